From an optimization exercise on the open Yosys and OpenROAD flow, aimed at small area and a short achievable clock period; shortcuts taken in it are not production practice.
RTL that was checked went through simulation tests only; none was proved equivalent to the original.
Runs are listed by start time; runs that overlapped did not see each other's results, and the first one shown may already differ from the original design.
Some runs may be left out. An edit can pass the tests and still lose a function that they never use.
No functional check of the RTL was part of runs 2 to 5, 7 and 13.
Power figures rest on the tool's default switching activity, not on a simulated workload.

==> flow/design.v <==
`default_nettype none
package fmul_pkg;
   localparam int word_w = 32;
   localparam int exp_w  = 8;
   localparam int frac_w = 23;
   localparam int mant_w = 24;
   localparam int prod_w = 48;
   localparam int expi_w = 10;
   localparam logic [exp_w-1:0] exp_max = 8'd255;
   localparam logic [expi_w-1:0] bias_adj = 10'd126;
   localparam int stage_count = 4;
   typedef enum logic [2:0] {
      spec_none     = 3'd0,
      spec_nan_b    = 3'd1,
      spec_nan_a    = 3'd2,
      spec_zero_inf = 3'd3,
      spec_inf      = 3'd4
   } spec_t;
endpackage
`default_nettype wire
`default_nettype none
`timescale 1ns/100ps
module fmul_unpack (
   input  logic                          clk,
   input  logic                          rst_n,
   input  logic                          in_valid,
   input  logic [fmul_pkg::word_w-1:0]   a,
   input  logic [fmul_pkg::word_w-1:0]   b,
   output logic                          s1_valid,
   output logic                          s1_sign,
   output logic [fmul_pkg::mant_w-1:0]   s1_mant_a,
   output logic [fmul_pkg::mant_w-1:0]   s1_mant_b,
   output logic [fmul_pkg::exp_w-1:0]    s1_exp_a,
   output logic [fmul_pkg::exp_w-1:0]    s1_exp_b,
   output fmul_pkg::spec_t               s1_class,
   output logic [fmul_pkg::word_w-1:0]   s1_payload
);
   logic [fmul_pkg::exp_w-1:0]  exp_a;
   logic [fmul_pkg::exp_w-1:0]  exp_b;
   logic [fmul_pkg::frac_w-1:0] frac_a;
   logic [fmul_pkg::frac_w-1:0] frac_b;
   logic                        sign;
   logic                        nan_a;
   logic                        nan_b;
   logic                        inf_a;
   logic                        inf_b;
   logic                        zero_a;
   logic                        zero_b;
   fmul_pkg::spec_t             cls;
   logic [fmul_pkg::word_w-1:0] special;
   assign exp_a  = a[fmul_pkg::word_w-2 -: fmul_pkg::exp_w];
   assign exp_b  = b[fmul_pkg::word_w-2 -: fmul_pkg::exp_w];
   assign frac_a = a[fmul_pkg::frac_w-1:0];
   assign frac_b = b[fmul_pkg::frac_w-1:0];
   assign sign   = a[fmul_pkg::word_w-1] ^ b[fmul_pkg::word_w-1];
   assign nan_a  = (exp_a == fmul_pkg::exp_max) && (frac_a != '0);
   assign nan_b  = (exp_b == fmul_pkg::exp_max) && (frac_b != '0);
   assign inf_a  = (exp_a == fmul_pkg::exp_max) && (frac_a == '0);
   assign inf_b  = (exp_b == fmul_pkg::exp_max) && (frac_b == '0);
   assign zero_a = (exp_a == '0) && (frac_a == '0);
   assign zero_b = (exp_b == '0) && (frac_b == '0);
   always_comb begin
      special = {sign, fmul_pkg::exp_max, {fmul_pkg::frac_w{1'b0}}};
      if (nan_b) begin
         cls     = fmul_pkg::spec_nan_b;
         special = {b[fmul_pkg::word_w-1], fmul_pkg::exp_max, 1'b1,
                    frac_b[fmul_pkg::frac_w-2:0]};
      end else if (nan_a) begin
         cls     = fmul_pkg::spec_nan_a;
         special = {a[fmul_pkg::word_w-1], fmul_pkg::exp_max, 1'b1,
                    frac_a[fmul_pkg::frac_w-2:0]};
      end else if ((inf_a && zero_b) || (inf_b && zero_a)) begin
         cls     = fmul_pkg::spec_zero_inf;
         special = {1'b1, fmul_pkg::exp_max, 1'b1, {(fmul_pkg::frac_w-1){1'b0}}};
      end else if (inf_a || inf_b) begin
         cls     = fmul_pkg::spec_inf;
      end else begin
         cls     = fmul_pkg::spec_none;
      end
   end
   always_ff @(posedge clk or negedge rst_n) begin
      if (!rst_n) begin
         s1_valid <= 1'b0;
      end else begin
         s1_valid <= in_valid;
      end
   end
   always_ff @(posedge clk) begin
      s1_sign    <= sign;
      s1_mant_a  <= {|exp_a, frac_a};
      s1_mant_b  <= {|exp_b, frac_b};
      s1_exp_a   <= (exp_a == '0) ? {{(fmul_pkg::exp_w-1){1'b0}}, 1'b1} : exp_a;
      s1_exp_b   <= (exp_b == '0) ? {{(fmul_pkg::exp_w-1){1'b0}}, 1'b1} : exp_b;
      s1_class   <= cls;
      s1_payload <= special;
   end
endmodule
`default_nettype wire
`default_nettype none
`timescale 1ns/100ps
module fmul_mant_mult (
   input  logic                          clk,
   input  logic                          rst_n,
   input  logic                          s1_valid,
   input  logic                          s1_sign,
   input  logic [fmul_pkg::mant_w-1:0]   s1_mant_a,
   input  logic [fmul_pkg::mant_w-1:0]   s1_mant_b,
   input  logic [fmul_pkg::exp_w-1:0]    s1_exp_a,
   input  logic [fmul_pkg::exp_w-1:0]    s1_exp_b,
   input  fmul_pkg::spec_t               s1_class,
   input  logic [fmul_pkg::word_w-1:0]   s1_payload,
   output logic                          s2_valid,
   output logic                          s2_sign,
   output logic [fmul_pkg::prod_w-1:0]   s2_prod,
   output logic [fmul_pkg::expi_w-1:0]   s2_exp_sum,
   output fmul_pkg::spec_t               s2_class,
   output logic [fmul_pkg::word_w-1:0]   s2_payload
);
   logic [fmul_pkg::prod_w-1:0] prod;
   logic [fmul_pkg::expi_w-1:0] exp_sum;
   assign prod    = {{fmul_pkg::mant_w{1'b0}}, s1_mant_a} * {{fmul_pkg::mant_w{1'b0}}, s1_mant_b};
   assign exp_sum = {{(fmul_pkg::expi_w-fmul_pkg::exp_w){1'b0}}, s1_exp_a}
                  + {{(fmul_pkg::expi_w-fmul_pkg::exp_w){1'b0}}, s1_exp_b}
                  - fmul_pkg::bias_adj;
   always_ff @(posedge clk or negedge rst_n) begin
      if (!rst_n) begin
         s2_valid <= 1'b0;
      end else begin
         s2_valid <= s1_valid;
      end
   end
   always_ff @(posedge clk) begin
      s2_sign    <= s1_sign;
      s2_prod    <= prod;
      s2_exp_sum <= exp_sum;
      s2_class   <= s1_class;
      s2_payload <= s1_payload;
   end
endmodule
`default_nettype wire
`default_nettype none
`timescale 1ns/100ps
module fmul_normalize (
   input  logic                                        clk,
   input  logic                                        rst_n,
   input  logic                                        s2_valid,
   input  logic                                        s2_sign,
   input  logic [fmul_pkg::prod_w-1:0]                 s2_prod,
   input  logic [fmul_pkg::expi_w-1:0]                 s2_exp_sum,
   input  fmul_pkg::spec_t                             s2_class,
   input  logic [fmul_pkg::word_w-1:0]                 s2_payload,
   output logic                                        s3_valid,
   output logic                                        s3_sign,
   output logic [fmul_pkg::prod_w+fmul_pkg::frac_w-1:0] s3_mant,
   output logic [fmul_pkg::exp_w-1:0]                  s3_exp,
   output logic [fmul_pkg::exp_w-1:0]                  s3_exp_inc,
   output fmul_pkg::spec_t                             s3_class,
   output logic [fmul_pkg::word_w-1:0]                 s3_payload
);
   logic [fmul_pkg::expi_w-1:0]                 lz;
   logic [fmul_pkg::prod_w-1:0]                 prod_sh;
   logic [fmul_pkg::expi_w-1:0]                 exp_t;
   logic [fmul_pkg::expi_w-1:0]                 exp_t_inc;
   logic [fmul_pkg::expi_w-1:0]                 rshift;
   logic [fmul_pkg::prod_w+fmul_pkg::frac_w-1:0] mant_wide;
   logic [fmul_pkg::prod_w+fmul_pkg::frac_w-1:0] mant_al;
   function automatic logic [fmul_pkg::exp_w-1:0] sat_exp(
      input logic [fmul_pkg::expi_w-1:0] e
   );
      if (e[fmul_pkg::expi_w-1]) begin
         sat_exp = '0;
      end else if (|e[fmul_pkg::expi_w-2:fmul_pkg::exp_w]) begin
         sat_exp = fmul_pkg::exp_max;
      end else begin
         sat_exp = e[fmul_pkg::exp_w-1:0];
      end
   endfunction
   always_comb begin
      lz = fmul_pkg::expi_w'(fmul_pkg::prod_w);
      for (int i = 0; i < fmul_pkg::prod_w; i++) begin
         if (s2_prod[i]) begin
            lz = fmul_pkg::expi_w'(fmul_pkg::prod_w - 1 - i);
         end
      end
   end
   assign prod_sh   = s2_prod << lz;
   assign exp_t     = s2_exp_sum - lz;
   assign exp_t_inc = exp_t + 1'b1;
   assign rshift    = 1'b1 - exp_t;
   assign mant_wide = {prod_sh, {fmul_pkg::frac_w{1'b0}}};
   always_comb begin
      if (exp_t[fmul_pkg::expi_w-1]) begin
         mant_al = mant_wide >> rshift;
      end else if (exp_t == '0) begin
         mant_al = mant_wide >> 1;
      end else begin
         mant_al = mant_wide;
      end
   end
   always_ff @(posedge clk or negedge rst_n) begin
      if (!rst_n) begin
         s3_valid <= 1'b0;
      end else begin
         s3_valid <= s2_valid;
      end
   end
   always_ff @(posedge clk) begin
      s3_sign    <= s2_sign;
      s3_mant    <= mant_al;
      s3_exp     <= sat_exp(exp_t);
      s3_exp_inc <= sat_exp(exp_t_inc);
      s3_class   <= s2_class;
      s3_payload <= s2_payload;
   end
endmodule
`default_nettype wire
`default_nettype none
`timescale 1ns/100ps
module fmul_round_pack (
   input  logic                                        clk,
   input  logic                                        rst_n,
   input  logic                                        s3_valid,
   input  logic                                        s3_sign,
   input  logic [fmul_pkg::prod_w+fmul_pkg::frac_w-1:0] s3_mant,
   input  logic [fmul_pkg::exp_w-1:0]                  s3_exp,
   input  logic [fmul_pkg::exp_w-1:0]                  s3_exp_inc,
   input  fmul_pkg::spec_t                             s3_class,
   input  logic [fmul_pkg::word_w-1:0]                 s3_payload,
   output logic                                        out_valid,
   output logic [fmul_pkg::word_w-1:0]                 y,
   output logic                                        ovf
);
   logic [fmul_pkg::mant_w-1:0] keep;
   logic                        rbit;
   logic [fmul_pkg::mant_w:0]   rnd;
   logic [fmul_pkg::exp_w-1:0]  exp_fin;
   logic                        ordinary;
   logic                        ovf_next;
   logic [fmul_pkg::word_w-1:0] y_next;
   assign keep = s3_mant[$bits(s3_mant)-1 -: fmul_pkg::mant_w];
   assign rbit = s3_mant[$bits(s3_mant)-1-fmul_pkg::mant_w];
   assign rnd = {1'b0, keep} + {{fmul_pkg::mant_w{1'b0}}, rbit};
   always_comb begin
      if (rnd[fmul_pkg::mant_w]) begin
         exp_fin = s3_exp_inc;
      end else if (rnd[fmul_pkg::mant_w-1] && (s3_exp == '0)) begin
         exp_fin = {{(fmul_pkg::exp_w-1){1'b0}}, 1'b1};
      end else if (rnd[fmul_pkg::mant_w-1:0] == '0) begin
         exp_fin = '0;
      end else begin
         exp_fin = s3_exp;
      end
   end
   assign ordinary = (s3_class == fmul_pkg::spec_none);
   assign ovf_next = s3_valid && ordinary && (exp_fin == fmul_pkg::exp_max);
   always_comb begin
      if (!ordinary) begin
         y_next = s3_payload;
      end else if (exp_fin == fmul_pkg::exp_max) begin
         y_next = {s3_sign, fmul_pkg::exp_max, {fmul_pkg::frac_w{1'b0}}};
      end else begin
         y_next = {s3_sign, exp_fin, rnd[fmul_pkg::frac_w-1:0]};
      end
   end
   always_ff @(posedge clk or negedge rst_n) begin
      if (!rst_n) begin
         out_valid <= 1'b0;
         ovf       <= 1'b0;
      end else begin
         out_valid <= s3_valid;
         ovf       <= ovf_next;
      end
   end
   always_ff @(posedge clk) begin
      y <= y_next;
   end
endmodule
`default_nettype wire
`default_nettype none
`timescale 1ns/100ps
module fmul_pipe (
   input  logic                        clk,
   input  logic                        rst_n,
   input  logic                        in_valid,
   input  logic [fmul_pkg::word_w-1:0] a,
   input  logic [fmul_pkg::word_w-1:0] b,
   output logic                        out_valid,
   output logic [fmul_pkg::word_w-1:0] y,
   output logic                        ovf
);
   logic                        s1_valid;
   logic                        s1_sign;
   logic [fmul_pkg::mant_w-1:0] s1_mant_a;
   logic [fmul_pkg::mant_w-1:0] s1_mant_b;
   logic [fmul_pkg::exp_w-1:0]  s1_exp_a;
   logic [fmul_pkg::exp_w-1:0]  s1_exp_b;
   fmul_pkg::spec_t             s1_class;
   logic [fmul_pkg::word_w-1:0] s1_payload;
   logic                        s2_valid;
   logic                        s2_sign;
   logic [fmul_pkg::prod_w-1:0] s2_prod;
   logic [fmul_pkg::expi_w-1:0] s2_exp_sum;
   fmul_pkg::spec_t             s2_class;
   logic [fmul_pkg::word_w-1:0] s2_payload;
   logic                                        s3_valid;
   logic                                        s3_sign;
   logic [fmul_pkg::prod_w+fmul_pkg::frac_w-1:0] s3_mant;
   logic [fmul_pkg::exp_w-1:0]                  s3_exp;
   logic [fmul_pkg::exp_w-1:0]                  s3_exp_inc;
   fmul_pkg::spec_t                             s3_class;
   logic [fmul_pkg::word_w-1:0]                 s3_payload;
   fmul_unpack fmul_unpack_i (
      .clk        (clk),
      .rst_n      (rst_n),
      .in_valid   (in_valid),
      .a          (a),
      .b          (b),
      .s1_valid   (s1_valid),
      .s1_sign    (s1_sign),
      .s1_mant_a  (s1_mant_a),
      .s1_mant_b  (s1_mant_b),
      .s1_exp_a   (s1_exp_a),
      .s1_exp_b   (s1_exp_b),
      .s1_class   (s1_class),
      .s1_payload (s1_payload)
   );
   fmul_mant_mult fmul_mant_mult_i (
      .clk        (clk),
      .rst_n      (rst_n),
      .s1_valid   (s1_valid),
      .s1_sign    (s1_sign),
      .s1_mant_a  (s1_mant_a),
      .s1_mant_b  (s1_mant_b),
      .s1_exp_a   (s1_exp_a),
      .s1_exp_b   (s1_exp_b),
      .s1_class   (s1_class),
      .s1_payload (s1_payload),
      .s2_valid   (s2_valid),
      .s2_sign    (s2_sign),
      .s2_prod    (s2_prod),
      .s2_exp_sum (s2_exp_sum),
      .s2_class   (s2_class),
      .s2_payload (s2_payload)
   );
   fmul_normalize fmul_normalize_i (
      .clk        (clk),
      .rst_n      (rst_n),
      .s2_valid   (s2_valid),
      .s2_sign    (s2_sign),
      .s2_prod    (s2_prod),
      .s2_exp_sum (s2_exp_sum),
      .s2_class   (s2_class),
      .s2_payload (s2_payload),
      .s3_valid   (s3_valid),
      .s3_sign    (s3_sign),
      .s3_mant    (s3_mant),
      .s3_exp     (s3_exp),
      .s3_exp_inc (s3_exp_inc),
      .s3_class   (s3_class),
      .s3_payload (s3_payload)
   );
   fmul_round_pack fmul_round_pack_i (
      .clk        (clk),
      .rst_n      (rst_n),
      .s3_valid   (s3_valid),
      .s3_sign    (s3_sign),
      .s3_mant    (s3_mant),
      .s3_exp     (s3_exp),
      .s3_exp_inc (s3_exp_inc),
      .s3_class   (s3_class),
      .s3_payload (s3_payload),
      .out_valid  (out_valid),
      .y          (y),
      .ovf        (ovf)
   );
endmodule
`default_nettype wire
==> flow/run.sh <==
#!/bin/bash
# synth_recipe.tcl (not shown) runs the flow's synth.tcl, then flattens the netlist and writes it again
# the make line also repeats each setting of config.mk as NAME=value (left out here)
make -C /OpenROAD-flow-scripts/flow DESIGN_CONFIG=/design/flow/config.mk WORK_HOME=/design/flow/orfs CLKGATE_MAP_FILE= SYNTH_SCRIPT=/design/flow/synth_recipe.tcl finish
==> flow/config.mk <==
export PLATFORM = sky130hd
export DESIGN_NAME = fmul_pipe
export DESIGN_NICKNAME = fmul_pipe
export VERILOG_FILES = /design/flow/design.v
export SDC_FILE = /design/flow/constraint.sdc
export NUM_CORES = 4
export LEC_CHECK = 0
export CAP_MARGIN = 20
export CORE_MARGIN = 2
export CORE_UTILIZATION = 40
export SLEW_MARGIN = 20
==> flow/constraint.sdc <==
create_clock -name core_clock -period 7.5 [get_ports {clk}]
set_input_delay 1.5000 -clock core_clock [delete_from_list [all_inputs] [get_ports {clk}]]
set_output_delay 1.5000 -clock core_clock [all_outputs]
set_load 0.01 [all_outputs]
==> results of run 1 <==
[area by class of cell]
cell class | instances | area (sq um) | area share [%]
clock buffers | 42 | 876 | 2.37
multi-input cells | 2762 | 24700 | 66.7
well taps | 1070 | 1340 | 3.62
clock inverters | 12 | 154 | 0.416
inverters | 528 | 1980 | 5.36
flip-flops and latches | 284 | 5750 | 15.5
repair buffers | 237 | 2200 | 5.95
[layer usage]
layer | share of wire [%] | global-route usage, % | up-vias
met5 | 0.013 | 0 | -
met1 | 44 | 33.2 | 13800
met3 | 6.7 | 2.85 | 175
met2 | 47 | 38.9 | 1060
met4 | 2.7 | 6.24 | 2
li1 | - | - | 12600
[layout by cell type (no fill, tap or decap), types with 11 or more instances in the layout]
cell             count
inv_1              523
nand2_1            502
fa_1               484
and2_1             258
dfxtp_1            255
ha_1               194
nor2_1             160
a21oi_1            138
buf_4              118
clkdlybuf4s50_1    100
o21ai_0             94
nand3_1             85
xnor2_1             65
nor3_1              58
mux2i_1             47
o211ai_1            46
nor4_1              41
o31ai_1             37
a31oi_1             34
a211oi_1            34
a22o_1              34
clkbuf_16           31
a21o_1              28
mux2_2              28
o22ai_1             28
xor2_1              27
or3_1               22
nand4_1             21
nand2b_1            20
dfxtp_2             20
and3_1              19
o21a_1              14
or2_2               14
mux4_2              13
o21bai_1            12
or4_1               11
nor2b_1             11
[through the flow]
stage / area [sq um] / setup TNS (ns)
6_report: 37000 / 0
3_3_place_gp: 35800 / -0.0110
2_1_floorplan: 33200 / 0
5_1_grt: 37000 / -0.00639
3_5_place_dp: 35800 / -0.304
4_1_cts: 36800 / 0
[cell families (layout without fill, tap and decap cells)]
logic type      Yosys count  count (layout)  share of synthesized area [%]
flops                   284             284                           17.2
xor+xnor                 92              92                           2.43
simple gates           1251            1251                           18.3
mux                      88              88                           3.25
buf+inv                 751             819                           8.67
fa+ha+maj               679             679                           36.5
compound gates          652             652                           13.6
[flip-flops by register name (all words and copies together) (netlist names), 3 cells and up]
signal                       count
fmul_unpack_i.s1_exp_b           8
fmul_mant_mult_i.s2_exp_sum     10
fmul_mant_mult_i.s2_prod        48
fmul_normalize_i.s3_payload     24
fmul_mant_mult_i.s2_class        3
fmul_round_pack_i.y             32
fmul_normalize_i.s3_exp          8
fmul_mant_mult_i.s2_payload     24
fmul_normalize_i.s3_mant        25
fmul_unpack_i.s1_mant_a         24
fmul_normalize_i.s3_class        3
fmul_unpack_i.s1_mant_b         24
fmul_unpack_i.s1_payload        24
fmul_normalize_i.s3_exp_inc      8
fmul_unpack_i.s1_class           3
fmul_unpack_i.s1_exp_a           8
[final timing paths]
path | start | endpoint | cells after the start
max | fmul_unpack_i.s1_mant_a[17] | fmul_mant_mult_i.s2_prod[47] | 26
min | fmul_mant_mult_i.s2_payload[8] | fmul_normalize_i.s3_payload[8] | 0
max reg2reg | fmul_unpack_i.s1_mant_a[17] | fmul_mant_mult_i.s2_prod[47] | 26
min reg2reg | fmul_mant_mult_i.s2_payload[8] | fmul_normalize_i.s3_payload[8] | 0
max in group asynchronous | rst_n | fmul_round_pack_i.out_valid | 1
min in group asynchronous | rst_n | fmul_round_pack_i.ovf | 1
[repair_timing]
action / CTS / global route
hold endpoints to repair: 0 / 0
endpoints found under the setup margin: 2 / 7
resized for setup: 5 / 52
pin swaps: 0 / 3
cloned: 0 / 1
hold buffers: 0 / 0
==> metrics.md, run 1 <==
| Metric | Value |
|---|---|
| Vias/cell | `5.59` |
| Final setup margin | `0.332 ns` |
| EDFF count, synth | `0` |
| Worst EP arrival | `7.67 ns` |
| Routed vias | `27600` |
| Flop2flop setup slack | `0.33 ns` |
| Post-route insts no fill | `4935` |
| Yosys warnings | `4` |
| Post-Syn Area | `33200 sq um` |
| Max_slew headroom | `25.8%` |
| Pre-CTS WS | `-0.171 ns` |
| DR WL/cell | `20.6 microns` |
| Ys flop type | `dfxtp_1` |
| TritonCTS Buffers | `30` |
| Worst min-delay path class | `flop to flop` |
| Clk sink count | `284` |
| CTS Buffer Depth | `3` |
| Share of cells above drive strength 1 | `8.28%` |
| Port bufs | `100` |
| Syn_nets | `4543` |
| Placed cell count | `4880` |
| Worst path top cell family by delay | `adder cells` |
| Max cap viols | `0` |
| Synth Area per Inst | `8.74 sq um` |
| Period Utilization, post-route | `95.6%` |
| Fillers | `8101` |
| CP most frequent cell | `fa_1` |
| Antenna-violating nets left | `0` |
| Worst Tran Pin Value | `1.10 ns` |
| IO Pins | `101` |
| Cell taking the most area after synthesis | `fa_1` |
| DRC viols | `0` |
| WP buf/inv | `4` |
| Chip Width | `292 microns` |
| CP Data Required Time | `8.01 ns` |
| Top cell type's share of synthesized area | `29.2%` |
| Clock Pin Slew Worst Setup and Hold Paths | `0.06 ns` |
| Row count | `105` |
| Clock root cell | `clkbuf_16` |
| Top post-synthesis cells by count | `inv_1, nand2_1, fa_1` |
| Grt ovf | `0` |
| Post-synthesis cell count | `3797` |
| Vias in the first global route | `27500` |
| Yosys cell types | `97` |
| Run status | `timing/DRC/antenna clean` |
| H-Tree Depth | `1` |
| Die Y | `292 microns` |
| Max-slew violations | `0` |
| Top cells by area, synth | `fa_1, dfxtp_1, ha_1, inv_1, nand2_1` |
| Post-synthesis async set-or-reset flop share | `1.76%` |
| Min Clock Period, post-route | `7.17 ns` |
| Die Area | `85300 sq um` |
| Critical path class | `flop to flop` |
| Longest individual stage delay on the worst path | `0.55 ns` |
| Core Region | `82100 sq um` |
| # setup viols final | `0` |
| Largest net degree at the start of global routing | `54` |
| WL final | `102000 microns` |
| Layout area overhead | `11.4%` |
| Hpwl dp | `82300 microns` |
| Total GRT Usage | `23.7%` |
| Initial Utilization | `40.4%` |
| Post-CTS Setup Inserts | `0` |
| Seq/Total Area, Yosys | `17.2%` |
| Yosys reg bits | `284` |
| Final Hold Viols | `0` |
| Crit Path Max Fanout | `21` |
| DR iter-0 viols | `2386` |
| Worst-skew pair later-pin latency | `0.59 ns` |
| Drt pass-1 iters | `5` |
| CP max stage cell | `fa_1` |
| CP Launch Type | `flop` |
| Worst Hold Slack | `0.326 ns` |
| Initial antenna violation count | `3` |
| Worst Skew | `0.0280 ns` |
| First-pass GRT wire length | `159000 microns` |
| Finished Core Util | `45.1%` |
| Top-count cell post-synth | `inv_1` |
| Final Wtd Congestion | `0.995` |
| Nets@finish | `4589` |
| CP endpoint kind | `flop` |
| Fmax | `0.140 GHz` |
| CTS tree | `done` |
| Antenna Cells | `0` |
Power of run 1 is left out: the tool's default activity adds up to more than one toggle a clock period on the data nets, which glitch-free logic cannot reach.
--- run 2: outline of the changes from run 1 ---
flow/design.v: 377 -> 2226 lines; modules unchanged: 0
  fmul_unpack: edited, 75 -> 74 lines
  fmul_mant_mult: edited, 39 -> 1945 lines, shown in part
  fmul_norm_plan: new, 23 lines
  fmul_normalize: edited, 73 -> 21 lines
  fmul_round_pack: edited, 59 -> 22 lines
  fmul_pipe: edited, 96 -> 111 lines
  code outside the modules changed too, not shown
==> module fmul_unpack as of run 2 <==
module fmul_unpack (
   input  wire [31:0] a,
   input  wire [31:0] b,
   output wire [23:0] ma,        
   output wire [12:0] b_one,     
   output wire [11:0] b_two,
   output wire [11:0] b_neg,
   output wire [8:0]  esum,      
   output wire [4:0]  lz,        
   output wire        sign,      
   output wire        special,   
   output wire        quiet,     
   output wire        zero       
);
   wire [7:0]  ea = a[30:23];
   wire [7:0]  eb = b[30:23];
   wire [22:0] fa = a[22:0];
   wire [22:0] fb = b[22:0];
   wire ea_z = (ea == 8'd0);
   wire eb_z = (eb == 8'd0);
   wire ea_m = (ea == 8'hff);
   wire eb_m = (eb == 8'hff);
   wire fa_z = (fa == 23'd0);
   wire fb_z = (fb == 23'd0);
   wire nan_a  = ea_m & ~fa_z;
   wire nan_b  = eb_m & ~fb_z;
   wire inf_a  = ea_m & fa_z;
   wire inf_b  = eb_m & fb_z;
   wire zero_a = ea_z & fa_z;
   wire zero_b = eb_z & fb_z;
   wire zinf   = (inf_a & zero_b) | (inf_b & zero_a);
   wire one_a = nan_b | (~nan_a & (inf_a | inf_b));
   wire one_b = ~nan_b & (nan_a | inf_a | inf_b);
   wire [23:0] mb = one_b ? 24'h800000 : {~eb_z, fb};
   assign ma = one_a ? 24'h800000 : {~ea_z, fa};
   wire [25:0] bx = {1'b0, mb, 1'b0};
   genvar j;
   generate
      for (j = 0; j < 12; j = j + 1) begin : g_booth
         assign b_one[j] = bx[2*j+1] ^ bx[2*j];
         assign b_two[j] = (bx[2*j+2] & ~bx[2*j+1] & ~bx[2*j]) |
                           (~bx[2*j+2] & bx[2*j+1] & bx[2*j]);
         assign b_neg[j] = bx[2*j+2];
      end
   endgenerate
   assign b_one[12] = mb[23];
   assign esum = {1'b0, ea[7:1], ea[0] | ea_z} + {1'b0, eb[7:1], eb[0] | eb_z};
   function automatic [4:0] lzc_sub(input [22:0] f);
      reg [31:0] x;
      reg [4:0]  n;
      begin
         x = {1'b0, f, 8'hff};
         n[4] = (x[31:16] == 16'd0);
         x = n[4] ? {x[15:0], 16'd0} : x;
         n[3] = (x[31:24] == 8'd0);
         x = n[3] ? {x[23:0], 8'd0} : x;
         n[2] = (x[31:28] == 4'd0);
         x = n[2] ? {x[27:0], 4'd0} : x;
         n[1] = (x[31:30] == 2'd0);
         x = n[1] ? {x[29:0], 2'd0} : x;
         n[0] = ~x[31];
         lzc_sub = n;
      end
   endfunction
   wire [4:0] lza = ea_z ? lzc_sub(fa) : 5'd0;
   wire [4:0] lzb = eb_z ? lzc_sub(fb) : 5'd0;
   assign lz = (ea_m | eb_m) ? 5'd0 : (lza | lzb);
   assign special = ea_m | eb_m;
   assign quiet   = nan_a | nan_b | zinf;
   assign sign    = nan_b ? b[31] :
                    nan_a ? a[31] :
                    zinf  ? 1'b1  : a[31] ^ b[31];
   assign zero    = zero_a | zero_b;
endmodule
==> module fmul_mant_mult, changes in run 2, first 45 of 1982 lines <==
@@ -1,39 +1,1945 @@
 module fmul_mant_mult (
-   input  logic                          clk,
-   input  logic                          rst_n,
-   input  logic                          s1_valid,
-   input  logic                          s1_sign,
-   input  logic [fmul_pkg::mant_w-1:0]   s1_mant_a,
-   input  logic [fmul_pkg::mant_w-1:0]   s1_mant_b,
-   input  logic [fmul_pkg::exp_w-1:0]    s1_exp_a,
-   input  logic [fmul_pkg::exp_w-1:0]    s1_exp_b,
-   input  fmul_pkg::spec_t               s1_class,
-   input  logic [fmul_pkg::word_w-1:0]   s1_payload,
-   output logic                          s2_valid,
-   output logic                          s2_sign,
-   output logic [fmul_pkg::prod_w-1:0]   s2_prod,
-   output logic [fmul_pkg::expi_w-1:0]   s2_exp_sum,
-   output fmul_pkg::spec_t               s2_class,
-   output logic [fmul_pkg::word_w-1:0]   s2_payload
+   input  wire [23:0] a,
+   input  wire [12:0] one,
+   input  wire [11:0] two,
+   input  wire [11:0] neg,
+   output wire [47:0] r0,
+   output wire [47:0] r1
 );
-   logic [fmul_pkg::prod_w-1:0] prod;
-   logic [fmul_pkg::expi_w-1:0] exp_sum;
-   assign prod    = {{fmul_pkg::mant_w{1'b0}}, s1_mant_a} * {{fmul_pkg::mant_w{1'b0}}, s1_mant_b};
-   assign exp_sum = {{(fmul_pkg::expi_w-fmul_pkg::exp_w){1'b0}}, s1_exp_a}
-                  + {{(fmul_pkg::expi_w-fmul_pkg::exp_w){1'b0}}, s1_exp_b}
-                  - fmul_pkg::bias_adj;
-   always_ff @(posedge clk or negedge rst_n) begin
-      if (!rst_n) begin
-         s2_valid <= 1'b0;
-      end else begin
-         s2_valid <= s1_valid;
-      end
-   end
-   always_ff @(posedge clk) begin
-      s2_sign    <= s1_sign;
-      s2_prod    <= prod;
-      s2_exp_sum <= exp_sum;
-      s2_class   <= s1_class;
-      s2_payload <= s1_payload;
-   end
==> module fmul_norm_plan as of run 2 <==
module fmul_norm_plan (
   input  wire [8:0] esum,
   input  wire [4:0] lz,
   input  wire       special,
   input  wire       zero,
   output wire       normal,    
   output wire [5:0] sh,        
   output wire       sh_out,    
   output wire [7:0] ebase,     
   output wire [3:0] ge         
);
   wire [9:0] d   = {1'b0, esum} - {5'd0, lz};
   wire [9:0] em2 = d - 10'd128;
   wire [9:0] tf  = 10'd151 - {1'b0, esum};
   assign normal = special | (~zero & ~d[9] & (d[8] | d[7]));
   assign ebase  = normal ? em2[7:0] : 8'd0;
   assign ge[0]  = normal & (em2[8:0] >= 9'd255);
   assign ge[1]  = normal & (em2[8:0] >= 9'd254);
   assign ge[2]  = normal & (em2[8:0] >= 9'd253);
   assign ge[3]  = normal & (em2[8:0] >= 9'd252);
   assign sh     = normal ? {1'b0, 5'd23 - lz} : tf[5:0];
   assign sh_out = ~normal & (|tf[9:6]);
endmodule
==> module fmul_normalize as of run 2 <==
module fmul_normalize (
   input  wire [47:0] r0,
   input  wire [47:0] r1,
   input  wire        normal,
   input  wire [5:0]  sh,
   input  wire        sh_out,
   output wire [24:0] mant,      
   output wire        up         
);
   wire [47:0] p = r0 + r1;
   wire [48:0] l0 = {p, 1'b0};
   wire [48:0] l5 = sh[5] ? {32'd0, l0[48:32]} : l0;
   wire [40:0] l4 = sh[4] ? {8'd0, l5[48:16]} : l5[40:0];
   wire [32:0] l3 = sh[3] ? l4[40:8] : l4[32:0];
   wire [28:0] l2 = sh[2] ? l3[32:4] : l3[28:0];
   wire [26:0] l1 = sh[1] ? l2[28:2] : l2[26:0];
   wire [25:0] w0 = sh[0] ? l1[26:1] : l1[25:0];
   wire [25:0] win = sh_out ? 26'd0 : w0;
   assign up   = normal & win[25];
   assign mant = up ? win[25:1] : win[24:0];
endmodule
==> module fmul_round_pack as of run 2 <==
module fmul_round_pack (
   input  wire [24:0] mant,
   input  wire        up,
   input  wire [7:0]  ebase,
   input  wire [3:0]  ge,
   input  wire        sign,
   input  wire        special,
   input  wire        quiet,
   output wire [31:0] y,
   output wire        ovf
);
   wire [23:0] m   = mant[24:1];
   wire        inc = mant[0];
   wire [24:0] r   = {1'b0, m} + {24'd0, inc};
   wire [1:0]  j   = {1'b0, up} + {1'b0, r[24] | r[23]} + {1'b0, r[24]};
   wire [7:0]  e   = ebase + {6'd0, j};
   wire        big = ge[j];
   assign ovf = ~special & big;
   assign y   = special ? {sign, 8'hff, r[22] | quiet, r[21:0]} :
                big     ? {sign, 8'hff, 23'd0} :
                          {sign, e, r[22:0]};
endmodule
==> module fmul_pipe as of run 2 <==
module fmul_pipe (
   input  wire        clk,
   input  wire        rst_n,
   input  wire        in_valid,
   input  wire [31:0] a,
   input  wire [31:0] b,
   output wire        out_valid,
   output wire [31:0] y,
   output wire        ovf
);
   wire [23:0] u_ma;
   wire [12:0] u_one;
   wire [11:0] u_two, u_neg;
   wire [8:0]  u_esum;
   wire [4:0]  u_lz;
   wire        u_sign, u_special, u_quiet, u_zero;
   fmul_unpack u_unpack (
      .a(a), .b(b),
      .ma(u_ma), .b_one(u_one), .b_two(u_two), .b_neg(u_neg),
      .esum(u_esum), .lz(u_lz),
      .sign(u_sign), .special(u_special), .quiet(u_quiet), .zero(u_zero)
   );
   reg         s1_valid;
   reg  [23:0] s1_ma;
   reg  [12:0] s1_one;
   reg  [11:0] s1_two, s1_neg;
   reg  [8:0]  s1_esum;
   reg  [4:0]  s1_lz;
   reg         s1_sign, s1_special, s1_quiet, s1_zero;
   always @(posedge clk or negedge rst_n)
      if (!rst_n) s1_valid <= 1'b0;
      else        s1_valid <= in_valid;
   always @(posedge clk) begin
      s1_ma      <= u_ma;
      s1_one     <= u_one;
      s1_two     <= u_two;
      s1_neg     <= u_neg;
      s1_esum    <= u_esum;
      s1_lz      <= u_lz;
      s1_sign    <= u_sign;
      s1_special <= u_special;
      s1_quiet   <= u_quiet;
      s1_zero    <= u_zero;
   end
   wire [47:0] m_r0, m_r1;
   wire        p_normal, p_sh_out;
   wire [5:0]  p_sh;
   wire [7:0]  p_ebase;
   wire [3:0]  p_ge;
   fmul_mant_mult u_mult (
      .a(s1_ma), .one(s1_one), .two(s1_two), .neg(s1_neg), .r0(m_r0), .r1(m_r1)
   );
   fmul_norm_plan u_plan (
      .esum(s1_esum), .lz(s1_lz), .special(s1_special), .zero(s1_zero),
      .normal(p_normal), .sh(p_sh), .sh_out(p_sh_out), .ebase(p_ebase), .ge(p_ge)
   );
   reg         s2_valid;
   reg  [47:0] s2_r0, s2_r1;
   reg         s2_normal, s2_sh_out;
   reg  [5:0]  s2_sh;
   reg  [7:0]  s2_ebase;
   reg  [3:0]  s2_ge;
   reg         s2_sign, s2_special, s2_quiet;
   always @(posedge clk or negedge rst_n)
      if (!rst_n) s2_valid <= 1'b0;
      else        s2_valid <= s1_valid;
   always @(posedge clk) begin
      s2_r0      <= m_r0;
      s2_r1      <= m_r1;
      s2_normal  <= p_normal;
      s2_sh      <= p_sh;
      s2_sh_out  <= p_sh_out;
      s2_ebase   <= p_ebase;
      s2_ge      <= p_ge;
      s2_sign    <= s1_sign;
      s2_special <= s1_special;
      s2_quiet   <= s1_quiet;
   end
   wire [24:0] n_mant;
   wire        n_up;
   fmul_normalize u_norm (
      .r0(s2_r0), .r1(s2_r1), .normal(s2_normal), .sh(s2_sh), .sh_out(s2_sh_out),
      .mant(n_mant), .up(n_up)
   );
   reg         s3_valid;
   reg  [24:0] s3_mant;
   reg         s3_up;
   reg  [7:0]  s3_ebase;
   reg  [3:0]  s3_ge;
   reg         s3_sign, s3_special, s3_quiet;
   always @(posedge clk or negedge rst_n)
      if (!rst_n) s3_valid <= 1'b0;
      else        s3_valid <= s2_valid;
   always @(posedge clk) begin
      s3_mant    <= n_mant;
      s3_up      <= n_up;
      s3_ebase   <= s2_ebase;
      s3_ge      <= s2_ge;
      s3_sign    <= s2_sign;
      s3_special <= s2_special;
      s3_quiet   <= s2_quiet;
   end
   wire r_ovf;
   fmul_round_pack u_round (
      .mant(s3_mant), .up(s3_up), .ebase(s3_ebase), .ge(s3_ge),
      .sign(s3_sign), .special(s3_special), .quiet(s3_quiet),
      .y(y), .ovf(r_ovf)
   );
   assign out_valid = s3_valid;
   assign ovf       = s3_valid & r_ovf;
endmodule
--- a/flow/config.mk
+++ b/flow/config.mk
@@ -7,2 +7,3 @@
 export LEC_CHECK = 0
+export ABC_AREA = 1
 export CAP_MARGIN = 20
@@ -10,2 +11,3 @@
 export CORE_UTILIZATION = 40
+export SETUP_SLACK_MARGIN = 3.5
 export SLEW_MARGIN = 20
==> metrics.md, run 2 <==
| Metric | Value |
|---|---|
| Run status | `timing/DRC/antenna clean` |
| Top post-synthesis cells by count | `nand2_1, inv_1, xor2_1` |
| Hpwl dp | `65600 microns (-20%)` |
| Nets@finish | `4374 (-4.7%)` |
| Yosys reg bits | `240 (-15%)` |
| Die Area | `68500 sq um (-20%)` |
| CP Launch Type | `flop` |
| Most common cell after layout, fill and taps aside | `nand2_1` |
| CTS Buffer Depth | `3 (unchanged)` |
| RSZ-0062 raised after global routing | `yes` |
| First-pass GRT wire length | `143000 microns (-10%)` |
| # hold bufs at CTS | `0 (unchanged)` |
| Period Utilization, post-route | `84.7% (-11 points)` |
| Simple-gate area share of the yosys netlist | `23.9% (+5.6 points)` |
| Chip Width | `262 microns (-10%)` |
| WL final | `95400 microns (-6.2%)` |
| Clock root cell | `clkbuf_16` |
| Drt pass-1 iters | `7 (+2)` |
| Compound-gate portion of the synthesized area | `10.1% (-3.5 points)` |
| Share of cells above drive strength 1 | `13.9% (+5.6 points)` |
| Total power draw | `0.0141 W` |
| Post-synthesis cell count | `3745 (-1.4%)` |
| Final Wtd Congestion | `0.953 (-4.2%)` |
| TritonCTS Buffers | `27 (-10%)` |
| Flop2flop setup slack | `3.55 ns (+3.22 ns)` |
| Core Region | `65700 sq um (-20%)` |
| Max-slew violations | `0 (unchanged)` |
| CP Data Required Time | `6.00 ns (-2.01 ns)` |
| H-Tree Depth | `1 (unchanged)` |
| Initial antenna violation count | `0 (-3)` |
| IR drop worst, VDD | `0.000220 V` |
| Pre-CTS WS | `1.44 ns (+1.61 ns)` |
| DR WL/cell | `19.7 microns (-4.3%)` |
| Worst Tran Pin Value | `0.730 ns (-0.368 ns)` |
| Layout area overhead | `18.4%` |
| Total GRT Usage | `27.1% (+3.4 points)` |
| Routed vias | `25900 (-6.2%)` |
| Clock Pin Slew Worst Setup and Hold Paths | `0.08 ns (+0.02 ns)` |
| Combinational family with the most area after synthesis | `adder cells` |
| Initial Utilization | `40.4% (about the same)` |
| CP max stage cell | `dfxtp_2` |
| Worst EP arrival | `4.86 ns (-2.81 ns)` |
| Final setup margin | `1.14 ns (+0.812 ns)` |
| Longest individual stage delay on the worst path | `0.35 ns (-0.20 ns)` |
| Max_slew headroom | `51.0% (+25 points)` |
| Min Clock Period, post-route | `6.36 ns (-0.812 ns)` |
| Max cap viols | `0 (unchanged)` |
| Post-Syn Area | `26600 sq um (-20%)` |
| Vias/cell | `5.35 (-4.3%)` |
| CP endpoint kind | `output port` |
| Xor-xnor portion of the synthesized cell area | `10.6% (+8.2 points)` |
| Vias in the first global route | `25300 (-8.3%)` |
| DRC viols | `0 (unchanged)` |
| Adder-cell area share of the yosys netlist | `24.1% (-12 points)` |
| Yosys cell types | `49 (-49%)` |
| Crit Path Max Fanout | `2 (-90%)` |
| Cell taking the most area after synthesis | `fa_1` |
| PD cells | `449 nW/um^2` |
| Worst Skew | `0.0410 ns (+0.0130 ns)` |
| Multiplexer share of the synthesized area | `0% (-3.2 points)` |
| Clk sink count | `240 (-15%)` |
| Largest net degree at the start of global routing | `38 (-30%)` |
| CTS tree | `done` |
| Grt ovf | `0 (unchanged)` |
| Largest register FFs | `48 (unchanged)` |
| Min-Delay Path Depth | `0 (unchanged)` |
| Reg2reg path depth | `9 (-65%)` |
| Largest register by flop count | `s2_r0` |
| Final Hold Viols | `0 (unchanged)` |
| Yosys warnings | `2 (-2)` |
| Commonest non-fill, non-tap cells in the layout | `nand2_1, inv_1, xor2_1` |
| Largest regs | `s2_r0 (48), s2_r1 (47), s3_mant (25)` |
| Top cells by area, synth | `fa_1, dfxtp_1, nand2_1, xor2_1, inv_1` |
| Fmax | `0.157 GHz (+13%)` |
| Synth Area per Inst | `7.10 sq um (-19%)` |
| # setup viols final | `0 (unchanged)` |
| Top cell type's share of synthesized area | `20.0% (-9.2 points)` |
| Syn_nets | `4166 (-8.3%)` |
| Antenna-violating nets left | `0 (unchanged)` |
| Port bufs | `100 (unchanged)` |
| Post-synthesis async set-or-reset flop share | `1.25% (-0.51 points)` |
| Row count | `94 (-10%)` |
| Static Leak | `15.8 nW` |
| Critical path class | `flop to output port` |
| EDFF count, synth | `0 (unchanged)` |
| Top-count cell post-synth | `nand2_1` |
| IO Pins | `101 (unchanged)` |
| Setup_tns | `0 ns (unchanged)` |
| Worst-skew pair later-pin latency | `0.59 ns (about the same)` |
| CP most frequent cell | `buf_4` |
| Ys flop type | `dfxtp_1` |
| Antenna Cells | `0 (unchanged)` |
| Worst min-delay path class | `flop to flop` |
| DR iter-0 viols | `2480 (+3.9%)` |
| Die Y | `262 microns (-10%)` |
| Seq/Total Area, Yosys | `18.1% (+0.93 points)` |
## run 2: cell count changes after synthesis, sizes merged, moves of 59 or more
cell,previous run,this run
nand2,503,818
xnor2,65,6
inv,527,732
fa,484,265
xor2,27,316
o22ai,28,276
nand3,85,308
ha,195,89
and2,258,3
clkbuf,185,100
## run 2: routing by layer
metal  track usage (%)  wire [microns]
met1              34.5           37800
met2              44.0           42900
met3              6.79           10300
met4              10.9            4420
met5                 0               0
## run 2: cell families (layout without fill, tap and decap cells)
| group | count (synthesis) | in the layout |
|---|---|---|
| adders and majority gates | 354 | 354 |
| DFF | 240 | 240 |
| xor gates and xnor gates | 322 | 322 |
| AOI/OAI and AO/OA | 452 | 452 |
| and+or+nand+nor | 1462 | 1462 |
| buffers and inverters | 915 | 1144 |
## run 2: path summary, 6_finish.rpt
path / start / endpoint
worst max-delay path: s3_mant[1] / y[3]
worst min-delay path: s2_ebase[1] / s3_ebase[1]
worst max register to register: s1_one[3] / s2_r1[17]
worst min register to register: s2_ebase[1] / s3_ebase[1]
max in group asynchronous: rst_n / s1_valid
min in group asynchronous: rst_n / s3_valid
## run 2: power breakdown
part	internal (W)	total, W	leakage [nW]	switching, W
combinational	0.00384	0.0107	13.3	0.00681
sequential	0.00182	0.00205	2.03	0.000234
clock	0.000827	0.00143	0.456	0.000602
## run 2: area by class of cell
cell class                      count  area [sq um]
Clock buffer                       28           689
Clock inverter                     22           283
Fill cell                        6474         34300
Inverter                          739          2900
Multi-Input combinational cell   2590         18700
Sequential cell                   240          4850
Tap cell                          864          1080
Timing Repair Buffer              330          2840
Timing Repair inverter             25           149
## run 2: worst max-delay path, delay by kind of cell, from the launching register on
kind | cells | cell delay [ns]
flip-flops | 1 | 0.35
buffers and inverters | 29 | 3.52
AND/OR/NAND/NOR | 3 | 0.26
adder cells (fa/ha/maj) | 1 | 0.14
## run 2: stage by stage
| step | instance area, sq um | instances | hold slack, ns | util (%) |
|---|---|---|---|---|
| 2_1_floorplan | 26700 | 3745 | 0.310 | - |
| 3_3_place_gp | 28400 | 4579 | 0.310 | 43.2 |
| 3_5_place_dp | 28400 | 4579 | 0.312 | 43.2 |
| 4_1_cts | 30700 | 4793 | 0.327 | 46.7 |
| 5_1_grt | 31500 | 4838 | 0.330 | 47.9 |
| 6_report | 31500 | 4838 | 0.325 | 47.9 |
## run 2: repair_timing
action                                  4_1_cts  5_1_grt
endpoints found under the setup margin       63       77
cloned                                       15       10
gates resized for setup                     146      168
pin swaps                                    23       32
setup buffers                               149       35
==> run 3, diff against run 2 <==
--- a/flow/config.mk
+++ b/flow/config.mk
@@ -11,3 +11,2 @@
 export CORE_UTILIZATION = 40
-export SETUP_SLACK_MARGIN = 3.5
 export SLEW_MARGIN = 20
==> metrics.md, run 3 <==
| Metric | Value |
|---|---|
| Run status | `timing/DRC/antenna clean` |
| Routed vias | `24600 (-4.8%)` |
| Worst-skew pair later-pin latency | `0.59 ns (about the same)` |
| EDFF count, synth | `0 (unchanged)` |
| # hold bufs at CTS | `0 (unchanged)` |
| Post-synthesis cell count | `3745 (unchanged)` |
| Worst Tran Pin Value | `1.18 ns (+0.453 ns)` |
| Critical path class | `flop to output port` |
| Commonest non-fill, non-tap cells in the layout | `nand2_1, inv_1, xor2_1` |
| Die Y | `262 microns (unchanged)` |
| First-pass GRT wire length | `136000 microns (-5.0%)` |
| Drt pass-1 iters | `8 (+1)` |
| Reg-to-Reg End | `s2_r1[26]` |
| Combinational family with the most area after synthesis | `adder cells` |
| CTS tree | `done` |
| Post-Syn Area | `26600 sq um (unchanged)` |
| Post-synthesis async set-or-reset flop share | `1.25% (unchanged)` |
| Top routing layer used | `met4` |
| Worst min-delay path class | `flop to flop` |
| Multiplexer share of the synthesized area | `0% (unchanged)` |
| Xor-xnor portion of the synthesized cell area | `10.6% (unchanged)` |
| Fmax | `0.141 GHz (-10%)` |
| Placed cell count | `4578 (-0.022%)` |
| CP endpoint kind | `output port` |
| WL met3 | `7600 microns (-26%)` |
| Largest regs | `s2_r0 (48), s2_r1 (47), s3_mant (25)` |
| Clock root cell | `clkbuf_16` |
| Largest register FFs | `48 (unchanged)` |
| Seq/Total Area, Yosys | `18.1% (unchanged)` |
| RSZ-0062 raised after global routing | `no` |
| Largest net degree at the start of global routing | `38 (unchanged)` |
| Chip Width | `262 microns (unchanged)` |
| Port bufs | `100 (unchanged)` |
| H-Tree Depth | `1 (unchanged)` |
| Hpwl dp | `65700 microns (+0.19%)` |
| Vias/cell | `5.32 (-0.57%)` |
| Flop2flop setup slack | `2.98 ns (-0.57 ns)` |
| Max cap viols | `0 (unchanged)` |
| Max-slew violations | `0 (unchanged)` |
| DR iter-0 viols | `2276 (-8.2%)` |
| Worst Setup SP | `s3_mant[0]` |
| Adder-cell area share of the yosys netlist | `24.1% (unchanged)` |
| CTS Buffer Depth | `3 (unchanged)` |
| Top post-synthesis cells by count | `nand2_1, inv_1, xor2_1` |
| Final Hold Viols | `0 (unchanged)` |
| Core Region | `65700 sq um (unchanged)` |
| Layout area overhead | `10.3%` |
| Most common cell after layout, fill and taps aside | `nand2_1` |
| Grt ovf | `0 (unchanged)` |
| Share of cells above drive strength 1 | `4.73% (-9.2 points)` |
| CP Launch Type | `flop` |
| DR WL/cell | `19.0 microns (-3.9%)` |
| Synth Area per Inst | `7.10 sq um (unchanged)` |
| Post-route insts no fill | `4632 (-4.3%)` |
| Compound-gate portion of the synthesized area | `10.1% (unchanged)` |
| Antenna-violating nets left | `0 (unchanged)` |
| DRC viols | `0 (unchanged)` |
| Syn_nets | `4166 (unchanged)` |
| Simple-gate area share of the yosys netlist | `23.9% (unchanged)` |
| Row count | `94 (unchanged)` |
| Clock Pin Slew Worst Setup and Hold Paths | `0.06 ns (-0.02 ns)` |
| Top cell type's share of synthesized area | `20.0% (unchanged)` |
| Top cells by area, synth | `fa_1, dfxtp_1, nand2_1, xor2_1, inv_1` |
| Setup_tns | `0 ns (unchanged)` |
| WL final | `87900 microns (-7.9%)` |
| Metal1 wirelength | `37500 microns (-0.86%)` |
| Min Clock Period, post-route | `7.07 ns (+0.712 ns)` |
| Largest register by flop count | `s2_r0` |
| # setup viols final | `0 (unchanged)` |
| Reg2reg path depth | `11 (+2)` |
| Crit Path Max Fanout | `4 (+2)` |
| Vias in the first global route | `24100 (-4.6%)` |
| Nets@finish | `4168 (-4.7%)` |
| IO Pins | `101 (unchanged)` |
| Period Utilization, post-route | `94.2% (+9.5 points)` |
| Clk sink count | `240 (unchanged)` |
| Ys flop type | `dfxtp_1` |
| Initial antenna violation count | `3 (+3)` |
| Die Area | `68500 sq um (unchanged)` |
| WL met2 | `38900 microns (-9.3%)` |
| Cell taking the most area after synthesis | `fa_1` |
| Worst Skew | `0.0326 ns (-0.00841 ns)` |
| Yosys cell types | `49 (unchanged)` |
| Initial Utilization | `40.4% (unchanged)` |
| Top-count cell post-synth | `nand2_1` |
| Total GRT Usage | `25.6% (-1.5 points)` |
| TritonCTS Buffers | `28 (+3.7%)` |
| Final Wtd Congestion | `0.972 (+1.9%)` |
| CP endpoint | `y[29]` |
| CP Data Required Time | `6.00 ns (about the same)` |
| Worst EP arrival | `5.57 ns (+0.71 ns)` |
| Reg2Reg Launch Point | `s1_neg[6]` |
| Yosys warnings | `2 (unchanged)` |
| Max_slew headroom | `21.0% (-30 points)` |
| Yosys reg bits | `240 (unchanged)` |
==> run 3: cell type report <==
type / instances / area, sq um
timing repair buffer: 148 / 1380
clock buffer: 35 / 777
sequential: 240 / 4820
clock inverter: 15 / 200
tap: 864 / 1080
multi-input combinational: 2590 / 18300
fill: 6697 / 36400
antenna: 1 / 2.50
inverter: 739 / 2780
==> run 3: metrics by stage <==
step	hold WS, ns	cell area (sq um)	utilization [%]	setup slack [ns]
floorplan	0.310	26600	-	2.12
global placement	0.310	28300	43.0	0.992
detailed placement	0.312	28300	43.0	0.733
CTS	0.321	29300	44.5	0.0948
global route	0.331	29300	44.6	0.0188
finish	0.320	29300	44.6	0.433
==> run 3: critical path, stage by stage, from the launching register on <==
cell and delay (ns):
dfxtp_1 0.32, ha_1 0.17, ha_1 0.22, inv_1 0.07
nor3_1 0.31, nand2_1 0.16, nor3_1 0.31, nand3_1 0.15
nor2_1 0.15, nand2_1 0.09, nor2_1 0.17, nand2_1 0.10
nor2_1 0.18, nand2_1 0.11, nand2_1 0.10, o31ai_1 0.10
fa_1 0.57, inv_1 0.10, ha_1 0.22, fa_1 0.46
nand3_1 0.14, nor3_1 0.06, xor2_1 0.14, nand2_1 0.06
clkdlybuf4s50_1 0.53
==> run 3: logic make-up after synthesis <==
family / count (synthesis)
and+or+nand+nor: 1462
buffers and inverters: 915
AOI/OAI and AO/OA: 452
adders and majority gates: 354
xor gates and xnor gates: 322
DFF: 240
==> run 3: worst min path at each step <==
stage	startpoint	endpoint	slack (ns)	cells after the start
4_1_cts	s2_ebase[1]	s3_ebase[1]	0.32	0
2_1_floorplan	s1_quiet	s2_quiet	0.31	0
6_report	s2_ebase[1]	s3_ebase[1]	0.32	0
3_3_place_gp	s2_ebase[7]	s3_ebase[7]	0.31	0
5_1_grt	s2_ebase[1]	s3_ebase[1]	0.33	0
3_5_place_dp	s2_ebase[1]	s3_ebase[1]	0.31	0
==> run 3: layer usage <==
metal  global-route usage [%]  vias up
li1                         -    11700
met1                     34.1    11500
met2                     40.8     1083
met3                     5.10      274
met4                     10.1        0
met5                        0        -
==> run 3: repair_timing <==
action,4_1_cts,5_1_grt
resized for setup,0,3
setup endpoints to repair,0,16
setup buffers,0,1
endpoints found under the hold margin,0,0
Power of run 3 is not shown: the default activity estimate is doubtful for this run.
==> run 4, diff against run 3 <==
--- a/flow/design.v
+++ b/flow/design.v
@@ -102,2 +102,5 @@
    input  wire [11:0] neg,
+   input  wire [12:0] one_n,
+   input  wire [11:0] two_n,
+   input  wire [11:0] neg_n,
    output wire [47:0] r0,
@@ -130,3 +133,2 @@
    wire pp0_24;
-   wire ns0;
    wire pp1_0;
@@ -156,3 +158,2 @@
    wire pp1_24;
-   wire ns1;
    wire pp2_0;
@@ -182,3 +183,2 @@
    wire pp2_24;
-   wire ns2;
    wire pp3_0;
@@ -208,3 +208,2 @@
    wire pp3_24;
-   wire ns3;
    wire pp4_0;
@@ -234,3 +233,2 @@
    wire pp4_24;
-   wire ns4;
    wire pp5_0;
@@ -260,3 +258,2 @@
    wire pp5_24;
-   wire ns5;
    wire pp6_0;
@@ -286,3 +283,2 @@
    wire pp6_24;
-   wire ns6;
    wire pp7_0;
@@ -312,3 +308,2 @@
    wire pp7_24;
-   wire ns7;
    wire pp8_0;
@@ -338,3 +333,2 @@
    wire pp8_24;
-   wire ns8;
    wire pp9_0;
@@ -364,3 +358,2 @@
    wire pp9_24;
-   wire ns9;
    wire pp10_0;
@@ -390,3 +383,2 @@
    wire pp10_24;
-   wire ns10;
    wire pp11_0;
@@ -416,3 +408,2 @@
    wire pp11_24;
-   wire ns11;
    wire pp12_0;
@@ -1038,15 +1029,14 @@
    assign pp0_12 = ((one[0] & a[12]) | (two[0] & a[11])) ^ neg[0];
-   assign pp0_13 = ((one[0] & a[13]) | (two[0] & a[12])) ^ neg[0];
-   assign pp0_14 = ((one[0] & a[14]) | (two[0] & a[13])) ^ neg[0];
-   assign pp0_15 = ((one[0] & a[15]) | (two[0] & a[14])) ^ neg[0];
-   assign pp0_16 = ((one[0] & a[16]) | (two[0] & a[15])) ^ neg[0];
-   assign pp0_17 = ((one[0] & a[17]) | (two[0] & a[16])) ^ neg[0];
-   assign pp0_18 = ((one[0] & a[18]) | (two[0] & a[17])) ^ neg[0];
-   assign pp0_19 = ((one[0] & a[19]) | (two[0] & a[18])) ^ neg[0];
-   assign pp0_20 = ((one[0] & a[20]) | (two[0] & a[19])) ^ neg[0];
-   assign pp0_21 = ((one[0] & a[21]) | (two[0] & a[20])) ^ neg[0];
-   assign pp0_22 = ((one[0] & a[22]) | (two[0] & a[21])) ^ neg[0];
-   assign pp0_23 = ((one[0] & a[23]) | (two[0] & a[22])) ^ neg[0];
-   assign pp0_24 = ((two[0] & a[23])) ^ neg[0];
-   assign ns0 = ~neg[0];
+   assign pp0_13 = ((~one_n[0] & a[13]) | (~two_n[0] & a[12])) ^ ~neg_n[0];
+   assign pp0_14 = ((~one_n[0] & a[14]) | (~two_n[0] & a[13])) ^ ~neg_n[0];
+   assign pp0_15 = ((~one_n[0] & a[15]) | (~two_n[0] & a[14])) ^ ~neg_n[0];
+   assign pp0_16 = ((~one_n[0] & a[16]) | (~two_n[0] & a[15])) ^ ~neg_n[0];
+   assign pp0_17 = ((~one_n[0] & a[17]) | (~two_n[0] & a[16])) ^ ~neg_n[0];
+   assign pp0_18 = ((~one_n[0] & a[18]) | (~two_n[0] & a[17])) ^ ~neg_n[0];
+   assign pp0_19 = ((~one_n[0] & a[19]) | (~two_n[0] & a[18])) ^ ~neg_n[0];
+   assign pp0_20 = ((~one_n[0] & a[20]) | (~two_n[0] & a[19])) ^ ~neg_n[0];
+   assign pp0_21 = ((~one_n[0] & a[21]) | (~two_n[0] & a[20])) ^ ~neg_n[0];
+   assign pp0_22 = ((~one_n[0] & a[22]) | (~two_n[0] & a[21])) ^ ~neg_n[0];
+   assign pp0_23 = ((~one_n[0] & a[23]) | (~two_n[0] & a[22])) ^ ~neg_n[0];
+   assign pp0_24 = ((~two_n[0] & a[23])) ^ ~neg_n[0];
    assign pp1_0 = ((one[1] & a[0])) ^ neg[1];
@@ -1064,15 +1054,14 @@
    assign pp1_12 = ((one[1] & a[12]) | (two[1] & a[11])) ^ neg[1];
-   assign pp1_13 = ((one[1] & a[13]) | (two[1] & a[12])) ^ neg[1];
-   assign pp1_14 = ((one[1] & a[14]) | (two[1] & a[13])) ^ neg[1];
-   assign pp1_15 = ((one[1] & a[15]) | (two[1] & a[14])) ^ neg[1];
-   assign pp1_16 = ((one[1] & a[16]) | (two[1] & a[15])) ^ neg[1];
-   assign pp1_17 = ((one[1] & a[17]) | (two[1] & a[16])) ^ neg[1];
-   assign pp1_18 = ((one[1] & a[18]) | (two[1] & a[17])) ^ neg[1];
-   assign pp1_19 = ((one[1] & a[19]) | (two[1] & a[18])) ^ neg[1];
-   assign pp1_20 = ((one[1] & a[20]) | (two[1] & a[19])) ^ neg[1];
-   assign pp1_21 = ((one[1] & a[21]) | (two[1] & a[20])) ^ neg[1];
-   assign pp1_22 = ((one[1] & a[22]) | (two[1] & a[21])) ^ neg[1];
-   assign pp1_23 = ((one[1] & a[23]) | (two[1] & a[22])) ^ neg[1];
-   assign pp1_24 = ((two[1] & a[23])) ^ neg[1];
-   assign ns1 = ~neg[1];
+   assign pp1_13 = ((~one_n[1] & a[13]) | (~two_n[1] & a[12])) ^ ~neg_n[1];
+   assign pp1_14 = ((~one_n[1] & a[14]) | (~two_n[1] & a[13])) ^ ~neg_n[1];
+   assign pp1_15 = ((~one_n[1] & a[15]) | (~two_n[1] & a[14])) ^ ~neg_n[1];
+   assign pp1_16 = ((~one_n[1] & a[16]) | (~two_n[1] & a[15])) ^ ~neg_n[1];
+   assign pp1_17 = ((~one_n[1] & a[17]) | (~two_n[1] & a[16])) ^ ~neg_n[1];
+   assign pp1_18 = ((~one_n[1] & a[18]) | (~two_n[1] & a[17])) ^ ~neg_n[1];
+   assign pp1_19 = ((~one_n[1] & a[19]) | (~two_n[1] & a[18])) ^ ~neg_n[1];
+   assign pp1_20 = ((~one_n[1] & a[20]) | (~two_n[1] & a[19])) ^ ~neg_n[1];
+   assign pp1_21 = ((~one_n[1] & a[21]) | (~two_n[1] & a[20])) ^ ~neg_n[1];
+   assign pp1_22 = ((~one_n[1] & a[22]) | (~two_n[1] & a[21])) ^ ~neg_n[1];
+   assign pp1_23 = ((~one_n[1] & a[23]) | (~two_n[1] & a[22])) ^ ~neg_n[1];
+   assign pp1_24 = ((~two_n[1] & a[23])) ^ ~neg_n[1];
    assign pp2_0 = ((one[2] & a[0])) ^ neg[2];
@@ -1090,15 +1079,14 @@
    assign pp2_12 = ((one[2] & a[12]) | (two[2] & a[11])) ^ neg[2];
-   assign pp2_13 = ((one[2] & a[13]) | (two[2] & a[12])) ^ neg[2];
-   assign pp2_14 = ((one[2] & a[14]) | (two[2] & a[13])) ^ neg[2];
-   assign pp2_15 = ((one[2] & a[15]) | (two[2] & a[14])) ^ neg[2];
-   assign pp2_16 = ((one[2] & a[16]) | (two[2] & a[15])) ^ neg[2];
-   assign pp2_17 = ((one[2] & a[17]) | (two[2] & a[16])) ^ neg[2];
-   assign pp2_18 = ((one[2] & a[18]) | (two[2] & a[17])) ^ neg[2];
-   assign pp2_19 = ((one[2] & a[19]) | (two[2] & a[18])) ^ neg[2];
-   assign pp2_20 = ((one[2] & a[20]) | (two[2] & a[19])) ^ neg[2];
-   assign pp2_21 = ((one[2] & a[21]) | (two[2] & a[20])) ^ neg[2];
-   assign pp2_22 = ((one[2] & a[22]) | (two[2] & a[21])) ^ neg[2];
-   assign pp2_23 = ((one[2] & a[23]) | (two[2] & a[22])) ^ neg[2];
-   assign pp2_24 = ((two[2] & a[23])) ^ neg[2];
-   assign ns2 = ~neg[2];
+   assign pp2_13 = ((~one_n[2] & a[13]) | (~two_n[2] & a[12])) ^ ~neg_n[2];
+   assign pp2_14 = ((~one_n[2] & a[14]) | (~two_n[2] & a[13])) ^ ~neg_n[2];
+   assign pp2_15 = ((~one_n[2] & a[15]) | (~two_n[2] & a[14])) ^ ~neg_n[2];
+   assign pp2_16 = ((~one_n[2] & a[16]) | (~two_n[2] & a[15])) ^ ~neg_n[2];
+   assign pp2_17 = ((~one_n[2] & a[17]) | (~two_n[2] & a[16])) ^ ~neg_n[2];
+   assign pp2_18 = ((~one_n[2] & a[18]) | (~two_n[2] & a[17])) ^ ~neg_n[2];
+   assign pp2_19 = ((~one_n[2] & a[19]) | (~two_n[2] & a[18])) ^ ~neg_n[2];
+   assign pp2_20 = ((~one_n[2] & a[20]) | (~two_n[2] & a[19])) ^ ~neg_n[2];
+   assign pp2_21 = ((~one_n[2] & a[21]) | (~two_n[2] & a[20])) ^ ~neg_n[2];
+   assign pp2_22 = ((~one_n[2] & a[22]) | (~two_n[2] & a[21])) ^ ~neg_n[2];
+   assign pp2_23 = ((~one_n[2] & a[23]) | (~two_n[2] & a[22])) ^ ~neg_n[2];
+   assign pp2_24 = ((~two_n[2] & a[23])) ^ ~neg_n[2];
    assign pp3_0 = ((one[3] & a[0])) ^ neg[3];
@@ -1116,15 +1104,14 @@
    assign pp3_12 = ((one[3] & a[12]) | (two[3] & a[11])) ^ neg[3];
-   assign pp3_13 = ((one[3] & a[13]) | (two[3] & a[12])) ^ neg[3];
-   assign pp3_14 = ((one[3] & a[14]) | (two[3] & a[13])) ^ neg[3];
-   assign pp3_15 = ((one[3] & a[15]) | (two[3] & a[14])) ^ neg[3];
-   assign pp3_16 = ((one[3] & a[16]) | (two[3] & a[15])) ^ neg[3];
-   assign pp3_17 = ((one[3] & a[17]) | (two[3] & a[16])) ^ neg[3];
-   assign pp3_18 = ((one[3] & a[18]) | (two[3] & a[17])) ^ neg[3];
-   assign pp3_19 = ((one[3] & a[19]) | (two[3] & a[18])) ^ neg[3];
-   assign pp3_20 = ((one[3] & a[20]) | (two[3] & a[19])) ^ neg[3];
-   assign pp3_21 = ((one[3] & a[21]) | (two[3] & a[20])) ^ neg[3];
-   assign pp3_22 = ((one[3] & a[22]) | (two[3] & a[21])) ^ neg[3];
-   assign pp3_23 = ((one[3] & a[23]) | (two[3] & a[22])) ^ neg[3];
-   assign pp3_24 = ((two[3] & a[23])) ^ neg[3];
-   assign ns3 = ~neg[3];
+   assign pp3_13 = ((~one_n[3] & a[13]) | (~two_n[3] & a[12])) ^ ~neg_n[3];
+   assign pp3_14 = ((~one_n[3] & a[14]) | (~two_n[3] & a[13])) ^ ~neg_n[3];
+   assign pp3_15 = ((~one_n[3] & a[15]) | (~two_n[3] & a[14])) ^ ~neg_n[3];
+   assign pp3_16 = ((~one_n[3] & a[16]) | (~two_n[3] & a[15])) ^ ~neg_n[3];
+   assign pp3_17 = ((~one_n[3] & a[17]) | (~two_n[3] & a[16])) ^ ~neg_n[3];
+   assign pp3_18 = ((~one_n[3] & a[18]) | (~two_n[3] & a[17])) ^ ~neg_n[3];
+   assign pp3_19 = ((~one_n[3] & a[19]) | (~two_n[3] & a[18])) ^ ~neg_n[3];
+   assign pp3_20 = ((~one_n[3] & a[20]) | (~two_n[3] & a[19])) ^ ~neg_n[3];
+   assign pp3_21 = ((~one_n[3] & a[21]) | (~two_n[3] & a[20])) ^ ~neg_n[3];
+   assign pp3_22 = ((~one_n[3] & a[22]) | (~two_n[3] & a[21])) ^ ~neg_n[3];
+   assign pp3_23 = ((~one_n[3] & a[23]) | (~two_n[3] & a[22])) ^ ~neg_n[3];
+   assign pp3_24 = ((~two_n[3] & a[23])) ^ ~neg_n[3];
    assign pp4_0 = ((one[4] & a[0])) ^ neg[4];
@@ -1142,15 +1129,14 @@
    assign pp4_12 = ((one[4] & a[12]) | (two[4] & a[11])) ^ neg[4];
-   assign pp4_13 = ((one[4] & a[13]) | (two[4] & a[12])) ^ neg[4];
-   assign pp4_14 = ((one[4] & a[14]) | (two[4] & a[13])) ^ neg[4];
-   assign pp4_15 = ((one[4] & a[15]) | (two[4] & a[14])) ^ neg[4];
-   assign pp4_16 = ((one[4] & a[16]) | (two[4] & a[15])) ^ neg[4];
-   assign pp4_17 = ((one[4] & a[17]) | (two[4] & a[16])) ^ neg[4];
-   assign pp4_18 = ((one[4] & a[18]) | (two[4] & a[17])) ^ neg[4];
-   assign pp4_19 = ((one[4] & a[19]) | (two[4] & a[18])) ^ neg[4];
-   assign pp4_20 = ((one[4] & a[20]) | (two[4] & a[19])) ^ neg[4];
-   assign pp4_21 = ((one[4] & a[21]) | (two[4] & a[20])) ^ neg[4];
-   assign pp4_22 = ((one[4] & a[22]) | (two[4] & a[21])) ^ neg[4];
-   assign pp4_23 = ((one[4] & a[23]) | (two[4] & a[22])) ^ neg[4];
-   assign pp4_24 = ((two[4] & a[23])) ^ neg[4];
-   assign ns4 = ~neg[4];
+   assign pp4_13 = ((~one_n[4] & a[13]) | (~two_n[4] & a[12])) ^ ~neg_n[4];
+   assign pp4_14 = ((~one_n[4] & a[14]) | (~two_n[4] & a[13])) ^ ~neg_n[4];
+   assign pp4_15 = ((~one_n[4] & a[15]) | (~two_n[4] & a[14])) ^ ~neg_n[4];
+   assign pp4_16 = ((~one_n[4] & a[16]) | (~two_n[4] & a[15])) ^ ~neg_n[4];
+   assign pp4_17 = ((~one_n[4] & a[17]) | (~two_n[4] & a[16])) ^ ~neg_n[4];
+   assign pp4_18 = ((~one_n[4] & a[18]) | (~two_n[4] & a[17])) ^ ~neg_n[4];
+   assign pp4_19 = ((~one_n[4] & a[19]) | (~two_n[4] & a[18])) ^ ~neg_n[4];
+   assign pp4_20 = ((~one_n[4] & a[20]) | (~two_n[4] & a[19])) ^ ~neg_n[4];
+   assign pp4_21 = ((~one_n[4] & a[21]) | (~two_n[4] & a[20])) ^ ~neg_n[4];
+   assign pp4_22 = ((~one_n[4] & a[22]) | (~two_n[4] & a[21])) ^ ~neg_n[4];
+   assign pp4_23 = ((~one_n[4] & a[23]) | (~two_n[4] & a[22])) ^ ~neg_n[4];
+   assign pp4_24 = ((~two_n[4] & a[23])) ^ ~neg_n[4];
    assign pp5_0 = ((one[5] & a[0])) ^ neg[5];
@@ -1168,15 +1154,14 @@
    assign pp5_12 = ((one[5] & a[12]) | (two[5] & a[11])) ^ neg[5];
-   assign pp5_13 = ((one[5] & a[13]) | (two[5] & a[12])) ^ neg[5];
-   assign pp5_14 = ((one[5] & a[14]) | (two[5] & a[13])) ^ neg[5];
-   assign pp5_15 = ((one[5] & a[15]) | (two[5] & a[14])) ^ neg[5];
-   assign pp5_16 = ((one[5] & a[16]) | (two[5] & a[15])) ^ neg[5];
-   assign pp5_17 = ((one[5] & a[17]) | (two[5] & a[16])) ^ neg[5];
-   assign pp5_18 = ((one[5] & a[18]) | (two[5] & a[17])) ^ neg[5];
-   assign pp5_19 = ((one[5] & a[19]) | (two[5] & a[18])) ^ neg[5];
-   assign pp5_20 = ((one[5] & a[20]) | (two[5] & a[19])) ^ neg[5];
-   assign pp5_21 = ((one[5] & a[21]) | (two[5] & a[20])) ^ neg[5];
-   assign pp5_22 = ((one[5] & a[22]) | (two[5] & a[21])) ^ neg[5];
-   assign pp5_23 = ((one[5] & a[23]) | (two[5] & a[22])) ^ neg[5];
-   assign pp5_24 = ((two[5] & a[23])) ^ neg[5];
-   assign ns5 = ~neg[5];
+   assign pp5_13 = ((~one_n[5] & a[13]) | (~two_n[5] & a[12])) ^ ~neg_n[5];
+   assign pp5_14 = ((~one_n[5] & a[14]) | (~two_n[5] & a[13])) ^ ~neg_n[5];
+   assign pp5_15 = ((~one_n[5] & a[15]) | (~two_n[5] & a[14])) ^ ~neg_n[5];
+   assign pp5_16 = ((~one_n[5] & a[16]) | (~two_n[5] & a[15])) ^ ~neg_n[5];
+   assign pp5_17 = ((~one_n[5] & a[17]) | (~two_n[5] & a[16])) ^ ~neg_n[5];
+   assign pp5_18 = ((~one_n[5] & a[18]) | (~two_n[5] & a[17])) ^ ~neg_n[5];
+   assign pp5_19 = ((~one_n[5] & a[19]) | (~two_n[5] & a[18])) ^ ~neg_n[5];
+   assign pp5_20 = ((~one_n[5] & a[20]) | (~two_n[5] & a[19])) ^ ~neg_n[5];
+   assign pp5_21 = ((~one_n[5] & a[21]) | (~two_n[5] & a[20])) ^ ~neg_n[5];
+   assign pp5_22 = ((~one_n[5] & a[22]) | (~two_n[5] & a[21])) ^ ~neg_n[5];
+   assign pp5_23 = ((~one_n[5] & a[23]) | (~two_n[5] & a[22])) ^ ~neg_n[5];
+   assign pp5_24 = ((~two_n[5] & a[23])) ^ ~neg_n[5];
    assign pp6_0 = ((one[6] & a[0])) ^ neg[6];
@@ -1194,15 +1179,14 @@
    assign pp6_12 = ((one[6] & a[12]) | (two[6] & a[11])) ^ neg[6];
-   assign pp6_13 = ((one[6] & a[13]) | (two[6] & a[12])) ^ neg[6];
-   assign pp6_14 = ((one[6] & a[14]) | (two[6] & a[13])) ^ neg[6];
-   assign pp6_15 = ((one[6] & a[15]) | (two[6] & a[14])) ^ neg[6];
-   assign pp6_16 = ((one[6] & a[16]) | (two[6] & a[15])) ^ neg[6];
-   assign pp6_17 = ((one[6] & a[17]) | (two[6] & a[16])) ^ neg[6];
-   assign pp6_18 = ((one[6] & a[18]) | (two[6] & a[17])) ^ neg[6];
-   assign pp6_19 = ((one[6] & a[19]) | (two[6] & a[18])) ^ neg[6];
-   assign pp6_20 = ((one[6] & a[20]) | (two[6] & a[19])) ^ neg[6];
-   assign pp6_21 = ((one[6] & a[21]) | (two[6] & a[20])) ^ neg[6];
-   assign pp6_22 = ((one[6] & a[22]) | (two[6] & a[21])) ^ neg[6];
-   assign pp6_23 = ((one[6] & a[23]) | (two[6] & a[22])) ^ neg[6];
-   assign pp6_24 = ((two[6] & a[23])) ^ neg[6];
-   assign ns6 = ~neg[6];
+   assign pp6_13 = ((~one_n[6] & a[13]) | (~two_n[6] & a[12])) ^ ~neg_n[6];
+   assign pp6_14 = ((~one_n[6] & a[14]) | (~two_n[6] & a[13])) ^ ~neg_n[6];
+   assign pp6_15 = ((~one_n[6] & a[15]) | (~two_n[6] & a[14])) ^ ~neg_n[6];
+   assign pp6_16 = ((~one_n[6] & a[16]) | (~two_n[6] & a[15])) ^ ~neg_n[6];
+   assign pp6_17 = ((~one_n[6] & a[17]) | (~two_n[6] & a[16])) ^ ~neg_n[6];
+   assign pp6_18 = ((~one_n[6] & a[18]) | (~two_n[6] & a[17])) ^ ~neg_n[6];
+   assign pp6_19 = ((~one_n[6] & a[19]) | (~two_n[6] & a[18])) ^ ~neg_n[6];
+   assign pp6_20 = ((~one_n[6] & a[20]) | (~two_n[6] & a[19])) ^ ~neg_n[6];
+   assign pp6_21 = ((~one_n[6] & a[21]) | (~two_n[6] & a[20])) ^ ~neg_n[6];
+   assign pp6_22 = ((~one_n[6] & a[22]) | (~two_n[6] & a[21])) ^ ~neg_n[6];
+   assign pp6_23 = ((~one_n[6] & a[23]) | (~two_n[6] & a[22])) ^ ~neg_n[6];
+   assign pp6_24 = ((~two_n[6] & a[23])) ^ ~neg_n[6];
    assign pp7_0 = ((one[7] & a[0])) ^ neg[7];
@@ -1220,15 +1204,14 @@
    assign pp7_12 = ((one[7] & a[12]) | (two[7] & a[11])) ^ neg[7];
-   assign pp7_13 = ((one[7] & a[13]) | (two[7] & a[12])) ^ neg[7];
-   assign pp7_14 = ((one[7] & a[14]) | (two[7] & a[13])) ^ neg[7];
-   assign pp7_15 = ((one[7] & a[15]) | (two[7] & a[14])) ^ neg[7];
-   assign pp7_16 = ((one[7] & a[16]) | (two[7] & a[15])) ^ neg[7];
-   assign pp7_17 = ((one[7] & a[17]) | (two[7] & a[16])) ^ neg[7];
-   assign pp7_18 = ((one[7] & a[18]) | (two[7] & a[17])) ^ neg[7];
-   assign pp7_19 = ((one[7] & a[19]) | (two[7] & a[18])) ^ neg[7];
-   assign pp7_20 = ((one[7] & a[20]) | (two[7] & a[19])) ^ neg[7];
-   assign pp7_21 = ((one[7] & a[21]) | (two[7] & a[20])) ^ neg[7];
-   assign pp7_22 = ((one[7] & a[22]) | (two[7] & a[21])) ^ neg[7];
-   assign pp7_23 = ((one[7] & a[23]) | (two[7] & a[22])) ^ neg[7];
-   assign pp7_24 = ((two[7] & a[23])) ^ neg[7];
-   assign ns7 = ~neg[7];
+   assign pp7_13 = ((~one_n[7] & a[13]) | (~two_n[7] & a[12])) ^ ~neg_n[7];
+   assign pp7_14 = ((~one_n[7] & a[14]) | (~two_n[7] & a[13])) ^ ~neg_n[7];
+   assign pp7_15 = ((~one_n[7] & a[15]) | (~two_n[7] & a[14])) ^ ~neg_n[7];
+   assign pp7_16 = ((~one_n[7] & a[16]) | (~two_n[7] & a[15])) ^ ~neg_n[7];
+   assign pp7_17 = ((~one_n[7] & a[17]) | (~two_n[7] & a[16])) ^ ~neg_n[7];
+   assign pp7_18 = ((~one_n[7] & a[18]) | (~two_n[7] & a[17])) ^ ~neg_n[7];
+   assign pp7_19 = ((~one_n[7] & a[19]) | (~two_n[7] & a[18])) ^ ~neg_n[7];
+   assign pp7_20 = ((~one_n[7] & a[20]) | (~two_n[7] & a[19])) ^ ~neg_n[7];
+   assign pp7_21 = ((~one_n[7] & a[21]) | (~two_n[7] & a[20])) ^ ~neg_n[7];
+   assign pp7_22 = ((~one_n[7] & a[22]) | (~two_n[7] & a[21])) ^ ~neg_n[7];
+   assign pp7_23 = ((~one_n[7] & a[23]) | (~two_n[7] & a[22])) ^ ~neg_n[7];
+   assign pp7_24 = ((~two_n[7] & a[23])) ^ ~neg_n[7];
    assign pp8_0 = ((one[8] & a[0])) ^ neg[8];
@@ -1246,15 +1229,14 @@
    assign pp8_12 = ((one[8] & a[12]) | (two[8] & a[11])) ^ neg[8];
-   assign pp8_13 = ((one[8] & a[13]) | (two[8] & a[12])) ^ neg[8];
-   assign pp8_14 = ((one[8] & a[14]) | (two[8] & a[13])) ^ neg[8];
-   assign pp8_15 = ((one[8] & a[15]) | (two[8] & a[14])) ^ neg[8];
-   assign pp8_16 = ((one[8] & a[16]) | (two[8] & a[15])) ^ neg[8];
-   assign pp8_17 = ((one[8] & a[17]) | (two[8] & a[16])) ^ neg[8];
-   assign pp8_18 = ((one[8] & a[18]) | (two[8] & a[17])) ^ neg[8];
-   assign pp8_19 = ((one[8] & a[19]) | (two[8] & a[18])) ^ neg[8];
-   assign pp8_20 = ((one[8] & a[20]) | (two[8] & a[19])) ^ neg[8];
-   assign pp8_21 = ((one[8] & a[21]) | (two[8] & a[20])) ^ neg[8];
-   assign pp8_22 = ((one[8] & a[22]) | (two[8] & a[21])) ^ neg[8];
-   assign pp8_23 = ((one[8] & a[23]) | (two[8] & a[22])) ^ neg[8];
-   assign pp8_24 = ((two[8] & a[23])) ^ neg[8];
-   assign ns8 = ~neg[8];
+   assign pp8_13 = ((~one_n[8] & a[13]) | (~two_n[8] & a[12])) ^ ~neg_n[8];
+   assign pp8_14 = ((~one_n[8] & a[14]) | (~two_n[8] & a[13])) ^ ~neg_n[8];
+   assign pp8_15 = ((~one_n[8] & a[15]) | (~two_n[8] & a[14])) ^ ~neg_n[8];
+   assign pp8_16 = ((~one_n[8] & a[16]) | (~two_n[8] & a[15])) ^ ~neg_n[8];
+   assign pp8_17 = ((~one_n[8] & a[17]) | (~two_n[8] & a[16])) ^ ~neg_n[8];
+   assign pp8_18 = ((~one_n[8] & a[18]) | (~two_n[8] & a[17])) ^ ~neg_n[8];
+   assign pp8_19 = ((~one_n[8] & a[19]) | (~two_n[8] & a[18])) ^ ~neg_n[8];
+   assign pp8_20 = ((~one_n[8] & a[20]) | (~two_n[8] & a[19])) ^ ~neg_n[8];
+   assign pp8_21 = ((~one_n[8] & a[21]) | (~two_n[8] & a[20])) ^ ~neg_n[8];
+   assign pp8_22 = ((~one_n[8] & a[22]) | (~two_n[8] & a[21])) ^ ~neg_n[8];
+   assign pp8_23 = ((~one_n[8] & a[23]) | (~two_n[8] & a[22])) ^ ~neg_n[8];
+   assign pp8_24 = ((~two_n[8] & a[23])) ^ ~neg_n[8];
    assign pp9_0 = ((one[9] & a[0])) ^ neg[9];
@@ -1272,15 +1254,14 @@
    assign pp9_12 = ((one[9] & a[12]) | (two[9] & a[11])) ^ neg[9];
-   assign pp9_13 = ((one[9] & a[13]) | (two[9] & a[12])) ^ neg[9];
-   assign pp9_14 = ((one[9] & a[14]) | (two[9] & a[13])) ^ neg[9];
-   assign pp9_15 = ((one[9] & a[15]) | (two[9] & a[14])) ^ neg[9];
-   assign pp9_16 = ((one[9] & a[16]) | (two[9] & a[15])) ^ neg[9];
-   assign pp9_17 = ((one[9] & a[17]) | (two[9] & a[16])) ^ neg[9];
-   assign pp9_18 = ((one[9] & a[18]) | (two[9] & a[17])) ^ neg[9];
-   assign pp9_19 = ((one[9] & a[19]) | (two[9] & a[18])) ^ neg[9];
-   assign pp9_20 = ((one[9] & a[20]) | (two[9] & a[19])) ^ neg[9];
-   assign pp9_21 = ((one[9] & a[21]) | (two[9] & a[20])) ^ neg[9];
-   assign pp9_22 = ((one[9] & a[22]) | (two[9] & a[21])) ^ neg[9];
-   assign pp9_23 = ((one[9] & a[23]) | (two[9] & a[22])) ^ neg[9];
-   assign pp9_24 = ((two[9] & a[23])) ^ neg[9];
-   assign ns9 = ~neg[9];
+   assign pp9_13 = ((~one_n[9] & a[13]) | (~two_n[9] & a[12])) ^ ~neg_n[9];
+   assign pp9_14 = ((~one_n[9] & a[14]) | (~two_n[9] & a[13])) ^ ~neg_n[9];
+   assign pp9_15 = ((~one_n[9] & a[15]) | (~two_n[9] & a[14])) ^ ~neg_n[9];
+   assign pp9_16 = ((~one_n[9] & a[16]) | (~two_n[9] & a[15])) ^ ~neg_n[9];
+   assign pp9_17 = ((~one_n[9] & a[17]) | (~two_n[9] & a[16])) ^ ~neg_n[9];
+   assign pp9_18 = ((~one_n[9] & a[18]) | (~two_n[9] & a[17])) ^ ~neg_n[9];
+   assign pp9_19 = ((~one_n[9] & a[19]) | (~two_n[9] & a[18])) ^ ~neg_n[9];
+   assign pp9_20 = ((~one_n[9] & a[20]) | (~two_n[9] & a[19])) ^ ~neg_n[9];
+   assign pp9_21 = ((~one_n[9] & a[21]) | (~two_n[9] & a[20])) ^ ~neg_n[9];
+   assign pp9_22 = ((~one_n[9] & a[22]) | (~two_n[9] & a[21])) ^ ~neg_n[9];
+   assign pp9_23 = ((~one_n[9] & a[23]) | (~two_n[9] & a[22])) ^ ~neg_n[9];
+   assign pp9_24 = ((~two_n[9] & a[23])) ^ ~neg_n[9];
    assign pp10_0 = ((one[10] & a[0])) ^ neg[10];
@@ -1298,15 +1279,14 @@
    assign pp10_12 = ((one[10] & a[12]) | (two[10] & a[11])) ^ neg[10];
-   assign pp10_13 = ((one[10] & a[13]) | (two[10] & a[12])) ^ neg[10];
-   assign pp10_14 = ((one[10] & a[14]) | (two[10] & a[13])) ^ neg[10];
-   assign pp10_15 = ((one[10] & a[15]) | (two[10] & a[14])) ^ neg[10];
-   assign pp10_16 = ((one[10] & a[16]) | (two[10] & a[15])) ^ neg[10];
-   assign pp10_17 = ((one[10] & a[17]) | (two[10] & a[16])) ^ neg[10];
-   assign pp10_18 = ((one[10] & a[18]) | (two[10] & a[17])) ^ neg[10];
-   assign pp10_19 = ((one[10] & a[19]) | (two[10] & a[18])) ^ neg[10];
-   assign pp10_20 = ((one[10] & a[20]) | (two[10] & a[19])) ^ neg[10];
-   assign pp10_21 = ((one[10] & a[21]) | (two[10] & a[20])) ^ neg[10];
-   assign pp10_22 = ((one[10] & a[22]) | (two[10] & a[21])) ^ neg[10];
-   assign pp10_23 = ((one[10] & a[23]) | (two[10] & a[22])) ^ neg[10];
-   assign pp10_24 = ((two[10] & a[23])) ^ neg[10];
-   assign ns10 = ~neg[10];
+   assign pp10_13 = ((~one_n[10] & a[13]) | (~two_n[10] & a[12])) ^ ~neg_n[10];
+   assign pp10_14 = ((~one_n[10] & a[14]) | (~two_n[10] & a[13])) ^ ~neg_n[10];
+   assign pp10_15 = ((~one_n[10] & a[15]) | (~two_n[10] & a[14])) ^ ~neg_n[10];
+   assign pp10_16 = ((~one_n[10] & a[16]) | (~two_n[10] & a[15])) ^ ~neg_n[10];
+   assign pp10_17 = ((~one_n[10] & a[17]) | (~two_n[10] & a[16])) ^ ~neg_n[10];
+   assign pp10_18 = ((~one_n[10] & a[18]) | (~two_n[10] & a[17])) ^ ~neg_n[10];
+   assign pp10_19 = ((~one_n[10] & a[19]) | (~two_n[10] & a[18])) ^ ~neg_n[10];
+   assign pp10_20 = ((~one_n[10] & a[20]) | (~two_n[10] & a[19])) ^ ~neg_n[10];
+   assign pp10_21 = ((~one_n[10] & a[21]) | (~two_n[10] & a[20])) ^ ~neg_n[10];
+   assign pp10_22 = ((~one_n[10] & a[22]) | (~two_n[10] & a[21])) ^ ~neg_n[10];
+   assign pp10_23 = ((~one_n[10] & a[23]) | (~two_n[10] & a[22])) ^ ~neg_n[10];
+   assign pp10_24 = ((~two_n[10] & a[23])) ^ ~neg_n[10];
    assign pp11_0 = ((one[11] & a[0])) ^ neg[11];
@@ -1324,15 +1304,14 @@
    assign pp11_12 = ((one[11] & a[12]) | (two[11] & a[11])) ^ neg[11];
-   assign pp11_13 = ((one[11] & a[13]) | (two[11] & a[12])) ^ neg[11];
-   assign pp11_14 = ((one[11] & a[14]) | (two[11] & a[13])) ^ neg[11];
-   assign pp11_15 = ((one[11] & a[15]) | (two[11] & a[14])) ^ neg[11];
-   assign pp11_16 = ((one[11] & a[16]) | (two[11] & a[15])) ^ neg[11];
-   assign pp11_17 = ((one[11] & a[17]) | (two[11] & a[16])) ^ neg[11];
-   assign pp11_18 = ((one[11] & a[18]) | (two[11] & a[17])) ^ neg[11];
-   assign pp11_19 = ((one[11] & a[19]) | (two[11] & a[18])) ^ neg[11];
-   assign pp11_20 = ((one[11] & a[20]) | (two[11] & a[19])) ^ neg[11];
-   assign pp11_21 = ((one[11] & a[21]) | (two[11] & a[20])) ^ neg[11];
-   assign pp11_22 = ((one[11] & a[22]) | (two[11] & a[21])) ^ neg[11];
-   assign pp11_23 = ((one[11] & a[23]) | (two[11] & a[22])) ^ neg[11];
-   assign pp11_24 = ((two[11] & a[23])) ^ neg[11];
-   assign ns11 = ~neg[11];
+   assign pp11_13 = ((~one_n[11] & a[13]) | (~two_n[11] & a[12])) ^ ~neg_n[11];
+   assign pp11_14 = ((~one_n[11] & a[14]) | (~two_n[11] & a[13])) ^ ~neg_n[11];
+   assign pp11_15 = ((~one_n[11] & a[15]) | (~two_n[11] & a[14])) ^ ~neg_n[11];
+   assign pp11_16 = ((~one_n[11] & a[16]) | (~two_n[11] & a[15])) ^ ~neg_n[11];
+   assign pp11_17 = ((~one_n[11] & a[17]) | (~two_n[11] & a[16])) ^ ~neg_n[11];
+   assign pp11_18 = ((~one_n[11] & a[18]) | (~two_n[11] & a[17])) ^ ~neg_n[11];
+   assign pp11_19 = ((~one_n[11] & a[19]) | (~two_n[11] & a[18])) ^ ~neg_n[11];
+   assign pp11_20 = ((~one_n[11] & a[20]) | (~two_n[11] & a[19])) ^ ~neg_n[11];
+   assign pp11_21 = ((~one_n[11] & a[21]) | (~two_n[11] & a[20])) ^ ~neg_n[11];
+   assign pp11_22 = ((~one_n[11] & a[22]) | (~two_n[11] & a[21])) ^ ~neg_n[11];
+   assign pp11_23 = ((~one_n[11] & a[23]) | (~two_n[11] & a[22])) ^ ~neg_n[11];
+   assign pp11_24 = ((~two_n[11] & a[23])) ^ ~neg_n[11];
    assign pp12_0 = one[12] & a[0];
@@ -1350,15 +1329,15 @@
    assign pp12_12 = one[12] & a[12];
-   assign pp12_13 = one[12] & a[13];
-   assign pp12_14 = one[12] & a[14];
-   assign pp12_15 = one[12] & a[15];
-   assign pp12_16 = one[12] & a[16];
-   assign pp12_17 = one[12] & a[17];
-   assign pp12_18 = one[12] & a[18];
-   assign pp12_19 = one[12] & a[19];
-   assign pp12_20 = one[12] & a[20];
-   assign pp12_21 = one[12] & a[21];
-   assign pp12_22 = one[12] & a[22];
-   assign pp12_23 = one[12] & a[23];
-   assign kc0 = ~ns0;
-   assign kc1 = ~ns0;
+   assign pp12_13 = ~one_n[12] & a[13];
+   assign pp12_14 = ~one_n[12] & a[14];
+   assign pp12_15 = ~one_n[12] & a[15];
+   assign pp12_16 = ~one_n[12] & a[16];
+   assign pp12_17 = ~one_n[12] & a[17];
+   assign pp12_18 = ~one_n[12] & a[18];
+   assign pp12_19 = ~one_n[12] & a[19];
+   assign pp12_20 = ~one_n[12] & a[20];
+   assign pp12_21 = ~one_n[12] & a[21];
+   assign pp12_22 = ~one_n[12] & a[22];
+   assign pp12_23 = ~one_n[12] & a[23];
+   assign kc0 = ~neg_n[0];
+   assign kc1 = ~neg_n[0];
    assign kc2 = ~pp10_8;
@@ -1437,4 +1416,4 @@
    assign fc23 = (pp7_12 & pp8_10) | (pp7_12 & pp9_8) | (pp8_10 & pp9_8);
-   assign fs24 = ns0 ^ ns1 ^ pp10_7;
-   assign fc24 = (ns0 & ns1) | (ns0 & pp10_7) | (ns1 & pp10_7);
+   assign fs24 = neg_n[0] ^ neg_n[1] ^ pp10_7;
+   assign fc24 = (neg_n[0] & neg_n[1]) | (neg_n[0] & pp10_7) | (neg_n[1] & pp10_7);
    assign fs25 = pp11_5 ^ pp12_3 ^ pp2_23;
@@ -1451,4 +1430,4 @@
    assign fc30 = (pp6_16 & pp7_14) | (pp6_16 & pp8_12) | (pp7_14 & pp8_12);
-   assign fs31 = ns2 ^ pp10_8 ^ pp10_9;
-   assign fc31 = (ns2 & pp10_8) | (ns2 & pp10_9) | (pp10_8 & pp10_9);
+   assign fs31 = neg_n[2] ^ pp10_8 ^ pp10_9;
+   assign fc31 = (neg_n[2] & pp10_8) | (neg_n[2] & pp10_9) | (pp10_8 & pp10_9);
    assign fs32 = pp11_7 ^ pp12_5 ^ pp3_23;
@@ -1461,4 +1440,4 @@
    assign fc35 = (pp4_22 & pp5_20) | (pp4_22 & pp6_18) | (pp5_20 & pp6_18);
-   assign fs36 = ns3 ^ pp10_10 ^ pp10_11;
-   assign fc36 = (ns3 & pp10_10) | (ns3 & pp10_11) | (pp10_10 & pp10_11);
+   assign fs36 = neg_n[3] ^ pp10_10 ^ pp10_11;
+   assign fc36 = (neg_n[3] & pp10_10) | (neg_n[3] & pp10_11) | (pp10_10 & pp10_11);
    assign fs37 = pp11_9 ^ pp12_7 ^ pp4_23;
@@ -1467,4 +1446,4 @@
    assign fc38 = (pp11_10 & pp12_8) | (pp11_10 & pp4_24) | (pp12_8 & pp4_24);
-   assign fs39 = ns4 ^ pp10_12 ^ pp10_13;
-   assign fc39 = (ns4 & pp10_12) | (ns4 & pp10_13) | (pp10_12 & pp10_13);
+   assign fs39 = neg_n[4] ^ pp10_12 ^ pp10_13;
+   assign fc39 = (neg_n[4] & pp10_12) | (neg_n[4] & pp10_13) | (pp10_12 & pp10_13);
    assign hs8 = neg[5] ^ pp0_10;
@@ -1607,4 +1586,4 @@
    assign fc102 = (pp9_16 & kc5) | (pp9_16 & fc39) | (kc5 & fc39);
-   assign fs103 = ns5 ^ pp10_14 ^ pp10_15;
-   assign fc103 = (ns5 & pp10_14) | (ns5 & pp10_15) | (pp10_14 & pp10_15);
+   assign fs103 = neg_n[5] ^ pp10_14 ^ pp10_15;
+   assign fc103 = (neg_n[5] & pp10_14) | (neg_n[5] & pp10_15) | (pp10_14 & pp10_15);
    assign fs104 = pp11_13 ^ pp12_11 ^ pp6_23;
@@ -1617,4 +1596,4 @@
    assign fc107 = (pp7_22 & pp8_20) | (pp7_22 & pp9_18) | (pp8_20 & pp9_18);
-   assign fs108 = ns6 ^ pp10_16 ^ pp10_17;
-   assign fc108 = (ns6 & pp10_16) | (ns6 & pp10_17) | (pp10_16 & pp10_17);
+   assign fs108 = neg_n[6] ^ pp10_16 ^ pp10_17;
+   assign fc108 = (neg_n[6] & pp10_16) | (neg_n[6] & pp10_17) | (pp10_16 & pp10_17);
    assign fs109 = pp11_15 ^ pp12_13 ^ pp7_23;
@@ -1623,4 +1602,4 @@
    assign fc110 = (pp11_16 & pp12_14) | (pp11_16 & pp7_24) | (pp12_14 & pp7_24);
-   assign fs111 = ns7 ^ pp10_18 ^ pp10_19;
-   assign fc111 = (ns7 & pp10_18) | (ns7 & pp10_19) | (pp10_18 & pp10_19);
+   assign fs111 = neg_n[7] ^ pp10_18 ^ pp10_19;
+   assign fc111 = (neg_n[7] & pp10_18) | (neg_n[7] & pp10_19) | (pp10_18 & pp10_19);
    assign hs14 = neg[3] ^ pp0_6;
@@ -1761,4 +1740,4 @@
    assign fc175 = (pp9_22 & kc8) | (pp9_22 & fc111) | (kc8 & fc111);
-   assign fs176 = ns8 ^ pp10_20 ^ pp10_21;
-   assign fc176 = (ns8 & pp10_20) | (ns8 & pp10_21) | (pp10_20 & pp10_21);
+   assign fs176 = neg_n[8] ^ pp10_20 ^ pp10_21;
+   assign fc176 = (neg_n[8] & pp10_20) | (neg_n[8] & pp10_21) | (pp10_20 & pp10_21);
    assign fs177 = pp11_19 ^ pp12_17 ^ pp9_23;
@@ -1767,4 +1746,4 @@
    assign fc178 = (pp11_20 & pp12_18) | (pp11_20 & pp9_24) | (pp12_18 & pp9_24);
-   assign fs179 = ns9 ^ pp10_22 ^ pp10_23;
-   assign fc179 = (ns9 & pp10_22) | (ns9 & pp10_23) | (pp10_22 & pp10_23);
+   assign fs179 = neg_n[9] ^ pp10_22 ^ pp10_23;
+   assign fc179 = (neg_n[9] & pp10_22) | (neg_n[9] & pp10_23) | (pp10_22 & pp10_23);
    assign hs18 = neg[2] ^ pp0_4;
@@ -1851,4 +1830,4 @@
    assign fc218 = (pp11_22 & pp12_20) | (pp11_22 & kc10) | (pp12_20 & kc10);
-   assign fs219 = ns10 ^ pp10_24 ^ pp11_23;
-   assign fc219 = (ns10 & pp10_24) | (ns10 & pp11_23) | (pp10_24 & pp11_23);
+   assign fs219 = neg_n[10] ^ pp10_24 ^ pp11_23;
+   assign fc219 = (neg_n[10] & pp10_24) | (neg_n[10] & pp11_23) | (pp10_24 & pp11_23);
    assign hs20 = neg[1] ^ pp0_2;
@@ -1943,4 +1922,4 @@
    assign fc262 = (pp12_22 & kc11) | (pp12_22 & fc219) | (kc11 & fc219);
-   assign fs263 = ns11 ^ pp11_24 ^ pp12_23;
-   assign fc263 = (ns11 & pp11_24) | (ns11 & pp12_23) | (pp11_24 & pp12_23);
+   assign fs263 = neg_n[11] ^ pp11_24 ^ pp12_23;
+   assign fc263 = (neg_n[11] & pp11_24) | (neg_n[11] & pp12_23) | (pp11_24 & pp12_23);
    assign r0[0] = neg[0];
@@ -2044,2 +2023,318 @@
 `default_nettype none
+module fmul_add (
+   input  wire [47:0] a,
+   input  wire [47:0] b,
+   output wire [47:0] s
+);
+   wire [47:0] g = a & b;
+   wire [47:0] p = a ^ b;
+   wire pg0;
+   wire pg1;
+   wire pp1;
+   wire pg2;
+   wire pp2;
+   wire pg3;
+   wire pp3;
+   wire pg4;
+   wire pp4;
+   wire pg5;
+   wire pp5;
+   wire pg6;
+   wire pp6;
+   wire pg7;
+   wire pp7;
+   wire pg8;
+   wire pp8;
+   wire pg9;
+   wire pp9;
+   wire pg10;
+   wire pp10;
+   wire pg11;
+   wire pp11;
+   wire pg12;
+   wire pp12;
+   wire pg13;
+   wire pp13;
+   wire pg14;
+   wire pp14;
+   wire pg15;
+   wire pp15;
+   wire pg16;
+   wire pp16;
+   wire pg17;
+   wire pp17;
+   wire pg18;
+   wire pp18;
+   wire pg19;
+   wire pp19;
+   wire pg20;
+   wire pp20;
+   wire pg21;
+   wire pp21;
+   wire pg22;
+   wire pp22;
+   wire pg23;
+   wire pp23;
+   wire pg24;
+   wire pg25;
+   wire pp25;
+   wire pg26;
+   wire pp26;
+   wire pg27;
+   wire pp27;
+   wire pg28;
+   wire pp28;
+   wire pg29;
+   wire pp29;
+   wire pg30;
+   wire pp30;
+   wire pg31;
+   wire pp31;
+   wire pg32;
+   wire pp32;
+   wire pg33;
+   wire pp33;
+   wire pg34;
+   wire pp34;
+   wire pg35;
+   wire pp35;
+   wire pg36;
+   wire pg37;
+   wire pp37;
+   wire pg38;
+   wire pp38;
+   wire pg39;
+   wire pp39;
+   wire pg40;
+   wire pp40;
+   wire pg41;
+   wire pp41;
+   wire pg42;
+   wire pg43;
+   wire pp43;
+   wire pg44;
+   wire pp44;
+   wire pg45;
+   wire pg46;
+   wire pg47;
+   wire pg48;
+   wire pg49;
+   wire pg50;
+   wire pg51;
+   wire pg52;
+   wire pg53;
+   wire pg54;
+   wire pg55;
+   wire pg56;
+   wire pg57;
+   wire pg58;
+   wire pg59;
+   wire pg60;
+   wire pg61;
+   wire pg62;
+   wire pg63;
+   wire pg64;
+   wire pg65;
+   wire pg66;
+   wire pg67;
+   wire pg68;
+   wire pg69;
+   wire pg70;
+   wire pg71;
+   wire pg72;
+   wire pg73;
+   wire pg74;
+   wire pg75;
+   wire pg76;
+   wire pg77;
+   wire pg78;
+   wire pg79;
+   wire pg80;
+   wire pg81;
+   wire pg82;
+   wire pg83;
+   wire pg84;
+   wire pg85;
+   wire pg86;
+   wire pg87;
+   assign pg0 = g[1] | (p[1] & g[0]);
+   assign pg1 = g[3] | (p[3] & g[2]);
+   assign pp1 = p[3] & p[2];
+   assign pg2 = g[5] | (p[5] & g[4]);
+   assign pp2 = p[5] & p[4];
+   assign pg3 = g[7] | (p[7] & g[6]);
+   assign pp3 = p[7] & p[6];
+   assign pg4 = g[9] | (p[9] & g[8]);
+   assign pp4 = p[9] & p[8];
+   assign pg5 = g[11] | (p[11] & g[10]);
+   assign pp5 = p[11] & p[10];
+   assign pg6 = g[13] | (p[13] & g[12]);
+   assign pp6 = p[13] & p[12];
+   assign pg7 = g[15] | (p[15] & g[14]);
+   assign pp7 = p[15] & p[14];
+   assign pg8 = g[17] | (p[17] & g[16]);
+   assign pp8 = p[17] & p[16];
+   assign pg9 = g[19] | (p[19] & g[18]);
+   assign pp9 = p[19] & p[18];
+   assign pg10 = g[21] | (p[21] & g[20]);
+   assign pp10 = p[21] & p[20];
+   assign pg11 = g[23] | (p[23] & g[22]);
+   assign pp11 = p[23] & p[22];
+   assign pg12 = g[25] | (p[25] & g[24]);
+   assign pp12 = p[25] & p[24];
+   assign pg13 = g[27] | (p[27] & g[26]);
+   assign pp13 = p[27] & p[26];
+   assign pg14 = g[29] | (p[29] & g[28]);
+   assign pp14 = p[29] & p[28];
+   assign pg15 = g[31] | (p[31] & g[30]);
+   assign pp15 = p[31] & p[30];
+   assign pg16 = g[33] | (p[33] & g[32]);
+   assign pp16 = p[33] & p[32];
+   assign pg17 = g[35] | (p[35] & g[34]);
+   assign pp17 = p[35] & p[34];
+   assign pg18 = g[37] | (p[37] & g[36]);
+   assign pp18 = p[37] & p[36];
+   assign pg19 = g[39] | (p[39] & g[38]);
+   assign pp19 = p[39] & p[38];
+   assign pg20 = g[41] | (p[41] & g[40]);
+   assign pp20 = p[41] & p[40];
+   assign pg21 = g[43] | (p[43] & g[42]);
+   assign pp21 = p[43] & p[42];
+   assign pg22 = g[45] | (p[45] & g[44]);
+   assign pp22 = p[45] & p[44];
+   assign pg23 = g[47] | (p[47] & g[46]);
+   assign pp23 = p[47] & p[46];
+   assign pg24 = pg1 | (pp1 & pg0);
+   assign pg25 = pg3 | (pp3 & pg2);
+   assign pp25 = pp3 & pp2;
+   assign pg26 = pg5 | (pp5 & pg4);
+   assign pp26 = pp5 & pp4;
+   assign pg27 = pg7 | (pp7 & pg6);
+   assign pp27 = pp7 & pp6;
+   assign pg28 = pg9 | (pp9 & pg8);
+   assign pp28 = pp9 & pp8;
+   assign pg29 = pg11 | (pp11 & pg10);
+   assign pp29 = pp11 & pp10;
+   assign pg30 = pg13 | (pp13 & pg12);
+   assign pp30 = pp13 & pp12;
+   assign pg31 = pg15 | (pp15 & pg14);
+   assign pp31 = pp15 & pp14;
+   assign pg32 = pg17 | (pp17 & pg16);
+   assign pp32 = pp17 & pp16;
+   assign pg33 = pg19 | (pp19 & pg18);
+   assign pp33 = pp19 & pp18;
+   assign pg34 = pg21 | (pp21 & pg20);
+   assign pp34 = pp21 & pp20;
+   assign pg35 = pg23 | (pp23 & pg22);
+   assign pp35 = pp23 & pp22;
+   assign pg36 = pg25 | (pp25 & pg24);
+   assign pg37 = pg27 | (pp27 & pg26);
+   assign pp37 = pp27 & pp26;
+   assign pg38 = pg29 | (pp29 & pg28);
+   assign pp38 = pp29 & pp28;
+   assign pg39 = pg31 | (pp31 & pg30);
+   assign pp39 = pp31 & pp30;
+   assign pg40 = pg33 | (pp33 & pg32);
+   assign pp40 = pp33 & pp32;
+   assign pg41 = pg35 | (pp35 & pg34);
+   assign pp41 = pp35 & pp34;
+   assign pg42 = pg37 | (pp37 & pg36);
+   assign pg43 = pg39 | (pp39 & pg38);
+   assign pp43 = pp39 & pp38;
+   assign pg44 = pg41 | (pp41 & pg40);
+   assign pp44 = pp41 & pp40;
+   assign pg45 = pg43 | (pp43 & pg42);
+   assign pg46 = pg44 | (pp44 & pg45);
+   assign pg47 = pg38 | (pp38 & pg42);
+   assign pg48 = pg40 | (pp40 & pg45);
+   assign pg49 = pg26 | (pp26 & pg36);
+   assign pg50 = pg28 | (pp28 & pg42);
+   assign pg51 = pg30 | (pp30 & pg47);
+   assign pg52 = pg32 | (pp32 & pg45);
+   assign pg53 = pg34 | (pp34 & pg48);
+   assign pg54 = pg2 | (pp2 & pg24);
+   assign pg55 = pg4 | (pp4 & pg36);
+   assign pg56 = pg6 | (pp6 & pg49);
+   assign pg57 = pg8 | (pp8 & pg42);
+   assign pg58 = pg10 | (pp10 & pg50);
+   assign pg59 = pg12 | (pp12 & pg47);
+   assign pg60 = pg14 | (pp14 & pg51);
+   assign pg61 = pg16 | (pp16 & pg45);
+   assign pg62 = pg18 | (pp18 & pg52);
+   assign pg63 = pg20 | (pp20 & pg48);
+   assign pg64 = pg22 | (pp22 & pg53);
+   assign pg65 = g[2] | (p[2] & pg0);
+   assign pg66 = g[4] | (p[4] & pg24);
+   assign pg67 = g[6] | (p[6] & pg54);
+   assign pg68 = g[8] | (p[8] & pg36);
+   assign pg69 = g[10] | (p[10] & pg55);
+   assign pg70 = g[12] | (p[12] & pg49);
+   assign pg71 = g[14] | (p[14] & pg56);
+   assign pg72 = g[16] | (p[16] & pg42);
+   assign pg73 = g[18] | (p[18] & pg57);
+   assign pg74 = g[20] | (p[20] & pg50);
+   assign pg75 = g[22] | (p[22] & pg58);
+   assign pg76 = g[24] | (p[24] & pg47);
+   assign pg77 = g[26] | (p[26] & pg59);
+   assign pg78 = g[28] | (p[28] & pg51);
+   assign pg79 = g[30] | (p[30] & pg60);
+   assign pg80 = g[32] | (p[32] & pg45);
+   assign pg81 = g[34] | (p[34] & pg61);
+   assign pg82 = g[36] | (p[36] & pg52);
+   assign pg83 = g[38] | (p[38] & pg62);
+   assign pg84 = g[40] | (p[40] & pg48);
+   assign pg85 = g[42] | (p[42] & pg63);
+   assign pg86 = g[44] | (p[44] & pg53);
+   assign pg87 = g[46] | (p[46] & pg64);
+   assign s[0] = p[0];
+   assign s[1] = p[1] ^ g[0];
+   assign s[2] = p[2] ^ pg0;
+   assign s[3] = p[3] ^ pg65;
+   assign s[4] = p[4] ^ pg24;
+   assign s[5] = p[5] ^ pg66;
+   assign s[6] = p[6] ^ pg54;
+   assign s[7] = p[7] ^ pg67;
+   assign s[8] = p[8] ^ pg36;
+   assign s[9] = p[9] ^ pg68;
+   assign s[10] = p[10] ^ pg55;
+   assign s[11] = p[11] ^ pg69;
+   assign s[12] = p[12] ^ pg49;
+   assign s[13] = p[13] ^ pg70;
+   assign s[14] = p[14] ^ pg56;
+   assign s[15] = p[15] ^ pg71;
+   assign s[16] = p[16] ^ pg42;
+   assign s[17] = p[17] ^ pg72;
+   assign s[18] = p[18] ^ pg57;
+   assign s[19] = p[19] ^ pg73;
+   assign s[20] = p[20] ^ pg50;
+   assign s[21] = p[21] ^ pg74;
+   assign s[22] = p[22] ^ pg58;
+   assign s[23] = p[23] ^ pg75;
+   assign s[24] = p[24] ^ pg47;
+   assign s[25] = p[25] ^ pg76;
+   assign s[26] = p[26] ^ pg59;
+   assign s[27] = p[27] ^ pg77;
+   assign s[28] = p[28] ^ pg51;
+   assign s[29] = p[29] ^ pg78;
+   assign s[30] = p[30] ^ pg60;
+   assign s[31] = p[31] ^ pg79;
+   assign s[32] = p[32] ^ pg45;
+   assign s[33] = p[33] ^ pg80;
+   assign s[34] = p[34] ^ pg61;
+   assign s[35] = p[35] ^ pg81;
+   assign s[36] = p[36] ^ pg52;
+   assign s[37] = p[37] ^ pg82;
+   assign s[38] = p[38] ^ pg62;
+   assign s[39] = p[39] ^ pg83;
+   assign s[40] = p[40] ^ pg48;
+   assign s[41] = p[41] ^ pg84;
+   assign s[42] = p[42] ^ pg63;
+   assign s[43] = p[43] ^ pg85;
+   assign s[44] = p[44] ^ pg53;
+   assign s[45] = p[45] ^ pg86;
+   assign s[46] = p[46] ^ pg64;
+   assign s[47] = p[47] ^ pg87;
+endmodule
+`default_nettype wire
+`default_nettype none
 module fmul_norm_plan (
@@ -2076,3 +2371,4 @@
 );
-   wire [47:0] p = r0 + r1;
+   wire [47:0] p;
+   fmul_add u_add (.a(r0), .b(r1), .s(p));
    wire [48:0] l0 = {p, 1'b0};
@@ -2103,10 +2399,27 @@
    wire        inc = mant[0];
-   wire [24:0] r   = {1'b0, m} + {24'd0, inc};
-   wire [1:0]  j   = {1'b0, up} + {1'b0, r[24] | r[23]} + {1'b0, r[24]};
-   wire [7:0]  e   = ebase + {6'd0, j};
+   wire [23:0] o0 = m;
+   wire [23:0] o1, o2, o3, o4, ones;
+   genvar i;
+   generate
+      for (i = 0; i < 24; i = i + 1) begin : g_pre
+         assign o1[i]   = ((i / 1) % 2)  ? o0[i] & o0[(i / 1) * 1 - 1]   : o0[i];
+         assign o2[i]   = ((i / 2) % 2)  ? o1[i] & o1[(i / 2) * 2 - 1]   : o1[i];
+         assign o3[i]   = ((i / 4) % 2)  ? o2[i] & o2[(i / 4) * 4 - 1]   : o2[i];
+         assign o4[i]   = ((i / 8) % 2)  ? o3[i] & o3[(i / 8) * 8 - 1]   : o3[i];
+         assign ones[i] = ((i / 16) % 2) ? o4[i] & o4[(i / 16) * 16 - 1] : o4[i];
+      end
+   endgenerate
+   wire [22:0] frac = m[22:0] ^ {ones[21:0] & {22{inc}}, inc};
+   wire        r24  = inc & ones[23];
+   wire        r23  = m[23] ^ (inc & ones[22]);
+   wire [1:0]  j    = {1'b0, up} + {r24, r23 & ~r24};
+   wire [7:0]  e1 = ebase + 8'd1;
+   wire [7:0]  e2 = ebase + 8'd2;
+   wire [7:0]  e3 = ebase + 8'd3;
+   wire [7:0]  e  = j[1] ? (j[0] ? e3 : e2) : (j[0] ? e1 : ebase);
    wire        big = ge[j];
    assign ovf = ~special & big;
-   assign y   = special ? {sign, 8'hff, r[22] | quiet, r[21:0]} :
+   assign y   = special ? {sign, 8'hff, frac[22] | quiet, frac[21:0]} :
                 big     ? {sign, 8'hff, 23'd0} :
-                          {sign, e, r[22:0]};
+                          {sign, e, frac};
 endmodule
@@ -2140,2 +2453,4 @@
    reg  [11:0] s1_two, s1_neg;
+   reg  [12:0] s1_one_n;         
+   reg  [11:0] s1_two_n, s1_neg_n;
    reg  [8:0]  s1_esum;
@@ -2151,2 +2466,5 @@
       s1_neg     <= u_neg;
+      s1_one_n   <= ~u_one;
+      s1_two_n   <= ~u_two;
+      s1_neg_n   <= ~u_neg;
       s1_esum    <= u_esum;
@@ -2164,3 +2482,4 @@
    fmul_mant_mult u_mult (
-      .a(s1_ma), .one(s1_one), .two(s1_two), .neg(s1_neg), .r0(m_r0), .r1(m_r1)
+      .a(s1_ma), .one(s1_one), .two(s1_two), .neg(s1_neg),
+      .one_n(s1_one_n), .two_n(s1_two_n), .neg_n(s1_neg_n), .r0(m_r0), .r1(m_r1)
    );
--- a/flow/config.mk
+++ b/flow/config.mk
@@ -10,3 +10,3 @@
 export CORE_MARGIN = 2
-export CORE_UTILIZATION = 40
+export CORE_UTILIZATION = 65
 export SLEW_MARGIN = 20
==> metrics.md, run 4 <==
| Metric | Value |
|---|---|
| Layout area overhead | `7.80%` |
| Port bufs | `100 (unchanged)` |
| Reg2reg path depth | `26 (+15)` |
| Top cells by area, synth | `fa_1, dfxtp_1, xor2_1, inv_1, o22ai_1` |
| Syn_nets | `3583 (-14%)` |
| RSZ-0062 raised after global routing | `no` |
| TritonCTS Buffers | `30 (+7.1%)` |
| Die Y | `201 microns (-23%)` |
| Die Area | `40600 sq um (-41%)` |
| Worst Tran Pin Value | `1.13 ns (-0.0552 ns)` |
| CP endpoint kind | `output port` |
| Most common cell after layout, fill and taps aside | `inv_1` |
| First-pass GRT wire length | `116000 microns (-15%)` |
| P_int | `0.00615 W` |
| Max_slew headroom | `24.7% (+3.7 points)` |
| Share of cells above drive strength 1 | `5.04% (+0.32 points)` |
| Clk pwr share | `11.8%` |
| Ys flop type | `dfxtp_1` |
| Crit Path Max Fanout | `24 (+20)` |
| Fmax | `0.150 GHz (+6.4%)` |
| Worst min-delay path class | `flop to flop` |
| Post-synthesis async set-or-reset flop share | `1.09% (-0.16 points)` |
| DR iter-0 viols | `2032 (-11%)` |
| Clock root cell | `clkbuf_16` |
| Top post-synthesis cells by count | `inv_1, nand2_1, xor2_1` |
| Row count | `72 (-23%)` |
| Sw Ratio | `50.0%` |
| Clock Pin Slew Worst Setup and Hold Paths | `0.06 ns (about the same)` |
| Yosys cell types | `57 (+16%)` |
| Worst EP arrival | `5.14 ns (-0.43 ns)` |
| Yosys warnings | `2 (unchanged)` |
| IR drop worst, VDD | `0.000238 V` |
| WL final | `72700 microns (-17%)` |
| Setup_tns | `0 ns (unchanged)` |
| CP Launch Type | `flop` |
| Worst Skew | `0.0193 ns (-0.0133 ns)` |
| Static Leak | `13.4 nW` |
| DRC viols | `0 (unchanged)` |
| Min Clock Period, post-route | `6.64 ns (-0.422 ns)` |
| CP Data Required Time | `6.00 ns (about the same)` |
| Reg-to-Reg End | `s3_mant[16]` |
| CTS tree | `done` |
| Initial antenna violation count | `0 (-3)` |
| DR WL/cell | `19.9 microns (+4.9%)` |
| Total GRT Usage | `36.2% (+11 points)` |
| Critical path class | `flop to output port` |
| Hpwl dp | `56800 microns (-13%)` |
| Cell taking the most area after synthesis | `fa_1` |
| Post-Syn Area | `25300 sq um (-4.7%)` |
| Vias/cell | `5.91 (+11%)` |
| Period Utilization, post-route | `88.6% (-5.6 points)` |
| Routed vias | `21600 (-12%)` |
| CTS resizes | `0 (unchanged)` |
| Synth Area per Inst | `8.07 sq um (+14%)` |
| Worst-skew pair later-pin latency | `0.58 ns (about the same)` |
| CTS Buffer Depth | `3 (unchanged)` |
| IO Pins | `101 (unchanged)` |
| Largest net degree at the start of global routing | `33 (-13%)` |
| Clk sink count | `276 (+15%)` |
| Total power draw | `0.0123 W` |
| Top-count cell post-synth | `inv_1` |
| # hold bufs at CTS | `0 (unchanged)` |
| Top cell type's share of synthesized area | `22.6% (+2.6 points)` |
| # setup viols final | `0 (unchanged)` |
| Post-synthesis cell count | `3140 (-16%)` |
| Final Hold Viols | `0 (unchanged)` |
| Chip Width | `201 microns (-23%)` |
| Sequential cell area | `5540 sq um (+15%)` |
| Yosys reg bits | `276 (+15%)` |
| Antenna Cells | `0 (-1)` |
| Initial Utilization | `65.7% (+25 points)` |
| Fillers | `3167 (-53%)` |
| Core Region | `38600 sq um (-41%)` |
| Run status | `timing/DRC/antenna clean` |
| Area of the multi-input gates | `16700 sq um (-8.7%)` |
| Reg2Reg Launch Point | `s2_r0[0]` |
| Antenna-violating nets left | `0 (unchanged)` |
| EDFF count, synth | `0 (unchanged)` |
| Max cap viols | `0 (unchanged)` |
| Sequential Power Share | `19.4%` |
| Worst Setup SP | `s3_mant[0]` |
| Largest regs | `s2_r0 (48), s2_r1 (47), s3_mant (25)` |
| Max-slew violations | `0 (unchanged)` |
| Combinational power share | `68.8%` |
| Final Wtd Congestion | `1.00 (+3.1%)` |
| PD cells | `450 nW/um^2` |
| Largest register FFs | `48 (unchanged)` |
| Drt pass-1 iters | `8 (unchanged)` |
| Net Switching | `0.00614 W` |
| Commonest non-fill, non-tap cells in the layout | `inv_1, nand2_1, xor2_1` |
| Post-CTS Setup Inserts | `0 (unchanged)` |
| Flop2flop setup slack | `2.82 ns (-0.16 ns)` |
| Pre-CTS WS | `1.53 ns (+0.796 ns)` |
| CP endpoint | `y[15]` |
| Final setup margin | `0.855 ns (+0.422 ns)` |
| Nets@finish | `3554 (-15%)` |
| Grt ovf | `0 (unchanged)` |
| H-Tree Depth | `1 (unchanged)` |
| Largest register by flop count | `s2_r0` |
| Seq/Total Area, Yosys | `21.9% (+3.7 points)` |
| Vias in the first global route | `22300 (-7.5%)` |
run 4: cell count changes after synthesis, moves of 25 or more:
cell,previous run,this run
o22ai_1,276,301
a21oi_1,88,54
nor2_1,200,151
nand2_1,805,406
nand3_1,292,166
inv_1,714,588
dfxtp_1,237,273
o21ai_1,3,33
nand4_1,50,14
run 4: layout make-up:
class / instances / area share (%)
clock buffers: 37 / 2.92
clock inverters: 18 / 0.659
inverters: 635 / 8.72
multi-input cells: 2058 / 61.1
flip-flops and latches: 276 / 20.3
well taps: 518 / 2.37
repair buffers: 110 / 3.94
run 4: how the worst min path moves through the flow:
stage	startpoint	end	depth (start not counted)	slack, ns
6_report	s2_ebase[7]	s3_ebase[7]	0	0.33
5_1_grt	s2_ebase[4]	s3_ebase[4]	0	0.33
4_1_cts	s2_ebase[7]	s3_ebase[7]	0	0.33
3_5_place_dp	s2_ebase[7]	s3_ebase[7]	0	0.31
3_3_place_gp	s2_ebase[4]	s3_ebase[4]	0	0.31
2_1_floorplan	s1_quiet	s2_quiet	0	0.31
run 4: critical path, cell delays in order, from the launching register on:
cell             delay, ns
dfxtp_1               0.46
nand4_2               0.16
nor2_2                0.18
nand2_2               0.11
nor3_4                0.16
nand2_2               0.13
nor2_2                0.14
nand2_2               0.14
inv_2                 0.09
nand4_2               0.09
or2_1                 0.25
xor2_1                0.14
inv_1                 0.06
ha_1                  0.44
inv_1                 0.14
or2_2                 0.29
o211ai_1              0.11
o21ai_2               0.09
nand2_1               0.57
nand3_1               0.15
inv_1                 0.10
clkdlybuf4s50_1       0.55
run 4: power by group through the flow:
stage               logic, W  registers [W]  clock network (W)
floorplan            0.00587        0.00222                  0
global placement     0.00811        0.00238                  0
detailed placement   0.00832        0.00240                  0
CTS                  0.00837        0.00238            0.00147
global route         0.00957        0.00243            0.00153
finish               0.00845        0.00238            0.00146
run 4: cell families (layout without fill, tap and decap cells):
kind of cell             after synthesis  in the layout  share of synthesized area, %
flip-flops                           276            276                          21.9
XOR/XNOR                             337            337                          11.6
multiplexers                           7              7                         0.281
adder cells (fa/ha/maj)              376            376                          27.0
buffers and inverters                806            800                          12.3
AND/OR/NAND/NOR                      825            825                          14.4
AO/OA/AOI/OAI                        513            513                          12.5
run 4: routing by layer:
layer | vias to the layer above | part of all wire (%) | global-route usage (%)
li1 | 9848 | - | -
met1 | 10300 | 40 | 46.6
met2 | 1212 | 46 | 59.8
met3 | 239 | 11 | 8.08
met4 | 0 | 4.0 | 13.9
met5 | - | 0 | 0
run 4: through the flow:
| step | instance area, sq um | util (%) | hold WS [ns] | std cells |
|---|---|---|---|---|
| 6_report | 27300 | 70.9 | 0.326 | 3652 |
| 5_1_grt | 27300 | 70.9 | 0.331 | 3652 |
| 4_1_cts | 27300 | 70.9 | 0.326 | 3652 |
| 3_5_place_dp | 26300 | 68.3 | 0.312 | 3597 |
| 3_3_place_gp | 26300 | 68.3 | 0.312 | 3597 |
| 2_1_floorplan | 25300 | - | 0.310 | 3140 |
==> run 5, diff against run 4 <==
--- a/flow/config.mk
+++ b/flow/config.mk
@@ -10,3 +10,3 @@
 export CORE_MARGIN = 2
-export CORE_UTILIZATION = 65
+export CORE_UTILIZATION = 40
 export SLEW_MARGIN = 20
==> metrics.md, run 5 <==
| Metric | Value |
|---|---|
| Static Leak | `13.5 nW (+0.76%)` |
| Post-synthesis cell count | `3140 (unchanged)` |
| Seq/Total Area, Yosys | `21.9% (unchanged)` |
| Simple-gate area share of the yosys netlist | `14.4% (unchanged)` |
| Initial Utilization | `40.3% (-25 points)` |
| PD cells | `439 nW/um^2 (-2.5%)` |
| # hold bufs at CTS | `0 (unchanged)` |
| Post-synthesis async set-or-reset flop share | `1.09% (unchanged)` |
| RSZ-0062 raised after global routing | `no` |
| Max cap viols | `0 (unchanged)` |
| Period Utilization, post-route | `86.4% (-2.2 points)` |
| Worst Skew | `0.0214 ns (+0.00211 ns)` |
| Largest register by flop count | `s2_r0` |
| Nets@finish | `3563 (+0.25%)` |
| Xor-xnor portion of the synthesized cell area | `11.6% (unchanged)` |
| Clock Pin Slew Worst Setup and Hold Paths | `0.06 ns (about the same)` |
| Syn_nets | `3583 (unchanged)` |
| First-pass GRT wire length | `116000 microns (about the same)` |
| Net Switching | `0.00601 W (-2.1%)` |
| Layout area overhead | `9.99%` |
| Run status | `timing/DRC/antenna clean` |
| Initial antenna violation count | `0 (unchanged)` |
| Combinational power share | `67.9% (-0.9 points)` |
| Antenna Cells | `0 (unchanged)` |
| CP Launch Type | `flop` |
| H-Tree Depth | `1 (unchanged)` |
| Top-count cell post-synth | `inv_1` |
| M1 GR Usage | `30.4% (-16 points)` |
| Yosys reg bits | `276 (unchanged)` |
| Post-Syn Area | `25300 sq um (unchanged)` |
| Synth Area per Inst | `8.07 sq um (unchanged)` |
| DR WL/cell | `18.4 microns (-7.6%)` |
| Worst-skew pair later-pin latency | `0.61 ns (+0.03 ns)` |
| Adder-cell area share of the yosys netlist | `27.0% (unchanged)` |
| Row count | `92 (+28%)` |
| Final Wtd Congestion | `0.934 (-6.7%)` |
| CTS tree | `done` |
| Yosys cell types | `57 (unchanged)` |
| Worst EP arrival | `4.98 ns (-0.16 ns)` |
| Commonest non-fill, non-tap cells in the layout | `inv_1, nand2_1, xor2_1` |
| Compound-gate portion of the synthesized area | `12.5% (unchanged)` |
| Cell taking the most area after synthesis | `fa_1` |
| Worst min-delay path class | `flop to flop` |
| Crit Path Max Fanout | `24 (unchanged)` |
| Min Clock Period, post-route | `6.48 ns (-0.165 ns)` |
| Clk sink count | `276 (unchanged)` |
| Max-slew violations | `0 (unchanged)` |
| Sequential Power Share | `19.3% (about the same)` |
| Grt ovf | `0 (unchanged)` |
| Yosys warnings | `2 (unchanged)` |
| Grt peak-use layer | `met2` |
| Top post-synthesis cells by count | `inv_1, nand2_1, xor2_1` |
| DRC viols | `0 (unchanged)` |
| Clock root cell | `clkbuf_16` |
| Routed vias | `20600 (-4.7%)` |
| Die Area | `65400 sq um (+61%)` |
| CP Data Required Time | `6.00 ns (about the same)` |
| Global routing usage on met3 | `3.97% (-4.1 points)` |
| Antenna-violating nets left | `0 (unchanged)` |
| Largest net degree at the start of global routing | `33 (unchanged)` |
| Total GRT Usage | `22.3% (-14 points)` |
| Met2 Use GR | `35.8% (-24 points)` |
| Largest regs | `s2_r0 (48), s2_r1 (47), s3_mant (25)` |
| Vias/cell | `5.16 (-13%)` |
| P_int | `0.00621 W (+1.1%)` |
| IR drop worst, VDD | `0.000195 V (-18%)` |
| Post-CTS Setup Inserts | `0 (unchanged)` |
| Combinational family with the most area after synthesis | `adder cells` |
| Final Hold Viols | `0 (unchanged)` |
| CP endpoint kind | `output port` |
| EDFF count, synth | `0 (unchanged)` |
| Top cells by area, synth | `fa_1, dfxtp_1, xor2_1, inv_1, o22ai_1` |
| Top cell type's share of synthesized area | `22.6% (unchanged)` |
| WL final | `73400 microns (+0.93%)` |
| Total power draw | `0.0122 W (-0.49%)` |
| Largest register FFs | `48 (unchanged)` |
| Ys flop type | `dfxtp_1` |
| Worst Tran Pin Value | `1.11 ns (-0.0213 ns)` |
| Core Region | `62900 sq um (+63%)` |
| CTS Buffer Depth | `3 (unchanged)` |
| Drt pass-1 iters | `5 (-3)` |
| Share of cells above drive strength 1 | `5.41% (+0.37 points)` |
| Vias in the first global route | `20600 (-7.6%)` |
| Fmax | `0.154 GHz (+2.6%)` |
| IO Pins | `101 (unchanged)` |
| Port bufs | `100 (unchanged)` |
| Hpwl dp | `56900 microns (+0.20%)` |
| Die Y | `256 microns (+27%)` |
| Clk pwr share | `12.7% (+0.9 points)` |
| Sw Ratio | `49.2% (-0.80 points)` |
| CTS resizes | `0 (unchanged)` |
| Setup_tns | `0 ns (unchanged)` |
| DR iter-0 viols | `1888 (-7.1%)` |
| Most common cell after layout, fill and taps aside | `inv_1` |
| Chip Width | `256 microns (+27%)` |
| Max_slew headroom | `26.1% (+1.4 points)` |
| Multiplexer share of the synthesized area | `0.281% (unchanged)` |
| TritonCTS Buffers | `31 (+3.3%)` |
| # setup viols final | `0 (unchanged)` |
| Critical path class | `flop to output port` |
-- run 5: cell counts after synthesis --
No cell type changed its count.
-- run 5: area by class of cell --
type	count	area, sq um
fill	6401	35000
multi-input combinational	2058	16700
sequential	276	5540
inverter	635	2380
timing repair buffer	118	1140
tap	846	1060
clock buffer	38	862
clock inverter	18	201
-- run 5: worst max-delay path: stages (launching register included) --
cell and delay (ns):
dfxtp_1 0.43, nand4_2 0.14, nor2_2 0.17, nand2_2 0.10
nor3_4 0.15, nand2_2 0.12, nor2_2 0.12, nand2_2 0.11
inv_2 0.08, nand4_2 0.09, or2_1 0.26, xor2_1 0.14
inv_1 0.05, ha_1 0.42, inv_1 0.13, or2_2 0.29
o211ai_1 0.11, o21ai_2 0.09, nand2_1 0.60, nand3_1 0.15
inv_1 0.09, clkdlybuf4s50_1 0.53
-- run 5: per-stage QoR --
step	hold WS, ns	setup slack, ns	util, %	area (sq um)	cells
floorplan	0.310	2.71	-	25300	3140
global placement	0.310	1.62	42.7	26800	3933
detailed placement	0.312	1.56	42.7	26800	3933
CTS	0.318	0.899	44.4	27900	3989
global route	0.327	0.476	44.4	27900	3989
finish	0.318	1.02	44.4	27900	3989
-- run 5: cell families after synthesis --
kind of cell | count (synthesis)
muxes | 7
buffers and inverters | 806
AOI/OAI and AO/OA | 513
and+or+nand+nor | 825
DFF | 276
xor gates and xnor gates | 337
adders and majority gates | 376
-- run 5: path summary, 6_finish.rpt --
kind / from / end / slack, ns / cells after the start
max: s3_mant[0] / y[2] / 1.02 / 21
min: s2_ge[0] / s3_ge[0] / 0.32 / 0
max reg2reg: s2_r0[0] / s3_mant[16] / 2.86 / 26
min reg2reg: s2_ge[0] / s3_ge[0] / 0.32 / 0
max in group asynchronous: rst_n / s2_valid / 6.28 / 1
min in group asynchronous: rst_n / s1_valid / 1.08 / 1
-- run 5: power groups by stage --
stage                     sequential (W)  clock (W)  combinational [W]
after global placement           0.00239          0            0.00819
after floorplan                  0.00222          0            0.00587
after detailed placement         0.00239          0            0.00831
after CTS                        0.00236    0.00160            0.00834
after global routing             0.00242    0.00166            0.00952
final                            0.00236    0.00156            0.00831
-- run 5: routing by layer --
| layer | up-vias | routed length, microns |
|---|---|---|
| li1 | 9868 | - |
| met1 | 9710 | 31900 |
| met2 | 863 | 32900 |
| met3 | 143 | 6290 |
| met4 | 2 | 2140 |
| met5 | - | 76 |
==> run 6, diff against run 5 <==
--- a/flow/design.v
+++ b/flow/design.v
@@ -106,3 +106,4 @@
    output wire [47:0] r0,
-   output wire [47:0] r1
+   output wire [47:0] r1,
+   output wire [47:0] r2
 );
@@ -924,94 +925,2 @@
    wire fc219;
-   wire hs20;
-   wire hc20;
-   wire hs21;
-   wire hc21;
-   wire fs220;
-   wire fc220;
-   wire fs221;
-   wire fc221;
-   wire fs222;
-   wire fc222;
-   wire fs223;
-   wire fc223;
-   wire fs224;
-   wire fc224;
-   wire fs225;
-   wire fc225;
-   wire fs226;
-   wire fc226;
-   wire fs227;
-   wire fc227;
-   wire fs228;
-   wire fc228;
-   wire fs229;
-   wire fc229;
-   wire fs230;
-   wire fc230;
-   wire fs231;
-   wire fc231;
-   wire fs232;
-   wire fc232;
-   wire fs233;
-   wire fc233;
-   wire fs234;
-   wire fc234;
-   wire fs235;
-   wire fc235;
-   wire fs236;
-   wire fc236;
-   wire fs237;
-   wire fc237;
-   wire fs238;
-   wire fc238;
-   wire fs239;
-   wire fc239;
-   wire fs240;
-   wire fc240;
-   wire fs241;
-   wire fc241;
-   wire fs242;
-   wire fc242;
-   wire fs243;
-   wire fc243;
-   wire fs244;
-   wire fc244;
-   wire fs245;
-   wire fc245;
-   wire fs246;
-   wire fc246;
-   wire fs247;
-   wire fc247;
-   wire fs248;
-   wire fc248;
-   wire fs249;
-   wire fc249;
-   wire fs250;
-   wire fc250;
-   wire fs251;
-   wire fc251;
-   wire fs252;
-   wire fc252;
-   wire fs253;
-   wire fc253;
-   wire fs254;
-   wire fc254;
-   wire fs255;
-   wire fc255;
-   wire fs256;
-   wire fc256;
-   wire fs257;
-   wire fc257;
-   wire fs258;
-   wire fc258;
-   wire fs259;
-   wire fc259;
-   wire fs260;
-   wire fc260;
-   wire fs261;
-   wire fc261;
-   wire fs262;
-   wire fc262;
-   wire fs263;
-   wire fc263;
    assign pp0_0 = ((one[0] & a[0])) ^ neg[0];
@@ -1832,190 +1741,146 @@
    assign fc219 = (neg_n[10] & pp10_24) | (neg_n[10] & pp11_23) | (pp10_24 & pp11_23);
-   assign hs20 = neg[1] ^ pp0_2;
-   assign hc20 = neg[1] & pp0_2;
-   assign hs21 = pp0_3 ^ pp1_1;
-   assign hc21 = pp0_3 & pp1_1;
-   assign fs220 = pp1_2 ^ pp2_0 ^ hs18;
-   assign fc220 = (pp1_2 & pp2_0) | (pp1_2 & hs18) | (pp2_0 & hs18);
-   assign fs221 = pp2_1 ^ hc18 ^ hs19;
-   assign fc221 = (pp2_1 & hc18) | (pp2_1 & hs19) | (hc18 & hs19);
-   assign fs222 = hc19 ^ hs14 ^ fs180;
-   assign fc222 = (hc19 & hs14) | (hc19 & fs180) | (hs14 & fs180);
-   assign fs223 = hs15 ^ fc180 ^ fs181;
-   assign fc223 = (hs15 & fc180) | (hs15 & fs181) | (fc180 & fs181);
-   assign fs224 = fs112 ^ fc181 ^ fs182;
-   assign fc224 = (fs112 & fc181) | (fs112 & fs182) | (fc181 & fs182);
-   assign fs225 = fs113 ^ fc182 ^ fs183;
-   assign fc225 = (fs113 & fc182) | (fs113 & fs183) | (fc182 & fs183);
-   assign fs226 = fc183 ^ fs115 ^ fs184;
-   assign fc226 = (fc183 & fs115) | (fc183 & fs184) | (fs115 & fs184);
-   assign fs227 = fs117 ^ fc184 ^ fs185;
-   assign fc227 = (fs117 & fc184) | (fs117 & fs185) | (fc184 & fs185);
-   assign fs228 = fs119 ^ fc185 ^ fs186;
-   assign fc228 = (fs119 & fc185) | (fs119 & fs186) | (fc185 & fs186);
-   assign fs229 = fs121 ^ fc186 ^ fs187;
-   assign fc229 = (fs121 & fc186) | (fs121 & fs187) | (fc186 & fs187);
-   assign fs230 = fs123 ^ fc187 ^ fs188;
-   assign fc230 = (fs123 & fc187) | (fs123 & fs188) | (fc187 & fs188);
-   assign fs231 = fs125 ^ fc188 ^ fs189;
-   assign fc231 = (fs125 & fc188) | (fs125 & fs189) | (fc188 & fs189);
-   assign fs232 = fc189 ^ fs127 ^ fs190;
-   assign fc232 = (fc189 & fs127) | (fc189 & fs190) | (fs127 & fs190);
-   assign fs233 = fc190 ^ fs129 ^ fs191;
-   assign fc233 = (fc190 & fs129) | (fc190 & fs191) | (fs129 & fs191);
-   assign fs234 = fs131 ^ fc191 ^ fs192;
-   assign fc234 = (fs131 & fc191) | (fs131 & fs192) | (fc191 & fs192);
-   assign fs235 = fs133 ^ fc192 ^ fs193;
-   assign fc235 = (fs133 & fc192) | (fs133 & fs193) | (fc192 & fs193);
-   assign fs236 = fs135 ^ fc193 ^ fs194;
-   assign fc236 = (fs135 & fc193) | (fs135 & fs194) | (fc193 & fs194);
-   assign fs237 = fs137 ^ fc194 ^ fs195;
-   assign fc237 = (fs137 & fc194) | (fs137 & fs195) | (fc194 & fs195);
-   assign fs238 = fs139 ^ fc195 ^ fs196;
-   assign fc238 = (fs139 & fc195) | (fs139 & fs196) | (fc195 & fs196);
-   assign fs239 = fs141 ^ fc196 ^ fs197;
-   assign fc239 = (fs141 & fc196) | (fs141 & fs197) | (fc196 & fs197);
-   assign fs240 = fs143 ^ fc197 ^ fs198;
-   assign fc240 = (fs143 & fc197) | (fs143 & fs198) | (fc197 & fs198);
-   assign fs241 = fs145 ^ fc198 ^ fs199;
-   assign fc241 = (fs145 & fc198) | (fs145 & fs199) | (fc198 & fs199);
-   assign fs242 = fs147 ^ fc199 ^ fs200;
-   assign fc242 = (fs147 & fc199) | (fs147 & fs200) | (fc199 & fs200);
-   assign fs243 = fs149 ^ fc200 ^ fs201;
-   assign fc243 = (fs149 & fc200) | (fs149 & fs201) | (fc200 & fs201);
-   assign fs244 = fs151 ^ fc201 ^ fs202;
-   assign fc244 = (fs151 & fc201) | (fs151 & fs202) | (fc201 & fs202);
-   assign fs245 = fs153 ^ fc202 ^ fs203;
-   assign fc245 = (fs153 & fc202) | (fs153 & fs203) | (fc202 & fs203);
-   assign fs246 = fs155 ^ fc203 ^ fs204;
-   assign fc246 = (fs155 & fc203) | (fs155 & fs204) | (fc203 & fs204);
-   assign fs247 = fs157 ^ fc204 ^ fs205;
-   assign fc247 = (fs157 & fc204) | (fs157 & fs205) | (fc204 & fs205);
-   assign fs248 = fs159 ^ fc205 ^ fs206;
-   assign fc248 = (fs159 & fc205) | (fs159 & fs206) | (fc205 & fs206);
-   assign fs249 = fs161 ^ fc206 ^ fs207;
-   assign fc249 = (fs161 & fc206) | (fs161 & fs207) | (fc206 & fs207);
-   assign fs250 = fs163 ^ fc207 ^ fs208;
-   assign fc250 = (fs163 & fc207) | (fs163 & fs208) | (fc207 & fs208);
-   assign fs251 = fs165 ^ fs209 ^ fc208;
-   assign fc251 = (fs165 & fs209) | (fs165 & fc208) | (fs209 & fc208);
-   assign fs252 = fc165 ^ fs210 ^ fc209;
-   assign fc252 = (fc165 & fs210) | (fc165 & fc209) | (fs210 & fc209);
-   assign fs253 = fs169 ^ fc210 ^ fs211;
-   assign fc253 = (fs169 & fc210) | (fs169 & fs211) | (fc210 & fs211);
-   assign fs254 = fs171 ^ fc211 ^ fs212;
-   assign fc254 = (fs171 & fc211) | (fs171 & fs212) | (fc211 & fs212);
-   assign fs255 = fs173 ^ fc212 ^ fs213;
-   assign fc255 = (fs173 & fc212) | (fs173 & fs213) | (fc212 & fs213);
-   assign fs256 = fs175 ^ fc213 ^ fs214;
-   assign fc256 = (fs175 & fc213) | (fs175 & fs214) | (fc213 & fs214);
-   assign fs257 = fc175 ^ fs215 ^ fc214;
-   assign fc257 = (fc175 & fs215) | (fc175 & fc214) | (fs215 & fc214);
-   assign fs258 = fs178 ^ fc215 ^ fs216;
-   assign fc258 = (fs178 & fc215) | (fs178 & fs216) | (fc215 & fs216);
-   assign fs259 = fs179 ^ fc216 ^ fs217;
-   assign fc259 = (fs179 & fc216) | (fs179 & fs217) | (fc216 & fs217);
-   assign fs260 = fc179 ^ fs218 ^ fc217;
-   assign fc260 = (fc179 & fs218) | (fc179 & fc217) | (fs218 & fc217);
-   assign fs261 = pp12_21 ^ fc218 ^ fs219;
-   assign fc261 = (pp12_21 & fc218) | (pp12_21 & fs219) | (fc218 & fs219);
-   assign fs262 = pp12_22 ^ kc11 ^ fc219;
-   assign fc262 = (pp12_22 & kc11) | (pp12_22 & fc219) | (kc11 & fc219);
-   assign fs263 = neg_n[11] ^ pp11_24 ^ pp12_23;
-   assign fc263 = (neg_n[11] & pp11_24) | (neg_n[11] & pp12_23) | (pp11_24 & pp12_23);
    assign r0[0] = neg[0];
    assign r1[0] = pp0_0;
+   assign r2[0] = 1'b0;
    assign r0[1] = pp0_1;
    assign r1[1] = 1'b0;
-   assign r0[2] = pp1_0;
-   assign r1[2] = hs20;
-   assign r0[3] = hc20;
-   assign r1[3] = hs21;
-   assign r0[4] = hc21;
-   assign r1[4] = fs220;
-   assign r0[5] = fc220;
-   assign r1[5] = fs221;
-   assign r0[6] = fc221;
-   assign r1[6] = fs222;
-   assign r0[7] = fc222;
-   assign r1[7] = fs223;
-   assign r0[8] = fc223;
-   assign r1[8] = fs224;
-   assign r0[9] = fc224;
-   assign r1[9] = fs225;
-   assign r0[10] = fc225;
-   assign r1[10] = fs226;
-   assign r0[11] = fc226;
-   assign r1[11] = fs227;
-   assign r0[12] = fc227;
-   assign r1[12] = fs228;
-   assign r0[13] = fc228;
-   assign r1[13] = fs229;
-   assign r0[14] = fc229;
-   assign r1[14] = fs230;
-   assign r0[15] = fc230;
-   assign r1[15] = fs231;
-   assign r0[16] = fc231;
-   assign r1[16] = fs232;
-   assign r0[17] = fc232;
-   assign r1[17] = fs233;
-   assign r0[18] = fc233;
-   assign r1[18] = fs234;
-   assign r0[19] = fc234;
-   assign r1[19] = fs235;
-   assign r0[20] = fc235;
-   assign r1[20] = fs236;
-   assign r0[21] = fc236;
-   assign r1[21] = fs237;
-   assign r0[22] = fc237;
-   assign r1[22] = fs238;
-   assign r0[23] = fc238;
-   assign r1[23] = fs239;
-   assign r0[24] = fc239;
-   assign r1[24] = fs240;
-   assign r0[25] = fc240;
-   assign r1[25] = fs241;
-   assign r0[26] = fc241;
-   assign r1[26] = fs242;
-   assign r0[27] = fc242;
-   assign r1[27] = fs243;
-   assign r0[28] = fc243;
-   assign r1[28] = fs244;
-   assign r0[29] = fc244;
-   assign r1[29] = fs245;
-   assign r0[30] = fc245;
-   assign r1[30] = fs246;
-   assign r0[31] = fc246;
-   assign r1[31] = fs247;
-   assign r0[32] = fc247;
-   assign r1[32] = fs248;
-   assign r0[33] = fc248;
-   assign r1[33] = fs249;
-   assign r0[34] = fc249;
-   assign r1[34] = fs250;
-   assign r0[35] = fc250;
-   assign r1[35] = fs251;
-   assign r0[36] = fs252;
-   assign r1[36] = fc251;
-   assign r0[37] = fs253;
-   assign r1[37] = fc252;
-   assign r0[38] = fc253;
-   assign r1[38] = fs254;
-   assign r0[39] = fc254;
-   assign r1[39] = fs255;
-   assign r0[40] = fc255;
-   assign r1[40] = fs256;
-   assign r0[41] = fs257;
-   assign r1[41] = fc256;
-   assign r0[42] = fs258;
-   assign r1[42] = fc257;
-   assign r0[43] = fc258;
-   assign r1[43] = fs259;
-   assign r0[44] = fc259;
-   assign r1[44] = fs260;
-   assign r0[45] = fs261;
-   assign r1[45] = fc260;
-   assign r0[46] = fc261;
-   assign r1[46] = fs262;
-   assign r0[47] = fs263;
-   assign r1[47] = fc262;
+   assign r2[1] = 1'b0;
+   assign r0[2] = neg[1];
+   assign r1[2] = pp0_2;
+   assign r2[2] = pp1_0;
+   assign r0[3] = pp0_3;
+   assign r1[3] = pp1_1;
+   assign r2[3] = 1'b0;
+   assign r0[4] = pp1_2;
+   assign r1[4] = pp2_0;
+   assign r2[4] = hs18;
+   assign r0[5] = pp2_1;
+   assign r1[5] = hc18;
+   assign r2[5] = hs19;
+   assign r0[6] = hc19;
+   assign r1[6] = hs14;
+   assign r2[6] = fs180;
+   assign r0[7] = hs15;
+   assign r1[7] = fc180;
+   assign r2[7] = fs181;
+   assign r0[8] = fs112;
+   assign r1[8] = fc181;
+   assign r2[8] = fs182;
+   assign r0[9] = fs113;
+   assign r1[9] = fc182;
+   assign r2[9] = fs183;
+   assign r0[10] = fc183;
+   assign r1[10] = fs115;
+   assign r2[10] = fs184;
+   assign r0[11] = fs117;
+   assign r1[11] = fc184;
+   assign r2[11] = fs185;
+   assign r0[12] = fs119;
+   assign r1[12] = fc185;
+   assign r2[12] = fs186;
+   assign r0[13] = fs121;
+   assign r1[13] = fc186;
+   assign r2[13] = fs187;
+   assign r0[14] = fs123;
+   assign r1[14] = fc187;
+   assign r2[14] = fs188;
+   assign r0[15] = fs125;
+   assign r1[15] = fc188;
+   assign r2[15] = fs189;
+   assign r0[16] = fc189;
+   assign r1[16] = fs127;
+   assign r2[16] = fs190;
+   assign r0[17] = fc190;
+   assign r1[17] = fs129;
+   assign r2[17] = fs191;
+   assign r0[18] = fs131;
+   assign r1[18] = fc191;
+   assign r2[18] = fs192;
+   assign r0[19] = fs133;
+   assign r1[19] = fc192;
+   assign r2[19] = fs193;
+   assign r0[20] = fs135;
+   assign r1[20] = fc193;
+   assign r2[20] = fs194;
+   assign r0[21] = fs137;
+   assign r1[21] = fc194;
+   assign r2[21] = fs195;
+   assign r0[22] = fs139;
+   assign r1[22] = fc195;
+   assign r2[22] = fs196;
+   assign r0[23] = fs141;
+   assign r1[23] = fc196;
+   assign r2[23] = fs197;
+   assign r0[24] = fs143;
+   assign r1[24] = fc197;
+   assign r2[24] = fs198;
+   assign r0[25] = fs145;
+   assign r1[25] = fc198;
+   assign r2[25] = fs199;
+   assign r0[26] = fs147;
+   assign r1[26] = fc199;
+   assign r2[26] = fs200;
+   assign r0[27] = fs149;
+   assign r1[27] = fc200;
+   assign r2[27] = fs201;
+   assign r0[28] = fs151;
+   assign r1[28] = fc201;
+   assign r2[28] = fs202;
+   assign r0[29] = fs153;
+   assign r1[29] = fc202;
+   assign r2[29] = fs203;
+   assign r0[30] = fs155;
+   assign r1[30] = fc203;
+   assign r2[30] = fs204;
+   assign r0[31] = fs157;
+   assign r1[31] = fc204;
+   assign r2[31] = fs205;
+   assign r0[32] = fs159;
+   assign r1[32] = fc205;
+   assign r2[32] = fs206;
+   assign r0[33] = fs161;
+   assign r1[33] = fc206;
+   assign r2[33] = fs207;
+   assign r0[34] = fs163;
+   assign r1[34] = fc207;
+   assign r2[34] = fs208;
+   assign r0[35] = fs165;
+   assign r1[35] = fs209;
+   assign r2[35] = fc208;
+   assign r0[36] = fc165;
+   assign r1[36] = fs210;
+   assign r2[36] = fc209;
+   assign r0[37] = fs169;
+   assign r1[37] = fc210;
+   assign r2[37] = fs211;
+   assign r0[38] = fs171;
+   assign r1[38] = fc211;
+   assign r2[38] = fs212;
+   assign r0[39] = fs173;
+   assign r1[39] = fc212;
+   assign r2[39] = fs213;
+   assign r0[40] = fs175;
+   assign r1[40] = fc213;
+   assign r2[40] = fs214;
+   assign r0[41] = fc175;
+   assign r1[41] = fs215;
+   assign r2[41] = fc214;
+   assign r0[42] = fs178;
+   assign r1[42] = fc215;
+   assign r2[42] = fs216;
+   assign r0[43] = fs179;
+   assign r1[43] = fc216;
+   assign r2[43] = fs217;
+   assign r0[44] = fc179;
+   assign r1[44] = fs218;
+   assign r2[44] = fc217;
+   assign r0[45] = pp12_21;
+   assign r1[45] = fc218;
+   assign r2[45] = fs219;
+   assign r0[46] = pp12_22;
+   assign r1[46] = kc11;
+   assign r2[46] = fc219;
+   assign r0[47] = neg_n[11];
+   assign r1[47] = pp11_24;
+   assign r2[47] = pp12_23;
 endmodule
@@ -2362,5 +2227,14 @@
 endmodule
-module fmul_normalize (
+module fmul_sum (
    input  wire [47:0] r0,
    input  wire [47:0] r1,
+   input  wire [47:0] r2,
+   output wire [47:0] p
+);
+   wire [47:0] s = r0 ^ r1 ^ r2;
+   wire [47:0] c = (r0 & r1) | (r0 & r2) | (r1 & r2);
+   fmul_add u_add (.a(s), .b({c[46:0], 1'b0}), .s(p));
+endmodule
+module fmul_normalize (
+   input  wire [47:0] p,
    input  wire        normal,
@@ -2371,4 +2245,2 @@
 );
-   wire [47:0] p;
-   fmul_add u_add (.a(r0), .b(r1), .s(p));
    wire [48:0] l0 = {p, 1'b0};
@@ -2433,5 +2305,5 @@
    input  wire [31:0] b,
-   output wire        out_valid,
-   output wire [31:0] y,
-   output wire        ovf
+   output reg         out_valid,
+   output reg  [31:0] y,
+   output reg         ovf
 );
@@ -2476,3 +2348,3 @@
    end
-   wire [47:0] m_r0, m_r1;
+   wire [47:0] m_r0, m_r1, m_r2;
    wire        p_normal, p_sh_out;
@@ -2483,3 +2355,4 @@
       .a(s1_ma), .one(s1_one), .two(s1_two), .neg(s1_neg),
-      .one_n(s1_one_n), .two_n(s1_two_n), .neg_n(s1_neg_n), .r0(m_r0), .r1(m_r1)
+      .one_n(s1_one_n), .two_n(s1_two_n), .neg_n(s1_neg_n),
+      .r0(m_r0), .r1(m_r1), .r2(m_r2)
    );
@@ -2490,3 +2363,3 @@
    reg         s2_valid;
-   reg  [47:0] s2_r0, s2_r1;
+   reg  [47:0] s2_r0, s2_r1, s2_r2;
    reg         s2_normal, s2_sh_out;
@@ -2502,2 +2375,3 @@
       s2_r1      <= m_r1;
+      s2_r2      <= m_r2;
       s2_normal  <= p_normal;
@@ -2511,11 +2385,8 @@
    end
-   wire [24:0] n_mant;
-   wire        n_up;
-   fmul_normalize u_norm (
-      .r0(s2_r0), .r1(s2_r1), .normal(s2_normal), .sh(s2_sh), .sh_out(s2_sh_out),
-      .mant(n_mant), .up(n_up)
-   );
+   wire [47:0] a_p;
+   fmul_sum u_sum (.r0(s2_r0), .r1(s2_r1), .r2(s2_r2), .p(a_p));
    reg         s3_valid;
-   reg  [24:0] s3_mant;
-   reg         s3_up;
+   reg  [47:0] s3_p;
+   reg         s3_normal, s3_sh_out;
+   reg  [5:0]  s3_sh;
    reg  [7:0]  s3_ebase;
@@ -2527,4 +2398,6 @@
    always @(posedge clk) begin
-      s3_mant    <= n_mant;
-      s3_up      <= n_up;
+      s3_p       <= a_p;
+      s3_normal  <= s2_normal;
+      s3_sh      <= s2_sh;
+      s3_sh_out  <= s2_sh_out;
       s3_ebase   <= s2_ebase;
@@ -2535,10 +2408,43 @@
    end
-   wire r_ovf;
+   wire [24:0] n_mant;
+   wire        n_up;
+   fmul_normalize u_norm (
+      .p(s3_p), .normal(s3_normal), .sh(s3_sh), .sh_out(s3_sh_out),
+      .mant(n_mant), .up(n_up)
+   );
+   reg         s4_valid;
+   reg  [24:0] s4_mant;
+   reg         s4_up;
+   reg  [7:0]  s4_ebase;
+   reg  [3:0]  s4_ge;
+   reg         s4_sign, s4_special, s4_quiet;
+   always @(posedge clk or negedge rst_n)
+      if (!rst_n) s4_valid <= 1'b0;
+      else        s4_valid <= s3_valid;
+   always @(posedge clk) begin
+      s4_mant    <= n_mant;
+      s4_up      <= n_up;
+      s4_ebase   <= s3_ebase;
+      s4_ge      <= s3_ge;
+      s4_sign    <= s3_sign;
+      s4_special <= s3_special;
+      s4_quiet   <= s3_quiet;
+   end
+   wire [31:0] r_y;
+   wire        r_ovf;
    fmul_round_pack u_round (
-      .mant(s3_mant), .up(s3_up), .ebase(s3_ebase), .ge(s3_ge),
-      .sign(s3_sign), .special(s3_special), .quiet(s3_quiet),
-      .y(y), .ovf(r_ovf)
+      .mant(s4_mant), .up(s4_up), .ebase(s4_ebase), .ge(s4_ge),
+      .sign(s4_sign), .special(s4_special), .quiet(s4_quiet),
+      .y(r_y), .ovf(r_ovf)
    );
-   assign out_valid = s3_valid;
-   assign ovf       = s3_valid & r_ovf;
+   always @(posedge clk or negedge rst_n)
+      if (!rst_n) begin
+         out_valid <= 1'b0;
+         ovf       <= 1'b0;
+      end else begin
+         out_valid <= s4_valid;
+         ovf       <= s4_valid & r_ovf;
+      end
+   always @(posedge clk)
+      y <= r_y;
 endmodule
--- a/flow/config.mk
+++ b/flow/config.mk
@@ -7,6 +7,5 @@
 export LEC_CHECK = 0
-export ABC_AREA = 1
 export CAP_MARGIN = 20
 export CORE_MARGIN = 2
-export CORE_UTILIZATION = 40
+export CORE_UTILIZATION = 60
 export SLEW_MARGIN = 20
==> metrics.md, run 6 <==
| Metric | Value |
|---|---|
| Period Utilization, post-route | `57.0% (-29 points)` |
| Worst min-delay path class | `flop to flop` |
| CP Data Required Time | `7.95 ns (+1.95 ns)` |
| Top cell type's share of synthesized area | `29.8% (+7.2 points)` |
| Cell taking the most area after synthesis | `dfxtp_1` |
| Chip Width | `221 microns (-14%)` |
| Worst Skew | `0.0277 ns (+0.00634 ns)` |
| Min Clock Period, post-route | `4.28 ns (-2.20 ns)` |
| Initial antenna violation count | `3 (+3)` |
| Layout area overhead | `9.23%` |
| Sequential cell area | `8580 sq um (+55%)` |
| Critical path class | `flop to flop` |
| Initial Utilization | `60.7% (+20 points)` |
| TritonCTS Buffers | `44 (+42%)` |
| Nets@finish | `3350 (-6.0%)` |
| # hold bufs at CTS | `0 (unchanged)` |
| Most common cell after layout, fill and taps aside | `dfxtp_1` |
| CP max stage cell | `fa_1` |
| Worst Tran Pin Value | `1.11 ns (+0.00696 ns)` |
| Finished Core Util | `66.3% (+22 points)` |
| H-Tree Depth | `2 (+1)` |
| Longest individual stage delay on the worst path | `0.54 ns (-0.06 ns)` |
| WL final | `80800 microns (+10%)` |
| Post-CTS Setup Inserts | `0 (unchanged)` |
| CTS tree | `done` |
| DRC viols | `0 (unchanged)` |
| Drt pass-1 iters | `7 (+2)` |
| Total GRT Usage | `33.0% (+11 points)` |
| CTS resizes | `0 (unchanged)` |
| Largest regs | `s2_r0 (48), s3_p (48), s2_r1 (47)` |
| Final Hold Viols | `0 (unchanged)` |
| Syn_nets | `3385 (-5.5%)` |
| Area of the multi-input gates | `17400 sq um (+4.1%)` |
| Clk sink count | `427 (+55%)` |
| Max-slew violations | `0 (unchanged)` |
| CTS Buffer Depth | `3 (unchanged)` |
| Run status | `timing/DRC/antenna clean` |
| Top-count cell post-synth | `dfxtp_1` |
| Antenna-violating nets left | `0 (unchanged)` |
| Hold_sp | `s3_ebase[2]` |
| Vias in the first global route | `21200 (+2.8%)` |
| Row count | `79 (-14%)` |
| Top post-synthesis cells by count | `dfxtp_1, inv_1, fa_1` |
| Die Y | `221 microns (-14%)` |
| Seq/Total Area, Yosys | `30.4% (+8.5 points)` |
| DR iter-0 viols | `2674 (+42%)` |
| PD cells | `468 nW/um^2 (+6.6%)` |
| EDFF count, synth | `0 (unchanged)` |
| Fillers | `3705 (-42%)` |
| Post-synthesis async set-or-reset flop share | `1.41% (+0.32 points)` |
| Yosys reg bits | `427 (+55%)` |
| Worst-skew pair later-pin latency | `0.60 ns (about the same)` |
| Post-synthesis cell count | `2943 (-6.3%)` |
| CP endpoint kind | `flop` |
| CP Cell Sequence | `inv_1 > fa_1 > inv_1 > ha_1 > nor2_1 > a2111oi_0 > a221o_1 > nand4_1 > a21boi_0 > a31o_2 > a2111oi_0 > nor3_1 > fa_1` |
| Hpwl dp | `61100 microns (+7.3%)` |
| IR drop worst, VDD | `0.000600 V (+210%)` |
| IO Pins | `101 (unchanged)` |
| # setup viols final | `0 (unchanged)` |
| Clock root cell | `clkbuf_16` |
| Fmax | `0.234 GHz (+51%)` |
| Routed vias | `21200 (+2.8%)` |
| Yosys cell types | `67 (+18%)` |
| Setup_tns | `0 ns (unchanged)` |
| Top cells by area, synth | `dfxtp_1, fa_1, xnor2_1, inv_1, xor2_1` |
| Synth Area per Inst | `9.60 sq um (+19%)` |
| Yosys warnings | `2 (unchanged)` |
| Worst Setup SP | `s2_r0[5]` |
| Max cap viols | `0 (unchanged)` |
| Max_slew headroom | `25.6% (-0.48 points)` |
| Vias/cell | `5.96 (+15%)` |
| Static Leak | `13.4 nW (-0.54%)` |
| CP Launch Type | `flop` |
| Post-Syn Area | `28200 sq um (+11%)` |
| Clock Pin Slew Worst Setup and Hold Paths | `0.06 ns (about the same)` |
| Ys flop type | `dfxtp_1` |
| Core Region | `46600 sq um (-26%)` |
| Grt ovf | `0 (unchanged)` |
| Share of cells above drive strength 1 | `5.07% (-0.34 points)` |
| Worst EP arrival | `4.73 ns (-0.25 ns)` |
| Reg2Reg Launch Point | `s2_r0[5]` |
| Commonest non-fill, non-tap cells in the layout | `dfxtp_1, inv_1, fa_1` |
| Die Area | `48800 sq um (-25%)` |
| Final Wtd Congestion | `1.06 (+13%)` |
| RSZ-0062 raised after global routing | `no` |
| DR WL/cell | `22.8 microns (+24%)` |
| Largest net degree at the start of global routing | `43 (+30%)` |
| Port bufs | `100 (unchanged)` |
| Crit Path Max Fanout | `4 (-83%)` |
| First-pass GRT wire length | `125000 microns (+7.9%)` |
run 6: logic make-up after synthesis:
kind of cell	synth area share [%]
buffers and inverters	8.08
AO/OA/AOI/OAI	12.8
AND/OR/NAND/NOR	8.86
flip-flops	30.4
XOR/XNOR	11.9
adder cells (fa/ha/maj)	24.2
multiplexers	3.77
run 6: final timing paths:
check	to	slack, ns	cells past startpoint
max reg2reg	s3_p[38]	3.22	13
max	s3_p[38]	3.22	13
min	s4_ebase[2]	0.32	0
min reg2reg	s4_ebase[2]	0.32	0
max in group asynchronous	s4_valid	6.12	1
min in group asynchronous	s1_valid	1.16	1
run 6: power breakdown:
part	switching (W)	total (W)	leakage, nW	internal (W)
Sequential	0.000593	0.00379	3.60	0.00320
Clock	0.000915	0.00217	0.706	0.00126
Combinational	0.00492	0.00847	9.12	0.00355
Total	0.00643	0.0144	13.4	0.00800
run 6: stage by stage:
step / instances / total power [W] / setup WS (ns) / hold slack, ns / instance area, sq um
after floorplan: 2943 / 0.00912 / 3.64 / 0.310 / 28200
after global placement: 3469 / 0.0118 / 2.68 / 0.312 / 29400
after detailed placement: 3469 / 0.0121 / 2.66 / 0.312 / 29400
after CTS: 3548 / 0.0143 / 3.25 / 0.325 / 30800
after global routing: 3548 / 0.0156 / 2.84 / 0.330 / 30800
final: 3549 / 0.0144 / 3.22 / 0.325 / 30900
run 6: final cells by class:
| class | instances | share of cell area, % |
|---|---|---|
| clock inverters | 16 | 0.564 |
| well taps | 607 | 2.46 |
| clock buffers | 63 | 4.12 |
| diodes | 1 | 0.00811 |
| inverters | 391 | 4.76 |
| multi-input cells | 1916 | 56.4 |
| flip-flops and latches | 427 | 27.8 |
| repair buffers | 128 | 3.93 |
run 6: routing by layer:
metal | share of wire, % | vias up | global-route usage [%]
met3 | 12 | 148 | 10.0
met5 | 0.016 | - | 0
li1 | - | 9547 | -
met1 | 43 | 10300 | 47.3
met4 | 2.7 | 2 | 8.42
met2 | 43 | 1185 | 48.9
run 6: critical path: cells and delay by family, from the launching register on:
| family | cells | cell delay, ns |
|---|---|---|
| flip-flops | 1 | 0.31 |
| buffers and inverters | 2 | 0.10 |
| AO/OA/AOI/OAI | 5 | 1.85 |
| adder cells (fa/ha/maj) | 3 | 1.29 |
| AND/OR/NAND/NOR | 3 | 0.60 |
==> run 7, diff against run 6 <==
--- a/flow/design.v
+++ b/flow/design.v
@@ -28,3 +28,4 @@
    output wire [11:0] b_neg,
-   output wire [8:0]  esum,      
+   output wire [7:0]  ea_e,      
+   output wire [7:0]  eb_e,
    output wire [4:0]  lz,        
@@ -54,5 +55,4 @@
    wire one_b = ~nan_b & (nan_a | inf_a | inf_b);
-   wire [23:0] mb = one_b ? 24'h800000 : {~eb_z, fb};
    assign ma = one_a ? 24'h800000 : {~ea_z, fa};
-   wire [25:0] bx = {1'b0, mb, 1'b0};
+   wire [25:0] bx = {2'b00, ~eb_z, fb, 1'b0};
    genvar j;
@@ -60,10 +60,20 @@
       for (j = 0; j < 12; j = j + 1) begin : g_booth
-         assign b_one[j] = bx[2*j+1] ^ bx[2*j];
-         assign b_two[j] = (bx[2*j+2] & ~bx[2*j+1] & ~bx[2*j]) |
-                           (~bx[2*j+2] & bx[2*j+1] & bx[2*j]);
-         assign b_neg[j] = bx[2*j+2];
+         wire one_r = bx[2*j+1] ^ bx[2*j];
+         wire two_r = (bx[2*j+2] & ~bx[2*j+1] & ~bx[2*j]) |
+                      (~bx[2*j+2] & bx[2*j+1] & bx[2*j]);
+         wire neg_r = bx[2*j+2];
+         if (j == 11) begin : g_top
+            assign b_one[j] = ~one_b & one_r;
+            assign b_two[j] = one_b | two_r;
+            assign b_neg[j] = one_b | neg_r;
+         end else begin : g_low
+            assign b_one[j] = ~one_b & one_r;
+            assign b_two[j] = ~one_b & two_r;
+            assign b_neg[j] = ~one_b & neg_r;
+         end
       end
    endgenerate
-   assign b_one[12] = mb[23];
-   assign esum = {1'b0, ea[7:1], ea[0] | ea_z} + {1'b0, eb[7:1], eb[0] | eb_z};
+   assign b_one[12] = one_b | ~eb_z;
+   assign ea_e = {ea[7:1], ea[0] | ea_z};
+   assign eb_e = {eb[7:1], eb[0] | eb_z};
    function automatic [4:0] lzc_sub(input [22:0] f);
@@ -99,2 +109,3 @@
    input  wire [23:0] a,
+   input  wire [23:0] a_n,
    input  wire [12:0] one,
@@ -1075,176 +1086,176 @@
    assign pp5_24 = ((~two_n[5] & a[23])) ^ ~neg_n[5];
-   assign pp6_0 = ((one[6] & a[0])) ^ neg[6];
-   assign pp6_1 = ((one[6] & a[1]) | (two[6] & a[0])) ^ neg[6];
-   assign pp6_2 = ((one[6] & a[2]) | (two[6] & a[1])) ^ neg[6];
-   assign pp6_3 = ((one[6] & a[3]) | (two[6] & a[2])) ^ neg[6];
-   assign pp6_4 = ((one[6] & a[4]) | (two[6] & a[3])) ^ neg[6];
-   assign pp6_5 = ((one[6] & a[5]) | (two[6] & a[4])) ^ neg[6];
-   assign pp6_6 = ((one[6] & a[6]) | (two[6] & a[5])) ^ neg[6];
-   assign pp6_7 = ((one[6] & a[7]) | (two[6] & a[6])) ^ neg[6];
-   assign pp6_8 = ((one[6] & a[8]) | (two[6] & a[7])) ^ neg[6];
-   assign pp6_9 = ((one[6] & a[9]) | (two[6] & a[8])) ^ neg[6];
-   assign pp6_10 = ((one[6] & a[10]) | (two[6] & a[9])) ^ neg[6];
-   assign pp6_11 = ((one[6] & a[11]) | (two[6] & a[10])) ^ neg[6];
-   assign pp6_12 = ((one[6] & a[12]) | (two[6] & a[11])) ^ neg[6];
-   assign pp6_13 = ((~one_n[6] & a[13]) | (~two_n[6] & a[12])) ^ ~neg_n[6];
-   assign pp6_14 = ((~one_n[6] & a[14]) | (~two_n[6] & a[13])) ^ ~neg_n[6];
-   assign pp6_15 = ((~one_n[6] & a[15]) | (~two_n[6] & a[14])) ^ ~neg_n[6];
-   assign pp6_16 = ((~one_n[6] & a[16]) | (~two_n[6] & a[15])) ^ ~neg_n[6];
-   assign pp6_17 = ((~one_n[6] & a[17]) | (~two_n[6] & a[16])) ^ ~neg_n[6];
-   assign pp6_18 = ((~one_n[6] & a[18]) | (~two_n[6] & a[17])) ^ ~neg_n[6];
-   assign pp6_19 = ((~one_n[6] & a[19]) | (~two_n[6] & a[18])) ^ ~neg_n[6];
-   assign pp6_20 = ((~one_n[6] & a[20]) | (~two_n[6] & a[19])) ^ ~neg_n[6];
-   assign pp6_21 = ((~one_n[6] & a[21]) | (~two_n[6] & a[20])) ^ ~neg_n[6];
-   assign pp6_22 = ((~one_n[6] & a[22]) | (~two_n[6] & a[21])) ^ ~neg_n[6];
-   assign pp6_23 = ((~one_n[6] & a[23]) | (~two_n[6] & a[22])) ^ ~neg_n[6];
-   assign pp6_24 = ((~two_n[6] & a[23])) ^ ~neg_n[6];
-   assign pp7_0 = ((one[7] & a[0])) ^ neg[7];
-   assign pp7_1 = ((one[7] & a[1]) | (two[7] & a[0])) ^ neg[7];
-   assign pp7_2 = ((one[7] & a[2]) | (two[7] & a[1])) ^ neg[7];
-   assign pp7_3 = ((one[7] & a[3]) | (two[7] & a[2])) ^ neg[7];
-   assign pp7_4 = ((one[7] & a[4]) | (two[7] & a[3])) ^ neg[7];
-   assign pp7_5 = ((one[7] & a[5]) | (two[7] & a[4])) ^ neg[7];
-   assign pp7_6 = ((one[7] & a[6]) | (two[7] & a[5])) ^ neg[7];
-   assign pp7_7 = ((one[7] & a[7]) | (two[7] & a[6])) ^ neg[7];
-   assign pp7_8 = ((one[7] & a[8]) | (two[7] & a[7])) ^ neg[7];
-   assign pp7_9 = ((one[7] & a[9]) | (two[7] & a[8])) ^ neg[7];
-   assign pp7_10 = ((one[7] & a[10]) | (two[7] & a[9])) ^ neg[7];
-   assign pp7_11 = ((one[7] & a[11]) | (two[7] & a[10])) ^ neg[7];
-   assign pp7_12 = ((one[7] & a[12]) | (two[7] & a[11])) ^ neg[7];
-   assign pp7_13 = ((~one_n[7] & a[13]) | (~two_n[7] & a[12])) ^ ~neg_n[7];
-   assign pp7_14 = ((~one_n[7] & a[14]) | (~two_n[7] & a[13])) ^ ~neg_n[7];
-   assign pp7_15 = ((~one_n[7] & a[15]) | (~two_n[7] & a[14])) ^ ~neg_n[7];
-   assign pp7_16 = ((~one_n[7] & a[16]) | (~two_n[7] & a[15])) ^ ~neg_n[7];
-   assign pp7_17 = ((~one_n[7] & a[17]) | (~two_n[7] & a[16])) ^ ~neg_n[7];
-   assign pp7_18 = ((~one_n[7] & a[18]) | (~two_n[7] & a[17])) ^ ~neg_n[7];
-   assign pp7_19 = ((~one_n[7] & a[19]) | (~two_n[7] & a[18])) ^ ~neg_n[7];
-   assign pp7_20 = ((~one_n[7] & a[20]) | (~two_n[7] & a[19])) ^ ~neg_n[7];
-   assign pp7_21 = ((~one_n[7] & a[21]) | (~two_n[7] & a[20])) ^ ~neg_n[7];
-   assign pp7_22 = ((~one_n[7] & a[22]) | (~two_n[7] & a[21])) ^ ~neg_n[7];
-   assign pp7_23 = ((~one_n[7] & a[23]) | (~two_n[7] & a[22])) ^ ~neg_n[7];
-   assign pp7_24 = ((~two_n[7] & a[23])) ^ ~neg_n[7];
-   assign pp8_0 = ((one[8] & a[0])) ^ neg[8];
-   assign pp8_1 = ((one[8] & a[1]) | (two[8] & a[0])) ^ neg[8];
-   assign pp8_2 = ((one[8] & a[2]) | (two[8] & a[1])) ^ neg[8];
-   assign pp8_3 = ((one[8] & a[3]) | (two[8] & a[2])) ^ neg[8];
-   assign pp8_4 = ((one[8] & a[4]) | (two[8] & a[3])) ^ neg[8];
-   assign pp8_5 = ((one[8] & a[5]) | (two[8] & a[4])) ^ neg[8];
-   assign pp8_6 = ((one[8] & a[6]) | (two[8] & a[5])) ^ neg[8];
-   assign pp8_7 = ((one[8] & a[7]) | (two[8] & a[6])) ^ neg[8];
-   assign pp8_8 = ((one[8] & a[8]) | (two[8] & a[7])) ^ neg[8];
-   assign pp8_9 = ((one[8] & a[9]) | (two[8] & a[8])) ^ neg[8];
-   assign pp8_10 = ((one[8] & a[10]) | (two[8] & a[9])) ^ neg[8];
-   assign pp8_11 = ((one[8] & a[11]) | (two[8] & a[10])) ^ neg[8];
-   assign pp8_12 = ((one[8] & a[12]) | (two[8] & a[11])) ^ neg[8];
-   assign pp8_13 = ((~one_n[8] & a[13]) | (~two_n[8] & a[12])) ^ ~neg_n[8];
-   assign pp8_14 = ((~one_n[8] & a[14]) | (~two_n[8] & a[13])) ^ ~neg_n[8];
-   assign pp8_15 = ((~one_n[8] & a[15]) | (~two_n[8] & a[14])) ^ ~neg_n[8];
-   assign pp8_16 = ((~one_n[8] & a[16]) | (~two_n[8] & a[15])) ^ ~neg_n[8];
-   assign pp8_17 = ((~one_n[8] & a[17]) | (~two_n[8] & a[16])) ^ ~neg_n[8];
-   assign pp8_18 = ((~one_n[8] & a[18]) | (~two_n[8] & a[17])) ^ ~neg_n[8];
-   assign pp8_19 = ((~one_n[8] & a[19]) | (~two_n[8] & a[18])) ^ ~neg_n[8];
-   assign pp8_20 = ((~one_n[8] & a[20]) | (~two_n[8] & a[19])) ^ ~neg_n[8];
-   assign pp8_21 = ((~one_n[8] & a[21]) | (~two_n[8] & a[20])) ^ ~neg_n[8];
-   assign pp8_22 = ((~one_n[8] & a[22]) | (~two_n[8] & a[21])) ^ ~neg_n[8];
-   assign pp8_23 = ((~one_n[8] & a[23]) | (~two_n[8] & a[22])) ^ ~neg_n[8];
-   assign pp8_24 = ((~two_n[8] & a[23])) ^ ~neg_n[8];
-   assign pp9_0 = ((one[9] & a[0])) ^ neg[9];
-   assign pp9_1 = ((one[9] & a[1]) | (two[9] & a[0])) ^ neg[9];
-   assign pp9_2 = ((one[9] & a[2]) | (two[9] & a[1])) ^ neg[9];
-   assign pp9_3 = ((one[9] & a[3]) | (two[9] & a[2])) ^ neg[9];
-   assign pp9_4 = ((one[9] & a[4]) | (two[9] & a[3])) ^ neg[9];
-   assign pp9_5 = ((one[9] & a[5]) | (two[9] & a[4])) ^ neg[9];
-   assign pp9_6 = ((one[9] & a[6]) | (two[9] & a[5])) ^ neg[9];
-   assign pp9_7 = ((one[9] & a[7]) | (two[9] & a[6])) ^ neg[9];
-   assign pp9_8 = ((one[9] & a[8]) | (two[9] & a[7])) ^ neg[9];
-   assign pp9_9 = ((one[9] & a[9]) | (two[9] & a[8])) ^ neg[9];
-   assign pp9_10 = ((one[9] & a[10]) | (two[9] & a[9])) ^ neg[9];
-   assign pp9_11 = ((one[9] & a[11]) | (two[9] & a[10])) ^ neg[9];
-   assign pp9_12 = ((one[9] & a[12]) | (two[9] & a[11])) ^ neg[9];
-   assign pp9_13 = ((~one_n[9] & a[13]) | (~two_n[9] & a[12])) ^ ~neg_n[9];
-   assign pp9_14 = ((~one_n[9] & a[14]) | (~two_n[9] & a[13])) ^ ~neg_n[9];
-   assign pp9_15 = ((~one_n[9] & a[15]) | (~two_n[9] & a[14])) ^ ~neg_n[9];
-   assign pp9_16 = ((~one_n[9] & a[16]) | (~two_n[9] & a[15])) ^ ~neg_n[9];
-   assign pp9_17 = ((~one_n[9] & a[17]) | (~two_n[9] & a[16])) ^ ~neg_n[9];
-   assign pp9_18 = ((~one_n[9] & a[18]) | (~two_n[9] & a[17])) ^ ~neg_n[9];
-   assign pp9_19 = ((~one_n[9] & a[19]) | (~two_n[9] & a[18])) ^ ~neg_n[9];
-   assign pp9_20 = ((~one_n[9] & a[20]) | (~two_n[9] & a[19])) ^ ~neg_n[9];
-   assign pp9_21 = ((~one_n[9] & a[21]) | (~two_n[9] & a[20])) ^ ~neg_n[9];
-   assign pp9_22 = ((~one_n[9] & a[22]) | (~two_n[9] & a[21])) ^ ~neg_n[9];
-   assign pp9_23 = ((~one_n[9] & a[23]) | (~two_n[9] & a[22])) ^ ~neg_n[9];
-   assign pp9_24 = ((~two_n[9] & a[23])) ^ ~neg_n[9];
-   assign pp10_0 = ((one[10] & a[0])) ^ neg[10];
-   assign pp10_1 = ((one[10] & a[1]) | (two[10] & a[0])) ^ neg[10];
-   assign pp10_2 = ((one[10] & a[2]) | (two[10] & a[1])) ^ neg[10];
-   assign pp10_3 = ((one[10] & a[3]) | (two[10] & a[2])) ^ neg[10];
-   assign pp10_4 = ((one[10] & a[4]) | (two[10] & a[3])) ^ neg[10];
-   assign pp10_5 = ((one[10] & a[5]) | (two[10] & a[4])) ^ neg[10];
-   assign pp10_6 = ((one[10] & a[6]) | (two[10] & a[5])) ^ neg[10];
-   assign pp10_7 = ((one[10] & a[7]) | (two[10] & a[6])) ^ neg[10];
-   assign pp10_8 = ((one[10] & a[8]) | (two[10] & a[7])) ^ neg[10];
-   assign pp10_9 = ((one[10] & a[9]) | (two[10] & a[8])) ^ neg[10];
-   assign pp10_10 = ((one[10] & a[10]) | (two[10] & a[9])) ^ neg[10];
-   assign pp10_11 = ((one[10] & a[11]) | (two[10] & a[10])) ^ neg[10];
-   assign pp10_12 = ((one[10] & a[12]) | (two[10] & a[11])) ^ neg[10];
-   assign pp10_13 = ((~one_n[10] & a[13]) | (~two_n[10] & a[12])) ^ ~neg_n[10];
-   assign pp10_14 = ((~one_n[10] & a[14]) | (~two_n[10] & a[13])) ^ ~neg_n[10];
-   assign pp10_15 = ((~one_n[10] & a[15]) | (~two_n[10] & a[14])) ^ ~neg_n[10];
-   assign pp10_16 = ((~one_n[10] & a[16]) | (~two_n[10] & a[15])) ^ ~neg_n[10];
-   assign pp10_17 = ((~one_n[10] & a[17]) | (~two_n[10] & a[16])) ^ ~neg_n[10];
-   assign pp10_18 = ((~one_n[10] & a[18]) | (~two_n[10] & a[17])) ^ ~neg_n[10];
-   assign pp10_19 = ((~one_n[10] & a[19]) | (~two_n[10] & a[18])) ^ ~neg_n[10];
-   assign pp10_20 = ((~one_n[10] & a[20]) | (~two_n[10] & a[19])) ^ ~neg_n[10];
-   assign pp10_21 = ((~one_n[10] & a[21]) | (~two_n[10] & a[20])) ^ ~neg_n[10];
-   assign pp10_22 = ((~one_n[10] & a[22]) | (~two_n[10] & a[21])) ^ ~neg_n[10];
-   assign pp10_23 = ((~one_n[10] & a[23]) | (~two_n[10] & a[22])) ^ ~neg_n[10];
-   assign pp10_24 = ((~two_n[10] & a[23])) ^ ~neg_n[10];
-   assign pp11_0 = ((one[11] & a[0])) ^ neg[11];
-   assign pp11_1 = ((one[11] & a[1]) | (two[11] & a[0])) ^ neg[11];
-   assign pp11_2 = ((one[11] & a[2]) | (two[11] & a[1])) ^ neg[11];
-   assign pp11_3 = ((one[11] & a[3]) | (two[11] & a[2])) ^ neg[11];
-   assign pp11_4 = ((one[11] & a[4]) | (two[11] & a[3])) ^ neg[11];
-   assign pp11_5 = ((one[11] & a[5]) | (two[11] & a[4])) ^ neg[11];
-   assign pp11_6 = ((one[11] & a[6]) | (two[11] & a[5])) ^ neg[11];
-   assign pp11_7 = ((one[11] & a[7]) | (two[11] & a[6])) ^ neg[11];
-   assign pp11_8 = ((one[11] & a[8]) | (two[11] & a[7])) ^ neg[11];
-   assign pp11_9 = ((one[11] & a[9]) | (two[11] & a[8])) ^ neg[11];
-   assign pp11_10 = ((one[11] & a[10]) | (two[11] & a[9])) ^ neg[11];
-   assign pp11_11 = ((one[11] & a[11]) | (two[11] & a[10])) ^ neg[11];
-   assign pp11_12 = ((one[11] & a[12]) | (two[11] & a[11])) ^ neg[11];
-   assign pp11_13 = ((~one_n[11] & a[13]) | (~two_n[11] & a[12])) ^ ~neg_n[11];
-   assign pp11_14 = ((~one_n[11] & a[14]) | (~two_n[11] & a[13])) ^ ~neg_n[11];
-   assign pp11_15 = ((~one_n[11] & a[15]) | (~two_n[11] & a[14])) ^ ~neg_n[11];
-   assign pp11_16 = ((~one_n[11] & a[16]) | (~two_n[11] & a[15])) ^ ~neg_n[11];
-   assign pp11_17 = ((~one_n[11] & a[17]) | (~two_n[11] & a[16])) ^ ~neg_n[11];
-   assign pp11_18 = ((~one_n[11] & a[18]) | (~two_n[11] & a[17])) ^ ~neg_n[11];
-   assign pp11_19 = ((~one_n[11] & a[19]) | (~two_n[11] & a[18])) ^ ~neg_n[11];
-   assign pp11_20 = ((~one_n[11] & a[20]) | (~two_n[11] & a[19])) ^ ~neg_n[11];
-   assign pp11_21 = ((~one_n[11] & a[21]) | (~two_n[11] & a[20])) ^ ~neg_n[11];
-   assign pp11_22 = ((~one_n[11] & a[22]) | (~two_n[11] & a[21])) ^ ~neg_n[11];
-   assign pp11_23 = ((~one_n[11] & a[23]) | (~two_n[11] & a[22])) ^ ~neg_n[11];
-   assign pp11_24 = ((~two_n[11] & a[23])) ^ ~neg_n[11];
-   assign pp12_0 = one[12] & a[0];
-   assign pp12_1 = one[12] & a[1];
-   assign pp12_2 = one[12] & a[2];
-   assign pp12_3 = one[12] & a[3];
-   assign pp12_4 = one[12] & a[4];
-   assign pp12_5 = one[12] & a[5];
-   assign pp12_6 = one[12] & a[6];
-   assign pp12_7 = one[12] & a[7];
-   assign pp12_8 = one[12] & a[8];
-   assign pp12_9 = one[12] & a[9];
-   assign pp12_10 = one[12] & a[10];
-   assign pp12_11 = one[12] & a[11];
-   assign pp12_12 = one[12] & a[12];
-   assign pp12_13 = ~one_n[12] & a[13];
-   assign pp12_14 = ~one_n[12] & a[14];
-   assign pp12_15 = ~one_n[12] & a[15];
-   assign pp12_16 = ~one_n[12] & a[16];
-   assign pp12_17 = ~one_n[12] & a[17];
-   assign pp12_18 = ~one_n[12] & a[18];
-   assign pp12_19 = ~one_n[12] & a[19];
-   assign pp12_20 = ~one_n[12] & a[20];
-   assign pp12_21 = ~one_n[12] & a[21];
-   assign pp12_22 = ~one_n[12] & a[22];
-   assign pp12_23 = ~one_n[12] & a[23];
+   assign pp6_0 = ((one[6] & ~a_n[0])) ^ neg[6];
+   assign pp6_1 = ((one[6] & ~a_n[1]) | (two[6] & ~a_n[0])) ^ neg[6];
+   assign pp6_2 = ((one[6] & ~a_n[2]) | (two[6] & ~a_n[1])) ^ neg[6];
+   assign pp6_3 = ((one[6] & ~a_n[3]) | (two[6] & ~a_n[2])) ^ neg[6];
+   assign pp6_4 = ((one[6] & ~a_n[4]) | (two[6] & ~a_n[3])) ^ neg[6];
+   assign pp6_5 = ((one[6] & ~a_n[5]) | (two[6] & ~a_n[4])) ^ neg[6];
+   assign pp6_6 = ((one[6] & ~a_n[6]) | (two[6] & ~a_n[5])) ^ neg[6];
+   assign pp6_7 = ((one[6] & ~a_n[7]) | (two[6] & ~a_n[6])) ^ neg[6];
+   assign pp6_8 = ((one[6] & ~a_n[8]) | (two[6] & ~a_n[7])) ^ neg[6];
+   assign pp6_9 = ((one[6] & ~a_n[9]) | (two[6] & ~a_n[8])) ^ neg[6];
+   assign pp6_10 = ((one[6] & ~a_n[10]) | (two[6] & ~a_n[9])) ^ neg[6];
+   assign pp6_11 = ((one[6] & ~a_n[11]) | (two[6] & ~a_n[10])) ^ neg[6];
+   assign pp6_12 = ((one[6] & ~a_n[12]) | (two[6] & ~a_n[11])) ^ neg[6];
+   assign pp6_13 = ((~one_n[6] & ~a_n[13]) | (~two_n[6] & ~a_n[12])) ^ ~neg_n[6];
+   assign pp6_14 = ((~one_n[6] & ~a_n[14]) | (~two_n[6] & ~a_n[13])) ^ ~neg_n[6];
+   assign pp6_15 = ((~one_n[6] & ~a_n[15]) | (~two_n[6] & ~a_n[14])) ^ ~neg_n[6];
+   assign pp6_16 = ((~one_n[6] & ~a_n[16]) | (~two_n[6] & ~a_n[15])) ^ ~neg_n[6];
+   assign pp6_17 = ((~one_n[6] & ~a_n[17]) | (~two_n[6] & ~a_n[16])) ^ ~neg_n[6];
+   assign pp6_18 = ((~one_n[6] & ~a_n[18]) | (~two_n[6] & ~a_n[17])) ^ ~neg_n[6];
+   assign pp6_19 = ((~one_n[6] & ~a_n[19]) | (~two_n[6] & ~a_n[18])) ^ ~neg_n[6];
+   assign pp6_20 = ((~one_n[6] & ~a_n[20]) | (~two_n[6] & ~a_n[19])) ^ ~neg_n[6];
+   assign pp6_21 = ((~one_n[6] & ~a_n[21]) | (~two_n[6] & ~a_n[20])) ^ ~neg_n[6];
+   assign pp6_22 = ((~one_n[6] & ~a_n[22]) | (~two_n[6] & ~a_n[21])) ^ ~neg_n[6];
+   assign pp6_23 = ((~one_n[6] & ~a_n[23]) | (~two_n[6] & ~a_n[22])) ^ ~neg_n[6];
+   assign pp6_24 = ((~two_n[6] & ~a_n[23])) ^ ~neg_n[6];
+   assign pp7_0 = ((one[7] & ~a_n[0])) ^ neg[7];
+   assign pp7_1 = ((one[7] & ~a_n[1]) | (two[7] & ~a_n[0])) ^ neg[7];
+   assign pp7_2 = ((one[7] & ~a_n[2]) | (two[7] & ~a_n[1])) ^ neg[7];
+   assign pp7_3 = ((one[7] & ~a_n[3]) | (two[7] & ~a_n[2])) ^ neg[7];
+   assign pp7_4 = ((one[7] & ~a_n[4]) | (two[7] & ~a_n[3])) ^ neg[7];
+   assign pp7_5 = ((one[7] & ~a_n[5]) | (two[7] & ~a_n[4])) ^ neg[7];
+   assign pp7_6 = ((one[7] & ~a_n[6]) | (two[7] & ~a_n[5])) ^ neg[7];
+   assign pp7_7 = ((one[7] & ~a_n[7]) | (two[7] & ~a_n[6])) ^ neg[7];
+   assign pp7_8 = ((one[7] & ~a_n[8]) | (two[7] & ~a_n[7])) ^ neg[7];
+   assign pp7_9 = ((one[7] & ~a_n[9]) | (two[7] & ~a_n[8])) ^ neg[7];
+   assign pp7_10 = ((one[7] & ~a_n[10]) | (two[7] & ~a_n[9])) ^ neg[7];
+   assign pp7_11 = ((one[7] & ~a_n[11]) | (two[7] & ~a_n[10])) ^ neg[7];
+   assign pp7_12 = ((one[7] & ~a_n[12]) | (two[7] & ~a_n[11])) ^ neg[7];
+   assign pp7_13 = ((~one_n[7] & ~a_n[13]) | (~two_n[7] & ~a_n[12])) ^ ~neg_n[7];
+   assign pp7_14 = ((~one_n[7] & ~a_n[14]) | (~two_n[7] & ~a_n[13])) ^ ~neg_n[7];
+   assign pp7_15 = ((~one_n[7] & ~a_n[15]) | (~two_n[7] & ~a_n[14])) ^ ~neg_n[7];
+   assign pp7_16 = ((~one_n[7] & ~a_n[16]) | (~two_n[7] & ~a_n[15])) ^ ~neg_n[7];
+   assign pp7_17 = ((~one_n[7] & ~a_n[17]) | (~two_n[7] & ~a_n[16])) ^ ~neg_n[7];
+   assign pp7_18 = ((~one_n[7] & ~a_n[18]) | (~two_n[7] & ~a_n[17])) ^ ~neg_n[7];
+   assign pp7_19 = ((~one_n[7] & ~a_n[19]) | (~two_n[7] & ~a_n[18])) ^ ~neg_n[7];
+   assign pp7_20 = ((~one_n[7] & ~a_n[20]) | (~two_n[7] & ~a_n[19])) ^ ~neg_n[7];
+   assign pp7_21 = ((~one_n[7] & ~a_n[21]) | (~two_n[7] & ~a_n[20])) ^ ~neg_n[7];
+   assign pp7_22 = ((~one_n[7] & ~a_n[22]) | (~two_n[7] & ~a_n[21])) ^ ~neg_n[7];
+   assign pp7_23 = ((~one_n[7] & ~a_n[23]) | (~two_n[7] & ~a_n[22])) ^ ~neg_n[7];
+   assign pp7_24 = ((~two_n[7] & ~a_n[23])) ^ ~neg_n[7];
+   assign pp8_0 = ((one[8] & ~a_n[0])) ^ neg[8];
+   assign pp8_1 = ((one[8] & ~a_n[1]) | (two[8] & ~a_n[0])) ^ neg[8];
+   assign pp8_2 = ((one[8] & ~a_n[2]) | (two[8] & ~a_n[1])) ^ neg[8];
+   assign pp8_3 = ((one[8] & ~a_n[3]) | (two[8] & ~a_n[2])) ^ neg[8];
+   assign pp8_4 = ((one[8] & ~a_n[4]) | (two[8] & ~a_n[3])) ^ neg[8];
+   assign pp8_5 = ((one[8] & ~a_n[5]) | (two[8] & ~a_n[4])) ^ neg[8];
+   assign pp8_6 = ((one[8] & ~a_n[6]) | (two[8] & ~a_n[5])) ^ neg[8];
+   assign pp8_7 = ((one[8] & ~a_n[7]) | (two[8] & ~a_n[6])) ^ neg[8];
+   assign pp8_8 = ((one[8] & ~a_n[8]) | (two[8] & ~a_n[7])) ^ neg[8];
+   assign pp8_9 = ((one[8] & ~a_n[9]) | (two[8] & ~a_n[8])) ^ neg[8];
+   assign pp8_10 = ((one[8] & ~a_n[10]) | (two[8] & ~a_n[9])) ^ neg[8];
+   assign pp8_11 = ((one[8] & ~a_n[11]) | (two[8] & ~a_n[10])) ^ neg[8];
+   assign pp8_12 = ((one[8] & ~a_n[12]) | (two[8] & ~a_n[11])) ^ neg[8];
+   assign pp8_13 = ((~one_n[8] & ~a_n[13]) | (~two_n[8] & ~a_n[12])) ^ ~neg_n[8];
+   assign pp8_14 = ((~one_n[8] & ~a_n[14]) | (~two_n[8] & ~a_n[13])) ^ ~neg_n[8];
+   assign pp8_15 = ((~one_n[8] & ~a_n[15]) | (~two_n[8] & ~a_n[14])) ^ ~neg_n[8];
+   assign pp8_16 = ((~one_n[8] & ~a_n[16]) | (~two_n[8] & ~a_n[15])) ^ ~neg_n[8];
+   assign pp8_17 = ((~one_n[8] & ~a_n[17]) | (~two_n[8] & ~a_n[16])) ^ ~neg_n[8];
+   assign pp8_18 = ((~one_n[8] & ~a_n[18]) | (~two_n[8] & ~a_n[17])) ^ ~neg_n[8];
+   assign pp8_19 = ((~one_n[8] & ~a_n[19]) | (~two_n[8] & ~a_n[18])) ^ ~neg_n[8];
+   assign pp8_20 = ((~one_n[8] & ~a_n[20]) | (~two_n[8] & ~a_n[19])) ^ ~neg_n[8];
+   assign pp8_21 = ((~one_n[8] & ~a_n[21]) | (~two_n[8] & ~a_n[20])) ^ ~neg_n[8];
+   assign pp8_22 = ((~one_n[8] & ~a_n[22]) | (~two_n[8] & ~a_n[21])) ^ ~neg_n[8];
+   assign pp8_23 = ((~one_n[8] & ~a_n[23]) | (~two_n[8] & ~a_n[22])) ^ ~neg_n[8];
+   assign pp8_24 = ((~two_n[8] & ~a_n[23])) ^ ~neg_n[8];
+   assign pp9_0 = ((one[9] & ~a_n[0])) ^ neg[9];
+   assign pp9_1 = ((one[9] & ~a_n[1]) | (two[9] & ~a_n[0])) ^ neg[9];
+   assign pp9_2 = ((one[9] & ~a_n[2]) | (two[9] & ~a_n[1])) ^ neg[9];
+   assign pp9_3 = ((one[9] & ~a_n[3]) | (two[9] & ~a_n[2])) ^ neg[9];
+   assign pp9_4 = ((one[9] & ~a_n[4]) | (two[9] & ~a_n[3])) ^ neg[9];
+   assign pp9_5 = ((one[9] & ~a_n[5]) | (two[9] & ~a_n[4])) ^ neg[9];
+   assign pp9_6 = ((one[9] & ~a_n[6]) | (two[9] & ~a_n[5])) ^ neg[9];
+   assign pp9_7 = ((one[9] & ~a_n[7]) | (two[9] & ~a_n[6])) ^ neg[9];
+   assign pp9_8 = ((one[9] & ~a_n[8]) | (two[9] & ~a_n[7])) ^ neg[9];
+   assign pp9_9 = ((one[9] & ~a_n[9]) | (two[9] & ~a_n[8])) ^ neg[9];
+   assign pp9_10 = ((one[9] & ~a_n[10]) | (two[9] & ~a_n[9])) ^ neg[9];
+   assign pp9_11 = ((one[9] & ~a_n[11]) | (two[9] & ~a_n[10])) ^ neg[9];
+   assign pp9_12 = ((one[9] & ~a_n[12]) | (two[9] & ~a_n[11])) ^ neg[9];
+   assign pp9_13 = ((~one_n[9] & ~a_n[13]) | (~two_n[9] & ~a_n[12])) ^ ~neg_n[9];
+   assign pp9_14 = ((~one_n[9] & ~a_n[14]) | (~two_n[9] & ~a_n[13])) ^ ~neg_n[9];
+   assign pp9_15 = ((~one_n[9] & ~a_n[15]) | (~two_n[9] & ~a_n[14])) ^ ~neg_n[9];
+   assign pp9_16 = ((~one_n[9] & ~a_n[16]) | (~two_n[9] & ~a_n[15])) ^ ~neg_n[9];
+   assign pp9_17 = ((~one_n[9] & ~a_n[17]) | (~two_n[9] & ~a_n[16])) ^ ~neg_n[9];
+   assign pp9_18 = ((~one_n[9] & ~a_n[18]) | (~two_n[9] & ~a_n[17])) ^ ~neg_n[9];
+   assign pp9_19 = ((~one_n[9] & ~a_n[19]) | (~two_n[9] & ~a_n[18])) ^ ~neg_n[9];
+   assign pp9_20 = ((~one_n[9] & ~a_n[20]) | (~two_n[9] & ~a_n[19])) ^ ~neg_n[9];
+   assign pp9_21 = ((~one_n[9] & ~a_n[21]) | (~two_n[9] & ~a_n[20])) ^ ~neg_n[9];
+   assign pp9_22 = ((~one_n[9] & ~a_n[22]) | (~two_n[9] & ~a_n[21])) ^ ~neg_n[9];
+   assign pp9_23 = ((~one_n[9] & ~a_n[23]) | (~two_n[9] & ~a_n[22])) ^ ~neg_n[9];
+   assign pp9_24 = ((~two_n[9] & ~a_n[23])) ^ ~neg_n[9];
+   assign pp10_0 = ((one[10] & ~a_n[0])) ^ neg[10];
+   assign pp10_1 = ((one[10] & ~a_n[1]) | (two[10] & ~a_n[0])) ^ neg[10];
+   assign pp10_2 = ((one[10] & ~a_n[2]) | (two[10] & ~a_n[1])) ^ neg[10];
+   assign pp10_3 = ((one[10] & ~a_n[3]) | (two[10] & ~a_n[2])) ^ neg[10];
+   assign pp10_4 = ((one[10] & ~a_n[4]) | (two[10] & ~a_n[3])) ^ neg[10];
+   assign pp10_5 = ((one[10] & ~a_n[5]) | (two[10] & ~a_n[4])) ^ neg[10];
+   assign pp10_6 = ((one[10] & ~a_n[6]) | (two[10] & ~a_n[5])) ^ neg[10];
+   assign pp10_7 = ((one[10] & ~a_n[7]) | (two[10] & ~a_n[6])) ^ neg[10];
+   assign pp10_8 = ((one[10] & ~a_n[8]) | (two[10] & ~a_n[7])) ^ neg[10];
+   assign pp10_9 = ((one[10] & ~a_n[9]) | (two[10] & ~a_n[8])) ^ neg[10];
+   assign pp10_10 = ((one[10] & ~a_n[10]) | (two[10] & ~a_n[9])) ^ neg[10];
+   assign pp10_11 = ((one[10] & ~a_n[11]) | (two[10] & ~a_n[10])) ^ neg[10];
+   assign pp10_12 = ((one[10] & ~a_n[12]) | (two[10] & ~a_n[11])) ^ neg[10];
+   assign pp10_13 = ((~one_n[10] & ~a_n[13]) | (~two_n[10] & ~a_n[12])) ^ ~neg_n[10];
+   assign pp10_14 = ((~one_n[10] & ~a_n[14]) | (~two_n[10] & ~a_n[13])) ^ ~neg_n[10];
+   assign pp10_15 = ((~one_n[10] & ~a_n[15]) | (~two_n[10] & ~a_n[14])) ^ ~neg_n[10];
+   assign pp10_16 = ((~one_n[10] & ~a_n[16]) | (~two_n[10] & ~a_n[15])) ^ ~neg_n[10];
+   assign pp10_17 = ((~one_n[10] & ~a_n[17]) | (~two_n[10] & ~a_n[16])) ^ ~neg_n[10];
+   assign pp10_18 = ((~one_n[10] & ~a_n[18]) | (~two_n[10] & ~a_n[17])) ^ ~neg_n[10];
+   assign pp10_19 = ((~one_n[10] & ~a_n[19]) | (~two_n[10] & ~a_n[18])) ^ ~neg_n[10];
+   assign pp10_20 = ((~one_n[10] & ~a_n[20]) | (~two_n[10] & ~a_n[19])) ^ ~neg_n[10];
+   assign pp10_21 = ((~one_n[10] & ~a_n[21]) | (~two_n[10] & ~a_n[20])) ^ ~neg_n[10];
+   assign pp10_22 = ((~one_n[10] & ~a_n[22]) | (~two_n[10] & ~a_n[21])) ^ ~neg_n[10];
+   assign pp10_23 = ((~one_n[10] & ~a_n[23]) | (~two_n[10] & ~a_n[22])) ^ ~neg_n[10];
+   assign pp10_24 = ((~two_n[10] & ~a_n[23])) ^ ~neg_n[10];
+   assign pp11_0 = ((one[11] & ~a_n[0])) ^ neg[11];
+   assign pp11_1 = ((one[11] & ~a_n[1]) | (two[11] & ~a_n[0])) ^ neg[11];
+   assign pp11_2 = ((one[11] & ~a_n[2]) | (two[11] & ~a_n[1])) ^ neg[11];
+   assign pp11_3 = ((one[11] & ~a_n[3]) | (two[11] & ~a_n[2])) ^ neg[11];
+   assign pp11_4 = ((one[11] & ~a_n[4]) | (two[11] & ~a_n[3])) ^ neg[11];
+   assign pp11_5 = ((one[11] & ~a_n[5]) | (two[11] & ~a_n[4])) ^ neg[11];
+   assign pp11_6 = ((one[11] & ~a_n[6]) | (two[11] & ~a_n[5])) ^ neg[11];
+   assign pp11_7 = ((one[11] & ~a_n[7]) | (two[11] & ~a_n[6])) ^ neg[11];
+   assign pp11_8 = ((one[11] & ~a_n[8]) | (two[11] & ~a_n[7])) ^ neg[11];
+   assign pp11_9 = ((one[11] & ~a_n[9]) | (two[11] & ~a_n[8])) ^ neg[11];
+   assign pp11_10 = ((one[11] & ~a_n[10]) | (two[11] & ~a_n[9])) ^ neg[11];
+   assign pp11_11 = ((one[11] & ~a_n[11]) | (two[11] & ~a_n[10])) ^ neg[11];
+   assign pp11_12 = ((one[11] & ~a_n[12]) | (two[11] & ~a_n[11])) ^ neg[11];
+   assign pp11_13 = ((~one_n[11] & ~a_n[13]) | (~two_n[11] & ~a_n[12])) ^ ~neg_n[11];
+   assign pp11_14 = ((~one_n[11] & ~a_n[14]) | (~two_n[11] & ~a_n[13])) ^ ~neg_n[11];
+   assign pp11_15 = ((~one_n[11] & ~a_n[15]) | (~two_n[11] & ~a_n[14])) ^ ~neg_n[11];
+   assign pp11_16 = ((~one_n[11] & ~a_n[16]) | (~two_n[11] & ~a_n[15])) ^ ~neg_n[11];
+   assign pp11_17 = ((~one_n[11] & ~a_n[17]) | (~two_n[11] & ~a_n[16])) ^ ~neg_n[11];
+   assign pp11_18 = ((~one_n[11] & ~a_n[18]) | (~two_n[11] & ~a_n[17])) ^ ~neg_n[11];
+   assign pp11_19 = ((~one_n[11] & ~a_n[19]) | (~two_n[11] & ~a_n[18])) ^ ~neg_n[11];
+   assign pp11_20 = ((~one_n[11] & ~a_n[20]) | (~two_n[11] & ~a_n[19])) ^ ~neg_n[11];
+   assign pp11_21 = ((~one_n[11] & ~a_n[21]) | (~two_n[11] & ~a_n[20])) ^ ~neg_n[11];
+   assign pp11_22 = ((~one_n[11] & ~a_n[22]) | (~two_n[11] & ~a_n[21])) ^ ~neg_n[11];
+   assign pp11_23 = ((~one_n[11] & ~a_n[23]) | (~two_n[11] & ~a_n[22])) ^ ~neg_n[11];
+   assign pp11_24 = ((~two_n[11] & ~a_n[23])) ^ ~neg_n[11];
+   assign pp12_0 = one[12] & ~a_n[0];
+   assign pp12_1 = one[12] & ~a_n[1];
+   assign pp12_2 = one[12] & ~a_n[2];
+   assign pp12_3 = one[12] & ~a_n[3];
+   assign pp12_4 = one[12] & ~a_n[4];
+   assign pp12_5 = one[12] & ~a_n[5];
+   assign pp12_6 = one[12] & ~a_n[6];
+   assign pp12_7 = one[12] & ~a_n[7];
+   assign pp12_8 = one[12] & ~a_n[8];
+   assign pp12_9 = one[12] & ~a_n[9];
+   assign pp12_10 = one[12] & ~a_n[10];
+   assign pp12_11 = one[12] & ~a_n[11];
+   assign pp12_12 = one[12] & ~a_n[12];
+   assign pp12_13 = ~one_n[12] & ~a_n[13];
+   assign pp12_14 = ~one_n[12] & ~a_n[14];
+   assign pp12_15 = ~one_n[12] & ~a_n[15];
+   assign pp12_16 = ~one_n[12] & ~a_n[16];
+   assign pp12_17 = ~one_n[12] & ~a_n[17];
+   assign pp12_18 = ~one_n[12] & ~a_n[18];
+   assign pp12_19 = ~one_n[12] & ~a_n[19];
+   assign pp12_20 = ~one_n[12] & ~a_n[20];
+   assign pp12_21 = ~one_n[12] & ~a_n[21];
+   assign pp12_22 = ~one_n[12] & ~a_n[22];
+   assign pp12_23 = ~one_n[12] & ~a_n[23];
    assign kc0 = ~neg_n[0];
@@ -2205,3 +2216,4 @@
 module fmul_norm_plan (
-   input  wire [8:0] esum,
+   input  wire [7:0] ea_e,
+   input  wire [7:0] eb_e,
    input  wire [4:0] lz,
@@ -2215,2 +2227,3 @@
 );
+   wire [8:0] esum = {1'b0, ea_e} + {1'b0, eb_e};
    wire [9:0] d   = {1'b0, esum} - {5'd0, lz};
@@ -2271,7 +2284,7 @@
    wire        inc = mant[0];
-   wire [23:0] o0 = m;
-   wire [23:0] o1, o2, o3, o4, ones;
+   wire [22:0] o0 = m[22:0];
+   wire [22:0] o1, o2, o3, o4, ones;
    genvar i;
    generate
-      for (i = 0; i < 24; i = i + 1) begin : g_pre
+      for (i = 0; i < 23; i = i + 1) begin : g_pre
          assign o1[i]   = ((i / 1) % 2)  ? o0[i] & o0[(i / 1) * 1 - 1]   : o0[i];
@@ -2284,10 +2297,14 @@
    wire [22:0] frac = m[22:0] ^ {ones[21:0] & {22{inc}}, inc};
-   wire        r24  = inc & ones[23];
-   wire        r23  = m[23] ^ (inc & ones[22]);
-   wire [1:0]  j    = {1'b0, up} + {r24, r23 & ~r24};
-   wire [7:0]  e1 = ebase + 8'd1;
-   wire [7:0]  e2 = ebase + 8'd2;
-   wire [7:0]  e3 = ebase + 8'd3;
-   wire [7:0]  e  = j[1] ? (j[0] ? e3 : e2) : (j[0] ? e1 : ebase);
-   wire        big = ge[j];
+   wire        c23  = inc & ones[22];
+   wire        j0_1 = up ^ m[23];
+   wire        j0_2 = up & m[23];
+   wire [5:0]  eh   = ebase[7:2];
+   wire [5:0]  eh1  = ebase[7:2] + 6'd1;
+   wire [2:0]  lo0  = {1'b0, ebase[1:0]} + {1'b0, j0_2, j0_1};
+   wire [2:0]  lo1  = {1'b0, ebase[1:0]} + {1'b0, j0_2, j0_1} + 3'd1;
+   wire [2:0]  lo   = c23 ? lo1 : lo0;
+   wire [7:0]  e    = {lo[2] ? eh1 : eh, lo[1:0]};
+   wire        big0 = j0_2 ? ge[2] : j0_1 ? ge[1] : ge[0];
+   wire        big1 = j0_2 ? ge[3] : j0_1 ? ge[2] : ge[1];
+   wire        big  = c23 ? big1 : big0;
    assign ovf = ~special & big;
@@ -2312,3 +2329,3 @@
    wire [11:0] u_two, u_neg;
-   wire [8:0]  u_esum;
+   wire [7:0]  u_ea_e, u_eb_e;
    wire [4:0]  u_lz;
@@ -2318,3 +2335,3 @@
       .ma(u_ma), .b_one(u_one), .b_two(u_two), .b_neg(u_neg),
-      .esum(u_esum), .lz(u_lz),
+      .ea_e(u_ea_e), .eb_e(u_eb_e), .lz(u_lz),
       .sign(u_sign), .special(u_special), .quiet(u_quiet), .zero(u_zero)
@@ -2323,2 +2340,3 @@
    reg  [23:0] s1_ma;
+   reg  [23:0] s1_ma_n;          
    reg  [12:0] s1_one;
@@ -2327,3 +2345,3 @@
    reg  [11:0] s1_two_n, s1_neg_n;
-   reg  [8:0]  s1_esum;
+   reg  [7:0]  s1_ea_e, s1_eb_e;
    reg  [4:0]  s1_lz;
@@ -2335,2 +2353,3 @@
       s1_ma      <= u_ma;
+      s1_ma_n    <= ~u_ma;
       s1_one     <= u_one;
@@ -2341,3 +2360,4 @@
       s1_neg_n   <= ~u_neg;
-      s1_esum    <= u_esum;
+      s1_ea_e    <= u_ea_e;
+      s1_eb_e    <= u_eb_e;
       s1_lz      <= u_lz;
@@ -2354,3 +2374,3 @@
    fmul_mant_mult u_mult (
-      .a(s1_ma), .one(s1_one), .two(s1_two), .neg(s1_neg),
+      .a(s1_ma), .a_n(s1_ma_n), .one(s1_one), .two(s1_two), .neg(s1_neg),
       .one_n(s1_one_n), .two_n(s1_two_n), .neg_n(s1_neg_n),
@@ -2359,3 +2379,3 @@
    fmul_norm_plan u_plan (
-      .esum(s1_esum), .lz(s1_lz), .special(s1_special), .zero(s1_zero),
+      .ea_e(s1_ea_e), .eb_e(s1_eb_e), .lz(s1_lz), .special(s1_special), .zero(s1_zero),
       .normal(p_normal), .sh(p_sh), .sh_out(p_sh_out), .ebase(p_ebase), .ge(p_ge)
--- a/flow/config.mk
+++ b/flow/config.mk
@@ -7,2 +7,3 @@
 export LEC_CHECK = 0
+export ABC_AREA = 1
 export CAP_MARGIN = 20
==> metrics.md, run 7 <==
| Metric | Value |
|---|---|
| Post-CTS Setup Inserts | `0 (unchanged)` |
| Ys flop type | `dfxtp_1` |
| Post-route insts no fill | `3918 (+10%)` |
| Port bufs | `100 (unchanged)` |
| Min Clock Period, post-route | `4.06 ns (-0.222 ns)` |
| CTS Buffer Depth | `3 (unchanged)` |
| Largest regs | `s2_r0 (48), s3_p (48), s2_r1 (47)` |
| Global routing usage on met3 | `5.61% (-4.4 points)` |
| Top cells by area, synth | `dfxtp_1, fa_1, xor2_1, inv_1, o22ai_1` |
| Final Wtd Congestion | `0.986 (-6.7%)` |
| Commonest non-fill, non-tap cells in the layout | `inv_1, dfxtp_1, nand2_1` |
| Most common cell after layout, fill and taps aside | `inv_1` |
| First-pass GRT wire length | `124000 microns (-1.2%)` |
| Max-slew violations | `0 (unchanged)` |
| Layout area overhead | `9.16% (about the same)` |
| Final setup margin | `3.44 ns (+0.222 ns)` |
| Seq/Total Area, Yosys | `31.7% (+1.3 points)` |
| Cell taking the most area after synthesis | `dfxtp_1` |
| Top post-synthesis cells by count | `inv_1, dfxtp_1, nand2_1` |
| DR iter-0 viols | `1877 (-30%)` |
| RSZ-0062 raised after global routing | `no` |
| CTS resizes | `0 (unchanged)` |
| Core Region | `47700 sq um (+2.6%)` |
| Reg2Reg Launch Point | `s1_one[12]` |
| Reg2reg path depth | `7 (-6)` |
| TritonCTS Buffers | `47 (+6.8%)` |
| Run status | `timing/DRC/antenna clean` |
| Top cell type's share of synthesized area | `31.2% (+1.3 points)` |
| Placed cell count | `3833 (+10%)` |
| Die Y | `224 microns (+1.3%)` |
| Routed vias | `22200 (+4.8%)` |
| Worst min-delay path class | `flop to flop` |
| Static Leak | `15.0 nW (+11%)` |
| Drt pass-1 iters | `6 (-1)` |
| Row count | `80 (+1.3%)` |
| Grt ovf | `0 (unchanged)` |
| Worst Tran Pin Value | `1.02 ns (-0.0964 ns)` |
| Critical path class | `input pin to flop` |
| Synth Area per Inst | `8.83 sq um (-7.9%)` |
| Final Hold Viols | `0 (unchanged)` |
| Worst EP arrival | `4.53 ns (-0.20 ns)` |
| Share of cells above drive strength 1 | `5.33% (+0.26 points)` |
| Yosys reg bits | `458 (+7.3%)` |
| Pre-CTS WS | `2.92 ns (+0.254 ns)` |
| Max_slew headroom | `32.1% (+6.5 points)` |
| Initial antenna violation count | `0 (-3)` |
| Reg-to-Reg End | `s2_r2[25]` |
| Antenna-violating nets left | `0 (unchanged)` |
| Syn_nets | `3726 (+10%)` |
| IO Pins | `101 (unchanged)` |
| # hold bufs at CTS | `0 (unchanged)` |
| Clk sink count | `458 (+7.3%)` |
| Met2 Use GR | `54.3% (+5.4 points)` |
| # setup viols final | `0 (unchanged)` |
| Top-count cell post-synth | `inv_1` |
| Grt peak-use layer | `met2` |
| Yosys warnings | `2 (unchanged)` |
| H-Tree Depth | `2 (unchanged)` |
| Total GRT Usage | `32.1% (-0.97 points)` |
| Antenna Cells | `0 (-1)` |
| Clock Pin Slew Worst Setup and Hold Paths | `0.06 ns (about the same)` |
| Chip Width | `224 microns (+1.3%)` |
| Hpwl dp | `62700 microns (+2.6%)` |
| DR WL/cell | `20.1 microns (-12%)` |
| Max cap viols | `0 (unchanged)` |
| Largest net degree at the start of global routing | `57 (+33%)` |
| IR drop worst, VDD | `0.000266 V (-56%)` |
| CP endpoint kind | `flop` |
| CP max stage cell | `nor2_2` |
| M1 GR Usage | `40.2% (-7.1 points)` |
| End of the worst hold path | `s4_ebase[5]` |
| Min-Delay Path Depth | `0 (unchanged)` |
| Post-synthesis cell count | `3284 (+12%)` |
| Clock root cell | `clkbuf_16` |
| Fmax | `0.247 GHz (+5.5%)` |
| WL final | `78900 microns (-2.4%)` |
| PD cells | `447 nW/um^2 (-4.3%)` |
| Yosys cell types | `65 (-3.0%)` |
| Post-synthesis async set-or-reset flop share | `1.31% (-0.095 points)` |
| DRC viols | `0 (unchanged)` |
| Setup_tns | `0 ns (unchanged)` |
| Flop2flop setup slack | `3.45 ns (+0.23 ns)` |
| CTS tree | `done` |
| Longest individual stage delay on the worst path | `0.81 ns (+0.27 ns)` |
| Initial Utilization | `60.8% (+0.097 points)` |
| Crit Path Max Fanout | `24 (+20)` |
| Post-Syn Area | `29000 sq um (+2.7%)` |
| Worst Skew | `0.0266 ns (-0.00116 ns)` |
| CP Data Required Time | `7.97 ns (+0.02 ns)` |
| Die Area | `50100 sq um (+2.7%)` |
| Vias/cell | `5.66 (-5.1%)` |
| CP Cell Sequence | `clkdlybuf4s50_1 > nand2_1 > nor4_1 > inv_1 > nand2_1 > inv_1 > nor2_2 > inv_1 > o211ai_1 > inv_1` |
| Total power draw | `0.0142 W (-1.8%)` |
| Worst-skew pair later-pin latency | `0.60 ns (about the same)` |
| CP Launch Type | `input pin` |
| EDFF count, synth | `0 (unchanged)` |
| Nets@finish | `3709 (+11%)` |
| Hold_sp | `s3_ebase[5]` |
| Period Utilization, post-route | `54.1% (-3.0 points)` |
| Vias in the first global route | `22600 (+7.0%)` |
| CP most frequent cell | `inv_1` |
run 7: cell count changes in the layout (fill, tap and decap cells not counted), sizes merged, moves of 31 or more:
cell and change:
a22oi -155, and2 -33, dfxtp +31, inv +228
mux2i -51, nand2 +211, nand3 +48, nor2b -33
o21ai +97, o22ai +152, xnor2 -224, xor2 +188
run 7: per-stage QoR:
step	instance area [sq um]	hold slack [ns]	utilization [%]
5_1_grt	31700	0.327	66.3
4_1_cts	31700	0.320	66.3
2_1_floorplan	29000	0.310	-
3_5_place_dp	30100	0.312	63.0
6_report	31700	0.322	66.3
3_3_place_gp	30100	0.310	63.0
run 7: cell type report:
cell class / count / area, sq um
multi-input combinational: 2027 / 16700
fill: 3963 / 16100
sequential: 458 / 9200
inverter: 628 / 2360
clock buffer: 57 / 1270
timing repair buffer: 105 / 1040
tap: 615 / 769
clock inverter: 28 / 330
run 7: cell families (layout without fill, tap and decap cells):
| family | count (synthesis) | after routing | share of synthesized area [%] |
|---|---|---|---|
| fa+ha+maj | 375 | 375 | 23.6 |
| compound gates | 586 | 586 | 12.3 |
| xor+xnor | 348 | 348 | 10.6 |
| buf+inv | 799 | 818 | 10.7 |
| simple gates | 710 | 710 | 10.8 |
| flops | 458 | 458 | 31.7 |
| mux | 8 | 8 | 0.276 |
run 7: worst max-delay path by stage:
stage,from,end,slack (ns),cells after the start
5_1_grt,s1_ea_e[0],s2_sh[0],3.18,20
4_1_cts,s1_ea_e[0],s2_sh[0],3.48,20
3_5_place_dp,a[23],s1_two_n[11],2.92,10
3_3_place_gp,a[23],s1_two_n[11],2.99,10
2_1_floorplan,s1_ea_e[0],s2_ge[1],4.15,20
6_report,a[23],s1_two_n[11],3.44,10
run 7: where the power goes:
group / internal, W / switching, W / total (W)
clock network: 0.00140 / 0.000991 / 0.00239
registers: 0.00337 / 0.000536 / 0.00391
logic: 0.00312 / 0.00475 / 0.00787
total: 0.00789 / 0.00628 / 0.0142
run 7: critical path, delay by kind of cell:
| family | cells | cell delay (ns) |
|---|---|---|
| compound gates | 1 | 0.15 |
| simple gates | 4 | 1.90 |
| buf+inv | 5 | 0.98 |
run 7: layer usage:
| metal | part of all wire [%] | vias to the layer above |
|---|---|---|
| li1 | - | 10300 |
| met1 | 40 | 10600 |
| met2 | 47 | 996 |
| met3 | 7.4 | 237 |
| met4 | 4.7 | 0 |
| met5 | 0 | - |
==> run 8, diff against run 7 <==
==> flow/design.v: back to that of run 6 <==
==> metrics.md, run 8 <==
| Metric | Value |
|---|---|
| Top post-synthesis cells by count | `inv_1, dfxtp_1, nand2_1` |
| Run status | `timing/DRC/antenna clean` |
| Yosys warnings | `2 (unchanged)` |
| Finished Core Util | `66.1% (-0.21 points)` |
| Chip Width | `221 microns (-1.3%)` |
| Vias/cell | `5.68 (+0.37%)` |
| Die Area | `48800 sq um (-2.6%)` |
| Cell taking the most area after synthesis | `dfxtp_1` |
| Static Leak | `14.7 nW (-1.9%)` |
| CP endpoint kind | `flop` |
| DRC viols | `0 (unchanged)` |
| Final instance area | `30800 sq um (-2.8%)` |
| Grt ovf | `0 (unchanged)` |
| Crit Path Max Fanout | `8 (-67%)` |
| Port bufs | `100 (unchanged)` |
| Reg2reg path depth | `22 (+15)` |
| Initial Utilization | `60.7% (-0.094 points)` |
| Yosys reg bits | `427 (-6.8%)` |
| Setup_tns | `0 ns (unchanged)` |
| CP max stage cell | `nor2_1` |
| Reg-to-Reg End | `y[6]` |
| Largest net degree at the start of global routing | `50 (-12%)` |
| IO Pins | `101 (unchanged)` |
| DR iter-0 viols | `1956 (+4.2%)` |
| EDFF count, synth | `0 (unchanged)` |
| CP Data Required Time | `8.01 ns (+0.04 ns)` |
| Reg2Reg Launch Point | `s4_mant[3]` |
| Critical path class | `input pin to flop` |
| Post-Syn Area | `28200 sq um (-2.6%)` |
| Max_slew headroom | `25.0% (-7.1 points)` |
| CP Launch Type | `input pin` |
| Total GRT Usage | `31.7% (-0.39 points)` |
| Hpwl dp | `59400 microns (-5.3%)` |
| Placed inst area | `29400 sq um (-2.3%)` |
| Period Utilization, post-route | `55.7% (+1.6 points)` |
| Max-slew violations | `0 (unchanged)` |
| Vias in the first global route | `23000 (+1.4%)` |
| Core Region | `46600 sq um (-2.5%)` |
| First-pass GRT wire length | `122000 microns (-1.1%)` |
| Hold_sp | `s3_ebase[1]` |
| Post-synthesis async set-or-reset flop share | `1.41% (+0.095 points)` |
| Top cell type's share of synthesized area | `29.8% (-1.4 points)` |
| Die Y | `221 microns (-1.3%)` |
| Commonest non-fill, non-tap cells in the layout | `inv_1, dfxtp_1, nand2_1` |
| Antenna Cells | `0 (unchanged)` |
| Antenna-violating nets left | `0 (unchanged)` |
| Post-CTS Setup Inserts | `0 (unchanged)` |
| # setup viols final | `0 (unchanged)` |
| CTS Buffer Depth | `3 (unchanged)` |
| Flop2flop setup slack | `3.51 ns (+0.06 ns)` |
| Yosys cell types | `64 (-1.5%)` |
| Synth Area per Inst | `8.71 sq um (-1.4%)` |
| Drt pass-1 iters | `6 (unchanged)` |
| Worst Setup SP | `b[30]` |
| CTS resizes | `0 (unchanged)` |
| CP Cell Sequence | `clkdlybuf4s50_1 > or4_1 > nor2_1 > or2_2 > ha_1 > inv_1 > fa_1 > o21ai_0 > a21oi_1 > nor2_1 > nor2_1 > o21ai_0 > a21o_1` |
| Fmax | `0.239 GHz (-2.9%)` |
| CP endpoint | `s1_esum[8]` |
| CTS tree | `done` |
| Worst Tran Pin Value | `1.12 ns (+0.106 ns)` |
| TritonCTS Buffers | `42 (-11%)` |
| Pre-CTS WS | `2.68 ns (-0.235 ns)` |
| Layout area overhead | `8.99%` |
| Final Wtd Congestion | `0.992 (+0.56%)` |
| CP most frequent cell | `nor2_1` |
| # hold bufs at CTS | `0 (unchanged)` |
| Post-route insts no fill | `3866 (-1.3%)` |
| Share of cells above drive strength 1 | `5.52% (+0.19 points)` |
| Initial antenna violation count | `0 (unchanged)` |
| Worst EP arrival | `4.69 ns (+0.16 ns)` |
| Top cells by area, synth | `dfxtp_1, fa_1, xor2_1, inv_1, o22ai_1` |
| Placed cell count | `3791 (-1.1%)` |
| IR drop worst, VDD | `0.000513 V (+93%)` |
| PD cells | `438 nW/um^2 (-2.2%)` |
| Worst Skew | `0.0236 ns (-0.00298 ns)` |
| Clk sink count | `427 (-6.8%)` |
| Max cap viols | `0 (unchanged)` |
| Min Clock Period, post-route | `4.18 ns (+0.120 ns)` |
| Longest individual stage delay on the worst path | `0.56 ns (-0.25 ns)` |
| WL final | `76900 microns (-2.5%)` |
| Routed vias | `21900 (-0.97%)` |
| Post-synthesis cell count | `3243 (-1.2%)` |
| Largest regs | `s2_r0 (48), s3_p (48), s2_r1 (47)` |
| Row count | `79 (-1.3%)` |
| Worst min-delay path class | `flop to flop` |
| Final setup margin | `3.32 ns (-0.120 ns)` |
| Seq/Total Area, Yosys | `30.4% (-1.3 points)` |
| Worst-skew pair later-pin latency | `0.58 ns (-0.02 ns)` |
| Syn_nets | `3685 (-1.1%)` |
| Ys flop type | `dfxtp_1` |
| RSZ-0062 raised after global routing | `no` |
| H-Tree Depth | `2 (unchanged)` |
| Top-count cell post-synth | `inv_1` |
| Final Hold Viols | `0 (unchanged)` |
| Most common cell after layout, fill and taps aside | `inv_1` |
| Clock Pin Slew Worst Setup and Hold Paths | `0.07 ns (about the same)` |
| Nets@finish | `3671 (-1.0%)` |
| Clock root cell | `clkbuf_16` |
| DR WL/cell | `19.9 microns (-1.1%)` |
## run 8: cell types whose count changed in the layout (fill, tap and decap cells not counted), sizes merged, moves of 7 or more
cell / before / now
nand3: 83 / 109
o21ai: 171 / 163
dfxtp: 452 / 421
o22ai: 285 / 297
nor2: 200 / 151
buf: 5 / 12
and3: 9 / 0
a21boi: 12 / 0
nand2: 353 / 398
nor3: 24 / 12
clkinv: 28 / 18
## run 8: logic make-up after synthesis
kind of cell | count (synthesis) | share of synthesized area (%)
fa+ha+maj | 375 | 24.2
compound gates | 566 | 11.9
xor+xnor | 348 | 10.8
flops | 427 | 30.4
mux | 14 | 0.501
buf+inv | 796 | 10.9
simple gates | 717 | 11.4
## run 8: routing by layer
| layer | vias up | wire [microns] | track usage (%) |
|---|---|---|---|
| met5 | - | 0 | 0 |
| met4 | 0 | 3110 | 12.8 |
| met3 | 201 | 6390 | 6.51 |
| met2 | 927 | 35700 | 52.4 |
| met1 | 10600 | 31700 | 40.7 |
| li1 | 10200 | - | - |
## run 8: worst min-delay path by stage
stage / endpoint / slack [ns] / cells after the start
after global routing: s4_ebase[4] / 0.33 / 0
final: s4_ebase[1] / 0.32 / 0
after global placement: s4_ebase[1] / 0.31 / 0
after floorplan: s2_quiet / 0.31 / 0
after CTS: s4_ebase[1] / 0.32 / 0
after detailed placement: s3_ebase[7] / 0.31 / 0
## run 8: per-stage QoR
step                power (W)  hold slack [ns]
detailed placement     0.0113            0.312
CTS                    0.0135            0.322
global placement       0.0111            0.311
floorplan             0.00892            0.310
finish                 0.0135            0.321
global route           0.0148            0.331
## run 8: critical path, delay by kind of cell
| kind | cells | cell delay [ns] |
|---|---|---|
| AO/OA/AOI/OAI | 4 | 0.65 |
| adder cells (fa/ha/maj) | 2 | 0.55 |
| buffers and inverters | 2 | 0.51 |
| AND/OR/NAND/NOR | 5 | 1.47 |
## run 8: area by class of cell
cell class                      count  area, sq um
Clock buffer                       58         1200
Clock inverter                     16          198
Fill cell                        3834        15800
Inverter                          626         2360
Multi-Input combinational cell   2020        16600
Sequential cell                   427         8580
Tap cell                          607          759
Timing Repair Buffer              112         1100
## run 8: report_power, final
group / switching, W / internal, W
sequential: 0.000493 / 0.00320
combinational: 0.00461 / 0.00305
clock: 0.000882 / 0.00124
total: 0.00598 / 0.00749
==> run 9, diff against run 8 <==
--- a/flow/design.v
+++ b/flow/design.v
@@ -28,3 +28,4 @@
    output wire [11:0] b_neg,
-   output wire [8:0]  esum,      
+   output wire [7:0]  ea_e,      
+   output wire [7:0]  eb_e,
    output wire [4:0]  lz,        
@@ -54,5 +55,4 @@
    wire one_b = ~nan_b & (nan_a | inf_a | inf_b);
-   wire [23:0] mb = one_b ? 24'h800000 : {~eb_z, fb};
    assign ma = one_a ? 24'h800000 : {~ea_z, fa};
-   wire [25:0] bx = {1'b0, mb, 1'b0};
+   wire [25:0] bx = {2'b00, ~eb_z, fb, 1'b0};
    genvar j;
@@ -60,10 +60,20 @@
       for (j = 0; j < 12; j = j + 1) begin : g_booth
-         assign b_one[j] = bx[2*j+1] ^ bx[2*j];
-         assign b_two[j] = (bx[2*j+2] & ~bx[2*j+1] & ~bx[2*j]) |
-                           (~bx[2*j+2] & bx[2*j+1] & bx[2*j]);
-         assign b_neg[j] = bx[2*j+2];
+         wire one_r = bx[2*j+1] ^ bx[2*j];
+         wire two_r = (bx[2*j+2] & ~bx[2*j+1] & ~bx[2*j]) |
+                      (~bx[2*j+2] & bx[2*j+1] & bx[2*j]);
+         wire neg_r = bx[2*j+2];
+         if (j == 11) begin : g_top
+            assign b_one[j] = ~one_b & one_r;
+            assign b_two[j] = one_b | two_r;
+            assign b_neg[j] = one_b | neg_r;
+         end else begin : g_low
+            assign b_one[j] = ~one_b & one_r;
+            assign b_two[j] = ~one_b & two_r;
+            assign b_neg[j] = ~one_b & neg_r;
+         end
       end
    endgenerate
-   assign b_one[12] = mb[23];
-   assign esum = {1'b0, ea[7:1], ea[0] | ea_z} + {1'b0, eb[7:1], eb[0] | eb_z};
+   assign b_one[12] = one_b | ~eb_z;
+   assign ea_e = {ea[7:1], ea[0] | ea_z};
+   assign eb_e = {eb[7:1], eb[0] | eb_z};
    function automatic [4:0] lzc_sub(input [22:0] f);
@@ -99,2 +109,3 @@
    input  wire [23:0] a,
+   input  wire [23:0] a_n,
    input  wire [12:0] one,
@@ -1075,176 +1086,176 @@
    assign pp5_24 = ((~two_n[5] & a[23])) ^ ~neg_n[5];
-   assign pp6_0 = ((one[6] & a[0])) ^ neg[6];
-   assign pp6_1 = ((one[6] & a[1]) | (two[6] & a[0])) ^ neg[6];
-   assign pp6_2 = ((one[6] & a[2]) | (two[6] & a[1])) ^ neg[6];
-   assign pp6_3 = ((one[6] & a[3]) | (two[6] & a[2])) ^ neg[6];
-   assign pp6_4 = ((one[6] & a[4]) | (two[6] & a[3])) ^ neg[6];
-   assign pp6_5 = ((one[6] & a[5]) | (two[6] & a[4])) ^ neg[6];
-   assign pp6_6 = ((one[6] & a[6]) | (two[6] & a[5])) ^ neg[6];
-   assign pp6_7 = ((one[6] & a[7]) | (two[6] & a[6])) ^ neg[6];
-   assign pp6_8 = ((one[6] & a[8]) | (two[6] & a[7])) ^ neg[6];
-   assign pp6_9 = ((one[6] & a[9]) | (two[6] & a[8])) ^ neg[6];
-   assign pp6_10 = ((one[6] & a[10]) | (two[6] & a[9])) ^ neg[6];
-   assign pp6_11 = ((one[6] & a[11]) | (two[6] & a[10])) ^ neg[6];
-   assign pp6_12 = ((one[6] & a[12]) | (two[6] & a[11])) ^ neg[6];
-   assign pp6_13 = ((~one_n[6] & a[13]) | (~two_n[6] & a[12])) ^ ~neg_n[6];
-   assign pp6_14 = ((~one_n[6] & a[14]) | (~two_n[6] & a[13])) ^ ~neg_n[6];
-   assign pp6_15 = ((~one_n[6] & a[15]) | (~two_n[6] & a[14])) ^ ~neg_n[6];
-   assign pp6_16 = ((~one_n[6] & a[16]) | (~two_n[6] & a[15])) ^ ~neg_n[6];
-   assign pp6_17 = ((~one_n[6] & a[17]) | (~two_n[6] & a[16])) ^ ~neg_n[6];
-   assign pp6_18 = ((~one_n[6] & a[18]) | (~two_n[6] & a[17])) ^ ~neg_n[6];
-   assign pp6_19 = ((~one_n[6] & a[19]) | (~two_n[6] & a[18])) ^ ~neg_n[6];
-   assign pp6_20 = ((~one_n[6] & a[20]) | (~two_n[6] & a[19])) ^ ~neg_n[6];
-   assign pp6_21 = ((~one_n[6] & a[21]) | (~two_n[6] & a[20])) ^ ~neg_n[6];
-   assign pp6_22 = ((~one_n[6] & a[22]) | (~two_n[6] & a[21])) ^ ~neg_n[6];
-   assign pp6_23 = ((~one_n[6] & a[23]) | (~two_n[6] & a[22])) ^ ~neg_n[6];
-   assign pp6_24 = ((~two_n[6] & a[23])) ^ ~neg_n[6];
-   assign pp7_0 = ((one[7] & a[0])) ^ neg[7];
-   assign pp7_1 = ((one[7] & a[1]) | (two[7] & a[0])) ^ neg[7];
-   assign pp7_2 = ((one[7] & a[2]) | (two[7] & a[1])) ^ neg[7];
-   assign pp7_3 = ((one[7] & a[3]) | (two[7] & a[2])) ^ neg[7];
-   assign pp7_4 = ((one[7] & a[4]) | (two[7] & a[3])) ^ neg[7];
-   assign pp7_5 = ((one[7] & a[5]) | (two[7] & a[4])) ^ neg[7];
-   assign pp7_6 = ((one[7] & a[6]) | (two[7] & a[5])) ^ neg[7];
-   assign pp7_7 = ((one[7] & a[7]) | (two[7] & a[6])) ^ neg[7];
-   assign pp7_8 = ((one[7] & a[8]) | (two[7] & a[7])) ^ neg[7];
-   assign pp7_9 = ((one[7] & a[9]) | (two[7] & a[8])) ^ neg[7];
-   assign pp7_10 = ((one[7] & a[10]) | (two[7] & a[9])) ^ neg[7];
-   assign pp7_11 = ((one[7] & a[11]) | (two[7] & a[10])) ^ neg[7];
-   assign pp7_12 = ((one[7] & a[12]) | (two[7] & a[11])) ^ neg[7];
-   assign pp7_13 = ((~one_n[7] & a[13]) | (~two_n[7] & a[12])) ^ ~neg_n[7];
-   assign pp7_14 = ((~one_n[7] & a[14]) | (~two_n[7] & a[13])) ^ ~neg_n[7];
-   assign pp7_15 = ((~one_n[7] & a[15]) | (~two_n[7] & a[14])) ^ ~neg_n[7];
-   assign pp7_16 = ((~one_n[7] & a[16]) | (~two_n[7] & a[15])) ^ ~neg_n[7];
-   assign pp7_17 = ((~one_n[7] & a[17]) | (~two_n[7] & a[16])) ^ ~neg_n[7];
-   assign pp7_18 = ((~one_n[7] & a[18]) | (~two_n[7] & a[17])) ^ ~neg_n[7];
-   assign pp7_19 = ((~one_n[7] & a[19]) | (~two_n[7] & a[18])) ^ ~neg_n[7];
-   assign pp7_20 = ((~one_n[7] & a[20]) | (~two_n[7] & a[19])) ^ ~neg_n[7];
-   assign pp7_21 = ((~one_n[7] & a[21]) | (~two_n[7] & a[20])) ^ ~neg_n[7];
-   assign pp7_22 = ((~one_n[7] & a[22]) | (~two_n[7] & a[21])) ^ ~neg_n[7];
-   assign pp7_23 = ((~one_n[7] & a[23]) | (~two_n[7] & a[22])) ^ ~neg_n[7];
-   assign pp7_24 = ((~two_n[7] & a[23])) ^ ~neg_n[7];
-   assign pp8_0 = ((one[8] & a[0])) ^ neg[8];
-   assign pp8_1 = ((one[8] & a[1]) | (two[8] & a[0])) ^ neg[8];
-   assign pp8_2 = ((one[8] & a[2]) | (two[8] & a[1])) ^ neg[8];
-   assign pp8_3 = ((one[8] & a[3]) | (two[8] & a[2])) ^ neg[8];
-   assign pp8_4 = ((one[8] & a[4]) | (two[8] & a[3])) ^ neg[8];
-   assign pp8_5 = ((one[8] & a[5]) | (two[8] & a[4])) ^ neg[8];
-   assign pp8_6 = ((one[8] & a[6]) | (two[8] & a[5])) ^ neg[8];
-   assign pp8_7 = ((one[8] & a[7]) | (two[8] & a[6])) ^ neg[8];
-   assign pp8_8 = ((one[8] & a[8]) | (two[8] & a[7])) ^ neg[8];
-   assign pp8_9 = ((one[8] & a[9]) | (two[8] & a[8])) ^ neg[8];
-   assign pp8_10 = ((one[8] & a[10]) | (two[8] & a[9])) ^ neg[8];
-   assign pp8_11 = ((one[8] & a[11]) | (two[8] & a[10])) ^ neg[8];
-   assign pp8_12 = ((one[8] & a[12]) | (two[8] & a[11])) ^ neg[8];
-   assign pp8_13 = ((~one_n[8] & a[13]) | (~two_n[8] & a[12])) ^ ~neg_n[8];
-   assign pp8_14 = ((~one_n[8] & a[14]) | (~two_n[8] & a[13])) ^ ~neg_n[8];
-   assign pp8_15 = ((~one_n[8] & a[15]) | (~two_n[8] & a[14])) ^ ~neg_n[8];
-   assign pp8_16 = ((~one_n[8] & a[16]) | (~two_n[8] & a[15])) ^ ~neg_n[8];
-   assign pp8_17 = ((~one_n[8] & a[17]) | (~two_n[8] & a[16])) ^ ~neg_n[8];
-   assign pp8_18 = ((~one_n[8] & a[18]) | (~two_n[8] & a[17])) ^ ~neg_n[8];
-   assign pp8_19 = ((~one_n[8] & a[19]) | (~two_n[8] & a[18])) ^ ~neg_n[8];
-   assign pp8_20 = ((~one_n[8] & a[20]) | (~two_n[8] & a[19])) ^ ~neg_n[8];
-   assign pp8_21 = ((~one_n[8] & a[21]) | (~two_n[8] & a[20])) ^ ~neg_n[8];
-   assign pp8_22 = ((~one_n[8] & a[22]) | (~two_n[8] & a[21])) ^ ~neg_n[8];
-   assign pp8_23 = ((~one_n[8] & a[23]) | (~two_n[8] & a[22])) ^ ~neg_n[8];
-   assign pp8_24 = ((~two_n[8] & a[23])) ^ ~neg_n[8];
-   assign pp9_0 = ((one[9] & a[0])) ^ neg[9];
-   assign pp9_1 = ((one[9] & a[1]) | (two[9] & a[0])) ^ neg[9];
-   assign pp9_2 = ((one[9] & a[2]) | (two[9] & a[1])) ^ neg[9];
-   assign pp9_3 = ((one[9] & a[3]) | (two[9] & a[2])) ^ neg[9];
-   assign pp9_4 = ((one[9] & a[4]) | (two[9] & a[3])) ^ neg[9];
-   assign pp9_5 = ((one[9] & a[5]) | (two[9] & a[4])) ^ neg[9];
-   assign pp9_6 = ((one[9] & a[6]) | (two[9] & a[5])) ^ neg[9];
-   assign pp9_7 = ((one[9] & a[7]) | (two[9] & a[6])) ^ neg[9];
-   assign pp9_8 = ((one[9] & a[8]) | (two[9] & a[7])) ^ neg[9];
-   assign pp9_9 = ((one[9] & a[9]) | (two[9] & a[8])) ^ neg[9];
-   assign pp9_10 = ((one[9] & a[10]) | (two[9] & a[9])) ^ neg[9];
-   assign pp9_11 = ((one[9] & a[11]) | (two[9] & a[10])) ^ neg[9];
-   assign pp9_12 = ((one[9] & a[12]) | (two[9] & a[11])) ^ neg[9];
-   assign pp9_13 = ((~one_n[9] & a[13]) | (~two_n[9] & a[12])) ^ ~neg_n[9];
-   assign pp9_14 = ((~one_n[9] & a[14]) | (~two_n[9] & a[13])) ^ ~neg_n[9];
-   assign pp9_15 = ((~one_n[9] & a[15]) | (~two_n[9] & a[14])) ^ ~neg_n[9];
-   assign pp9_16 = ((~one_n[9] & a[16]) | (~two_n[9] & a[15])) ^ ~neg_n[9];
-   assign pp9_17 = ((~one_n[9] & a[17]) | (~two_n[9] & a[16])) ^ ~neg_n[9];
-   assign pp9_18 = ((~one_n[9] & a[18]) | (~two_n[9] & a[17])) ^ ~neg_n[9];
-   assign pp9_19 = ((~one_n[9] & a[19]) | (~two_n[9] & a[18])) ^ ~neg_n[9];
-   assign pp9_20 = ((~one_n[9] & a[20]) | (~two_n[9] & a[19])) ^ ~neg_n[9];
-   assign pp9_21 = ((~one_n[9] & a[21]) | (~two_n[9] & a[20])) ^ ~neg_n[9];
-   assign pp9_22 = ((~one_n[9] & a[22]) | (~two_n[9] & a[21])) ^ ~neg_n[9];
-   assign pp9_23 = ((~one_n[9] & a[23]) | (~two_n[9] & a[22])) ^ ~neg_n[9];
-   assign pp9_24 = ((~two_n[9] & a[23])) ^ ~neg_n[9];
-   assign pp10_0 = ((one[10] & a[0])) ^ neg[10];
-   assign pp10_1 = ((one[10] & a[1]) | (two[10] & a[0])) ^ neg[10];
-   assign pp10_2 = ((one[10] & a[2]) | (two[10] & a[1])) ^ neg[10];
-   assign pp10_3 = ((one[10] & a[3]) | (two[10] & a[2])) ^ neg[10];
-   assign pp10_4 = ((one[10] & a[4]) | (two[10] & a[3])) ^ neg[10];
-   assign pp10_5 = ((one[10] & a[5]) | (two[10] & a[4])) ^ neg[10];
-   assign pp10_6 = ((one[10] & a[6]) | (two[10] & a[5])) ^ neg[10];
-   assign pp10_7 = ((one[10] & a[7]) | (two[10] & a[6])) ^ neg[10];
-   assign pp10_8 = ((one[10] & a[8]) | (two[10] & a[7])) ^ neg[10];
-   assign pp10_9 = ((one[10] & a[9]) | (two[10] & a[8])) ^ neg[10];
-   assign pp10_10 = ((one[10] & a[10]) | (two[10] & a[9])) ^ neg[10];
-   assign pp10_11 = ((one[10] & a[11]) | (two[10] & a[10])) ^ neg[10];
-   assign pp10_12 = ((one[10] & a[12]) | (two[10] & a[11])) ^ neg[10];
-   assign pp10_13 = ((~one_n[10] & a[13]) | (~two_n[10] & a[12])) ^ ~neg_n[10];
-   assign pp10_14 = ((~one_n[10] & a[14]) | (~two_n[10] & a[13])) ^ ~neg_n[10];
-   assign pp10_15 = ((~one_n[10] & a[15]) | (~two_n[10] & a[14])) ^ ~neg_n[10];
-   assign pp10_16 = ((~one_n[10] & a[16]) | (~two_n[10] & a[15])) ^ ~neg_n[10];
-   assign pp10_17 = ((~one_n[10] & a[17]) | (~two_n[10] & a[16])) ^ ~neg_n[10];
-   assign pp10_18 = ((~one_n[10] & a[18]) | (~two_n[10] & a[17])) ^ ~neg_n[10];
-   assign pp10_19 = ((~one_n[10] & a[19]) | (~two_n[10] & a[18])) ^ ~neg_n[10];
-   assign pp10_20 = ((~one_n[10] & a[20]) | (~two_n[10] & a[19])) ^ ~neg_n[10];
-   assign pp10_21 = ((~one_n[10] & a[21]) | (~two_n[10] & a[20])) ^ ~neg_n[10];
-   assign pp10_22 = ((~one_n[10] & a[22]) | (~two_n[10] & a[21])) ^ ~neg_n[10];
-   assign pp10_23 = ((~one_n[10] & a[23]) | (~two_n[10] & a[22])) ^ ~neg_n[10];
-   assign pp10_24 = ((~two_n[10] & a[23])) ^ ~neg_n[10];
-   assign pp11_0 = ((one[11] & a[0])) ^ neg[11];
-   assign pp11_1 = ((one[11] & a[1]) | (two[11] & a[0])) ^ neg[11];
-   assign pp11_2 = ((one[11] & a[2]) | (two[11] & a[1])) ^ neg[11];
-   assign pp11_3 = ((one[11] & a[3]) | (two[11] & a[2])) ^ neg[11];
-   assign pp11_4 = ((one[11] & a[4]) | (two[11] & a[3])) ^ neg[11];
-   assign pp11_5 = ((one[11] & a[5]) | (two[11] & a[4])) ^ neg[11];
-   assign pp11_6 = ((one[11] & a[6]) | (two[11] & a[5])) ^ neg[11];
-   assign pp11_7 = ((one[11] & a[7]) | (two[11] & a[6])) ^ neg[11];
-   assign pp11_8 = ((one[11] & a[8]) | (two[11] & a[7])) ^ neg[11];
-   assign pp11_9 = ((one[11] & a[9]) | (two[11] & a[8])) ^ neg[11];
-   assign pp11_10 = ((one[11] & a[10]) | (two[11] & a[9])) ^ neg[11];
-   assign pp11_11 = ((one[11] & a[11]) | (two[11] & a[10])) ^ neg[11];
-   assign pp11_12 = ((one[11] & a[12]) | (two[11] & a[11])) ^ neg[11];
-   assign pp11_13 = ((~one_n[11] & a[13]) | (~two_n[11] & a[12])) ^ ~neg_n[11];
-   assign pp11_14 = ((~one_n[11] & a[14]) | (~two_n[11] & a[13])) ^ ~neg_n[11];
-   assign pp11_15 = ((~one_n[11] & a[15]) | (~two_n[11] & a[14])) ^ ~neg_n[11];
-   assign pp11_16 = ((~one_n[11] & a[16]) | (~two_n[11] & a[15])) ^ ~neg_n[11];
-   assign pp11_17 = ((~one_n[11] & a[17]) | (~two_n[11] & a[16])) ^ ~neg_n[11];
-   assign pp11_18 = ((~one_n[11] & a[18]) | (~two_n[11] & a[17])) ^ ~neg_n[11];
-   assign pp11_19 = ((~one_n[11] & a[19]) | (~two_n[11] & a[18])) ^ ~neg_n[11];
-   assign pp11_20 = ((~one_n[11] & a[20]) | (~two_n[11] & a[19])) ^ ~neg_n[11];
-   assign pp11_21 = ((~one_n[11] & a[21]) | (~two_n[11] & a[20])) ^ ~neg_n[11];
-   assign pp11_22 = ((~one_n[11] & a[22]) | (~two_n[11] & a[21])) ^ ~neg_n[11];
-   assign pp11_23 = ((~one_n[11] & a[23]) | (~two_n[11] & a[22])) ^ ~neg_n[11];
-   assign pp11_24 = ((~two_n[11] & a[23])) ^ ~neg_n[11];
-   assign pp12_0 = one[12] & a[0];
-   assign pp12_1 = one[12] & a[1];
-   assign pp12_2 = one[12] & a[2];
-   assign pp12_3 = one[12] & a[3];
-   assign pp12_4 = one[12] & a[4];
-   assign pp12_5 = one[12] & a[5];
-   assign pp12_6 = one[12] & a[6];
-   assign pp12_7 = one[12] & a[7];
-   assign pp12_8 = one[12] & a[8];
-   assign pp12_9 = one[12] & a[9];
-   assign pp12_10 = one[12] & a[10];
-   assign pp12_11 = one[12] & a[11];
-   assign pp12_12 = one[12] & a[12];
-   assign pp12_13 = ~one_n[12] & a[13];
-   assign pp12_14 = ~one_n[12] & a[14];
-   assign pp12_15 = ~one_n[12] & a[15];
-   assign pp12_16 = ~one_n[12] & a[16];
-   assign pp12_17 = ~one_n[12] & a[17];
-   assign pp12_18 = ~one_n[12] & a[18];
-   assign pp12_19 = ~one_n[12] & a[19];
-   assign pp12_20 = ~one_n[12] & a[20];
-   assign pp12_21 = ~one_n[12] & a[21];
-   assign pp12_22 = ~one_n[12] & a[22];
-   assign pp12_23 = ~one_n[12] & a[23];
+   assign pp6_0 = ((one[6] & ~a_n[0])) ^ neg[6];
+   assign pp6_1 = ((one[6] & ~a_n[1]) | (two[6] & ~a_n[0])) ^ neg[6];
+   assign pp6_2 = ((one[6] & ~a_n[2]) | (two[6] & ~a_n[1])) ^ neg[6];
+   assign pp6_3 = ((one[6] & ~a_n[3]) | (two[6] & ~a_n[2])) ^ neg[6];
+   assign pp6_4 = ((one[6] & ~a_n[4]) | (two[6] & ~a_n[3])) ^ neg[6];
+   assign pp6_5 = ((one[6] & ~a_n[5]) | (two[6] & ~a_n[4])) ^ neg[6];
+   assign pp6_6 = ((one[6] & ~a_n[6]) | (two[6] & ~a_n[5])) ^ neg[6];
+   assign pp6_7 = ((one[6] & ~a_n[7]) | (two[6] & ~a_n[6])) ^ neg[6];
+   assign pp6_8 = ((one[6] & ~a_n[8]) | (two[6] & ~a_n[7])) ^ neg[6];
+   assign pp6_9 = ((one[6] & ~a_n[9]) | (two[6] & ~a_n[8])) ^ neg[6];
+   assign pp6_10 = ((one[6] & ~a_n[10]) | (two[6] & ~a_n[9])) ^ neg[6];
+   assign pp6_11 = ((one[6] & ~a_n[11]) | (two[6] & ~a_n[10])) ^ neg[6];
+   assign pp6_12 = ((one[6] & ~a_n[12]) | (two[6] & ~a_n[11])) ^ neg[6];
+   assign pp6_13 = ((~one_n[6] & ~a_n[13]) | (~two_n[6] & ~a_n[12])) ^ ~neg_n[6];
+   assign pp6_14 = ((~one_n[6] & ~a_n[14]) | (~two_n[6] & ~a_n[13])) ^ ~neg_n[6];
+   assign pp6_15 = ((~one_n[6] & ~a_n[15]) | (~two_n[6] & ~a_n[14])) ^ ~neg_n[6];
+   assign pp6_16 = ((~one_n[6] & ~a_n[16]) | (~two_n[6] & ~a_n[15])) ^ ~neg_n[6];
+   assign pp6_17 = ((~one_n[6] & ~a_n[17]) | (~two_n[6] & ~a_n[16])) ^ ~neg_n[6];
+   assign pp6_18 = ((~one_n[6] & ~a_n[18]) | (~two_n[6] & ~a_n[17])) ^ ~neg_n[6];
+   assign pp6_19 = ((~one_n[6] & ~a_n[19]) | (~two_n[6] & ~a_n[18])) ^ ~neg_n[6];
+   assign pp6_20 = ((~one_n[6] & ~a_n[20]) | (~two_n[6] & ~a_n[19])) ^ ~neg_n[6];
+   assign pp6_21 = ((~one_n[6] & ~a_n[21]) | (~two_n[6] & ~a_n[20])) ^ ~neg_n[6];
+   assign pp6_22 = ((~one_n[6] & ~a_n[22]) | (~two_n[6] & ~a_n[21])) ^ ~neg_n[6];
+   assign pp6_23 = ((~one_n[6] & ~a_n[23]) | (~two_n[6] & ~a_n[22])) ^ ~neg_n[6];
+   assign pp6_24 = ((~two_n[6] & ~a_n[23])) ^ ~neg_n[6];
+   assign pp7_0 = ((one[7] & ~a_n[0])) ^ neg[7];
+   assign pp7_1 = ((one[7] & ~a_n[1]) | (two[7] & ~a_n[0])) ^ neg[7];
+   assign pp7_2 = ((one[7] & ~a_n[2]) | (two[7] & ~a_n[1])) ^ neg[7];
+   assign pp7_3 = ((one[7] & ~a_n[3]) | (two[7] & ~a_n[2])) ^ neg[7];
+   assign pp7_4 = ((one[7] & ~a_n[4]) | (two[7] & ~a_n[3])) ^ neg[7];
+   assign pp7_5 = ((one[7] & ~a_n[5]) | (two[7] & ~a_n[4])) ^ neg[7];
+   assign pp7_6 = ((one[7] & ~a_n[6]) | (two[7] & ~a_n[5])) ^ neg[7];
+   assign pp7_7 = ((one[7] & ~a_n[7]) | (two[7] & ~a_n[6])) ^ neg[7];
+   assign pp7_8 = ((one[7] & ~a_n[8]) | (two[7] & ~a_n[7])) ^ neg[7];
+   assign pp7_9 = ((one[7] & ~a_n[9]) | (two[7] & ~a_n[8])) ^ neg[7];
+   assign pp7_10 = ((one[7] & ~a_n[10]) | (two[7] & ~a_n[9])) ^ neg[7];
+   assign pp7_11 = ((one[7] & ~a_n[11]) | (two[7] & ~a_n[10])) ^ neg[7];
+   assign pp7_12 = ((one[7] & ~a_n[12]) | (two[7] & ~a_n[11])) ^ neg[7];
+   assign pp7_13 = ((~one_n[7] & ~a_n[13]) | (~two_n[7] & ~a_n[12])) ^ ~neg_n[7];
+   assign pp7_14 = ((~one_n[7] & ~a_n[14]) | (~two_n[7] & ~a_n[13])) ^ ~neg_n[7];
+   assign pp7_15 = ((~one_n[7] & ~a_n[15]) | (~two_n[7] & ~a_n[14])) ^ ~neg_n[7];
+   assign pp7_16 = ((~one_n[7] & ~a_n[16]) | (~two_n[7] & ~a_n[15])) ^ ~neg_n[7];
+   assign pp7_17 = ((~one_n[7] & ~a_n[17]) | (~two_n[7] & ~a_n[16])) ^ ~neg_n[7];
+   assign pp7_18 = ((~one_n[7] & ~a_n[18]) | (~two_n[7] & ~a_n[17])) ^ ~neg_n[7];
+   assign pp7_19 = ((~one_n[7] & ~a_n[19]) | (~two_n[7] & ~a_n[18])) ^ ~neg_n[7];
+   assign pp7_20 = ((~one_n[7] & ~a_n[20]) | (~two_n[7] & ~a_n[19])) ^ ~neg_n[7];
+   assign pp7_21 = ((~one_n[7] & ~a_n[21]) | (~two_n[7] & ~a_n[20])) ^ ~neg_n[7];
+   assign pp7_22 = ((~one_n[7] & ~a_n[22]) | (~two_n[7] & ~a_n[21])) ^ ~neg_n[7];
+   assign pp7_23 = ((~one_n[7] & ~a_n[23]) | (~two_n[7] & ~a_n[22])) ^ ~neg_n[7];
+   assign pp7_24 = ((~two_n[7] & ~a_n[23])) ^ ~neg_n[7];
+   assign pp8_0 = ((one[8] & ~a_n[0])) ^ neg[8];
+   assign pp8_1 = ((one[8] & ~a_n[1]) | (two[8] & ~a_n[0])) ^ neg[8];
+   assign pp8_2 = ((one[8] & ~a_n[2]) | (two[8] & ~a_n[1])) ^ neg[8];
+   assign pp8_3 = ((one[8] & ~a_n[3]) | (two[8] & ~a_n[2])) ^ neg[8];
+   assign pp8_4 = ((one[8] & ~a_n[4]) | (two[8] & ~a_n[3])) ^ neg[8];
+   assign pp8_5 = ((one[8] & ~a_n[5]) | (two[8] & ~a_n[4])) ^ neg[8];
+   assign pp8_6 = ((one[8] & ~a_n[6]) | (two[8] & ~a_n[5])) ^ neg[8];
+   assign pp8_7 = ((one[8] & ~a_n[7]) | (two[8] & ~a_n[6])) ^ neg[8];
+   assign pp8_8 = ((one[8] & ~a_n[8]) | (two[8] & ~a_n[7])) ^ neg[8];
+   assign pp8_9 = ((one[8] & ~a_n[9]) | (two[8] & ~a_n[8])) ^ neg[8];
+   assign pp8_10 = ((one[8] & ~a_n[10]) | (two[8] & ~a_n[9])) ^ neg[8];
+   assign pp8_11 = ((one[8] & ~a_n[11]) | (two[8] & ~a_n[10])) ^ neg[8];
+   assign pp8_12 = ((one[8] & ~a_n[12]) | (two[8] & ~a_n[11])) ^ neg[8];
+   assign pp8_13 = ((~one_n[8] & ~a_n[13]) | (~two_n[8] & ~a_n[12])) ^ ~neg_n[8];
+   assign pp8_14 = ((~one_n[8] & ~a_n[14]) | (~two_n[8] & ~a_n[13])) ^ ~neg_n[8];
+   assign pp8_15 = ((~one_n[8] & ~a_n[15]) | (~two_n[8] & ~a_n[14])) ^ ~neg_n[8];
+   assign pp8_16 = ((~one_n[8] & ~a_n[16]) | (~two_n[8] & ~a_n[15])) ^ ~neg_n[8];
+   assign pp8_17 = ((~one_n[8] & ~a_n[17]) | (~two_n[8] & ~a_n[16])) ^ ~neg_n[8];
+   assign pp8_18 = ((~one_n[8] & ~a_n[18]) | (~two_n[8] & ~a_n[17])) ^ ~neg_n[8];
+   assign pp8_19 = ((~one_n[8] & ~a_n[19]) | (~two_n[8] & ~a_n[18])) ^ ~neg_n[8];
+   assign pp8_20 = ((~one_n[8] & ~a_n[20]) | (~two_n[8] & ~a_n[19])) ^ ~neg_n[8];
+   assign pp8_21 = ((~one_n[8] & ~a_n[21]) | (~two_n[8] & ~a_n[20])) ^ ~neg_n[8];
+   assign pp8_22 = ((~one_n[8] & ~a_n[22]) | (~two_n[8] & ~a_n[21])) ^ ~neg_n[8];
+   assign pp8_23 = ((~one_n[8] & ~a_n[23]) | (~two_n[8] & ~a_n[22])) ^ ~neg_n[8];
+   assign pp8_24 = ((~two_n[8] & ~a_n[23])) ^ ~neg_n[8];
+   assign pp9_0 = ((one[9] & ~a_n[0])) ^ neg[9];
+   assign pp9_1 = ((one[9] & ~a_n[1]) | (two[9] & ~a_n[0])) ^ neg[9];
+   assign pp9_2 = ((one[9] & ~a_n[2]) | (two[9] & ~a_n[1])) ^ neg[9];
+   assign pp9_3 = ((one[9] & ~a_n[3]) | (two[9] & ~a_n[2])) ^ neg[9];
+   assign pp9_4 = ((one[9] & ~a_n[4]) | (two[9] & ~a_n[3])) ^ neg[9];
+   assign pp9_5 = ((one[9] & ~a_n[5]) | (two[9] & ~a_n[4])) ^ neg[9];
+   assign pp9_6 = ((one[9] & ~a_n[6]) | (two[9] & ~a_n[5])) ^ neg[9];
+   assign pp9_7 = ((one[9] & ~a_n[7]) | (two[9] & ~a_n[6])) ^ neg[9];
+   assign pp9_8 = ((one[9] & ~a_n[8]) | (two[9] & ~a_n[7])) ^ neg[9];
+   assign pp9_9 = ((one[9] & ~a_n[9]) | (two[9] & ~a_n[8])) ^ neg[9];
+   assign pp9_10 = ((one[9] & ~a_n[10]) | (two[9] & ~a_n[9])) ^ neg[9];
+   assign pp9_11 = ((one[9] & ~a_n[11]) | (two[9] & ~a_n[10])) ^ neg[9];
+   assign pp9_12 = ((one[9] & ~a_n[12]) | (two[9] & ~a_n[11])) ^ neg[9];
+   assign pp9_13 = ((~one_n[9] & ~a_n[13]) | (~two_n[9] & ~a_n[12])) ^ ~neg_n[9];
+   assign pp9_14 = ((~one_n[9] & ~a_n[14]) | (~two_n[9] & ~a_n[13])) ^ ~neg_n[9];
+   assign pp9_15 = ((~one_n[9] & ~a_n[15]) | (~two_n[9] & ~a_n[14])) ^ ~neg_n[9];
+   assign pp9_16 = ((~one_n[9] & ~a_n[16]) | (~two_n[9] & ~a_n[15])) ^ ~neg_n[9];
+   assign pp9_17 = ((~one_n[9] & ~a_n[17]) | (~two_n[9] & ~a_n[16])) ^ ~neg_n[9];
+   assign pp9_18 = ((~one_n[9] & ~a_n[18]) | (~two_n[9] & ~a_n[17])) ^ ~neg_n[9];
+   assign pp9_19 = ((~one_n[9] & ~a_n[19]) | (~two_n[9] & ~a_n[18])) ^ ~neg_n[9];
+   assign pp9_20 = ((~one_n[9] & ~a_n[20]) | (~two_n[9] & ~a_n[19])) ^ ~neg_n[9];
+   assign pp9_21 = ((~one_n[9] & ~a_n[21]) | (~two_n[9] & ~a_n[20])) ^ ~neg_n[9];
+   assign pp9_22 = ((~one_n[9] & ~a_n[22]) | (~two_n[9] & ~a_n[21])) ^ ~neg_n[9];
+   assign pp9_23 = ((~one_n[9] & ~a_n[23]) | (~two_n[9] & ~a_n[22])) ^ ~neg_n[9];
+   assign pp9_24 = ((~two_n[9] & ~a_n[23])) ^ ~neg_n[9];
+   assign pp10_0 = ((one[10] & ~a_n[0])) ^ neg[10];
+   assign pp10_1 = ((one[10] & ~a_n[1]) | (two[10] & ~a_n[0])) ^ neg[10];
+   assign pp10_2 = ((one[10] & ~a_n[2]) | (two[10] & ~a_n[1])) ^ neg[10];
+   assign pp10_3 = ((one[10] & ~a_n[3]) | (two[10] & ~a_n[2])) ^ neg[10];
+   assign pp10_4 = ((one[10] & ~a_n[4]) | (two[10] & ~a_n[3])) ^ neg[10];
+   assign pp10_5 = ((one[10] & ~a_n[5]) | (two[10] & ~a_n[4])) ^ neg[10];
+   assign pp10_6 = ((one[10] & ~a_n[6]) | (two[10] & ~a_n[5])) ^ neg[10];
+   assign pp10_7 = ((one[10] & ~a_n[7]) | (two[10] & ~a_n[6])) ^ neg[10];
+   assign pp10_8 = ((one[10] & ~a_n[8]) | (two[10] & ~a_n[7])) ^ neg[10];
+   assign pp10_9 = ((one[10] & ~a_n[9]) | (two[10] & ~a_n[8])) ^ neg[10];
+   assign pp10_10 = ((one[10] & ~a_n[10]) | (two[10] & ~a_n[9])) ^ neg[10];
+   assign pp10_11 = ((one[10] & ~a_n[11]) | (two[10] & ~a_n[10])) ^ neg[10];
+   assign pp10_12 = ((one[10] & ~a_n[12]) | (two[10] & ~a_n[11])) ^ neg[10];
+   assign pp10_13 = ((~one_n[10] & ~a_n[13]) | (~two_n[10] & ~a_n[12])) ^ ~neg_n[10];
+   assign pp10_14 = ((~one_n[10] & ~a_n[14]) | (~two_n[10] & ~a_n[13])) ^ ~neg_n[10];
+   assign pp10_15 = ((~one_n[10] & ~a_n[15]) | (~two_n[10] & ~a_n[14])) ^ ~neg_n[10];
+   assign pp10_16 = ((~one_n[10] & ~a_n[16]) | (~two_n[10] & ~a_n[15])) ^ ~neg_n[10];
+   assign pp10_17 = ((~one_n[10] & ~a_n[17]) | (~two_n[10] & ~a_n[16])) ^ ~neg_n[10];
+   assign pp10_18 = ((~one_n[10] & ~a_n[18]) | (~two_n[10] & ~a_n[17])) ^ ~neg_n[10];
+   assign pp10_19 = ((~one_n[10] & ~a_n[19]) | (~two_n[10] & ~a_n[18])) ^ ~neg_n[10];
+   assign pp10_20 = ((~one_n[10] & ~a_n[20]) | (~two_n[10] & ~a_n[19])) ^ ~neg_n[10];
+   assign pp10_21 = ((~one_n[10] & ~a_n[21]) | (~two_n[10] & ~a_n[20])) ^ ~neg_n[10];
+   assign pp10_22 = ((~one_n[10] & ~a_n[22]) | (~two_n[10] & ~a_n[21])) ^ ~neg_n[10];
+   assign pp10_23 = ((~one_n[10] & ~a_n[23]) | (~two_n[10] & ~a_n[22])) ^ ~neg_n[10];
+   assign pp10_24 = ((~two_n[10] & ~a_n[23])) ^ ~neg_n[10];
+   assign pp11_0 = ((one[11] & ~a_n[0])) ^ neg[11];
+   assign pp11_1 = ((one[11] & ~a_n[1]) | (two[11] & ~a_n[0])) ^ neg[11];
+   assign pp11_2 = ((one[11] & ~a_n[2]) | (two[11] & ~a_n[1])) ^ neg[11];
+   assign pp11_3 = ((one[11] & ~a_n[3]) | (two[11] & ~a_n[2])) ^ neg[11];
+   assign pp11_4 = ((one[11] & ~a_n[4]) | (two[11] & ~a_n[3])) ^ neg[11];
+   assign pp11_5 = ((one[11] & ~a_n[5]) | (two[11] & ~a_n[4])) ^ neg[11];
+   assign pp11_6 = ((one[11] & ~a_n[6]) | (two[11] & ~a_n[5])) ^ neg[11];
+   assign pp11_7 = ((one[11] & ~a_n[7]) | (two[11] & ~a_n[6])) ^ neg[11];
+   assign pp11_8 = ((one[11] & ~a_n[8]) | (two[11] & ~a_n[7])) ^ neg[11];
+   assign pp11_9 = ((one[11] & ~a_n[9]) | (two[11] & ~a_n[8])) ^ neg[11];
+   assign pp11_10 = ((one[11] & ~a_n[10]) | (two[11] & ~a_n[9])) ^ neg[11];
+   assign pp11_11 = ((one[11] & ~a_n[11]) | (two[11] & ~a_n[10])) ^ neg[11];
+   assign pp11_12 = ((one[11] & ~a_n[12]) | (two[11] & ~a_n[11])) ^ neg[11];
+   assign pp11_13 = ((~one_n[11] & ~a_n[13]) | (~two_n[11] & ~a_n[12])) ^ ~neg_n[11];
+   assign pp11_14 = ((~one_n[11] & ~a_n[14]) | (~two_n[11] & ~a_n[13])) ^ ~neg_n[11];
+   assign pp11_15 = ((~one_n[11] & ~a_n[15]) | (~two_n[11] & ~a_n[14])) ^ ~neg_n[11];
+   assign pp11_16 = ((~one_n[11] & ~a_n[16]) | (~two_n[11] & ~a_n[15])) ^ ~neg_n[11];
+   assign pp11_17 = ((~one_n[11] & ~a_n[17]) | (~two_n[11] & ~a_n[16])) ^ ~neg_n[11];
+   assign pp11_18 = ((~one_n[11] & ~a_n[18]) | (~two_n[11] & ~a_n[17])) ^ ~neg_n[11];
+   assign pp11_19 = ((~one_n[11] & ~a_n[19]) | (~two_n[11] & ~a_n[18])) ^ ~neg_n[11];
+   assign pp11_20 = ((~one_n[11] & ~a_n[20]) | (~two_n[11] & ~a_n[19])) ^ ~neg_n[11];
+   assign pp11_21 = ((~one_n[11] & ~a_n[21]) | (~two_n[11] & ~a_n[20])) ^ ~neg_n[11];
+   assign pp11_22 = ((~one_n[11] & ~a_n[22]) | (~two_n[11] & ~a_n[21])) ^ ~neg_n[11];
+   assign pp11_23 = ((~one_n[11] & ~a_n[23]) | (~two_n[11] & ~a_n[22])) ^ ~neg_n[11];
+   assign pp11_24 = ((~two_n[11] & ~a_n[23])) ^ ~neg_n[11];
+   assign pp12_0 = one[12] & ~a_n[0];
+   assign pp12_1 = one[12] & ~a_n[1];
+   assign pp12_2 = one[12] & ~a_n[2];
+   assign pp12_3 = one[12] & ~a_n[3];
+   assign pp12_4 = one[12] & ~a_n[4];
+   assign pp12_5 = one[12] & ~a_n[5];
+   assign pp12_6 = one[12] & ~a_n[6];
+   assign pp12_7 = one[12] & ~a_n[7];
+   assign pp12_8 = one[12] & ~a_n[8];
+   assign pp12_9 = one[12] & ~a_n[9];
+   assign pp12_10 = one[12] & ~a_n[10];
+   assign pp12_11 = one[12] & ~a_n[11];
+   assign pp12_12 = one[12] & ~a_n[12];
+   assign pp12_13 = ~one_n[12] & ~a_n[13];
+   assign pp12_14 = ~one_n[12] & ~a_n[14];
+   assign pp12_15 = ~one_n[12] & ~a_n[15];
+   assign pp12_16 = ~one_n[12] & ~a_n[16];
+   assign pp12_17 = ~one_n[12] & ~a_n[17];
+   assign pp12_18 = ~one_n[12] & ~a_n[18];
+   assign pp12_19 = ~one_n[12] & ~a_n[19];
+   assign pp12_20 = ~one_n[12] & ~a_n[20];
+   assign pp12_21 = ~one_n[12] & ~a_n[21];
+   assign pp12_22 = ~one_n[12] & ~a_n[22];
+   assign pp12_23 = ~one_n[12] & ~a_n[23];
    assign kc0 = ~neg_n[0];
@@ -2205,3 +2216,4 @@
 module fmul_norm_plan (
-   input  wire [8:0] esum,
+   input  wire [7:0] ea_e,
+   input  wire [7:0] eb_e,
    input  wire [4:0] lz,
@@ -2215,2 +2227,3 @@
 );
+   wire [8:0] esum = {1'b0, ea_e} + {1'b0, eb_e};
    wire [9:0] d   = {1'b0, esum} - {5'd0, lz};
@@ -2271,7 +2284,7 @@
    wire        inc = mant[0];
-   wire [23:0] o0 = m;
-   wire [23:0] o1, o2, o3, o4, ones;
+   wire [22:0] o0 = m[22:0];
+   wire [22:0] o1, o2, o3, o4, ones;
    genvar i;
    generate
-      for (i = 0; i < 24; i = i + 1) begin : g_pre
+      for (i = 0; i < 23; i = i + 1) begin : g_pre
          assign o1[i]   = ((i / 1) % 2)  ? o0[i] & o0[(i / 1) * 1 - 1]   : o0[i];
@@ -2284,10 +2297,14 @@
    wire [22:0] frac = m[22:0] ^ {ones[21:0] & {22{inc}}, inc};
-   wire        r24  = inc & ones[23];
-   wire        r23  = m[23] ^ (inc & ones[22]);
-   wire [1:0]  j    = {1'b0, up} + {r24, r23 & ~r24};
-   wire [7:0]  e1 = ebase + 8'd1;
-   wire [7:0]  e2 = ebase + 8'd2;
-   wire [7:0]  e3 = ebase + 8'd3;
-   wire [7:0]  e  = j[1] ? (j[0] ? e3 : e2) : (j[0] ? e1 : ebase);
-   wire        big = ge[j];
+   wire        c23  = inc & ones[22];
+   wire        j0_1 = up ^ m[23];
+   wire        j0_2 = up & m[23];
+   wire [5:0]  eh   = ebase[7:2];
+   wire [5:0]  eh1  = ebase[7:2] + 6'd1;
+   wire [2:0]  lo0  = {1'b0, ebase[1:0]} + {1'b0, j0_2, j0_1};
+   wire [2:0]  lo1  = {1'b0, ebase[1:0]} + {1'b0, j0_2, j0_1} + 3'd1;
+   wire [2:0]  lo   = c23 ? lo1 : lo0;
+   wire [7:0]  e    = {lo[2] ? eh1 : eh, lo[1:0]};
+   wire        big0 = j0_2 ? ge[2] : j0_1 ? ge[1] : ge[0];
+   wire        big1 = j0_2 ? ge[3] : j0_1 ? ge[2] : ge[1];
+   wire        big  = c23 ? big1 : big0;
    assign ovf = ~special & big;
@@ -2312,3 +2329,3 @@
    wire [11:0] u_two, u_neg;
-   wire [8:0]  u_esum;
+   wire [7:0]  u_ea_e, u_eb_e;
    wire [4:0]  u_lz;
@@ -2318,3 +2335,3 @@
       .ma(u_ma), .b_one(u_one), .b_two(u_two), .b_neg(u_neg),
-      .esum(u_esum), .lz(u_lz),
+      .ea_e(u_ea_e), .eb_e(u_eb_e), .lz(u_lz),
       .sign(u_sign), .special(u_special), .quiet(u_quiet), .zero(u_zero)
@@ -2323,2 +2340,3 @@
    reg  [23:0] s1_ma;
+   reg  [23:0] s1_ma_n;          
    reg  [12:0] s1_one;
@@ -2327,3 +2345,3 @@
    reg  [11:0] s1_two_n, s1_neg_n;
-   reg  [8:0]  s1_esum;
+   reg  [7:0]  s1_ea_e, s1_eb_e;
    reg  [4:0]  s1_lz;
@@ -2335,2 +2353,3 @@
       s1_ma      <= u_ma;
+      s1_ma_n    <= ~u_ma;
       s1_one     <= u_one;
@@ -2341,3 +2360,4 @@
       s1_neg_n   <= ~u_neg;
-      s1_esum    <= u_esum;
+      s1_ea_e    <= u_ea_e;
+      s1_eb_e    <= u_eb_e;
       s1_lz      <= u_lz;
@@ -2354,3 +2374,3 @@
    fmul_mant_mult u_mult (
-      .a(s1_ma), .one(s1_one), .two(s1_two), .neg(s1_neg),
+      .a(s1_ma), .a_n(s1_ma_n), .one(s1_one), .two(s1_two), .neg(s1_neg),
       .one_n(s1_one_n), .two_n(s1_two_n), .neg_n(s1_neg_n),
@@ -2359,3 +2379,3 @@
    fmul_norm_plan u_plan (
-      .esum(s1_esum), .lz(s1_lz), .special(s1_special), .zero(s1_zero),
+      .ea_e(s1_ea_e), .eb_e(s1_eb_e), .lz(s1_lz), .special(s1_special), .zero(s1_zero),
       .normal(p_normal), .sh(p_sh), .sh_out(p_sh_out), .ebase(p_ebase), .ge(p_ge)
@@ -2414,20 +2434,2 @@
    );
-   reg         s4_valid;
-   reg  [24:0] s4_mant;
-   reg         s4_up;
-   reg  [7:0]  s4_ebase;
-   reg  [3:0]  s4_ge;
-   reg         s4_sign, s4_special, s4_quiet;
-   always @(posedge clk or negedge rst_n)
-      if (!rst_n) s4_valid <= 1'b0;
-      else        s4_valid <= s3_valid;
-   always @(posedge clk) begin
-      s4_mant    <= n_mant;
-      s4_up      <= n_up;
-      s4_ebase   <= s3_ebase;
-      s4_ge      <= s3_ge;
-      s4_sign    <= s3_sign;
-      s4_special <= s3_special;
-      s4_quiet   <= s3_quiet;
-   end
    wire [31:0] r_y;
@@ -2435,4 +2437,4 @@
    fmul_round_pack u_round (
-      .mant(s4_mant), .up(s4_up), .ebase(s4_ebase), .ge(s4_ge),
-      .sign(s4_sign), .special(s4_special), .quiet(s4_quiet),
+      .mant(n_mant), .up(n_up), .ebase(s3_ebase), .ge(s3_ge),
+      .sign(s3_sign), .special(s3_special), .quiet(s3_quiet),
       .y(r_y), .ovf(r_ovf)
@@ -2444,4 +2446,4 @@
       end else begin
-         out_valid <= s4_valid;
-         ovf       <= s4_valid & r_ovf;
+         out_valid <= s3_valid;
+         ovf       <= s3_valid & r_ovf;
       end
==> metrics.md, run 9 <==
| Metric | Value |
|---|---|
| Run status | `timing/DRC/antenna clean` |
| Xor-xnor portion of the synthesized cell area | `10.6% (-0.19 points)` |
| TritonCTS Buffers | `45 (+7.1%)` |
| First-pass GRT wire length | `126000 microns (+3.1%)` |
| Worst Tran Pin Value | `0.992 ns (-0.132 ns)` |
| CTS resizes | `0 (unchanged)` |
| Share of cells above drive strength 1 | `4.32% (-1.2 points)` |
| DR WL/cell | `19.6 microns (-1.7%)` |
| Die Y | `223 microns (+0.89%)` |
| Placed cell count | `3982 (+5.0%)` |
| Combinational family with the most area after synthesis | `adder cells` |
| Worst EP arrival | `5.39 ns (+0.70 ns)` |
| RSZ-0062 raised after global routing | `no` |
| Core Region | `47500 sq um (+2.1%)` |
| Seq/Total Area, Yosys | `29.0% (-1.3 points)` |
| Top cells by area, synth | `dfxtp_1, fa_1, xor2_1, inv_1, nand2_1` |
| Largest net degree at the start of global routing | `56 (+12%)` |
| Top-count cell post-synth | `inv_1` |
| Area of the multi-input gates | `17200 sq um (+3.9%)` |
| # hold bufs at CTS | `0 (unchanged)` |
| Worst-skew pair later-pin latency | `0.59 ns (about the same)` |
| EDFF count, synth | `0 (unchanged)` |
| Multiplexer share of the synthesized area | `0% (-0.50 points)` |
| Nets@finish | `3856 (+5.0%)` |
| Top post-synthesis cells by count | `inv_1, nand2_1, dfxtp_1` |
| Final setup margin | `2.55 ns (-0.772 ns)` |
| Top cell type's share of synthesized area | `28.6% (-1.2 points)` |
| Vias/cell | `5.73 (+1.0%)` |
| Compound-gate portion of the synthesized area | `9.17% (-2.7 points)` |
| H-Tree Depth | `2 (unchanged)` |
| IR drop worst, VDD | `0.000247 V (-52%)` |
| Initial antenna violation count | `0 (unchanged)` |
| Static Leak | `15.3 nW (+3.9%)` |
| Synth Area per Inst | `8.36 sq um (-4.1%)` |
| Total GRT Usage | `32.6% (+0.94 points)` |
| Largest regs | `s2_r0 (48), s3_p (48), s2_r1 (47)` |
| CTS Buffer Depth | `3 (unchanged)` |
| Vias in the first global route | `23500 (+2.4%)` |
| Syn_nets | `3884 (+5.4%)` |
| Final Hold Viols | `0 (unchanged)` |
| Min Clock Period, post-route | `4.95 ns (+0.772 ns)` |
| CP Data Required Time | `7.95 ns (-0.06 ns)` |
| Hpwl dp | `62500 microns (+5.3%)` |
| Crit Path Max Fanout | `43 (+35)` |
| Fillers | `4068 (+6.1%)` |
| DR iter-0 viols | `2221 (+14%)` |
| Critical path class | `flop to flop` |
| Simple-gate area share of the yosys netlist | `16.3% (+4.9 points)` |
| CP endpoint kind | `flop` |
| Drt pass-1 iters | `7 (+1)` |
| Most common cell after layout, fill and taps aside | `inv_1` |
| Yosys reg bits | `416 (-2.6%)` |
| PD cells | `459 nW/um^2 (+5.0%)` |
| Worst Skew | `0.0157 ns (-0.00788 ns)` |
| Adder-cell area share of the yosys netlist | `23.8% (-0.41 points)` |
| Pre-CTS WS | `2.68 ns (-0.00766 ns)` |
| Ys flop type | `dfxtp_1` |
| Post-Syn Area | `28800 sq um (+1.8%)` |
| Final Wtd Congestion | `0.994 (+0.23%)` |
| Cell taking the most area after synthesis | `dfxtp_1` |
| Yosys warnings | `2 (unchanged)` |
| Post-synthesis cell count | `3442 (+6.1%)` |
| IO Pins | `101 (unchanged)` |
| Clock root cell | `clkbuf_16` |
| Row count | `80 (+1.3%)` |
| Sequential cell area | `8350 sq um (-2.6%)` |
| Post-synthesis async set-or-reset flop share | `1.20% (-0.20 points)` |
| Layout area overhead | `8.76%` |
| Antenna-violating nets left | `0 (unchanged)` |
| Clk sink count | `416 (-2.6%)` |
| Fmax | `0.202 GHz (-16%)` |
| Total power draw | `0.0144 W (+6.6%)` |
| CTS tree | `done` |
| Max_slew headroom | `33.2% (+8.2 points)` |
| Die Area | `49700 sq um (+1.8%)` |
| Routed vias | `23300 (+6.2%)` |
| Commonest non-fill, non-tap cells in the layout | `inv_1, nand2_1, dfxtp_1` |
| Initial Utilization | `60.5% (-0.18 points)` |
| Setup_tns | `0 ns (unchanged)` |
| Post-route insts no fill | `4064 (+5.1%)` |
| Antenna Cells | `0 (unchanged)` |
| Worst min-delay path class | `flop to flop` |
| Port bufs | `100 (unchanged)` |
| Max-slew violations | `0 (unchanged)` |
| Yosys cell types | `49 (-23%)` |
| # setup viols final | `0 (unchanged)` |
| DRC viols | `0 (unchanged)` |
| Max cap viols | `0 (unchanged)` |
| Chip Width | `223 microns (+0.89%)` |
| Post-CTS Setup Inserts | `0 (unchanged)` |
| Period Utilization, post-route | `66.0% (+10 points)` |
| CP Launch Type | `flop` |
| Grt ovf | `0 (unchanged)` |
| WL final | `79500 microns (+3.4%)` |
| Clock Pin Slew Worst Setup and Hold Paths | `0.06 ns (about the same)` |
[run 9: final timing paths]
| check | cells past startpoint | from | endpoint | slack [ns] |
|---|---|---|---|---|
| setup / recovery | 23 | s3_sh[3] | y[30] | 2.55 |
| hold / removal | 0 | s2_ebase[1] | s3_ebase[1] | 0.33 |
| setup reg to reg | 23 | s3_sh[3] | y[30] | 2.55 |
| hold reg to reg | 0 | s2_ebase[1] | s3_ebase[1] | 0.33 |
| max in group asynchronous | 1 | rst_n | s3_valid | 6.18 |
| min in group asynchronous | 1 | rst_n | s1_valid | 1.14 |
[run 9: stage by stage]
stage / instance area, sq um / hold WS (ns) / utilization (%)
floorplan: 28800 / 0.310 / -
global placement: 29800 / 0.311 / 62.6
detailed placement: 29800 / 0.312 / 62.6
CTS: 31300 / 0.326 / 65.8
global route: 31300 / 0.330 / 65.8
finish: 31300 / 0.326 / 65.8
[run 9: power by group]
part | leakage [nW] | switching [W] | internal, W
registers | 3.51 | 0.000462 | 0.00307
clock network | 0.738 | 0.000941 | 0.00129
logic | 11.0 | 0.00527 | 0.00334
[run 9: layer usage]
metal	track usage (%)	vias to the layer above	wire length [microns]
li1	-	10800	-
met1	42.7	11200	32800
met2	52.4	1091	35700
met3	5.68	226	6560
met4	16.4	0	4450
met5	0	-	0
[run 9: cell families after synthesis]
kind of cell / Yosys count
XOR/XNOR: 348
AND/OR/NAND/NOR: 1057
AO/OA/AOI/OAI: 437
flip-flops: 416
buffers and inverters: 809
adder cells (fa/ha/maj): 375
[run 9: cell type report]
| cell class | count | area share, % |
|---|---|---|
| multi-input cells | 2217 | 55.1 |
| flip-flops and latches | 416 | 26.7 |
| inverters | 625 | 7.53 |
| clock buffers | 58 | 3.95 |
| repair buffers | 109 | 3.42 |
| well taps | 615 | 2.46 |
| clock inverters | 24 | 0.856 |
[run 9: critical path: stages, from the launching register on]
cell and delay, ns:
dfxtp_1 0.30, buf_4 0.30, inv_1 0.28, buf_4 0.29, nor2_2 0.21, nand3_1 0.13, nand3_1 0.12, nand3_1 0.10
nand3_2 0.12, nand3_2 0.60, nand2_1 0.27, ha_1 0.31, ha_1 0.20, inv_1 0.06, fa_1 0.40, inv_1 0.09
ha_1 0.14, nand2_1 0.05, nor2_1 0.18, nand3_1 0.13, nand2_2 0.15, nand2_1 0.17, nand2_1 0.12, nand3_1 0.08
==> run 10, diff against run 9 <==
--- a/flow/config.mk
+++ b/flow/config.mk
@@ -11,2 +11,3 @@
 export CORE_UTILIZATION = 60
+export SETUP_SLACK_MARGIN = 4.5
 export SLEW_MARGIN = 20
==> metrics.md, run 10 <==
| Metric | Value |
|---|---|
| Run status | `timing/DRC/antenna clean` |
| Commonest non-fill, non-tap cells in the layout | `inv_1, nand2_1, dfxtp_1` |
| DR WL/cell | `24.2 microns (+24%)` |
| Crit Path Max Fanout | `4 (-91%)` |
| # setup viols final | `0 (unchanged)` |
| Placed inst area | `30000 sq um (+0.68%)` |
| Sequential cell area | `8560 sq um (+2.5%)` |
| Yosys reg bits | `416 (unchanged)` |
| Top cells by area, synth | `dfxtp_1, fa_1, xor2_1, inv_1, nand2_1` |
| Initial Utilization | `60.5% (unchanged)` |
| Top cell type's share of synthesized area | `28.6% (unchanged)` |
| PD cells | `489 nW/um^2 (+6.5%)` |
| Core Region | `47500 sq um (unchanged)` |
| Post-synthesis async set-or-reset flop share | `1.20% (unchanged)` |
| WL final | `106000 microns (+34%)` |
| Clk sink count | `416 (unchanged)` |
| Setup_tns | `0 ns (unchanged)` |
| Post-route insts no fill | `4388 (+8.0%)` |
| Largest regs | `s2_r0 (48), s3_p (48), s2_r1 (47)` |
| Layout area overhead | `31.7%` |
| Worst-skew pair later-pin latency | `0.63 ns (+0.04 ns)` |
| Fmax | `0.270 GHz (+34%)` |
| Max cap viols | `0 (unchanged)` |
| Fillers | `2866 (-30%)` |
| Worst Skew | `0.0373 ns (+0.0216 ns)` |
| Min Clock Period, post-route | `3.70 ns (-1.25 ns)` |
| EDFF count, synth | `0 (unchanged)` |
| Longest individual stage delay on the worst path | `0.50 ns (-0.10 ns)` |
| Clock root cell | `clkbuf_16` |
| Final Hold Viols | `0 (unchanged)` |
| Adder-cell area share of the yosys netlist | `23.8% (unchanged)` |
| Chip Width | `223 microns (unchanged)` |
| Period Utilization, post-route | `49.4% (-17 points)` |
| Clock Pin Slew Worst Setup and Hold Paths | `0.07 ns (about the same)` |
| RSZ-0062 raised after global routing | `yes` |
| Antenna Cells | `0 (unchanged)` |
| Yosys warnings | `2 (unchanged)` |
| Xor-xnor portion of the synthesized cell area | `10.6% (unchanged)` |
| Top-count cell post-synth | `inv_1` |
| Most common cell after layout, fill and taps aside | `inv_1` |
| Worst EP arrival | `4.20 ns (-1.19 ns)` |
| Ys flop type | `dfxtp_1` |
| Multiplexer share of the synthesized area | `0% (unchanged)` |
| DRC viols | `0 (unchanged)` |
| Vias in the first global route | `26100 (+11%)` |
| Total GRT Usage | `38.0% (+5.4 points)` |
| Final Wtd Congestion | `0.948 (-4.6%)` |
| Simple-gate area share of the yosys netlist | `16.3% (unchanged)` |
| First-pass GRT wire length | `146000 microns (+15%)` |
| Syn_nets | `3884 (unchanged)` |
| Worst Tran Pin Value | `0.907 ns (-0.0853 ns)` |
| Synth Area per Inst | `8.36 sq um (unchanged)` |
| Final instance area | `37900 sq um (+21%)` |
| CTS Buffer Depth | `3 (unchanged)` |
| Top post-synthesis cells by count | `inv_1, nand2_1, dfxtp_1` |
| Die Area | `49700 sq um (unchanged)` |
| Die Y | `223 microns (unchanged)` |
| CP most frequent cell | `nand2_2` |
| Static Leak | `17.7 nW (+16%)` |
| CTS tree | `done` |
| CP max stage cell | `fa_1` |
| Seq/Total Area, Yosys | `29.0% (unchanged)` |
| Area of the multi-input gates | `20300 sq um (+18%)` |
| Placed cell count | `3981 (-0.025%)` |
| Critical path class | `flop to flop` |
| Share of cells above drive strength 1 | `31.0% (+27 points)` |
| # hold bufs at CTS | `0 (unchanged)` |
| Antenna-violating nets left | `0 (unchanged)` |
| H-Tree Depth | `2 (unchanged)` |
| CP Cell Sequence | `fa_1 > ha_1 > a21oi_2 > nor3_1 > nor2_1 > nand2_1 > a221oi_2 > nand2_2 > nand2_2 > nand2_2 > nand3_2 > nand2_2 > fa_2 > xnor2_2 > xnor2_1 > xor2_1` |
| Total power draw | `0.0185 W (+29%)` |
| Drt pass-1 iters | `7 (unchanged)` |
| Row count | `80 (unchanged)` |
| Worst min-delay path class | `flop to flop` |
| Largest net degree at the start of global routing | `56 (unchanged)` |
| Compound-gate portion of the synthesized area | `9.17% (unchanged)` |
| CP endpoint kind | `flop` |
| Yosys cell types | `49 (unchanged)` |
| IO Pins | `101 (unchanged)` |
| CP Data Required Time | `7.99 ns (+0.04 ns)` |
| Post-synthesis cell count | `3442 (unchanged)` |
| TritonCTS Buffers | `45 (unchanged)` |
| Grt ovf | `0 (unchanged)` |
| Hpwl dp | `64000 microns (+2.4%)` |
| Cell taking the most area after synthesis | `dfxtp_1` |
| Port bufs | `100 (unchanged)` |
| CP Launch Type | `flop` |
| Routed vias | `27100 (+16%)` |
| IR drop worst, VDD | `0.000314 V (+27%)` |
| Max-slew violations | `0 (unchanged)` |
| Combinational family with the most area after synthesis | `adder cells` |
| DR iter-0 viols | `3317 (+49%)` |
| Initial antenna violation count | `2 (+2)` |
| Max_slew headroom | `39.5% (+6.3 points)` |
| Nets@finish | `4179 (+8.4%)` |
| Post-Syn Area | `28800 sq um (unchanged)` |
| Vias/cell | `6.17 (+7.6%)` |
==> run 10: stage by stage <==
step	hold WS (ns)	utilization, %	setup WS (ns)
6_report	0.318	79.7	3.80
4_1_cts	0.322	73.7	3.92
5_1_grt	0.329	79.7	3.68
3_3_place_gp	0.310	63.0	3.02
3_5_place_dp	0.312	63.0	2.93
2_1_floorplan	0.310	-	4.23
==> run 10: per-layer routing <==
layer	wire (microns)	vias up	part of all wire (%)	GRT usage [%]
met2	49200	1976	46	62.0
met5	13	-	0.012	0
li1	-	11400	-	-
met3	11500	602	11	6.69
met1	37900	13100	36	48.1
met4	7710	2	7.3	21.1
==> run 10: layout make-up <==
| type | count | area share [%] |
|---|---|---|
| timing repair buffer | 415 | 10.5 |
| tap | 615 | 2.03 |
| timing repair inverter | 8 | 0.175 |
| multi-input combinational | 2226 | 53.7 |
| clock buffer | 61 | 3.29 |
| clock inverter | 22 | 0.872 |
| inverter | 625 | 6.82 |
| sequential | 416 | 22.6 |
==> run 10: kinds of logic (layout without fill, tap and decap cells) <==
logic type / count (synthesis) / count (layout)
buf+inv: 809 / 1131
simple gates: 1057 / 1066
flops: 416 / 416
fa+ha+maj: 375 / 375
xor+xnor: 348 / 348
compound gates: 437 / 437
==> run 10: path summary, 6_finish.rpt <==
kind	startpoint	to	slack, ns	depth (start not counted)
worst max-delay path	s2_r0[33]	s3_p[47]	3.80	16
min in group asynchronous	rst_n	s1_valid	1.09	1
worst max register to register	s2_r0[33]	s3_p[47]	3.80	16
worst min register to register	s2_ebase[6]	s3_ebase[6]	0.32	0
max in group asynchronous	rst_n	ovf	6.20	1
worst min-delay path	s2_ebase[6]	s3_ebase[6]	0.32	0
==> run 10: report_power, final <==
| group | leakage (nW) | total [W] | internal, W | switching [W] |
|---|---|---|---|---|
| clock | 0.760 | 0.00239 | 0.00139 | 0.000999 |
| combinational | 13.4 | 0.0125 | 0.00532 | 0.00718 |
| sequential | 3.53 | 0.00363 | 0.00307 | 0.000559 |
| total | 17.7 | 0.0185 | 0.00978 | 0.00874 |
==> run 10: timing repair <==
item	CTS	global route
endpoints found under the setup margin	274	214
gates resized for setup	552	505
setup buffers	180	122
gates cloned	21	1
pin swaps	171	213
==> run 10: critical path: cells and delay by family (launching register included) <==
kind	cells	cell delay (ns)
xor+xnor	3	0.69
fa+ha+maj	3	1.27
simple gates	8	0.80
compound gates	2	0.47
flops	1	0.33
==> run 11, diff against run 10 <==
--- a/flow/config.mk
+++ b/flow/config.mk
@@ -11,3 +11,3 @@
 export CORE_UTILIZATION = 60
-export SETUP_SLACK_MARGIN = 4.5
+export SETUP_SLACK_MARGIN = 3.5
 export SLEW_MARGIN = 20
==> metrics.md, run 11 <==
| Metric | Value |
|---|---|
| CP Data Required Time | `7.96 ns (-0.03 ns)` |
| Share of cells above drive strength 1 | `5.90% (-25 points)` |
| Final Hold Viols | `0 (unchanged)` |
| Post-synthesis async set-or-reset flop share | `1.20% (unchanged)` |
| DR WL/cell | `19.9 microns (-18%)` |
| Final instance area | `31800 sq um (-16%)` |
| Reg2reg path depth | `7 (-9)` |
| EDFF count, synth | `0 (unchanged)` |
| CP endpoint kind | `flop` |
| H-Tree Depth | `2 (unchanged)` |
| Worst Skew | `0.0160 ns (-0.0213 ns)` |
| Total GRT Usage | `32.9% (-5.1 points)` |
| Hpwl dp | `62500 microns (-2.3%)` |
| Vias in the first global route | `23700 (-9.5%)` |
| # hold bufs at CTS | `0 (unchanged)` |
| Yosys reg bits | `416 (unchanged)` |
| Syn_nets | `3884 (unchanged)` |
| Post-Syn Area | `28800 sq um (unchanged)` |
| Worst-skew pair later-pin latency | `0.58 ns (-0.05 ns)` |
| Post-route insts no fill | `4092 (-6.7%)` |
| Final Wtd Congestion | `0.994 (+4.9%)` |
| Grt ovf | `0 (unchanged)` |
| Static Leak | `15.4 nW (-13%)` |
| Cell taking the most area after synthesis | `dfxtp_1` |
| Layout area overhead | `10.5%` |
| Most common cell after layout, fill and taps aside | `inv_1` |
| Drt pass-1 iters | `6 (-1)` |
| Clock Pin Slew Worst Setup and Hold Paths | `0.06 ns (about the same)` |
| Fmax | `0.260 GHz (-3.8%)` |
| CP Launch Type | `flop` |
| Hold_sp | `s2_ebase[7]` |
| RSZ-0062 raised after global routing | `no` |
| Chip Width | `223 microns (unchanged)` |
| Max-slew violations | `0 (unchanged)` |
| Flop2flop setup slack | `3.65 ns (-0.14 ns)` |
| CTS Buffer Depth | `3 (unchanged)` |
| Antenna-violating nets left | `0 (unchanged)` |
| Routed vias | `23600 (-13%)` |
| WL final | `81300 microns (-23%)` |
| Crit Path Max Fanout | `16 (+12)` |
| DR iter-0 viols | `2272 (-32%)` |
| Yosys warnings | `2 (unchanged)` |
| PD cells | `465 nW/um^2 (-4.9%)` |
| Initial Utilization | `60.5% (unchanged)` |
| Critical path class | `flop to flop` |
| Largest net degree at the start of global routing | `56 (unchanged)` |
| Top-count cell post-synth | `inv_1` |
| Max cap viols | `0 (unchanged)` |
| Port bufs | `100 (unchanged)` |
| Post-synthesis cell count | `3442 (unchanged)` |
| End of the worst hold path | `s3_ebase[7]` |
| Clk sink count | `416 (unchanged)` |
| Vias/cell | `5.76 (-6.6%)` |
| Synth Area per Inst | `8.36 sq um (unchanged)` |
| Die Area | `49700 sq um (unchanged)` |
| Yosys cell types | `49 (unchanged)` |
| Row count | `80 (unchanged)` |
| IO Pins | `101 (unchanged)` |
| Ys flop type | `dfxtp_1` |
| Top cell type's share of synthesized area | `28.6% (unchanged)` |
| Nets@finish | `3883 (-7.1%)` |
| Setup_tns | `0 ns (unchanged)` |
| CTS tree | `done` |
| TritonCTS Buffers | `45 (unchanged)` |
| Min Clock Period, post-route | `3.85 ns (+0.145 ns)` |
| Worst Hold Slack | `0.325 ns (+0.00696 ns)` |
| Period Utilization, post-route | `51.3% (+1.9 points)` |
| Initial antenna violation count | `0 (-2)` |
| Placed inst area | `29800 sq um (-0.67%)` |
| Core Region | `47500 sq um (unchanged)` |
| Reg2Reg Launch Point | `s1_one[12]` |
| IR drop worst, VDD | `0.000248 V (-21%)` |
| Largest regs | `s2_r0 (48), s3_p (48), s2_r1 (47)` |
| Worst Tran Pin Value | `0.988 ns (+0.0817 ns)` |
| Min-Delay Path Depth | `0 (unchanged)` |
| First-pass GRT wire length | `127000 microns (-13%)` |
| DRC viols | `0 (unchanged)` |
| Run status | `timing/DRC/antenna clean` |
| Commonest non-fill, non-tap cells in the layout | `inv_1, nand2_1, dfxtp_1` |
| Placed cell count | `3982 (+0.025%)` |
| Clock root cell | `clkbuf_16` |
| Total power draw | `0.0148 W (-20%)` |
| Worst EP arrival | `4.30 ns (+0.10 ns)` |
| Reg-to-Reg End | `s2_r2[25]` |
| Top post-synthesis cells by count | `inv_1, nand2_1, dfxtp_1` |
| Die Y | `223 microns (unchanged)` |
| Max_slew headroom | `33.4% (-6.1 points)` |
| Seq/Total Area, Yosys | `29.0% (unchanged)` |
| # setup viols final | `0 (unchanged)` |
| Top cells by area, synth | `dfxtp_1, fa_1, xor2_1, inv_1, nand2_1` |
| Worst min-delay path class | `flop to flop` |
-- run 11: metrics by stage --
step | setup WS [ns] | utilization [%]
after floorplan | 4.04 | -
after global placement | 2.78 | 62.6
after detailed placement | 2.68 | 62.6
after CTS | 3.50 | 66.2
after global routing | 3.39 | 66.8
final | 3.65 | 66.8
-- run 11: final cells by class --
class | count | area (sq um)
clock buffer | 58 | 1230
tap | 615 | 769
antenna | 1 | 2.50
inverter | 625 | 2390
multi-input combinational | 2220 | 17500
clock inverter | 24 | 268
fill | 4017 | 15800
timing repair buffer | 131 | 1290
sequential | 416 | 8360
timing repair inverter | 2 | 12.5
-- run 11: critical path: stages (launching register included) --
cell and delay (ns):
dfxtp_1 0.83, clkinvlp_4 0.64, xor2_1 0.37, fa_1 0.45, inv_1 0.08, fa_1 0.45
fa_1 0.44, fa_1 0.45
-- run 11: how the worst max path moves through the flow --
| stage | endpoint | slack [ns] | start |
|---|---|---|---|
| floorplan | y[25] | 4.04 | s3_sh[5] |
| global placement | y[30] | 2.78 | s3_sh[3] |
| detailed placement | y[30] | 2.68 | s3_sh[3] |
| CTS | y[30] | 3.50 | s3_sh[5] |
| global route | s3_p[47] | 3.39 | s2_r0[2] |
| finish | s2_r2[25] | 3.65 | s1_one[12] |
-- run 11: layer usage --
layer  wire [microns]  share of wire [%]  vias up  GRT usage (%)
met1            33400                 41    11400           43.2
li1                 -                  -    10800              -
met4             4300                5.3        0           16.7
met3             7040                8.7      215           5.98
met5                0                  0        -              0
met2            36600                 45     1147           52.6
-- run 11: what timing repair did --
action	4_1_cts	5_1_grt
endpoints found under the setup margin	45	98
endpoints found under the hold margin	0	0
gates cloned	4	2
pin swaps	3	11
gates resized for setup	19	39
setup buffers	7	14
-- run 11: power by group --
| part | switching, W | internal, W |
|---|---|---|
| clock | 0.000944 | 0.00129 |
| combinational | 0.00546 | 0.00355 |
| sequential | 0.000469 | 0.00307 |
-- run 11: kinds of logic (layout without fill, tap and decap cells) --
group	count (synthesis)	after routing	share of synthesized area, %
xor+xnor	348	348	10.6
compound gates	437	437	9.17
fa+ha+maj	375	375	23.8
other cells	0	1	0
simple gates	1057	1060	16.3
buf+inv	809	840	11.1
flops	416	416	29.0
==> run 12, diff against run 11 <==
--- a/flow/config.mk
+++ b/flow/config.mk
@@ -11,3 +11,3 @@
 export CORE_UTILIZATION = 60
-export SETUP_SLACK_MARGIN = 3.5
+export SETUP_SLACK_MARGIN = 3.9
 export SLEW_MARGIN = 20
==> metrics.md, run 12 <==
| Metric | Value |
|---|---|
| PD cells | `478 nW/um^2 (+2.9%)` |
| IO Pins | `101 (unchanged)` |
| Multiplexer share of the synthesized area | `0% (unchanged)` |
| Top post-synthesis cells by count | `inv_1, nand2_1, dfxtp_1` |
| Post-synthesis cell count | `3442 (unchanged)` |
| Combinational family with the most area after synthesis | `adder cells` |
| Cell taking the most area after synthesis | `dfxtp_1` |
| Sequential cell area | `8370 sq um (+0.21%)` |
| Clock root cell | `clkbuf_16` |
| # setup viols final | `0 (unchanged)` |
| CTS tree | `done` |
| EDFF count, synth | `0 (unchanged)` |
| CP Cell Sequence | `clkdlybuf4s50_1 > inv_1 > nand4_1 > nor2_1 > nand2_4 > o21ai_1 > inv_1 > nand2_1 > nor2_1 > nand3_1 > nand2_1 > nor2_1 > nand3_1 > nand2_1 > nor2_1 > nand2_1 > nand2_1 > a21oi_1` |
| CP max stage cell | `o21ai_1` |
| CP Launch Type | `input pin` |
| Critical path class | `input pin to flop` |
| Post-synthesis async set-or-reset flop share | `1.20% (unchanged)` |
| Max_slew headroom | `28.1% (-5.3 points)` |
| Clk sink count | `416 (unchanged)` |
| Static Leak | `15.7 nW (+2.0%)` |
| Final Wtd Congestion | `0.994 (unchanged)` |
| H-Tree Depth | `2 (unchanged)` |
| Drt pass-1 iters | `8 (+2)` |
| Longest individual stage delay on the worst path | `0.40 ns (-0.43 ns)` |
| Fmax | `0.271 GHz (+4.4%)` |
| Top cell type's share of synthesized area | `28.6% (unchanged)` |
| Most common cell after layout, fill and taps aside | `inv_1` |
| Post-route insts no fill | `4125 (+0.81%)` |
| DR WL/cell | `20.3 microns (+1.9%)` |
| Run status | `timing/DRC/antenna clean` |
| Adder-cell area share of the yosys netlist | `23.8% (unchanged)` |
| Ys flop type | `dfxtp_1` |
| DR iter-0 viols | `2470 (+8.7%)` |
| Simple-gate area share of the yosys netlist | `16.3% (unchanged)` |
| DRC viols | `0 (unchanged)` |
| Setup_tns | `0 ns (unchanged)` |
| Nets@finish | `3916 (+0.85%)` |
| Worst-skew pair later-pin latency | `0.59 ns (about the same)` |
| Final Hold Viols | `0 (unchanged)` |
| Grt ovf | `0 (unchanged)` |
| Area of the multi-input gates | `18000 sq um (+3.0%)` |
| Clock Pin Slew Worst Setup and Hold Paths | `0.06 ns (about the same)` |
| Xor-xnor portion of the synthesized cell area | `10.6% (unchanged)` |
| Top cells by area, synth | `dfxtp_1, fa_1, xor2_1, inv_1, nand2_1` |
| Fillers | `3893 (-3.1%)` |
| Total power draw | `0.0156 W (+5.8%)` |
| Top-count cell post-synth | `inv_1` |
| Max cap viols | `0 (unchanged)` |
| Compound-gate portion of the synthesized area | `9.17% (unchanged)` |
| WL final | `83500 microns (+2.8%)` |
| CTS Buffer Depth | `3 (unchanged)` |
| Yosys warnings | `2 (unchanged)` |
| Initial antenna violation count | `0 (unchanged)` |
| Largest regs | `s2_r0 (48), s3_p (48), s2_r1 (47)` |
| Period Utilization, post-route | `49.1% (-2.2 points)` |
| Crit Path Max Fanout | `12 (-4)` |
| Port bufs | `100 (unchanged)` |
| Total GRT Usage | `33.4% (+0.44 points)` |
| Largest net degree at the start of global routing | `56 (unchanged)` |
| Yosys cell types | `49 (unchanged)` |
| Seq/Total Area, Yosys | `29.0% (unchanged)` |
| Worst Tran Pin Value | `1.07 ns (+0.0783 ns)` |
| Worst EP arrival | `4.18 ns (-0.12 ns)` |
| CP Data Required Time | `8.00 ns (+0.04 ns)` |
| Die Y | `223 microns (unchanged)` |
| Worst min-delay path class | `flop to flop` |
| Worst Skew | `0.0154 ns (-0.000608 ns)` |
| Vias/cell | `5.78 (+0.25%)` |
| Vias in the first global route | `23800 (+0.79%)` |
| Antenna-violating nets left | `0 (unchanged)` |
| Yosys reg bits | `416 (unchanged)` |
| Share of cells above drive strength 1 | `9.38% (+3.5 points)` |
| Core Region | `47500 sq um (unchanged)` |
| RSZ-0062 raised after global routing | `yes` |
| Placed cell count | `3982 (unchanged)` |
| First-pass GRT wire length | `129000 microns (+1.4%)` |
| Routed vias | `23800 (+1.1%)` |
| Chip Width | `223 microns (unchanged)` |
| CP most frequent cell | `nand2_1` |
| Worst Hold Slack | `0.325 ns (+0.000310 ns)` |
| IR drop worst, VDD | `0.000252 V (+1.6%)` |
| Max-slew violations | `0 (unchanged)` |
| Die Area | `49700 sq um (unchanged)` |
| Syn_nets | `3884 (unchanged)` |
| TritonCTS Buffers | `45 (unchanged)` |
| Hpwl dp | `62500 microns (unchanged)` |
| CP endpoint kind | `flop` |
| Initial Utilization | `60.5% (unchanged)` |
| Min Clock Period, post-route | `3.68 ns (-0.163 ns)` |
| Synth Area per Inst | `8.36 sq um (unchanged)` |
| Layout area overhead | `13.7%` |
| Post-Syn Area | `28800 sq um (unchanged)` |
| Commonest non-fill, non-tap cells in the layout | `inv_1, nand2_1, dfxtp_1` |
| Row count | `80 (unchanged)` |
-- run 12: cell counts after synthesis --
Identical to the previous run, type by type.
-- run 12: where the power goes --
part	switching, W	total, W	internal (W)
clock network	0.000943	0.00223	0.00129
logic	0.00586	0.00986	0.00401
registers	0.000476	0.00355	0.00307
total	0.00727	0.0156	0.00837
-- run 12: area by class of cell --
class / count / area share [%]
diodes: 1 / 0.00765
flip-flops and latches: 416 / 25.6
repair buffers: 162 / 5.02
clock buffers: 58 / 3.78
inverters: 625 / 7.36
repair inverters: 3 / 0.0727
clock inverters: 24 / 0.819
well taps: 615 / 2.35
multi-input cells: 2221 / 55.0
-- run 12: stage by stage --
step / setup slack, ns / area (sq um) / utilization (%)
2_1_floorplan: 4.04 / 28800 / -
3_3_place_gp: 2.78 / 29800 / 62.6
3_5_place_dp: 2.68 / 29800 / 62.6
4_1_cts: 3.87 / 31800 / 67.0
5_1_grt: 3.72 / 32700 / 68.8
6_report: 3.82 / 32700 / 68.8
-- run 12: cells by family (layout without fill, tap and decap cells) --
| kind of cell | after synthesis | after routing |
|---|---|---|
| and+or+nand+nor | 1057 | 1061 |
| buffers and inverters | 809 | 872 |
| AOI/OAI and AO/OA | 437 | 437 |
| DFF | 416 | 416 |
| adders and majority gates | 375 | 375 |
| xor gates and xnor gates | 348 | 348 |
| other | 0 | 1 |
-- run 12: final timing paths --
check / from / to / slack, ns / cells after the start
setup / recovery: a[9] / s1_lz[0] / 3.82 / 18
hold / removal: s2_ebase[7] / s3_ebase[7] / 0.33 / 0
setup reg to reg: s2_r0[2] / s3_p[47] / 3.89 / 23
hold reg to reg: s2_ebase[7] / s3_ebase[7] / 0.33 / 0
max in group asynchronous: rst_n / out_valid / 6.18 / 1
min in group asynchronous: rst_n / s3_valid / 1.14 / 1
-- run 12: per-layer routing --
metal	GRT usage (%)	share of wire, %
met2	53.6	45
met4	16.7	5.4
met5	0	0
met1	43.5	41
met3	6.03	8.3
-- run 12: worst max-delay path, delay by kind of cell --
kind                   cells  cell delay (ns)
AO/OA/AOI/OAI              2             0.59
buffers and inverters      3             0.64
AND/OR/NAND/NOR           13             1.43
-- run 12: what timing repair did --
action	CTS	global route
hold endpoints to repair	0	0
gates cloned	6	6
gates resized for setup	77	114
setup endpoints to repair	167	177
hold buffers	0	0
pin swaps	21	50
setup buffers	17	31
==> run 13, diff against run 12 <==
--- a/flow/design.v
+++ b/flow/design.v
@@ -55,4 +55,5 @@
    wire one_b = ~nan_b & (nan_a | inf_a | inf_b);
+   wire [23:0] mb = one_b ? 24'h800000 : {~eb_z, fb};
    assign ma = one_a ? 24'h800000 : {~ea_z, fa};
-   wire [25:0] bx = {2'b00, ~eb_z, fb, 1'b0};
+   wire [25:0] bx = {1'b0, mb, 1'b0};
    genvar j;
@@ -60,18 +61,9 @@
       for (j = 0; j < 12; j = j + 1) begin : g_booth
-         wire one_r = bx[2*j+1] ^ bx[2*j];
-         wire two_r = (bx[2*j+2] & ~bx[2*j+1] & ~bx[2*j]) |
-                      (~bx[2*j+2] & bx[2*j+1] & bx[2*j]);
-         wire neg_r = bx[2*j+2];
-         if (j == 11) begin : g_top
-            assign b_one[j] = ~one_b & one_r;
-            assign b_two[j] = one_b | two_r;
-            assign b_neg[j] = one_b | neg_r;
-         end else begin : g_low
-            assign b_one[j] = ~one_b & one_r;
-            assign b_two[j] = ~one_b & two_r;
-            assign b_neg[j] = ~one_b & neg_r;
-         end
+         assign b_one[j] = bx[2*j+1] ^ bx[2*j];
+         assign b_two[j] = (bx[2*j+2] & ~bx[2*j+1] & ~bx[2*j]) |
+                           (~bx[2*j+2] & bx[2*j+1] & bx[2*j]);
+         assign b_neg[j] = bx[2*j+2];
       end
    endgenerate
-   assign b_one[12] = one_b | ~eb_z;
+   assign b_one[12] = mb[23];
    assign ea_e = {ea[7:1], ea[0] | ea_z};
@@ -109,3 +101,2 @@
    input  wire [23:0] a,
-   input  wire [23:0] a_n,
    input  wire [12:0] one,
@@ -113,5 +104,2 @@
    input  wire [11:0] neg,
-   input  wire [12:0] one_n,
-   input  wire [11:0] two_n,
-   input  wire [11:0] neg_n,
    output wire [47:0] r0,
@@ -145,2 +133,3 @@
    wire pp0_24;
+   wire ns0;
    wire pp1_0;
@@ -170,2 +159,3 @@
    wire pp1_24;
+   wire ns1;
    wire pp2_0;
@@ -195,2 +185,3 @@
    wire pp2_24;
+   wire ns2;
    wire pp3_0;
@@ -220,2 +211,3 @@
    wire pp3_24;
+   wire ns3;
    wire pp4_0;
@@ -245,2 +237,3 @@
    wire pp4_24;
+   wire ns4;
    wire pp5_0;
@@ -270,2 +263,3 @@
    wire pp5_24;
+   wire ns5;
    wire pp6_0;
@@ -295,2 +289,3 @@
    wire pp6_24;
+   wire ns6;
    wire pp7_0;
@@ -320,2 +315,3 @@
    wire pp7_24;
+   wire ns7;
    wire pp8_0;
@@ -345,2 +341,3 @@
    wire pp8_24;
+   wire ns8;
    wire pp9_0;
@@ -370,2 +367,3 @@
    wire pp9_24;
+   wire ns9;
    wire pp10_0;
@@ -395,2 +393,3 @@
    wire pp10_24;
+   wire ns10;
    wire pp11_0;
@@ -420,2 +419,3 @@
    wire pp11_24;
+   wire ns11;
    wire pp12_0;
@@ -949,14 +949,15 @@
    assign pp0_12 = ((one[0] & a[12]) | (two[0] & a[11])) ^ neg[0];
-   assign pp0_13 = ((~one_n[0] & a[13]) | (~two_n[0] & a[12])) ^ ~neg_n[0];
-   assign pp0_14 = ((~one_n[0] & a[14]) | (~two_n[0] & a[13])) ^ ~neg_n[0];
-   assign pp0_15 = ((~one_n[0] & a[15]) | (~two_n[0] & a[14])) ^ ~neg_n[0];
-   assign pp0_16 = ((~one_n[0] & a[16]) | (~two_n[0] & a[15])) ^ ~neg_n[0];
-   assign pp0_17 = ((~one_n[0] & a[17]) | (~two_n[0] & a[16])) ^ ~neg_n[0];
-   assign pp0_18 = ((~one_n[0] & a[18]) | (~two_n[0] & a[17])) ^ ~neg_n[0];
-   assign pp0_19 = ((~one_n[0] & a[19]) | (~two_n[0] & a[18])) ^ ~neg_n[0];
-   assign pp0_20 = ((~one_n[0] & a[20]) | (~two_n[0] & a[19])) ^ ~neg_n[0];
-   assign pp0_21 = ((~one_n[0] & a[21]) | (~two_n[0] & a[20])) ^ ~neg_n[0];
-   assign pp0_22 = ((~one_n[0] & a[22]) | (~two_n[0] & a[21])) ^ ~neg_n[0];
-   assign pp0_23 = ((~one_n[0] & a[23]) | (~two_n[0] & a[22])) ^ ~neg_n[0];
-   assign pp0_24 = ((~two_n[0] & a[23])) ^ ~neg_n[0];
+   assign pp0_13 = ((one[0] & a[13]) | (two[0] & a[12])) ^ neg[0];
+   assign pp0_14 = ((one[0] & a[14]) | (two[0] & a[13])) ^ neg[0];
+   assign pp0_15 = ((one[0] & a[15]) | (two[0] & a[14])) ^ neg[0];
+   assign pp0_16 = ((one[0] & a[16]) | (two[0] & a[15])) ^ neg[0];
+   assign pp0_17 = ((one[0] & a[17]) | (two[0] & a[16])) ^ neg[0];
+   assign pp0_18 = ((one[0] & a[18]) | (two[0] & a[17])) ^ neg[0];
+   assign pp0_19 = ((one[0] & a[19]) | (two[0] & a[18])) ^ neg[0];
+   assign pp0_20 = ((one[0] & a[20]) | (two[0] & a[19])) ^ neg[0];
+   assign pp0_21 = ((one[0] & a[21]) | (two[0] & a[20])) ^ neg[0];
+   assign pp0_22 = ((one[0] & a[22]) | (two[0] & a[21])) ^ neg[0];
+   assign pp0_23 = ((one[0] & a[23]) | (two[0] & a[22])) ^ neg[0];
+   assign pp0_24 = ((two[0] & a[23])) ^ neg[0];
+   assign ns0 = ~neg[0];
    assign pp1_0 = ((one[1] & a[0])) ^ neg[1];
@@ -974,14 +975,15 @@
    assign pp1_12 = ((one[1] & a[12]) | (two[1] & a[11])) ^ neg[1];
-   assign pp1_13 = ((~one_n[1] & a[13]) | (~two_n[1] & a[12])) ^ ~neg_n[1];
-   assign pp1_14 = ((~one_n[1] & a[14]) | (~two_n[1] & a[13])) ^ ~neg_n[1];
-   assign pp1_15 = ((~one_n[1] & a[15]) | (~two_n[1] & a[14])) ^ ~neg_n[1];
-   assign pp1_16 = ((~one_n[1] & a[16]) | (~two_n[1] & a[15])) ^ ~neg_n[1];
-   assign pp1_17 = ((~one_n[1] & a[17]) | (~two_n[1] & a[16])) ^ ~neg_n[1];
-   assign pp1_18 = ((~one_n[1] & a[18]) | (~two_n[1] & a[17])) ^ ~neg_n[1];
-   assign pp1_19 = ((~one_n[1] & a[19]) | (~two_n[1] & a[18])) ^ ~neg_n[1];
-   assign pp1_20 = ((~one_n[1] & a[20]) | (~two_n[1] & a[19])) ^ ~neg_n[1];
-   assign pp1_21 = ((~one_n[1] & a[21]) | (~two_n[1] & a[20])) ^ ~neg_n[1];
-   assign pp1_22 = ((~one_n[1] & a[22]) | (~two_n[1] & a[21])) ^ ~neg_n[1];
-   assign pp1_23 = ((~one_n[1] & a[23]) | (~two_n[1] & a[22])) ^ ~neg_n[1];
-   assign pp1_24 = ((~two_n[1] & a[23])) ^ ~neg_n[1];
+   assign pp1_13 = ((one[1] & a[13]) | (two[1] & a[12])) ^ neg[1];
+   assign pp1_14 = ((one[1] & a[14]) | (two[1] & a[13])) ^ neg[1];
+   assign pp1_15 = ((one[1] & a[15]) | (two[1] & a[14])) ^ neg[1];
+   assign pp1_16 = ((one[1] & a[16]) | (two[1] & a[15])) ^ neg[1];
+   assign pp1_17 = ((one[1] & a[17]) | (two[1] & a[16])) ^ neg[1];
+   assign pp1_18 = ((one[1] & a[18]) | (two[1] & a[17])) ^ neg[1];
+   assign pp1_19 = ((one[1] & a[19]) | (two[1] & a[18])) ^ neg[1];
+   assign pp1_20 = ((one[1] & a[20]) | (two[1] & a[19])) ^ neg[1];
+   assign pp1_21 = ((one[1] & a[21]) | (two[1] & a[20])) ^ neg[1];
+   assign pp1_22 = ((one[1] & a[22]) | (two[1] & a[21])) ^ neg[1];
+   assign pp1_23 = ((one[1] & a[23]) | (two[1] & a[22])) ^ neg[1];
+   assign pp1_24 = ((two[1] & a[23])) ^ neg[1];
+   assign ns1 = ~neg[1];
    assign pp2_0 = ((one[2] & a[0])) ^ neg[2];
@@ -999,14 +1001,15 @@
    assign pp2_12 = ((one[2] & a[12]) | (two[2] & a[11])) ^ neg[2];
-   assign pp2_13 = ((~one_n[2] & a[13]) | (~two_n[2] & a[12])) ^ ~neg_n[2];
-   assign pp2_14 = ((~one_n[2] & a[14]) | (~two_n[2] & a[13])) ^ ~neg_n[2];
-   assign pp2_15 = ((~one_n[2] & a[15]) | (~two_n[2] & a[14])) ^ ~neg_n[2];
-   assign pp2_16 = ((~one_n[2] & a[16]) | (~two_n[2] & a[15])) ^ ~neg_n[2];
-   assign pp2_17 = ((~one_n[2] & a[17]) | (~two_n[2] & a[16])) ^ ~neg_n[2];
-   assign pp2_18 = ((~one_n[2] & a[18]) | (~two_n[2] & a[17])) ^ ~neg_n[2];
-   assign pp2_19 = ((~one_n[2] & a[19]) | (~two_n[2] & a[18])) ^ ~neg_n[2];
-   assign pp2_20 = ((~one_n[2] & a[20]) | (~two_n[2] & a[19])) ^ ~neg_n[2];
-   assign pp2_21 = ((~one_n[2] & a[21]) | (~two_n[2] & a[20])) ^ ~neg_n[2];
-   assign pp2_22 = ((~one_n[2] & a[22]) | (~two_n[2] & a[21])) ^ ~neg_n[2];
-   assign pp2_23 = ((~one_n[2] & a[23]) | (~two_n[2] & a[22])) ^ ~neg_n[2];
-   assign pp2_24 = ((~two_n[2] & a[23])) ^ ~neg_n[2];
+   assign pp2_13 = ((one[2] & a[13]) | (two[2] & a[12])) ^ neg[2];
+   assign pp2_14 = ((one[2] & a[14]) | (two[2] & a[13])) ^ neg[2];
+   assign pp2_15 = ((one[2] & a[15]) | (two[2] & a[14])) ^ neg[2];
+   assign pp2_16 = ((one[2] & a[16]) | (two[2] & a[15])) ^ neg[2];
+   assign pp2_17 = ((one[2] & a[17]) | (two[2] & a[16])) ^ neg[2];
+   assign pp2_18 = ((one[2] & a[18]) | (two[2] & a[17])) ^ neg[2];
+   assign pp2_19 = ((one[2] & a[19]) | (two[2] & a[18])) ^ neg[2];
+   assign pp2_20 = ((one[2] & a[20]) | (two[2] & a[19])) ^ neg[2];
+   assign pp2_21 = ((one[2] & a[21]) | (two[2] & a[20])) ^ neg[2];
+   assign pp2_22 = ((one[2] & a[22]) | (two[2] & a[21])) ^ neg[2];
+   assign pp2_23 = ((one[2] & a[23]) | (two[2] & a[22])) ^ neg[2];
+   assign pp2_24 = ((two[2] & a[23])) ^ neg[2];
+   assign ns2 = ~neg[2];
    assign pp3_0 = ((one[3] & a[0])) ^ neg[3];
@@ -1024,14 +1027,15 @@
    assign pp3_12 = ((one[3] & a[12]) | (two[3] & a[11])) ^ neg[3];
-   assign pp3_13 = ((~one_n[3] & a[13]) | (~two_n[3] & a[12])) ^ ~neg_n[3];
-   assign pp3_14 = ((~one_n[3] & a[14]) | (~two_n[3] & a[13])) ^ ~neg_n[3];
-   assign pp3_15 = ((~one_n[3] & a[15]) | (~two_n[3] & a[14])) ^ ~neg_n[3];
-   assign pp3_16 = ((~one_n[3] & a[16]) | (~two_n[3] & a[15])) ^ ~neg_n[3];
-   assign pp3_17 = ((~one_n[3] & a[17]) | (~two_n[3] & a[16])) ^ ~neg_n[3];
-   assign pp3_18 = ((~one_n[3] & a[18]) | (~two_n[3] & a[17])) ^ ~neg_n[3];
-   assign pp3_19 = ((~one_n[3] & a[19]) | (~two_n[3] & a[18])) ^ ~neg_n[3];
-   assign pp3_20 = ((~one_n[3] & a[20]) | (~two_n[3] & a[19])) ^ ~neg_n[3];
-   assign pp3_21 = ((~one_n[3] & a[21]) | (~two_n[3] & a[20])) ^ ~neg_n[3];
-   assign pp3_22 = ((~one_n[3] & a[22]) | (~two_n[3] & a[21])) ^ ~neg_n[3];
-   assign pp3_23 = ((~one_n[3] & a[23]) | (~two_n[3] & a[22])) ^ ~neg_n[3];
-   assign pp3_24 = ((~two_n[3] & a[23])) ^ ~neg_n[3];
+   assign pp3_13 = ((one[3] & a[13]) | (two[3] & a[12])) ^ neg[3];
+   assign pp3_14 = ((one[3] & a[14]) | (two[3] & a[13])) ^ neg[3];
+   assign pp3_15 = ((one[3] & a[15]) | (two[3] & a[14])) ^ neg[3];
+   assign pp3_16 = ((one[3] & a[16]) | (two[3] & a[15])) ^ neg[3];
+   assign pp3_17 = ((one[3] & a[17]) | (two[3] & a[16])) ^ neg[3];
+   assign pp3_18 = ((one[3] & a[18]) | (two[3] & a[17])) ^ neg[3];
+   assign pp3_19 = ((one[3] & a[19]) | (two[3] & a[18])) ^ neg[3];
+   assign pp3_20 = ((one[3] & a[20]) | (two[3] & a[19])) ^ neg[3];
+   assign pp3_21 = ((one[3] & a[21]) | (two[3] & a[20])) ^ neg[3];
+   assign pp3_22 = ((one[3] & a[22]) | (two[3] & a[21])) ^ neg[3];
+   assign pp3_23 = ((one[3] & a[23]) | (two[3] & a[22])) ^ neg[3];
+   assign pp3_24 = ((two[3] & a[23])) ^ neg[3];
+   assign ns3 = ~neg[3];
    assign pp4_0 = ((one[4] & a[0])) ^ neg[4];
@@ -1049,14 +1053,15 @@
    assign pp4_12 = ((one[4] & a[12]) | (two[4] & a[11])) ^ neg[4];
-   assign pp4_13 = ((~one_n[4] & a[13]) | (~two_n[4] & a[12])) ^ ~neg_n[4];
-   assign pp4_14 = ((~one_n[4] & a[14]) | (~two_n[4] & a[13])) ^ ~neg_n[4];
-   assign pp4_15 = ((~one_n[4] & a[15]) | (~two_n[4] & a[14])) ^ ~neg_n[4];
-   assign pp4_16 = ((~one_n[4] & a[16]) | (~two_n[4] & a[15])) ^ ~neg_n[4];
-   assign pp4_17 = ((~one_n[4] & a[17]) | (~two_n[4] & a[16])) ^ ~neg_n[4];
-   assign pp4_18 = ((~one_n[4] & a[18]) | (~two_n[4] & a[17])) ^ ~neg_n[4];
-   assign pp4_19 = ((~one_n[4] & a[19]) | (~two_n[4] & a[18])) ^ ~neg_n[4];
-   assign pp4_20 = ((~one_n[4] & a[20]) | (~two_n[4] & a[19])) ^ ~neg_n[4];
-   assign pp4_21 = ((~one_n[4] & a[21]) | (~two_n[4] & a[20])) ^ ~neg_n[4];
-   assign pp4_22 = ((~one_n[4] & a[22]) | (~two_n[4] & a[21])) ^ ~neg_n[4];
-   assign pp4_23 = ((~one_n[4] & a[23]) | (~two_n[4] & a[22])) ^ ~neg_n[4];
-   assign pp4_24 = ((~two_n[4] & a[23])) ^ ~neg_n[4];
+   assign pp4_13 = ((one[4] & a[13]) | (two[4] & a[12])) ^ neg[4];
+   assign pp4_14 = ((one[4] & a[14]) | (two[4] & a[13])) ^ neg[4];
+   assign pp4_15 = ((one[4] & a[15]) | (two[4] & a[14])) ^ neg[4];
+   assign pp4_16 = ((one[4] & a[16]) | (two[4] & a[15])) ^ neg[4];
+   assign pp4_17 = ((one[4] & a[17]) | (two[4] & a[16])) ^ neg[4];
+   assign pp4_18 = ((one[4] & a[18]) | (two[4] & a[17])) ^ neg[4];
+   assign pp4_19 = ((one[4] & a[19]) | (two[4] & a[18])) ^ neg[4];
+   assign pp4_20 = ((one[4] & a[20]) | (two[4] & a[19])) ^ neg[4];
+   assign pp4_21 = ((one[4] & a[21]) | (two[4] & a[20])) ^ neg[4];
+   assign pp4_22 = ((one[4] & a[22]) | (two[4] & a[21])) ^ neg[4];
+   assign pp4_23 = ((one[4] & a[23]) | (two[4] & a[22])) ^ neg[4];
+   assign pp4_24 = ((two[4] & a[23])) ^ neg[4];
+   assign ns4 = ~neg[4];
    assign pp5_0 = ((one[5] & a[0])) ^ neg[5];
@@ -1074,190 +1079,197 @@
    assign pp5_12 = ((one[5] & a[12]) | (two[5] & a[11])) ^ neg[5];
-   assign pp5_13 = ((~one_n[5] & a[13]) | (~two_n[5] & a[12])) ^ ~neg_n[5];
-   assign pp5_14 = ((~one_n[5] & a[14]) | (~two_n[5] & a[13])) ^ ~neg_n[5];
-   assign pp5_15 = ((~one_n[5] & a[15]) | (~two_n[5] & a[14])) ^ ~neg_n[5];
-   assign pp5_16 = ((~one_n[5] & a[16]) | (~two_n[5] & a[15])) ^ ~neg_n[5];
-   assign pp5_17 = ((~one_n[5] & a[17]) | (~two_n[5] & a[16])) ^ ~neg_n[5];
-   assign pp5_18 = ((~one_n[5] & a[18]) | (~two_n[5] & a[17])) ^ ~neg_n[5];
-   assign pp5_19 = ((~one_n[5] & a[19]) | (~two_n[5] & a[18])) ^ ~neg_n[5];
-   assign pp5_20 = ((~one_n[5] & a[20]) | (~two_n[5] & a[19])) ^ ~neg_n[5];
-   assign pp5_21 = ((~one_n[5] & a[21]) | (~two_n[5] & a[20])) ^ ~neg_n[5];
-   assign pp5_22 = ((~one_n[5] & a[22]) | (~two_n[5] & a[21])) ^ ~neg_n[5];
-   assign pp5_23 = ((~one_n[5] & a[23]) | (~two_n[5] & a[22])) ^ ~neg_n[5];
-   assign pp5_24 = ((~two_n[5] & a[23])) ^ ~neg_n[5];
-   assign pp6_0 = ((one[6] & ~a_n[0])) ^ neg[6];
-   assign pp6_1 = ((one[6] & ~a_n[1]) | (two[6] & ~a_n[0])) ^ neg[6];
-   assign pp6_2 = ((one[6] & ~a_n[2]) | (two[6] & ~a_n[1])) ^ neg[6];
-   assign pp6_3 = ((one[6] & ~a_n[3]) | (two[6] & ~a_n[2])) ^ neg[6];
-   assign pp6_4 = ((one[6] & ~a_n[4]) | (two[6] & ~a_n[3])) ^ neg[6];
-   assign pp6_5 = ((one[6] & ~a_n[5]) | (two[6] & ~a_n[4])) ^ neg[6];
-   assign pp6_6 = ((one[6] & ~a_n[6]) | (two[6] & ~a_n[5])) ^ neg[6];
-   assign pp6_7 = ((one[6] & ~a_n[7]) | (two[6] & ~a_n[6])) ^ neg[6];
-   assign pp6_8 = ((one[6] & ~a_n[8]) | (two[6] & ~a_n[7])) ^ neg[6];
-   assign pp6_9 = ((one[6] & ~a_n[9]) | (two[6] & ~a_n[8])) ^ neg[6];
-   assign pp6_10 = ((one[6] & ~a_n[10]) | (two[6] & ~a_n[9])) ^ neg[6];
-   assign pp6_11 = ((one[6] & ~a_n[11]) | (two[6] & ~a_n[10])) ^ neg[6];
-   assign pp6_12 = ((one[6] & ~a_n[12]) | (two[6] & ~a_n[11])) ^ neg[6];
-   assign pp6_13 = ((~one_n[6] & ~a_n[13]) | (~two_n[6] & ~a_n[12])) ^ ~neg_n[6];
-   assign pp6_14 = ((~one_n[6] & ~a_n[14]) | (~two_n[6] & ~a_n[13])) ^ ~neg_n[6];
-   assign pp6_15 = ((~one_n[6] & ~a_n[15]) | (~two_n[6] & ~a_n[14])) ^ ~neg_n[6];
-   assign pp6_16 = ((~one_n[6] & ~a_n[16]) | (~two_n[6] & ~a_n[15])) ^ ~neg_n[6];
-   assign pp6_17 = ((~one_n[6] & ~a_n[17]) | (~two_n[6] & ~a_n[16])) ^ ~neg_n[6];
-   assign pp6_18 = ((~one_n[6] & ~a_n[18]) | (~two_n[6] & ~a_n[17])) ^ ~neg_n[6];
-   assign pp6_19 = ((~one_n[6] & ~a_n[19]) | (~two_n[6] & ~a_n[18])) ^ ~neg_n[6];
-   assign pp6_20 = ((~one_n[6] & ~a_n[20]) | (~two_n[6] & ~a_n[19])) ^ ~neg_n[6];
-   assign pp6_21 = ((~one_n[6] & ~a_n[21]) | (~two_n[6] & ~a_n[20])) ^ ~neg_n[6];
-   assign pp6_22 = ((~one_n[6] & ~a_n[22]) | (~two_n[6] & ~a_n[21])) ^ ~neg_n[6];
-   assign pp6_23 = ((~one_n[6] & ~a_n[23]) | (~two_n[6] & ~a_n[22])) ^ ~neg_n[6];
-   assign pp6_24 = ((~two_n[6] & ~a_n[23])) ^ ~neg_n[6];
-   assign pp7_0 = ((one[7] & ~a_n[0])) ^ neg[7];
-   assign pp7_1 = ((one[7] & ~a_n[1]) | (two[7] & ~a_n[0])) ^ neg[7];
-   assign pp7_2 = ((one[7] & ~a_n[2]) | (two[7] & ~a_n[1])) ^ neg[7];
-   assign pp7_3 = ((one[7] & ~a_n[3]) | (two[7] & ~a_n[2])) ^ neg[7];
-   assign pp7_4 = ((one[7] & ~a_n[4]) | (two[7] & ~a_n[3])) ^ neg[7];
-   assign pp7_5 = ((one[7] & ~a_n[5]) | (two[7] & ~a_n[4])) ^ neg[7];
-   assign pp7_6 = ((one[7] & ~a_n[6]) | (two[7] & ~a_n[5])) ^ neg[7];
-   assign pp7_7 = ((one[7] & ~a_n[7]) | (two[7] & ~a_n[6])) ^ neg[7];
-   assign pp7_8 = ((one[7] & ~a_n[8]) | (two[7] & ~a_n[7])) ^ neg[7];
-   assign pp7_9 = ((one[7] & ~a_n[9]) | (two[7] & ~a_n[8])) ^ neg[7];
-   assign pp7_10 = ((one[7] & ~a_n[10]) | (two[7] & ~a_n[9])) ^ neg[7];
-   assign pp7_11 = ((one[7] & ~a_n[11]) | (two[7] & ~a_n[10])) ^ neg[7];
-   assign pp7_12 = ((one[7] & ~a_n[12]) | (two[7] & ~a_n[11])) ^ neg[7];
-   assign pp7_13 = ((~one_n[7] & ~a_n[13]) | (~two_n[7] & ~a_n[12])) ^ ~neg_n[7];
-   assign pp7_14 = ((~one_n[7] & ~a_n[14]) | (~two_n[7] & ~a_n[13])) ^ ~neg_n[7];
-   assign pp7_15 = ((~one_n[7] & ~a_n[15]) | (~two_n[7] & ~a_n[14])) ^ ~neg_n[7];
-   assign pp7_16 = ((~one_n[7] & ~a_n[16]) | (~two_n[7] & ~a_n[15])) ^ ~neg_n[7];
-   assign pp7_17 = ((~one_n[7] & ~a_n[17]) | (~two_n[7] & ~a_n[16])) ^ ~neg_n[7];
-   assign pp7_18 = ((~one_n[7] & ~a_n[18]) | (~two_n[7] & ~a_n[17])) ^ ~neg_n[7];
-   assign pp7_19 = ((~one_n[7] & ~a_n[19]) | (~two_n[7] & ~a_n[18])) ^ ~neg_n[7];
-   assign pp7_20 = ((~one_n[7] & ~a_n[20]) | (~two_n[7] & ~a_n[19])) ^ ~neg_n[7];
-   assign pp7_21 = ((~one_n[7] & ~a_n[21]) | (~two_n[7] & ~a_n[20])) ^ ~neg_n[7];
-   assign pp7_22 = ((~one_n[7] & ~a_n[22]) | (~two_n[7] & ~a_n[21])) ^ ~neg_n[7];
-   assign pp7_23 = ((~one_n[7] & ~a_n[23]) | (~two_n[7] & ~a_n[22])) ^ ~neg_n[7];
-   assign pp7_24 = ((~two_n[7] & ~a_n[23])) ^ ~neg_n[7];
-   assign pp8_0 = ((one[8] & ~a_n[0])) ^ neg[8];
-   assign pp8_1 = ((one[8] & ~a_n[1]) | (two[8] & ~a_n[0])) ^ neg[8];
-   assign pp8_2 = ((one[8] & ~a_n[2]) | (two[8] & ~a_n[1])) ^ neg[8];
-   assign pp8_3 = ((one[8] & ~a_n[3]) | (two[8] & ~a_n[2])) ^ neg[8];
-   assign pp8_4 = ((one[8] & ~a_n[4]) | (two[8] & ~a_n[3])) ^ neg[8];
-   assign pp8_5 = ((one[8] & ~a_n[5]) | (two[8] & ~a_n[4])) ^ neg[8];
-   assign pp8_6 = ((one[8] & ~a_n[6]) | (two[8] & ~a_n[5])) ^ neg[8];
-   assign pp8_7 = ((one[8] & ~a_n[7]) | (two[8] & ~a_n[6])) ^ neg[8];
-   assign pp8_8 = ((one[8] & ~a_n[8]) | (two[8] & ~a_n[7])) ^ neg[8];
-   assign pp8_9 = ((one[8] & ~a_n[9]) | (two[8] & ~a_n[8])) ^ neg[8];
-   assign pp8_10 = ((one[8] & ~a_n[10]) | (two[8] & ~a_n[9])) ^ neg[8];
-   assign pp8_11 = ((one[8] & ~a_n[11]) | (two[8] & ~a_n[10])) ^ neg[8];
-   assign pp8_12 = ((one[8] & ~a_n[12]) | (two[8] & ~a_n[11])) ^ neg[8];
-   assign pp8_13 = ((~one_n[8] & ~a_n[13]) | (~two_n[8] & ~a_n[12])) ^ ~neg_n[8];
-   assign pp8_14 = ((~one_n[8] & ~a_n[14]) | (~two_n[8] & ~a_n[13])) ^ ~neg_n[8];
-   assign pp8_15 = ((~one_n[8] & ~a_n[15]) | (~two_n[8] & ~a_n[14])) ^ ~neg_n[8];
-   assign pp8_16 = ((~one_n[8] & ~a_n[16]) | (~two_n[8] & ~a_n[15])) ^ ~neg_n[8];
-   assign pp8_17 = ((~one_n[8] & ~a_n[17]) | (~two_n[8] & ~a_n[16])) ^ ~neg_n[8];
-   assign pp8_18 = ((~one_n[8] & ~a_n[18]) | (~two_n[8] & ~a_n[17])) ^ ~neg_n[8];
-   assign pp8_19 = ((~one_n[8] & ~a_n[19]) | (~two_n[8] & ~a_n[18])) ^ ~neg_n[8];
-   assign pp8_20 = ((~one_n[8] & ~a_n[20]) | (~two_n[8] & ~a_n[19])) ^ ~neg_n[8];
-   assign pp8_21 = ((~one_n[8] & ~a_n[21]) | (~two_n[8] & ~a_n[20])) ^ ~neg_n[8];
-   assign pp8_22 = ((~one_n[8] & ~a_n[22]) | (~two_n[8] & ~a_n[21])) ^ ~neg_n[8];
-   assign pp8_23 = ((~one_n[8] & ~a_n[23]) | (~two_n[8] & ~a_n[22])) ^ ~neg_n[8];
-   assign pp8_24 = ((~two_n[8] & ~a_n[23])) ^ ~neg_n[8];
-   assign pp9_0 = ((one[9] & ~a_n[0])) ^ neg[9];
-   assign pp9_1 = ((one[9] & ~a_n[1]) | (two[9] & ~a_n[0])) ^ neg[9];
-   assign pp9_2 = ((one[9] & ~a_n[2]) | (two[9] & ~a_n[1])) ^ neg[9];
-   assign pp9_3 = ((one[9] & ~a_n[3]) | (two[9] & ~a_n[2])) ^ neg[9];
-   assign pp9_4 = ((one[9] & ~a_n[4]) | (two[9] & ~a_n[3])) ^ neg[9];
-   assign pp9_5 = ((one[9] & ~a_n[5]) | (two[9] & ~a_n[4])) ^ neg[9];
-   assign pp9_6 = ((one[9] & ~a_n[6]) | (two[9] & ~a_n[5])) ^ neg[9];
-   assign pp9_7 = ((one[9] & ~a_n[7]) | (two[9] & ~a_n[6])) ^ neg[9];
-   assign pp9_8 = ((one[9] & ~a_n[8]) | (two[9] & ~a_n[7])) ^ neg[9];
-   assign pp9_9 = ((one[9] & ~a_n[9]) | (two[9] & ~a_n[8])) ^ neg[9];
-   assign pp9_10 = ((one[9] & ~a_n[10]) | (two[9] & ~a_n[9])) ^ neg[9];
-   assign pp9_11 = ((one[9] & ~a_n[11]) | (two[9] & ~a_n[10])) ^ neg[9];
-   assign pp9_12 = ((one[9] & ~a_n[12]) | (two[9] & ~a_n[11])) ^ neg[9];
-   assign pp9_13 = ((~one_n[9] & ~a_n[13]) | (~two_n[9] & ~a_n[12])) ^ ~neg_n[9];
-   assign pp9_14 = ((~one_n[9] & ~a_n[14]) | (~two_n[9] & ~a_n[13])) ^ ~neg_n[9];
-   assign pp9_15 = ((~one_n[9] & ~a_n[15]) | (~two_n[9] & ~a_n[14])) ^ ~neg_n[9];
-   assign pp9_16 = ((~one_n[9] & ~a_n[16]) | (~two_n[9] & ~a_n[15])) ^ ~neg_n[9];
-   assign pp9_17 = ((~one_n[9] & ~a_n[17]) | (~two_n[9] & ~a_n[16])) ^ ~neg_n[9];
-   assign pp9_18 = ((~one_n[9] & ~a_n[18]) | (~two_n[9] & ~a_n[17])) ^ ~neg_n[9];
-   assign pp9_19 = ((~one_n[9] & ~a_n[19]) | (~two_n[9] & ~a_n[18])) ^ ~neg_n[9];
-   assign pp9_20 = ((~one_n[9] & ~a_n[20]) | (~two_n[9] & ~a_n[19])) ^ ~neg_n[9];
-   assign pp9_21 = ((~one_n[9] & ~a_n[21]) | (~two_n[9] & ~a_n[20])) ^ ~neg_n[9];
-   assign pp9_22 = ((~one_n[9] & ~a_n[22]) | (~two_n[9] & ~a_n[21])) ^ ~neg_n[9];
-   assign pp9_23 = ((~one_n[9] & ~a_n[23]) | (~two_n[9] & ~a_n[22])) ^ ~neg_n[9];
-   assign pp9_24 = ((~two_n[9] & ~a_n[23])) ^ ~neg_n[9];
-   assign pp10_0 = ((one[10] & ~a_n[0])) ^ neg[10];
-   assign pp10_1 = ((one[10] & ~a_n[1]) | (two[10] & ~a_n[0])) ^ neg[10];
-   assign pp10_2 = ((one[10] & ~a_n[2]) | (two[10] & ~a_n[1])) ^ neg[10];
-   assign pp10_3 = ((one[10] & ~a_n[3]) | (two[10] & ~a_n[2])) ^ neg[10];
-   assign pp10_4 = ((one[10] & ~a_n[4]) | (two[10] & ~a_n[3])) ^ neg[10];
-   assign pp10_5 = ((one[10] & ~a_n[5]) | (two[10] & ~a_n[4])) ^ neg[10];
-   assign pp10_6 = ((one[10] & ~a_n[6]) | (two[10] & ~a_n[5])) ^ neg[10];
-   assign pp10_7 = ((one[10] & ~a_n[7]) | (two[10] & ~a_n[6])) ^ neg[10];
-   assign pp10_8 = ((one[10] & ~a_n[8]) | (two[10] & ~a_n[7])) ^ neg[10];
-   assign pp10_9 = ((one[10] & ~a_n[9]) | (two[10] & ~a_n[8])) ^ neg[10];
-   assign pp10_10 = ((one[10] & ~a_n[10]) | (two[10] & ~a_n[9])) ^ neg[10];
-   assign pp10_11 = ((one[10] & ~a_n[11]) | (two[10] & ~a_n[10])) ^ neg[10];
-   assign pp10_12 = ((one[10] & ~a_n[12]) | (two[10] & ~a_n[11])) ^ neg[10];
-   assign pp10_13 = ((~one_n[10] & ~a_n[13]) | (~two_n[10] & ~a_n[12])) ^ ~neg_n[10];
-   assign pp10_14 = ((~one_n[10] & ~a_n[14]) | (~two_n[10] & ~a_n[13])) ^ ~neg_n[10];
-   assign pp10_15 = ((~one_n[10] & ~a_n[15]) | (~two_n[10] & ~a_n[14])) ^ ~neg_n[10];
-   assign pp10_16 = ((~one_n[10] & ~a_n[16]) | (~two_n[10] & ~a_n[15])) ^ ~neg_n[10];
-   assign pp10_17 = ((~one_n[10] & ~a_n[17]) | (~two_n[10] & ~a_n[16])) ^ ~neg_n[10];
-   assign pp10_18 = ((~one_n[10] & ~a_n[18]) | (~two_n[10] & ~a_n[17])) ^ ~neg_n[10];
-   assign pp10_19 = ((~one_n[10] & ~a_n[19]) | (~two_n[10] & ~a_n[18])) ^ ~neg_n[10];
-   assign pp10_20 = ((~one_n[10] & ~a_n[20]) | (~two_n[10] & ~a_n[19])) ^ ~neg_n[10];
-   assign pp10_21 = ((~one_n[10] & ~a_n[21]) | (~two_n[10] & ~a_n[20])) ^ ~neg_n[10];
-   assign pp10_22 = ((~one_n[10] & ~a_n[22]) | (~two_n[10] & ~a_n[21])) ^ ~neg_n[10];
-   assign pp10_23 = ((~one_n[10] & ~a_n[23]) | (~two_n[10] & ~a_n[22])) ^ ~neg_n[10];
-   assign pp10_24 = ((~two_n[10] & ~a_n[23])) ^ ~neg_n[10];
-   assign pp11_0 = ((one[11] & ~a_n[0])) ^ neg[11];
-   assign pp11_1 = ((one[11] & ~a_n[1]) | (two[11] & ~a_n[0])) ^ neg[11];
-   assign pp11_2 = ((one[11] & ~a_n[2]) | (two[11] & ~a_n[1])) ^ neg[11];
-   assign pp11_3 = ((one[11] & ~a_n[3]) | (two[11] & ~a_n[2])) ^ neg[11];
-   assign pp11_4 = ((one[11] & ~a_n[4]) | (two[11] & ~a_n[3])) ^ neg[11];
-   assign pp11_5 = ((one[11] & ~a_n[5]) | (two[11] & ~a_n[4])) ^ neg[11];
-   assign pp11_6 = ((one[11] & ~a_n[6]) | (two[11] & ~a_n[5])) ^ neg[11];
-   assign pp11_7 = ((one[11] & ~a_n[7]) | (two[11] & ~a_n[6])) ^ neg[11];
-   assign pp11_8 = ((one[11] & ~a_n[8]) | (two[11] & ~a_n[7])) ^ neg[11];
-   assign pp11_9 = ((one[11] & ~a_n[9]) | (two[11] & ~a_n[8])) ^ neg[11];
-   assign pp11_10 = ((one[11] & ~a_n[10]) | (two[11] & ~a_n[9])) ^ neg[11];
-   assign pp11_11 = ((one[11] & ~a_n[11]) | (two[11] & ~a_n[10])) ^ neg[11];
-   assign pp11_12 = ((one[11] & ~a_n[12]) | (two[11] & ~a_n[11])) ^ neg[11];
-   assign pp11_13 = ((~one_n[11] & ~a_n[13]) | (~two_n[11] & ~a_n[12])) ^ ~neg_n[11];
-   assign pp11_14 = ((~one_n[11] & ~a_n[14]) | (~two_n[11] & ~a_n[13])) ^ ~neg_n[11];
-   assign pp11_15 = ((~one_n[11] & ~a_n[15]) | (~two_n[11] & ~a_n[14])) ^ ~neg_n[11];
-   assign pp11_16 = ((~one_n[11] & ~a_n[16]) | (~two_n[11] & ~a_n[15])) ^ ~neg_n[11];
-   assign pp11_17 = ((~one_n[11] & ~a_n[17]) | (~two_n[11] & ~a_n[16])) ^ ~neg_n[11];
-   assign pp11_18 = ((~one_n[11] & ~a_n[18]) | (~two_n[11] & ~a_n[17])) ^ ~neg_n[11];
-   assign pp11_19 = ((~one_n[11] & ~a_n[19]) | (~two_n[11] & ~a_n[18])) ^ ~neg_n[11];
-   assign pp11_20 = ((~one_n[11] & ~a_n[20]) | (~two_n[11] & ~a_n[19])) ^ ~neg_n[11];
-   assign pp11_21 = ((~one_n[11] & ~a_n[21]) | (~two_n[11] & ~a_n[20])) ^ ~neg_n[11];
-   assign pp11_22 = ((~one_n[11] & ~a_n[22]) | (~two_n[11] & ~a_n[21])) ^ ~neg_n[11];
-   assign pp11_23 = ((~one_n[11] & ~a_n[23]) | (~two_n[11] & ~a_n[22])) ^ ~neg_n[11];
-   assign pp11_24 = ((~two_n[11] & ~a_n[23])) ^ ~neg_n[11];
-   assign pp12_0 = one[12] & ~a_n[0];
-   assign pp12_1 = one[12] & ~a_n[1];
-   assign pp12_2 = one[12] & ~a_n[2];
-   assign pp12_3 = one[12] & ~a_n[3];
-   assign pp12_4 = one[12] & ~a_n[4];
-   assign pp12_5 = one[12] & ~a_n[5];
-   assign pp12_6 = one[12] & ~a_n[6];
-   assign pp12_7 = one[12] & ~a_n[7];
-   assign pp12_8 = one[12] & ~a_n[8];
-   assign pp12_9 = one[12] & ~a_n[9];
-   assign pp12_10 = one[12] & ~a_n[10];
-   assign pp12_11 = one[12] & ~a_n[11];
-   assign pp12_12 = one[12] & ~a_n[12];
-   assign pp12_13 = ~one_n[12] & ~a_n[13];
-   assign pp12_14 = ~one_n[12] & ~a_n[14];
-   assign pp12_15 = ~one_n[12] & ~a_n[15];
-   assign pp12_16 = ~one_n[12] & ~a_n[16];
-   assign pp12_17 = ~one_n[12] & ~a_n[17];
-   assign pp12_18 = ~one_n[12] & ~a_n[18];
-   assign pp12_19 = ~one_n[12] & ~a_n[19];
-   assign pp12_20 = ~one_n[12] & ~a_n[20];
-   assign pp12_21 = ~one_n[12] & ~a_n[21];
-   assign pp12_22 = ~one_n[12] & ~a_n[22];
-   assign pp12_23 = ~one_n[12] & ~a_n[23];
-   assign kc0 = ~neg_n[0];
-   assign kc1 = ~neg_n[0];
+   assign pp5_13 = ((one[5] & a[13]) | (two[5] & a[12])) ^ neg[5];
+   assign pp5_14 = ((one[5] & a[14]) | (two[5] & a[13])) ^ neg[5];
+   assign pp5_15 = ((one[5] & a[15]) | (two[5] & a[14])) ^ neg[5];
+   assign pp5_16 = ((one[5] & a[16]) | (two[5] & a[15])) ^ neg[5];
+   assign pp5_17 = ((one[5] & a[17]) | (two[5] & a[16])) ^ neg[5];
+   assign pp5_18 = ((one[5] & a[18]) | (two[5] & a[17])) ^ neg[5];
+   assign pp5_19 = ((one[5] & a[19]) | (two[5] & a[18])) ^ neg[5];
+   assign pp5_20 = ((one[5] & a[20]) | (two[5] & a[19])) ^ neg[5];
+   assign pp5_21 = ((one[5] & a[21]) | (two[5] & a[20])) ^ neg[5];
+   assign pp5_22 = ((one[5] & a[22]) | (two[5] & a[21])) ^ neg[5];
+   assign pp5_23 = ((one[5] & a[23]) | (two[5] & a[22])) ^ neg[5];
+   assign pp5_24 = ((two[5] & a[23])) ^ neg[5];
+   assign ns5 = ~neg[5];
+   assign pp6_0 = ((one[6] & a[0])) ^ neg[6];
+   assign pp6_1 = ((one[6] & a[1]) | (two[6] & a[0])) ^ neg[6];
+   assign pp6_2 = ((one[6] & a[2]) | (two[6] & a[1])) ^ neg[6];
+   assign pp6_3 = ((one[6] & a[3]) | (two[6] & a[2])) ^ neg[6];
+   assign pp6_4 = ((one[6] & a[4]) | (two[6] & a[3])) ^ neg[6];
+   assign pp6_5 = ((one[6] & a[5]) | (two[6] & a[4])) ^ neg[6];
+   assign pp6_6 = ((one[6] & a[6]) | (two[6] & a[5])) ^ neg[6];
+   assign pp6_7 = ((one[6] & a[7]) | (two[6] & a[6])) ^ neg[6];
+   assign pp6_8 = ((one[6] & a[8]) | (two[6] & a[7])) ^ neg[6];
+   assign pp6_9 = ((one[6] & a[9]) | (two[6] & a[8])) ^ neg[6];
+   assign pp6_10 = ((one[6] & a[10]) | (two[6] & a[9])) ^ neg[6];
+   assign pp6_11 = ((one[6] & a[11]) | (two[6] & a[10])) ^ neg[6];
+   assign pp6_12 = ((one[6] & a[12]) | (two[6] & a[11])) ^ neg[6];
+   assign pp6_13 = ((one[6] & a[13]) | (two[6] & a[12])) ^ neg[6];
+   assign pp6_14 = ((one[6] & a[14]) | (two[6] & a[13])) ^ neg[6];
+   assign pp6_15 = ((one[6] & a[15]) | (two[6] & a[14])) ^ neg[6];
+   assign pp6_16 = ((one[6] & a[16]) | (two[6] & a[15])) ^ neg[6];
+   assign pp6_17 = ((one[6] & a[17]) | (two[6] & a[16])) ^ neg[6];
+   assign pp6_18 = ((one[6] & a[18]) | (two[6] & a[17])) ^ neg[6];
+   assign pp6_19 = ((one[6] & a[19]) | (two[6] & a[18])) ^ neg[6];
+   assign pp6_20 = ((one[6] & a[20]) | (two[6] & a[19])) ^ neg[6];
+   assign pp6_21 = ((one[6] & a[21]) | (two[6] & a[20])) ^ neg[6];
+   assign pp6_22 = ((one[6] & a[22]) | (two[6] & a[21])) ^ neg[6];
+   assign pp6_23 = ((one[6] & a[23]) | (two[6] & a[22])) ^ neg[6];
+   assign pp6_24 = ((two[6] & a[23])) ^ neg[6];
+   assign ns6 = ~neg[6];
+   assign pp7_0 = ((one[7] & a[0])) ^ neg[7];
+   assign pp7_1 = ((one[7] & a[1]) | (two[7] & a[0])) ^ neg[7];
+   assign pp7_2 = ((one[7] & a[2]) | (two[7] & a[1])) ^ neg[7];
+   assign pp7_3 = ((one[7] & a[3]) | (two[7] & a[2])) ^ neg[7];
+   assign pp7_4 = ((one[7] & a[4]) | (two[7] & a[3])) ^ neg[7];
+   assign pp7_5 = ((one[7] & a[5]) | (two[7] & a[4])) ^ neg[7];
+   assign pp7_6 = ((one[7] & a[6]) | (two[7] & a[5])) ^ neg[7];
+   assign pp7_7 = ((one[7] & a[7]) | (two[7] & a[6])) ^ neg[7];
+   assign pp7_8 = ((one[7] & a[8]) | (two[7] & a[7])) ^ neg[7];
+   assign pp7_9 = ((one[7] & a[9]) | (two[7] & a[8])) ^ neg[7];
+   assign pp7_10 = ((one[7] & a[10]) | (two[7] & a[9])) ^ neg[7];
+   assign pp7_11 = ((one[7] & a[11]) | (two[7] & a[10])) ^ neg[7];
+   assign pp7_12 = ((one[7] & a[12]) | (two[7] & a[11])) ^ neg[7];
+   assign pp7_13 = ((one[7] & a[13]) | (two[7] & a[12])) ^ neg[7];
+   assign pp7_14 = ((one[7] & a[14]) | (two[7] & a[13])) ^ neg[7];
+   assign pp7_15 = ((one[7] & a[15]) | (two[7] & a[14])) ^ neg[7];
+   assign pp7_16 = ((one[7] & a[16]) | (two[7] & a[15])) ^ neg[7];
+   assign pp7_17 = ((one[7] & a[17]) | (two[7] & a[16])) ^ neg[7];
+   assign pp7_18 = ((one[7] & a[18]) | (two[7] & a[17])) ^ neg[7];
+   assign pp7_19 = ((one[7] & a[19]) | (two[7] & a[18])) ^ neg[7];
+   assign pp7_20 = ((one[7] & a[20]) | (two[7] & a[19])) ^ neg[7];
+   assign pp7_21 = ((one[7] & a[21]) | (two[7] & a[20])) ^ neg[7];
+   assign pp7_22 = ((one[7] & a[22]) | (two[7] & a[21])) ^ neg[7];
+   assign pp7_23 = ((one[7] & a[23]) | (two[7] & a[22])) ^ neg[7];
+   assign pp7_24 = ((two[7] & a[23])) ^ neg[7];
+   assign ns7 = ~neg[7];
+   assign pp8_0 = ((one[8] & a[0])) ^ neg[8];
+   assign pp8_1 = ((one[8] & a[1]) | (two[8] & a[0])) ^ neg[8];
+   assign pp8_2 = ((one[8] & a[2]) | (two[8] & a[1])) ^ neg[8];
+   assign pp8_3 = ((one[8] & a[3]) | (two[8] & a[2])) ^ neg[8];
+   assign pp8_4 = ((one[8] & a[4]) | (two[8] & a[3])) ^ neg[8];
+   assign pp8_5 = ((one[8] & a[5]) | (two[8] & a[4])) ^ neg[8];
+   assign pp8_6 = ((one[8] & a[6]) | (two[8] & a[5])) ^ neg[8];
+   assign pp8_7 = ((one[8] & a[7]) | (two[8] & a[6])) ^ neg[8];
+   assign pp8_8 = ((one[8] & a[8]) | (two[8] & a[7])) ^ neg[8];
+   assign pp8_9 = ((one[8] & a[9]) | (two[8] & a[8])) ^ neg[8];
+   assign pp8_10 = ((one[8] & a[10]) | (two[8] & a[9])) ^ neg[8];
+   assign pp8_11 = ((one[8] & a[11]) | (two[8] & a[10])) ^ neg[8];
+   assign pp8_12 = ((one[8] & a[12]) | (two[8] & a[11])) ^ neg[8];
+   assign pp8_13 = ((one[8] & a[13]) | (two[8] & a[12])) ^ neg[8];
+   assign pp8_14 = ((one[8] & a[14]) | (two[8] & a[13])) ^ neg[8];
+   assign pp8_15 = ((one[8] & a[15]) | (two[8] & a[14])) ^ neg[8];
+   assign pp8_16 = ((one[8] & a[16]) | (two[8] & a[15])) ^ neg[8];
+   assign pp8_17 = ((one[8] & a[17]) | (two[8] & a[16])) ^ neg[8];
+   assign pp8_18 = ((one[8] & a[18]) | (two[8] & a[17])) ^ neg[8];
+   assign pp8_19 = ((one[8] & a[19]) | (two[8] & a[18])) ^ neg[8];
+   assign pp8_20 = ((one[8] & a[20]) | (two[8] & a[19])) ^ neg[8];
+   assign pp8_21 = ((one[8] & a[21]) | (two[8] & a[20])) ^ neg[8];
+   assign pp8_22 = ((one[8] & a[22]) | (two[8] & a[21])) ^ neg[8];
+   assign pp8_23 = ((one[8] & a[23]) | (two[8] & a[22])) ^ neg[8];
+   assign pp8_24 = ((two[8] & a[23])) ^ neg[8];
+   assign ns8 = ~neg[8];
+   assign pp9_0 = ((one[9] & a[0])) ^ neg[9];
+   assign pp9_1 = ((one[9] & a[1]) | (two[9] & a[0])) ^ neg[9];
+   assign pp9_2 = ((one[9] & a[2]) | (two[9] & a[1])) ^ neg[9];
+   assign pp9_3 = ((one[9] & a[3]) | (two[9] & a[2])) ^ neg[9];
+   assign pp9_4 = ((one[9] & a[4]) | (two[9] & a[3])) ^ neg[9];
+   assign pp9_5 = ((one[9] & a[5]) | (two[9] & a[4])) ^ neg[9];
+   assign pp9_6 = ((one[9] & a[6]) | (two[9] & a[5])) ^ neg[9];
+   assign pp9_7 = ((one[9] & a[7]) | (two[9] & a[6])) ^ neg[9];
+   assign pp9_8 = ((one[9] & a[8]) | (two[9] & a[7])) ^ neg[9];
+   assign pp9_9 = ((one[9] & a[9]) | (two[9] & a[8])) ^ neg[9];
+   assign pp9_10 = ((one[9] & a[10]) | (two[9] & a[9])) ^ neg[9];
+   assign pp9_11 = ((one[9] & a[11]) | (two[9] & a[10])) ^ neg[9];
+   assign pp9_12 = ((one[9] & a[12]) | (two[9] & a[11])) ^ neg[9];
+   assign pp9_13 = ((one[9] & a[13]) | (two[9] & a[12])) ^ neg[9];
+   assign pp9_14 = ((one[9] & a[14]) | (two[9] & a[13])) ^ neg[9];
+   assign pp9_15 = ((one[9] & a[15]) | (two[9] & a[14])) ^ neg[9];
+   assign pp9_16 = ((one[9] & a[16]) | (two[9] & a[15])) ^ neg[9];
+   assign pp9_17 = ((one[9] & a[17]) | (two[9] & a[16])) ^ neg[9];
+   assign pp9_18 = ((one[9] & a[18]) | (two[9] & a[17])) ^ neg[9];
+   assign pp9_19 = ((one[9] & a[19]) | (two[9] & a[18])) ^ neg[9];
+   assign pp9_20 = ((one[9] & a[20]) | (two[9] & a[19])) ^ neg[9];
+   assign pp9_21 = ((one[9] & a[21]) | (two[9] & a[20])) ^ neg[9];
+   assign pp9_22 = ((one[9] & a[22]) | (two[9] & a[21])) ^ neg[9];
+   assign pp9_23 = ((one[9] & a[23]) | (two[9] & a[22])) ^ neg[9];
+   assign pp9_24 = ((two[9] & a[23])) ^ neg[9];
+   assign ns9 = ~neg[9];
+   assign pp10_0 = ((one[10] & a[0])) ^ neg[10];
+   assign pp10_1 = ((one[10] & a[1]) | (two[10] & a[0])) ^ neg[10];
+   assign pp10_2 = ((one[10] & a[2]) | (two[10] & a[1])) ^ neg[10];
+   assign pp10_3 = ((one[10] & a[3]) | (two[10] & a[2])) ^ neg[10];
+   assign pp10_4 = ((one[10] & a[4]) | (two[10] & a[3])) ^ neg[10];
+   assign pp10_5 = ((one[10] & a[5]) | (two[10] & a[4])) ^ neg[10];
+   assign pp10_6 = ((one[10] & a[6]) | (two[10] & a[5])) ^ neg[10];
+   assign pp10_7 = ((one[10] & a[7]) | (two[10] & a[6])) ^ neg[10];
+   assign pp10_8 = ((one[10] & a[8]) | (two[10] & a[7])) ^ neg[10];
+   assign pp10_9 = ((one[10] & a[9]) | (two[10] & a[8])) ^ neg[10];
+   assign pp10_10 = ((one[10] & a[10]) | (two[10] & a[9])) ^ neg[10];
+   assign pp10_11 = ((one[10] & a[11]) | (two[10] & a[10])) ^ neg[10];
+   assign pp10_12 = ((one[10] & a[12]) | (two[10] & a[11])) ^ neg[10];
+   assign pp10_13 = ((one[10] & a[13]) | (two[10] & a[12])) ^ neg[10];
+   assign pp10_14 = ((one[10] & a[14]) | (two[10] & a[13])) ^ neg[10];
+   assign pp10_15 = ((one[10] & a[15]) | (two[10] & a[14])) ^ neg[10];
+   assign pp10_16 = ((one[10] & a[16]) | (two[10] & a[15])) ^ neg[10];
+   assign pp10_17 = ((one[10] & a[17]) | (two[10] & a[16])) ^ neg[10];
+   assign pp10_18 = ((one[10] & a[18]) | (two[10] & a[17])) ^ neg[10];
+   assign pp10_19 = ((one[10] & a[19]) | (two[10] & a[18])) ^ neg[10];
+   assign pp10_20 = ((one[10] & a[20]) | (two[10] & a[19])) ^ neg[10];
+   assign pp10_21 = ((one[10] & a[21]) | (two[10] & a[20])) ^ neg[10];
+   assign pp10_22 = ((one[10] & a[22]) | (two[10] & a[21])) ^ neg[10];
+   assign pp10_23 = ((one[10] & a[23]) | (two[10] & a[22])) ^ neg[10];
+   assign pp10_24 = ((two[10] & a[23])) ^ neg[10];
+   assign ns10 = ~neg[10];
+   assign pp11_0 = ((one[11] & a[0])) ^ neg[11];
+   assign pp11_1 = ((one[11] & a[1]) | (two[11] & a[0])) ^ neg[11];
+   assign pp11_2 = ((one[11] & a[2]) | (two[11] & a[1])) ^ neg[11];
+   assign pp11_3 = ((one[11] & a[3]) | (two[11] & a[2])) ^ neg[11];
+   assign pp11_4 = ((one[11] & a[4]) | (two[11] & a[3])) ^ neg[11];
+   assign pp11_5 = ((one[11] & a[5]) | (two[11] & a[4])) ^ neg[11];
+   assign pp11_6 = ((one[11] & a[6]) | (two[11] & a[5])) ^ neg[11];
+   assign pp11_7 = ((one[11] & a[7]) | (two[11] & a[6])) ^ neg[11];
+   assign pp11_8 = ((one[11] & a[8]) | (two[11] & a[7])) ^ neg[11];
+   assign pp11_9 = ((one[11] & a[9]) | (two[11] & a[8])) ^ neg[11];
+   assign pp11_10 = ((one[11] & a[10]) | (two[11] & a[9])) ^ neg[11];
+   assign pp11_11 = ((one[11] & a[11]) | (two[11] & a[10])) ^ neg[11];
+   assign pp11_12 = ((one[11] & a[12]) | (two[11] & a[11])) ^ neg[11];
+   assign pp11_13 = ((one[11] & a[13]) | (two[11] & a[12])) ^ neg[11];
+   assign pp11_14 = ((one[11] & a[14]) | (two[11] & a[13])) ^ neg[11];
+   assign pp11_15 = ((one[11] & a[15]) | (two[11] & a[14])) ^ neg[11];
+   assign pp11_16 = ((one[11] & a[16]) | (two[11] & a[15])) ^ neg[11];
+   assign pp11_17 = ((one[11] & a[17]) | (two[11] & a[16])) ^ neg[11];
+   assign pp11_18 = ((one[11] & a[18]) | (two[11] & a[17])) ^ neg[11];
+   assign pp11_19 = ((one[11] & a[19]) | (two[11] & a[18])) ^ neg[11];
+   assign pp11_20 = ((one[11] & a[20]) | (two[11] & a[19])) ^ neg[11];
+   assign pp11_21 = ((one[11] & a[21]) | (two[11] & a[20])) ^ neg[11];
+   assign pp11_22 = ((one[11] & a[22]) | (two[11] & a[21])) ^ neg[11];
+   assign pp11_23 = ((one[11] & a[23]) | (two[11] & a[22])) ^ neg[11];
+   assign pp11_24 = ((two[11] & a[23])) ^ neg[11];
+   assign ns11 = ~neg[11];
+   assign pp12_0 = one[12] & a[0];
+   assign pp12_1 = one[12] & a[1];
+   assign pp12_2 = one[12] & a[2];
+   assign pp12_3 = one[12] & a[3];
+   assign pp12_4 = one[12] & a[4];
+   assign pp12_5 = one[12] & a[5];
+   assign pp12_6 = one[12] & a[6];
+   assign pp12_7 = one[12] & a[7];
+   assign pp12_8 = one[12] & a[8];
+   assign pp12_9 = one[12] & a[9];
+   assign pp12_10 = one[12] & a[10];
+   assign pp12_11 = one[12] & a[11];
+   assign pp12_12 = one[12] & a[12];
+   assign pp12_13 = one[12] & a[13];
+   assign pp12_14 = one[12] & a[14];
+   assign pp12_15 = one[12] & a[15];
+   assign pp12_16 = one[12] & a[16];
+   assign pp12_17 = one[12] & a[17];
+   assign pp12_18 = one[12] & a[18];
+   assign pp12_19 = one[12] & a[19];
+   assign pp12_20 = one[12] & a[20];
+   assign pp12_21 = one[12] & a[21];
+   assign pp12_22 = one[12] & a[22];
+   assign pp12_23 = one[12] & a[23];
+   assign kc0 = ~ns0;
+   assign kc1 = ~ns0;
    assign kc2 = ~pp10_8;
@@ -1336,4 +1348,4 @@
    assign fc23 = (pp7_12 & pp8_10) | (pp7_12 & pp9_8) | (pp8_10 & pp9_8);
-   assign fs24 = neg_n[0] ^ neg_n[1] ^ pp10_7;
-   assign fc24 = (neg_n[0] & neg_n[1]) | (neg_n[0] & pp10_7) | (neg_n[1] & pp10_7);
+   assign fs24 = ns0 ^ ns1 ^ pp10_7;
+   assign fc24 = (ns0 & ns1) | (ns0 & pp10_7) | (ns1 & pp10_7);
    assign fs25 = pp11_5 ^ pp12_3 ^ pp2_23;
@@ -1350,4 +1362,4 @@
    assign fc30 = (pp6_16 & pp7_14) | (pp6_16 & pp8_12) | (pp7_14 & pp8_12);
-   assign fs31 = neg_n[2] ^ pp10_8 ^ pp10_9;
-   assign fc31 = (neg_n[2] & pp10_8) | (neg_n[2] & pp10_9) | (pp10_8 & pp10_9);
+   assign fs31 = ns2 ^ pp10_8 ^ pp10_9;
+   assign fc31 = (ns2 & pp10_8) | (ns2 & pp10_9) | (pp10_8 & pp10_9);
    assign fs32 = pp11_7 ^ pp12_5 ^ pp3_23;
@@ -1360,4 +1372,4 @@
    assign fc35 = (pp4_22 & pp5_20) | (pp4_22 & pp6_18) | (pp5_20 & pp6_18);
-   assign fs36 = neg_n[3] ^ pp10_10 ^ pp10_11;
-   assign fc36 = (neg_n[3] & pp10_10) | (neg_n[3] & pp10_11) | (pp10_10 & pp10_11);
+   assign fs36 = ns3 ^ pp10_10 ^ pp10_11;
+   assign fc36 = (ns3 & pp10_10) | (ns3 & pp10_11) | (pp10_10 & pp10_11);
    assign fs37 = pp11_9 ^ pp12_7 ^ pp4_23;
@@ -1366,4 +1378,4 @@
    assign fc38 = (pp11_10 & pp12_8) | (pp11_10 & pp4_24) | (pp12_8 & pp4_24);
-   assign fs39 = neg_n[4] ^ pp10_12 ^ pp10_13;
-   assign fc39 = (neg_n[4] & pp10_12) | (neg_n[4] & pp10_13) | (pp10_12 & pp10_13);
+   assign fs39 = ns4 ^ pp10_12 ^ pp10_13;
+   assign fc39 = (ns4 & pp10_12) | (ns4 & pp10_13) | (pp10_12 & pp10_13);
    assign hs8 = neg[5] ^ pp0_10;
@@ -1506,4 +1518,4 @@
    assign fc102 = (pp9_16 & kc5) | (pp9_16 & fc39) | (kc5 & fc39);
-   assign fs103 = neg_n[5] ^ pp10_14 ^ pp10_15;
-   assign fc103 = (neg_n[5] & pp10_14) | (neg_n[5] & pp10_15) | (pp10_14 & pp10_15);
+   assign fs103 = ns5 ^ pp10_14 ^ pp10_15;
+   assign fc103 = (ns5 & pp10_14) | (ns5 & pp10_15) | (pp10_14 & pp10_15);
    assign fs104 = pp11_13 ^ pp12_11 ^ pp6_23;
@@ -1516,4 +1528,4 @@
    assign fc107 = (pp7_22 & pp8_20) | (pp7_22 & pp9_18) | (pp8_20 & pp9_18);
-   assign fs108 = neg_n[6] ^ pp10_16 ^ pp10_17;
-   assign fc108 = (neg_n[6] & pp10_16) | (neg_n[6] & pp10_17) | (pp10_16 & pp10_17);
+   assign fs108 = ns6 ^ pp10_16 ^ pp10_17;
+   assign fc108 = (ns6 & pp10_16) | (ns6 & pp10_17) | (pp10_16 & pp10_17);
    assign fs109 = pp11_15 ^ pp12_13 ^ pp7_23;
@@ -1522,4 +1534,4 @@
    assign fc110 = (pp11_16 & pp12_14) | (pp11_16 & pp7_24) | (pp12_14 & pp7_24);
-   assign fs111 = neg_n[7] ^ pp10_18 ^ pp10_19;
-   assign fc111 = (neg_n[7] & pp10_18) | (neg_n[7] & pp10_19) | (pp10_18 & pp10_19);
+   assign fs111 = ns7 ^ pp10_18 ^ pp10_19;
+   assign fc111 = (ns7 & pp10_18) | (ns7 & pp10_19) | (pp10_18 & pp10_19);
    assign hs14 = neg[3] ^ pp0_6;
@@ -1660,4 +1672,4 @@
    assign fc175 = (pp9_22 & kc8) | (pp9_22 & fc111) | (kc8 & fc111);
-   assign fs176 = neg_n[8] ^ pp10_20 ^ pp10_21;
-   assign fc176 = (neg_n[8] & pp10_20) | (neg_n[8] & pp10_21) | (pp10_20 & pp10_21);
+   assign fs176 = ns8 ^ pp10_20 ^ pp10_21;
+   assign fc176 = (ns8 & pp10_20) | (ns8 & pp10_21) | (pp10_20 & pp10_21);
    assign fs177 = pp11_19 ^ pp12_17 ^ pp9_23;
@@ -1666,4 +1678,4 @@
    assign fc178 = (pp11_20 & pp12_18) | (pp11_20 & pp9_24) | (pp12_18 & pp9_24);
-   assign fs179 = neg_n[9] ^ pp10_22 ^ pp10_23;
-   assign fc179 = (neg_n[9] & pp10_22) | (neg_n[9] & pp10_23) | (pp10_22 & pp10_23);
+   assign fs179 = ns9 ^ pp10_22 ^ pp10_23;
+   assign fc179 = (ns9 & pp10_22) | (ns9 & pp10_23) | (pp10_22 & pp10_23);
    assign hs18 = neg[2] ^ pp0_4;
@@ -1750,4 +1762,4 @@
    assign fc218 = (pp11_22 & pp12_20) | (pp11_22 & kc10) | (pp12_20 & kc10);
-   assign fs219 = neg_n[10] ^ pp10_24 ^ pp11_23;
-   assign fc219 = (neg_n[10] & pp10_24) | (neg_n[10] & pp11_23) | (pp10_24 & pp11_23);
+   assign fs219 = ns10 ^ pp10_24 ^ pp11_23;
+   assign fc219 = (ns10 & pp10_24) | (ns10 & pp11_23) | (pp10_24 & pp11_23);
    assign r0[0] = neg[0];
@@ -1893,3 +1905,3 @@
    assign r2[46] = fc219;
-   assign r0[47] = neg_n[11];
+   assign r0[47] = ns11;
    assign r1[47] = pp11_24;
@@ -2259,8 +2271,35 @@
    wire [48:0] l0 = {p, 1'b0};
-   wire [48:0] l5 = sh[5] ? {32'd0, l0[48:32]} : l0;
-   wire [40:0] l4 = sh[4] ? {8'd0, l5[48:16]} : l5[40:0];
-   wire [32:0] l3 = sh[3] ? l4[40:8] : l4[32:0];
-   wire [28:0] l2 = sh[2] ? l3[32:4] : l3[28:0];
-   wire [26:0] l1 = sh[1] ? l2[28:2] : l2[26:0];
-   wire [25:0] w0 = sh[0] ? l1[26:1] : l1[25:0];
+   wire [48:0] l5;
+   wire [40:0] l4;
+   wire [32:0] l3;
+   wire [28:0] l2;
+   wire [26:0] l1;
+   wire [25:0] w0;
+   genvar k;
+   generate
+      for (k = 0; k < 49; k = k + 1) begin : g_l5
+         wire s = sh[5];
+         assign l5[k] = s ? ((k + 32 < 49) ? l0[(k + 32) % 49] : 1'b0) : l0[k];
+      end
+      for (k = 0; k < 41; k = k + 1) begin : g_l4
+         wire s = sh[4];
+         assign l4[k] = s ? ((k + 16 < 49) ? l5[(k + 16) % 49] : 1'b0) : l5[k];
+      end
+      for (k = 0; k < 33; k = k + 1) begin : g_l3
+         wire s = sh[3];
+         assign l3[k] = s ? l4[k + 8] : l4[k];
+      end
+      for (k = 0; k < 29; k = k + 1) begin : g_l2
+         wire s = sh[2];
+         assign l2[k] = s ? l3[k + 4] : l3[k];
+      end
+      for (k = 0; k < 27; k = k + 1) begin : g_l1
+         wire s = sh[1];
+         assign l1[k] = s ? l2[k + 2] : l2[k];
+      end
+      for (k = 0; k < 26; k = k + 1) begin : g_l0
+         wire s = sh[0];
+         assign w0[k] = s ? l1[k + 1] : l1[k];
+      end
+   endgenerate
    wire [25:0] win = sh_out ? 26'd0 : w0;
@@ -2340,7 +2379,4 @@
    reg  [23:0] s1_ma;
-   reg  [23:0] s1_ma_n;          
    reg  [12:0] s1_one;
    reg  [11:0] s1_two, s1_neg;
-   reg  [12:0] s1_one_n;         
-   reg  [11:0] s1_two_n, s1_neg_n;
    reg  [7:0]  s1_ea_e, s1_eb_e;
@@ -2353,3 +2389,2 @@
       s1_ma      <= u_ma;
-      s1_ma_n    <= ~u_ma;
       s1_one     <= u_one;
@@ -2357,5 +2392,2 @@
       s1_neg     <= u_neg;
-      s1_one_n   <= ~u_one;
-      s1_two_n   <= ~u_two;
-      s1_neg_n   <= ~u_neg;
       s1_ea_e    <= u_ea_e;
@@ -2374,4 +2406,3 @@
    fmul_mant_mult u_mult (
-      .a(s1_ma), .a_n(s1_ma_n), .one(s1_one), .two(s1_two), .neg(s1_neg),
-      .one_n(s1_one_n), .two_n(s1_two_n), .neg_n(s1_neg_n),
+      .a(s1_ma), .one(s1_one), .two(s1_two), .neg(s1_neg),
       .r0(m_r0), .r1(m_r1), .r2(m_r2)
--- a/flow/config.mk
+++ b/flow/config.mk
@@ -10,3 +10,3 @@
 export CORE_MARGIN = 2
-export CORE_UTILIZATION = 60
+export CORE_UTILIZATION = 50
 export SETUP_SLACK_MARGIN = 3.9
==> metrics.md, run 13 <==
| Metric | Value |
|---|---|
| Run status | `timing/DRC/antenna clean` |
| Fillers | `4956 (+27%)` |
| WP buf/inv | `3 (unchanged)` |
| Yosys reg bits | `356 (-14%)` |
| Post-synthesis async set-or-reset flop share | `1.40% (+0.20 points)` |
| # setup viols final | `0 (unchanged)` |
| Worst Skew | `0.0381 ns (+0.0227 ns)` |
| Initial antenna violation count | `4 (+4)` |
| DRC viols | `0 (unchanged)` |
| Syn_nets | `3804 (-2.1%)` |
| Reg2reg path depth | `20 (-13%)` |
| CP Data Required Time | `7.92 ns (-0.08 ns)` |
| Clock Pin Slew Worst Setup and Hold Paths | `0.06 ns (about the same)` |
| Routed vias | `24400 (+2.4%)` |
| Largest regs | `s2_r0 (48), s3_p (48), s2_r1 (47)` |
| Max-slew violations | `0 (unchanged)` |
| PD cells | `461 nW/um^2 (-3.6%)` |
| Worst-skew pair later-pin latency | `0.59 ns (about the same)` |
| Vias/cell | `5.74 (-0.62%)` |
| Setup_tns | `0 ns (unchanged)` |
| Worst path top cell family by delay | `adder cells` |
| Longest individual stage delay on the worst path | `0.61 ns (+0.21 ns)` |
| Sequential cell area | `7190 sq um (-14%)` |
| Flop2flop setup slack | `3.78 ns (-0.11 ns)` |
| Antenna-violating nets left | `0 (unchanged)` |
| Hpwl dp | `64000 microns (+2.3%)` |
| Post-Syn Area | `27600 sq um (-4.0%)` |
| Commonest non-fill, non-tap cells in the layout | `inv_1, nand2_1, dfxtp_1` |
| Top cells by area, synth | `dfxtp_1, fa_1, xor2_1, inv_1, nand2_1` |
| Worst Tran Pin Value | `0.858 ns (-0.208 ns)` |
| Grt ovf | `0 (unchanged)` |
| Seq/Total Area, Yosys | `25.9% (-3.1 points)` |
| Fmax | `0.269 GHz (-0.88%)` |
| Period Utilization, post-route | `49.5% (+0.43 points)` |
| Max_slew headroom | `42.7% (+15 points)` |
| RSZ-0062 raised after global routing | `yes` |
| Yosys warnings | `2 (unchanged)` |
| Vias in the first global route | `24100 (+1.2%)` |
| CP Launch Type | `flop` |
| Ys flop type | `dfxtp_1` |
| Worst min-delay path class | `flop to flop` |
| CP Cell Sequence | `inv_1 > fa_1 > inv_1 > ha_4 > a21oi_2 > o31ai_1 > inv_1 > o221ai_2 > a21oi_2 > nand2_4 > nand3_2 > nand2_2 > nand2_2 > nand2_4 > nand3_2 > nand2_2 > fa_2 > xnor2_2 > xnor2_1 > xor2_1` |
| Row count | `86 (+7.5%)` |
| Crit Path Max Fanout | `3 (-9)` |
| IO Pins | `101 (unchanged)` |
| WL final | `95200 microns (+14%)` |
| Initial Utilization | `50.3% (-10 points)` |
| EDFF count, synth | `0 (unchanged)` |
| Top post-synthesis cells by count | `inv_1, nand2_1, dfxtp_1` |
| Min-Delay Path Depth | `0 (unchanged)` |
| Final Wtd Congestion | `0.929 (-6.5%)` |
| Yosys cell types | `54 (+10%)` |
| CTS Buffer Depth | `3 (unchanged)` |
| Drt pass-1 iters | `7 (-1)` |
| Cell taking the most area after synthesis | `dfxtp_1` |
| Largest net degree at the start of global routing | `56 (unchanged)` |
| Post-synthesis cell count | `3362 (-2.3%)` |
| Die Area | `57100 sq um (+15%)` |
| CP max stage cell | `fa_1` |
| Nets@finish | `3957 (+1.0%)` |
| Port bufs | `100 (unchanged)` |
| Share of cells above drive strength 1 | `14.9% (+5.5 points)` |
| Die Y | `239 microns (+7.2%)` |
| CP endpoint kind | `flop` |
| First-pass GRT wire length | `141000 microns (+9.4%)` |
| CTS tree | `done` |
| Synth Area per Inst | `8.21 sq um (-1.7%)` |
| Reg-to-Reg End | `s3_p[47]` |
| Top cell type's share of synthesized area | `25.4% (-3.2 points)` |
| Placed cell count | `4017 (+0.88%)` |
| Post-route insts no fill | `4252 (+3.1%)` |
| Critical path class | `flop to flop` |
| DR iter-0 viols | `2300 (-6.9%)` |
| Clock root cell | `clkbuf_16` |
| Final Hold Viols | `0 (unchanged)` |
| Hold_sp | `s2_ebase[6]` |
| Min Clock Period, post-route | `3.72 ns (+0.0326 ns)` |
| DR WL/cell | `22.4 microns (+11%)` |
| Layout area overhead | `18.2%` |
| Top-count cell post-synth | `inv_1` |
| Max cap viols | `0 (unchanged)` |
| Chip Width | `239 microns (+7.2%)` |
| Clk sink count | `356 (-14%)` |
| End of the worst hold path | `s3_ebase[6]` |
| IR drop worst, VDD | `0.000226 V (-11%)` |
| Core Region | `54900 sq um (+15%)` |
| # hold bufs at CTS | `0 (unchanged)` |
| TritonCTS Buffers | `42 (-6.7%)` |
| Worst EP arrival | `4.14 ns (-0.04 ns)` |
| Total GRT Usage | `32.5% (-0.84 points)` |
| Reg2Reg Launch Point | `s2_r2[17]` |
| H-Tree Depth | `2 (unchanged)` |
| Static Leak | `15.4 nW (-2.3%)` |
| Most common cell after layout, fill and taps aside | `inv_1` |
| Area of the multi-input gates | `18200 sq um (+1.3%)` |
## run 13: worst max-delay path by stage
stage / startpoint / endpoint / slack, ns / cells past startpoint
final: s2_r2[17] / s3_p[47] / 3.78 / 20
after global routing: s2_r2[25] / s3_p[47] / 3.66 / 20
after CTS: s2_r2[5] / s3_p[47] / 3.77 / 23
after detailed placement: s3_sh[5] / y[30] / 2.60 / 22
after global placement: s3_sh[5] / y[29] / 2.75 / 22
after floorplan: b[15] / s1_two[0] / 3.97 / 15
## run 13: through the flow
stage	hold slack [ns]	utilization, %	setup WS, ns	instance area (sq um)	total power, W
final	0.325	59.5	3.78	32600	0.0151
after global routing	0.325	59.5	3.66	32600	0.0164
after CTS	0.319	57.3	3.77	31400	0.0146
after detailed placement	0.313	52.7	2.60	28900	0.0119
after global placement	0.312	52.7	2.75	28900	0.0117
after floorplan	0.310	-	3.97	27600	0.00931
## run 13: worst reg2reg max path, delay by kind of cell (launching register included)
family | cells | cell delay (ns)
AOI/OAI and AO/OA | 4 | 0.59
xor gates and xnor gates | 3 | 0.69
buffers and inverters | 3 | 0.25
DFF | 1 | 0.30
and+or+nand+nor | 7 | 0.52
adders and majority gates | 3 | 1.23
## run 13: area by class of cell
| type | count | area share [%] |
|---|---|---|
| clock buffer | 57 | 3.70 |
| antenna | 1 | 0.00767 |
| clock inverter | 19 | 0.648 |
| sequential | 356 | 22.0 |
| timing repair buffer | 269 | 7.51 |
| multi-input combinational | 2248 | 55.8 |
| tap | 704 | 2.70 |
| inverter | 571 | 7.11 |
| timing repair inverter | 27 | 0.498 |
## run 13: where the power goes
group | switching (W) | total, W | internal [W]
clock network | 0.000849 | 0.00209 | 0.00124
registers | 0.000431 | 0.00316 | 0.00272
logic | 0.00588 | 0.00981 | 0.00392
total | 0.00716 | 0.0151 | 0.00789
## run 13: kinds of logic (layout without fill, tap and decap cells)
| family | Yosys count | after routing | share of synthesized area, % |
|---|---|---|---|
| buffers and inverters | 759 | 943 | 10.9 |
| multiplexers | 3 | 3 | 0.113 |
| AND/OR/NAND/NOR | 1095 | 1096 | 18.0 |
| other | 0 | 1 | 0 |
| AO/OA/AOI/OAI | 424 | 424 | 9.21 |
| adder cells (fa/ha/maj) | 375 | 375 | 24.8 |
| XOR/XNOR | 350 | 350 | 11.1 |
| flip-flops | 356 | 356 | 25.9 |
## run 13: layer usage
metal,global-route usage [%],part of all wire [%],vias up
met5,0.346,0.028,-
met4,13.3,5.0,4
met3,9.63,11,320
met2,50.8,44,1334
met1,42.2,40,11800
li1,-,-,11000
## run 13: timing repair
action,4_1_cts,5_1_grt
endpoints found under the setup margin,120,107
pin swaps,31,61
resized for setup,124,150
setup buffers,59,68
gates cloned,19,12

-- port drivers added, routing unchanged --
The results above use ideal ports. As a check the final layouts listed here were re-extracted and re-timed, cells and wires unchanged.
Step 1, drivers: a clkbuf_16 drives clk and a buf_2 each remaining input, both assumed.
Step 2 moves the port delays by t, midway between the first and last clock arrival at a register: inputs arrive t later, outputs are due t later. That takes back most of the time a late clock gives input paths.
Three values: ideal ports, drivers, drivers and shift; two values: the first two.
run | t, ns | setup WS [ns] | cell pins on the clock port's net
run 1 | 0.642 | 0.332 / 0.332 / 0.332 | 1
run 2 | 0.639 | 1.144 / 1.079 / 1.717 | 1
run 3 | 0.637 | 0.433 / 0.373 / 1.009 | 1
run 4 | 0.629 | 0.855 / 0.799 / 1.428 | 1
run 5 | 0.651 | 1.021 / 0.965 / 1.616 | 1
run 6 | 0.641 | 3.223 / 3.223 / 2.660 | 1
run 7 | 0.650 | 3.445 / 3.454 / 2.827 | 1
run 8 | 0.632 | 3.325 / 3.357 / 2.725 | 1
run 9 | 0.638 | 2.552 / 2.552 / 2.552 | 1
run 10 | 0.674 | 3.798 / 3.798 / 3.713 | 1
run 11 | 0.637 | 3.654 / 3.654 / 3.153 | 1
run 12 | 0.636 | 3.817 / 3.855 / 3.219 | 1
run 13 | 0.633 | 3.784 / 3.784 / 3.401 | 1
After both steps every run listed still meets setup and hold. For run 7, which loses most, drivers alone change the setup slack by +0.009 ns; drivers and shift together by -0.618 ns.
